From an optimization exercise on the open Yosys and OpenROAD flow, aimed at small area, a short achievable clock period and few clock cycles per item; shortcuts taken in it are not production practice.
Where RTL was checked, it was by simulation tests only, not by an equivalence proof against the original.
The runs stand in the order in which they began. Some may have run side by side, so a run need not build on the results above it, and the first need not be the original design.
Some runs may be left out. An edit can pass the tests and still lose a function that they never use.
Only the layout flow was run in runs 1 to 4, 6 to 9, 13, 18 to 20, 22 to 26 and 30 to 32; the RTL was not checked for function there.
Power figures rest on the tool's default switching activity, not on a simulated workload.

--- flow/config.mk ---
export PLATFORM = sky130hd
export DESIGN_NAME = risc14Exec
export DESIGN_NICKNAME = risc14Exec
export VERILOG_FILES = /design/flow/design.v
export SDC_FILE = /design/flow/constraint.sdc
export NUM_CORES = 4
export LEC_CHECK = 0
export ABC_AREA = 1
export CAP_MARGIN = 20
export CORE_MARGIN = 2
export CORE_UTILIZATION = 50
export SETUP_SLACK_MARGIN = 4.5
export SLEW_MARGIN = 20
--- flow/constraint.sdc ---
create_clock -name core_clock -period 7.5 [get_ports {Clock_not}]
set_input_delay 1.5000 -clock core_clock [delete_from_list [all_inputs] [get_ports {Clock_not}]]
set_output_delay 1.5000 -clock core_clock [all_outputs]
set_load 0.01 [all_outputs]
--- flow/design.v ---
`default_nettype none
package risc14Pkg;
	typedef struct packed {
		logic [7-1:0] laneHi;  
		logic [7-1:0] laneLo;  
	} risc14Lanes;
	typedef union packed {
		logic [14-1:0] scalar;
		risc14Lanes lanes;
	} risc14Word;
endpackage
`default_nettype wire
`default_nettype none
module mulTree
(
	input wire logic [13:0] a,
	input wire logic [13:0] b,
	output logic [13:0] sumRow,
	output logic [13:0] carryRow
);
	wire one0 = b[0] ^ 1'b0;
	wire two0 = (b[1] & ~b[0] & ~1'b0) | (~b[1] & b[0] & 1'b0);
	wire neg0 = b[1];
	wire pp0_0 = ((one0 & a[0]) | (two0 & 1'b0)) ^ neg0;
	wire pp0_1 = ((one0 & a[1]) | (two0 & a[0])) ^ neg0;
	wire pp0_2 = ((one0 & a[2]) | (two0 & a[1])) ^ neg0;
	wire pp0_3 = ((one0 & a[3]) | (two0 & a[2])) ^ neg0;
	wire pp0_4 = ((one0 & a[4]) | (two0 & a[3])) ^ neg0;
	wire pp0_5 = ((one0 & a[5]) | (two0 & a[4])) ^ neg0;
	wire pp0_6 = ((one0 & a[6]) | (two0 & a[5])) ^ neg0;
	wire pp0_7 = ((one0 & a[7]) | (two0 & a[6])) ^ neg0;
	wire pp0_8 = ((one0 & a[8]) | (two0 & a[7])) ^ neg0;
	wire pp0_9 = ((one0 & a[9]) | (two0 & a[8])) ^ neg0;
	wire pp0_10 = ((one0 & a[10]) | (two0 & a[9])) ^ neg0;
	wire pp0_11 = ((one0 & a[11]) | (two0 & a[10])) ^ neg0;
	wire pp0_12 = ((one0 & a[12]) | (two0 & a[11])) ^ neg0;
	wire pp0_13 = ((one0 & a[13]) | (two0 & a[12])) ^ neg0;
	wire one1 = b[2] ^ b[1];
	wire two1 = (b[3] & ~b[2] & ~b[1]) | (~b[3] & b[2] & b[1]);
	wire neg1 = b[3];
	wire pp1_0 = ((one1 & a[0]) | (two1 & 1'b0)) ^ neg1;
	wire pp1_1 = ((one1 & a[1]) | (two1 & a[0])) ^ neg1;
	wire pp1_2 = ((one1 & a[2]) | (two1 & a[1])) ^ neg1;
	wire pp1_3 = ((one1 & a[3]) | (two1 & a[2])) ^ neg1;
	wire pp1_4 = ((one1 & a[4]) | (two1 & a[3])) ^ neg1;
	wire pp1_5 = ((one1 & a[5]) | (two1 & a[4])) ^ neg1;
	wire pp1_6 = ((one1 & a[6]) | (two1 & a[5])) ^ neg1;
	wire pp1_7 = ((one1 & a[7]) | (two1 & a[6])) ^ neg1;
	wire pp1_8 = ((one1 & a[8]) | (two1 & a[7])) ^ neg1;
	wire pp1_9 = ((one1 & a[9]) | (two1 & a[8])) ^ neg1;
	wire pp1_10 = ((one1 & a[10]) | (two1 & a[9])) ^ neg1;
	wire pp1_11 = ((one1 & a[11]) | (two1 & a[10])) ^ neg1;
	wire one2 = b[4] ^ b[3];
	wire two2 = (b[5] & ~b[4] & ~b[3]) | (~b[5] & b[4] & b[3]);
	wire neg2 = b[5];
	wire pp2_0 = ((one2 & a[0]) | (two2 & 1'b0)) ^ neg2;
	wire pp2_1 = ((one2 & a[1]) | (two2 & a[0])) ^ neg2;
	wire pp2_2 = ((one2 & a[2]) | (two2 & a[1])) ^ neg2;
	wire pp2_3 = ((one2 & a[3]) | (two2 & a[2])) ^ neg2;
	wire pp2_4 = ((one2 & a[4]) | (two2 & a[3])) ^ neg2;
	wire pp2_5 = ((one2 & a[5]) | (two2 & a[4])) ^ neg2;
	wire pp2_6 = ((one2 & a[6]) | (two2 & a[5])) ^ neg2;
	wire pp2_7 = ((one2 & a[7]) | (two2 & a[6])) ^ neg2;
	wire pp2_8 = ((one2 & a[8]) | (two2 & a[7])) ^ neg2;
	wire pp2_9 = ((one2 & a[9]) | (two2 & a[8])) ^ neg2;
	wire one3 = b[6] ^ b[5];
	wire two3 = (b[7] & ~b[6] & ~b[5]) | (~b[7] & b[6] & b[5]);
	wire neg3 = b[7];
	wire pp3_0 = ((one3 & a[0]) | (two3 & 1'b0)) ^ neg3;
	wire pp3_1 = ((one3 & a[1]) | (two3 & a[0])) ^ neg3;
	wire pp3_2 = ((one3 & a[2]) | (two3 & a[1])) ^ neg3;
	wire pp3_3 = ((one3 & a[3]) | (two3 & a[2])) ^ neg3;
	wire pp3_4 = ((one3 & a[4]) | (two3 & a[3])) ^ neg3;
	wire pp3_5 = ((one3 & a[5]) | (two3 & a[4])) ^ neg3;
	wire pp3_6 = ((one3 & a[6]) | (two3 & a[5])) ^ neg3;
	wire pp3_7 = ((one3 & a[7]) | (two3 & a[6])) ^ neg3;
	wire one4 = b[8] ^ b[7];
	wire two4 = (b[9] & ~b[8] & ~b[7]) | (~b[9] & b[8] & b[7]);
	wire neg4 = b[9];
	wire pp4_0 = ((one4 & a[0]) | (two4 & 1'b0)) ^ neg4;
	wire pp4_1 = ((one4 & a[1]) | (two4 & a[0])) ^ neg4;
	wire pp4_2 = ((one4 & a[2]) | (two4 & a[1])) ^ neg4;
	wire pp4_3 = ((one4 & a[3]) | (two4 & a[2])) ^ neg4;
	wire pp4_4 = ((one4 & a[4]) | (two4 & a[3])) ^ neg4;
	wire pp4_5 = ((one4 & a[5]) | (two4 & a[4])) ^ neg4;
	wire one5 = b[10] ^ b[9];
	wire two5 = (b[11] & ~b[10] & ~b[9]) | (~b[11] & b[10] & b[9]);
	wire neg5 = b[11];
	wire pp5_0 = ((one5 & a[0]) | (two5 & 1'b0)) ^ neg5;
	wire pp5_1 = ((one5 & a[1]) | (two5 & a[0])) ^ neg5;
	wire pp5_2 = ((one5 & a[2]) | (two5 & a[1])) ^ neg5;
	wire pp5_3 = ((one5 & a[3]) | (two5 & a[2])) ^ neg5;
	wire one6 = b[12] ^ b[11];
	wire two6 = (b[13] & ~b[12] & ~b[11]) | (~b[13] & b[12] & b[11]);
	wire neg6 = b[13];
	wire pp6_0 = ((one6 & a[0]) | (two6 & 1'b0)) ^ neg6;
	wire pp6_1 = ((one6 & a[1]) | (two6 & a[0])) ^ neg6;
	wire s1 = pp0_10 ^ pp1_8;
	wire c2 = pp0_10 & pp1_8;
	wire s3 = pp0_11 ^ pp1_9;
	wire c4 = pp0_11 & pp1_9;
	wire s5 = pp0_12 ^ pp1_10 ^ pp2_8;
	wire c6 = (pp0_12 & pp1_10) | (pp2_8 & (pp0_12 ^ pp1_10));
	wire s7 = pp3_6 ^ pp4_4;
	wire c8 = pp3_6 & pp4_4;
	wire s9 = pp0_13 ^ pp1_11 ^ pp2_9;
	wire c10 = (pp0_13 & pp1_11) | (pp2_9 & (pp0_13 ^ pp1_11));
	wire s11 = pp3_7 ^ pp4_5;
	wire c12 = pp3_7 & pp4_5;
	wire s13 = pp0_6 ^ pp1_4;
	wire c14 = pp0_6 & pp1_4;
	wire s15 = pp0_7 ^ pp1_5;
	wire c16 = pp0_7 & pp1_5;
	wire s17 = pp0_8 ^ pp1_6 ^ pp2_4;
	wire c18 = (pp0_8 & pp1_6) | (pp2_4 & (pp0_8 ^ pp1_6));
	wire s19 = pp3_2 ^ pp4_0;
	wire c20 = pp3_2 & pp4_0;
	wire s21 = pp0_9 ^ pp1_7 ^ pp2_5;
	wire c22 = (pp0_9 & pp1_7) | (pp2_5 & (pp0_9 ^ pp1_7));
	wire s23 = pp3_3 ^ pp4_1;
	wire c24 = pp3_3 & pp4_1;
	wire s25 = pp2_6 ^ pp3_4 ^ pp4_2;
	wire c26 = (pp2_6 & pp3_4) | (pp4_2 & (pp2_6 ^ pp3_4));
	wire s27 = pp5_0 ^ neg5 ^ s1;
	wire c28 = (pp5_0 & neg5) | (s1 & (pp5_0 ^ neg5));
	wire s29 = pp2_7 ^ pp3_5 ^ pp4_3;
	wire c30 = (pp2_7 & pp3_5) | (pp4_3 & (pp2_7 ^ pp3_5));
	wire s31 = pp5_1 ^ s3 ^ c2;
	wire c32 = (pp5_1 & s3) | (c2 & (pp5_1 ^ s3));
	wire s33 = pp5_2 ^ pp6_0 ^ neg6;
	wire c34 = (pp5_2 & pp6_0) | (neg6 & (pp5_2 ^ pp6_0));
	wire s35 = s5 ^ s7 ^ c4;
	wire c36 = (s5 & s7) | (c4 & (s5 ^ s7));
	wire s37 = pp5_3 ^ pp6_1 ^ s9;
	wire c38 = (pp5_3 & pp6_1) | (s9 & (pp5_3 ^ pp6_1));
	wire s39 = s11 ^ c6 ^ c8;
	wire c40 = (s11 & c6) | (c8 & (s11 ^ c6));
	wire s41 = pp0_4 ^ pp1_2;
	wire c42 = pp0_4 & pp1_2;
	wire s43 = pp0_5 ^ pp1_3;
	wire c44 = pp0_5 & pp1_3;
	wire s45 = pp2_2 ^ pp3_0 ^ neg3;
	wire c46 = (pp2_2 & pp3_0) | (neg3 & (pp2_2 ^ pp3_0));
	wire s47 = pp2_3 ^ pp3_1 ^ s15;
	wire c48 = (pp2_3 & pp3_1) | (s15 & (pp2_3 ^ pp3_1));
	wire s49 = neg4 ^ s17 ^ s19;
	wire c50 = (neg4 & s17) | (s19 & (neg4 ^ s17));
	wire s51 = s21 ^ s23 ^ c18;
	wire c52 = (s21 & s23) | (c18 & (s21 ^ s23));
	wire s53 = s25 ^ s27 ^ c22;
	wire c54 = (s25 & s27) | (c22 & (s25 ^ s27));
	wire s55 = s29 ^ s31 ^ c26;
	wire c56 = (s29 & s31) | (c26 & (s29 ^ s31));
	wire s57 = s33 ^ s35 ^ c30;
	wire c58 = (s33 & s35) | (c30 & (s33 ^ s35));
	wire s59 = s37 ^ s39 ^ c34;
	wire c60 = (s37 & s39) | (c34 & (s37 ^ s39));
	wire s61 = pp0_2 ^ pp1_0;
	wire c62 = pp0_2 & pp1_0;
	wire s63 = pp0_3 ^ pp1_1;
	wire c64 = pp0_3 & pp1_1;
	wire s65 = pp2_0 ^ neg2 ^ s41;
	wire c66 = (pp2_0 & neg2) | (s41 & (pp2_0 ^ neg2));
	wire s67 = pp2_1 ^ s43 ^ c42;
	wire c68 = (pp2_1 & s43) | (c42 & (pp2_1 ^ s43));
	wire s69 = s13 ^ s45 ^ c44;
	wire c70 = (s13 & s45) | (c44 & (s13 ^ s45));
	wire s71 = c14 ^ s47 ^ c46;
	wire c72 = (c14 & s47) | (c46 & (c14 ^ s47));
	wire s73 = c16 ^ s49 ^ c48;
	wire c74 = (c16 & s49) | (c48 & (c16 ^ s49));
	wire s75 = c20 ^ s51 ^ c50;
	wire c76 = (c20 & s51) | (c50 & (c20 ^ s51));
	wire s77 = c24 ^ s53 ^ c52;
	wire c78 = (c24 & s53) | (c52 & (c24 ^ s53));
	wire s79 = c28 ^ s55 ^ c54;
	wire c80 = (c28 & s55) | (c54 & (c28 ^ s55));
	wire s81 = c32 ^ s57 ^ c56;
	wire c82 = (c32 & s57) | (c56 & (c32 ^ s57));
	wire s83 = c36 ^ s59 ^ c58;
	wire c84 = (c36 & s59) | (c58 & (c36 ^ s59));
	assign sumRow = {s83, s81, s79, s77, s75, s73, s71, s69, s67, s65, s63, neg1, pp0_1, pp0_0};
	assign carryRow = {c82, c80, c78, c76, c74, c72, c70, c68, c66, c64, c62, s61, 1'b0, neg0};
endmodule
`default_nettype wire
`timescale 1ns/100ps
`default_nettype none
module risc14Exec
(
	input wire logic Clock_not,
	input wire logic rstN,
	input wire logic psel,
	input wire logic penable,
	input wire logic pwrite,
	input wire logic [8-1:0] paddr,
	input wire logic [32-1:0] pwdata,
	output logic [32-1:0] prdata,
	output logic pready,
	output logic pslverr
);
	localparam logic [3:0] K_CPY = 4'd0;   
	localparam logic [3:0] K_ADD = 4'd1;   
	localparam logic [3:0] K_VEC = 4'd2;   
	localparam logic [3:0] K_MULF = 4'd3;  
	localparam logic [3:0] K_NOT = 4'd4;
	localparam logic [3:0] K_AND = 4'd5;
	localparam logic [3:0] K_OR = 4'd6;
	localparam logic [3:0] K_XOR = 4'd7;
	localparam logic [3:0] K_SRL = 4'd8;
	localparam logic [3:0] K_SRA = 4'd9;
	localparam logic [3:0] K_ROTL = 4'd10;
	localparam logic [3:0] K_ROTR = 4'd11;
	logic [14-1:0] regFile [0:16-1];
	logic [12-1:0] statusReg;
	logic [14-1:0] opA;  
	logic [14-1:0] opB;  
	logic [4-1:0] destIdx;
	logic [3:0] kOp;
	logic isSub;
	logic commit;   
	logic mulBusy;  
	logic errQ;
	logic [5-1:0] wordIdx;
	logic [6-1:0] opc;
	logic setup;
	logic isReg, isInstr, isStatus;
	logic opcLegal, useImm, instrExec, hostWrite, isMul;
	logic [3:0] kNew;
	logic [4-1:0] idxA, idxB;
	logic [14-1:0] portA, portB;
	assign wordIdx = paddr[6:2];
	assign opc = pwdata[13:8];
	assign setup = psel & ~penable;
	assign isReg = ~wordIdx[4];
	assign isInstr = (wordIdx == 5'd16);
	assign isStatus = (wordIdx == 5'd17);
	always_comb begin
		opcLegal = 1'b1;
		useImm = 1'b0;
		kNew = K_CPY;
		case (opc)
			6'h02: kNew = K_CPY;
			6'h05, 6'h06: kNew = K_ADD;
			6'h07, 6'h08: begin kNew = K_ADD; useImm = 1'b1; end
			6'h09: kNew = K_MULF;
			6'h0B: kNew = K_NOT;
			6'h0C: kNew = K_AND;
			6'h0D: kNew = K_OR;
			6'h0E: kNew = K_XOR;
			6'h0F: begin kNew = K_SRL; useImm = 1'b1; end
			6'h10: begin kNew = K_SRA; useImm = 1'b1; end
			6'h11: begin kNew = K_ROTL; useImm = 1'b1; end
			6'h12: begin kNew = K_ROTR; useImm = 1'b1; end
			6'h17, 6'h18: kNew = K_VEC;
			default: opcLegal = 1'b0;
		endcase
	end
	assign instrExec = isInstr & pwrite & opcLegal;
	assign hostWrite = isReg & pwrite;
	assign isMul = (opc == 6'h09);
	assign idxA = pwrite ? pwdata[7:4] : wordIdx[4-1:0];
	assign idxB = pwdata[3:0];
	assign portA = regFile[idxA];
	assign portB = regFile[idxB];
	logic [14-1:0] mulSum, mulCarry;
	mulTree mulUnit (.a(opA), .b(opB), .sumRow(mulSum), .carryRow(mulCarry));
	always_ff @(posedge Clock_not) begin
		mulBusy <= setup & instrExec & isMul;
		commit <= (setup & (hostWrite | (instrExec & ~isMul))) | mulBusy;
		errQ <= ~(isReg | instrExec | (isStatus & ~pwrite));
		destIdx <= hostWrite ? wordIdx[4-1:0] : pwdata[7:4];
		isSub <= (opc == 6'h06) | (opc == 6'h08) | (opc == 6'h18);
		if (mulBusy) begin
			opA <= mulSum;
			opB <= mulCarry;
			kOp <= K_MULF;
		end else begin
			opA <= (pwrite | isReg) ? portA
				: (isStatus ? {{(14-12){1'b0}}, statusReg} : '0);
			if (hostWrite) begin
				opB <= pwdata[14-1:0];
			end else if (useImm) begin
				opB <= {{(14-4){1'b0}}, idxB};
			end else begin
				opB <= portB;
			end
			kOp <= hostWrite ? K_CPY : kNew;
		end
	end
	logic isVec;
	logic [14-1:0] bx;
	logic gapX, gapY;
	logic [16:0] sum;
	logic [14-1:0] addRes;
	assign isVec = (kOp == K_VEC);
	assign bx = opB ^ {14{isSub}};
	assign gapX = ~isVec | isSub;
	assign gapY = isVec & isSub;
	assign sum = {1'b0, opA[13:7], gapX, opA[6:0], 1'b1} + {1'b0, bx[13:7], gapY, bx[6:0], isSub};
	assign addRes = {sum[15:9], sum[7:1]};
	logic [1:0] shamt;
	logic [2:0] fill;
	logic [16:0] shrOut;
	logic [27:0] rotl;
	assign shamt = opB[1:0];
	assign fill = (kOp == K_ROTR) ? opA[2:0] : ((kOp == K_SRA) ? {3{opA[13]}} : 3'b000);
	assign shrOut = {fill, opA} >> shamt;
	assign rotl = {opA, opA} << shamt;
	logic [14-1:0] result;
	always_comb begin
		case (kOp)
			K_ADD, K_VEC, K_MULF: result = addRes;
			K_NOT: result = ~opA;
			K_AND: result = opA & opB;
			K_OR: result = opA | opB;
			K_XOR: result = opA ^ opB;
			K_SRL, K_SRA, K_ROTR: result = shrOut[13:0];
			K_ROTL: result = rotl[27:14];
			default: result = opB;
		endcase
	end
	logic zLo, zHi;
	logic flagC, flagV, loC, loV;
	logic wrCV, wrNZ, wrLane;
	assign zLo = (result[6:0] == '0);
	assign zHi = (result[13:7] == '0);
	assign flagC = sum[16] ^ isSub;
	assign flagV = (opA[13] == bx[13]) & (addRes[13] != opA[13]);
	assign loC = sum[8] ^ isSub;
	assign loV = (opA[6] == bx[6]) & (addRes[6] != opA[6]);
	assign wrCV = commit & (kOp == K_ADD);
	assign wrNZ = commit & ((kOp == K_ADD) | (kOp == K_MULF) | (kOp == K_NOT)
		| (kOp == K_AND) | (kOp == K_OR) | (kOp == K_XOR));
	assign wrLane = commit & isVec;
	logic [14-1:0] wrData;
	assign wrData = rstN ? result : '0;
	always_ff @(posedge Clock_not) begin
		for (int i = 0; i < 16; i++) begin
			if (!rstN || (commit && destIdx == i)) begin
				regFile[i] <= wrData;
			end
		end
	end
	always_ff @(posedge Clock_not) begin
		if (!rstN || wrCV) begin
			statusReg[11] <= rstN & flagC;
			statusReg[9] <= rstN & flagV;
		end
		if (!rstN || wrNZ) begin
			statusReg[10] <= rstN & result[13];
			statusReg[8] <= rstN & zLo & zHi;
		end
		if (!rstN || wrLane) begin
			statusReg[7:0] <= {8{rstN}} & {flagC, result[13], flagV, zHi,
				loC, result[6], loV, zLo};
		end
	end
	assign prdata = {{(32-14){1'b0}}, opA};
	assign pready = ~mulBusy;
	assign pslverr = errQ;
endmodule
`default_nettype wire
--- flow/run.sh ---
#!/bin/bash
# synth_recipe.tcl (not shown) runs the flow's synth.tcl, then flattens the netlist and writes it again
# the make line also repeats each setting of config.mk as NAME=value (left out here)
make -C /OpenROAD-flow-scripts/flow DESIGN_CONFIG=/design/flow/config.mk WORK_HOME=/design/flow/orfs CLKGATE_MAP_FILE= SYNTH_SCRIPT=/design/flow/synth_recipe.tcl finish
==> impl_metrics.env, run 1 <==
export IMPL_fin_crit_sh_pct=45.38
export IMPL_path_cells="buf_12 > clkinvlp_4 > nand2_4 > nand2_4 > nand2_4 > buf_4 > o22ai_2 > xor2_1 > fa_1 > inv_1 > fa_1 > inv_1 > fa_1 > nand2_1 > nand2_1 > inv_1 > nand2_1"
export IMPL_worstReg2RegStart="opB[1]"
export IMPL_p_total_mw=6.036
export IMPL_post_route_min_period_ns=3.403
export IMPL_instances_no_fill=2782
export IMPL_use_met3_pct=8.225
export IMPL_final_antenna_net_count=0
export IMPL_rsz0062_at_grt="yes"
export IMPL_crit_slowest_cell="fa_1"
export IMPL_max_cap_viol_count=0
export IMPL_antenna_cells=0
export IMPL_drc_errors=0
export IMPL_grt_busiest_layer="met2"
export IMPL_grt_first_pass_wirelength_um=101200
export IMPL_syn_inst=2123
export IMPL_yosys_cell_types_count=53
export IMPL_synth_comb_area_leader="simple AND/OR/NAND/NOR gates"
export IMPL_end_kind="register"
export IMPL_placed_cells=2572
export IMPL_grt_max_degree=33
export IMPL_regArea_um2=7968
export IMPL_final_common_cell="nand2_1"
export IMPL_path_max_fanout=4
export IMPL_worstMarginPinSlew_ns=1.133
export IMPL_ys_ff_latch=276
export IMPL_hold_violations=0
export IMPL_routed_via_density=6.206
export IMPL_async_reset_ff_share_pct=0
export IMPL_synth_xor_area_share_pct=2.492
export IMPL_crit_arrival_ns=3.85
export IMPL_dieArea_um2=36660
export IMPL_yosysWarnings=2
export IMPL_row_count=68
export IMPL_start_util_pct=50.87
export IMPL_drive_above_1_share_pct=20.20
export IMPL_gr_usage_met2_pct=60.86
export IMPL_whs_path_depth=2
export IMPL_fp_dieH_um=191.5
export IMPL_worstSkewPairLatency_ns=0.57
export IMPL_r2r_cells=17
export IMPL_post_route_util_pct=63.78
export IMPL_antenna_found_initial=0
export IMPL_gp_congestion=0.9908
export IMPL_synth_area_um2=17570
export IMPL_vias=17270
export IMPL_nets=2432
export IMPL_port_buffer_count=39
export IMPL_ir_drop_mv=0.3826
export IMPL_grt_ovfl_total=0
export IMPL_cts_buffer_depth=3
export IMPL_wl_per_cell_um=25.50
export IMPL_worst_slack_ns=4.097
export IMPL_multi_input_area_um2=8855
export IMPL_cts_sinks=276
export IMPL_cpPeakStageDelay_ns=0.53
export IMPL_synth_seq_area_share_pct=44.95
export IMPL_filler_cell_count=2912
export IMPL_dr_pass1_iters=8
export IMPL_cts_hold_buf=0
export IMPL_dp_hpwl_um=45040
export IMPL_core_area_um2=34540
export IMPL_crit_type="register to register"
export IMPL_place_ws_ns=2.516
export IMPL_whs_endpoint="opA[5]"
export IMPL_numCtsBuffers=30
export IMPL_setup_viol=0
export IMPL_cellPowerDensity_nw_per_um2=274.0
export IMPL_r2r_setup_slack_ns=4.10
export IMPL_setup_tns_final_ns=0
export IMPL_p_leak_nw=9.510
export IMPL_skew_ns=0.02182
export IMPL_io_pins=79
export IMPL_fp_dieW_um=191.5
export IMPL_cp_start_kind="register"
export IMPL_hp_class="register to register"
export IMPL_max_slew_margin_pct=24.50
export IMPL_use_met1_pct=45.71
export IMPL_yosys_area_share_simple_pct=20.77
export IMPL_synthMuxAreaShare_pct=0.05697
export IMPL_route_final_wire_length_um=70940
export IMPL_cp_required_ns=7.95
export IMPL_synthAdderAreaFrac_pct=6.665
export IMPL_cts_tree="built"
export IMPL_htreeDepth=1
export IMPL_synthToLayoutAreaGrowth_pct=25.39
export IMPL_r2r_end="opA[8]"
export IMPL_cts_root_buf="clkbuf_16"
export IMPL_fmaxAchievable_mhz=293.8
export IMPL_drt_iter0_drc=2361
export IMPL_drv_slew=0
export IMPL_grt_pass1_vias=16320
export IMPL_synth_compound_area_share_pct=14.63
export IMPL_min_from="statusReg[5]"
export IMPL_final_cell_mix="nand2_1, inv_1, edfxtp_1, nand3_1, o22ai_1"
export IMPL_avgSynthCellArea_um2=8.276
export IMPL_synth_edff_count=237
export IMPL_grt_usage_pct=37.96
export IMPL_clk_pin_slew_ns=0.06
export IMPL_outcome="no timing/DRC/antenna violations"
export IMPL_synthFlopType="edfxtp_1"
==> final cells by class <==
| class | instances | share of cell area, % |
|---|---|---|
| clock buffers | 36 | 3.606 |
| repair inverters | 2 | 0.06247 |
| inverters | 352 | 6.355 |
| clock inverters | 17 | 1.011 |
| flip-flops and latches | 276 | 36.17 |
| multi-input cells | 1421 | 40.19 |
| well taps | 455 | 2.584 |
| repair buffers | 223 | 10.02 |
==> cells in the mapped netlist (all sizes together) (3+ instances only) <==
master / instances / area share, %
or2: 3 / 0.11
inv: 345 / 7.4
edfxtp: 237 / 41
nor3: 13 / 0.37
xor2: 47 / 2.3
nand3b: 6 / 0.26
a22oi: 4 / 0.17
o211ai: 21 / 0.90
a21oi: 57 / 1.6
xnor2: 3 / 0.15
a221oi: 13 / 0.65
ha: 60 / 4.3
nor2: 187 / 4.3
clkbuf: 34 / 0.73
o22ai: 162 / 5.8
dfxtp: 39 / 4.4
fa: 21 / 2.4
nor4: 13 / 0.46
nand2: 405 / 8.8
nand3: 178 / 5.1
a31oi: 11 / 0.39
a211oi: 3 / 0.13
buf: 58 / 2.2
o21ai: 141 / 4.3
o21bai: 3 / 0.13
nand4: 29 / 1.0
clkinv: 7 / 0.15
o2111ai: 5 / 0.25
o31ai: 3 / 0.13
and2: 6 / 0.23
==> report_power, final <==
group / internal (mW) / switching (mW)
Clock: 0.924 / 0.613
Combinational: 0.909 / 1.53
Sequential: 1.91 / 0.152
Total: 3.74 / 2.29
==> kinds of logic (layout without fill, tap and decap cells) <==
group	after synthesis	count (layout)
adder cells (fa/ha/maj)	81	81
multiplexers	1	1
AND/OR/NAND/NOR	842	843
AO/OA/AOI/OAI	428	428
buffers and inverters	444	630
flip-flops	276	276
XOR/XNOR	50	50
other	1	18
==> sequential cells by signal, indices dropped and copies added, names as in the netlist, named ones only <==
signal and cells:
regFile 224, opA 14, opB 13, statusReg 12
destIdx 4, kOp 4, commit 1, errQ 1
isSub 1, mulBusy 1
==> critical path: cells and delay by family (launching register included) <==
kind	cells	cell delay [ns]
AOI/OAI and AO/OA	1	0.07
xor gates and xnor gates	1	0.17
adders and majority gates	3	1.52
buffers and inverters	6	0.57
DFF	1	0.36
and+or+nand+nor	6	0.61
==> metrics by stage <==
stage	area (µm²)	hold slack (ns)
CTS	21450	0.4929
global route	22030	0.5283
global placement	18430	0.4794
floorplan	17730	0.4657
finish	22030	0.5024
detailed placement	18430	0.4860
==> worst max path at each step <==
stage,from,to,slack (ns),cells after the start
4_1_cts,isSub,regFile[12][10],4.09,14
5_1_grt,opB[1],opA[12],4.00,14
6_report,opB[1],opA[8],4.10,17
2_1_floorplan,opB[3],opA[12],4.23,15
3_3_place_gp,pwrite,opA[5],2.64,13
3_5_place_dp,pwrite,opA[5],2.52,11
==> repair_timing <==
action,CTS,global route
pin swaps,65,36
gates resized for setup,262,92
setup buffers,125,26
gates cloned,5,1
setup endpoints to repair,226,265
==> per-layer routing <==
metal	wire length [µm]	vias to the layer above	part of all wire (%)
met2	32220	1221	45
li1	-	7603	-
met4	5896	2	8.3
met5	32	-	0.045
met1	24790	8045	35
met3	8002	395	11
==> run 2, diff against run 1 <==
--- a/flow/config.mk
+++ b/flow/config.mk
@@ -11,3 +11,3 @@
 export CORE_UTILIZATION = 50
-export SETUP_SLACK_MARGIN = 4.5
+export SETUP_SLACK_MARGIN = 3.5
 export SLEW_MARGIN = 20
==> run 2 against run 1 <==
Still clean. Flip-flop and latch count is the same. Sequential share of layout area increased by 3.9 points. Combinational power is 16% lower. Power shrank 7.2%. Synthesized area did not move. Highest routed layer is now met4.
==> impl_metrics.env, run 2 <==
export IMPL_end_kind="register"
export IMPL_max_slew_margin_pct=22.93
export IMPL_cp_required_ns=8.03
export IMPL_path_cells="clkdlybuf4s50_1 > inv_2 > nand2_1 > o21ai_2 > nor2_4 > nand2_2 > o21ai_0 > nor2_1 > nand4_1 > o211ai_1 > nand3_1"
export IMPL_rsz0062_at_grt="no"
export IMPL_synth_top_cell_area_share_pct=40.50
export IMPL_cts_tree="built"
export IMPL_cts_root_buf="clkbuf_16"
export IMPL_p_int_mw=3.468
export IMPL_synth_largest_area_cell="edfxtp_1"
export IMPL_htreeDepth=1
export IMPL_crit_arrival_ns=4.47
export IMPL_p_switching_mw=2.135
export IMPL_placed_cells=2571
export IMPL_setup_viol=0
export IMPL_syn_inst=2123
export IMPL_grt_max_degree=50
export IMPL_worstReg2RegStart="opB[7]"
export IMPL_ir_drop_mv=0.2609
export IMPL_yosysWarnings=2
export IMPL_grt_first_pass_wirelength_um=95990
export IMPL_final_antenna_net_count=0
export IMPL_async_reset_ff_share_pct=0
export IMPL_grt_usage_pct=36.29
export IMPL_crit_type="primary input to register"
export IMPL_largest_register="regFile"
export IMPL_avgSynthCellArea_um2=8.276
export IMPL_drc_errors=0
export IMPL_fmaxAchievable_mhz=253.5
export IMPL_route_final_wire_length_um=66560
export IMPL_worstMarginPinSlew_ns=1.152
export IMPL_cts_sinks=276
export IMPL_synthAdderAreaFrac_pct=6.665
export IMPL_nets=2300
export IMPL_synthFlopType="edfxtp_1"
export IMPL_grt_pass1_vias=14940
export IMPL_crit_slowest_cell="clkdlybuf4s50_1"
export IMPL_final_common_cell="nand2_1"
export IMPL_wl_met3_um=6543
export IMPL_cp_start_kind="primary input"
export IMPL_routed_via_density=6.070
export IMPL_instances_no_fill=2653
export IMPL_synth_area_um2=17570
export IMPL_drv_slew=0
export IMPL_synth_seq_area_share_pct=44.95
export IMPL_synth_edff_count=237
export IMPL_fin_crit_sh_pct=52.60
export IMPL_dr_wl_met2_um=30760
export IMPL_port_buffer_count=39
export IMPL_io_pins=79
export IMPL_worstSetupStartpoint="pwrite"
export IMPL_fp_dieW_um=191.5
export IMPL_start_util_pct=50.87
export IMPL_yosys_area_share_simple_pct=20.77
export IMPL_worstSkewPairLatency_ns=0.59
export IMPL_cellPowerDensity_nw_per_um2=283.9
export IMPL_yosys_cell_types_count=53
export IMPL_hold_violations=0
export IMPL_fin_hold_ws_ns=0.5012
export IMPL_switching_share_pct=38.10
export IMPL_synth_xor_area_share_pct=2.492
export IMPL_ys_ff_latch=276
export IMPL_reg_top3="regFile: 224 flops, opA: 14 flops, opB: 13 flops"
export IMPL_core_area_um2=34540
export IMPL_max_cap_viol_count=0
export IMPL_setup_tns_final_ns=0
export IMPL_hp_class="register to register"
export IMPL_synth_comb_area_leader="simple AND/OR/NAND/NOR gates"
export IMPL_numCtsBuffers=30
export IMPL_synth_compound_area_share_pct=14.63
export IMPL_cts_hold_buf=0
export IMPL_synthMuxAreaShare_pct=0.05697
export IMPL_drt_iter0_drc=1779
export IMPL_gp_congestion=0.9850
export IMPL_combPwrFrac_pct=36.4
export IMPL_highest_layer="met4"
export IMPL_antenna_cells=0
export IMPL_wl_per_cell_um=25.09
export IMPL_seqPwrFrac_pct=36.7
export IMPL_vias=16100
export IMPL_fp_dieH_um=191.5
export IMPL_cts_buffer_depth=3
export IMPL_final_cell_mix="nand2_1, inv_1, edfxtp_1, nand3_1, o22ai_1"
export IMPL_post_route_min_period_ns=3.945
export IMPL_pwr_share_clk_pct=26.9
export IMPL_row_count=68
export IMPL_clk_pin_slew_ns=0.06
export IMPL_dieArea_um2=36660
export IMPL_antenna_found_initial=1
export IMPL_skew_ns=0.02661
export IMPL_grt_ovfl_total=0
export IMPL_synthToLayoutAreaGrowth_pct=12.33
export IMPL_synthTopCellsByArea="edfxtp_1, nand2_1, inv_1"
export IMPL_post_synth_top_count_cell="nand2_1"
export IMPL_dr_pass1_iters=8
export IMPL_largest_reg_flops=224
export IMPL_min_from="statusReg[5]"
export IMPL_drive_above_1_share_pct=9.372
export IMPL_outcome="no timing/DRC/antenna violations"
export IMPL_filler_cell_count=3203
export IMPL_cpPeakStageDelay_ns=0.75
export IMPL_met1_length_um=24590
export IMPL_p_leak_nw=8.507
export IMPL_path_max_fanout=13
export IMPL_dp_hpwl_um=45320
export IMPL_synth_common_cells="nand2_1, inv_1, edfxtp_1"
run 2: changes by cell type in the layout (fill, tap and decap cells not counted), moves of 17 or more:
cell,delta
dlygate4sd2_1,-22
buf_12,-24
nor2_4,-25
buf_4,-88
nand2_8,-17
dfxtp_1,+19
clkdlybuf4s50_1,+30
nand2_1,+32
run 2: path summary, 6_finish.rpt:
kind / depth (start not counted) / slack (ns) / end
max: 11 / 3.56 / opA[9]
min: 2 / 0.50 / opA[5]
max reg2reg: 13 / 3.73 / opA[12]
min reg2reg: 2 / 0.50 / opA[5]
run 2: final cells by class:
type / instances / area (µm²) / area share (%)
multi-input combinational: 1420 / 8090 / 40.99
sequential: 276 / 7904 / 40.04
inverter: 352 / 1340 / 6.789
timing repair buffer: 92 / 833.3 / 4.222
clock buffer: 34 / 787.0 / 3.987
tap: 455 / 569.3 / 2.884
clock inverter: 22 / 201.4 / 1.021
timing repair inverter: 2 / 12.51 / 0.06339
run 2: per-layer routing:
metal / GRT usage (%) / up-vias
met5: 0 / -
met1: 44.73 / 7536
met2: 58.84 / 998
li1: - / 7323
met3: 7.160 / 247
met4: 22.01 / 0
run 2: timing repair:
item / CTS / global route
setup buffers: 7 / 15
cloned: 2 / 0
endpoints found under the setup margin: 37 / 20
pin swaps: 0 / 3
resized for setup: 21 / 24
run 2: through the flow:
stage	cell area, µm²	total power [mW]	setup WS, ns	util [%]
after CTS	19500	5.554	3.496	56.45
after global placement	18370	4.021	2.603	53.17
after floorplan	17630	3.348	3.999	-
after global routing	19740	5.896	3.504	57.14
after detailed placement	18390	4.031	2.509	53.25
final	19740	5.603	3.555	57.14
run 2: kinds of logic (layout without fill, tap and decap cells):
| logic type | after synthesis | count (layout) |
|---|---|---|
| compound gates | 428 | 428 |
| xor+xnor | 50 | 50 |
| fa+ha+maj | 81 | 81 |
| buf+inv | 444 | 502 |
| flops | 276 | 276 |
| mux | 1 | 1 |
| other cells | 1 | 18 |
| simple gates | 842 | 842 |
run 2: power by group through the flow:
stage	logic (mW)	registers [mW]	clock network, mW
3_3_place_gp	1.94	2.09	0
6_report	2.04	2.06	1.51
2_1_floorplan	1.33	2.01	0
4_1_cts	1.99	2.05	1.52
5_1_grt	2.26	2.07	1.57
3_5_place_dp	1.94	2.09	0
run 2: worst max-delay path: cells and delay by family:
kind	cells	cell delay, ns
compound gates	3	0.58
buf+inv	2	0.90
simple gates	6	1.46
==> run 3, diff against run 2 <==
--- a/flow/design.v
+++ b/flow/design.v
@@ -101,84 +101,114 @@
 	wire c4 = pp0_11 & pp1_9;
-	wire s5 = pp0_12 ^ pp1_10 ^ pp2_8;
-	wire c6 = (pp0_12 & pp1_10) | (pp2_8 & (pp0_12 ^ pp1_10));
-	wire s7 = pp3_6 ^ pp4_4;
-	wire c8 = pp3_6 & pp4_4;
-	wire s9 = pp0_13 ^ pp1_11 ^ pp2_9;
-	wire c10 = (pp0_13 & pp1_11) | (pp2_9 & (pp0_13 ^ pp1_11));
-	wire s11 = pp3_7 ^ pp4_5;
-	wire c12 = pp3_7 & pp4_5;
-	wire s13 = pp0_6 ^ pp1_4;
-	wire c14 = pp0_6 & pp1_4;
-	wire s15 = pp0_7 ^ pp1_5;
-	wire c16 = pp0_7 & pp1_5;
-	wire s17 = pp0_8 ^ pp1_6 ^ pp2_4;
-	wire c18 = (pp0_8 & pp1_6) | (pp2_4 & (pp0_8 ^ pp1_6));
-	wire s19 = pp3_2 ^ pp4_0;
-	wire c20 = pp3_2 & pp4_0;
-	wire s21 = pp0_9 ^ pp1_7 ^ pp2_5;
-	wire c22 = (pp0_9 & pp1_7) | (pp2_5 & (pp0_9 ^ pp1_7));
-	wire s23 = pp3_3 ^ pp4_1;
-	wire c24 = pp3_3 & pp4_1;
-	wire s25 = pp2_6 ^ pp3_4 ^ pp4_2;
-	wire c26 = (pp2_6 & pp3_4) | (pp4_2 & (pp2_6 ^ pp3_4));
-	wire s27 = pp5_0 ^ neg5 ^ s1;
-	wire c28 = (pp5_0 & neg5) | (s1 & (pp5_0 ^ neg5));
-	wire s29 = pp2_7 ^ pp3_5 ^ pp4_3;
-	wire c30 = (pp2_7 & pp3_5) | (pp4_3 & (pp2_7 ^ pp3_5));
-	wire s31 = pp5_1 ^ s3 ^ c2;
-	wire c32 = (pp5_1 & s3) | (c2 & (pp5_1 ^ s3));
-	wire s33 = pp5_2 ^ pp6_0 ^ neg6;
-	wire c34 = (pp5_2 & pp6_0) | (neg6 & (pp5_2 ^ pp6_0));
-	wire s35 = s5 ^ s7 ^ c4;
-	wire c36 = (s5 & s7) | (c4 & (s5 ^ s7));
-	wire s37 = pp5_3 ^ pp6_1 ^ s9;
-	wire c38 = (pp5_3 & pp6_1) | (s9 & (pp5_3 ^ pp6_1));
-	wire s39 = s11 ^ c6 ^ c8;
-	wire c40 = (s11 & c6) | (c8 & (s11 ^ c6));
-	wire s41 = pp0_4 ^ pp1_2;
-	wire c42 = pp0_4 & pp1_2;
-	wire s43 = pp0_5 ^ pp1_3;
-	wire c44 = pp0_5 & pp1_3;
-	wire s45 = pp2_2 ^ pp3_0 ^ neg3;
-	wire c46 = (pp2_2 & pp3_0) | (neg3 & (pp2_2 ^ pp3_0));
-	wire s47 = pp2_3 ^ pp3_1 ^ s15;
-	wire c48 = (pp2_3 & pp3_1) | (s15 & (pp2_3 ^ pp3_1));
-	wire s49 = neg4 ^ s17 ^ s19;
-	wire c50 = (neg4 & s17) | (s19 & (neg4 ^ s17));
-	wire s51 = s21 ^ s23 ^ c18;
-	wire c52 = (s21 & s23) | (c18 & (s21 ^ s23));
-	wire s53 = s25 ^ s27 ^ c22;
-	wire c54 = (s25 & s27) | (c22 & (s25 ^ s27));
-	wire s55 = s29 ^ s31 ^ c26;
-	wire c56 = (s29 & s31) | (c26 & (s29 ^ s31));
-	wire s57 = s33 ^ s35 ^ c30;
-	wire c58 = (s33 & s35) | (c30 & (s33 ^ s35));
-	wire s59 = s37 ^ s39 ^ c34;
-	wire c60 = (s37 & s39) | (c34 & (s37 ^ s39));
-	wire s61 = pp0_2 ^ pp1_0;
-	wire c62 = pp0_2 & pp1_0;
-	wire s63 = pp0_3 ^ pp1_1;
-	wire c64 = pp0_3 & pp1_1;
-	wire s65 = pp2_0 ^ neg2 ^ s41;
-	wire c66 = (pp2_0 & neg2) | (s41 & (pp2_0 ^ neg2));
-	wire s67 = pp2_1 ^ s43 ^ c42;
-	wire c68 = (pp2_1 & s43) | (c42 & (pp2_1 ^ s43));
-	wire s69 = s13 ^ s45 ^ c44;
-	wire c70 = (s13 & s45) | (c44 & (s13 ^ s45));
-	wire s71 = c14 ^ s47 ^ c46;
-	wire c72 = (c14 & s47) | (c46 & (c14 ^ s47));
-	wire s73 = c16 ^ s49 ^ c48;
-	wire c74 = (c16 & s49) | (c48 & (c16 ^ s49));
-	wire s75 = c20 ^ s51 ^ c50;
-	wire c76 = (c20 & s51) | (c50 & (c20 ^ s51));
-	wire s77 = c24 ^ s53 ^ c52;
-	wire c78 = (c24 & s53) | (c52 & (c24 ^ s53));
-	wire s79 = c28 ^ s55 ^ c54;
-	wire c80 = (c28 & s55) | (c54 & (c28 ^ s55));
-	wire s81 = c32 ^ s57 ^ c56;
-	wire c82 = (c32 & s57) | (c56 & (c32 ^ s57));
-	wire s83 = c36 ^ s59 ^ c58;
-	wire c84 = (c36 & s59) | (c58 & (c36 ^ s59));
-	assign sumRow = {s83, s81, s79, s77, s75, s73, s71, s69, s67, s65, s63, neg1, pp0_1, pp0_0};
-	assign carryRow = {c82, c80, c78, c76, c74, c72, c70, c68, c66, c64, c62, s61, 1'b0, neg0};
+	wire p7 = pp0_12 ^ pp1_10;
+	wire s5 = p7 ? ~pp2_8 : pp2_8;
+	wire c6 = p7 ? pp2_8 : pp0_12;
+	wire s8 = pp3_6 ^ pp4_4;
+	wire c9 = pp3_6 & pp4_4;
+	wire p12 = pp0_13 ^ pp1_11;
+	wire s10 = p12 ? ~pp2_9 : pp2_9;
+	wire c11 = p12 ? pp2_9 : pp0_13;
+	wire s13 = pp3_7 ^ pp4_5;
+	wire c14 = pp3_7 & pp4_5;
+	wire s15 = pp0_6 ^ pp1_4;
+	wire c16 = pp0_6 & pp1_4;
+	wire s17 = pp0_7 ^ pp1_5;
+	wire c18 = pp0_7 & pp1_5;
+	wire p21 = pp0_8 ^ pp1_6;
+	wire s19 = p21 ? ~pp2_4 : pp2_4;
+	wire c20 = p21 ? pp2_4 : pp0_8;
+	wire s22 = pp3_2 ^ pp4_0;
+	wire c23 = pp3_2 & pp4_0;
+	wire p26 = pp0_9 ^ pp1_7;
+	wire s24 = p26 ? ~pp2_5 : pp2_5;
+	wire c25 = p26 ? pp2_5 : pp0_9;
+	wire s27 = pp3_3 ^ pp4_1;
+	wire c28 = pp3_3 & pp4_1;
+	wire p31 = pp2_6 ^ pp3_4;
+	wire s29 = p31 ? ~pp4_2 : pp4_2;
+	wire c30 = p31 ? pp4_2 : pp2_6;
+	wire p34 = pp5_0 ^ neg5;
+	wire s32 = p34 ? ~s1 : s1;
+	wire c33 = p34 ? s1 : pp5_0;
+	wire p37 = pp2_7 ^ pp3_5;
+	wire s35 = p37 ? ~pp4_3 : pp4_3;
+	wire c36 = p37 ? pp4_3 : pp2_7;
+	wire p40 = pp5_1 ^ s3;
+	wire s38 = p40 ? ~c2 : c2;
+	wire c39 = p40 ? c2 : pp5_1;
+	wire p43 = pp5_2 ^ pp6_0;
+	wire s41 = p43 ? ~neg6 : neg6;
+	wire c42 = p43 ? neg6 : pp5_2;
+	wire p46 = s5 ^ s8;
+	wire s44 = p46 ? ~c4 : c4;
+	wire c45 = p46 ? c4 : s5;
+	wire p49 = pp5_3 ^ pp6_1;
+	wire s47 = p49 ? ~s10 : s10;
+	wire c48 = p49 ? s10 : pp5_3;
+	wire p52 = s13 ^ c6;
+	wire s50 = p52 ? ~c9 : c9;
+	wire c51 = p52 ? c9 : s13;
+	wire s53 = pp0_4 ^ pp1_2;
+	wire c54 = pp0_4 & pp1_2;
+	wire s55 = pp0_5 ^ pp1_3;
+	wire c56 = pp0_5 & pp1_3;
+	wire p59 = pp2_2 ^ pp3_0;
+	wire s57 = p59 ? ~neg3 : neg3;
+	wire c58 = p59 ? neg3 : pp2_2;
+	wire p62 = pp2_3 ^ pp3_1;
+	wire s60 = p62 ? ~s17 : s17;
+	wire c61 = p62 ? s17 : pp2_3;
+	wire p65 = neg4 ^ s19;
+	wire s63 = p65 ? ~s22 : s22;
+	wire c64 = p65 ? s22 : neg4;
+	wire p68 = s24 ^ s27;
+	wire s66 = p68 ? ~c20 : c20;
+	wire c67 = p68 ? c20 : s24;
+	wire p71 = s29 ^ s32;
+	wire s69 = p71 ? ~c25 : c25;
+	wire c70 = p71 ? c25 : s29;
+	wire p74 = s35 ^ s38;
+	wire s72 = p74 ? ~c30 : c30;
+	wire c73 = p74 ? c30 : s35;
+	wire p77 = s41 ^ s44;
+	wire s75 = p77 ? ~c36 : c36;
+	wire c76 = p77 ? c36 : s41;
+	wire p80 = s47 ^ s50;
+	wire s78 = p80 ? ~c42 : c42;
+	wire c79 = p80 ? c42 : s47;
+	wire s81 = pp0_2 ^ pp1_0;
+	wire c82 = pp0_2 & pp1_0;
+	wire s83 = pp0_3 ^ pp1_1;
+	wire c84 = pp0_3 & pp1_1;
+	wire p87 = pp2_0 ^ neg2;
+	wire s85 = p87 ? ~s53 : s53;
+	wire c86 = p87 ? s53 : pp2_0;
+	wire p90 = pp2_1 ^ s55;
+	wire s88 = p90 ? ~c54 : c54;
+	wire c89 = p90 ? c54 : pp2_1;
+	wire p93 = s15 ^ s57;
+	wire s91 = p93 ? ~c56 : c56;
+	wire c92 = p93 ? c56 : s15;
+	wire p96 = c16 ^ s60;
+	wire s94 = p96 ? ~c58 : c58;
+	wire c95 = p96 ? c58 : c16;
+	wire p99 = c18 ^ s63;
+	wire s97 = p99 ? ~c61 : c61;
+	wire c98 = p99 ? c61 : c18;
+	wire p102 = c23 ^ s66;
+	wire s100 = p102 ? ~c64 : c64;
+	wire c101 = p102 ? c64 : c23;
+	wire p105 = c28 ^ s69;
+	wire s103 = p105 ? ~c67 : c67;
+	wire c104 = p105 ? c67 : c28;
+	wire p108 = c33 ^ s72;
+	wire s106 = p108 ? ~c70 : c70;
+	wire c107 = p108 ? c70 : c33;
+	wire p111 = c39 ^ s75;
+	wire s109 = p111 ? ~c73 : c73;
+	wire c110 = p111 ? c73 : c39;
+	wire p114 = c45 ^ s78;
+	wire s112 = p114 ? ~c76 : c76;
+	wire c113 = p114 ? c76 : c45;
+	assign sumRow = {s112, s109, s106, s103, s100, s97, s94, s91, s88, s85, s83, neg1, pp0_1, pp0_0};
+	assign carryRow = {c110, c107, c104, c101, c98, c95, c92, c89, c86, c84, c82, s81, 1'b0, neg0};
 endmodule
--- a/flow/config.mk
+++ b/flow/config.mk
@@ -11,3 +11,3 @@
 export CORE_UTILIZATION = 50
-export SETUP_SLACK_MARGIN = 3.5
+export SETUP_SLACK_MARGIN = 4.5
 export SLEW_MARGIN = 20
==> run 3 against run 2 <==
Largest power group is now combinational logic. Hold slack worse by 0.038 ns. Maximum frequency rose by 26%. Design area increased by 14%. Combinational power increased by 14%. Via count is 6.9% higher. First-iteration DRC count rose by 20%. Highest routed layer is now met5. Critical path depth down 1. Global-route usage rose by 2.5 points. Power increased by 6.3%.
==> impl_metrics.env, run 3 <==
export IMPL_outcome="no timing/DRC/antenna violations"
export IMPL_yosys_area_share_simple_pct=18.69
export IMPL_worstReg2RegStart="opB[1]"
export IMPL_cts_sinks=276
export IMPL_yosysWarnings=2
export IMPL_async_reset_ff_share_pct=0
export IMPL_row_count=68
export IMPL_cellPowerDensity_nw_per_um2=263.7
export IMPL_dr_pass1_iters=8
export IMPL_final_common_cell="nand2_1"
export IMPL_synthMuxAreaShare_pct=0
export IMPL_worst_slack_ns=4.380
export IMPL_gp_congestion=1.005
export IMPL_syn_inst=1994
export IMPL_synth_compound_area_share_pct=19.07
export IMPL_drive_above_1_share_pct=27.53
export IMPL_grt_first_pass_wirelength_um=101700
export IMPL_synth_xor_area_share_pct=3.482
export IMPL_worstSkewPairLatency_ns=0.58
export IMPL_drv_slew=0
export IMPL_setup_tns_final_ns=0
export IMPL_reg_top3="regFile: 224 flops, opA: 14 flops, opB: 13 flops"
export IMPL_largest_register="regFile"
export IMPL_synth_area_um2=17250
export IMPL_yosys_cell_types_count=60
export IMPL_placed_cell_area_um2=18210
export IMPL_route_final_wire_length_um=73530
export IMPL_skew_ns=0.01901
export IMPL_routed_via_density=6.384
export IMPL_synthToLayoutAreaGrowth_pct=30.93
export IMPL_whs_endpoint="opA[2]"
export IMPL_start_util_pct=50.31
export IMPL_r2r_cells=16
export IMPL_crit_slowest_cell="a221oi_1"
export IMPL_grt_pass1_vias=15830
export IMPL_cts_hold_buf=0
export IMPL_nets=2323
export IMPL_end_kind="register"
export IMPL_avgSynthCellArea_um2=8.650
export IMPL_drt_iter0_drc=2128
export IMPL_hp_class="register to register"
export IMPL_min_from="statusReg[2]"
export IMPL_grt_ovfl_total=0
export IMPL_port_buffer_count=39
export IMPL_cp_required_ns=7.82
export IMPL_worstSetupStartpoint="pwdata[3]"
export IMPL_path_cells="clkbuf_4 > nand2_1 > inv_2 > nand2_4 > clkinvlp_4 > buf_4 > a221oi_1 > nand4_1 > o211ai_1 > a21oi_1"
export IMPL_cp_start_kind="primary input"
export IMPL_r2r_end="regFile[10][5]"
export IMPL_synth_common_cells="nand2_1, inv_1, edfxtp_1"
export IMPL_synthFlopType="edfxtp_1"
export IMPL_largest_reg_flops=224
export IMPL_final_area_um2=22580
export IMPL_cts_tree="built"
export IMPL_numCtsBuffers=30
export IMPL_grt_max_degree=37
export IMPL_whs_path_depth=2
export IMPL_synth_largest_area_cell="edfxtp_1"
export IMPL_clk_pin_slew_ns=0.06
export IMPL_final_cell_mix="nand2_1, edfxtp_1, inv_1, buf_4, o21ai_0"
export IMPL_synth_seq_area_share_pct=45.79
export IMPL_synth_edff_count=237
export IMPL_synth_comb_area_leader="compound AO/OA/AOI/OAI gates"
export IMPL_synthTopCellsByArea="edfxtp_1, nand2_1, inv_1"
export IMPL_max_slew_margin_pct=23.67
export IMPL_synthAdderAreaFrac_pct=4.352
export IMPL_drc_errors=0
export IMPL_placed_cells=2460
export IMPL_instances_no_fill=2697
export IMPL_post_route_min_period_ns=3.120
export IMPL_fin_crit_sh_pct=41.60
export IMPL_fp_dieH_um=189.7
export IMPL_worstMarginPinSlew_ns=1.141
export IMPL_vias=17220
export IMPL_htreeDepth=1
export IMPL_place_ws_ns=2.455
export IMPL_ys_ff_latch=276
export IMPL_cts_buffer_depth=3
export IMPL_core_area_um2=34290
export IMPL_r2r_setup_slack_ns=4.55
export IMPL_cpPeakStageDelay_ns=0.37
export IMPL_dieArea_um2=36000
export IMPL_antenna_found_initial=2
export IMPL_io_pins=79
export IMPL_path_max_fanout=7
export IMPL_cts_root_buf="clkbuf_16"
export IMPL_final_antenna_net_count=0
export IMPL_crit_arrival_ns=3.44
export IMPL_fmaxAchievable_mhz=320.5
export IMPL_synth_top_cell_area_share_pct=41.26
export IMPL_wl_per_cell_um=27.26
export IMPL_crit_type="primary input to register"
export IMPL_setup_viol=0
export IMPL_rsz0062_at_grt="yes"
export IMPL_grt_usage_pct=38.78
export IMPL_fp_dieW_um=189.7
export IMPL_hold_violations=0
export IMPL_max_cap_viol_count=0
export IMPL_p_leak_nw=9.551
export IMPL_post_synth_top_count_cell="nand2_1"
export IMPL_dp_hpwl_um=46870
export IMPL_ir_drop_mv=0.2014
-- run 3: cell type report --
cell class / instances / area (µm²)
Timing Repair Buffer: 249 / 2562
Clock inverter: 22 / 227.7
Sequential cell: 276 / 7971
Timing Repair inverter: 1 / 7.507
Fill cell: 2776 / 11700
Multi-Input combinational cell: 1382 / 9228
Antenna cell: 1 / 2.502
Inverter: 278 / 1232
Clock buffer: 33 / 783.3
Tap cell: 455 / 569.3
-- run 3: critical path, delay by kind of cell --
family                 cells  cell delay (ns)
AOI/OAI and AO/OA          3             0.75
buffers and inverters      4             0.59
and+or+nand+nor            3             0.57
-- run 3: cells by family after synthesis --
group	Yosys count
XOR/XNOR	66
flip-flops	276
adder cells (fa/ha/maj)	60
other	1
AO/OA/AOI/OAI	495
buffers and inverters	353
AND/OR/NAND/NOR	743
-- run 3: how the worst max path moves through the flow --
| stage | cells past startpoint | endpoint | slack [ns] |
|---|---|---|---|
| after global placement | 10 | opB[12] | 2.47 |
| after global routing | 15 | opA[11] | 4.38 |
| after detailed placement | 10 | opB[12] | 2.46 |
| after floorplan | 11 | opA[8] | 4.48 |
| after CTS | 4 | regFile[10][1] | 4.31 |
| final | 10 | register | 4.38 |
-- run 3: stage by stage --
step	utilization (%)	power [mW]	hold WS, ns
6_report	65.87	5.955	0.4631
3_3_place_gp	53.08	3.975	0.4373
2_1_floorplan	-	3.454	0.4268
4_1_cts	61.19	5.685	0.4613
3_5_place_dp	53.12	4.006	0.4477
5_1_grt	65.86	6.227	0.4792
-- run 3: repair_timing --
action	in CTS	in global routing
resized for setup	311	206
setup buffers	104	66
endpoints found under the hold margin	0	0
endpoints found under the setup margin	281	260
cloned	3	7
pin swaps	51	81
-- run 3: layer usage --
metal	global-route usage (%)	up-vias	part of all wire (%)
met3	7.655	414	11
met2	63.75	1236	45
met1	45.89	8037	35
met5	0	-	0.015
met4	27.04	2	9.5
li1	-	7528	-
-- run 3: power by group --
group          internal (mW)  switching [mW]
Clock                  0.891           0.655
Sequential              1.91           0.162
Combinational          0.838            1.50
==> run 4, diff against run 3 <==
--- a/flow/config.mk
+++ b/flow/config.mk
@@ -11,3 +11,3 @@
 export CORE_UTILIZATION = 50
-export SETUP_SLACK_MARGIN = 4.5
+export SETUP_SLACK_MARGIN = 5.0
 export SLEW_MARGIN = 20
==> run 4 against run 3 <==
Power is 9.4% higher. Cell count is 3.4% higher. Combinational power is 21% higher. Core utilization is 7.3 points higher. Clock skew is 0.0028 ns higher. Hold slack worse by 0.0064 ns. Worst setup slack worse by 0.057 ns. Routed wire length is 11% higher. Critical path depth stayed put.
==> impl_metrics.env, run 4 <==
export IMPL_wl_per_cell_um=29.21
export IMPL_fin_hold_ws_ns=0.4568
export IMPL_synth_edff_count=237
export IMPL_final_cell_mix="nand2_1, edfxtp_1, inv_1, buf_4, buf_6"
export IMPL_avgSynthCellArea_um2=8.650
export IMPL_post_route_min_period_ns=3.177
export IMPL_cts_tree="built"
export IMPL_worstSkewPairLatency_ns=0.58
export IMPL_synth_top_cell_area_share_pct=41.26
export IMPL_rsz0062_at_grt="yes"
export IMPL_row_count=68
export IMPL_worstReg2RegStart="isSub"
export IMPL_final_common_cell="nand2_1"
export IMPL_io_pins=79
export IMPL_skew_ns=0.02177
export IMPL_cts_hold_buf=0
export IMPL_core_area_um2=34290
export IMPL_cts_sinks=276
export IMPL_yosys_cell_types_count=60
export IMPL_htreeDepth=1
export IMPL_final_antenna_net_count=0
export IMPL_grt_max_degree=37
export IMPL_cellPowerDensity_nw_per_um2=259.8
export IMPL_hold_violations=0
export IMPL_fmaxAchievable_mhz=314.7
export IMPL_gp_congestion=0.9771
export IMPL_placed_cell_area_um2=18590
export IMPL_ys_ff_latch=276
export IMPL_nets=2415
export IMPL_synth_largest_area_cell="edfxtp_1"
export IMPL_start_util_pct=50.31
export IMPL_min_from="statusReg[9]"
export IMPL_outcome="no timing/DRC/antenna violations"
export IMPL_path_max_fanout=5
export IMPL_antenna_found_initial=2
export IMPL_cp_required_ns=7.92
export IMPL_cp_start_kind="primary input"
export IMPL_hp_class="register to register"
export IMPL_synth_area_um2=17250
export IMPL_synthToLayoutAreaGrowth_pct=45.42
export IMPL_p_leak_nw=10.39
export IMPL_max_slew_margin_pct=19.18
export IMPL_synthFlopType="edfxtp_1"
export IMPL_drive_above_1_share_pct=38.32
export IMPL_synthTopCellsByArea="edfxtp_1, nand2_1, inv_1"
export IMPL_routed_via_density=6.553
export IMPL_end_kind="register"
export IMPL_fp_dieW_um=189.7
export IMPL_syn_inst=1994
export IMPL_whs_path_depth=2
export IMPL_setup_viol=0
export IMPL_grt_ovfl_total=0
export IMPL_setup_tns_final_ns=0
export IMPL_cts_buffer_depth=3
export IMPL_largest_register="regFile"
export IMPL_vias=18280
export IMPL_r2r_cells=19
export IMPL_regArea_um2=7969
export IMPL_ir_drop_mv=0.2488
export IMPL_fin_crit_sh_pct=42.36
export IMPL_drv_slew=0
export IMPL_grt_pass1_vias=17340
export IMPL_largest_reg_flops=224
export IMPL_max_cap_viol_count=0
export IMPL_clk_pin_slew_ns=0.07
export IMPL_route_final_wire_length_um=81460
export IMPL_crit_arrival_ns=3.60
export IMPL_synth_common_cells="nand2_1, inv_1, edfxtp_1"
export IMPL_multi_input_area_um2=10400
export IMPL_dr_pass1_iters=10
export IMPL_dp_hpwl_um=47300
export IMPL_dieArea_um2=36000
export IMPL_grt_first_pass_wirelength_um=111100
export IMPL_drt_iter0_drc=2445
export IMPL_synth_seq_area_share_pct=45.79
export IMPL_grt_usage_pct=42.40
export IMPL_filler_cell_count=2378
export IMPL_drc_errors=0
export IMPL_port_buffer_count=39
export IMPL_final_area_um2=25080
export IMPL_cts_root_buf="clkbuf_16"
export IMPL_worstMarginPinSlew_ns=1.212
export IMPL_r2r_setup_slack_ns=4.49
export IMPL_yosysWarnings=2
export IMPL_fp_dieH_um=189.7
export IMPL_post_synth_top_count_cell="nand2_1"
export IMPL_crit_type="primary input to register"
export IMPL_numCtsBuffers=30
export IMPL_reg_top3="regFile: 224 flops, opA: 14 flops, opB: 13 flops"
export IMPL_async_reset_ff_share_pct=0
export IMPL_worstSetupStartpoint="pwrite"
## run 4: repair_timing
item,4_1_cts,5_1_grt
setup endpoints to repair,368,296
resized for setup,591,248
cloned,9,5
pin swaps,150,162
setup buffers,190,77
## run 4: layout make-up
cell class,instances,area share [%]
antenna,1,0.009976
clock buffer,35,3.152
clock inverter,20,1.018
inverter,278,5.646
multi-input combinational,1385,41.48
sequential,276,31.77
tap,455,2.270
timing repair buffer,336,14.55
timing repair inverter,3,0.1147
## run 4: worst paths after layout
path | endpoint
min | opA[9]
max | opA[2]
min reg2reg | opA[9]
max reg2reg | regFile[12][12]
## run 4: cells by family (layout without fill, tap and decap cells)
group / count (synthesis) / in the layout / share of synthesized area (%)
flip-flops: 276 / 276 / 45.79
XOR/XNOR: 66 / 66 / 3.482
AO/OA/AOI/OAI: 495 / 495 / 19.07
adder cells (fa/ha/maj): 60 / 60 / 4.352
other: 1 / 19 / 0.02174
AND/OR/NAND/NOR: 743 / 746 / 18.69
buffers and inverters: 353 / 672 / 8.603
## run 4: per-layer routing
metal	wire, µm	track usage (%)	up-vias	share of wire (%)
met5	8	0	-	0.0098
met1	26750	47.60	8524	33
met2	36020	69.20	1474	44
met4	9124	34.29	2	11
li1	-	-	7732	-
met3	9549	10.02	545	12
## run 4: power breakdown
part	leakage, nW	switching, mW	internal [mW]
Combinational	7.12	1.75	1.09
Sequential	2.76	0.168	1.91
Clock	0.504	0.644	0.956
## run 4: per-stage QoR
step           worst slack (ns)  total power, mW  instances  util [%]
6_report                  4.323            6.516       2789     73.16
5_1_grt                   4.412            6.776       2789     73.16
4_1_cts                   4.599            6.056       2706     67.86
3_5_place_dp              2.487            4.061       2452     54.22
3_3_place_gp              2.514            4.018       2452     54.18
2_1_floorplan             4.499            3.503       2011         -
## run 4: worst max-delay path: stages
cell	delay, ns
buf_16	0.12
o21ai_4	0.30
nor2_4	0.15
buf_12	0.16
buf_4	0.16
a32o_1	0.26
a21oi_1	0.21
nand4_1	0.30
a21oi_2	0.27
o221ai_1	0.15
==> run 5, diff against run 4 <==
--- a/flow/design.v
+++ b/flow/design.v
@@ -296,2 +296,5 @@
 	mulTree mulUnit (.a(opA), .b(opB), .sumRow(mulSum), .carryRow(mulCarry));
+	logic passA, isNot;
+	assign passA = pwrite ? (opc != 6'h02) : isReg;
+	assign isNot = (opc == 6'h0B);
 	always_ff @(posedge Clock_not) begin
@@ -301,3 +304,3 @@
 		destIdx <= hostWrite ? wordIdx[4-1:0] : pwdata[7:4];
-		isSub <= (opc == 6'h06) | (opc == 6'h08) | (opc == 6'h18);
+		isSub <= ~hostWrite & ((opc == 6'h06) | (opc == 6'h08) | (opc == 6'h18) | (opc == 6'h0B));
 		if (mulBusy) begin
@@ -307,4 +310,9 @@
 		end else begin
-			opA <= (pwrite | isReg) ? portA
-				: (isStatus ? {{(14-12){1'b0}}, statusReg} : '0);
+			if (~pwrite & isStatus) begin
+				opA <= {{(14-12){1'b0}}, statusReg};
+			end else if (passA & ~hostWrite) begin
+				opA <= portA;
+			end else begin
+				opA <= '0;
+			end
 			if (hostWrite) begin
@@ -313,2 +321,4 @@
 				opB <= {{(14-4){1'b0}}, idxB};
+			end else if (isNot) begin
+				opB <= '0;
 			end else begin
@@ -320,3 +330,3 @@
 	logic isVec;
-	logic [14-1:0] bx;
+	logic [14-1:0] bx, prop, gen;
 	logic gapX, gapY;
@@ -326,2 +336,4 @@
 	assign bx = opB ^ {14{isSub}};
+	assign prop = opA ^ bx;
+	assign gen = opA & bx;
 	assign gapX = ~isVec | isSub;
@@ -338,15 +350,14 @@
 	assign rotl = {opA, opA} << shamt;
+	logic selAdd, selProp, selGen, selShr, selRotl;
+	assign selAdd = rstN & ((kOp == K_ADD) | (kOp == K_VEC) | (kOp == K_MULF));
+	assign selProp = rstN & ((kOp == K_CPY) | (kOp == K_NOT) | (kOp == K_XOR) | (kOp == K_OR));
+	assign selGen = rstN & ((kOp == K_AND) | (kOp == K_OR));
+	assign selShr = rstN & ((kOp == K_SRL) | (kOp == K_SRA) | (kOp == K_ROTR));
+	assign selRotl = rstN & (kOp == K_ROTL);
 	logic [14-1:0] result;
-	always_comb begin
-		case (kOp)
-			K_ADD, K_VEC, K_MULF: result = addRes;
-			K_NOT: result = ~opA;
-			K_AND: result = opA & opB;
-			K_OR: result = opA | opB;
-			K_XOR: result = opA ^ opB;
-			K_SRL, K_SRA, K_ROTR: result = shrOut[13:0];
-			K_ROTL: result = rotl[27:14];
-			default: result = opB;
-		endcase
-	end
+	assign result = ({14{selAdd}} & addRes)
+		| ({14{selProp}} & prop)
+		| ({14{selGen}} & gen)
+		| ({14{selShr}} & shrOut[13:0])
+		| ({14{selRotl}} & rotl[27:14]);
 	logic zLo, zHi;
@@ -364,4 +375,2 @@
 	assign wrLane = commit & isVec;
-	logic [14-1:0] wrData;
-	assign wrData = rstN ? result : '0;
 	always_ff @(posedge Clock_not) begin
@@ -369,3 +378,3 @@
 			if (!rstN || (commit && destIdx == i)) begin
-				regFile[i] <= wrData;
+				regFile[i] <= result;
 			end
--- a/flow/config.mk
+++ b/flow/config.mk
@@ -11,3 +11,3 @@
 export CORE_UTILIZATION = 50
-export SETUP_SLACK_MARGIN = 5.0
+export SETUP_SLACK_MARGIN = 4.0
 export SLEW_MARGIN = 20
==> run 5 against run 4 <==
Critical path type unchanged. Via count is 15% lower. Maximum frequency shrank 8.5%. Die area down 3.6%. Critical path depth up 4. Worst setup slack got worse by 0.30 ns. First-iteration DRC count down 25%. Largest cell class unchanged. Largest power group is now sequential cells. Sequential power rose by 6%.
==> impl_metrics.env, run 5 <==
export IMPL_cellPowerDensity_nw_per_um2=292.5
export IMPL_grt_usage_pct=35.67
export IMPL_grt_first_pass_wirelength_um=89420
export IMPL_path_max_fanout=6
export IMPL_max_slew_margin_pct=56.31
export IMPL_r2r_setup_slack_ns=4.26
export IMPL_p_leak_nw=8.447
export IMPL_async_reset_ff_share_pct=0
export IMPL_synth_edff_count=237
export IMPL_synth_top_cell_area_share_pct=42.84
export IMPL_outcome="no timing/DRC/antenna violations"
export IMPL_htreeDepth=1
export IMPL_setup_viol=0
export IMPL_final_cell_mix="nand2_1, edfxtp_1, inv_1, o21ai_0, buf_4"
export IMPL_final_common_cell="nand2_1"
export IMPL_antenna_cells=0
export IMPL_synth_compound_area_share_pct=18.06
export IMPL_skew_ns=0.02574
export IMPL_regArea_um2=7898
export IMPL_post_route_min_period_ns=3.473
export IMPL_cts_buffer_depth=3
export IMPL_avgSynthCellArea_um2=8.594
export IMPL_vias=15490
export IMPL_p_switching_mw=2.214
export IMPL_largest_register="regFile"
export IMPL_whs_path_depth=2
export IMPL_route_final_wire_length_um=62490
export IMPL_io_pins=79
export IMPL_gp_congestion=1.020
export IMPL_syn_inst=1933
export IMPL_r2r_cells=15
export IMPL_wl_per_cell_um=24.88
export IMPL_switching_share_pct=37.94
export IMPL_fin_hold_ws_ns=0.5541
export IMPL_synthTopCellsByArea="edfxtp_1, nand2_1, inv_1"
export IMPL_crit_arrival_ns=3.88
export IMPL_cp_start_kind="primary input"
export IMPL_hp_class="register to register"
export IMPL_cts_tree="built"
export IMPL_ys_ff_latch=276
export IMPL_synthMuxAreaShare_pct=0
export IMPL_rsz0062_at_grt="yes"
export IMPL_worstMarginPinSlew_ns=0.6544
export IMPL_synth_seq_area_share_pct=47.54
export IMPL_grt_pass1_vias=14170
export IMPL_start_util_pct=50.93
export IMPL_fp_dieW_um=186.3
export IMPL_seqPwrFrac_pct=37.7
export IMPL_core_area_um2=32620
export IMPL_fin_crit_sh_pct=46.31
export IMPL_filler_cell_count=2868
export IMPL_synthFlopType="edfxtp_1"
export IMPL_numCtsBuffers=30
export IMPL_end_kind="register"
export IMPL_yosysWarnings=2
export IMPL_p_int_mw=3.621
export IMPL_ir_drop_mv=0.2059
export IMPL_synth_xor_area_share_pct=3.751
export IMPL_antenna_found_initial=0
export IMPL_post_synth_top_count_cell="nand2_1"
export IMPL_r2r_end="regFile[4][13]"
export IMPL_worstReg2RegStart="isSub"
export IMPL_grt_max_degree=39
export IMPL_multi_input_area_um2=8175
export IMPL_crit_type="primary input to register"
export IMPL_grt_ovfl_total=0
export IMPL_min_from="statusReg[0]"
export IMPL_synth_largest_area_cell="edfxtp_1"
export IMPL_whs_endpoint="opA[0]"
export IMPL_synthAdderAreaFrac_pct=2.486
export IMPL_post_route_util_pct=61.15
export IMPL_yosys_area_share_simple_pct=19.97
export IMPL_clk_pin_slew_ns=0.06
export IMPL_drc_errors=0
export IMPL_combPwrFrac_pct=36.8
export IMPL_fmaxAchievable_mhz=287.9
export IMPL_drive_above_1_share_pct=17.25
export IMPL_cp_required_ns=7.91
export IMPL_setup_tns_final_ns=0
export IMPL_port_buffer_count=39
export IMPL_synth_common_cells="nand2_1, edfxtp_1, inv_1"
export IMPL_yosys_cell_types_count=66
export IMPL_routed_via_density=6.164
export IMPL_drt_iter0_drc=1831
export IMPL_nets=2124
export IMPL_dieArea_um2=34700
export IMPL_synth_area_um2=16610
export IMPL_largest_reg_flops=224
export IMPL_path_cells="clkdlybuf4s50_1 > inv_2 > nand2_1 > o21ai_4 > inv_1 > nor2_4 > nand2_2 > inv_1 > nand2_1 > o21ai_0 > a221oi_2 > nand4_1 > o211ai_1 > a32oi_1"
export IMPL_hold_violations=0
export IMPL_dp_hpwl_um=44720
export IMPL_crit_slowest_cell="clkdlybuf4s50_1"
export IMPL_synth_comb_area_leader="simple AND/OR/NAND/NOR gates"
export IMPL_cts_hold_buf=0
export IMPL_cts_root_buf="clkbuf_16"
export IMPL_synthToLayoutAreaGrowth_pct=20.06
export IMPL_reg_top3="regFile: 224 flops, opA: 14 flops, opB: 13 flops"
export IMPL_cts_sinks=276
export IMPL_final_antenna_net_count=0
export IMPL_row_count=66
export IMPL_dr_pass1_iters=6
export IMPL_pwr_share_clk_pct=25.5
export IMPL_cpPeakStageDelay_ns=0.51
export IMPL_worstSkewPairLatency_ns=0.57
export IMPL_max_cap_viol_count=0
export IMPL_fp_dieH_um=186.3
export IMPL_drv_slew=0
==> run 5: changes by cell type in the layout (fill, tap and decap cells not counted), moves of 25 or more <==
| cell | previous run | this run |
|---|---|---|
| nand2_1 | 339 | 483 |
| buf_4 | 181 | 86 |
| buf_6 | 79 | 8 |
| buf_12 | 48 | 6 |
| nand2_2 | 65 | 30 |
| a221oi_2 | 56 | 22 |
| nor2_4 | 35 | 10 |
==> run 5: worst max path at each step <==
stage,slack (ns),depth (start not counted),startpoint,end
finish,4.03,14,pwdata[7],opA[0]
global route,3.95,15,rstN,statusReg[8]
CTS,3.91,14,rstN,statusReg[8]
detailed placement,2.33,13,rstN,statusReg[8]
global placement,2.36,13,rstN,statusReg[8]
floorplan,4.01,19,isSub,statusReg[8]
==> run 5: metrics by stage <==
stage	cell area (µm²)	setup slack (ns)	power, mW	std cells
after floorplan	16680	4.008	3.577	1950
after global placement	17550	2.363	4.135	2397
after detailed placement	17550	2.335	4.170	2397
after CTS	19370	3.906	5.724	2489
after global routing	19950	3.954	6.124	2512
final	19950	4.027	5.835	2512
==> run 5: cell families after synthesis <==
kind of cell,count (synthesis)
AOI/OAI and AO/OA,450
xor gates and xnor gates,69
adders and majority gates,33
buffers and inverters,327
DFF,276
other,1
and+or+nand+nor,777
==> run 5: timing repair <==
| action | CTS | global route |
|---|---|---|
| gates resized for setup | 134 | 103 |
| gates cloned | 1 | 0 |
| setup buffers | 35 | 23 |
| pin swaps | 16 | 32 |
| setup endpoints to repair | 210 | 63 |
==> run 5: area by class of cell <==
cell class	instances	area share, %
multi-input cells	1347	40.99
flip-flops and latches	276	39.60
repair buffers	140	6.442
inverters	251	5.263
clock buffers	36	3.983
well taps	442	2.773
clock inverters	20	0.9535
==> run 5: per-layer routing <==
layer	up-vias	part of all wire, %	GRT usage, %	routed length [µm]
li1	7005	-	-	-
met2	895	47	60.54	29330
met3	210	9.7	6.464	6053
met5	-	0	0	0
met4	0	5.9	17.32	3679
met1	7375	37	44.06	23420
==> run 5: worst max-delay path: cells and delay by family <==
family          cells  cell delay [ns]
compound gates      5             0.80
buf+inv             4             0.85
simple gates        5             0.72
==> run 5: power by group through the flow <==
stage | clock network, mW | registers (mW) | logic [mW]
after floorplan | 0 | 2.15 | 1.43
after global placement | 0 | 2.21 | 1.92
after detailed placement | 0 | 2.21 | 1.96
after CTS | 1.49 | 2.18 | 2.05
after global routing | 1.56 | 2.22 | 2.35
final | 1.49 | 2.20 | 2.14
Testbench counts for the RTL of run 5, summed over its fixed seeds: cycles 19,530, transfers 9,600.
==> run 6, diff against run 5 <==
--- a/flow/design.v
+++ b/flow/design.v
@@ -258,4 +258,2 @@
 	logic [3:0] kNew;
-	logic [4-1:0] idxA, idxB;
-	logic [14-1:0] portA, portB;
 	assign wordIdx = paddr[6:2];
@@ -290,11 +288,27 @@
 	assign isMul = (opc == 6'h09);
-	assign idxA = pwrite ? pwdata[7:4] : wordIdx[4-1:0];
-	assign idxB = pwdata[3:0];
-	assign portA = regFile[idxA];
-	assign portB = regFile[idxB];
 	logic [14-1:0] mulSum, mulCarry;
 	mulTree mulUnit (.a(opA), .b(opB), .sumRow(mulSum), .carryRow(mulCarry));
-	logic passA, isNot;
-	assign passA = pwrite ? (opc != 6'h02) : isReg;
+	logic isNot, readA, instrA, useB, selSr;
+	logic [16-1:0] selA, selB;
+	logic [14-1:0] nextA, nextB;
 	assign isNot = (opc == 6'h0B);
+	assign readA = ~mulBusy & ~pwrite & isReg;
+	assign instrA = ~mulBusy & pwrite & ~isReg & (opc != 6'h02);
+	assign useB = ~mulBusy & ~isReg & ~useImm & ~isNot;
+	assign selSr = ~mulBusy & ~pwrite & isStatus;
+	always_comb begin
+		nextA = ({14{mulBusy}} & mulSum)
+			| ({14{selSr}} & {{(14-12){1'b0}}, statusReg});
+		nextB = ({14{mulBusy}} & mulCarry)
+			| ({14{~mulBusy & hostWrite}} & pwdata[14-1:0])
+			| ({14{~mulBusy & ~isReg & useImm}}
+				& {{(14-4){1'b0}}, pwdata[3:0]});
+		for (int i = 0; i < 16; i++) begin
+			selA[i] = (readA & (wordIdx[4-1:0] == i))
+				| (instrA & (pwdata[7:4] == i));
+			selB[i] = useB & (pwdata[3:0] == i);
+			nextA = nextA | ({14{selA[i]}} & regFile[i]);
+			nextB = nextB | ({14{selB[i]}} & regFile[i]);
+		end
+	end
 	always_ff @(posedge Clock_not) begin
@@ -305,25 +319,5 @@
 		isSub <= ~hostWrite & ((opc == 6'h06) | (opc == 6'h08) | (opc == 6'h18) | (opc == 6'h0B));
-		if (mulBusy) begin
-			opA <= mulSum;
-			opB <= mulCarry;
-			kOp <= K_MULF;
-		end else begin
-			if (~pwrite & isStatus) begin
-				opA <= {{(14-12){1'b0}}, statusReg};
-			end else if (passA & ~hostWrite) begin
-				opA <= portA;
-			end else begin
-				opA <= '0;
-			end
-			if (hostWrite) begin
-				opB <= pwdata[14-1:0];
-			end else if (useImm) begin
-				opB <= {{(14-4){1'b0}}, idxB};
-			end else if (isNot) begin
-				opB <= '0;
-			end else begin
-				opB <= portB;
-			end
-			kOp <= hostWrite ? K_CPY : kNew;
-		end
+		kOp <= mulBusy ? K_MULF : (hostWrite ? K_CPY : kNew);
+		opA <= nextA;
+		opB <= nextB;
 	end
--- a/flow/config.mk
+++ b/flow/config.mk
@@ -11,3 +11,3 @@
 export CORE_UTILIZATION = 50
-export SETUP_SLACK_MARGIN = 4.0
+export SETUP_SLACK_MARGIN = 4.5
 export SLEW_MARGIN = 20
==> run 6 against run 5 <==
Clock power grew 14%. Maximum frequency increased by 3.7%. Flip-flop and latch count unchanged. Design area grew 10%. First-iteration DRC count increased by 14%. Critical path type unchanged. Largest cell class unchanged.
==> impl_metrics.env, run 6 <==
export IMPL_outcome="no timing/DRC/antenna violations"
export IMPL_post_synth_top_count_cell="nand2_1"
export IMPL_fp_dieW_um=186.2
export IMPL_largest_register="regFile"
export IMPL_worst_slack_ns=4.150
export IMPL_avgSynthCellArea_um2=8.466
export IMPL_start_util_pct=50.90
export IMPL_synthTopCellsByArea="edfxtp_1, nand2_1, inv_1"
export IMPL_grt_ovfl_total=0
export IMPL_placed_cells=2424
export IMPL_vias=16410
export IMPL_crit_family="simple AND/OR/NAND/NOR gates"
export IMPL_async_reset_ff_share_pct=0
export IMPL_grt_pass1_vias=15090
export IMPL_crit_type="primary input to register"
export IMPL_grt_first_pass_wirelength_um=96430
export IMPL_max_slew_margin_pct=53.71
export IMPL_ys_ff_latch=276
export IMPL_ir_drop_mv=0.2214
export IMPL_dieArea_um2=34680
export IMPL_dp_hpwl_um=45660
export IMPL_p_leak_nw=9.242
export IMPL_crit_arrival_ns=3.78
export IMPL_cts_root_buf="clkbuf_16"
export IMPL_wl_per_cell_um=26.03
export IMPL_yosys_cell_types_count=64
export IMPL_clk_pin_slew_ns=0.06
export IMPL_drv_slew=0
export IMPL_routed_via_density=6.206
export IMPL_instances_no_fill=2645
export IMPL_final_cell_mix="nand2_1, edfxtp_1, inv_1, buf_4, nand3_1"
export IMPL_core_area_um2=32620
export IMPL_numCtsBuffers=31
export IMPL_cp_start_kind="primary input"
export IMPL_path_buf_inv=4
export IMPL_cts_tree="built"
export IMPL_row_count=66
export IMPL_drive_above_1_share_pct=27.43
export IMPL_syn_inst=1961
export IMPL_synth_area_um2=16600
export IMPL_antenna_found_initial=2
export IMPL_worstSkewPairLatency_ns=0.58
export IMPL_synthFlopType="edfxtp_1"
export IMPL_fmaxAchievable_mhz=298.5
export IMPL_htreeDepth=1
export IMPL_max_cap_viol_count=0
export IMPL_synth_seq_area_share_pct=47.51
export IMPL_hp_class="register to register"
export IMPL_io_pins=79
export IMPL_worstReg2RegStart="isSub"
export IMPL_nets=2255
export IMPL_skew_ns=0.01674
export IMPL_cpMostUsedCell="nand2_4"
export IMPL_hold_violations=0
export IMPL_synth_common_cells="nand2_1, edfxtp_1, inv_1"
export IMPL_synth_largest_area_cell="edfxtp_1"
export IMPL_setup_viol=0
export IMPL_post_route_min_period_ns=3.350
export IMPL_fin_crit_sh_pct=44.66
export IMPL_grt_max_degree=38
export IMPL_drc_errors=0
export IMPL_rsz0062_at_grt="yes"
export IMPL_cts_sinks=276
export IMPL_worstMarginPinSlew_ns=0.6898
export IMPL_dr_pass1_iters=6
export IMPL_final_common_cell="nand2_1"
export IMPL_fp_dieH_um=186.2
export IMPL_cellPowerDensity_nw_per_um2=257.0
export IMPL_cpPeakStageDelay_ns=0.31
export IMPL_route_final_wire_length_um=68840
export IMPL_p_total_mw=5.646
export IMPL_worstSetupStartpoint="pwdata[9]"
export IMPL_place_ws_ns=2.451
export IMPL_crit_slowest_cell="nand4_1"
export IMPL_gp_congestion=0.9749
export IMPL_synthToLayoutAreaGrowth_pct=32.32
export IMPL_final_antenna_net_count=0
export IMPL_synth_edff_count=236
export IMPL_cts_buffer_depth=3
export IMPL_largest_reg_flops=224
export IMPL_end_kind="register"
export IMPL_cp_required_ns=7.93
export IMPL_setup_tns_final_ns=0
export IMPL_grt_usage_pct=38.70
export IMPL_yosysWarnings=2
export IMPL_path_max_fanout=9
export IMPL_drt_iter0_drc=2081
export IMPL_synth_top_cell_area_share_pct=42.69
export IMPL_min_from="regFile[11][2]"
export IMPL_reg_top3="regFile: 224 flops, opA: 14 flops, opB: 14 flops"
export IMPL_port_buffer_count=39
export IMPL_path_cells="buf_12 > ha_4 > inv_4 > ha_4 > nand2_4 > nor2_4 > a21oi_4 > nand2_4 > inv_8 > nand2_4 > nor2_4 > buf_4 > a221oi_2 > nand4_1 > nor2_1 > nand4_1"
-- run 6: worst paths after layout --
| check | end | slack, ns | depth (start not counted) |
|---|---|---|---|
| hold reg to reg | opB[2] | 0.52 | 2 |
| setup reg to reg | statusReg[4] | 4.60 | 15 |
| setup / recovery | opB[4] | 4.15 | 16 |
| hold / removal | opB[2] | 0.52 | 2 |
-- run 6: layout make-up --
class	instances	area (µm²)
timing repair buffer	233	2265
sequential	276	7949
clock inverter	27	356.6
multi-input combinational	1382	8995
clock buffer	31	775.7
tap	442	553.0
antenna	1	2.502
inverter	253	1072
fill	2657	10650
-- run 6: per-layer routing --
| metal | track usage, % | wire length, µm | vias up |
|---|---|---|---|
| li1 | - | - | 7282 |
| met1 | 48.69 | 24710 | 7684 |
| met2 | 62.36 | 31530 | 1161 |
| met3 | 7.029 | 7381 | 287 |
| met4 | 23.56 | 5220 | 0 |
| met5 | 0 | 0 | - |
-- run 6: logic make-up after synthesis --
family | count (synthesis) | synth area share, %
AND/OR/NAND/NOR | 860 | 22.38
AO/OA/AOI/OAI | 408 | 16.35
buffers and inverters | 321 | 7.981
flip-flops | 276 | 47.51
XOR/XNOR | 62 | 3.271
adder cells (fa/ha/maj) | 33 | 2.487
other | 1 | 0.02259
-- run 6: timing repair --
| item | in CTS | in global routing |
|---|---|---|
| gates resized for setup | 297 | 165 |
| hold buffers | 0 | 0 |
| pin swaps | 73 | 67 |
| setup buffers | 97 | 59 |
| setup endpoints to repair | 278 | 115 |
| cloned | 2 | 4 |
-- run 6: tightest hold or removal path: stages, from the launching register on --
cell and delay [ns]:
edfxtp_1 0.34, a21oi_1 0.07, nand4_1 0.08
-- run 6: stage by stage --
step           hold slack, ns  area [µm²]  utilization, %
4_1_cts                0.5124       20680           63.40
5_1_grt                0.5384       21970           67.34
3_3_place_gp           0.5000       17740           54.39
3_5_place_dp           0.4992       17740           54.39
6_report               0.5200       21970           67.35
2_1_floorplan          0.4479       16970               -
-- run 6: power breakdown --
part	total (mW)	internal, mW	switching (mW)	leakage, nW
logic	1.77	0.608	1.17	5.94
clock network	1.70	1.03	0.667	0.546
registers	2.17	1.99	0.188	2.76
==> run 7, diff against run 6 <==
--- a/flow/config.mk
+++ b/flow/config.mk
@@ -11,3 +11,3 @@
 export CORE_UTILIZATION = 50
-export SETUP_SLACK_MARGIN = 4.5
+export SETUP_SLACK_MARGIN = 5.0
 export SLEW_MARGIN = 20
==> run 7 against run 6 <==
Clock skew rose by 0.0068 ns. Synthesized area did not move. Maximum frequency rose by 3.4%. Die area did not move. Clock power fell by 12%. First-iteration DRC count rose by 12%. Flip-flop and latch count did not move. Sequential power barely moved. Core utilization rose by 4.2 points. Still clean. Via count rose by 4.6%. Combinational power rose by 21%. Largest power group unchanged. Global-route usage rose by 3.0 points.
==> impl_metrics.env, run 7 <==
export IMPL_wl_met3_um=8211
export IMPL_worstSkewPairLatency_ns=0.57
export IMPL_met1_length_um=25250
export IMPL_cts_tree="built"
export IMPL_async_reset_ff_share_pct=0
export IMPL_post_route_min_period_ns=3.239
export IMPL_synth_edff_count=236
export IMPL_antenna_found_initial=2
export IMPL_synth_largest_area_cell="edfxtp_1"
export IMPL_hp_class="register to register"
export IMPL_min_from="regFile[12][2]"
export IMPL_fp_dieW_um=186.2
export IMPL_final_common_cell="nand2_1"
export IMPL_nets=2324
export IMPL_rsz0062_at_grt="yes"
export IMPL_yosys_cell_types_count=64
export IMPL_place_ws_ns=2.561
export IMPL_final_antenna_net_count=0
export IMPL_crit_arrival_ns=3.68
export IMPL_numCtsBuffers=28
export IMPL_clk_pin_slew_ns=0.07
export IMPL_r2r_end="statusReg[8]"
export IMPL_filler_cell_count=2451
export IMPL_vias=17160
export IMPL_drive_above_1_share_pct=33.77
export IMPL_path_buf_inv=5
export IMPL_fmaxAchievable_mhz=308.7
export IMPL_path_cells="buf_8 > ha_4 > inv_4 > ha_4 > nand2_2 > nor2_4 > a21oi_2 > nand2_4 > inv_8 > nand2_8 > nor2_4 > buf_4 > buf_4 > nand2_1 > nand4_1 > or4_1"
export IMPL_port_buffer_count=39
export IMPL_p_total_mw=5.837
export IMPL_ir_drop_mv=0.2160
export IMPL_post_synth_top_count_cell="nand2_1"
export IMPL_avgSynthCellArea_um2=8.466
export IMPL_max_cap_viol_count=0
export IMPL_crit_family="simple AND/OR/NAND/NOR gates"
export IMPL_worstMarginPinSlew_ns=1.139
export IMPL_dr_wl_met2_um=32620
export IMPL_cp_required_ns=7.94
export IMPL_routed_via_density=6.331
export IMPL_gp_congestion=0.9810
export IMPL_syn_inst=1961
export IMPL_synthTopCellsByArea="edfxtp_1, nand2_1, inv_1"
export IMPL_synthFlopType="edfxtp_1"
export IMPL_outcome="no timing/DRC/antenna violations"
export IMPL_start_util_pct=50.90
export IMPL_r2r_cells=17
export IMPL_hold_violations=0
export IMPL_crit_slowest_cell="or4_1"
export IMPL_drt_iter0_drc=2338
export IMPL_dp_hpwl_um=45750
export IMPL_cpPeakStageDelay_ns=0.56
export IMPL_grt_ovfl_total=0
export IMPL_cellPowerDensity_nw_per_um2=250.0
export IMPL_cts_hold_buf=0
export IMPL_largest_register="regFile"
export IMPL_grt_max_degree=35
export IMPL_synthToLayoutAreaGrowth_pct=40.66
export IMPL_grt_usage_pct=41.66
export IMPL_p_leak_nw=9.790
export IMPL_crit_type="primary input to register"
export IMPL_io_pins=79
export IMPL_ys_ff_latch=276
export IMPL_grt_first_pass_wirelength_um=103200
export IMPL_setup_tns_final_ns=0
export IMPL_highest_layer="met5"
export IMPL_r2r_setup_slack_ns=4.57
export IMPL_grt_pass1_vias=15980
export IMPL_whs_endpoint="opB[2]"
export IMPL_drv_slew=0
export IMPL_final_cell_mix="nand2_1, edfxtp_1, inv_1, buf_4, nand3_1"
export IMPL_worst_slack_ns=4.261
export IMPL_regArea_um2=7966
export IMPL_yosysWarnings=2
export IMPL_setup_viol=0
export IMPL_dieArea_um2=34680
export IMPL_route_final_wire_length_um=73420
export IMPL_drc_errors=0
export IMPL_fin_hold_ws_ns=0.5171
export IMPL_multi_input_area_um2=9419
export IMPL_synth_seq_area_share_pct=47.51
export IMPL_path_max_fanout=9
export IMPL_cp_start_kind="primary input"
export IMPL_cts_buffer_depth=3
export IMPL_reg_top3="regFile: 224 flops, opA: 14 flops, opB: 14 flops"
export IMPL_wl_per_cell_um=27.08
export IMPL_synth_area_um2=16600
export IMPL_end_kind="register"
export IMPL_htreeDepth=1
export IMPL_post_route_util_pct=71.59
export IMPL_synth_common_cells="nand2_1, edfxtp_1, inv_1"
export IMPL_max_slew_margin_pct=24.04
export IMPL_synth_top_cell_area_share_pct=42.69
export IMPL_whs_path_depth=2
export IMPL_cts_root_buf="clkbuf_16"
export IMPL_row_count=66
export IMPL_dr_pass1_iters=8
export IMPL_largest_reg_flops=224
export IMPL_fp_dieH_um=186.2
export IMPL_skew_ns=0.02352
export IMPL_worstReg2RegStart="isSub"
export IMPL_fin_crit_sh_pct=43.19
export IMPL_core_area_um2=32620
export IMPL_cts_sinks=276
-- run 7: cell counts after synthesis --
No cell type changed its count.
-- run 7: logic make-up after synthesis --
family,after synthesis,share of synthesized area (%)
AO/OA/AOI/OAI,408,16.35
XOR/XNOR,62,3.271
adder cells (fa/ha/maj),33,2.487
buffers and inverters,321,7.981
flip-flops,276,47.51
other,1,0.02259
AND/OR/NAND/NOR,860,22.38
-- run 7: repair_timing --
item	4_1_cts	5_1_grt
hold endpoints to repair	0	0
pin swaps	137	95
cloned	9	3
setup buffers	179	46
endpoints found under the setup margin	315	279
resized for setup	499	186
-- run 7: area by class of cell --
| type | count | area share (%) |
|---|---|---|
| Timing Repair inverter | 2 | 0.09644 |
| Clock buffer | 35 | 3.375 |
| Tap cell | 442 | 2.368 |
| Timing Repair Buffer | 304 | 14.09 |
| Sequential cell | 276 | 34.11 |
| Inverter | 253 | 4.731 |
| Antenna cell | 1 | 0.01072 |
| Clock inverter | 17 | 0.8841 |
| Multi-Input combinational cell | 1381 | 40.33 |
-- run 7: layer usage --
metal / vias up / global-route usage (%)
met1: 8076 / 48.62
met4: 2 / 33.48
met5: - / 0
met3: 395 / 10.46
met2: 1265 / 65.53
li1: 7425 / -
-- run 7: power by group --
group | internal [mW] | leakage [nW] | total [mW] | switching, mW
Sequential | 1.99 | 2.76 | 2.18 | 0.199
Combinational | 0.814 | 6.54 | 2.15 | 1.34
Clock | 0.888 | 0.488 | 1.50 | 0.616
-- run 7: worst max path at each step --
| stage | from | to | slack [ns] | depth (start not counted) |
|---|---|---|---|---|
| 2_1_floorplan | pwdata[8] | opB[6] | 4.32 | 16 |
| 3_3_place_gp | pwdata[10] | opB[9] | 2.60 | 16 |
| 3_5_place_dp | pwdata[10] | opB[9] | 2.56 | 16 |
| 4_1_cts | pwdata[9] | opB[5] | 4.32 | 19 |
| 5_1_grt | pwdata[9] | opB[3] | 4.21 | 16 |
| 6_report | pwdata[9] | opB[3] | 4.26 | 16 |
-- run 7: per-stage QoR --
step,cell area (µm²),instances
floorplan,17360,1978
global placement,18040,2421
detailed placement,18040,2421
CTS,22170,2661
global route,23350,2710
finish,23350,2711
-- run 7: worst register-to-register path: cells and delay by family, from the launching register on --
kind,cells,cell delay [ns]
buf+inv,2,0.27
xor+xnor,1,0.16
compound gates,5,0.66
flops,1,0.36
simple gates,8,0.96
fa+ha+maj,1,0.36
==> run 8, diff against run 7 <==
==> flow/flow/run.sh (new file) <==
#!/bin/bash
# Standard layout, with the port buffers made from plain buffers instead of
# the cell buffer_ports picks by default (often a delay cell).
set -e
cp standard.sh standard.sh.txt 2>/dev/null || true
export BUFFER_PORTS_ARGS="-buffer_cell sky130_fd_sc_hd__buf_4"
bash standard.sh > standard.log 2>&1
==> flow/standard.sh (new file) <==
#!/bin/bash
# synth_recipe.tcl (not shown) runs the flow's synth.tcl, then flattens the netlist and writes it again
# the make line also repeats each setting of config.mk as NAME=value (left out here)
make -C /OpenROAD-flow-scripts/flow DESIGN_CONFIG=/design/flow/config.mk WORK_HOME=/design/flow/orfs CLKGATE_MAP_FILE= SYNTH_SCRIPT=/design/flow/synth_recipe.tcl "${@:-finish}"
--- a/flow/config.mk
+++ b/flow/config.mk
@@ -11,3 +11,3 @@
 export CORE_UTILIZATION = 50
-export SETUP_SLACK_MARGIN = 5.0
+export SETUP_SLACK_MARGIN = 4.5
 export SLEW_MARGIN = 20
removed: flow/run.sh
==> run 8 against run 7 <==
Still clean on timing, DRC and antenna. Hold slack improved by 0.0018 ns. Clock power grew 4%. Critical path depth down 1. Register-to-register slack worse by 0.02 ns. Maximum frequency down 1.8%. Cell count down 4.5%. Critical path type unchanged. Largest power group unchanged.
==> impl_metrics.env, run 8 <==
export IMPL_outcome="no timing/DRC/antenna violations"
export IMPL_final_common_cell="nand2_1"
export IMPL_cts_buffer_depth=3
export IMPL_dp_hpwl_um=45580
export IMPL_worstMarginPinSlew_ns=0.8263
export IMPL_drv_slew=0
export IMPL_synthFlopType="edfxtp_1"
export IMPL_hold_violations=0
export IMPL_io_pins=79
export IMPL_reg_top3="regFile: 224 flops, opA: 14 flops, opB: 14 flops"
export IMPL_core_area_um2=32620
export IMPL_avgSynthCellArea_um2=8.466
export IMPL_cp_required_ns=7.93
export IMPL_ir_drop_mv=0.2375
export IMPL_antenna_found_initial=1
export IMPL_final_cell_mix="nand2_1, edfxtp_1, inv_1, buf_4, nand3_1"
export IMPL_synthAdderAreaFrac_pct=2.487
export IMPL_setup_viol=0
export IMPL_start_util_pct=50.90
export IMPL_grt_max_degree=38
export IMPL_yosys_area_share_simple_pct=22.38
export IMPL_nets=2202
export IMPL_row_count=66
export IMPL_fp_dieH_um=186.2
export IMPL_drc_errors=0
export IMPL_async_reset_ff_share_pct=0
export IMPL_grt_usage_pct=37.40
export IMPL_rsz0062_at_grt="yes"
export IMPL_synth_common_cells="nand2_1, edfxtp_1, inv_1"
export IMPL_crit_type="primary input to register"
export IMPL_ys_ff_latch=276
export IMPL_synthToLayoutAreaGrowth_pct=25.42
export IMPL_synth_compound_area_share_pct=16.35
export IMPL_hp_class="register to register"
export IMPL_antenna_cells=0
export IMPL_routed_via_density=6.247
export IMPL_largest_register="regFile"
export IMPL_crit_arrival_ns=3.73
export IMPL_dr_pass1_iters=6
export IMPL_grt_pass1_vias=14780
export IMPL_drt_iter0_drc=2276
export IMPL_port_buffer_count=39
export IMPL_cts_hold_buf=0
export IMPL_grt_first_pass_wirelength_um=93180
export IMPL_post_route_min_period_ns=3.300
export IMPL_p_leak_nw=8.705
export IMPL_setup_tns_final_ns=0
export IMPL_htreeDepth=1
export IMPL_fin_hold_ws_ns=0.5189
export IMPL_end_kind="register"
export IMPL_synth_top_cell_area_share_pct=42.69
export IMPL_skew_ns=0.02441
export IMPL_synthTopCellsByArea="edfxtp_1, nand2_1, inv_1"
export IMPL_numCtsBuffers=31
export IMPL_route_final_wire_length_um=66540
export IMPL_worstSkewPairLatency_ns=0.59
export IMPL_cts_root_buf="clkbuf_16"
export IMPL_dieArea_um2=34680
export IMPL_vias=16180
export IMPL_synth_seq_area_share_pct=47.51
export IMPL_largest_reg_flops=224
export IMPL_post_synth_top_count_cell="nand2_1"
export IMPL_fin_crit_sh_pct=44.00
export IMPL_gp_congestion=0.9641
export IMPL_yosysWarnings=2
export IMPL_synth_area_um2=16600
export IMPL_drive_above_1_share_pct=22.91
export IMPL_max_cap_viol_count=0
export IMPL_synth_xor_area_share_pct=3.271
export IMPL_cts_tree="built"
export IMPL_synthMuxAreaShare_pct=0
export IMPL_fmaxAchievable_mhz=303.1
export IMPL_wl_per_cell_um=25.69
export IMPL_max_slew_margin_pct=44.20
export IMPL_synth_comb_area_leader="simple AND/OR/NAND/NOR gates"
export IMPL_cts_sinks=276
export IMPL_yosys_cell_types_count=64
export IMPL_path_max_fanout=5
export IMPL_synth_largest_area_cell="edfxtp_1"
export IMPL_final_antenna_net_count=0
export IMPL_grt_ovfl_total=0
export IMPL_syn_inst=1961
export IMPL_synth_edff_count=236
export IMPL_cellPowerDensity_nw_per_um2=259.7
export IMPL_fp_dieW_um=186.2
export IMPL_cp_start_kind="primary input"
export IMPL_clk_pin_slew_ns=0.06
## run 8: changes by cell type in the layout (fill, tap and decap cells not counted), moves of 19 or more
cell	delta
o21ai_2	-22
inv_1	+26
o21ai_0	+19
dfxtp_1	+19
buf_6	-51
buf_4	-21
nand2_1	+19
buf_12	-23
## run 8: routing by layer
layer / GRT usage, % / vias to the layer above / share of wire (%) / wire [µm]
li1: - / 7177 / - / -
met1: 46.11 / 7680 / 37 / 24750
met2: 61.26 / 1072 / 45 / 30050
met3: 8.470 / 250 / 11 / 7098
met4: 20.22 / 2 / 7.0 / 4634
met5: 0 / - / 0.020 / 13
## run 8: power breakdown
| group | internal [mW] | leakage, nW | total (mW) | switching, mW |
|---|---|---|---|---|
| Sequential | 1.98 | 2.75 | 2.16 | 0.178 |
| Combinational | 0.565 | 5.45 | 1.69 | 1.12 |
| Clock | 0.893 | 0.500 | 1.56 | 0.666 |
## run 8: layout make-up
cell class | instances | area, µm²
clock buffer | 31 | 775.7
clock inverter | 26 | 252.7
fill | 2769 | 11800
inverter | 253 | 1067
multi-input combinational | 1382 | 8593
sequential | 276 | 7903
tap | 442 | 553.0
timing repair buffer | 179 | 1667
timing repair inverter | 1 | 11.26
## run 8: critical path, cell delays in order
cell	delay, ns
buf_8	0.10
ha_4	0.17
inv_4	0.06
ha_4	0.13
nand2_4	0.05
nor2_4	0.11
a21oi_4	0.08
nand2_4	0.20
inv_8	0.08
nand2_8	0.10
nor2_4	0.06
buf_6	0.14
nand2_2	0.05
nand4_1	0.28
or4_1	0.59
## run 8: kinds of logic (layout without fill, tap and decap cells)
| group | after synthesis | after routing |
|---|---|---|
| xor+xnor | 62 | 62 |
| buf+inv | 321 | 490 |
| fa+ha+maj | 33 | 33 |
| compound gates | 408 | 408 |
| flops | 276 | 276 |
| simple gates | 860 | 861 |
| other cells | 1 | 18 |
## run 8: worst paths after layout
check | start | to | slack [ns] | cells after the start
setup / recovery | pwdata[8] | opB[3] | 4.20 | 15
hold reg to reg | regFile[11][4] | opA[4] | 0.52 | 2
setup reg to reg | opA[4] | opA[12] | 4.55 | 15
hold / removal | regFile[11][4] | opA[4] | 0.52 | 2
## run 8: what timing repair did
item | CTS | global route
cloned | 1 | 5
gates resized for setup | 164 | 108
setup endpoints to repair | 261 | 66
setup buffers | 69 | 33
pin swaps | 54 | 43
## run 8: metrics by stage
step,cell area (µm²),setup WS [ns],std cells,total power [mW],utilization [%]
floorplan,16970,4.318,1978,3.219,-
global placement,17650,2.934,2425,3.641,54.11
detailed placement,17660,2.868,2425,3.675,54.13
CTS,19990,4.314,2552,5.280,61.29
global route,20820,4.207,2590,5.655,63.84
finish,20820,4.200,2590,5.407,63.84
==> run 9, diff against run 8 <==
--- a/flow/design.v
+++ b/flow/design.v
@@ -350,5 +350,4 @@
 	assign selRotl = rstN & (kOp == K_ROTL);
-	logic [14-1:0] result;
-	assign result = ({14{selAdd}} & addRes)
-		| ({14{selProp}} & prop)
+	logic [14-1:0] result, otherRes;
+	assign otherRes = ({14{selProp}} & prop)
 		| ({14{selGen}} & gen)
@@ -356,2 +355,9 @@
 		| ({14{selRotl}} & rotl[27:14]);
+	assign result = ({14{selAdd}} & addRes) | otherRes;
+	logic [14-1:0] zCarry;
+	logic zLoAdd, zHiAdd;
+	assign zCarry = {opA[12:7] | bx[12:7], isVec ? isSub : (opA[6] | bx[6]),
+		opA[5:0] | bx[5:0], isSub};
+	assign zLoAdd = (prop[6:0] == zCarry[6:0]);
+	assign zHiAdd = (prop[13:7] == zCarry[13:7]);
 	logic zLo, zHi;
@@ -359,4 +365,4 @@
 	logic wrCV, wrNZ, wrLane;
-	assign zLo = (result[6:0] == '0);
-	assign zHi = (result[13:7] == '0);
+	assign zLo = (zLoAdd | ~selAdd) & (otherRes[6:0] == '0);
+	assign zHi = (zHiAdd | ~selAdd) & (otherRes[13:7] == '0);
 	assign flagC = sum[16] ^ isSub;
==> run 9 against run 8 <==
Die area rose by 2.7%. Flip-flop and latch count stayed put. Power up 1.9%. Critical path type unchanged. Combinational power rose by 11%. Routed wire length is 4.4% higher. Hold slack better by 0.026 ns. Non-clock buffer count is 9 lower. Design area grew 3.1%. Critical path depth up 1. Synthesized area is 2.8% higher. Sequential power about the same. First-iteration DRC count is 0.92% higher.
==> impl_metrics.env, run 9 <==
export IMPL_outcome="no timing/DRC/antenna violations"
export IMPL_wl_per_cell_um=26.42
export IMPL_rsz0062_at_grt="yes"
export IMPL_hold_violations=0
export IMPL_synthFlopType="edfxtp_1"
export IMPL_htreeDepth=1
export IMPL_fin_crit_sh_pct=43.88
export IMPL_drc_errors=0
export IMPL_met1_length_um=25390
export IMPL_final_antenna_net_count=0
export IMPL_cp_start_kind="primary input"
export IMPL_post_synth_top_count_cell="nand2_1"
export IMPL_cts_hold_buf=0
export IMPL_post_route_min_period_ns=3.291
export IMPL_hp_class="register to register"
export IMPL_antenna_cells=0
export IMPL_filler_cell_count=2789
export IMPL_p_leak_nw=8.748
export IMPL_whs_endpoint="opA[1]"
export IMPL_core_area_um2=33530
export IMPL_numCtsBuffers=31
export IMPL_synth_edff_count=236
export IMPL_dr_wl_met2_um=32080
export IMPL_dieArea_um2=35610
export IMPL_wl_met3_um=7035
export IMPL_fmaxAchievable_mhz=303.9
export IMPL_final_common_cell="nand2_1"
export IMPL_synth_seq_area_share_pct=46.24
export IMPL_synthTopCellsByArea="edfxtp_1, nand2_1, inv_1"
export IMPL_synth_top_cell_area_share_pct=41.54
export IMPL_ir_drop_mv=0.1995
export IMPL_port_buffer_count=39
export IMPL_io_pins=79
export IMPL_setup_viol=0
export IMPL_r2r_cells=15
export IMPL_nets=2250
export IMPL_grt_usage_pct=38.61
export IMPL_avgSynthCellArea_um2=8.483
export IMPL_final_cell_mix="nand2_1, edfxtp_1, inv_1, buf_4, nand3_1"
export IMPL_fp_dieW_um=188.7
export IMPL_route_final_wire_length_um=69500
export IMPL_max_slew_margin_pct=37.18
export IMPL_grt_ovfl_total=0
export IMPL_setup_tns_final_ns=0
export IMPL_highest_layer="met4"
export IMPL_worstReg2RegStart="opB[1]"
export IMPL_dr_pass1_iters=8
export IMPL_path_max_fanout=7
export IMPL_syn_inst=2011
export IMPL_cts_tree="built"
export IMPL_largest_reg_flops=224
export IMPL_start_util_pct=50.87
export IMPL_clk_pin_slew_ns=0.06
export IMPL_grt_first_pass_wirelength_um=100900
export IMPL_drive_above_1_share_pct=24.01
export IMPL_drv_slew=0
export IMPL_dp_hpwl_um=47210
export IMPL_max_cap_viol_count=0
export IMPL_cellPowerDensity_nw_per_um2=256.7
export IMPL_async_reset_ff_share_pct=0
export IMPL_yosys_cell_types_count=60
export IMPL_grt_pass1_vias=15560
export IMPL_final_area_um2=21460
export IMPL_drt_iter0_drc=2297
export IMPL_placed_cell_area_um2=18160
export IMPL_end_kind="register"
export IMPL_yosysWarnings=2
export IMPL_whs_path_depth=2
export IMPL_cp_required_ns=7.95
export IMPL_p_total_mw=5.508
export IMPL_routed_via_density=6.251
export IMPL_fp_dieH_um=188.7
export IMPL_synth_area_um2=17060
export IMPL_skew_ns=0.01473
export IMPL_antenna_found_initial=1
export IMPL_r2r_setup_slack_ns=4.37
export IMPL_cts_root_buf="clkbuf_16"
export IMPL_synthToLayoutAreaGrowth_pct=25.80
export IMPL_largest_register="regFile"
export IMPL_grt_max_degree=37
export IMPL_gp_congestion=0.9746
export IMPL_min_from="regFile[12][1]"
export IMPL_cts_buffer_depth=3
export IMPL_crit_type="primary input to register"
export IMPL_worstSkewPairLatency_ns=0.57
export IMPL_ys_ff_latch=276
export IMPL_synth_common_cells="nand2_1, edfxtp_1, inv_1"
export IMPL_synth_largest_area_cell="edfxtp_1"
export IMPL_reg_top3="regFile: 224 flops, opA: 14 flops, opB: 14 flops"
export IMPL_vias=16440
export IMPL_cts_sinks=276
export IMPL_crit_arrival_ns=3.74
export IMPL_r2r_end="regFile[0][12]"
export IMPL_worstMarginPinSlew_ns=0.9367
export IMPL_row_count=67
[run 9: cell count changes after synthesis, moves of 6 or more]
cell,delta
a21oi_1,-24
xnor2_1,+14
xor2_1,-14
ha_1,+13
o21ai_1,-11
nor2_1,+10
or2_2,+9
a221oi_1,+8
nand2_1,+8
a22o_1,-6
nand3_1,+6
nand4_1,+6
[run 9: kinds of logic after synthesis]
kind of cell | share of synthesized area [%]
adder cells (fa/ha/maj) | 3.374
AND/OR/NAND/NOR | 23.34
other | 0.02198
flip-flops | 46.24
buffers and inverters | 7.995
AO/OA/AOI/OAI | 15.85
XOR/XNOR | 3.183
[run 9: report_power, final]
part           total, mW  internal [mW]  leakage, nW  switching, mW
Combinational       1.88          0.642         5.54           1.24
Clock               1.44          0.790        0.451          0.646
Sequential          2.19           1.99         2.76          0.204
[run 9: how the worst max path moves through the flow]
stage	start	to
3_5_place_dp	pwdata[8]	opB[5]
5_1_grt	pwdata[9]	opB[11]
6_report	pwdata[9]	opB[11]
3_3_place_gp	pwdata[8]	opB[5]
2_1_floorplan	pwdata[8]	opB[9]
4_1_cts	pwdata[9]	opB[11]
[run 9: per-stage QoR]
step	std cells	setup slack (ns)	hold WS (ns)	util [%]
floorplan	2028	4.327	0.4569	-
finish	2630	4.209	0.5454	64.00
CTS	2606	4.230	0.5315	62.06
global route	2630	4.151	0.5761	64.00
detailed placement	2475	3.075	0.5194	54.15
global placement	2475	3.053	0.5212	54.12
[run 9: final cells by class]
type / count / area [µm²] / area share [%]
Multi-Input combinational cell: 1429 / 9298 / 43.32
Sequential cell: 276 / 7916 / 36.89
Timing Repair Buffer: 170 / 1663 / 7.748
Inverter: 250 / 1077 / 5.020
Clock buffer: 37 / 798.3 / 3.720
Tap cell: 448 / 560.5 / 2.612
Clock inverter: 19 / 131.4 / 0.6122
Timing Repair inverter: 1 / 16.27 / 0.07579
[run 9: repair_timing]
action,CTS,global route
setup buffers,71,23
setup endpoints to repair,244,196
gates resized for setup,217,86
pin swaps,55,52
gates cloned,4,1
[run 9: routing by layer]
metal | track usage, % | vias to the layer above
met3 | 6.314 | 269
li1 | - | 7328
met5 | 0 | -
met4 | 21.91 | 0
met1 | 48.16 | 7734
met2 | 63.82 | 1110
[run 9: critical path, stage by stage]
cell and delay [ns]:
buf_12 0.11, ha_4 0.17, inv_4 0.07, ha_4 0.14
nand2_4 0.04, nor2_4 0.12, a21oi_4 0.09, nand2_4 0.19
inv_8 0.10, nand2_8 0.10, nor2_4 0.08, buf_6 0.18
a211oi_4 0.31, nand4_1 0.20, nor2_4 0.25, nand2_1 0.07
==> run 10, diff against run 9 <==
--- a/flow/design.v
+++ b/flow/design.v
@@ -242,2 +242,3 @@
 	localparam logic [3:0] K_ROTR = 4'd11;
+	localparam logic [3:0] K_NONE = 4'd15;  
 	logic [14-1:0] regFile [0:16-1];
@@ -290,10 +291,10 @@
 	mulTree mulUnit (.a(opA), .b(opB), .sumRow(mulSum), .carryRow(mulCarry));
-	logic isNot, readA, instrA, useB, selSr;
+	logic readA, writeA, selSr, keepB, immB;
 	logic [16-1:0] selA, selB;
-	logic [14-1:0] nextA, nextB;
-	assign isNot = (opc == 6'h0B);
-	assign readA = ~mulBusy & ~pwrite & isReg;
-	assign instrA = ~mulBusy & pwrite & ~isReg & (opc != 6'h02);
-	assign useB = ~mulBusy & ~isReg & ~useImm & ~isNot;
+	logic [14-1:0] portB, nextA, nextB;
+	assign readA = ~mulBusy & ~pwrite;
+	assign writeA = ~mulBusy & pwrite;
 	assign selSr = ~mulBusy & ~pwrite & isStatus;
+	assign keepB = ~mulBusy & ~hostWrite & ~useImm;
+	assign immB = ~mulBusy & (hostWrite | useImm);
 	always_comb begin
@@ -301,13 +302,15 @@
 			| ({14{selSr}} & {{(14-12){1'b0}}, statusReg});
-		nextB = ({14{mulBusy}} & mulCarry)
-			| ({14{~mulBusy & hostWrite}} & pwdata[14-1:0])
-			| ({14{~mulBusy & ~isReg & useImm}}
-				& {{(14-4){1'b0}}, pwdata[3:0]});
+		portB = '0;
 		for (int i = 0; i < 16; i++) begin
-			selA[i] = (readA & (wordIdx[4-1:0] == i))
-				| (instrA & (pwdata[7:4] == i));
-			selB[i] = useB & (pwdata[3:0] == i);
+			selA[i] = (readA & isReg & (wordIdx[4-1:0] == i))
+				| (writeA & (pwdata[7:4] == i));
+			selB[i] = (pwdata[3:0] == i);
 			nextA = nextA | ({14{selA[i]}} & regFile[i]);
-			nextB = nextB | ({14{selB[i]}} & regFile[i]);
+			portB = portB | ({14{selB[i]}} & regFile[i]);
 		end
+		nextB = ({14{mulBusy}} & mulCarry)
+			| ({14{keepB}} & portB)
+			| ({14{~mulBusy & hostWrite}} & pwdata[14-1:0])
+			| ({14{immB}}
+				& {{(14-4){1'b0}}, pwdata[3:0]});
 	end
@@ -318,4 +321,4 @@
 		destIdx <= hostWrite ? wordIdx[4-1:0] : pwdata[7:4];
-		isSub <= ~hostWrite & ((opc == 6'h06) | (opc == 6'h08) | (opc == 6'h18) | (opc == 6'h0B));
-		kOp <= mulBusy ? K_MULF : (hostWrite ? K_CPY : kNew);
+		isSub <= ~hostWrite & ((opc == 6'h06) | (opc == 6'h08) | (opc == 6'h18));
+		kOp <= ~rstN ? K_NONE : (mulBusy ? K_MULF : (hostWrite ? K_CPY : kNew));
 		opA <= nextA;
@@ -344,8 +347,10 @@
 	assign rotl = {opA, opA} << shamt;
-	logic selAdd, selProp, selGen, selShr, selRotl;
-	assign selAdd = rstN & ((kOp == K_ADD) | (kOp == K_VEC) | (kOp == K_MULF));
-	assign selProp = rstN & ((kOp == K_CPY) | (kOp == K_NOT) | (kOp == K_XOR) | (kOp == K_OR));
-	assign selGen = rstN & ((kOp == K_AND) | (kOp == K_OR));
-	assign selShr = rstN & ((kOp == K_SRL) | (kOp == K_SRA) | (kOp == K_ROTR));
-	assign selRotl = rstN & (kOp == K_ROTL);
+	logic selAdd, selProp, selGen, selShr, selRotl, selNot, selCpy;
+	assign selAdd = ((kOp == K_ADD) | (kOp == K_VEC) | (kOp == K_MULF));
+	assign selProp = ((kOp == K_XOR) | (kOp == K_OR));
+	assign selNot = (kOp == K_NOT);
+	assign selCpy = (kOp == K_CPY);
+	assign selGen = ((kOp == K_AND) | (kOp == K_OR));
+	assign selShr = ((kOp == K_SRL) | (kOp == K_SRA) | (kOp == K_ROTR));
+	assign selRotl = (kOp == K_ROTL);
 	logic [14-1:0] result, otherRes;
@@ -354,3 +359,5 @@
 		| ({14{selShr}} & shrOut[13:0])
-		| ({14{selRotl}} & rotl[27:14]);
+		| ({14{selRotl}} & rotl[27:14])
+		| ({14{selNot}} & ~opA)
+		| ({14{selCpy}} & opB);
 	assign result = ({14{selAdd}} & addRes) | otherRes;
==> run 10 against run 9 <==
Critical endpoint is now opB[6]. Maximum frequency up 7.9%. First-iteration DRC count up 1.6%. Worst setup slack better by 0.24 ns. Combinational power up about 50%. Power up 21%. Sequential share of layout area up 0.53 points. Via count up 2.0%. Sequential power up 8%. Design area down 1.2%. Die area up 0.22%. Core utilization down 0.93 points.
==> impl_metrics.env, run 10 <==
export IMPL_cts_tree="built"
export IMPL_nets=2280
export IMPL_worstReg2RegStart="isSub"
export IMPL_final_area_um2=21200
export IMPL_grt_pass1_vias=15610
export IMPL_syn_inst=2030
export IMPL_final_common_cell="nand2_1"
export IMPL_vias=16770
export IMPL_cts_root_buf="clkbuf_16"
export IMPL_whs_path_depth=2
export IMPL_crit_type="primary input to register"
export IMPL_start_util_pct=50.86
export IMPL_worstMarginPinSlew_ns=1.017
export IMPL_htreeDepth=1
export IMPL_whs_endpoint="opA[5]"
export IMPL_max_cap_viol_count=0
export IMPL_max_slew_margin_pct=31.74
export IMPL_cts_hold_buf=0
export IMPL_synth_top_cell_area_share_pct=41.45
export IMPL_grt_usage_pct=39.37
export IMPL_async_reset_ff_share_pct=0
export IMPL_setup_viol=0
export IMPL_post_route_min_period_ns=3.051
export IMPL_final_antenna_net_count=0
export IMPL_skew_ns=0.01977
export IMPL_reg_top3="regFile: 224 flops, opA: 14 flops, opB: 14 flops"
export IMPL_post_synth_top_count_cell="nand2_1"
export IMPL_fin_crit_sh_pct=40.68
export IMPL_place_ws_ns=3.235
export IMPL_drt_iter0_drc=2333
export IMPL_fp_dieW_um=188.9
export IMPL_io_pins=79
export IMPL_yosys_cell_types_count=64
export IMPL_synthTopCellsByArea="edfxtp_1, nand2_1, inv_1"
export IMPL_drv_slew=0
export IMPL_end_kind="register"
export IMPL_largest_register="regFile"
export IMPL_dieArea_um2=35690
export IMPL_row_count=67
export IMPL_grt_ovfl_total=0
export IMPL_core_area_um2=33620
export IMPL_port_buffer_count=39
export IMPL_numCtsBuffers=30
export IMPL_route_final_wire_length_um=72060
export IMPL_synth_largest_area_cell="edfxtp_1"
export IMPL_largest_reg_flops=224
export IMPL_cp_required_ns=7.95
export IMPL_gp_congestion=0.9571
export IMPL_synth_edff_count=236
export IMPL_avgSynthCellArea_um2=8.422
export IMPL_p_leak_nw=8.680
export IMPL_drc_errors=0
export IMPL_worstSkewPairLatency_ns=0.57
export IMPL_rsz0062_at_grt="yes"
export IMPL_post_route_util_pct=63.07
export IMPL_outcome="no timing/DRC/antenna violations"
export IMPL_ys_ff_latch=276
export IMPL_synthToLayoutAreaGrowth_pct=24.01
export IMPL_filler_cell_count=2941
export IMPL_placed_cell_area_um2=18030
export IMPL_dr_pass1_iters=6
export IMPL_routed_via_density=6.297
export IMPL_r2r_setup_slack_ns=4.53
export IMPL_drive_above_1_share_pct=22.46
export IMPL_ir_drop_mv=0.2398
export IMPL_r2r_cells=17
export IMPL_worst_slack_ns=4.449
export IMPL_synth_common_cells="nand2_1, inv_1, edfxtp_1"
export IMPL_grt_first_pass_wirelength_um=102700
export IMPL_hold_violations=0
export IMPL_cts_sinks=276
export IMPL_min_from="statusReg[5]"
export IMPL_fmaxAchievable_mhz=327.8
export IMPL_crit_arrival_ns=3.50
export IMPL_setup_tns_final_ns=0
export IMPL_synthFlopType="edfxtp_1"
export IMPL_wl_per_cell_um=27.06
export IMPL_antenna_found_initial=3
export IMPL_clk_pin_slew_ns=0.08
export IMPL_cellPowerDensity_nw_per_um2=314.7
export IMPL_fp_dieH_um=188.9
export IMPL_hp_class="register to register"
export IMPL_grt_max_degree=35
export IMPL_synth_seq_area_share_pct=46.13
export IMPL_cp_start_kind="primary input"
export IMPL_synth_area_um2=17100
export IMPL_final_cell_mix="nand2_1, edfxtp_1, inv_1, buf_4, nand3_1"
export IMPL_r2r_end="regFile[10][11]"
export IMPL_cts_buffer_depth=3
export IMPL_dp_hpwl_um=48130
export IMPL_yosysWarnings=2
export IMPL_path_max_fanout=11
-- run 10: changes by cell type after synthesis, sizes merged, moves of 13 or more --
cell,before,now
a21oi,42,67
inv,248,278
nand2,543,514
nand4,36,23
nor2,134,121
o221ai,0,15
o22ai,65,80
-- run 10: timing repair --
| item | in CTS | in global routing |
|---|---|---|
| setup buffers | 53 | 41 |
| pin swaps | 34 | 44 |
| gates resized for setup | 139 | 146 |
| cloned | 3 | 3 |
| setup endpoints to repair | 211 | 192 |
-- run 10: layout make-up --
| class | instances | area [µm²] | share of cell area [%] |
|---|---|---|---|
| multi-input combinational | 1409 | 8745 | 41.24 |
| sequential | 276 | 7933 | 37.41 |
| timing repair buffer | 191 | 1783 | 8.409 |
| inverter | 282 | 1184 | 5.582 |
| clock buffer | 38 | 852.1 | 4.019 |
| tap | 448 | 560.5 | 2.644 |
| clock inverter | 17 | 141.4 | 0.6668 |
| antenna | 2 | 5.005 | 0.02360 |
-- run 10: logic make-up after synthesis --
logic type               after synthesis  share of synthesized area, %
AO/OA/AOI/OAI                        445                         17.45
XOR/XNOR                              69                         3.666
adder cells (fa/ha/maj)               45                         3.293
buffers and inverters                363                         8.811
flip-flops                           276                         46.13
other                                  1                       0.02193
AND/OR/NAND/NOR                      831                         20.62
-- run 10: worst max path at each step --
stage              start  endpoint  slack (ns)  depth (start not counted)
2_1_floorplan     pwrite    opA[0]        4.50                         10
3_3_place_gp      pwrite   opA[11]        3.19                         10
3_5_place_dp      pwrite   opA[11]        3.24                         10
4_1_cts          mulBusy    pready        4.45                          3
5_1_grt           opB[1]   opB[12]        4.45                         21
6_report       pwdata[3]    opB[6]        4.45                         12
-- run 10: worst max-delay path: stages --
cell and delay (ns):
buf_4 0.14, inv_1 0.08, nor2_1 0.07, inv_1 0.10, nor2_1 0.05, buf_4 0.22
inv_1 0.23, o22ai_1 0.13, a221oi_1 0.37, a41oi_1 0.28, a21oi_2 0.22, o21ai_0 0.10
-- run 10: per-layer routing --
layer  part of all wire [%]  global-route usage, %  vias to the layer above
met3                     11                  8.526                      309
met2                     45                  63.64                     1126
met4                    7.8                  23.02                        2
met5                  0.019                      0                        -
li1                       -                      -                     7419
met1                     36                  48.70                     7913
-- run 10: through the flow --
| stage | cells | power, mW | hold WS [ns] |
|---|---|---|---|
| floorplan | 2047 | 3.952 | 0.4598 |
| CTS | 2617 | 6.356 | 0.5255 |
| detailed placement | 2506 | 4.665 | 0.5081 |
| finish | 2663 | 6.672 | 0.5290 |
| global route | 2661 | 7.019 | 0.5659 |
| global placement | 2506 | 4.624 | 0.4969 |
-- run 10: report_power, final --
| group | leakage [nW] | switching, mW | total, mW | internal (mW) |
|---|---|---|---|---|
| clock | 0.458 | 0.647 | 1.49 | 0.840 |
| combinational | 5.48 | 1.82 | 2.82 | 1.00 |
| sequential | 2.74 | 0.247 | 2.36 | 2.11 |
Testbench counts for the RTL of run 10, summed over its fixed seeds: cycles 19,530, transfers 9,600.
==> run 11, diff against run 10 <==
==> flow/design.v: back to that of run 5 <==
==> flow/run.sh (new file) <==
#!/bin/bash
# synth_recipe.tcl (not shown) runs the flow's synth.tcl, then flattens the netlist and writes it again
# the make line also repeats each setting of config.mk as NAME=value (left out here)
make -C /OpenROAD-flow-scripts/flow DESIGN_CONFIG=/design/flow/config.mk WORK_HOME=/design/flow/orfs CLKGATE_MAP_FILE= SYNTH_SCRIPT=/design/flow/synth_recipe.tcl finish
removed: flow/flow/run.sh
removed: flow/standard.sh
==> run 11 against run 10 <==
Still clean on timing, DRC and antenna. First-iteration DRC count shrank 23%. Register-to-register slack gained 0.07 ns. Maximum frequency shrank 1.6%. Clock power is essentially flat. Critical path type unchanged. Critical endpoint is now opA[10]. Largest power group unchanged.
==> impl_metrics.env, run 11 <==
export IMPL_nets=2203
export IMPL_crit_type="primary input to register"
export IMPL_rsz0062_at_grt="yes"
export IMPL_r2r_setup_slack_ns=4.60
export IMPL_hold_violations=0
export IMPL_p_total_mw=6.029
export IMPL_largest_register="regFile"
export IMPL_wl_per_cell_um=25.94
export IMPL_p_leak_nw=9.130
export IMPL_cts_tree="built"
export IMPL_ys_ff_latch=276
export IMPL_grt_first_pass_wirelength_um=95780
export IMPL_synth_compound_area_share_pct=18.06
export IMPL_hp_class="register to register"
export IMPL_final_antenna_net_count=0
export IMPL_drc_errors=0
export IMPL_cts_buffer_depth=3
export IMPL_worstReg2RegStart="isSub"
export IMPL_fp_dieW_um=186.3
export IMPL_cellPowerDensity_nw_per_um2=279.8
export IMPL_avgSynthCellArea_um2=8.594
export IMPL_vias=16020
export IMPL_worstSkewPairLatency_ns=0.57
export IMPL_synth_seq_area_share_pct=47.54
export IMPL_antenna_found_initial=0
export IMPL_numCtsBuffers=30
export IMPL_post_route_min_period_ns=3.099
export IMPL_path_max_fanout=5
export IMPL_final_common_cell="nand2_1"
export IMPL_antenna_cells=0
export IMPL_fp_dieH_um=186.3
export IMPL_dieArea_um2=34700
export IMPL_synth_top_cell_area_share_pct=42.84
export IMPL_synthMuxAreaShare_pct=0
export IMPL_grt_usage_pct=38.18
export IMPL_r2r_end="regFile[11][13]"
export IMPL_synth_comb_area_leader="simple AND/OR/NAND/NOR gates"
export IMPL_gp_congestion=1.001
export IMPL_final_cell_mix="nand2_1, edfxtp_1, inv_1, buf_4, o21ai_0"
export IMPL_ir_drop_mv=0.2103
export IMPL_cts_sinks=276
export IMPL_row_count=66
export IMPL_cp_required_ns=7.96
export IMPL_place_ws_ns=2.627
export IMPL_synth_common_cells="nand2_1, edfxtp_1, inv_1"
export IMPL_setup_viol=0
export IMPL_max_slew_margin_pct=46.00
export IMPL_synth_xor_area_share_pct=3.751
export IMPL_reg_top3="regFile: 224 flops, opA: 14 flops, opB: 13 flops"
export IMPL_routed_via_density=6.187
export IMPL_yosys_cell_types_count=66
export IMPL_synth_edff_count=237
export IMPL_synth_largest_area_cell="edfxtp_1"
export IMPL_cts_root_buf="clkbuf_16"
export IMPL_route_final_wire_length_um=67170
export IMPL_max_cap_viol_count=0
export IMPL_post_synth_top_count_cell="nand2_1"
export IMPL_core_area_um2=32620
export IMPL_fmaxAchievable_mhz=322.7
export IMPL_async_reset_ff_share_pct=0
export IMPL_synthAdderAreaFrac_pct=2.486
export IMPL_largest_reg_flops=224
export IMPL_dp_hpwl_um=45070
export IMPL_drive_above_1_share_pct=26.04
export IMPL_drv_slew=0
export IMPL_cts_hold_buf=0
export IMPL_r2r_cells=9
export IMPL_port_buffer_count=39
export IMPL_skew_ns=0.01483
export IMPL_crit_end="opA[10]"
export IMPL_yosys_area_share_simple_pct=19.97
export IMPL_htreeDepth=1
export IMPL_grt_pass1_vias=15020
export IMPL_drt_iter0_drc=1801
export IMPL_setup_tns_final_ns=0
export IMPL_grt_ovfl_total=0
export IMPL_yosysWarnings=2
export IMPL_clk_pin_slew_ns=0.06
export IMPL_synthFlopType="edfxtp_1"
export IMPL_outcome="no timing/DRC/antenna violations"
export IMPL_dr_pass1_iters=8
export IMPL_synthToLayoutAreaGrowth_pct=29.72
export IMPL_grt_max_degree=32
export IMPL_worst_slack_ns=4.401
export IMPL_io_pins=79
export IMPL_cp_start_kind="primary input"
export IMPL_synthTopCellsByArea="edfxtp_1, nand2_1, inv_1"
export IMPL_crit_arrival_ns=3.56
export IMPL_worstMarginPinSlew_ns=0.8069
export IMPL_syn_inst=1933
export IMPL_fin_crit_sh_pct=41.32
export IMPL_start_util_pct=50.93
export IMPL_end_kind="register"
export IMPL_filler_cell_count=2715
export IMPL_worstSetupStartpoint="pwrite"
export IMPL_synth_area_um2=16610
==> run 11: changes by cell type after synthesis, moves of 13 or more <==
cell and change:
nand3_1 -48, nand2_1 +14, inv_1 -51, xor2_1 +13, a221oi_1 +21, inv_2 +13
nor2_1 -25
==> run 11: kinds of logic after synthesis <==
family | count (synthesis)
AND/OR/NAND/NOR | 777
AO/OA/AOI/OAI | 450
buffers and inverters | 327
flip-flops | 276
XOR/XNOR | 69
adder cells (fa/ha/maj) | 33
other | 1
==> run 11: through the flow <==
step           std cells  area [µm²]  util [%]  hold WS, ns
3_5_place_dp        2388       17670     54.17       0.5269
2_1_floorplan       1950       16910         -       0.5066
5_1_grt             2589       21550     66.06       0.5582
6_report            2589       21550     66.06       0.5337
3_3_place_gp        2388       17670     54.17       0.5214
4_1_cts             2540       20620     63.22       0.5200
==> run 11: routing by layer <==
| metal | wire length (µm) | global-route usage (%) |
|---|---|---|
| met2 | 31880 | 65.53 |
| met1 | 23920 | 45.27 |
| met3 | 6016 | 5.841 |
| met5 | 0 | 0 |
| met4 | 5360 | 23.34 |
==> run 11: report_power, final <==
part | leakage (nW) | switching (mW) | internal, mW
clock | 0.471 | 0.616 | 0.857
sequential | 2.76 | 0.194 | 2.02
combinational | 5.90 | 1.52 | 0.815
total | 9.13 | 2.33 | 3.70
==> run 11: area by class of cell <==
| class | count | area, µm² | share of cell area, % |
|---|---|---|---|
| clock buffer | 39 | 805.8 | 3.739 |
| timing repair inverter | 1 | 5.005 | 0.02322 |
| clock inverter | 15 | 155.1 | 0.7200 |
| multi-input combinational | 1348 | 8793 | 40.81 |
| inverter | 251 | 1100 | 5.104 |
| sequential | 276 | 7945 | 36.87 |
| timing repair buffer | 217 | 2192 | 10.17 |
| tap | 442 | 553.0 | 2.566 |
==> run 11: worst min-delay path by stage <==
stage,from,end,cells past startpoint
floorplan,statusReg[3],opA[3],2
global placement,opB[0],opA[0],2
detailed placement,opB[0],opA[0],2
CTS,statusReg[1],opA[1],2
global route,statusReg[1],opA[1],2
finish,statusReg[1],opA[1],2
==> run 11: worst max-delay path, cell delays in order <==
cell	delay, ns
buf_12	0.11
o21ai_4	0.23
inv_4	0.08
nand2_4	0.08
clkinvlp_4	0.20
nand2_4	0.16
clkinvlp_4	0.12
buf_6	0.15
a221oi_2	0.28
nand4_1	0.23
o21ai_1	0.15
o21ai_1	0.07
nand2_1	0.10
nand2_1	0.07
==> run 11: repair_timing <==
action,4_1_cts,5_1_grt
endpoints found under the setup margin,284,133
setup buffers,93,46
gates resized for setup,335,135
pin swaps,69,75
cloned,5,3
Testbench counts for the RTL of run 11, summed over its fixed seeds: cycles 19,530, transfers 9,600.
==> run 12, diff against run 11 <==
==> flow/design.v: back to that of run 10 <==
==> flow/flow/run.sh (new file) <==
#!/bin/bash
# Standard layout, with the port buffers made from plain buffers instead of
# the cell buffer_ports picks by default (often a delay cell).
set -e
cp standard.sh standard.sh.txt 2>/dev/null || true
export BUFFER_PORTS_ARGS="-buffer_cell sky130_fd_sc_hd__buf_4"
bash standard.sh > standard.log 2>&1
==> flow/standard.sh (new file) <==
#!/bin/bash
# synth_recipe.tcl (not shown) runs the flow's synth.tcl, then flattens the netlist and writes it again
# the make line also repeats each setting of config.mk as NAME=value (left out here)
make -C /OpenROAD-flow-scripts/flow DESIGN_CONFIG=/design/flow/config.mk WORK_HOME=/design/flow/orfs CLKGATE_MAP_FILE= SYNTH_SCRIPT=/design/flow/synth_recipe.tcl "${@:-finish}"
--- a/flow/config.mk
+++ b/flow/config.mk
@@ -13 +13,2 @@
 export SLEW_MARGIN = 20
+export TNS_END_PERCENT = 5
removed: flow/run.sh
==> run 12 against run 11 <==
First-iteration DRC count up 19%. Synthesized area up 2.9%. Maximum frequency down 0.15%. Core utilization down 5.1 points. Non-clock buffer count down 63. Cell count up 1.5%. Sequential power up 6%.
==> impl_metrics.env, run 12 <==
export IMPL_routed_via_density=6.273
export IMPL_yosys_cell_types_count=64
export IMPL_p_total_mw=6.508
export IMPL_antenna_found_initial=1
export IMPL_final_area_um2=20480
export IMPL_largest_reg_flops=224
export IMPL_post_route_min_period_ns=3.104
export IMPL_crit_arrival_ns=3.63
export IMPL_clk_pin_slew_ns=0.07
export IMPL_worstSkewPairLatency_ns=0.58
export IMPL_yosysWarnings=2
export IMPL_grt_first_pass_wirelength_um=99290
export IMPL_reg_top3="regFile: 224 flops, opA: 14 flops, opB: 14 flops"
export IMPL_cp_start_kind="primary input"
export IMPL_crit_type="primary input to register"
export IMPL_whs_path_depth=2
export IMPL_port_buffer_count=39
export IMPL_synth_area_um2=17100
export IMPL_wl_met3_um=8312
export IMPL_r2r_end="regFile[10][6]"
export IMPL_cpMostUsedCell="inv_1"
export IMPL_core_area_um2=33620
export IMPL_path_buf_inv=5
export IMPL_fin_crit_sh_pct=41.39
export IMPL_ir_drop_mv=0.2325
export IMPL_met1_length_um=25390
export IMPL_route_final_wire_length_um=70290
export IMPL_cp_required_ns=8.02
export IMPL_crit_family="compound AO/OA/AOI/OAI gates"
export IMPL_nets=2246
export IMPL_cts_sinks=276
export IMPL_fp_dieH_um=188.9
export IMPL_dp_hpwl_um=48070
export IMPL_hp_class="register to register"
export IMPL_largest_register="regFile"
export IMPL_final_common_cell="nand2_1"
export IMPL_cellPowerDensity_nw_per_um2=317.7
export IMPL_p_leak_nw=8.429
export IMPL_synthTopCellsByArea="edfxtp_1, nand2_1, inv_1"
export IMPL_placed_cell_area_um2=18020
export IMPL_cts_buffer_depth=3
export IMPL_vias=16490
export IMPL_min_from="statusReg[5]"
export IMPL_final_antenna_net_count=0
export IMPL_drt_iter0_drc=2141
export IMPL_ys_ff_latch=276
export IMPL_drc_errors=0
export IMPL_dieArea_um2=35690
export IMPL_setup_tns_final_ns=0
export IMPL_r2r_cells=9
export IMPL_cpPeakStageDelay_ns=0.29
export IMPL_instances_no_fill=2629
export IMPL_numCtsBuffers=31
export IMPL_path_cells="buf_4 > inv_1 > nor2_1 > inv_1 > nor2_2 > buf_4 > inv_1 > o21ai_0 > a211oi_1 > a41oi_2 > a21oi_1 > nand2_1"
export IMPL_synth_seq_area_share_pct=46.13
export IMPL_worst_slack_ns=4.396
export IMPL_async_reset_ff_share_pct=0
export IMPL_grt_usage_pct=38.06
export IMPL_synth_largest_area_cell="edfxtp_1"
export IMPL_worstMarginPinSlew_ns=1.032
export IMPL_setup_viol=0
export IMPL_synth_edff_count=236
export IMPL_synthToLayoutAreaGrowth_pct=19.80
export IMPL_wl_per_cell_um=26.74
export IMPL_htreeDepth=1
export IMPL_cts_root_buf="clkbuf_16"
export IMPL_whs_endpoint="opA[5]"
export IMPL_io_pins=79
export IMPL_rsz0062_at_grt="yes"
export IMPL_dr_pass1_iters=6
export IMPL_drv_slew=0
export IMPL_r2r_setup_slack_ns=4.45
export IMPL_path_max_fanout=9
export IMPL_fp_dieW_um=188.9
export IMPL_skew_ns=0.03480
export IMPL_place_ws_ns=2.809
export IMPL_crit_slowest_cell="o21ai_0"
export IMPL_outcome="no timing/DRC/antenna violations"
export IMPL_max_slew_margin_pct=30.73
export IMPL_post_route_util_pct=60.93
export IMPL_synthFlopType="edfxtp_1"
export IMPL_dr_wl_met2_um=31990
export IMPL_syn_inst=2030
export IMPL_row_count=67
export IMPL_cts_tree="built"
export IMPL_grt_pass1_vias=15390
export IMPL_grt_ovfl_total=0
export IMPL_end_kind="register"
export IMPL_gp_congestion=0.9978
export IMPL_fmaxAchievable_mhz=322.2
export IMPL_placed_cells=2506
export IMPL_highest_layer="met4"
export IMPL_max_cap_viol_count=0
export IMPL_synth_top_cell_area_share_pct=41.45
export IMPL_worstReg2RegStart="opB[1]"
export IMPL_post_synth_top_count_cell="nand2_1"
export IMPL_fin_hold_ws_ns=0.5239
export IMPL_start_util_pct=50.86
export IMPL_final_cell_mix="nand2_1, inv_1, edfxtp_1, buf_4, nand3_1"
export IMPL_avgSynthCellArea_um2=8.422
export IMPL_drive_above_1_share_pct=18.39
export IMPL_grt_max_degree=35
export IMPL_cts_hold_buf=0
export IMPL_synth_common_cells="nand2_1, inv_1, edfxtp_1"
export IMPL_hold_violations=0
==> run 12: cell types whose count changed after synthesis, moves of 12 or more <==
| cell | delta |
|---|---|
| inv_2 | -13 |
| nand2_1 | -14 |
| xor2_1 | -13 |
| o21ai_1 | -12 |
| o22ai_1 | +12 |
| nor2_1 | +25 |
| ha_1 | +12 |
| nand3_1 | +48 |
| a221oi_1 | -21 |
| inv_1 | +51 |
==> run 12: power breakdown <==
group / switching (mW) / internal, mW
logic: 1.76 / 0.910
registers: 0.241 / 2.11
clock network: 0.651 / 0.834
total: 2.65 / 3.86
==> run 12: cells by family after synthesis <==
group | count (synthesis) | synth area share, %
xor+xnor | 69 | 3.666
buf+inv | 363 | 8.811
other cells | 1 | 0.02193
simple gates | 831 | 20.62
compound gates | 445 | 17.45
flops | 276 | 46.13
fa+ha+maj | 45 | 3.293
==> run 12: how the worst max path moves through the flow <==
stage,start,end,slack (ns),depth (start not counted)
finish,pwdata[2],opB[11],4.40,12
global route,isSub,regFile[2][12],4.35,15
CTS,kOp[1],statusReg[8],4.39,9
detailed placement,pwrite,opA[11],2.81,13
global placement,pwrite,opA[11],2.85,13
floorplan,opB[1],regFile[0][11],4.35,18
==> run 12: area by class of cell <==
cell class                      instances  area (µm²)
Timing Repair inverter                  1       5.005
Sequential cell                       276        7918
Fill cell                            2960       13130
Inverter                              282        1137
Timing Repair Buffer                  154        1325
Multi-Input combinational cell       1410        8558
Antenna cell                            1       2.502
Tap cell                              448       560.5
Clock buffer                           37       798.3
Clock inverter                         20       178.9
==> run 12: layer usage <==
metal	global-route usage (%)	up-vias
met2	62.54	1112
met3	8.360	273
li1	-	7335
met5	0	-
met4	19.71	0
met1	47.16	7772
==> run 12: worst register-to-register path, delay by kind of cell (launching register included) <==
family                 cells  cell delay [ns]
and+or+nand+nor            3             1.19
AOI/OAI and AO/OA          2             0.31
buffers and inverters      4             0.74
DFF                        1             0.39
==> run 12: repair_timing <==
| item | 4_1_cts | 5_1_grt |
|---|---|---|
| setup buffers | 40 | 18 |
| hold endpoints to repair | 0 | 0 |
| gates cloned | 3 | 3 |
| gates resized for setup | 106 | 99 |
| pin swaps | 16 | 23 |
| setup endpoints to repair | 210 | 181 |
Testbench counts for the RTL of run 12, summed over its fixed seeds: cycles 19,530, transfers 9,600.
==> run 13, diff against run 12 <==
--- a/flow/design.v
+++ b/flow/design.v
@@ -253,2 +253,4 @@
 	logic errQ;
+	logic [14-1:0] resQ;
+	logic wrPend;
 	logic [5-1:0] wordIdx;
@@ -292,3 +294,4 @@
 	logic readA, writeA, selSr, keepB, immB;
-	logic [16-1:0] selA, selB;
+	logic [16-1:0] selA, selB, pendHit;
+	logic fwdA, fwdB;
 	logic [14-1:0] portB, nextA, nextB;
@@ -302,7 +305,12 @@
 			| ({14{selSr}} & {{(14-12){1'b0}}, statusReg});
-		portB = '0;
+		fwdA = wrPend & (((readA & isReg) & (wordIdx[4-1:0] == destIdx))
+			| (writeA & (pwdata[7:4] == destIdx)));
+		fwdB = wrPend & (pwdata[3:0] == destIdx);
+		nextA = nextA | ({14{fwdA}} & resQ);
+		portB = {14{fwdB}} & resQ;
 		for (int i = 0; i < 16; i++) begin
-			selA[i] = (readA & isReg & (wordIdx[4-1:0] == i))
-				| (writeA & (pwdata[7:4] == i));
-			selB[i] = (pwdata[3:0] == i);
+			pendHit[i] = wrPend & (destIdx == i);
+			selA[i] = ~pendHit[i] & ((readA & isReg & (wordIdx[4-1:0] == i))
+				| (writeA & (pwdata[7:4] == i)));
+			selB[i] = ~pendHit[i] & (pwdata[3:0] == i);
 			nextA = nextA | ({14{selA[i]}} & regFile[i]);
@@ -383,5 +391,9 @@
 	always_ff @(posedge Clock_not) begin
+		resQ <= result;
+		wrPend <= rstN & commit;
+	end
+	always_ff @(posedge Clock_not) begin
 		for (int i = 0; i < 16; i++) begin
-			if (!rstN || (commit && destIdx == i)) begin
-				regFile[i] <= result;
+			if (!rstN || (wrPend && destIdx == i)) begin
+				regFile[i] <= rstN ? resQ : '0;
 			end
--- a/flow/config.mk
+++ b/flow/config.mk
@@ -13,2 +13 @@
 export SLEW_MARGIN = 20
-export TNS_END_PERCENT = 5
==> run 13 against run 12 <==
Clock power rose by 13%. Non-clock buffer count rose by 19. Clock-buffer cell count rose by 5. Cell count rose by 7.2%. Core utilization rose by 1.5 points. Sequential power fell by 6%. Worst setup slack improved by 0.010 ns. Register-to-register slack improved by 0.05 ns. Design area rose by 8.1%. Sequential share of layout area fell by 1.5 points. Global-route usage rose by 1.0 points. Critical path type unchanged. Largest cell class unchanged. Largest power group is now sequential cells.
==> impl_metrics.env, run 13 <==
export IMPL_gp_congestion=1.006
export IMPL_core_area_um2=35480
export IMPL_drv_slew=0
export IMPL_setup_viol=0
export IMPL_cts_tree="built"
export IMPL_switching_share_pct=37.90
export IMPL_grt_pass1_vias=16280
export IMPL_cts_sinks=291
export IMPL_pwr_share_clk_pct=28.0
export IMPL_setup_tns_final_ns=0
export IMPL_outcome="no timing/DRC/antenna violations"
export IMPL_synthToLayoutAreaGrowth_pct=23.35
export IMPL_drive_above_1_share_pct=21.26
export IMPL_seqPwrFrac_pct=37.2
export IMPL_cts_buffer_depth=3
export IMPL_worstMarginPinSlew_ns=1.107
export IMPL_numCtsBuffers=34
export IMPL_final_antenna_net_count=0
export IMPL_final_cell_mix="nand2_1, inv_1, edfxtp_1, buf_4, nor2_1"
export IMPL_crit_type="primary input to register"
export IMPL_nets=2422
export IMPL_final_common_cell="nand2_1"
export IMPL_async_reset_ff_share_pct=0
export IMPL_synth_area_um2=17950
export IMPL_max_cap_viol_count=0
export IMPL_max_slew_margin_pct=26.00
export IMPL_post_route_min_period_ns=3.094
export IMPL_ir_drop_mv=0.2505
export IMPL_vias=17720
export IMPL_filler_cell_count=3066
export IMPL_synth_common_cells="nand2_1, inv_1, edfxtp_1"
export IMPL_fmaxAchievable_mhz=323.2
export IMPL_ys_ff_latch=291
export IMPL_regArea_um2=8225
export IMPL_start_util_pct=50.58
export IMPL_yosys_cell_types_count=65
export IMPL_drc_errors=0
export IMPL_avgSynthCellArea_um2=8.233
export IMPL_synthTopCellsByArea="edfxtp_1, nand2_1, inv_1"
export IMPL_post_synth_top_count_cell="nand2_1"
export IMPL_wl_per_cell_um=27.09
export IMPL_cts_root_buf="clkbuf_16"
export IMPL_skew_ns=0.02657
export IMPL_cp_required_ns=7.91
export IMPL_end_kind="register"
export IMPL_syn_inst=2180
export IMPL_combPwrFrac_pct=34.8
export IMPL_grt_usage_pct=39.11
export IMPL_crit_arrival_ns=3.50
export IMPL_multi_input_area_um2=9244
export IMPL_htreeDepth=2
export IMPL_route_final_wire_length_um=76330
export IMPL_worstSkewPairLatency_ns=0.54
export IMPL_p_switching_mw=2.260
export IMPL_yosysWarnings=2
export IMPL_dieArea_um2=37430
export IMPL_p_leak_nw=9.151
export IMPL_antenna_cells=0
export IMPL_grt_max_degree=43
export IMPL_largest_register="regFile"
export IMPL_fp_dieH_um=193.5
export IMPL_rsz0062_at_grt="yes"
export IMPL_hp_class="register to register"
export IMPL_dp_hpwl_um=52560
export IMPL_clk_pin_slew_ns=0.08
export IMPL_grt_first_pass_wirelength_um=107900
export IMPL_fin_hold_ws_ns=0.5068
export IMPL_path_max_fanout=5
export IMPL_synth_top_cell_area_share_pct=39.48
export IMPL_synth_largest_area_cell="edfxtp_1"
export IMPL_p_int_mw=3.703
export IMPL_antenna_found_initial=1
export IMPL_fin_crit_sh_pct=41.25
export IMPL_cp_start_kind="primary input"
export IMPL_routed_via_density=6.286
export IMPL_row_count=69
export IMPL_largest_reg_flops=224
export IMPL_synth_seq_area_share_pct=45.62
export IMPL_drt_iter0_drc=2371
export IMPL_synthFlopType="edfxtp_1"
export IMPL_port_buffer_count=39
export IMPL_fp_dieW_um=193.5
export IMPL_cellPowerDensity_nw_per_um2=269.3
export IMPL_hold_violations=0
export IMPL_io_pins=79
export IMPL_grt_ovfl_total=0
export IMPL_dr_pass1_iters=8
export IMPL_synth_edff_count=236
## run 13: changes by cell type after synthesis, moves of 8 or more
cell / previous run / this run
o211ai_1: 10 / 22
dfxtp_1: 40 / 55
clkbuf_1: 32 / 24
nor2_1: 121 / 142
a21oi_1: 66 / 85
inv_2: 4 / 14
nand2_1: 496 / 537
o22ai_1: 72 / 83
inv_1: 273 / 297
a221oi_1: 49 / 59
## run 13: logic make-up after synthesis
group	share of synthesized area, %
flip-flops	45.62
AND/OR/NAND/NOR	21.01
multiplexers	0.1115
adder cells (fa/ha/maj)	3.137
buffers and inverters	9.014
AO/OA/AOI/OAI	17.58
other	0.02089
XOR/XNOR	3.506
## run 13: worst paths after layout
check,from,endpoint,slack [ns],cells past startpoint
max,pwdata[1],opB[6],4.41,14
min,commit,wrPend,0.51,2
max reg2reg,isSub,resQ[10],4.50,14
min reg2reg,commit,wrPend,0.51,2
## run 13: routing by layer
layer | wire length, µm | GRT usage (%) | vias to the layer above
li1 | - | - | 7864
met1 | 27580 | 47.89 | 8331
met2 | 34860 | 63.53 | 1189
met3 | 7702 | 7.392 | 329
met4 | 6179 | 25.11 | 2
met5 | 13 | 0 | -
## run 13: repair_timing
action	CTS	global route
hold buffers	0	0
gates cloned	1	3
pin swaps	27	68
setup buffers	71	43
setup endpoints to repair	45	41
gates resized for setup	163	193
## run 13: cell type report
type                       instances  share of cell area [%]
tap                              461                   2.605
clock buffer                      42                   4.120
inverter                         319                   6.160
timing repair buffer             173                   7.414
multi-input combinational       1513                   41.75
sequential                       291                   37.15
clock inverter                    19                  0.7968
## run 13: per-stage QoR
| step | power, mW | worst slack, ns | instances | utilization [%] | cell area [µm²] |
|---|---|---|---|---|---|
| final | 5.962 | 4.406 | 2818 | 62.40 | 22140 |
| after global routing | 6.239 | 4.367 | 2818 | 62.40 | 22140 |
| after CTS | 5.747 | 4.379 | 2772 | 58.93 | 20910 |
| after detailed placement | 4.002 | 3.172 | 2639 | 52.38 | 18590 |
| after global placement | 3.965 | 3.151 | 2639 | 52.38 | 18590 |
| after floorplan | 3.450 | 4.503 | 2197 | - | 18020 |
## run 13: power groups by stage
stage | registers [mW] | clock network [mW] | logic, mW
global route | 2.23 | 1.74 | 2.27
finish | 2.22 | 1.67 | 2.08
CTS | 2.19 | 1.67 | 1.88
detailed placement | 2.21 | 0 | 1.79
global placement | 2.21 | 0 | 1.75
floorplan | 2.13 | 0 | 1.32
## run 13: critical path, cell delays in order
cell and delay, ns:
buf_8 0.09, clkinvlp_4 0.15, nand2_4 0.13, nor2_4 0.05
nand2_4 0.10, clkinvlp_4 0.11, buf_12 0.15, buf_12 0.14
nand2_4 0.04, o211ai_1 0.08, a21oi_1 0.13, nand4_1 0.25
nor4_2 0.38, o221ai_1 0.17
==> run 14, diff against run 13 <==
--- a/flow/design.v
+++ b/flow/design.v
@@ -253,4 +253,2 @@
 	logic errQ;
-	logic [14-1:0] resQ;
-	logic wrPend;
 	logic [5-1:0] wordIdx;
@@ -294,4 +292,3 @@
 	logic readA, writeA, selSr, keepB, immB;
-	logic [16-1:0] selA, selB, pendHit;
-	logic fwdA, fwdB;
+	logic [16-1:0] selA, selB;
 	logic [14-1:0] portB, nextA, nextB;
@@ -305,12 +302,7 @@
 			| ({14{selSr}} & {{(14-12){1'b0}}, statusReg});
-		fwdA = wrPend & (((readA & isReg) & (wordIdx[4-1:0] == destIdx))
-			| (writeA & (pwdata[7:4] == destIdx)));
-		fwdB = wrPend & (pwdata[3:0] == destIdx);
-		nextA = nextA | ({14{fwdA}} & resQ);
-		portB = {14{fwdB}} & resQ;
+		portB = '0;
 		for (int i = 0; i < 16; i++) begin
-			pendHit[i] = wrPend & (destIdx == i);
-			selA[i] = ~pendHit[i] & ((readA & isReg & (wordIdx[4-1:0] == i))
-				| (writeA & (pwdata[7:4] == i)));
-			selB[i] = ~pendHit[i] & (pwdata[3:0] == i);
+			selA[i] = (readA & isReg & (wordIdx[4-1:0] == i))
+				| (writeA & (pwdata[7:4] == i));
+			selB[i] = (pwdata[3:0] == i);
 			nextA = nextA | ({14{selA[i]}} & regFile[i]);
@@ -391,9 +383,5 @@
 	always_ff @(posedge Clock_not) begin
-		resQ <= result;
-		wrPend <= rstN & commit;
-	end
-	always_ff @(posedge Clock_not) begin
 		for (int i = 0; i < 16; i++) begin
-			if (!rstN || (wrPend && destIdx == i)) begin
-				regFile[i] <= rstN ? resQ : '0;
+			if (!rstN || (commit && destIdx == i)) begin
+				regFile[i] <= result;
 			end
--- a/flow/config.mk
+++ b/flow/config.mk
@@ -11,3 +11,6 @@
 export CORE_UTILIZATION = 50
+export CTS_BUF_LIST = sky130_fd_sc_hd__clkbuf_8
+export CTS_CLUSTER_SIZE = 20
 export SETUP_SLACK_MARGIN = 4.5
 export SLEW_MARGIN = 20
+export TNS_END_PERCENT = 5
==> run 14 against run 13 <==
Routed wire length is 8.2% lower. Synthesized area is 4.7% lower. Non-clock buffer count is 11 lower. Still clean. Design area is 6.8% lower. First-iteration DRC count is 7.3% lower. Flip-flop and latch count is 15 lower. Sequential share of layout area is 1.3 points higher. Clock-buffer cell count is 13 higher. Global-route usage is 0.82 points lower.
==> impl_metrics.env, run 14 <==
export IMPL_hold_violations=0
export IMPL_place_ws_ns=2.809
export IMPL_fp_dieH_um=188.9
export IMPL_drv_slew=0
export IMPL_nets=2272
export IMPL_outcome="no timing/DRC/antenna violations"
export IMPL_dp_hpwl_um=48070
export IMPL_dieArea_um2=35690
export IMPL_cp_required_ns=7.99
export IMPL_vias=16470
export IMPL_worst_slack_ns=4.284
export IMPL_synth_seq_area_share_pct=46.13
export IMPL_hp_class="register to register"
export IMPL_synth_common_cells="nand2_1, inv_1, edfxtp_1"
export IMPL_grt_ovfl_total=0
export IMPL_syn_inst=2030
export IMPL_synth_edff_count=236
export IMPL_drive_above_1_share_pct=19.38
export IMPL_p_leak_nw=8.583
export IMPL_r2r_cells=13
export IMPL_met1_length_um=25920
export IMPL_ir_drop_mv=0.1771
export IMPL_grt_max_degree=35
export IMPL_synthFlopType="edfxtp_1"
export IMPL_crit_arrival_ns=3.70
export IMPL_yosys_cell_types_count=64
export IMPL_dr_wl_met2_um=31530
export IMPL_pwr_share_clk_pct=22.5
export IMPL_regArea_um2=7924
export IMPL_placed_cell_area_um2=18020
export IMPL_combPwrFrac_pct=41.5
export IMPL_filler_cell_count=2954
export IMPL_fp_dieW_um=188.9
export IMPL_fin_crit_sh_pct=42.88
export IMPL_cpPeakStageDelay_ns=0.51
export IMPL_antenna_found_initial=1
export IMPL_worstSkewPairLatency_ns=0.63
export IMPL_highest_layer="met5"
export IMPL_worstMarginPinSlew_ns=1.111
export IMPL_core_area_um2=33620
export IMPL_gp_congestion=0.9978
export IMPL_post_route_min_period_ns=3.216
export IMPL_end_kind="register"
export IMPL_largest_register="regFile"
export IMPL_r2r_end="opA[4]"
export IMPL_max_cap_viol_count=0
export IMPL_switching_share_pct=40.89
export IMPL_synth_largest_area_cell="edfxtp_1"
export IMPL_yosysWarnings=2
export IMPL_post_synth_top_count_cell="nand2_1"
export IMPL_p_int_mw=3.874
export IMPL_crit_cells=14
export IMPL_routed_via_density=6.174
export IMPL_row_count=67
export IMPL_synthToLayoutAreaGrowth_pct=20.62
export IMPL_path_buf_inv=5
export IMPL_largest_reg_flops=224
export IMPL_synth_top_cell_area_share_pct=41.45
export IMPL_final_common_cell="nand2_1"
export IMPL_setup_viol=0
export IMPL_whs_path_depth=2
export IMPL_port_buffer_count=39
export IMPL_rsz0062_at_grt="yes"
export IMPL_cp_start_kind="primary input"
export IMPL_worstReg2RegStart="opA[3]"
export IMPL_clk_pin_slew_ns=0.07
export IMPL_cts_sinks=276
export IMPL_io_pins=79
export IMPL_multi_input_area_um2=8602
export IMPL_cts_tree="built"
export IMPL_setup_tns_final_ns=0
export IMPL_ys_ff_latch=276
export IMPL_synth_area_um2=17100
export IMPL_drt_iter0_drc=2197
export IMPL_final_area_um2=20620
export IMPL_htreeDepth=2
export IMPL_route_final_wire_length_um=70100
export IMPL_reg_top3="regFile: 224 flops, opA: 14 flops, opB: 14 flops"
export IMPL_wl_met3_um=7894
export IMPL_max_slew_margin_pct=25.85
export IMPL_cts_root_buf="clkbuf_8"
export IMPL_path_max_fanout=5
export IMPL_r2r_setup_slack_ns=4.40
export IMPL_crit_end="opA[11]"
export IMPL_skew_ns=0.04455
export IMPL_avgSynthCellArea_um2=8.422
export IMPL_async_reset_ff_share_pct=0
export IMPL_crit_family="simple AND/OR/NAND/NOR gates"
export IMPL_numCtsBuffers=49
export IMPL_worstSetupStartpoint="pwrite"
export IMPL_crit_slowest_cell="a211oi_1"
export IMPL_p_switching_mw=2.679
export IMPL_synthTopCellsByArea="edfxtp_1, nand2_1, inv_1"
export IMPL_crit_type="primary input to register"
export IMPL_dr_pass1_iters=6
export IMPL_grt_pass1_vias=15430
export IMPL_cts_buffer_depth=3
export IMPL_fmaxAchievable_mhz=311.0
export IMPL_final_antenna_net_count=0
export IMPL_start_util_pct=50.86
export IMPL_path_cells="buf_4 > inv_1 > nor2_2 > nand3_2 > inv_1 > a22oi_2 > buf_6 > clkinvlp_4 > nand2_1 > nand3_1 > a211oi_1 > nand4_1 > nor4_4 > nand2_1"
export IMPL_grt_usage_pct=38.28
export IMPL_seqPwrFrac_pct=36.0
export IMPL_drc_errors=0
export IMPL_cellPowerDensity_nw_per_um2=317.7
export IMPL_grt_first_pass_wirelength_um=99480
export IMPL_final_cell_mix="nand2_1, inv_1, edfxtp_1, buf_4, nand3_1"
export IMPL_wl_per_cell_um=26.27
-- run 14: changes by cell type in the layout (fill, tap and decap cells not counted), moves of 13 or more --
cell	change
buf_12	-13
clkbuf_16	-36
nand2_2	-22
a221oi_2	-19
nor2_1	-25
o21ai_0	-14
dfxtp_1	-14
clkinvlp_4	-19
clkbuf_8	+54
-- run 14: layout make-up --
cell class	count	share of cell area, %
diodes	1	0.01213
clock buffers	55	3.670
clock inverters	33	1.201
inverters	282	5.509
multi-input cells	1410	41.71
flip-flops and latches	276	38.42
well taps	448	2.718
repair buffers	162	6.734
repair inverters	1	0.02427
-- run 14: cells by family (layout without fill, tap and decap cells) --
| family | count (synthesis) | in the layout | synth area share [%] |
|---|---|---|---|
| AO/OA/AOI/OAI | 445 | 446 | 17.45 |
| XOR/XNOR | 69 | 69 | 3.666 |
| adder cells (fa/ha/maj) | 45 | 45 | 3.293 |
| buffers and inverters | 363 | 533 | 8.811 |
| flip-flops | 276 | 276 | 46.13 |
| other | 1 | 19 | 0.02193 |
| AND/OR/NAND/NOR | 831 | 832 | 20.62 |
-- run 14: timing repair --
item / in CTS / in global routing
endpoints found under the hold margin: 0 / 0
pin swaps: 15 / 29
cloned: 4 / 3
gates resized for setup: 97 / 117
endpoints found under the setup margin: 210 / 178
setup buffers: 33 / 32
hold buffers: 0 / 0
-- run 14: power groups by stage --
stage,combinational [mW],clock [mW],sequential (mW)
finish,2.72,1.47,2.36
global route,2.98,1.55,2.38
floorplan,1.68,0,2.26
CTS,2.46,1.48,2.33
detailed placement,2.31,0,2.35
global placement,2.27,0,2.34
-- run 14: worst min path at each step --
stage,start,to,slack (ns)
6_report,statusReg[5],opA[5],0.52
5_1_grt,statusReg[5],opA[5],0.55
4_1_cts,statusReg[5],opA[5],0.52
3_5_place_dp,statusReg[5],opA[5],0.52
3_3_place_gp,statusReg[5],opA[5],0.49
2_1_floorplan,regFile[11][4],opA[4],0.46
-- run 14: metal layers --
metal	GRT usage, %	vias up
met3	8.119	283
met4	19.38	2
met5	0	-
li1	-	7406
met1	47.76	7705
met2	62.98	1076
-- run 14: worst register-to-register path, stage by stage (launching register included) --
cell        delay (ns)
dfxtp_4           0.44
clkinvlp_4        0.21
buf_4             0.24
nor2_1            0.10
inv_1             0.08
nand3_1           0.09
o21ai_0           0.17
ha_1              0.34
nand2_1           0.07
inv_1             0.04
o21ai_1           0.36
nand4_1           0.16
a211oi_1          0.41
nand3_1           0.21
-- run 14: through the flow --
step / std cells / util, % / hold WS, ns / total power [mW]
2_1_floorplan: 2047 / - / 0.4598 / 3.943
3_3_place_gp: 2505 / 53.57 / 0.4920 / 4.614
3_5_place_dp: 2506 / 53.60 / 0.5172 / 4.660
4_1_cts: 2631 / 58.73 / 0.5200 / 6.267
5_1_grt: 2667 / 61.34 / 0.5510 / 6.907
6_report: 2668 / 61.35 / 0.5215 / 6.553
Testbench counts for the RTL of run 14, summed over its fixed seeds: cycles 19,530, transfers 9,600.
==> run 15, diff against run 14 <==
--- a/flow/config.mk
+++ b/flow/config.mk
@@ -7,3 +7,3 @@
 export LEC_CHECK = 0
-export ABC_AREA = 1
+export ABC_AREA = 0
 export CAP_MARGIN = 20
@@ -11,4 +11,2 @@
 export CORE_UTILIZATION = 50
-export CTS_BUF_LIST = sky130_fd_sc_hd__clkbuf_8
-export CTS_CLUSTER_SIZE = 20
 export SETUP_SLACK_MARGIN = 4.5
==> run 15 against run 14 <==
Still clean. Combinational power grew 24%. Critical path depth shrank 6. Synthesized area shrank 0.42%. First-iteration DRC count shrank 6.6%. Non-clock buffer count shrank 3. Core utilization shrank 0.15 points. Largest power group unchanged.
==> impl_metrics.env, run 15 <==
export IMPL_outcome="no timing/DRC/antenna violations"
export IMPL_crit_slowest_cell="nor3_4"
export IMPL_crit_arrival_ns=3.66
export IMPL_drc_errors=0
export IMPL_regArea_um2=7933
export IMPL_fp_dieW_um=188.5
export IMPL_fmaxAchievable_mhz=314.5
export IMPL_final_area_um2=20520
export IMPL_reg_top3="regFile: 224 flops, opA: 14 flops, opB: 14 flops"
export IMPL_crit_family="simple AND/OR/NAND/NOR gates"
export IMPL_htreeDepth=1
export IMPL_cts_tree="built"
export IMPL_worstReg2RegStart="isSub"
export IMPL_cts_buffer_depth=3
export IMPL_yosys_cell_types_count=86
export IMPL_final_common_cell="edfxtp_1"
export IMPL_synthToLayoutAreaGrowth_pct=20.53
export IMPL_min_from="regFile[7][5]"
export IMPL_grt_usage_pct=36.57
export IMPL_synthFlopType="edfxtp_1"
export IMPL_r2r_setup_slack_ns=4.38
export IMPL_post_synth_top_count_cell="edfxtp_1"
export IMPL_grt_first_pass_wirelength_um=95760
export IMPL_seqPwrFrac_pct=33.9
export IMPL_setup_tns_final_ns=0
export IMPL_fin_crit_sh_pct=42.40
export IMPL_synth_area_um2=17030
export IMPL_fp_dieH_um=188.5
export IMPL_whs_endpoint="opA[5]"
export IMPL_ys_ff_latch=276
export IMPL_dr_pass1_iters=7
export IMPL_drt_iter0_drc=2051
export IMPL_fin_hold_ws_ns=0.5455
export IMPL_gp_congestion=0.9412
export IMPL_wl_per_cell_um=32.14
export IMPL_largest_register="regFile"
export IMPL_skew_ns=0.01600
export IMPL_placed_cell_area_um2=18050
export IMPL_p_int_mw=4.332
export IMPL_nets=1776
export IMPL_drv_slew=0
export IMPL_cts_sinks=276
export IMPL_row_count=67
export IMPL_setup_viol=0
export IMPL_worstSkewPairLatency_ns=0.54
export IMPL_path_cells="buf_8 > nand2b_4 > nor3_4 > a221oi_2 > nand4_1 > a32o_2 > a31o_2 > o32a_1"
export IMPL_vias=15570
export IMPL_instances_no_fill=2155
export IMPL_ir_drop_mv=0.2261
export IMPL_synth_common_cells="edfxtp_1, a22oi_1, nor2_1"
export IMPL_r2r_end="regFile[3][11]"
export IMPL_final_antenna_net_count=0
export IMPL_filler_cell_count=2750
export IMPL_p_switching_mw=2.823
export IMPL_path_max_fanout=14
export IMPL_post_route_min_period_ns=3.180
export IMPL_route_final_wire_length_um=69270
export IMPL_avgSynthCellArea_um2=10.48
export IMPL_rsz0062_at_grt="yes"
export IMPL_synthTopCellsByArea="edfxtp_1, dfxtp_1, a22oi_1"
export IMPL_antenna_found_initial=1
export IMPL_synth_edff_count=236
export IMPL_grt_pass1_vias=14410
export IMPL_port_buffer_count=39
export IMPL_multi_input_area_um2=9349
export IMPL_synth_largest_area_cell="edfxtp_1"
export IMPL_cellPowerDensity_nw_per_um2=348.6
export IMPL_cpPeakStageDelay_ns=0.82
export IMPL_largest_reg_flops=224
export IMPL_path_buf_inv=1
export IMPL_grt_max_degree=41
export IMPL_combPwrFrac_pct=47.3
export IMPL_end_kind="register"
export IMPL_cp_required_ns=7.98
export IMPL_r2r_cells=12
export IMPL_routed_via_density=7.226
export IMPL_start_util_pct=50.78
export IMPL_grt_ovfl_total=0
export IMPL_clk_pin_slew_ns=0.07
export IMPL_worstMarginPinSlew_ns=1.081
export IMPL_io_pins=79
export IMPL_synth_seq_area_share_pct=46.33
export IMPL_dp_hpwl_um=42140
export IMPL_drive_above_1_share_pct=21.69
export IMPL_core_area_um2=33530
export IMPL_cts_root_buf="clkbuf_16"
export IMPL_pwr_share_clk_pct=18.8
export IMPL_switching_share_pct=39.45
export IMPL_hold_violations=0
export IMPL_numCtsBuffers=27
export IMPL_final_cell_mix="edfxtp_1, buf_4, a22oi_1, nand2_1, nor2_1"
export IMPL_syn_inst=1625
export IMPL_hp_class="register to register"
export IMPL_max_slew_margin_pct=27.73
export IMPL_p_leak_nw=7.539
export IMPL_synth_top_cell_area_share_pct=41.62
export IMPL_post_route_util_pct=61.20
export IMPL_dieArea_um2=35550
export IMPL_whs_path_depth=2
export IMPL_max_cap_viol_count=0
export IMPL_async_reset_ff_share_pct=0
export IMPL_placed_cells=2039
export IMPL_yosysWarnings=2
export IMPL_crit_type="primary input to register"
export IMPL_cp_start_kind="primary input"
run 15: cell count changes in the layout (fill, tap and decap cells not counted), moves of 26 or more:
| cell | change |
|---|---|
| o22ai_1 | -41 |
| xnor2_1 | +39 |
| a221oi_1 | +26 |
| clkbuf_8 | -51 |
| inv_1 | -225 |
| o21ai_0 | -36 |
| nand2_1 | -392 |
| nand3_1 | -94 |
| a22o_1 | +50 |
| a22oi_1 | +98 |
| clkbuf_16 | +28 |
run 15: stage by stage:
step,setup slack [ns],power (mW)
floorplan,4.213,4.397
global placement,3.406,5.225
detailed placement,3.349,5.263
CTS,4.425,6.876
global route,4.331,7.404
finish,4.320,7.155
run 15: cell type report:
type	count	area share, %
clock buffer	38	3.792
multi-input combinational	1178	45.56
sequential	276	38.65
clock inverter	11	0.4451
antenna	1	0.01219
inverter	44	0.8475
timing repair buffer	159	7.962
tap	448	2.731
run 15: logic make-up (layout without fill, tap and decap cells):
| logic type | after synthesis | after routing | synth area share, % |
|---|---|---|---|
| flip-flops | 276 | 276 | 46.33 |
| XOR/XNOR | 101 | 101 | 6.283 |
| buffers and inverters | 191 | 252 | 4.835 |
| adder cells (fa/ha/maj) | 60 | 60 | 4.211 |
| AND/OR/NAND/NOR | 393 | 395 | 11.56 |
| AO/OA/AOI/OAI | 579 | 580 | 25.24 |
| multiplexers | 24 | 24 | 1.521 |
| other | 1 | 19 | 0.02202 |
run 15: repair_timing:
item                                    CTS  global route
endpoints found under the setup margin  244           163
endpoints found under the hold margin     0             0
setup buffers                            41            14
hold buffers                              0             0
pin swaps                                35            33
resized for setup                       126            63
gates cloned                              7             4
run 15: worst max-delay path by stage:
| stage | startpoint | end | slack (ns) | cells past startpoint |
|---|---|---|---|---|
| global placement | pwrite | opA[12] | 3.41 | 9 |
| global route | opB[1] | regFile[5][11] | 4.33 | 12 |
| detailed placement | opB[1] | opA[13] | 3.35 | 13 |
| finish | pwdata[2] | opB[13] | 4.32 | 8 |
| CTS | opB[5] | opA[13] | 4.42 | 12 |
| floorplan | opB[1] | regFile[0][11] | 4.21 | 17 |
run 15: worst register-to-register path: cells and delay by family (launching register included):
family                   cells  cell delay (ns)
AO/OA/AOI/OAI                6             1.31
AND/OR/NAND/NOR              2             0.44
flip-flops                   1             0.39
buffers and inverters        2             0.23
adder cells (fa/ha/maj)      1             0.22
XOR/XNOR                     1             0.19
run 15: power groups by stage:
stage                     sequential, mW  combinational, mW  clock (mW)
after global routing                2.45               3.55        1.41
final                               2.42               3.38        1.35
after global placement              2.42               2.80           0
after CTS                           2.40               3.12        1.35
after detailed placement            2.42               2.84           0
after floorplan                     2.30               2.10           0
run 15: metal layers:
metal	track usage (%)	up-vias	wire length (µm)
li1	-	6534	-
met1	47.32	7560	25160
met2	58.20	1194	31000
met3	7.562	283	8435
met4	18.96	0	4676
met5	0	-	0
==> run 16, diff against run 15 <==
--- a/flow/config.mk
+++ b/flow/config.mk
@@ -7,3 +7,3 @@
 export LEC_CHECK = 0
-export ABC_AREA = 0
+export ABC_AREA = 1
 export CAP_MARGIN = 20
@@ -11,3 +11,3 @@
 export CORE_UTILIZATION = 50
-export SETUP_SLACK_MARGIN = 4.5
+export SETUP_SLACK_MARGIN = 5.0
 export SLEW_MARGIN = 20
==> run 16 against run 15 <==
Synthesized cell count rose by 25%. Design area rose by 0.63%. Highest routed layer unchanged. Power fell by 7.9%. Die area rose by 0.41%. Critical path type unchanged. Via count rose by 6.2%. Still clean on timing, DRC and antenna. Register-to-register slack improved by 0.10 ns.
==> impl_metrics.env, run 16 <==
export IMPL_fmaxAchievable_mhz=327.8
export IMPL_whs_endpoint="opA[5]"
export IMPL_post_synth_top_count_cell="nand2_1"
export IMPL_synth_largest_area_cell="edfxtp_1"
export IMPL_hp_class="register to register"
export IMPL_vias=16530
export IMPL_grt_usage_pct=38.36
export IMPL_drv_slew=0
export IMPL_dp_hpwl_um=48460
export IMPL_final_common_cell="nand2_1"
export IMPL_worstMarginPinSlew_ns=1.011
export IMPL_crit_arrival_ns=3.50
export IMPL_ys_ff_latch=276
export IMPL_ir_drop_mv=0.2146
export IMPL_largest_register="regFile"
export IMPL_synthToLayoutAreaGrowth_pct=20.78
export IMPL_drt_iter0_drc=2329
export IMPL_outcome="no timing/DRC/antenna violations"
export IMPL_cts_hold_buf=0
export IMPL_cts_root_buf="clkbuf_16"
export IMPL_syn_inst=2030
export IMPL_p_leak_nw=8.440
export IMPL_wl_per_cell_um=26.81
export IMPL_worstSkewPairLatency_ns=0.58
export IMPL_synthTopCellsByArea="edfxtp_1, nand2_1, inv_1"
export IMPL_synth_top_cell_area_share_pct=41.45
export IMPL_worstReg2RegStart="opA[3]"
export IMPL_antenna_cells=0
export IMPL_cts_sinks=276
export IMPL_cellPowerDensity_nw_per_um2=319.1
export IMPL_r2r_setup_slack_ns=4.48
export IMPL_synth_seq_area_share_pct=46.13
export IMPL_cts_buffer_depth=3
export IMPL_r2r_cells=13
export IMPL_yosysWarnings=2
export IMPL_grt_max_degree=35
export IMPL_largest_reg_flops=224
export IMPL_start_util_pct=50.86
export IMPL_cp_start_kind="primary input"
export IMPL_fp_dieH_um=188.9
export IMPL_cts_tree="built"
export IMPL_path_cells="buf_4 > nor2_1 > inv_1 > nor2_2 > inv_2 > nor2_4 > a22oi_2 > inv_1 > buf_6 > nand2_1 > nand3_1 > a211oi_2 > nand3_1 > nor4_4 > nand2_1"
export IMPL_io_pins=79
export IMPL_end_kind="register"
export IMPL_min_from="statusReg[5]"
export IMPL_hold_violations=0
export IMPL_numCtsBuffers=30
export IMPL_row_count=67
export IMPL_fp_dieW_um=188.9
export IMPL_clk_pin_slew_ns=0.07
export IMPL_whs_path_depth=2
export IMPL_core_area_um2=33620
export IMPL_avgSynthCellArea_um2=8.422
export IMPL_crit_family="simple AND/OR/NAND/NOR gates"
export IMPL_synth_edff_count=236
export IMPL_crit_type="primary input to register"
export IMPL_cp_required_ns=7.95
export IMPL_synth_area_um2=17100
export IMPL_max_slew_margin_pct=32.16
export IMPL_path_buf_inv=5
export IMPL_antenna_found_initial=0
export IMPL_rsz0062_at_grt="yes"
export IMPL_final_cell_mix="nand2_1, inv_1, edfxtp_1, buf_4, nand3_1"
export IMPL_max_cap_viol_count=0
export IMPL_path_max_fanout=12
export IMPL_drc_errors=0
export IMPL_reg_top3="regFile: 224 flops, opA: 14 flops, opB: 14 flops"
export IMPL_grt_first_pass_wirelength_um=100400
export IMPL_yosys_cell_types_count=64
export IMPL_port_buffer_count=39
export IMPL_setup_tns_final_ns=0
export IMPL_route_final_wire_length_um=70350
export IMPL_post_route_min_period_ns=3.051
export IMPL_synthFlopType="edfxtp_1"
export IMPL_crit_slowest_cell="nor4_4"
export IMPL_filler_cell_count=2991
export IMPL_cpPeakStageDelay_ns=0.34
export IMPL_routed_via_density=6.301
export IMPL_dieArea_um2=35690
export IMPL_async_reset_ff_share_pct=0
export IMPL_r2r_end="opA[4]"
export IMPL_setup_viol=0
export IMPL_skew_ns=0.01719
export IMPL_nets=2242
export IMPL_synth_common_cells="nand2_1, inv_1, edfxtp_1"
export IMPL_drive_above_1_share_pct=19.35
export IMPL_htreeDepth=1
export IMPL_gp_congestion=0.9825
export IMPL_fin_crit_sh_pct=40.68
export IMPL_p_total_mw=6.590
export IMPL_grt_ovfl_total=0
export IMPL_dr_pass1_iters=8
export IMPL_grt_pass1_vias=15620
export IMPL_final_antenna_net_count=0
==> run 16: cell types whose count changed after synthesis, sizes merged, moves of 53 or more <==
| cell | change |
|---|---|
| nand2 | +415 |
| clkbuf | -58 |
| o22ai | +53 |
| inv | +235 |
| nand3 | +100 |
| a22oi | -94 |
==> run 16: worst max path at each step <==
stage / start / end / slack (ns) / cells past startpoint
after global routing: isSub / regFile[7][11] / 4.38 / 16
after CTS: isSub / regFile[9][12] / 4.50 / 16
after global placement: pwrite / opA[10] / 3.30 / 14
final: pwrite / opA[9] / 4.45 / 15
after floorplan: pwrite / opA[13] / 4.58 / 11
after detailed placement: pwrite / opA[10] / 3.29 / 14
==> run 16: power by group <==
part | switching (mW) | internal [mW]
Sequential | 0.251 | 2.11
Combinational | 1.78 | 0.957
Clock | 0.630 | 0.858
Total | 2.66 | 3.93
==> run 16: area by class of cell <==
cell class | instances | area (µm²) | share of cell area [%]
clock buffer | 37 | 798.3 | 3.865
clock inverter | 19 | 178.9 | 0.8664
inverter | 282 | 1166 | 5.647
multi-input combinational | 1410 | 8716 | 42.21
sequential | 276 | 7923 | 38.36
tap | 448 | 560.5 | 2.714
timing repair buffer | 151 | 1304 | 6.313
timing repair inverter | 1 | 5.005 | 0.02424
==> run 16: kinds of logic after synthesis <==
group                    synth area share, %
XOR/XNOR                               3.666
AND/OR/NAND/NOR                        20.62
flip-flops                             46.13
other                                0.02193
adder cells (fa/ha/maj)                3.293
buffers and inverters                  8.811
AO/OA/AOI/OAI                          17.45
==> run 16: layer usage <==
layer | routed length (µm) | part of all wire, % | vias to the layer above | GRT usage, %
met5 | 0 | 0 | - | 0
met3 | 7756 | 11 | 306 | 8.007
met1 | 25930 | 37 | 7768 | 47.79
met2 | 31100 | 44 | 1118 | 61.12
li1 | - | - | 7341 | -
met4 | 5564 | 7.9 | 0 | 24.04
==> run 16: tightest hold or removal path: cells and delay by family, from the launching register on <==
| family | cells | cell delay, ns |
|---|---|---|
| DFF | 1 | 0.33 |
| and+or+nand+nor | 1 | 0.09 |
| AOI/OAI and AO/OA | 1 | 0.07 |
==> run 16: timing repair <==
| item | CTS | global route |
|---|---|---|
| pin swaps | 10 | 29 |
| cloned | 2 | 4 |
| resized for setup | 116 | 106 |
| setup buffers | 35 | 22 |
| endpoints found under the setup margin | 280 | 279 |
==> run 16: through the flow <==
step	std cells	hold slack (ns)	utilization, %	setup slack, ns	instance area [µm²]
CTS	2598	0.5188	59.29	4.503	19930
global route	2624	0.5556	61.43	4.383	20650
global placement	2505	0.4979	53.78	3.296	18080
floorplan	2047	0.4598	-	4.581	17260
finish	2624	0.5178	61.43	4.449	20650
detailed placement	2505	0.5026	53.78	3.292	18080
==> run 17, diff against run 16 <==
--- a/flow/design.v
+++ b/flow/design.v
@@ -292,3 +292,5 @@
 	logic readA, writeA, selSr, keepB, immB;
-	logic [16-1:0] selA, selB;
+	logic [3:0] loA, hiA, loB, hiB;
+	logic [14-1:0] grpA [0:3];
+	logic [14-1:0] grpB [0:3];
 	logic [14-1:0] portB, nextA, nextB;
@@ -300,2 +302,9 @@
 	always_comb begin
+		for (int l = 0; l < 4; l++) begin
+			loA[l] = (readA & isReg & (wordIdx[1:0] == l))
+				| (writeA & (pwdata[4+1:4] == l));
+			hiA[l] = pwrite ? (pwdata[7:7-1] == l) : (wordIdx[3:2] == l);
+			loB[l] = (pwdata[0+1:0] == l);
+			hiB[l] = (pwdata[3:3-1] == l);
+		end
 		nextA = ({14{mulBusy}} & mulSum)
@@ -303,8 +312,11 @@
 		portB = '0;
-		for (int i = 0; i < 16; i++) begin
-			selA[i] = (readA & isReg & (wordIdx[4-1:0] == i))
-				| (writeA & (pwdata[7:4] == i));
-			selB[i] = (pwdata[3:0] == i);
-			nextA = nextA | ({14{selA[i]}} & regFile[i]);
-			portB = portB | ({14{selB[i]}} & regFile[i]);
+		for (int h = 0; h < 4; h++) begin
+			grpA[h] = '0;
+			grpB[h] = '0;
+			for (int l = 0; l < 4; l++) begin
+				grpA[h] = grpA[h] | ({14{loA[l]}} & regFile[4*h+l]);
+				grpB[h] = grpB[h] | ({14{loB[l]}} & regFile[4*h+l]);
+			end
+			nextA = nextA | ({14{hiA[h]}} & grpA[h]);
+			portB = portB | ({14{hiB[h]}} & grpB[h]);
 		end
==> run 17 against run 16 <==
Via count is the same. Clock-buffer cell count shrank 1. Combinational power decreased by 1%. Critical path depth fell by 4. Cell count increased by 1.3%.
==> impl_metrics.env, run 17 <==
export IMPL_final_cell_mix="nand2_1, inv_1, edfxtp_1, a21oi_1, o22ai_1"
export IMPL_seqPwrFrac_pct=34.8
export IMPL_max_slew_margin_pct=25.75
export IMPL_htreeDepth=1
export IMPL_grt_first_pass_wirelength_um=98850
export IMPL_core_area_um2=34370
export IMPL_numCtsBuffers=31
export IMPL_synth_area_um2=17350
export IMPL_worstSkewPairLatency_ns=0.59
export IMPL_hp_class="register to register"
export IMPL_end_kind="register"
export IMPL_cpPeakStageDelay_ns=0.42
export IMPL_synth_edff_count=236
export IMPL_path_max_fanout=32
export IMPL_start_util_pct=50.48
export IMPL_max_cap_viol_count=0
export IMPL_p_total_mw=6.438
export IMPL_crit_family="simple AND/OR/NAND/NOR gates"
export IMPL_io_pins=79
export IMPL_p_leak_nw=8.875
export IMPL_yosys_cell_types_count=67
export IMPL_switching_share_pct=39.59
export IMPL_port_buffer_count=39
export IMPL_ir_drop_mv=0.2402
export IMPL_drc_errors=0
export IMPL_ys_ff_latch=276
export IMPL_grt_ovfl_total=0
export IMPL_grt_max_degree=47
export IMPL_combPwrFrac_pct=41.9
export IMPL_crit_arrival_ns=3.43
export IMPL_place_ws_ns=2.817
export IMPL_filler_cell_count=2968
export IMPL_cp_required_ns=7.97
export IMPL_post_synth_top_count_cell="nand2_1"
export IMPL_drive_above_1_share_pct=19.75
export IMPL_synthTopCellsByArea="edfxtp_1, nand2_1, inv_1"
export IMPL_final_antenna_net_count=0
export IMPL_fmaxAchievable_mhz=337.9
export IMPL_row_count=68
export IMPL_path_cells="buf_4 > clkinvlp_4 > nand2_8 > buf_12 > o22ai_1 > a21oi_1 > a21oi_1 > nor4_4 > nor2_1 > a21oi_1 > nand2_1"
export IMPL_rsz0062_at_grt="yes"
export IMPL_outcome="no timing/DRC/antenna violations"
export IMPL_cts_root_buf="clkbuf_16"
export IMPL_cts_buffer_depth=3
export IMPL_dieArea_um2=36210
export IMPL_drv_slew=0
export IMPL_worst_slack_ns=4.540
export IMPL_grt_usage_pct=37.51
export IMPL_nets=2267
export IMPL_yosysWarnings=4
export IMPL_clk_pin_slew_ns=0.06
export IMPL_worstMarginPinSlew_ns=1.114
export IMPL_synth_common_cells="nand2_1, inv_1, edfxtp_1"
export IMPL_setup_tns_final_ns=0
export IMPL_synth_top_cell_area_share_pct=40.85
export IMPL_p_switching_mw=2.549
export IMPL_pwr_share_clk_pct=23.3
export IMPL_route_final_wire_length_um=68340
export IMPL_vias=16530
export IMPL_largest_reg_flops=224
export IMPL_synth_seq_area_share_pct=45.46
export IMPL_async_reset_ff_share_pct=0
export IMPL_hold_violations=0
export IMPL_crit_slowest_cell="nor4_4"
export IMPL_fin_hold_ws_ns=0.4925
export IMPL_routed_via_density=6.220
export IMPL_cts_tree="built"
export IMPL_cpMostUsedCell="a21oi_1"
export IMPL_drt_iter0_drc=1788
export IMPL_dp_hpwl_um=43090
export IMPL_cts_sinks=276
export IMPL_syn_inst=2074
export IMPL_fp_dieH_um=190.3
export IMPL_grt_pass1_vias=15610
export IMPL_cts_hold_buf=0
export IMPL_skew_ns=0.01890
export IMPL_antenna_found_initial=2
export IMPL_fp_dieW_um=190.3
export IMPL_synthToLayoutAreaGrowth_pct=22.28
export IMPL_fin_crit_sh_pct=39.46
export IMPL_dr_pass1_iters=6
export IMPL_synth_largest_area_cell="edfxtp_1"
export IMPL_final_common_cell="nand2_1"
export IMPL_avgSynthCellArea_um2=8.366
export IMPL_path_buf_inv=3
export IMPL_setup_viol=0
export IMPL_largest_register="regFile"
export IMPL_cp_start_kind="primary input"
export IMPL_post_route_min_period_ns=2.960
export IMPL_p_int_mw=3.889
export IMPL_synthFlopType="edfxtp_1"
export IMPL_wl_per_cell_um=25.71
export IMPL_gp_congestion=0.9915
export IMPL_crit_type="primary input to register"
export IMPL_cellPowerDensity_nw_per_um2=303.5
export IMPL_antenna_cells=0
export IMPL_reg_top3="regFile: 224 flops, opA: 14 flops, opB: 14 flops"
-- run 17: cells by family (layout without fill, tap and decap cells) --
family                     after synthesis  after routing  synth area share, %
AOI/OAI and AO/OA                      594            595                20.61
xor gates and xnor gates                74             74                3.865
adders and majority gates               43             43                3.101
buffers and inverters                  419            527                9.916
DFF                                    276            276                45.46
other                                    1             18              0.02161
and+or+nand+nor                        667            670                17.03
-- run 17: path summary, 6_finish.rpt --
kind         slack (ns)  cells past startpoint              end          from
max                4.54                     11          opB[11]     pwdata[1]
min reg2reg        0.49                      2           opA[6]  statusReg[6]
min                0.49                      2           opA[6]  statusReg[6]
max reg2reg        4.54                     16  regFile[11][12]        opA[1]
-- run 17: metal layers --
layer / vias up / track usage, % / share of wire [%]
met2: 1050 / 60.39 / 45
met5: - / 0 / 0.040
met3: 259 / 6.551 / 11
li1: 7446 / - / -
met1: 7774 / 46.62 / 37
met4: 4 / 24.36 / 7.4
-- run 17: worst register-to-register path, cell delays in order (launching register included) --
cell and delay (ns):
dfxtp_2 0.32, buf_6 0.14, clkinvlp_4 0.21, ha_4 0.37
nand3_1 0.08, nand2_1 0.09, inv_2 0.06, o21ai_4 0.15
a21oi_2 0.09, nor2_2 0.12, nor2_1 0.06, a21oi_2 0.14
nand3_2 0.12, and2_4 0.16, or2_4 0.25, nand3_4 0.19
nand2_8 0.12
-- run 17: power by group through the flow --
stage                     logic [mW]  registers, mW  clock network (mW)
after global placement          2.27           2.25                   0
after global routing            2.94           2.26                1.56
after floorplan                 1.70           2.21                   0
after CTS                       2.61           2.23                1.50
final                           2.70           2.24                1.50
after detailed placement        2.32           2.26                   0
-- run 17: cell type report --
class	count	area (µm²)	area share, %
multi-input cells	1400	8650	40.77
clock buffers	36	794.5	3.745
clock inverters	21	186.4	0.8787
well taps	455	569.3	2.683
flip-flops and latches	276	7919	37.33
inverters	313	1301	6.134
repair buffers	157	1795	8.463
-- run 17: per-stage QoR --
step | std cells | cell area, µm² | util, %
6_report | 2658 | 21220 | 61.72
5_1_grt | 2658 | 21220 | 61.72
4_1_cts | 2652 | 21100 | 61.40
3_5_place_dp | 2521 | 18260 | 53.12
3_3_place_gp | 2517 | 18210 | 52.97
2_1_floorplan | 2091 | 17560 | -
-- run 17: timing repair --
action / CTS / global route
gates cloned: 17 / 1
setup buffers: 57 / 4
gates resized for setup: 231 / 11
setup endpoints to repair: 263 / 263
pin swaps: 47 / 13
Testbench counts for the RTL of run 17, summed over its fixed seeds: cycles 19,530, transfers 9,600.
==> run 18, diff against run 17 <==
--- a/flow/design.v
+++ b/flow/design.v
@@ -292,5 +292,3 @@
 	logic readA, writeA, selSr, keepB, immB;
-	logic [3:0] loA, hiA, loB, hiB;
-	logic [14-1:0] grpA [0:3];
-	logic [14-1:0] grpB [0:3];
+	logic [16-1:0] selA, selB;
 	logic [14-1:0] portB, nextA, nextB;
@@ -302,9 +300,2 @@
 	always_comb begin
-		for (int l = 0; l < 4; l++) begin
-			loA[l] = (readA & isReg & (wordIdx[1:0] == l))
-				| (writeA & (pwdata[4+1:4] == l));
-			hiA[l] = pwrite ? (pwdata[7:7-1] == l) : (wordIdx[3:2] == l);
-			loB[l] = (pwdata[0+1:0] == l);
-			hiB[l] = (pwdata[3:3-1] == l);
-		end
 		nextA = ({14{mulBusy}} & mulSum)
@@ -312,11 +303,8 @@
 		portB = '0;
-		for (int h = 0; h < 4; h++) begin
-			grpA[h] = '0;
-			grpB[h] = '0;
-			for (int l = 0; l < 4; l++) begin
-				grpA[h] = grpA[h] | ({14{loA[l]}} & regFile[4*h+l]);
-				grpB[h] = grpB[h] | ({14{loB[l]}} & regFile[4*h+l]);
-			end
-			nextA = nextA | ({14{hiA[h]}} & grpA[h]);
-			portB = portB | ({14{hiB[h]}} & grpB[h]);
+		for (int i = 0; i < 16; i++) begin
+			selA[i] = (readA & isReg & (wordIdx[4-1:0] == i))
+				| (writeA & (pwdata[7:4] == i));
+			selB[i] = (pwdata[3:0] == i);
+			nextA = nextA | ({14{selA[i]}} & regFile[i]);
+			portB = portB | ({14{selB[i]}} & regFile[i]);
 		end
@@ -375,8 +363,2 @@
 	assign result = ({14{selAdd}} & addRes) | otherRes;
-	logic [14-1:0] zCarry;
-	logic zLoAdd, zHiAdd;
-	assign zCarry = {opA[12:7] | bx[12:7], isVec ? isSub : (opA[6] | bx[6]),
-		opA[5:0] | bx[5:0], isSub};
-	assign zLoAdd = (prop[6:0] == zCarry[6:0]);
-	assign zHiAdd = (prop[13:7] == zCarry[13:7]);
 	logic zLo, zHi;
@@ -384,4 +366,4 @@
 	logic wrCV, wrNZ, wrLane;
-	assign zLo = (zLoAdd | ~selAdd) & (otherRes[6:0] == '0);
-	assign zHi = (zHiAdd | ~selAdd) & (otherRes[13:7] == '0);
+	assign zLo = (result[6:0] == '0);
+	assign zHi = (result[13:7] == '0);
 	assign flagC = sum[16] ^ isSub;
==> run 18 against run 17 <==
Critical path type is now register to register. Register-to-register slack better by 0.06 ns. Combinational power about the same. Cell count up 1.1%. Worst setup slack better by 0.055 ns. Synthesized area down 2.9%. Sequential share of layout area down 1.1 points. Largest power group unchanged.
==> impl_metrics.env, run 18 <==
export IMPL_outcome="no timing/DRC/antenna violations"
export IMPL_crit_family="simple AND/OR/NAND/NOR gates"
export IMPL_wl_per_cell_um=25.56
export IMPL_nets=2291
export IMPL_worst_slack_ns=4.596
export IMPL_r2r_setup_slack_ns=4.60
export IMPL_combPwrFrac_pct=41.3
export IMPL_setup_viol=0
export IMPL_cellPowerDensity_nw_per_um2=298.0
export IMPL_core_area_um2=33360
export IMPL_worstSkewPairLatency_ns=0.57
export IMPL_port_buffer_count=39
export IMPL_cts_buffer_depth=3
export IMPL_crit_type="register to register"
export IMPL_regArea_um2=7931
export IMPL_io_pins=79
export IMPL_final_area_um2=21910
export IMPL_clk_pin_slew_ns=0.06
export IMPL_hold_violations=0
export IMPL_rsz0062_at_grt="yes"
export IMPL_path_cells="nor2_1 > nand2_2 > inv_1 > nand2_1 > o211ai_1 > a2111oi_2 > nand2_2 > nor2_1 > nand2_1 > nor3_1"
export IMPL_syn_inst=1986
export IMPL_route_final_wire_length_um=68680
export IMPL_synthFlopType="edfxtp_1"
export IMPL_fp_dieW_um=187.5
export IMPL_yosys_cell_types_count=66
export IMPL_grt_first_pass_wirelength_um=96590
export IMPL_worstMarginPinSlew_ns=1.135
export IMPL_async_reset_ff_share_pct=0
export IMPL_pwr_share_clk_pct=22.5
export IMPL_p_switching_mw=2.587
export IMPL_p_int_mw=3.941
export IMPL_final_cell_mix="nand2_1, edfxtp_1, inv_1, buf_4, nand3_1"
export IMPL_cts_tree="built"
export IMPL_post_route_min_period_ns=2.904
export IMPL_path_buf_inv=1
export IMPL_cts_hold_buf=0
export IMPL_start_util_pct=50.47
export IMPL_largest_reg_flops=224
export IMPL_largest_register="regFile"
export IMPL_placed_cell_area_um2=17720
export IMPL_drt_iter0_drc=2053
export IMPL_reg_top3="regFile: 224 flops, opA: 14 flops, opB: 14 flops"
export IMPL_grt_usage_pct=36.89
export IMPL_fmaxAchievable_mhz=344.3
export IMPL_vias=16680
export IMPL_numCtsBuffers=30
export IMPL_synthToLayoutAreaGrowth_pct=30.11
export IMPL_place_ws_ns=2.708
export IMPL_filler_cell_count=2709
export IMPL_synthTopCellsByArea="edfxtp_1, nand2_1, inv_1"
export IMPL_antenna_found_initial=3
export IMPL_cp_start_kind="register"
export IMPL_cp_required_ns=7.90
export IMPL_switching_share_pct=39.63
export IMPL_cts_root_buf="clkbuf_16"
export IMPL_drc_errors=0
export IMPL_ys_ff_latch=276
export IMPL_routed_via_density=6.208
export IMPL_dieArea_um2=35160
export IMPL_synth_seq_area_share_pct=46.84
export IMPL_crit_slowest_cell="a2111oi_2"
export IMPL_crit_arrival_ns=3.30
export IMPL_p_leak_nw=9.111
export IMPL_cts_sinks=276
export IMPL_hp_class="register to register"
export IMPL_synth_common_cells="nand2_1, inv_1, edfxtp_1"
export IMPL_final_common_cell="nand2_1"
export IMPL_grt_pass1_vias=15160
export IMPL_seqPwrFrac_pct=36.2
export IMPL_gp_congestion=0.9784
export IMPL_skew_ns=0.01792
export IMPL_dp_hpwl_um=46710
export IMPL_grt_max_degree=39
export IMPL_grt_ovfl_total=0
export IMPL_yosysWarnings=2
export IMPL_ir_drop_mv=0.1987
export IMPL_row_count=67
export IMPL_dr_pass1_iters=6
export IMPL_fin_crit_sh_pct=38.73
export IMPL_htreeDepth=1
export IMPL_max_slew_margin_pct=24.35
export IMPL_setup_tns_final_ns=0
export IMPL_synth_area_um2=16840
export IMPL_synth_edff_count=236
export IMPL_fp_dieH_um=187.5
export IMPL_path_max_fanout=17
export IMPL_synth_largest_area_cell="edfxtp_1"
export IMPL_drive_above_1_share_pct=29.37
export IMPL_multi_input_area_um2=8930
export IMPL_end_kind="register"
export IMPL_drv_slew=0
export IMPL_max_cap_viol_count=0
export IMPL_post_synth_top_count_cell="nand2_1"
export IMPL_synth_top_cell_area_share_pct=42.08
export IMPL_avgSynthCellArea_um2=8.479
export IMPL_final_antenna_net_count=0
export IMPL_cpPeakStageDelay_ns=0.60
[run 18: routing by layer]
layer,vias to the layer above,GRT usage (%),wire (µm)
li1,7443,-,-
met1,7847,47.68,25560
met2,1114,57.72,31050
met3,275,7.262,7151
met4,2,21.99,4904
met5,-,0,11
[run 18: final cells by class]
| class | instances | area share (%) |
|---|---|---|
| antenna | 2 | 0.02284 |
| clock buffer | 33 | 3.575 |
| clock inverter | 22 | 0.8680 |
| inverter | 275 | 5.288 |
| multi-input combinational | 1373 | 40.76 |
| sequential | 276 | 36.20 |
| tap | 448 | 2.558 |
| timing repair buffer | 257 | 10.69 |
| timing repair inverter | 1 | 0.03997 |
[run 18: worst reg2reg max path, stage by stage, from the launching register on]
cell	delay, ns
dfxtp_1	0.49
nor2_1	0.16
nand2_2	0.27
inv_1	0.19
nand2_1	0.09
o211ai_1	0.09
a2111oi_2	0.60
nand2_2	0.40
nor2_1	0.22
nand2_1	0.09
nor3_1	0.15
[run 18: repair_timing]
action,CTS,global route
setup endpoints to repair,281,232
gates cloned,1,4
pin swaps,44,78
setup buffers,91,79
resized for setup,223,234
[run 18: stage by stage]
step	hold slack (ns)	util [%]	cells	total power, mW
2_1_floorplan	0.4383	-	2003	3.853
3_3_place_gp	0.4573	53.08	2454	4.456
3_5_place_dp	0.4666	53.12	2455	4.498
4_1_cts	0.4800	60.96	2602	6.163
5_1_grt	0.5224	65.65	2685	6.862
6_report	0.4814	65.67	2687	6.529
[run 18: worst paths after layout]
check	startpoint	end	cells past startpoint
max reg2reg	kOp[3]	statusReg[8]	10
min reg2reg	statusReg[2]	opA[2]	2
min	statusReg[2]	opA[2]	2
max	kOp[3]	statusReg[8]	10
[run 18: logic make-up (layout without fill, tap and decap cells)]
kind of cell | count (synthesis) | in the layout | share of synthesized area (%)
flops | 276 | 276 | 46.84
simple gates | 813 | 813 | 20.86
compound gates | 452 | 452 | 17.99
xor+xnor | 58 | 58 | 3.061
fa+ha+maj | 32 | 32 | 2.378
other cells | 1 | 20 | 0.02227
buf+inv | 354 | 588 | 8.849
[run 18: power groups by stage]
stage / Clock (mW) / Sequential [mW] / Combinational, mW
finish: 1.47 / 2.37 / 2.69
global route: 1.54 / 2.38 / 2.94
CTS: 1.48 / 2.33 / 2.35
detailed placement: 0 / 2.36 / 2.14
global placement: 0 / 2.35 / 2.10
floorplan: 0 / 2.25 / 1.60
==> run 19, diff against run 18 <==
--- a/flow/design.v
+++ b/flow/design.v
@@ -242,3 +242,2 @@
 	localparam logic [3:0] K_ROTR = 4'd11;
-	localparam logic [3:0] K_NONE = 4'd15;  
 	logic [14-1:0] regFile [0:16-1];
@@ -248,3 +247,5 @@
 	logic [4-1:0] destIdx;
-	logic [3:0] kOp;
+	logic selAdd, selProp, selGen, selShr, selRotl, selNot, selCpy;
+	logic isVec, fillRot, fillSign;
+	logic wrCV, wrNZ, wrLane;
 	logic isSub;
@@ -292,3 +293,5 @@
 	logic readA, writeA, selSr, keepB, immB;
-	logic [16-1:0] selA, selB;
+	logic [3:0] loA, hiA, loB, hiB;
+	logic [14-1:0] grpA [0:3];
+	logic [14-1:0] grpB [0:3];
 	logic [14-1:0] portB, nextA, nextB;
@@ -300,2 +303,9 @@
 	always_comb begin
+		for (int l = 0; l < 4; l++) begin
+			loA[l] = (readA & isReg & (wordIdx[1:0] == l))
+				| (writeA & (pwdata[4+1:4] == l));
+			hiA[l] = pwrite ? (pwdata[7:7-1] == l) : (wordIdx[3:2] == l);
+			loB[l] = (pwdata[0+1:0] == l);
+			hiB[l] = (pwdata[3:3-1] == l);
+		end
 		nextA = ({14{mulBusy}} & mulSum)
@@ -303,8 +313,11 @@
 		portB = '0;
-		for (int i = 0; i < 16; i++) begin
-			selA[i] = (readA & isReg & (wordIdx[4-1:0] == i))
-				| (writeA & (pwdata[7:4] == i));
-			selB[i] = (pwdata[3:0] == i);
-			nextA = nextA | ({14{selA[i]}} & regFile[i]);
-			portB = portB | ({14{selB[i]}} & regFile[i]);
+		for (int h = 0; h < 4; h++) begin
+			grpA[h] = '0;
+			grpB[h] = '0;
+			for (int l = 0; l < 4; l++) begin
+				grpA[h] = grpA[h] | ({14{loA[l]}} & regFile[4*h+l]);
+				grpB[h] = grpB[h] | ({14{loB[l]}} & regFile[4*h+l]);
+			end
+			nextA = nextA | ({14{hiA[h]}} & grpA[h]);
+			portB = portB | ({14{hiB[h]}} & grpB[h]);
 		end
@@ -322,3 +335,16 @@
 		isSub <= ~hostWrite & ((opc == 6'h06) | (opc == 6'h08) | (opc == 6'h18));
-		kOp <= ~rstN ? K_NONE : (mulBusy ? K_MULF : (hostWrite ? K_CPY : kNew));
+		selAdd <= rstN & (mulBusy | (~hostWrite & ((kNew == K_ADD) | (kNew == K_VEC))));
+		selProp <= rstN & ~mulBusy & ~hostWrite & ((kNew == K_XOR) | (kNew == K_OR));
+		selGen <= rstN & ~mulBusy & ~hostWrite & ((kNew == K_AND) | (kNew == K_OR));
+		selShr <= rstN & ~mulBusy & ~hostWrite & ((kNew == K_SRL) | (kNew == K_SRA) | (kNew == K_ROTR));
+		selRotl <= rstN & ~mulBusy & ~hostWrite & (kNew == K_ROTL);
+		selNot <= rstN & ~mulBusy & ~hostWrite & (kNew == K_NOT);
+		selCpy <= rstN & ~mulBusy & (hostWrite | (kNew == K_CPY));
+		isVec <= ~mulBusy & ~hostWrite & (kNew == K_VEC);
+		fillRot <= (kNew == K_ROTR);
+		fillSign <= (kNew == K_SRA);
+		wrCV <= setup & instrExec & (kNew == K_ADD);
+		wrNZ <= mulBusy | (setup & instrExec & ~isMul & ((kNew == K_ADD) | (kNew == K_NOT)
+			| (kNew == K_AND) | (kNew == K_OR) | (kNew == K_XOR)));
+		wrLane <= setup & instrExec & (kNew == K_VEC);
 		opA <= nextA;
@@ -326,3 +352,2 @@
 	end
-	logic isVec;
 	logic [14-1:0] bx, prop, gen;
@@ -331,3 +356,2 @@
 	logic [14-1:0] addRes;
-	assign isVec = (kOp == K_VEC);
 	assign bx = opB ^ {14{isSub}};
@@ -344,13 +368,5 @@
 	assign shamt = opB[1:0];
-	assign fill = (kOp == K_ROTR) ? opA[2:0] : ((kOp == K_SRA) ? {3{opA[13]}} : 3'b000);
+	assign fill = fillRot ? opA[2:0] : (fillSign ? {3{opA[13]}} : 3'b000);
 	assign shrOut = {fill, opA} >> shamt;
 	assign rotl = {opA, opA} << shamt;
-	logic selAdd, selProp, selGen, selShr, selRotl, selNot, selCpy;
-	assign selAdd = ((kOp == K_ADD) | (kOp == K_VEC) | (kOp == K_MULF));
-	assign selProp = ((kOp == K_XOR) | (kOp == K_OR));
-	assign selNot = (kOp == K_NOT);
-	assign selCpy = (kOp == K_CPY);
-	assign selGen = ((kOp == K_AND) | (kOp == K_OR));
-	assign selShr = ((kOp == K_SRL) | (kOp == K_SRA) | (kOp == K_ROTR));
-	assign selRotl = (kOp == K_ROTL);
 	logic [14-1:0] result, otherRes;
@@ -363,7 +379,12 @@
 	assign result = ({14{selAdd}} & addRes) | otherRes;
+	logic [14-1:0] zCarry;
+	logic zLoAdd, zHiAdd;
+	assign zCarry = {opA[12:7] | bx[12:7], isVec ? isSub : (opA[6] | bx[6]),
+		opA[5:0] | bx[5:0], isSub};
+	assign zLoAdd = (prop[6:0] == zCarry[6:0]);
+	assign zHiAdd = (prop[13:7] == zCarry[13:7]);
 	logic zLo, zHi;
 	logic flagC, flagV, loC, loV;
-	logic wrCV, wrNZ, wrLane;
-	assign zLo = (result[6:0] == '0);
-	assign zHi = (result[13:7] == '0);
+	assign zLo = (zLoAdd | ~selAdd) & (otherRes[6:0] == '0);
+	assign zHi = (zHiAdd | ~selAdd) & (otherRes[13:7] == '0);
 	assign flagC = sum[16] ^ isSub;
@@ -372,6 +393,2 @@
 	assign loV = (opA[6] == bx[6]) & (addRes[6] != opA[6]);
-	assign wrCV = commit & (kOp == K_ADD);
-	assign wrNZ = commit & ((kOp == K_ADD) | (kOp == K_MULF) | (kOp == K_NOT)
-		| (kOp == K_AND) | (kOp == K_OR) | (kOp == K_XOR));
-	assign wrLane = commit & isVec;
 	always_ff @(posedge Clock_not) begin
==> run 19 against run 18 <==
Still clean. Sequential share of layout area up 1.9 points. Register-to-register slack worse by 0.07 ns. Cell count down 1.1%. Non-clock buffer count down 118. Clock-buffer cell count down 1. Critical path type is now primary input to register.
==> impl_metrics.env, run 19 <==
export IMPL_largest_register="regFile"
export IMPL_worstMarginPinSlew_ns=1.150
export IMPL_clk_pin_slew_ns=0.07
export IMPL_reg_top3="regFile: 224 flops, opA: 14 flops, opB: 14 flops"
export IMPL_synthFlopType="edfxtp_1"
export IMPL_path_max_fanout=23
export IMPL_instances_no_fill=2658
export IMPL_synth_common_cells="nand2_1, inv_1, edfxtp_1"
export IMPL_final_area_um2=21290
export IMPL_route_final_wire_length_um=65600
export IMPL_yosysWarnings=4
export IMPL_p_total_mw=5.822
export IMPL_grt_max_degree=49
export IMPL_p_switching_mw=2.135
export IMPL_worstSkewPairLatency_ns=0.57
export IMPL_place_ws_ns=2.800
export IMPL_filler_cell_count=3006
export IMPL_dieArea_um2=36480
export IMPL_numCtsBuffers=30
export IMPL_synthToLayoutAreaGrowth_pct=21.75
export IMPL_post_synth_top_count_cell="nand2_1"
export IMPL_synth_area_um2=17490
export IMPL_cts_root_buf="clkbuf_16"
export IMPL_cp_required_ns=7.95
export IMPL_drc_errors=0
export IMPL_multi_input_area_um2=8852
export IMPL_outcome="no timing/DRC/antenna violations"
export IMPL_grt_usage_pct=35.45
export IMPL_syn_inst=2096
export IMPL_cts_buffer_depth=3
export IMPL_dr_pass1_iters=6
export IMPL_end_kind="register"
export IMPL_post_route_min_period_ns=2.988
export IMPL_avgSynthCellArea_um2=8.343
export IMPL_max_cap_viol_count=0
export IMPL_synth_largest_area_cell="edfxtp_1"
export IMPL_fin_hold_ws_ns=0.4716
export IMPL_ys_ff_latch=285
export IMPL_setup_tns_final_ns=0
export IMPL_grt_first_pass_wirelength_um=95140
export IMPL_async_reset_ff_share_pct=0
export IMPL_synth_top_cell_area_share_pct=40.53
export IMPL_vias=16250
export IMPL_p_int_mw=3.687
export IMPL_final_antenna_net_count=0
export IMPL_cts_sinks=285
export IMPL_worstReg2RegStart="isSub"
export IMPL_htreeDepth=1
export IMPL_fp_dieH_um=191.0
export IMPL_synthTopCellsByArea="edfxtp_1, nand2_1, inv_1"
export IMPL_skew_ns=0.02057
export IMPL_synth_seq_area_share_pct=46.14
export IMPL_fmaxAchievable_mhz=334.7
export IMPL_ir_drop_mv=0.2307
export IMPL_regArea_um2=8109
export IMPL_worstSetupStartpoint="pwrite"
export IMPL_dp_hpwl_um=43120
export IMPL_drt_iter0_drc=1580
export IMPL_pwr_share_clk_pct=27.5
export IMPL_largest_reg_flops=224
export IMPL_synth_edff_count=236
export IMPL_worst_slack_ns=4.512
export IMPL_core_area_um2=34460
export IMPL_cts_hold_buf=0
export IMPL_crit_arrival_ns=3.43
export IMPL_cts_tree="built"
export IMPL_placed_cells=2533
export IMPL_antenna_found_initial=2
export IMPL_hp_class="register to register"
export IMPL_p_leak_nw=8.738
export IMPL_gp_congestion=0.9743
export IMPL_row_count=68
export IMPL_drive_above_1_share_pct=18.39
export IMPL_routed_via_density=6.115
export IMPL_fp_dieW_um=191.0
export IMPL_max_slew_margin_pct=23.35
export IMPL_cp_start_kind="primary input"
export IMPL_grt_ovfl_total=0
export IMPL_fin_crit_sh_pct=39.83
export IMPL_rsz0062_at_grt="yes"
export IMPL_hold_violations=0
export IMPL_drv_slew=0
export IMPL_switching_share_pct=36.67
export IMPL_nets=2270
export IMPL_min_from="statusReg[1]"
export IMPL_grt_pass1_vias=15640
export IMPL_cellPowerDensity_nw_per_um2=273.5
export IMPL_post_route_util_pct=61.79
export IMPL_start_util_pct=50.75
export IMPL_placed_cell_area_um2=18330
export IMPL_seqPwrFrac_pct=36.1
export IMPL_port_buffer_count=39
export IMPL_crit_type="primary input to register"
export IMPL_io_pins=79
export IMPL_combPwrFrac_pct=36.5
export IMPL_final_cell_mix="nand2_1, inv_1, edfxtp_1, a21oi_1, o22ai_1"
export IMPL_setup_viol=0
export IMPL_wl_per_cell_um=24.68
export IMPL_yosys_cell_types_count=57
export IMPL_r2r_setup_slack_ns=4.53
export IMPL_final_common_cell="nand2_1"
run 19: cell types whose count changed after synthesis, moves of 12 or more:
| cell | change |
|---|---|
| a21oi_1 | +146 |
| nand2_1 | -93 |
| o22ai_1 | +93 |
| a221oi_1 | -51 |
| inv_1 | +43 |
| nand3_1 | -33 |
| xnor2_1 | +19 |
| nor2_1 | -17 |
| clkbuf_1 | +16 |
| a22o_1 | +14 |
| buf_1 | +14 |
| ha_1 | +13 |
| nand2_2 | -12 |
run 19: cell type report:
| cell class | instances | area share [%] |
|---|---|---|
| Tap cell | 455 | 2.674 |
| Timing Repair Buffer | 139 | 6.694 |
| Inverter | 317 | 5.971 |
| Timing Repair inverter | 2 | 0.07052 |
| Clock buffer | 32 | 3.661 |
| Sequential cell | 285 | 38.09 |
| Multi-Input combinational cell | 1405 | 41.58 |
| Antenna cell | 1 | 0.01175 |
| Clock inverter | 22 | 1.252 |
run 19: critical path, cell delays in order:
cell     delay, ns
buf_6         0.11
inv_4         0.07
nor2_1        0.05
inv_2         0.09
nor2_2        0.07
a32oi_4       0.23
inv_4         0.10
buf_4         0.17
buf_16        0.18
a21oi_2       0.17
a21oi_2       0.08
nor4_4        0.50
nand2_1       0.10
run 19: metal layers:
layer  global-route usage, %  vias up  part of all wire (%)  routed length [µm]
li1                        -     7456                     -                   -
met1                   42.94     7650                    37               24090
met2                   58.78      910                    47               30930
met3                   6.426      238                   9.4                6156
met4                   21.62        0                   6.8                4428
met5                       0        -                     0                   0
run 19: power groups by stage:
stage | registers, mW | logic, mW | clock network [mW]
finish | 2.10 | 2.12 | 1.60
global route | 2.12 | 2.32 | 1.66
floorplan | 2.06 | 1.33 | 0
global placement | 2.12 | 1.75 | 0
CTS | 2.09 | 1.95 | 1.60
detailed placement | 2.12 | 1.79 | 0
run 19: path summary, 6_finish.rpt:
| kind | to | cells after the start |
|---|---|---|
| worst max-delay path | opA[12] | 13 |
| worst min-delay path | opA[1] | 2 |
| worst max register to register | statusReg[5] | 18 |
| worst min register to register | opA[1] | 2 |
run 19: kinds of logic (layout without fill, tap and decap cells):
group	after synthesis	in the layout	synth area share [%]
AND/OR/NAND/NOR	655	656	16.08
XOR/XNOR	75	75	3.799
flip-flops	285	285	46.14
adder cells (fa/ha/maj)	45	45	3.220
other	1	19	0.02144
AO/OA/AOI/OAI	610	611	20.79
buffers and inverters	425	512	9.946
run 19: repair_timing:
item / in CTS / in global routing
setup buffers: 44 / 15
pin swaps: 29 / 34
resized for setup: 140 / 108
endpoints found under the setup margin: 278 / 263
cloned: 8 / 3
==> run 20, diff against run 19 <==
--- a/flow/design.v
+++ b/flow/design.v
@@ -354,10 +354,38 @@
 	logic gapX, gapY;
-	logic [16:0] sum;
+	logic [14:0] ax, ay, ap, ag;
+	logic [15:0] gk [0:4];
+	logic [15:0] pk [0:4];
+	logic [16:0] sum;  
 	logic [14-1:0] addRes;
 	assign bx = opB ^ {14{isSub}};
-	assign prop = opA ^ bx;
-	assign gen = opA & bx;
 	assign gapX = ~isVec | isSub;
 	assign gapY = isVec & isSub;
-	assign sum = {1'b0, opA[13:7], gapX, opA[6:0], 1'b1} + {1'b0, bx[13:7], gapY, bx[6:0], isSub};
+	assign ax = {opA[13:7], gapX, opA[6:0]};
+	assign ay = {bx[13:7], gapY, bx[6:0]};
+	always_comb begin
+		for (int k = 0; k < 15; k++) begin
+			ap[k] = ax[k] ? ~ay[k] : ay[k];
+			ag[k] = ax[k] ? ay[k] : 1'b0;
+		end
+		gk[0] = {ag, isSub};
+		pk[0] = {ap, 1'b0};
+		for (int l = 0; l < 4; l++) begin
+			for (int k = 0; k < 16; k++) begin
+				if (k >= (1 << l)) begin
+					gk[l + 1][k] = gk[l][k] | (pk[l][k] & gk[l][k - (1 << l)]);
+					pk[l + 1][k] = pk[l][k] & pk[l][k - (1 << l)];
+				end else begin
+					gk[l + 1][k] = gk[l][k];
+					pk[l + 1][k] = pk[l][k];
+				end
+			end
+		end
+		sum[0] = 1'b0;
+		for (int k = 0; k < 15; k++) begin
+			sum[k + 1] = ap[k] ? ~gk[4][k] : gk[4][k];
+		end
+		sum[16] = gk[4][15];
+	end
+	assign prop = {ap[14:8], ap[6:0]};
+	assign gen = {ag[14:8], ag[6:0]};
 	assign addRes = {sum[15:9], sum[7:1]};
==> run 20 against run 19 <==
Core utilization rose by 2.2 points. Sequential power about the same. Via count rose by 2.6%. Clock power is 7% lower. Design area rose by 3.8%. Non-clock buffer count increased by 52. Still clean. Synthesized cell count is 0.43% lower. Clock skew about the same. Hold slack improved by 0.0042 ns. Flip-flop and latch count unchanged. Routed wire length increased by 4.3%. Critical path depth shrank 2.
==> impl_metrics.env, run 20 <==
export IMPL_multi_input_area_um2=8994
export IMPL_cp_start_kind="primary input"
export IMPL_antenna_cells=0
export IMPL_reg_top3="regFile: 224 flops, opA: 14 flops, opB: 14 flops"
export IMPL_fin_crit_sh_pct=39.44
export IMPL_crit_slowest_cell="nor4_4"
export IMPL_avgSynthCellArea_um2=8.421
export IMPL_cts_sinks=285
export IMPL_cellPowerDensity_nw_per_um2=264.2
export IMPL_post_route_min_period_ns=2.958
export IMPL_worstReg2RegStart="isSub"
export IMPL_dp_hpwl_um=43170
export IMPL_synth_largest_area_cell="edfxtp_1"
export IMPL_port_buffer_count=39
export IMPL_skew_ns=0.02083
export IMPL_hp_class="register to register"
export IMPL_cpPeakStageDelay_ns=0.45
export IMPL_numCtsBuffers=30
export IMPL_synth_area_um2=17580
export IMPL_clk_pin_slew_ns=0.08
export IMPL_async_reset_ff_share_pct=0
export IMPL_max_cap_viol_count=0
export IMPL_final_antenna_net_count=0
export IMPL_path_cells="buf_4 > clkinvlp_4 > buf_4 > nor2_4 > buf_8 > a21oi_1 > a21oi_1 > nor4_4 > nor2_1 > a21oi_2 > nand2_1"
export IMPL_dieArea_um2=36670
export IMPL_syn_inst=2087
export IMPL_regArea_um2=8108
export IMPL_worstSkewPairLatency_ns=0.58
export IMPL_setup_viol=0
export IMPL_synthTopCellsByArea="edfxtp_1, nand2_1, a21oi_1"
export IMPL_rsz0062_at_grt="yes"
export IMPL_cts_hold_buf=0
export IMPL_fmaxAchievable_mhz=338.1
export IMPL_grt_pass1_vias=15010
export IMPL_drive_above_1_share_pct=22.91
export IMPL_synthToLayoutAreaGrowth_pct=25.77
export IMPL_yosysWarnings=6
export IMPL_wl_per_cell_um=25.27
export IMPL_core_area_um2=34540
export IMPL_grt_max_degree=49
export IMPL_whs_path_depth=2
export IMPL_final_cell_mix="nand2_1, inv_1, edfxtp_1, a21oi_1, o22ai_1"
export IMPL_synth_seq_area_share_pct=45.90
export IMPL_largest_register="regFile"
export IMPL_filler_cell_count=2999
export IMPL_dr_pass1_iters=6
export IMPL_grt_usage_pct=35.47
export IMPL_cts_tree="built"
export IMPL_synthFlopType="edfxtp_1"
export IMPL_cts_buffer_depth=3
export IMPL_gp_congestion=1.008
export IMPL_outcome="no timing/DRC/antenna violations"
export IMPL_crit_end="opB[12]"
export IMPL_grt_first_pass_wirelength_um=94910
export IMPL_hold_violations=0
export IMPL_p_leak_nw=9.120
export IMPL_start_util_pct=50.88
export IMPL_cp_required_ns=7.97
export IMPL_post_synth_top_count_cell="nand2_1"
export IMPL_synth_edff_count=236
export IMPL_worstMarginPinSlew_ns=0.8107
export IMPL_max_slew_margin_pct=45.47
export IMPL_place_ws_ns=2.964
export IMPL_yosys_cell_types_count=61
export IMPL_r2r_end="regFile[1][13]"
export IMPL_cts_root_buf="clkbuf_16"
export IMPL_vias=16680
export IMPL_nets=2318
export IMPL_worstSetupStartpoint="pwdata[1]"
export IMPL_fp_dieH_um=191.5
export IMPL_drc_errors=0
export IMPL_setup_tns_final_ns=0
export IMPL_htreeDepth=1
export IMPL_drt_iter0_drc=1611
export IMPL_end_kind="register"
export IMPL_crit_type="primary input to register"
export IMPL_fp_dieW_um=191.5
export IMPL_synth_common_cells="nand2_1, inv_1, edfxtp_1"
export IMPL_synth_top_cell_area_share_pct=40.32
export IMPL_r2r_cells=15
export IMPL_ir_drop_mv=0.1822
export IMPL_grt_ovfl_total=0
export IMPL_crit_arrival_ns=3.42
export IMPL_ys_ff_latch=285
export IMPL_final_common_cell="nand2_1"
export IMPL_r2r_setup_slack_ns=4.61
export IMPL_drv_slew=0
export IMPL_antenna_found_initial=0
export IMPL_post_route_util_pct=63.99
export IMPL_worst_slack_ns=4.542
export IMPL_routed_via_density=6.163
export IMPL_largest_reg_flops=224
export IMPL_io_pins=79
export IMPL_row_count=68
export IMPL_path_max_fanout=48
export IMPL_route_final_wire_length_um=68400
==> run 20: cell count changes after synthesis, sizes merged, moves of 4 or more <==
cell | before | now
nand2 | 386 | 376
a21oi | 214 | 222
a2111oi | 1 | 6
xor2 | 52 | 47
inv | 310 | 306
nand3 | 102 | 98
nor2 | 96 | 100
==> run 20: worst max-delay path: cells and delay by family <==
kind / cells / cell delay (ns)
simple gates: 4 / 0.68
buf+inv: 4 / 0.65
compound gates: 3 / 0.53
==> run 20: metal layers <==
metal  global-route usage (%)  wire length (µm)
met3                    3.782              5882
met5                        0                 0
met4                    14.56              3684
met1                    46.07             26160
met2                    60.47             32670
==> run 20: what timing repair did <==
action	CTS	global route
setup buffers	44	48
setup endpoints to repair	290	294
pin swaps	21	47
endpoints found under the hold margin	0	0
gates cloned	15	12
gates resized for setup	212	130
==> run 20: report_power, final <==
| part | internal [mW] | total, mW | switching [mW] |
|---|---|---|---|
| registers | 1.96 | 2.10 | 0.142 |
| logic | 0.848 | 2.26 | 1.41 |
| clock network | 0.852 | 1.49 | 0.634 |
| total | 3.66 | 5.84 | 2.19 |
==> run 20: final cells by class <==
| cell class | instances | area share [%] |
|---|---|---|
| sequential | 285 | 36.68 |
| timing repair buffer | 191 | 9.707 |
| inverter | 315 | 5.921 |
| tap | 455 | 2.575 |
| clock inverter | 21 | 0.7924 |
| clock buffer | 35 | 3.577 |
| timing repair inverter | 2 | 0.06226 |
| multi-input combinational | 1403 | 40.69 |
==> run 20: through the flow <==
stage,std cells,instance area [µm²],total power [mW],hold WS [ns]
final,2707,22110,5.841,0.4758
after global routing,2707,22110,6.108,0.4999
after CTS,2647,20850,5.637,0.4749
after detailed placement,2532,18330,3.946,0.4684
after global placement,2532,18330,3.911,0.4553
after floorplan,2104,17690,3.436,0.4331
==> run 20: kinds of logic (layout without fill, tap and decap cells) <==
group,Yosys count,count (layout),synth area share (%)
and+or+nand+nor,640,646,15.93
buffers and inverters,422,564,9.995
AOI/OAI and AO/OA,621,621,21.19
xor gates and xnor gates,73,73,3.766
DFF,285,285,45.90
adders and majority gates,45,45,3.204
other,1,18,0.02134
==> run 20: worst min path at each step <==
stage / startpoint / to / slack [ns]
2_1_floorplan: statusReg[3] / opA[3] / 0.43
3_3_place_gp: statusReg[1] / opA[1] / 0.46
3_5_place_dp: statusReg[0] / opA[0] / 0.47
4_1_cts: statusReg[1] / opA[1] / 0.47
5_1_grt: statusReg[1] / opA[1] / 0.50
6_report: statusReg[1] / opA[1] / 0.48
==> run 21, diff against run 20 <==
==> flow/design.v: back to that of run 17 <==
==> flow/flow/run.sh (replaced) <==
#!/bin/bash
# Standard layout, with the port buffers made from plain buffers instead of
# the cell buffer_ports picks by default (often a delay cell), and power
# recovery (downsizing of gates off the critical paths) after global routing.
set -e
export BUFFER_PORTS_ARGS="-buffer_cell sky130_fd_sc_hd__buf_4"
export RECOVER_POWER=50
bash standard.sh > standard.log 2>&1
==> run 21 against run 20 <==
The layout now fails its checks (max-capacitance violations, max-slew violations). Sequential share of layout area up 0.97 points. Cell count shrank 1.8%. Critical path type unchanged. Power rose by 9.9%. Critical path depth shrank 9. Clock-buffer cell count grew 1. Non-clock buffer count decreased by 34. Sequential power increased by 7%. Via count decreased by 1.2%. Global-route usage rose by 2.0 points. Clock power hardly changed. Highest routed layer is now met5. First-iteration DRC count up 18%. Maximum frequency fell by 29%.
==> impl_metrics.env, run 21 <==
export IMPL_regArea_um2=7915
export IMPL_core_area_um2=34370
export IMPL_post_route_min_period_ns=4.139
export IMPL_synthTopCellsByArea="edfxtp_1, nand2_1, inv_1"
export IMPL_synthMuxAreaShare_pct=0
export IMPL_cellPowerDensity_nw_per_um2=305.2
export IMPL_yosys_area_share_simple_pct=17.03
export IMPL_worstSkewPairLatency_ns=0.59
export IMPL_cts_tree="built"
export IMPL_largest_reg_flops=224
export IMPL_synth_comb_area_leader="compound AO/OA/AOI/OAI gates"
export IMPL_crit_arrival_ns=3.99
export IMPL_met1_length_um=25130
export IMPL_synthToLayoutAreaGrowth_pct=21.17
export IMPL_start_util_pct=50.48
export IMPL_synth_top_cell_area_share_pct=40.85
export IMPL_grt_ovfl_total=0
export IMPL_path_cells="clkbuf_1 > o21ai_0"
export IMPL_avgSynthCellArea_um2=8.366
export IMPL_nets=2267
export IMPL_dieArea_um2=36210
export IMPL_antenna_found_initial=2
export IMPL_post_synth_top_count_cell="nand2_1"
export IMPL_cp_start_kind="primary input"
export IMPL_ys_ff_latch=276
export IMPL_route_final_wire_length_um=68290
export IMPL_fin_crit_sh_pct=55.19
export IMPL_worstSetupStartpoint="rstN"
export IMPL_synth_largest_area_cell="edfxtp_1"
export IMPL_path_max_fanout=25
export IMPL_clk_pin_slew_ns=0.06
export IMPL_grt_usage_pct=37.51
export IMPL_final_cell_mix="nand2_1, inv_1, edfxtp_1, a21oi_1, o22ai_1"
export IMPL_synthFlopType="edfxtp_1"
export IMPL_outcome="complete, but fails checks"
export IMPL_highest_layer="met5"
export IMPL_wl_per_cell_um=25.69
export IMPL_hp_class="register to register"
export IMPL_synth_xor_area_share_pct=3.865
export IMPL_path_buf_inv=1
export IMPL_min_from="statusReg[6]"
export IMPL_drt_iter0_drc=1895
export IMPL_ir_drop_mv=0.2389
export IMPL_dp_hpwl_um=43090
export IMPL_p_leak_nw=8.770
export IMPL_drive_above_1_share_pct=18.29
export IMPL_numCtsBuffers=31
export IMPL_synth_seq_area_share_pct=45.46
export IMPL_cts_hold_buf=0
export IMPL_worstMarginPinSlew_ns=3.285
export IMPL_fmaxAchievable_mhz=241.6
export IMPL_check_faults="max-capacitance violations, max-slew violations"
export IMPL_setup_tns_final_ns=0
export IMPL_row_count=68
export IMPL_synth_area_um2=17350
export IMPL_max_cap_viol_count=2
export IMPL_antenna_cells=0
export IMPL_fin_hold_ws_ns=0.4973
export IMPL_final_common_cell="nand2_1"
export IMPL_filler_cell_count=3000
export IMPL_setup_viol=0
export IMPL_multi_input_area_um2=8579
export IMPL_fp_dieH_um=190.3
export IMPL_grt_max_degree=47
export IMPL_port_buffer_count=39
export IMPL_syn_inst=2074
export IMPL_async_reset_ff_share_pct=0
export IMPL_rsz0062_at_grt="yes"
export IMPL_dr_pass1_iters=6
export IMPL_skew_ns=0.01990
export IMPL_wl_met3_um=7118
export IMPL_cts_root_buf="clkbuf_16"
export IMPL_crit_type="primary input to register"
export IMPL_cp_required_ns=7.35
export IMPL_max_slew_margin_pct=-121.3
export IMPL_drv_slew=30
export IMPL_drc_errors=0
export IMPL_cpPeakStageDelay_ns=1.62
export IMPL_gp_congestion=0.9915
export IMPL_hold_violations=0
export IMPL_largest_register="regFile"
export IMPL_yosys_cell_types_count=67
export IMPL_fp_dieW_um=190.3
export IMPL_htreeDepth=1
export IMPL_reg_top3="regFile: 224 flops, opA: 14 flops, opB: 14 flops"
export IMPL_worstReg2RegStart="destIdx[0]"
export IMPL_cts_buffer_depth=3
export IMPL_grt_pass1_vias=15610
export IMPL_cts_sinks=276
export IMPL_vias=16480
export IMPL_routed_via_density=6.201
export IMPL_io_pins=79
export IMPL_post_route_util_pct=61.16
export IMPL_synth_common_cells="nand2_1, inv_1, edfxtp_1"
export IMPL_dr_wl_met2_um=31040
export IMPL_synthAdderAreaFrac_pct=3.101
export IMPL_crit_family="compound AO/OA/AOI/OAI gates"
export IMPL_synth_compound_area_share_pct=20.61
export IMPL_yosysWarnings=4
export IMPL_final_antenna_net_count=0
export IMPL_end_kind="register"
export IMPL_crit_slowest_cell="o21ai_0"
export IMPL_grt_first_pass_wirelength_um=98850
export IMPL_synth_edff_count=236
## run 21: changes by cell type in the layout (fill, tap and decap cells not counted), sizes merged, moves of 10 or more
| cell | delta |
|---|---|
| buf | -50 |
| a21oi | -38 |
| nand3 | +34 |
| nor2 | -19 |
| o21ai | +18 |
| clkbuf | +15 |
| nand2 | +13 |
| o211ai | -10 |
## run 21: stage by stage
stage	cells	area (µm²)	total power, mW	worst slack (ns)
4_1_cts	2652	21100	6.347	4.612
2_1_floorplan	2091	17560	3.913	4.553
3_3_place_gp	2517	18210	4.515	2.899
5_1_grt	2658	21020	6.747	3.344
6_report	2658	21020	6.417	3.361
3_5_place_dp	2521	18260	4.573	2.817
## run 21: where the power goes
part / switching (mW) / internal (mW)
Clock: 0.634 / 0.859
Combinational: 1.74 / 0.940
Sequential: 0.166 / 2.08
Total: 2.54 / 3.88
## run 21: routing by layer
metal / up-vias / GRT usage [%]
met5: - / 0
met2: 996 / 60.39
met4: 4 / 24.36
met1: 7787 / 46.62
li1: 7442 / -
met3: 252 / 6.551
## run 21: what timing repair did
| action | 4_1_cts | 5_1_grt |
|---|---|---|
| gates cloned | 17 | 1 |
| pin swaps | 47 | 13 |
| setup endpoints to repair | 263 | 263 |
| setup buffers | 57 | 4 |
| gates resized for setup | 231 | 11 |
## run 21: cells by family after synthesis
| group | count (synthesis) |
|---|---|
| flops | 276 |
| fa+ha+maj | 43 |
| buf+inv | 419 |
| compound gates | 594 |
| simple gates | 667 |
| other cells | 1 |
| xor+xnor | 74 |
## run 21: worst min-delay path, stage by stage, from the launching register on
cell and delay [ns]:
edfxtp_1 0.33, nand2_1 0.06, nand4_1 0.07
## run 21: area by class of cell
class	instances	area share [%]
inverter	313	6.189
tap	455	2.708
timing repair buffer	157	7.981
clock buffer	36	3.779
clock inverter	21	0.8867
multi-input combinational	1400	40.81
sequential	276	37.65
## run 21: path summary, 6_finish.rpt
kind	to	slack, ns	depth (start not counted)
setup / recovery	regFile[9][5]	3.36	2
hold / removal	opA[6]	0.50	2
setup reg to reg	regFile[9][5]	3.83	4
hold reg to reg	opA[6]	0.50	2
Testbench counts for the RTL of run 21, summed over its fixed seeds: cycles 19,530, transfers 9,600.
==> run 22, diff against run 21 <==
--- a/flow/design.v
+++ b/flow/design.v
@@ -242,3 +242,2 @@
 	localparam logic [3:0] K_ROTR = 4'd11;
-	localparam logic [3:0] K_NONE = 4'd15;  
 	logic [14-1:0] regFile [0:16-1];
@@ -248,3 +247,5 @@
 	logic [4-1:0] destIdx;
-	logic [3:0] kOp;
+	logic selAdd, selProp, selGen, selShr, selRotl, selNot, selCpy;
+	logic isVec, fillRot, fillSign;
+	logic wrCV, wrNZ, wrLane;
 	logic isSub;
@@ -299,4 +300,8 @@
 	assign selSr = ~mulBusy & ~pwrite & isStatus;
-	assign keepB = ~mulBusy & ~hostWrite & ~useImm;
-	assign immB = ~mulBusy & (hostWrite | useImm);
+	logic immOpc;
+	assign immOpc = (opc[4] & ~opc[3] & ~opc[2])
+		| (~opc[4] & opc[2] & opc[1] & opc[0])
+		| (~opc[4] & opc[3] & ~opc[2] & ~opc[1] & ~opc[0]);
+	assign keepB = ~mulBusy & ~hostWrite & ~immOpc;
+	assign immB = ~mulBusy & (hostWrite | immOpc);
 	always_comb begin
@@ -334,3 +339,16 @@
 		isSub <= ~hostWrite & ((opc == 6'h06) | (opc == 6'h08) | (opc == 6'h18));
-		kOp <= ~rstN ? K_NONE : (mulBusy ? K_MULF : (hostWrite ? K_CPY : kNew));
+		selAdd <= rstN & (mulBusy | (~hostWrite & ((kNew == K_ADD) | (kNew == K_VEC))));
+		selProp <= rstN & ~mulBusy & ~hostWrite & ((kNew == K_XOR) | (kNew == K_OR));
+		selGen <= rstN & ~mulBusy & ~hostWrite & ((kNew == K_AND) | (kNew == K_OR));
+		selShr <= rstN & ~mulBusy & ~hostWrite & ((kNew == K_SRL) | (kNew == K_SRA) | (kNew == K_ROTR));
+		selRotl <= rstN & ~mulBusy & ~hostWrite & (kNew == K_ROTL);
+		selNot <= rstN & ~mulBusy & ~hostWrite & (kNew == K_NOT);
+		selCpy <= rstN & ~mulBusy & (hostWrite | (kNew == K_CPY));
+		isVec <= ~mulBusy & ~hostWrite & (kNew == K_VEC);
+		fillRot <= (kNew == K_ROTR);
+		fillSign <= (kNew == K_SRA);
+		wrCV <= setup & instrExec & (kNew == K_ADD);
+		wrNZ <= mulBusy | (setup & instrExec & ~isMul & ((kNew == K_ADD) | (kNew == K_NOT)
+			| (kNew == K_AND) | (kNew == K_OR) | (kNew == K_XOR)));
+		wrLane <= setup & instrExec & (kNew == K_VEC);
 		opA <= nextA;
@@ -338,14 +356,40 @@
 	end
-	logic isVec;
 	logic [14-1:0] bx, prop, gen;
 	logic gapX, gapY;
-	logic [16:0] sum;
+	logic [14:0] ax, ay, ap, ag;
+	logic [15:0] gk [0:4];
+	logic [15:0] pk [0:4];
+	logic [16:0] sum;  
 	logic [14-1:0] addRes;
-	assign isVec = (kOp == K_VEC);
 	assign bx = opB ^ {14{isSub}};
-	assign prop = opA ^ bx;
-	assign gen = opA & bx;
 	assign gapX = ~isVec | isSub;
 	assign gapY = isVec & isSub;
-	assign sum = {1'b0, opA[13:7], gapX, opA[6:0], 1'b1} + {1'b0, bx[13:7], gapY, bx[6:0], isSub};
+	assign ax = {opA[13:7], gapX, opA[6:0]};
+	assign ay = {bx[13:7], gapY, bx[6:0]};
+	always_comb begin
+		for (int k = 0; k < 15; k++) begin
+			ap[k] = ax[k] ? ~ay[k] : ay[k];
+			ag[k] = ax[k] ? ay[k] : 1'b0;
+		end
+		gk[0] = {ag, isSub};
+		pk[0] = {ap, 1'b0};
+		for (int l = 0; l < 4; l++) begin
+			for (int k = 0; k < 16; k++) begin
+				if (k >= (1 << l)) begin
+					gk[l + 1][k] = gk[l][k] | (pk[l][k] & gk[l][k - (1 << l)]);
+					pk[l + 1][k] = pk[l][k] & pk[l][k - (1 << l)];
+				end else begin
+					gk[l + 1][k] = gk[l][k];
+					pk[l + 1][k] = pk[l][k];
+				end
+			end
+		end
+		sum[0] = 1'b0;
+		for (int k = 0; k < 15; k++) begin
+			sum[k + 1] = ap[k] ? ~gk[4][k] : gk[4][k];
+		end
+		sum[16] = gk[4][15];
+	end
+	assign prop = {ap[14:8], ap[6:0]};
+	assign gen = {ag[14:8], ag[6:0]};
 	assign addRes = {sum[15:9], sum[7:1]};
@@ -356,13 +400,5 @@
 	assign shamt = opB[1:0];
-	assign fill = (kOp == K_ROTR) ? opA[2:0] : ((kOp == K_SRA) ? {3{opA[13]}} : 3'b000);
+	assign fill = fillRot ? opA[2:0] : (fillSign ? {3{opA[13]}} : 3'b000);
 	assign shrOut = {fill, opA} >> shamt;
 	assign rotl = {opA, opA} << shamt;
-	logic selAdd, selProp, selGen, selShr, selRotl, selNot, selCpy;
-	assign selAdd = ((kOp == K_ADD) | (kOp == K_VEC) | (kOp == K_MULF));
-	assign selProp = ((kOp == K_XOR) | (kOp == K_OR));
-	assign selNot = (kOp == K_NOT);
-	assign selCpy = (kOp == K_CPY);
-	assign selGen = ((kOp == K_AND) | (kOp == K_OR));
-	assign selShr = ((kOp == K_SRL) | (kOp == K_SRA) | (kOp == K_ROTR));
-	assign selRotl = (kOp == K_ROTL);
 	logic [14-1:0] result, otherRes;
@@ -383,13 +419,8 @@
 	logic flagC, flagV, loC, loV;
-	logic wrCV, wrNZ, wrLane;
 	assign zLo = (zLoAdd | ~selAdd) & (otherRes[6:0] == '0);
 	assign zHi = (zHiAdd | ~selAdd) & (otherRes[13:7] == '0);
-	assign flagC = sum[16] ^ isSub;
-	assign flagV = (opA[13] == bx[13]) & (addRes[13] != opA[13]);
-	assign loC = sum[8] ^ isSub;
-	assign loV = (opA[6] == bx[6]) & (addRes[6] != opA[6]);
-	assign wrCV = commit & (kOp == K_ADD);
-	assign wrNZ = commit & ((kOp == K_ADD) | (kOp == K_MULF) | (kOp == K_NOT)
-		| (kOp == K_AND) | (kOp == K_OR) | (kOp == K_XOR));
-	assign wrLane = commit & isVec;
+	assign flagC = gk[4][15] ^ isSub;
+	assign flagV = gk[4][14] ^ gk[4][15];
+	assign loC = gk[4][7] ^ isSub;
+	assign loV = gk[4][6] ^ gk[4][7];
 	always_ff @(posedge Clock_not) begin
==> flow/flow/run.sh (replaced) <==
#!/bin/bash
# Standard layout, with the port buffers made from plain buffers instead of
# the cell buffer_ports picks by default (often a delay cell).
set -e
cp standard.sh standard.sh.txt 2>/dev/null || true
export BUFFER_PORTS_ARGS="-buffer_cell sky130_fd_sc_hd__buf_4"
bash standard.sh > standard.log 2>&1
==> run 22 against run 21 <==
Now clean on timing, DRC and antenna. Maximum frequency is 40% higher. Worst setup slack improved by 1.2 ns. Flip-flop and latch count rose by 9. Design area grew 3.2%. Power down 11%. Critical path type unchanged.
==> impl_metrics.env, run 22 <==
export IMPL_outcome="no timing/DRC/antenna violations"
export IMPL_p_total_mw=5.731
export IMPL_hold_violations=0
export IMPL_fp_dieW_um=191.2
export IMPL_crit_arrival_ns=3.38
export IMPL_skew_ns=0.02325
export IMPL_final_common_cell="nand2_1"
export IMPL_fin_hold_ws_ns=0.4681
export IMPL_synth_area_um2=17510
export IMPL_grt_max_degree=49
export IMPL_p_leak_nw=8.850
export IMPL_synth_common_cells="nand2_1, inv_1, edfxtp_1"
export IMPL_cts_hold_buf=0
export IMPL_post_route_min_period_ns=2.958
export IMPL_grt_ovfl_total=0
export IMPL_p_int_mw=3.600
export IMPL_cts_sinks=285
export IMPL_worst_slack_ns=4.542
export IMPL_yosys_cell_types_count=64
export IMPL_drc_errors=0
export IMPL_antenna_found_initial=0
export IMPL_crit_type="primary input to register"
export IMPL_whs_path_depth=2
export IMPL_htreeDepth=1
export IMPL_cp_required_ns=7.92
export IMPL_grt_first_pass_wirelength_um=95030
export IMPL_avgSynthCellArea_um2=8.408
export IMPL_grt_pass1_vias=15010
export IMPL_start_util_pct=50.70
export IMPL_largest_reg_flops=224
export IMPL_port_buffer_count=39
export IMPL_pwr_share_clk_pct=26.3
export IMPL_final_area_um2=21700
export IMPL_largest_register="regFile"
export IMPL_synthFlopType="edfxtp_1"
export IMPL_ys_ff_latch=285
export IMPL_async_reset_ff_share_pct=0
export IMPL_antenna_cells=0
export IMPL_drv_slew=0
export IMPL_place_ws_ns=2.965
export IMPL_routed_via_density=6.131
export IMPL_dr_pass1_iters=8
export IMPL_io_pins=79
export IMPL_path_max_fanout=12
export IMPL_crit_slowest_cell="nor4_1"
export IMPL_drive_above_1_share_pct=21.34
export IMPL_post_synth_top_count_cell="nand2_1"
export IMPL_synth_top_cell_area_share_pct=40.46
export IMPL_core_area_um2=34540
export IMPL_placed_cell_area_um2=18270
export IMPL_seqPwrFrac_pct=36.7
export IMPL_ir_drop_mv=0.2207
export IMPL_max_cap_viol_count=0
export IMPL_grt_usage_pct=35.50
export IMPL_dp_hpwl_um=42340
export IMPL_cts_tree="built"
export IMPL_wl_per_cell_um=24.68
export IMPL_reg_top3="regFile: 224 flops, opA: 14 flops, opB: 14 flops"
export IMPL_path_buf_inv=3
export IMPL_r2r_cells=16
export IMPL_synthToLayoutAreaGrowth_pct=23.92
export IMPL_setup_viol=0
export IMPL_cellPowerDensity_nw_per_um2=264.1
export IMPL_max_slew_margin_pct=19.55
export IMPL_setup_tns_final_ns=0
export IMPL_drt_iter0_drc=1806
export IMPL_cp_start_kind="primary input"
export IMPL_vias=16320
export IMPL_worstMarginPinSlew_ns=1.207
export IMPL_syn_inst=2083
export IMPL_crit_cells=9
export IMPL_gp_congestion=0.9547
export IMPL_combPwrFrac_pct=37.1
export IMPL_final_antenna_net_count=0
export IMPL_numCtsBuffers=31
export IMPL_synth_seq_area_share_pct=46.06
export IMPL_row_count=68
export IMPL_fmaxAchievable_mhz=338.0
export IMPL_cpPeakStageDelay_ns=0.44
export IMPL_path_cells="buf_4 > clkinvlp_4 > buf_4 > nand2_4 > o22ai_1 > a21oi_1 > a21oi_1 > nor4_1 > o221ai_1"
export IMPL_nets=2273
export IMPL_final_cell_mix="nand2_1, inv_1, edfxtp_1, a21oi_1, o22ai_1"
export IMPL_end_kind="register"
export IMPL_switching_share_pct=37.18
export IMPL_rsz0062_at_grt="yes"
export IMPL_route_final_wire_length_um=65700
export IMPL_cts_root_buf="clkbuf_16"
export IMPL_fin_crit_sh_pct=39.45
export IMPL_crit_family="simple AND/OR/NAND/NOR gates"
export IMPL_clk_pin_slew_ns=0.07
export IMPL_hp_class="register to register"
export IMPL_synth_largest_area_cell="edfxtp_1"
export IMPL_synth_edff_count=236
export IMPL_cts_buffer_depth=3
export IMPL_yosysWarnings=6
export IMPL_p_switching_mw=2.131
export IMPL_fp_dieH_um=191.2
export IMPL_dieArea_um2=36540
export IMPL_synthTopCellsByArea="edfxtp_1, nand2_1, inv_1"
export IMPL_worstSkewPairLatency_ns=0.59
## run 22: kinds of logic (layout without fill, tap and decap cells)
kind of cell	count (synthesis)	count (layout)	synth area share, %
xor+xnor	73	73	3.693
other cells	1	18	0.02141
simple gates	644	650	15.93
buf+inv	414	515	9.787
compound gates	620	620	21.22
fa+ha+maj	45	45	3.215
flops	285	285	46.06
mux	1	1	0.06429
## run 22: per-stage QoR
step | cells | util [%]
detailed placement | 2513 | 52.88
CTS | 2634 | 61.15
global placement | 2513 | 52.85
floorplan | 2100 | -
global route | 2662 | 62.83
finish | 2662 | 62.83
## run 22: cell type report
class	count	area (µm²)
clock buffer	40	849.6
multi-input combinational	1407	9096
clock inverter	17	137.6
fill	2982	12840
sequential	285	8115
timing repair inverter	1	6.256
inverter	303	1237
tap	455	569.3
timing repair buffer	154	1692
## run 22: what timing repair did
item / 4_1_cts / 5_1_grt
cloned: 16 / 2
pin swaps: 58 / 48
resized for setup: 235 / 73
endpoints found under the hold margin: 0 / 0
setup endpoints to repair: 293 / 264
setup buffers: 48 / 26
## run 22: power groups by stage
stage	Clock (mW)	Combinational [mW]	Sequential (mW)
2_1_floorplan	0	1.33	2.05
3_3_place_gp	0	1.72	2.11
3_5_place_dp	0	1.76	2.11
4_1_cts	1.51	1.99	2.09
5_1_grt	1.58	2.32	2.12
6_report	1.51	2.12	2.10
## run 22: final timing paths
check                   end         start  slack, ns
min reg2reg          opA[0]  statusReg[0]       0.47
max                  opB[0]     pwdata[1]       4.54
max reg2reg  regFile[3][11]        opB[0]       4.67
min                  opA[0]  statusReg[0]       0.47
## run 22: per-layer routing
| metal | vias up | track usage, % | routed length [µm] |
|---|---|---|---|
| li1 | 7459 | - | - |
| met1 | 7723 | 45.35 | 25450 |
| met2 | 950 | 58.90 | 30960 |
| met3 | 188 | 5.251 | 5729 |
| met4 | 0 | 17.69 | 3563 |
| met5 | - | 0 | 0 |
## run 22: worst reg2reg max path, stage by stage (launching register included)
cell and delay (ns):
dfxtp_4 0.38, buf_12 0.16, xnor2_4 0.19, inv_1 0.07
ha_2 0.19, nand2_2 0.07, nand3_2 0.09, nand2_2 0.10
nand2_4 0.07, a21oi_4 0.20, o21ai_4 0.12, a21oi_2 0.20
o21ai_2 0.09, nand3_2 0.10, nand2_4 0.06, o21ai_4 0.29
nand2_4 0.16
==> run 23, diff against run 22 <==
--- a/flow/design.v
+++ b/flow/design.v
@@ -300,8 +300,4 @@
 	assign selSr = ~mulBusy & ~pwrite & isStatus;
-	logic immOpc;
-	assign immOpc = (opc[4] & ~opc[3] & ~opc[2])
-		| (~opc[4] & opc[2] & opc[1] & opc[0])
-		| (~opc[4] & opc[3] & ~opc[2] & ~opc[1] & ~opc[0]);
-	assign keepB = ~mulBusy & ~hostWrite & ~immOpc;
-	assign immB = ~mulBusy & (hostWrite | immOpc);
+	assign keepB = ~mulBusy & ~hostWrite & ~useImm;
+	assign immB = ~mulBusy & (hostWrite | useImm);
 	always_comb begin
@@ -421,6 +417,6 @@
 	assign zHi = (zHiAdd | ~selAdd) & (otherRes[13:7] == '0);
-	assign flagC = gk[4][15] ^ isSub;
-	assign flagV = gk[4][14] ^ gk[4][15];
-	assign loC = gk[4][7] ^ isSub;
-	assign loV = gk[4][6] ^ gk[4][7];
+	assign flagC = sum[16] ^ isSub;
+	assign flagV = (opA[13] == bx[13]) & (addRes[13] != opA[13]);
+	assign loC = sum[8] ^ isSub;
+	assign loV = (opA[6] == bx[6]) & (addRes[6] != opA[6]);
 	always_ff @(posedge Clock_not) begin
--- a/flow/config.mk
+++ b/flow/config.mk
@@ -11,2 +11,4 @@
 export CORE_UTILIZATION = 50
+export CTS_CLUSTER_DIAMETER = 60
+export CTS_CLUSTER_SIZE = 30
 export SETUP_SLACK_MARGIN = 5.0
==> run 23 against run 22 <==
Cell count is 0.15% higher. Core utilization is 0.50 points lower. Largest cell class unchanged. Clock-buffer cell count is 14 lower. Flip-flop and latch count stayed put. Highest routed layer unchanged. Non-clock buffer count is 10 higher. Maximum frequency is 1.6% lower. Combinational power is 2% higher. Still clean on timing, DRC and antenna. Sequential power hardly changed. Design area is 0.80% lower. Synthesized cell count is 0.19% higher. Die area is 0.34% higher.
==> impl_metrics.env, run 23 <==
export IMPL_dr_pass1_iters=6
export IMPL_core_area_um2=34540
export IMPL_drv_slew=0
export IMPL_dp_hpwl_um=43170
export IMPL_syn_inst=2087
export IMPL_crit_type="primary input to register"
export IMPL_io_pins=79
export IMPL_cp_required_ns=7.93
export IMPL_row_count=68
export IMPL_clk_pin_slew_ns=0.08
export IMPL_synthTopCellsByArea="edfxtp_1, nand2_1, a21oi_1"
export IMPL_post_route_util_pct=62.33
export IMPL_p_leak_nw=8.903
export IMPL_drive_above_1_share_pct=20.62
export IMPL_ir_drop_mv=0.2077
export IMPL_synthToLayoutAreaGrowth_pct=22.50
export IMPL_grt_usage_pct=36.10
export IMPL_wl_met3_um=5803
export IMPL_final_cell_mix="nand2_1, inv_1, edfxtp_1, a21oi_1, o22ai_1"
export IMPL_grt_ovfl_total=0
export IMPL_fp_dieH_um=191.5
export IMPL_dieArea_um2=36670
export IMPL_p_int_mw=3.464
export IMPL_nets=2284
export IMPL_final_common_cell="nand2_1"
export IMPL_routed_via_density=6.140
export IMPL_synth_edff_count=236
export IMPL_met1_length_um=25360
export IMPL_cts_buffer_depth=3
export IMPL_cts_hold_buf=0
export IMPL_worstMarginPinSlew_ns=0.8080
export IMPL_highest_layer="met4"
export IMPL_htreeDepth=1
export IMPL_synth_common_cells="nand2_1, inv_1, edfxtp_1"
export IMPL_cts_root_buf="clkbuf_16"
export IMPL_start_util_pct=50.88
export IMPL_yosysWarnings=6
export IMPL_end_kind="register"
export IMPL_synth_top_cell_area_share_pct=40.32
export IMPL_port_buffer_count=39
export IMPL_p_total_mw=5.598
export IMPL_worstSkewPairLatency_ns=0.56
export IMPL_fin_hold_ws_ns=0.4756
export IMPL_post_synth_top_count_cell="nand2_1"
export IMPL_largest_reg_flops=224
export IMPL_vias=16370
export IMPL_setup_tns_final_ns=0
export IMPL_instances_no_fill=2666
export IMPL_synth_largest_area_cell="edfxtp_1"
export IMPL_dr_wl_met2_um=32180
export IMPL_hold_violations=0
export IMPL_ys_ff_latch=285
export IMPL_numCtsBuffers=24
export IMPL_grt_first_pass_wirelength_um=96520
export IMPL_grt_pass1_vias=15150
export IMPL_p_switching_mw=2.134
export IMPL_seqPwrFrac_pct=37.3
export IMPL_avgSynthCellArea_um2=8.421
export IMPL_cts_sinks=285
export IMPL_max_slew_margin_pct=45.65
export IMPL_synth_area_um2=17580
export IMPL_drc_errors=0
export IMPL_final_area_um2=21530
export IMPL_route_final_wire_length_um=66850
export IMPL_cp_start_kind="primary input"
export IMPL_drt_iter0_drc=1764
export IMPL_yosys_cell_types_count=61
export IMPL_place_ws_ns=2.964
export IMPL_grt_max_degree=49
export IMPL_max_cap_viol_count=0
export IMPL_antenna_cells=0
export IMPL_placed_cell_area_um2=18330
export IMPL_hp_class="register to register"
export IMPL_synthFlopType="edfxtp_1"
export IMPL_reg_top3="regFile: 224 flops, opA: 14 flops, opB: 14 flops"
export IMPL_outcome="no timing/DRC/antenna violations"
export IMPL_final_antenna_net_count=0
export IMPL_switching_share_pct=38.12
export IMPL_setup_viol=0
export IMPL_wl_per_cell_um=25.07
export IMPL_fp_dieW_um=191.5
export IMPL_crit_arrival_ns=3.44
export IMPL_rsz0062_at_grt="yes"
export IMPL_async_reset_ff_share_pct=0
export IMPL_fin_crit_sh_pct=40.09
export IMPL_synth_seq_area_share_pct=45.90
export IMPL_filler_cell_count=3046
export IMPL_worst_slack_ns=4.493
export IMPL_placed_cells=2532
export IMPL_cts_tree="built"
export IMPL_path_max_fanout=12
export IMPL_fmaxAchievable_mhz=332.6
export IMPL_post_route_min_period_ns=3.007
export IMPL_cellPowerDensity_nw_per_um2=260.0
export IMPL_antenna_found_initial=0
export IMPL_combPwrFrac_pct=38.6
export IMPL_skew_ns=0.02914
export IMPL_largest_register="regFile"
export IMPL_pwr_share_clk_pct=24.1
export IMPL_gp_congestion=1.008
run 23: worst paths after layout:
kind,start,to,slack (ns),cells after the start
max,pwrite,opA[12],4.49,9
min,statusReg[5],opA[5],0.48,2
max reg2reg,isSub,statusReg[8],4.54,11
min reg2reg,statusReg[5],opA[5],0.48,2
run 23: cells by family (layout without fill, tap and decap cells):
kind of cell	count (synthesis)	in the layout	share of synthesized area (%)
flip-flops	285	285	45.90
AND/OR/NAND/NOR	640	645	15.93
XOR/XNOR	73	73	3.766
AO/OA/AOI/OAI	621	621	21.19
adder cells (fa/ha/maj)	45	45	3.204
other	1	18	0.02134
buffers and inverters	422	524	9.995
run 23: layout make-up:
class,instances,area [µm²],area share [%]
clock buffers,26,608.1,2.824
clock inverters,17,232.7,1.081
inverters,315,1272,5.910
multi-input cells,1402,8798,40.87
flip-flops and latches,285,8103,37.64
well taps,455,569.3,2.644
repair buffers,164,1934,8.985
repair inverters,2,11.26,0.05230
run 23: metal layers:
| metal | track usage, % | up-vias |
|---|---|---|
| li1 | - | 7491 |
| met2 | 61.94 | 881 |
| met5 | 0 | - |
| met4 | 15.47 | 0 |
| met1 | 45.35 | 7793 |
| met3 | 5.269 | 204 |
run 23: what timing repair did:
item / in CTS / in global routing
endpoints found under the hold margin: 0 / 0
resized for setup: 221 / 61
pin swaps: 40 / 24
gates cloned: 20 / 2
setup buffers: 49 / 20
setup endpoints to repair: 290 / 294
run 23: critical path, stage by stage:
cell and delay [ns]:
buf_12 0.10, clkinv_8 0.05, buf_4 0.12, nand2_1 0.09
o21ai_1 0.24, inv_1 0.64, a21oi_2 0.09, nor4_4 0.51
nand2_1 0.09
run 23: power groups by stage:
stage	sequential [mW]	combinational [mW]	clock, mW
floorplan	2.06	1.37	0
global route	2.10	2.36	1.41
detailed placement	2.11	1.84	0
CTS	2.08	2.04	1.35
global placement	2.10	1.81	0
finish	2.09	2.16	1.35
==> run 24, diff against run 23 <==
--- a/flow/design.v
+++ b/flow/design.v
@@ -300,4 +300,8 @@
 	assign selSr = ~mulBusy & ~pwrite & isStatus;
-	assign keepB = ~mulBusy & ~hostWrite & ~useImm;
-	assign immB = ~mulBusy & (hostWrite | useImm);
+	logic immOpc;
+	assign immOpc = (opc[4] & ~opc[3] & ~opc[2])
+		| (~opc[4] & opc[2] & opc[1] & opc[0])
+		| (~opc[4] & opc[3] & ~opc[2] & ~opc[1] & ~opc[0]);
+	assign keepB = ~mulBusy & ~hostWrite & ~immOpc;
+	assign immB = ~mulBusy & (hostWrite | immOpc);
 	always_comb begin
@@ -417,6 +421,6 @@
 	assign zHi = (zHiAdd | ~selAdd) & (otherRes[13:7] == '0);
-	assign flagC = sum[16] ^ isSub;
-	assign flagV = (opA[13] == bx[13]) & (addRes[13] != opA[13]);
-	assign loC = sum[8] ^ isSub;
-	assign loV = (opA[6] == bx[6]) & (addRes[6] != opA[6]);
+	assign flagC = gk[4][15] ^ isSub;
+	assign flagV = gk[4][14] ^ gk[4][15];
+	assign loC = gk[4][7] ^ isSub;
+	assign loV = gk[4][6] ^ gk[4][7];
 	always_ff @(posedge Clock_not) begin
--- a/flow/config.mk
+++ b/flow/config.mk
@@ -11,4 +11,3 @@
 export CORE_UTILIZATION = 50
-export CTS_CLUSTER_DIAMETER = 60
-export CTS_CLUSTER_SIZE = 30
+export PLACE_DENSITY = 0.72
 export SETUP_SLACK_MARGIN = 5.0
==> run 24 against run 23 <==
Critical path depth grew 3. Maximum frequency rose by 0.94%. Largest power group unchanged. Critical endpoint is now opA[9]. Clock-buffer cell count increased by 16. Still clean.
==> impl_metrics.env, run 24 <==
export IMPL_synthFlopType="edfxtp_1"
export IMPL_synthToLayoutAreaGrowth_pct=24.95
export IMPL_drc_errors=0
export IMPL_final_antenna_net_count=0
export IMPL_async_reset_ff_share_pct=0
export IMPL_cts_hold_buf=0
export IMPL_whs_path_depth=2
export IMPL_row_count=68
export IMPL_synth_common_cells="nand2_1, inv_1, edfxtp_1"
export IMPL_setup_viol=0
export IMPL_ys_ff_latch=285
export IMPL_avgSynthCellArea_um2=8.408
export IMPL_syn_inst=2083
export IMPL_post_route_util_pct=63.35
export IMPL_max_slew_margin_pct=31.75
export IMPL_fin_hold_ws_ns=0.4811
export IMPL_fin_crit_sh_pct=39.72
export IMPL_p_total_mw=5.674
export IMPL_cellPowerDensity_nw_per_um2=259.3
export IMPL_fmaxAchievable_mhz=335.7
export IMPL_ir_drop_mv=0.2175
export IMPL_post_synth_top_count_cell="nand2_1"
export IMPL_place_ws_ns=3.018
export IMPL_synth_largest_area_cell="edfxtp_1"
export IMPL_grt_first_pass_wirelength_um=96970
export IMPL_drt_iter0_drc=2447
export IMPL_nets=2295
export IMPL_synth_seq_area_share_pct=46.06
export IMPL_fp_dieH_um=191.2
export IMPL_placed_cell_area_um2=18300
export IMPL_numCtsBuffers=30
export IMPL_grt_pass1_vias=16140
export IMPL_vias=16990
export IMPL_crit_arrival_ns=3.43
export IMPL_p_leak_nw=8.996
export IMPL_worstSkewPairLatency_ns=0.57
export IMPL_crit_type="primary input to register"
export IMPL_yosys_cell_types_count=64
export IMPL_hp_class="register to register"
export IMPL_setup_tns_final_ns=0
export IMPL_synth_area_um2=17510
export IMPL_skew_ns=0.02275
export IMPL_start_util_pct=50.70
export IMPL_synthTopCellsByArea="edfxtp_1, nand2_1, inv_1"
export IMPL_filler_cell_count=2829
export IMPL_route_final_wire_length_um=66060
export IMPL_core_area_um2=34540
export IMPL_rsz0062_at_grt="yes"
export IMPL_cts_buffer_depth=3
export IMPL_yosysWarnings=6
export IMPL_htreeDepth=1
export IMPL_wl_per_cell_um=24.60
export IMPL_largest_register="regFile"
export IMPL_cp_required_ns=7.95
export IMPL_cts_root_buf="clkbuf_16"
export IMPL_grt_usage_pct=35.60
export IMPL_hold_violations=0
export IMPL_worst_slack_ns=4.521
export IMPL_post_route_min_period_ns=2.979
export IMPL_drv_slew=0
export IMPL_final_common_cell="nand2_1"
export IMPL_reg_top3="regFile: 224 flops, opA: 14 flops, opB: 14 flops"
export IMPL_synth_top_cell_area_share_pct=40.46
export IMPL_final_cell_mix="nand2_1, inv_1, edfxtp_1, a21oi_1, o22ai_1"
export IMPL_cp_start_kind="primary input"
export IMPL_clk_pin_slew_ns=0.07
export IMPL_dieArea_um2=36540
export IMPL_grt_max_degree=37
export IMPL_drive_above_1_share_pct=21.49
export IMPL_end_kind="register"
export IMPL_synth_edff_count=236
export IMPL_largest_reg_flops=224
export IMPL_routed_via_density=6.327
export IMPL_dp_hpwl_um=40390
export IMPL_port_buffer_count=39
export IMPL_dr_pass1_iters=6
export IMPL_placed_cells=2518
export IMPL_max_cap_viol_count=0
export IMPL_final_area_um2=21880
export IMPL_r2r_cells=10
export IMPL_worstMarginPinSlew_ns=1.024
export IMPL_gp_congestion=0.9296
export IMPL_instances_no_fill=2685
export IMPL_cts_sinks=285
export IMPL_path_max_fanout=11
export IMPL_cts_tree="built"
export IMPL_outcome="no timing/DRC/antenna violations"
export IMPL_antenna_found_initial=0
export IMPL_io_pins=79
export IMPL_fp_dieW_um=191.2
export IMPL_grt_ovfl_total=0
## run 24: changes by cell type after synthesis, moves of 4 or more
cell      change
o22ai_1      -19
a21oi_1       -8
o21ai_1      +10
o21ai_2       -4
clkinv_1      -6
nand2_2       -8
inv_1         -8
clkbuf_1      +9
nand2_1      +18
o21ai_0      +13
nor2_1        -4
## run 24: worst paths after layout
check               startpoint             end  slack [ns]
hold reg to reg   statusReg[6]          opA[6]        0.48
setup / recovery        pwrite          opA[9]        4.52
setup reg to reg         isSub  regFile[4][13]        4.61
hold / removal    statusReg[6]          opA[6]        0.48
## run 24: critical path, stage by stage
cell	delay, ns
buf_12	0.11
inv_8	0.06
nor2_4	0.04
inv_4	0.10
nor3_4	0.06
buf_4	0.17
a31oi_4	0.48
o22ai_1	0.22
a21oi_1	0.22
a21oi_1	0.11
nor3_2	0.25
nand2_1	0.10
## run 24: what timing repair did
action | CTS | global route
cloned | 21 | 1
endpoints found under the hold margin | 0 | 0
pin swaps | 47 | 26
setup buffers | 64 | 24
resized for setup | 246 | 57
endpoints found under the setup margin | 291 | 261
## run 24: where the power goes
| part | internal, mW | switching, mW |
|---|---|---|
| Combinational | 0.805 | 1.36 |
| Clock | 0.788 | 0.638 |
| Sequential | 1.95 | 0.134 |
| Total | 3.54 | 2.13 |
## run 24: cell type report
| class | count | area (µm²) | area share [%] |
|---|---|---|---|
| Clock inverter | 14 | 78.83 | 0.3602 |
| Inverter | 303 | 1244 | 5.683 |
| Timing Repair Buffer | 178 | 2098 | 9.588 |
| Clock buffer | 42 | 847.1 | 3.871 |
| Sequential cell | 285 | 8097 | 37.00 |
| Multi-Input combinational cell | 1406 | 8941 | 40.86 |
| Timing Repair inverter | 1 | 7.507 | 0.03430 |
| Antenna cell | 1 | 2.502 | 0.01143 |
| Tap cell | 455 | 569.3 | 2.601 |
## run 24: cell families (layout without fill, tap and decap cells)
group,Yosys count,in the layout,synth area share (%)
buffers and inverters,414,538,9.787
and+or+nand+nor,644,648,15.93
xor gates and xnor gates,73,73,3.693
adders and majority gates,45,45,3.215
AOI/OAI and AO/OA,620,621,21.22
other,1,19,0.02141
DFF,285,285,46.06
muxes,1,1,0.06429
## run 24: routing by layer
metal | vias up | global-route usage [%] | part of all wire (%)
met5 | - | 0 | 0
met4 | 0 | 22.96 | 7.7
met3 | 350 | 6.848 | 12
met2 | 1287 | 58.11 | 46
met1 | 7842 | 43.21 | 35
li1 | 7508 | - | -
==> run 25, diff against run 24 <==
--- a/flow/config.mk
+++ b/flow/config.mk
@@ -11,3 +11,3 @@
 export CORE_UTILIZATION = 50
-export PLACE_DENSITY = 0.72
+export GPL_ROUTABILITY_DRIVEN = 0
 export SETUP_SLACK_MARGIN = 5.0
==> run 25 against run 24 <==
Critical path type unchanged. Largest cell class unchanged. Synthesized cell count unchanged. Still clean on timing, DRC and antenna. Critical endpoint is now opA[1]. Sequential share of layout area up 0.61 points. Worst setup slack worse by 0.047 ns.
==> impl_metrics.env, run 25 <==
export IMPL_outcome="no timing/DRC/antenna violations"
export IMPL_fp_dieW_um=191.2
export IMPL_cts_buffer_depth=3
export IMPL_max_slew_margin_pct=24.58
export IMPL_cellPowerDensity_nw_per_um2=263.1
export IMPL_placed_cells=2517
export IMPL_max_cap_viol_count=0
export IMPL_dp_hpwl_um=41150
export IMPL_synth_area_um2=17510
export IMPL_fp_dieH_um=191.2
export IMPL_cp_start_kind="primary input"
export IMPL_setup_tns_final_ns=0
export IMPL_vias=16340
export IMPL_synth_largest_area_cell="edfxtp_1"
export IMPL_synthToLayoutAreaGrowth_pct=23.05
export IMPL_min_from="statusReg[5]"
export IMPL_ir_drop_mv=0.2038
export IMPL_crit_slowest_cell="bufbuf_16"
export IMPL_filler_cell_count=2944
export IMPL_reg_top3="regFile: 224 flops, opA: 14 flops, opB: 14 flops"
export IMPL_worst_slack_ns=4.474
export IMPL_p_total_mw=5.669
export IMPL_ys_ff_latch=285
export IMPL_yosys_area_share_simple_pct=15.93
export IMPL_drv_slew=0
export IMPL_skew_ns=0.02208
export IMPL_synth_edff_count=236
export IMPL_placed_cell_area_um2=18300
export IMPL_synth_seq_area_share_pct=46.06
export IMPL_cp_required_ns=7.90
export IMPL_syn_inst=2083
export IMPL_crit_family="buffers and inverters"
export IMPL_antenna_cells=0
export IMPL_cts_sinks=285
export IMPL_fin_crit_sh_pct=40.35
export IMPL_htreeDepth=1
export IMPL_drc_errors=0
export IMPL_port_buffer_count=39
export IMPL_largest_register="regFile"
export IMPL_synthTopCellsByArea="edfxtp_1, nand2_1, inv_1"
export IMPL_p_leak_nw=8.803
export IMPL_grt_ovfl_total=0
export IMPL_place_ws_ns=2.805
export IMPL_worstSkewPairLatency_ns=0.57
export IMPL_hold_violations=0
export IMPL_final_area_um2=21550
export IMPL_r2r_cells=13
export IMPL_post_route_util_pct=62.39
export IMPL_r2r_end="regFile[1][10]"
export IMPL_setup_viol=0
export IMPL_drt_iter0_drc=1927
export IMPL_io_pins=79
export IMPL_path_cells="buf_12 > inv_8 > nor2_4 > inv_2 > nor2_4 > a32oi_4 > clkinvlp_4 > buf_12 > bufbuf_16 > a21oi_1 > a21oi_1 > a221oi_2 > nand4_1"
export IMPL_cpPeakStageDelay_ns=0.30
export IMPL_drive_above_1_share_pct=19.67
export IMPL_yosys_cell_types_count=64
export IMPL_synth_compound_area_share_pct=21.22
export IMPL_clk_pin_slew_ns=0.06
export IMPL_synth_xor_area_share_pct=3.693
export IMPL_fmaxAchievable_mhz=330.5
export IMPL_avgSynthCellArea_um2=8.408
export IMPL_synth_common_cells="nand2_1, inv_1, edfxtp_1"
export IMPL_r2r_setup_slack_ns=4.56
export IMPL_grt_first_pass_wirelength_um=94680
export IMPL_crit_arrival_ns=3.42
export IMPL_cts_root_buf="clkbuf_16"
export IMPL_final_cell_mix="nand2_1, inv_1, edfxtp_1, a21oi_1, o22ai_1"
export IMPL_whs_path_depth=2
export IMPL_grt_usage_pct=34.97
export IMPL_async_reset_ff_share_pct=0
export IMPL_cts_tree="built"
export IMPL_route_final_wire_length_um=64530
export IMPL_synthAdderAreaFrac_pct=3.215
export IMPL_end_kind="register"
export IMPL_wl_per_cell_um=24.29
export IMPL_whs_endpoint="opA[5]"
export IMPL_instances_no_fill=2656
export IMPL_path_buf_inv=6
export IMPL_grt_max_degree=30
export IMPL_nets=2267
export IMPL_post_synth_top_count_cell="nand2_1"
export IMPL_synth_top_cell_area_share_pct=40.46
export IMPL_synthMuxAreaShare_pct=0.06429
export IMPL_yosysWarnings=6
export IMPL_start_util_pct=50.70
export IMPL_grt_pass1_vias=15470
export IMPL_synthFlopType="edfxtp_1"
export IMPL_row_count=68
export IMPL_cts_hold_buf=0
export IMPL_crit_type="primary input to register"
export IMPL_dieArea_um2=36540
export IMPL_routed_via_density=6.153
export IMPL_post_route_min_period_ns=3.026
export IMPL_worstReg2RegStart="isSub"
export IMPL_core_area_um2=34540
export IMPL_final_common_cell="nand2_1"
export IMPL_fin_hold_ws_ns=0.4646
export IMPL_path_max_fanout=15
export IMPL_antenna_found_initial=0
export IMPL_final_antenna_net_count=0
export IMPL_dr_pass1_iters=8
export IMPL_numCtsBuffers=31
export IMPL_largest_reg_flops=224
export IMPL_synth_comb_area_leader="compound AO/OA/AOI/OAI gates"
export IMPL_hp_class="register to register"
export IMPL_worstMarginPinSlew_ns=1.131
export IMPL_rsz0062_at_grt="yes"
[run 25: cell types whose count changed in the layout (fill, tap and decap cells not counted), moves of 4 or more]
cell / previous run / this run
ha_2: 7 / 2
dfxtp_1: 34 / 30
buf_12: 24 / 20
inv_2: 8 / 13
buf_4: 124 / 103
clkinvlp_4: 15 / 9
a21oi_1: 183 / 187
a21oi_2: 25 / 18
xnor2_2: 11 / 4
nand2_2: 27 / 22
xnor2_4: 2 / 6
[run 25: report_power, final]
| group | internal [mW] | switching [mW] |
|---|---|---|
| sequential | 1.95 | 0.139 |
| clock | 0.827 | 0.650 |
| combinational | 0.776 | 1.33 |
[run 25: metal layers]
layer | share of wire, % | GRT usage [%] | up-vias | wire length, µm
li1 | - | - | 7443 | -
met1 | 38 | 43.35 | 7636 | 24240
met2 | 46 | 58.86 | 993 | 29930
met3 | 9.5 | 5.196 | 271 | 6104
met4 | 6.6 | 18.88 | 0 | 4251
met5 | 0 | 0 | - | 0
[run 25: repair_timing]
item	4_1_cts	5_1_grt
endpoints found under the setup margin	291	263
pin swaps	42	13
gates resized for setup	199	74
cloned	17	1
setup buffers	46	18
[run 25: cell families after synthesis]
logic type | after synthesis
xor+xnor | 73
simple gates | 644
mux | 1
flops | 285
fa+ha+maj | 45
buf+inv | 414
other cells | 1
compound gates | 620
[run 25: worst max path at each step]
stage	from	slack, ns	cells after the start	end
2_1_floorplan	opB[1]	4.49	21	regFile[0][11]
3_3_place_gp	pwrite	2.84	11	opA[13]
3_5_place_dp	pwrite	2.80	11	opA[13]
4_1_cts	pwrite	4.62	13	opA[1]
5_1_grt	opB[6]	4.34	20	opA[13]
6_report	pwrite	4.47	13	opA[1]
[run 25: layout make-up]
cell class / count / area (µm²) / share of cell area [%]
Sequential cell: 285 / 8104 / 37.60
Clock buffer: 36 / 794.5 / 3.687
Multi-Input combinational cell: 1405 / 8970 / 41.62
Timing Repair Buffer: 149 / 1723 / 7.994
Timing Repair inverter: 2 / 11.26 / 0.05225
Inverter: 303 / 1217 / 5.649
Tap cell: 455 / 569.3 / 2.642
Clock inverter: 21 / 162.7 / 0.7547
[run 25: worst reg2reg max path: stages (launching register included)]
cell and delay [ns]:
dfxtp_4 0.37, buf_12 0.17, buf_6 0.14, xnor2_4 0.19, inv_1 0.08, ha_1 0.23
a21oi_2 0.15, nand2_2 0.10, nand4_1 0.10, nand2_2 0.11, a21oi_4 0.21, o21ai_4 0.10
xnor2_1 0.18, o21ai_4 0.52
==> run 26, diff against run 25 <==
--- a/flow/config.mk
+++ b/flow/config.mk
@@ -11,4 +11,3 @@
 export CORE_UTILIZATION = 50
-export GPL_ROUTABILITY_DRIVEN = 0
-export SETUP_SLACK_MARGIN = 5.0
+export SETUP_SLACK_MARGIN = 4.7
 export SLEW_MARGIN = 20
==> run 26 against run 25 <==
Core utilization grew 1.9 points. Critical path depth grew 2. Worst setup slack gained 0.065 ns. Routed wire length grew 6.2%. Largest cell class unchanged.
==> impl_metrics.env, run 26 <==
export IMPL_outcome="no timing/DRC/antenna violations"
export IMPL_ir_drop_mv=0.2072
export IMPL_dp_hpwl_um=42040
export IMPL_clk_pin_slew_ns=0.07
export IMPL_drv_slew=0
export IMPL_ys_ff_latch=285
export IMPL_cts_buffer_depth=3
export IMPL_fp_dieW_um=191.2
export IMPL_cts_tree="built"
export IMPL_gp_congestion=0.9383
export IMPL_core_area_um2=34540
export IMPL_yosys_cell_types_count=64
export IMPL_rsz0062_at_grt="yes"
export IMPL_synth_edff_count=236
export IMPL_fmaxAchievable_mhz=337.7
export IMPL_post_synth_top_count_cell="nand2_1"
export IMPL_port_buffer_count=39
export IMPL_setup_viol=0
export IMPL_drc_errors=0
export IMPL_pwr_share_clk_pct=28.2
export IMPL_place_ws_ns=3.001
export IMPL_setup_tns_final_ns=0
export IMPL_numCtsBuffers=34
export IMPL_cp_start_kind="primary input"
export IMPL_cellPowerDensity_nw_per_um2=265.7
export IMPL_synth_common_cells="nand2_1, inv_1, edfxtp_1"
export IMPL_seqPwrFrac_pct=35.6
export IMPL_synthToLayoutAreaGrowth_pct=26.74
export IMPL_post_route_min_period_ns=2.962
export IMPL_path_cells="buf_12 > inv_8 > nor2_4 > inv_4 > nor3_4 > a31oi_4 > buf_12 > buf_8 > buf_16 > buf_12 > o22ai_2 > a21oi_2 > a21oi_2 > nor4_4 > nand2_1"
export IMPL_synth_top_cell_area_share_pct=40.46
export IMPL_crit_slowest_cell="nor4_4"
export IMPL_antenna_found_initial=1
export IMPL_grt_first_pass_wirelength_um=96340
export IMPL_max_slew_margin_pct=30.58
export IMPL_grt_ovfl_total=0
export IMPL_grt_usage_pct=36.09
export IMPL_synthFlopType="edfxtp_1"
export IMPL_avgSynthCellArea_um2=8.408
export IMPL_worstSkewPairLatency_ns=0.56
export IMPL_worst_slack_ns=4.538
export IMPL_final_common_cell="nand2_1"
export IMPL_p_int_mw=3.720
export IMPL_r2r_cells=10
export IMPL_dr_pass1_iters=7
export IMPL_drive_above_1_share_pct=21.97
export IMPL_io_pins=79
export IMPL_p_total_mw=5.897
export IMPL_largest_register="regFile"
export IMPL_fin_crit_sh_pct=39.49
export IMPL_crit_type="primary input to register"
export IMPL_vias=16680
export IMPL_syn_inst=2083
export IMPL_p_switching_mw=2.177
export IMPL_cts_sinks=285
export IMPL_row_count=68
export IMPL_max_cap_viol_count=0
export IMPL_whs_path_depth=2
export IMPL_cts_root_buf="clkbuf_16"
export IMPL_skew_ns=0.02495
export IMPL_dieArea_um2=36540
export IMPL_hold_violations=0
export IMPL_nets=2295
export IMPL_cpPeakStageDelay_ns=0.45
export IMPL_synth_seq_area_share_pct=46.06
export IMPL_end_kind="register"
export IMPL_routed_via_density=6.208
export IMPL_grt_busiest_layer="met2"
export IMPL_worstMarginPinSlew_ns=1.041
export IMPL_htreeDepth=2
export IMPL_reg_top3="regFile: 224 flops, opA: 14 flops, opB: 14 flops"
export IMPL_synth_largest_area_cell="edfxtp_1"
export IMPL_cp_required_ns=7.92
export IMPL_fp_dieH_um=191.2
export IMPL_route_final_wire_length_um=68530
export IMPL_cpMostUsedCell="buf_12"
export IMPL_use_met3_pct=5.838
export IMPL_final_area_um2=22200
export IMPL_wl_per_cell_um=25.51
export IMPL_combPwrFrac_pct=36.3
export IMPL_hp_class="register to register"
export IMPL_crit_arrival_ns=3.38
export IMPL_use_met1_pct=45.78
export IMPL_start_util_pct=50.70
export IMPL_switching_share_pct=36.92
export IMPL_final_antenna_net_count=0
export IMPL_final_cell_mix="nand2_1, inv_1, edfxtp_1, a21oi_1, o22ai_1"
export IMPL_gr_usage_met2_pct=60.69
export IMPL_grt_pass1_vias=15370
export IMPL_grt_max_degree=40
export IMPL_placed_cell_area_um2=18270
export IMPL_largest_reg_flops=224
export IMPL_p_leak_nw=9.085
export IMPL_drt_iter0_drc=1958
export IMPL_path_max_fanout=6
export IMPL_synthTopCellsByArea="edfxtp_1, nand2_1, inv_1"
export IMPL_synth_area_um2=17510
export IMPL_yosysWarnings=6
export IMPL_async_reset_ff_share_pct=0
[run 26: power groups by stage]
stage	clock network, mW	registers (mW)	logic [mW]
floorplan	0	2.05	1.33
global route	1.73	2.11	2.33
finish	1.66	2.10	2.14
CTS	1.67	2.08	1.97
detailed placement	0	2.11	1.76
global placement	0	2.10	1.72
[run 26: worst paths after layout]
path | slack (ns) | end | from
worst max-delay path | 4.54 | opA[13] | pwrite
worst min-delay path | 0.50 | opA[2] | statusReg[2]
worst max register to register | 4.58 | statusReg[8] | isSub
worst min register to register | 0.50 | opA[2] | statusReg[2]
[run 26: what timing repair did]
item / in CTS / in global routing
setup endpoints to repair: 257 / 190
setup buffers: 46 / 37
pin swaps: 39 / 56
gates resized for setup: 224 / 106
cloned: 15 / 9
hold buffers: 0 / 0
[run 26: layout make-up]
class                   count  area, µm²
fillers                  2859      12350
multi-input cells        1405       8996
flip-flops and latches    285       8114
repair buffers            175       2168
inverters                 303       1239
clock buffers              47      929.6
well taps                 455      569.3
clock inverters            14      172.7
repair inverters            1      6.256
diodes                      1      2.502
[run 26: routing by layer]
metal / up-vias / share of wire (%)
met5: - / 0
met4: 0 / 5.8
met3: 201 / 10
met2: 1046 / 47
met1: 7920 / 37
li1: 7509 / -
[run 26: critical path, delay by kind of cell]
| kind | cells | cell delay [ns] |
|---|---|---|
| buffers and inverters | 7 | 0.76 |
| AND/OR/NAND/NOR | 4 | 0.64 |
| AO/OA/AOI/OAI | 4 | 0.46 |
[run 26: kinds of logic (layout without fill, tap and decap cells)]
| logic type | Yosys count | count (layout) | share of synthesized area [%] |
|---|---|---|---|
| AO/OA/AOI/OAI | 620 | 620 | 21.22 |
| XOR/XNOR | 73 | 73 | 3.693 |
| adder cells (fa/ha/maj) | 45 | 45 | 3.215 |
| buffers and inverters | 414 | 540 | 9.787 |
| flip-flops | 285 | 285 | 46.06 |
| multiplexers | 1 | 1 | 0.06429 |
| other | 1 | 19 | 0.02141 |
| AND/OR/NAND/NOR | 644 | 648 | 15.93 |
[run 26: per-stage QoR]
stage | instances | util, % | hold WS [ns]
after CTS | 2639 | 61.28 | 0.4865
after global placement | 2517 | 52.87 | 0.4575
after floorplan | 2100 | - | 0.4230
after global routing | 2685 | 64.25 | 0.5210
final | 2686 | 64.26 | 0.4996
after detailed placement | 2517 | 52.89 | 0.4751
==> run 27, diff against run 26 <==
==> flow/design.v: back to that of run 17 <==
--- a/flow/config.mk
+++ b/flow/config.mk
@@ -11,3 +11,5 @@
 export CORE_UTILIZATION = 50
-export SETUP_SLACK_MARGIN = 4.7
+export CTS_CLUSTER_DIAMETER = 60
+export CTS_CLUSTER_SIZE = 30
+export SETUP_SLACK_MARGIN = 5.0
 export SLEW_MARGIN = 20
==> run 27 against run 26 <==
Die area fell by 0.92%. Still clean on timing, DRC and antenna. Largest cell class unchanged. Hold slack got worse by 0.0011 ns. Synthesized cell count fell by 0.43%. Power rose by 9.7%. Synthesized area fell by 0.94%.
==> impl_metrics.env, run 27 <==
export IMPL_wl_per_cell_um=25.72
export IMPL_use_met3_pct=7.435
export IMPL_dieArea_um2=36210
export IMPL_clk_pin_slew_ns=0.08
export IMPL_synthToLayoutAreaGrowth_pct=22.86
export IMPL_gr_usage_met2_pct=60.45
export IMPL_cts_sinks=276
export IMPL_row_count=68
export IMPL_rsz0062_at_grt="yes"
export IMPL_largest_reg_flops=224
export IMPL_yosysWarnings=4
export IMPL_hold_violations=0
export IMPL_end_kind="register"
export IMPL_grt_ovfl_total=0
export IMPL_dp_hpwl_um=43090
export IMPL_worstMarginPinSlew_ns=1.142
export IMPL_p_leak_nw=8.880
export IMPL_crit_family="simple AND/OR/NAND/NOR gates"
export IMPL_yosys_cell_types_count=67
export IMPL_drv_slew=0
export IMPL_setup_tns_final_ns=0
export IMPL_fin_crit_sh_pct=39.86
export IMPL_start_util_pct=50.48
export IMPL_port_buffer_count=39
export IMPL_crit_type="register to register"
export IMPL_synth_edff_count=236
export IMPL_crit_end="regFile[0][12]"
export IMPL_syn_inst=2074
export IMPL_final_common_cell="nand2_1"
export IMPL_final_antenna_net_count=0
export IMPL_antenna_cells=0
export IMPL_crit_cells=16
export IMPL_avgSynthCellArea_um2=8.366
export IMPL_reg_top3="regFile: 224 flops, opA: 14 flops, opB: 14 flops"
export IMPL_largest_register="regFile"
export IMPL_cp_start_kind="register"
export IMPL_htreeDepth=1
export IMPL_gp_congestion=0.9915
export IMPL_fp_dieH_um=190.3
export IMPL_cts_hold_buf=0
export IMPL_synth_largest_area_cell="edfxtp_1"
export IMPL_cts_buffer_depth=3
export IMPL_setup_viol=0
export IMPL_core_area_um2=34370
export IMPL_worstSkewPairLatency_ns=0.57
export IMPL_synthFlopType="edfxtp_1"
export IMPL_cp_required_ns=7.80
export IMPL_async_reset_ff_share_pct=0
export IMPL_fin_hold_ws_ns=0.4985
export IMPL_cts_tree="built"
export IMPL_path_buf_inv=2
export IMPL_drt_iter0_drc=1937
export IMPL_io_pins=79
export IMPL_nets=2263
export IMPL_hp_class="register to register"
export IMPL_ys_ff_latch=276
export IMPL_synth_area_um2=17350
export IMPL_cellPowerDensity_nw_per_um2=303.5
export IMPL_synth_top_cell_area_share_pct=40.85
export IMPL_r2r_setup_slack_ns=4.51
export IMPL_max_cap_viol_count=0
export IMPL_synth_seq_area_share_pct=45.46
export IMPL_use_met1_pct=46.15
export IMPL_grt_pass1_vias=15520
export IMPL_vias=16450
export IMPL_ir_drop_mv=0.3065
export IMPL_grt_busiest_layer="met2"
export IMPL_path_max_fanout=8
export IMPL_cts_root_buf="clkbuf_16"
export IMPL_worstSetupStartpoint="isSub"
export IMPL_outcome="no timing/DRC/antenna violations"
export IMPL_final_cell_mix="nand2_1, inv_1, edfxtp_1, a21oi_1, o22ai_1"
export IMPL_drive_above_1_share_pct=20.65
export IMPL_route_final_wire_length_um=68120
export IMPL_synth_common_cells="nand2_1, inv_1, edfxtp_1"
export IMPL_max_slew_margin_pct=23.87
export IMPL_dr_pass1_iters=5
export IMPL_routed_via_density=6.210
export IMPL_post_synth_top_count_cell="nand2_1"
export IMPL_r2r_end="regFile[0][12]"
export IMPL_worstReg2RegStart="isSub"
export IMPL_r2r_cells=16
export IMPL_filler_cell_count=2960
export IMPL_fmaxAchievable_mhz=334.5
export IMPL_synthTopCellsByArea="edfxtp_1, nand2_1, inv_1"
export IMPL_drc_errors=0
export IMPL_grt_max_degree=47
export IMPL_crit_arrival_ns=3.28
export IMPL_numCtsBuffers=26
export IMPL_antenna_found_initial=1
export IMPL_skew_ns=0.01836
export IMPL_cpPeakStageDelay_ns=0.52
export IMPL_post_route_min_period_ns=2.989
export IMPL_fp_dieW_um=190.3
export IMPL_grt_first_pass_wirelength_um=99020
export IMPL_crit_slowest_cell="dfxtp_4"
export IMPL_path_cells="buf_12 > xnor2_4 > ha_4 > nand3_2 > nand2_2 > inv_2 > o21ai_4 > a21oi_2 > nor2_2 > nor2_2 > a21oi_2 > nand3_2 > and2_4 > or2_4 > nand3_4 > nand2_8"
export IMPL_grt_usage_pct=37.62
run 27: cell types whose count changed in the layout (fill, tap and decap cells not counted), sizes merged, moves of 14 or more:
| cell | delta |
|---|---|
| inv | +17 |
| clkbuf | -28 |
| o22ai | +14 |
| nand3 | +35 |
| nor2 | -16 |
| a21oi | -30 |
run 27: what timing repair did:
item,CTS,global route
cloned,18,0
setup buffers,56,6
pin swaps,58,21
resized for setup,240,18
endpoints found under the setup margin,263,263
run 27: how the worst min path moves through the flow:
| stage | startpoint | end | slack (ns) | cells past startpoint |
|---|---|---|---|---|
| after global placement | statusReg[2] | opA[2] | 0.47 | 2 |
| after CTS | statusReg[6] | opA[6] | 0.50 | 2 |
| after detailed placement | statusReg[2] | opA[2] | 0.46 | 2 |
| after floorplan | statusReg[5] | opA[5] | 0.42 | 2 |
| after global routing | statusReg[6] | opA[6] | 0.51 | 2 |
| final | statusReg[6] | opA[6] | 0.50 | 2 |
run 27: power breakdown:
| group | internal [mW] | total (mW) | switching (mW) | leakage, nW |
|---|---|---|---|---|
| logic | 0.976 | 2.74 | 1.76 | 5.68 |
| clock network | 0.829 | 1.50 | 0.670 | 0.463 |
| registers | 2.07 | 2.23 | 0.162 | 2.74 |
run 27: tightest hold or removal path, cell delays in order (launching register included):
cell	delay (ns)
edfxtp_1	0.34
nand2_1	0.06
nand4_1	0.07
run 27: metal layers:
layer	up-vias	routed length, µm	part of all wire, %
li1	7448	-	-
met5	-	13	0.019
met2	969	31350	46
met3	248	6902	10
met1	7784	24840	36
met4	2	5016	7.4
run 27: metrics by stage:
stage / utilization [%] / worst slack [ns] / instances / total power, mW / instance area, µm²
floorplan: - / 4.553 / 2091 / 3.913 / 17560
global placement: 52.97 / 2.899 / 2517 / 4.515 / 18210
detailed placement: 53.12 / 2.817 / 2521 / 4.573 / 18260
CTS: 61.63 / 4.560 / 2642 / 6.394 / 21190
global route: 62.02 / 4.454 / 2649 / 6.812 / 21320
finish: 62.02 / 4.511 / 2649 / 6.471 / 21320
run 27: logic make-up after synthesis:
kind of cell             after synthesis  synth area share [%]
AO/OA/AOI/OAI                        594                 20.61
XOR/XNOR                              74                 3.865
AND/OR/NAND/NOR                      667                 17.03
other                                  1               0.02161
adder cells (fa/ha/maj)               43                 3.101
buffers and inverters                419                 9.916
flip-flops                           276                 45.46
run 27: cell type report:
| class | instances | area (µm²) | share of cell area [%] |
|---|---|---|---|
| Clock buffer | 27 | 675.6 | 3.170 |
| Timing Repair Buffer | 157 | 1788 | 8.388 |
| Inverter | 313 | 1300 | 6.099 |
| Sequential cell | 276 | 7919 | 37.15 |
| Clock inverter | 20 | 300.3 | 1.409 |
| Timing Repair inverter | 1 | 8.758 | 0.04109 |
| Multi-Input combinational cell | 1400 | 8756 | 41.08 |
| Tap cell | 455 | 569.3 | 2.671 |
Testbench counts for the RTL of run 27, summed over its fixed seeds: cycles 19,530, transfers 9,600.
==> run 28, diff against run 27 <==
--- a/flow/config.mk
+++ b/flow/config.mk
@@ -11,6 +11,4 @@
 export CORE_UTILIZATION = 50
-export CTS_CLUSTER_DIAMETER = 60
-export CTS_CLUSTER_SIZE = 30
 export SETUP_SLACK_MARGIN = 5.0
 export SLEW_MARGIN = 20
-export TNS_END_PERCENT = 5
+export TNS_END_PERCENT = 20
==> run 28 against run 27 <==
Still clean. Sequential share of layout area is 1.2 points lower. Synthesized area stayed put. Routed wire length up 4.5%. Hold slack got worse by 0.0023 ns. Clock skew down 0.0018 ns. Combinational power up 3%. Flip-flop and latch count unchanged. First-iteration DRC count increased by 18%. Clock-buffer cell count is 7 higher. Critical endpoint unchanged. Highest routed layer is now met4.
==> impl_metrics.env, run 28 <==
export IMPL_grt_first_pass_wirelength_um=95970
export IMPL_cp_required_ns=7.80
export IMPL_final_cell_mix="nand2_1, inv_1, edfxtp_1, o22ai_1, a21oi_1"
export IMPL_route_final_wire_length_um=71170
export IMPL_ys_ff_latch=276
export IMPL_numCtsBuffers=31
export IMPL_synthFlopType="edfxtp_1"
export IMPL_drive_above_1_share_pct=24.63
export IMPL_drt_iter0_drc=2288
export IMPL_fin_hold_ws_ns=0.4961
export IMPL_nets=2305
export IMPL_start_util_pct=50.48
export IMPL_grt_pass1_vias=15540
export IMPL_r2r_cells=17
export IMPL_path_max_fanout=8
export IMPL_instances_no_fill=2696
export IMPL_core_area_um2=34370
export IMPL_end_kind="register"
export IMPL_fp_dieW_um=190.3
export IMPL_combPwrFrac_pct=42.6
export IMPL_grt_usage_pct=35.77
export IMPL_cts_sinks=276
export IMPL_crit_type="register to register"
export IMPL_largest_register="regFile"
export IMPL_io_pins=79
export IMPL_synth_edff_count=236
export IMPL_clk_pin_slew_ns=0.07
export IMPL_p_leak_nw=9.168
export IMPL_dieArea_um2=36210
export IMPL_max_slew_margin_pct=32.27
export IMPL_synth_largest_area_cell="edfxtp_1"
export IMPL_max_cap_viol_count=0
export IMPL_pwr_share_clk_pct=23.2
export IMPL_largest_reg_flops=224
export IMPL_setup_tns_final_ns=0
export IMPL_filler_cell_count=2853
export IMPL_fmaxAchievable_mhz=338.2
export IMPL_wl_per_cell_um=26.40
export IMPL_whs_path_depth=2
export IMPL_synthTopCellsByArea="edfxtp_1, nand2_1, inv_1"
export IMPL_reg_top3="regFile: 224 flops, opA: 14 flops, opB: 14 flops"
export IMPL_row_count=68
export IMPL_synth_area_um2=17350
export IMPL_syn_inst=2074
export IMPL_placed_cell_area_um2=18230
export IMPL_routed_via_density=6.353
export IMPL_synth_top_cell_area_share_pct=40.85
export IMPL_cts_buffer_depth=3
export IMPL_async_reset_ff_share_pct=0
export IMPL_gp_congestion=0.9813
export IMPL_yosys_cell_types_count=67
export IMPL_cp_start_kind="register"
export IMPL_ir_drop_mv=0.2548
export IMPL_switching_share_pct=39.71
export IMPL_fp_dieH_um=190.3
export IMPL_vias=17130
export IMPL_final_common_cell="nand2_1"
export IMPL_skew_ns=0.01652
export IMPL_cts_root_buf="clkbuf_16"
export IMPL_fin_crit_sh_pct=39.43
export IMPL_dp_hpwl_um=42570
export IMPL_hp_class="register to register"
export IMPL_grt_max_degree=57
export IMPL_yosysWarnings=4
export IMPL_port_buffer_count=39
export IMPL_post_synth_top_count_cell="nand2_1"
export IMPL_rsz0062_at_grt="yes"
export IMPL_avgSynthCellArea_um2=8.366
export IMPL_antenna_found_initial=0
export IMPL_synthToLayoutAreaGrowth_pct=27.46
export IMPL_seqPwrFrac_pct=34.2
export IMPL_synth_seq_area_share_pct=45.46
export IMPL_p_switching_mw=2.636
export IMPL_worstSkewPairLatency_ns=0.57
export IMPL_antenna_cells=0
export IMPL_hold_violations=0
export IMPL_grt_ovfl_total=0
export IMPL_cellPowerDensity_nw_per_um2=300.2
export IMPL_post_route_min_period_ns=2.957
export IMPL_cts_tree="built"
export IMPL_final_antenna_net_count=0
export IMPL_placed_cells=2513
export IMPL_crit_arrival_ns=3.25
export IMPL_htreeDepth=1
export IMPL_drv_slew=0
export IMPL_worstMarginPinSlew_ns=1.009
export IMPL_setup_viol=0
export IMPL_drc_errors=0
export IMPL_final_area_um2=22120
export IMPL_synth_common_cells="nand2_1, inv_1, edfxtp_1"
export IMPL_dr_pass1_iters=9
export IMPL_p_int_mw=4.002
export IMPL_outcome="no timing/DRC/antenna violations"
## run 28: cell count changes in the layout (fill, tap and decap cells not counted), moves of 7 or more
cell,previous run,this run
clkbuf_16,27,42
nor2_1,72,64
dfxtp_1,27,18
o21ai_0,95,85
a21oi_2,13,31
buf_4,108,129
clkinv_1,4,11
a21oi_1,169,152
## run 28: cell type report
class	instances	area (µm²)	area share [%]
inverter	313	1329	6.008
clock buffer	34	787.0	3.559
timing repair inverter	3	33.78	0.1528
tap	455	569.3	2.574
sequential	276	7940	35.90
clock inverter	23	227.7	1.030
timing repair buffer	191	2147	9.709
multi-input combinational	1401	9081	41.06
## run 28: worst paths after layout
path                     start        endpoint  slack, ns
setup / recovery         isSub  regFile[0][12]       4.54
hold / removal    statusReg[2]          opA[2]       0.50
setup reg to reg         isSub  regFile[0][12]       4.54
hold reg to reg   statusReg[2]          opA[2]       0.50
## run 28: worst max-delay path: stages, from the launching register on
cell and delay [ns]:
dfxtp_4 0.46, buf_12 0.18, xnor2_4 0.10, inv_1 0.08, ha_2 0.20, inv_1 0.06, o21ai_2 0.16, a31oi_2 0.07
o21ai_4 0.10, a21oi_2 0.09, nor2_2 0.12, nor2_2 0.06, a21oi_2 0.17, nand3_2 0.12, and2_4 0.16, or2_4 0.25
nand3_4 0.16, nand2_8 0.11
## run 28: what timing repair did
action,in CTS,in global routing
cloned,6,21
hold buffers,0,0
gates resized for setup,147,211
setup endpoints to repair,280,279
pin swaps,34,65
setup buffers,41,58
## run 28: logic make-up after synthesis
| family | share of synthesized area [%] |
|---|---|
| XOR/XNOR | 3.865 |
| AO/OA/AOI/OAI | 20.61 |
| flip-flops | 45.46 |
| buffers and inverters | 9.916 |
| other | 0.02161 |
| AND/OR/NAND/NOR | 17.03 |
| adder cells (fa/ha/maj) | 3.101 |
## run 28: stage by stage
step	util, %	worst slack [ns]	total power, mW
6_report	64.34	4.543	6.638
5_1_grt	64.34	4.475	6.952
4_1_cts	59.28	4.546	6.329
3_5_place_dp	53.03	3.244	4.570
3_3_place_gp	52.90	3.251	4.506
2_1_floorplan	-	4.553	3.920
## run 28: metal layers
layer / GRT usage [%] / part of all wire, %
met5: 0 / 0
met4: 20.07 / 7.6
met3: 4.711 / 11
met2: 58.03 / 46
met1: 46.35 / 35
## run 28: power by group through the flow
stage | logic (mW) | clock network [mW] | registers, mW
2_1_floorplan | 1.71 | 0 | 2.21
6_report | 2.83 | 1.54 | 2.27
5_1_grt | 3.06 | 1.60 | 2.29
3_5_place_dp | 2.28 | 0 | 2.29
3_3_place_gp | 2.22 | 0 | 2.28
4_1_cts | 2.53 | 1.55 | 2.26
==> run 29, diff against run 28 <==
--- a/flow/config.mk
+++ b/flow/config.mk
@@ -13,2 +13,2 @@
 export SLEW_MARGIN = 20
-export TNS_END_PERCENT = 20
+export TNS_END_PERCENT = 1
==> run 29 against run 28 <==
Maximum frequency down 0.49%. Design area down 4.7%. Largest cell class unchanged. Highest routed layer is now met5. Die area unchanged.
==> impl_metrics.env, run 29 <==
export IMPL_outcome="no timing/DRC/antenna violations"
export IMPL_cts_hold_buf=0
export IMPL_wl_per_cell_um=25.66
export IMPL_largest_register="regFile"
export IMPL_yosys_cell_types_count=67
export IMPL_synthAdderAreaFrac_pct=3.101
export IMPL_highest_layer="met5"
export IMPL_synth_top_cell_area_share_pct=40.85
export IMPL_yosysWarnings=4
export IMPL_synth_common_cells="nand2_1, inv_1, edfxtp_1"
export IMPL_synth_compound_area_share_pct=20.61
export IMPL_clk_pin_slew_ns=0.07
export IMPL_final_antenna_net_count=0
export IMPL_placed_cells=2513
export IMPL_route_final_wire_length_um=67640
export IMPL_path_max_fanout=8
export IMPL_grt_max_degree=47
export IMPL_syn_inst=2074
export IMPL_worstMarginPinSlew_ns=1.109
export IMPL_cp_start_kind="register"
export IMPL_final_common_cell="nand2_1"
export IMPL_synth_edff_count=236
export IMPL_grt_ovfl_total=0
export IMPL_post_synth_top_count_cell="nand2_1"
export IMPL_crit_type="register to register"
export IMPL_final_area_um2=21070
export IMPL_fmaxAchievable_mhz=336.5
export IMPL_synth_comb_area_leader="compound AO/OA/AOI/OAI gates"
export IMPL_place_ws_ns=2.846
export IMPL_ys_ff_latch=276
export IMPL_final_cell_mix="nand2_1, inv_1, edfxtp_1, a21oi_1, o22ai_1"
export IMPL_synthToLayoutAreaGrowth_pct=21.46
export IMPL_synthTopCellsByArea="edfxtp_1, nand2_1, inv_1"
export IMPL_dieArea_um2=36210
export IMPL_hp_class="register to register"
export IMPL_p_leak_nw=8.774
export IMPL_dr_pass1_iters=6
export IMPL_antenna_found_initial=1
export IMPL_met1_length_um=25720
export IMPL_fp_dieH_um=190.3
export IMPL_dr_wl_met2_um=31460
export IMPL_post_route_min_period_ns=2.972
export IMPL_dp_hpwl_um=42530
export IMPL_drc_errors=0
export IMPL_drive_above_1_share_pct=19.21
export IMPL_cts_sinks=276
export IMPL_grt_first_pass_wirelength_um=97350
export IMPL_cts_root_buf="clkbuf_16"
export IMPL_avgSynthCellArea_um2=8.366
export IMPL_cts_buffer_depth=3
export IMPL_nets=2247
export IMPL_wl_met3_um=6405
export IMPL_synthMuxAreaShare_pct=0
export IMPL_synth_xor_area_share_pct=3.865
export IMPL_end_kind="register"
export IMPL_drt_iter0_drc=1895
export IMPL_htreeDepth=1
export IMPL_crit_arrival_ns=3.26
export IMPL_fin_crit_sh_pct=39.62
export IMPL_rsz0062_at_grt="yes"
export IMPL_fp_dieW_um=190.3
export IMPL_row_count=68
export IMPL_cellPowerDensity_nw_per_um2=302.0
export IMPL_p_total_mw=6.365
export IMPL_synth_area_um2=17350
export IMPL_skew_ns=0.01918
export IMPL_gp_congestion=0.9729
export IMPL_placed_cell_area_um2=18190
export IMPL_worst_slack_ns=4.528
export IMPL_routed_via_density=6.223
export IMPL_numCtsBuffers=29
export IMPL_grt_usage_pct=36.74
export IMPL_synthFlopType="edfxtp_1"
export IMPL_yosys_area_share_simple_pct=17.03
export IMPL_instances_no_fill=2636
export IMPL_drv_slew=0
export IMPL_port_buffer_count=39
export IMPL_ir_drop_mv=0.2012
export IMPL_start_util_pct=50.48
export IMPL_io_pins=79
export IMPL_synth_largest_area_cell="edfxtp_1"
export IMPL_max_cap_viol_count=0
export IMPL_grt_pass1_vias=15400
export IMPL_worstSkewPairLatency_ns=0.58
export IMPL_largest_reg_flops=224
export IMPL_synth_seq_area_share_pct=45.46
export IMPL_setup_tns_final_ns=0
export IMPL_hold_violations=0
export IMPL_antenna_cells=0
export IMPL_setup_viol=0
export IMPL_vias=16400
export IMPL_reg_top3="regFile: 224 flops, opA: 14 flops, opB: 14 flops"
export IMPL_async_reset_ff_share_pct=0
export IMPL_max_slew_margin_pct=26.07
export IMPL_core_area_um2=34370
export IMPL_cp_required_ns=7.79
export IMPL_cts_tree="built"
-- run 29: stage by stage --
stage	hold slack [ns]	util, %
floorplan	0.4230	-
global placement	0.4537	52.84
detailed placement	0.4581	52.93
CTS	0.4753	60.44
global route	0.5149	61.31
finish	0.5018	61.31
-- run 29: path summary, 6_finish.rpt --
| kind | start | end | slack, ns | cells after the start |
|---|---|---|---|---|
| max reg2reg | isSub | regFile[9][11] | 4.53 | 15 |
| min reg2reg | statusReg[2] | opA[2] | 0.50 | 2 |
| max | isSub | regFile[9][11] | 4.53 | 15 |
| min | statusReg[2] | opA[2] | 0.50 | 2 |
-- run 29: cell families (layout without fill, tap and decap cells) --
group | count (synthesis) | after routing
and+or+nand+nor | 667 | 671
AOI/OAI and AO/OA | 594 | 595
buffers and inverters | 419 | 504
DFF | 276 | 276
xor gates and xnor gates | 74 | 74
adders and majority gates | 43 | 43
other | 1 | 18
-- run 29: worst max-delay path: stages (launching register included) --
cell and delay, ns:
dfxtp_4 0.38, buf_12 0.16, xnor2_2 0.16, ha_1 0.34, nand3_1 0.11, nand2_2 0.10
nand2_2 0.06, nand2_2 0.11, a21oi_4 0.08, o21ai_4 0.25, a21boi_2 0.11, o21ai_2 0.17
a31oi_1 0.12, or2_1 0.27, nand3_4 0.14, nand2_8 0.10
-- run 29: per-layer routing --
metal  up-vias  GRT usage (%)
met5         -              0
met3       228          5.944
met4         2          18.93
met1      7777          46.75
met2       980          60.55
li1       7416              -
-- run 29: final cells by class --
class,count,area [µm²]
Fill cell,2999,13300
Sequential cell,276,7933
Inverter,313,1290
Clock inverter,15,153.9
Clock buffer,38,789.5
Multi-Input combinational cell,1401,8705
Tap cell,455,569.3
Timing Repair Buffer,138,1634
-- run 29: power breakdown --
part	internal [mW]	total [mW]	switching [mW]	leakage [nW]
Combinational	0.951	2.64	1.69	5.57
Sequential	2.08	2.27	0.196	2.74
Clock	0.840	1.45	0.610	0.457
-- run 29: what timing repair did --
item,in CTS,in global routing
endpoints found under the setup margin,280,278
hold endpoints to repair,0,0
setup buffers,39,13
pin swaps,36,16
gates cloned,16,2
resized for setup,197,32
==> run 30, diff against run 29 <==
==> flow/design.v: back to that of run 19 <==
==> run 30 against run 29 <==
Critical path depth fell by 6. Hold slack got worse by 0.017 ns. Die area rose by 0.77%. Clock power rose by 6%. Global-route usage fell by 0.79 points. Still clean on timing, DRC and antenna. Synthesized area rose by 0.79%. Critical path type is now primary input to register. Design area rose by 1.4%. Via count rose by 0.56%. Cell count rose by 1.2%. Combinational power fell by 19%.
==> impl_metrics.env, run 30 <==
export IMPL_synth_edff_count=236
export IMPL_largest_register="regFile"
export IMPL_core_area_um2=34460
export IMPL_port_buffer_count=39
export IMPL_p_leak_nw=8.798
export IMPL_final_cell_mix="nand2_1, inv_1, edfxtp_1, a21oi_1, o22ai_1"
export IMPL_crit_arrival_ns=3.39
export IMPL_fp_dieH_um=191.0
export IMPL_drv_slew=0
export IMPL_synth_largest_area_cell="edfxtp_1"
export IMPL_synth_area_um2=17490
export IMPL_dieArea_um2=36480
export IMPL_p_total_mw=5.759
export IMPL_path_max_fanout=47
export IMPL_grt_max_degree=48
export IMPL_instances_no_fill=2668
export IMPL_cts_buffer_depth=3
export IMPL_gp_congestion=0.9531
export IMPL_drive_above_1_share_pct=19.07
export IMPL_p_int_mw=3.606
export IMPL_largest_reg_flops=224
export IMPL_numCtsBuffers=31
export IMPL_antenna_cells=0
export IMPL_start_util_pct=50.75
export IMPL_place_ws_ns=2.935
export IMPL_cp_start_kind="primary input"
export IMPL_post_route_min_period_ns=2.975
export IMPL_fmaxAchievable_mhz=336.2
export IMPL_async_reset_ff_share_pct=0
export IMPL_max_slew_margin_pct=39.82
export IMPL_final_antenna_net_count=0
export IMPL_skew_ns=0.02157
export IMPL_synthToLayoutAreaGrowth_pct=22.20
export IMPL_fp_dieW_um=191.0
export IMPL_cp_required_ns=7.91
export IMPL_grt_pass1_vias=15530
export IMPL_synth_top_cell_area_share_pct=40.53
export IMPL_route_final_wire_length_um=66590
export IMPL_routed_via_density=6.183
export IMPL_end_kind="register"
export IMPL_cellPowerDensity_nw_per_um2=269.5
export IMPL_regArea_um2=8112
export IMPL_fin_hold_ws_ns=0.4852
export IMPL_pwr_share_clk_pct=26.7
export IMPL_p_switching_mw=2.154
export IMPL_synth_seq_area_share_pct=46.14
export IMPL_yosysWarnings=4
export IMPL_cts_root_buf="clkbuf_16"
export IMPL_cts_hold_buf=0
export IMPL_crit_type="primary input to register"
export IMPL_vias=16500
export IMPL_grt_usage_pct=35.95
export IMPL_synth_common_cells="nand2_1, inv_1, edfxtp_1"
export IMPL_clk_pin_slew_ns=0.06
export IMPL_outcome="no timing/DRC/antenna violations"
export IMPL_synthFlopType="edfxtp_1"
export IMPL_synthTopCellsByArea="edfxtp_1, nand2_1, inv_1"
export IMPL_seqPwrFrac_pct=36.3
export IMPL_dp_hpwl_um=42870
export IMPL_dr_pass1_iters=9
export IMPL_hold_violations=0
export IMPL_row_count=68
export IMPL_syn_inst=2096
export IMPL_ir_drop_mv=0.2014
export IMPL_nets=2279
export IMPL_worstMarginPinSlew_ns=0.9005
export IMPL_reg_top3="regFile: 224 flops, opA: 14 flops, opB: 14 flops"
export IMPL_io_pins=79
export IMPL_placed_cells=2537
export IMPL_yosys_cell_types_count=57
export IMPL_post_synth_top_count_cell="nand2_1"
export IMPL_htreeDepth=1
export IMPL_avgSynthCellArea_um2=8.343
export IMPL_rsz0062_at_grt="yes"
export IMPL_grt_first_pass_wirelength_um=96270
export IMPL_switching_share_pct=37.40
export IMPL_filler_cell_count=2941
export IMPL_drc_errors=0
export IMPL_multi_input_area_um2=8823
export IMPL_antenna_found_initial=1
export IMPL_setup_viol=0
export IMPL_hp_class="register to register"
export IMPL_fin_crit_sh_pct=39.66
export IMPL_worst_slack_ns=4.525
export IMPL_cts_tree="built"
export IMPL_max_cap_viol_count=0
export IMPL_worstSkewPairLatency_ns=0.59
export IMPL_wl_per_cell_um=24.96
export IMPL_cts_sinks=285
export IMPL_drt_iter0_drc=1833
export IMPL_grt_ovfl_total=0
export IMPL_ys_ff_latch=285
export IMPL_setup_tns_final_ns=0
export IMPL_combPwrFrac_pct=37.0
export IMPL_final_common_cell="nand2_1"
## run 30: cell count changes in the layout (fill, tap and decap cells not counted), sizes merged, moves of 6 or more
cell and delta:
dfxtp +9, a31oi -7, nor3 +6, inv +7, nand3 -30, o21ai -19
buf +13, o211ai +11, a21oi +30, bufbuf -7, nand2 -7, nor2 +15
## run 30: worst paths after layout
kind,from,endpoint,slack [ns],cells past startpoint
setup / recovery,pwdata[1],opB[1],4.53,9
hold reg to reg,statusReg[6],opA[6],0.49,2
setup reg to reg,isSub,statusReg[8],4.58,11
hold / removal,statusReg[6],opA[6],0.49,2
## run 30: worst max-delay path, cell delays in order
cell and delay, ns:
buf_4 0.14, clkinvlp_4 0.14, buf_4 0.14, nor2_4 0.03
buf_6 0.24, a21oi_1 0.23, a21oi_1 0.08, nor4_1 0.70
o22ai_1 0.17
## run 30: cell type report
type                    instances  area share [%]
repair buffers                146           7.155
repair inverters                3         0.09368
multi-input cells            1405           41.29
flip-flops and latches        285           37.96
clock buffers                  40           4.034
inverters                     317           6.072
well taps                     455           2.664
clock inverters                17          0.7319
## run 30: cell families (layout without fill, tap and decap cells)
logic type | count (synthesis) | after routing | share of synthesized area [%]
and+or+nand+nor | 655 | 657 | 16.08
AOI/OAI and AO/OA | 610 | 610 | 20.79
buffers and inverters | 425 | 523 | 9.946
DFF | 285 | 285 | 46.14
xor gates and xnor gates | 75 | 75 | 3.799
adders and majority gates | 45 | 45 | 3.220
other | 1 | 18 | 0.02144
## run 30: per-layer routing
layer / share of wire [%] / wire length [µm] / vias up / global-route usage, %
met5: 0 / 0 / - / 0
met4: 6.2 / 4139 / 0 / 17.89
met3: 10 / 6980 / 219 / 4.920
met2: 46 / 30400 / 1027 / 59.03
met1: 38 / 25070 / 7777 / 46.66
li1: - / - / 7472 / -
## run 30: power by group through the flow
stage	Sequential, mW	Combinational [mW]	Clock, mW
CTS	2.08	2.00	1.54
global route	2.10	2.33	1.61
global placement	2.11	1.75	0
floorplan	2.06	1.33	0
detailed placement	2.11	1.79	0
finish	2.09	2.13	1.54
## run 30: timing repair
item | CTS | global route
gates resized for setup | 201 | 77
endpoints found under the setup margin | 289 | 278
setup buffers | 52 | 10
gates cloned | 7 | 5
pin swaps | 38 | 29
## run 30: metrics by stage
stage	instance area, µm²	utilization, %
5_1_grt	21370	62.02
3_5_place_dp	18290	53.08
6_report	21370	62.02
4_1_cts	20840	60.49
2_1_floorplan	17670	-
3_3_place_gp	18290	53.06
==> run 31, diff against run 30 <==
--- a/flow/design.v
+++ b/flow/design.v
@@ -300,4 +300,8 @@
 	assign selSr = ~mulBusy & ~pwrite & isStatus;
-	assign keepB = ~mulBusy & ~hostWrite & ~useImm;
-	assign immB = ~mulBusy & (hostWrite | useImm);
+	logic immOpc;
+	assign immOpc = (opc[4] & ~opc[3] & ~opc[2])
+		| (~opc[4] & opc[2] & opc[1] & opc[0])
+		| (~opc[4] & opc[3] & ~opc[2] & ~opc[1] & ~opc[0]);
+	assign keepB = ~mulBusy & ~hostWrite & ~immOpc;
+	assign immB = ~mulBusy & (hostWrite | immOpc);
 	always_comb begin
==> run 31 against run 30 <==
Cell count unchanged. Synthesized area shrank 0.19%. Die area decreased by 0.19%. Hold slack got worse by 0.0059 ns. Largest cell class unchanged. Power shrank 3.7%. Sequential share of layout area increased by 0.52 points. Worst setup slack got worse by 0.068 ns. Synthesized cell count down 0.33%.
==> impl_metrics.env, run 31 <==
export IMPL_antenna_found_initial=1
export IMPL_core_area_um2=34460
export IMPL_largest_reg_flops=224
export IMPL_start_util_pct=50.65
export IMPL_drc_errors=0
export IMPL_synth_seq_area_share_pct=46.23
export IMPL_grt_ovfl_total=0
export IMPL_setup_tns_final_ns=0
export IMPL_vias=16660
export IMPL_io_pins=79
export IMPL_fmaxAchievable_mhz=328.7
export IMPL_nets=2283
export IMPL_worstSkewPairLatency_ns=0.57
export IMPL_dp_hpwl_um=43830
export IMPL_reg_top3="regFile: 224 flops, opA: 14 flops, opB: 14 flops"
export IMPL_post_route_min_period_ns=3.043
export IMPL_largest_register="regFile"
export IMPL_cts_tree="built"
export IMPL_cts_hold_buf=0
export IMPL_routed_via_density=6.243
export IMPL_p_leak_nw=8.615
export IMPL_cts_buffer_depth=3
export IMPL_final_antenna_net_count=0
export IMPL_gp_congestion=0.9927
export IMPL_final_cell_mix="nand2_1, inv_1, edfxtp_1, a21oi_1, o22ai_1"
export IMPL_port_buffer_count=39
export IMPL_yosysWarnings=4
export IMPL_p_int_mw=3.472
export IMPL_synthFlopType="edfxtp_1"
export IMPL_outcome="no timing/DRC/antenna violations"
export IMPL_setup_viol=0
export IMPL_hp_class="register to register"
export IMPL_clk_pin_slew_ns=0.07
export IMPL_fin_hold_ws_ns=0.4792
export IMPL_fp_dieW_um=190.8
export IMPL_yosys_cell_types_count=60
export IMPL_cp_start_kind="register"
export IMPL_dr_pass1_iters=6
export IMPL_filler_cell_count=2983
export IMPL_p_total_mw=5.548
export IMPL_path_buf_inv=1
export IMPL_skew_ns=0.01813
export IMPL_final_common_cell="nand2_1"
export IMPL_fp_dieH_um=190.8
export IMPL_worstMarginPinSlew_ns=0.7894
export IMPL_avgSynthCellArea_um2=8.355
export IMPL_max_slew_margin_pct=47.25
export IMPL_switching_share_pct=37.41
export IMPL_cellPowerDensity_nw_per_um2=263.5
export IMPL_grt_max_degree=48
export IMPL_cpPeakStageDelay_ns=0.39
export IMPL_drive_above_1_share_pct=18.12
export IMPL_route_final_wire_length_um=68490
export IMPL_numCtsBuffers=29
export IMPL_cts_root_buf="clkbuf_16"
export IMPL_hold_violations=0
export IMPL_path_cells="buf_12 > xnor2_2 > ha_4 > nand2_2 > nor3_2 > nand2_1 > o211ai_1 > nand2_1 > a31oi_2 > nand2_1 > nand3_2 > o21ai_4 > o21ai_4 > a21oi_2 > o21ai_4 > nand2_4"
export IMPL_synthToLayoutAreaGrowth_pct=20.61
export IMPL_synth_area_um2=17450
export IMPL_grt_pass1_vias=15540
export IMPL_row_count=68
export IMPL_synth_largest_area_cell="edfxtp_1"
export IMPL_crit_slowest_cell="dfxtp_4"
export IMPL_post_synth_top_count_cell="nand2_1"
export IMPL_crit_type="register to register"
export IMPL_synth_top_cell_area_share_pct=40.61
export IMPL_end_kind="register"
export IMPL_seqPwrFrac_pct=37.5
export IMPL_dieArea_um2=36420
export IMPL_drt_iter0_drc=1795
export IMPL_combPwrFrac_pct=37.5
export IMPL_p_switching_mw=2.075
export IMPL_async_reset_ff_share_pct=0
export IMPL_crit_family="compound AO/OA/AOI/OAI gates"
export IMPL_ir_drop_mv=0.2151
export IMPL_synthTopCellsByArea="edfxtp_1, nand2_1, inv_1"
export IMPL_crit_arrival_ns=3.30
export IMPL_rsz0062_at_grt="yes"
export IMPL_cts_sinks=285
export IMPL_worst_slack_ns=4.457
export IMPL_path_max_fanout=8
export IMPL_ys_ff_latch=285
export IMPL_synth_common_cells="nand2_1, inv_1, edfxtp_1"
export IMPL_drv_slew=0
export IMPL_grt_first_pass_wirelength_um=98560
export IMPL_fin_crit_sh_pct=40.57
export IMPL_max_cap_viol_count=0
export IMPL_synth_edff_count=236
export IMPL_wl_per_cell_um=25.67
export IMPL_cp_required_ns=7.75
export IMPL_pwr_share_clk_pct=25.0
export IMPL_antenna_cells=0
export IMPL_htreeDepth=1
export IMPL_place_ws_ns=3.043
export IMPL_grt_usage_pct=37.06
export IMPL_syn_inst=2089
-- run 31: cell types whose count changed in the layout (fill, tap and decap cells not counted), sizes merged, moves of 5 or more --
| cell | delta |
|---|---|
| a21oi | -6 |
| a31oi | +5 |
| buf | +12 |
| clkbuf | -6 |
| inv | -8 |
| o21ai | +11 |
| or2 | +5 |
| xor2 | -7 |
-- run 31: worst paths after layout --
path	startpoint	end	slack (ns)	cells past startpoint
worst min-delay path	statusReg[3]	opA[3]	0.48	2
worst max-delay path	isSub	regFile[14][11]	4.46	16
worst min register to register	statusReg[3]	opA[3]	0.48	2
worst max register to register	isSub	regFile[14][11]	4.46	16
-- run 31: kinds of logic (layout without fill, tap and decap cells) --
| group | count (synthesis) | in the layout | synth area share, % |
|---|---|---|---|
| and+or+nand+nor | 649 | 654 | 16.14 |
| AOI/OAI and AO/OA | 623 | 625 | 21.11 |
| buffers and inverters | 417 | 517 | 9.771 |
| DFF | 285 | 285 | 46.23 |
| xor gates and xnor gates | 69 | 69 | 3.506 |
| adders and majority gates | 45 | 45 | 3.226 |
| other | 1 | 18 | 0.02149 |
-- run 31: layout make-up --
| class | instances | area, µm² | area share, % |
|---|---|---|---|
| timing repair inverter | 3 | 18.77 | 0.08916 |
| timing repair buffer | 156 | 1627 | 7.727 |
| sequential | 285 | 8099 | 38.47 |
| tap | 455 | 569.3 | 2.704 |
| clock inverter | 15 | 123.9 | 0.5884 |
| clock buffer | 36 | 752.0 | 3.572 |
| inverter | 307 | 1241 | 5.896 |
| multi-input combinational | 1411 | 8620 | 40.95 |
-- run 31: metal layers --
layer,vias to the layer above,wire (µm),track usage [%]
met5,-,12,0
met4,2,4251,19.47
met3,239,6966,5.778
met2,1022,32100,62.57
met1,7887,25160,45.76
li1,7507,-,-
-- run 31: what timing repair did --
item / in CTS / in global routing
pin swaps: 46 / 26
setup buffers: 63 / 6
gates resized for setup: 174 / 50
setup endpoints to repair: 254 / 243
cloned: 14 / 2
-- run 31: stage by stage --
step | utilization (%) | std cells | area, µm²
CTS | 60.15 | 2660 | 20730
finish | 61.09 | 2668 | 21050
global route | 61.09 | 2668 | 21050
detailed placement | 53.06 | 2532 | 18280
global placement | 53.06 | 2532 | 18280
floorplan | - | 2106 | 17650
-- run 31: power by group through the flow --
stage	combinational, mW	clock [mW]	sequential (mW)
CTS	1.97	1.39	2.07
detailed placement	1.75	0	2.11
global route	2.27	1.45	2.10
finish	2.08	1.38	2.08
global placement	1.72	0	2.10
floorplan	1.31	0	2.05
-- run 31: worst register-to-register path, stage by stage (launching register included) --
cell      delay, ns
dfxtp_4        0.39
buf_12         0.16
xnor2_2        0.18
ha_4           0.29
nand2_2        0.06
nor3_2         0.19
nand2_1        0.08
o211ai_1       0.18
nand2_1        0.12
a31oi_2        0.20
nand2_1        0.11
nand3_2        0.10
o21ai_4        0.09
o21ai_4        0.19
a21oi_2        0.09
o21ai_4        0.14
nand2_4        0.15
==> run 32, diff against run 31 <==
--- a/flow/design.v
+++ b/flow/design.v
@@ -358,10 +358,38 @@
 	logic gapX, gapY;
-	logic [16:0] sum;
+	logic [14:0] ax, ay, ap, ag;
+	logic [15:0] gk [0:4];
+	logic [15:0] pk [0:4];
+	logic [16:0] sum;  
 	logic [14-1:0] addRes;
 	assign bx = opB ^ {14{isSub}};
-	assign prop = opA ^ bx;
-	assign gen = opA & bx;
 	assign gapX = ~isVec | isSub;
 	assign gapY = isVec & isSub;
-	assign sum = {1'b0, opA[13:7], gapX, opA[6:0], 1'b1} + {1'b0, bx[13:7], gapY, bx[6:0], isSub};
+	assign ax = {opA[13:7], gapX, opA[6:0]};
+	assign ay = {bx[13:7], gapY, bx[6:0]};
+	always_comb begin
+		for (int k = 0; k < 15; k++) begin
+			ap[k] = ax[k] ? ~ay[k] : ay[k];
+			ag[k] = ax[k] ? ay[k] : 1'b0;
+		end
+		gk[0] = {ag, isSub};
+		pk[0] = {ap, 1'b0};
+		for (int l = 0; l < 4; l++) begin
+			for (int k = 0; k < 16; k++) begin
+				if (k >= (1 << l)) begin
+					gk[l + 1][k] = gk[l][k] | (pk[l][k] & gk[l][k - (1 << l)]);
+					pk[l + 1][k] = pk[l][k] & pk[l][k - (1 << l)];
+				end else begin
+					gk[l + 1][k] = gk[l][k];
+					pk[l + 1][k] = pk[l][k];
+				end
+			end
+		end
+		sum[0] = 1'b0;
+		for (int k = 0; k < 15; k++) begin
+			sum[k + 1] = ap[k] ? ~gk[4][k] : gk[4][k];
+		end
+		sum[16] = gk[4][15];
+	end
+	assign prop = {ap[14:8], ap[6:0]};
+	assign gen = {ag[14:8], ag[6:0]};
 	assign addRes = {sum[15:9], sum[7:1]};
@@ -393,6 +421,6 @@
 	assign zHi = (zHiAdd | ~selAdd) & (otherRes[13:7] == '0);
-	assign flagC = sum[16] ^ isSub;
-	assign flagV = (opA[13] == bx[13]) & (addRes[13] != opA[13]);
-	assign loC = sum[8] ^ isSub;
-	assign loV = (opA[6] == bx[6]) & (addRes[6] != opA[6]);
+	assign flagC = gk[4][15] ^ isSub;
+	assign flagV = gk[4][14] ^ gk[4][15];
+	assign loC = gk[4][7] ^ isSub;
+	assign loV = gk[4][6] ^ gk[4][7];
 	always_ff @(posedge Clock_not) begin
==> run 32 against run 31 <==
Global-route usage fell by 0.93 points. Synthesized area is 0.35% higher. Non-clock buffer count is 26 higher. Worst setup slack gained 0.082 ns. Design area grew 6.4%. Sequential power about the same. Core utilization up 3.8 points. Synthesized cell count down 0.29%. Largest cell class unchanged.
==> impl_metrics.env, run 32 <==
export IMPL_grt_ovfl_total=0
export IMPL_max_cap_viol_count=0
export IMPL_avgSynthCellArea_um2=8.408
export IMPL_final_cell_mix="nand2_1, inv_1, edfxtp_1, a21oi_1, o22ai_1"
export IMPL_synthFlopType="edfxtp_1"
export IMPL_dr_wl_met2_um=32060
export IMPL_reg_top3="regFile: 224 flops, opA: 14 flops, opB: 14 flops"
export IMPL_gp_congestion=0.9383
export IMPL_highest_layer="met5"
export IMPL_fp_dieW_um=191.2
export IMPL_synth_largest_area_cell="edfxtp_1"
export IMPL_yosys_cell_types_count=64
export IMPL_synth_seq_area_share_pct=46.06
export IMPL_nets=2302
export IMPL_fp_dieH_um=191.2
export IMPL_r2r_setup_slack_ns=4.66
export IMPL_setup_tns_final_ns=0
export IMPL_cellPowerDensity_nw_per_um2=264.4
export IMPL_cts_sinks=285
export IMPL_grt_first_pass_wirelength_um=96370
export IMPL_wl_per_cell_um=25.42
export IMPL_worstMarginPinSlew_ns=1.054
export IMPL_instances_no_fill=2693
export IMPL_place_ws_ns=3.001
export IMPL_ir_drop_mv=0.2093
export IMPL_crit_type="primary input to register"
export IMPL_cts_tree="built"
export IMPL_grt_max_degree=40
export IMPL_r2r_end="regFile[15][12]"
export IMPL_worst_slack_ns=4.540
export IMPL_routed_via_density=6.209
export IMPL_final_antenna_net_count=0
export IMPL_numCtsBuffers=34
export IMPL_row_count=68
export IMPL_setup_viol=0
export IMPL_end_kind="register"
export IMPL_cp_required_ns=7.87
export IMPL_antenna_found_initial=2
export IMPL_vias=16720
export IMPL_crit_arrival_ns=3.33
export IMPL_start_util_pct=50.70
export IMPL_synth_area_um2=17510
export IMPL_wl_met3_um=6770
export IMPL_drive_above_1_share_pct=23.33
export IMPL_post_synth_top_count_cell="nand2_1"
export IMPL_synth_edff_count=236
export IMPL_clk_pin_slew_ns=0.05
export IMPL_synthToLayoutAreaGrowth_pct=27.93
export IMPL_met1_length_um=25500
export IMPL_post_route_min_period_ns=2.960
export IMPL_cts_buffer_depth=3
export IMPL_cp_start_kind="primary input"
export IMPL_ys_ff_latch=285
export IMPL_worstSkewPairLatency_ns=0.55
export IMPL_fin_crit_sh_pct=39.47
export IMPL_drc_errors=0
export IMPL_yosysWarnings=6
export IMPL_drv_slew=0
export IMPL_skew_ns=0.02129
export IMPL_synth_top_cell_area_share_pct=40.46
export IMPL_dieArea_um2=36540
export IMPL_io_pins=79
export IMPL_dr_pass1_iters=6
export IMPL_core_area_um2=34540
export IMPL_grt_usage_pct=36.12
export IMPL_largest_reg_flops=224
export IMPL_port_buffer_count=39
export IMPL_syn_inst=2083
export IMPL_rsz0062_at_grt="yes"
export IMPL_regArea_um2=8115
export IMPL_dp_hpwl_um=42040
export IMPL_worstSetupStartpoint="pwdata[4]"
export IMPL_final_common_cell="nand2_1"
export IMPL_placed_cells=2517
export IMPL_worstReg2RegStart="isSub"
export IMPL_max_slew_margin_pct=29.74
export IMPL_synth_common_cells="nand2_1, inv_1, edfxtp_1"
export IMPL_p_leak_nw=9.107
export IMPL_hp_class="register to register"
export IMPL_outcome="no timing/DRC/antenna violations"
export IMPL_multi_input_area_um2=9171
export IMPL_cts_root_buf="clkbuf_16"
export IMPL_filler_cell_count=2842
export IMPL_crit_end="opA[6]"
export IMPL_largest_register="regFile"
export IMPL_synthTopCellsByArea="edfxtp_1, nand2_1, inv_1"
export IMPL_path_max_fanout=6
export IMPL_hold_violations=0
export IMPL_route_final_wire_length_um=68470
export IMPL_async_reset_ff_share_pct=0
export IMPL_r2r_cells=13
export IMPL_grt_pass1_vias=15440
export IMPL_fmaxAchievable_mhz=337.8
export IMPL_htreeDepth=2
export IMPL_drt_iter0_drc=1897
run 32: changes by cell type in the layout (fill, tap and decap cells not counted), moves of 10 or more:
cell and delta:
o22ai_1 -24, dfxtp_1 -11, a21oi_2 +27, clkbuf_16 +13, o21ai_1 +15, o21ai_0 -14, dfxtp_2 +10, a21oi_1 -25
o22ai_2 +10
run 32: per-layer routing:
metal	GRT usage, %	vias up
met2	60.27	986
li1	-	7531
met3	6.003	234
met1	45.79	7967
met5	0	-
met4	17.13	2
run 32: cell type report:
cell class / count / share of cell area [%]
well taps: 455 / 2.541
clock buffers: 47 / 4.149
clock inverters: 14 / 0.7707
inverters: 303 / 5.618
repair inverters: 1 / 0.02792
repair buffers: 182 / 9.728
diodes: 1 / 0.01117
flip-flops and latches: 285 / 36.22
multi-input cells: 1405 / 40.93
run 32: how the worst min path moves through the flow:
stage | slack (ns) | end | depth (start not counted) | start
5_1_grt | 0.52 | opA[4] | 2 | statusReg[4]
2_1_floorplan | 0.42 | opA[5] | 2 | statusReg[5]
3_5_place_dp | 0.48 | opA[3] | 2 | statusReg[3]
4_1_cts | 0.49 | opA[3] | 2 | statusReg[3]
6_report | 0.50 | opA[2] | 2 | statusReg[2]
3_3_place_gp | 0.46 | opA[3] | 2 | statusReg[3]
run 32: what timing repair did:
action	CTS	global route
setup buffers	60	29
hold buffers	0	0
gates resized for setup	256	128
endpoints found under the setup margin	293	275
pin swaps	50	62
gates cloned	15	10
hold endpoints to repair	0	0
run 32: logic make-up (layout without fill, tap and decap cells):
kind of cell	after synthesis	count (layout)	synth area share, %
and+or+nand+nor	644	648	15.93
muxes	1	1	0.06429
adders and majority gates	45	45	3.215
xor gates and xnor gates	73	73	3.693
AOI/OAI and AO/OA	620	620	21.22
other	1	19	0.02141
DFF	285	285	46.06
buffers and inverters	414	547	9.787
run 32: worst max-delay path: stages:
cell and delay [ns]:
buf_6 0.11, clkinvlp_4 0.17, a32oi_4 0.28, clkinv_4 0.18, buf_8 0.19, buf_16 0.15, a21oi_4 0.13, a21oi_2 0.08
nor3_2 0.33, nand4_1 0.19
run 32: metrics by stage:
step / hold WS [ns] / power [mW] / instance area [µm²] / util [%]
floorplan: 0.4230 / 3.377 / 17670 / -
global placement: 0.4575 / 3.827 / 18260 / 52.87
detailed placement: 0.4751 / 3.870 / 18270 / 52.89
CTS: 0.4862 / 5.763 / 21390 / 61.93
global route: 0.5208 / 6.200 / 22400 / 64.85
finish: 0.5010 / 5.924 / 22410 / 64.86
run 32: power breakdown:
part / total (mW) / internal (mW) / switching [mW]
Clock: 1.67 / 0.979 / 0.688
Sequential: 2.10 / 1.95 / 0.148
Combinational: 2.16 / 0.803 / 1.36

## port drivers added, routing unchanged
Ports are ideal in the flow. The routed layouts listed here were re-timed in OpenROAD. Step 1, drivers: a clkbuf_16 drives Clock_not and a buf_2 each remaining input, both assumed. Step 2 also shifts input and output timing later by t, the mid clock arrival at the registers, as if the neighbouring blocks saw the same clock. Slacks: no drivers / after step 1 / after step 2; pairs: no drivers / after step 1.
run | shift t [ns] | setup slack, ns | worst slew at a driven data input, ns
run 1 | 0.612 | 4.097 / 4.097 / 3.839 | 0.04
run 2 | 0.636 | 3.555 / 3.579 / 2.943 | 0.04
run 3 | 0.617 | 4.380 / 4.356 / 3.740 | 0.13
run 4 | 0.621 | 4.323 / 4.279 / 3.659 | 0.15
run 5 | 0.613 | 4.027 / 4.055 / 3.443 | 0.04
run 6 | 0.631 | 4.150 / 4.159 / 3.528 | 0.06
run 7 | 0.607 | 4.261 / 4.275 / 3.668 | 0.05
run 8 | 0.625 | 4.200 / 4.197 / 3.571 | 0.06
run 9 | 0.621 | 4.209 / 4.204 / 3.583 | 0.08
run 10 | 0.615 | 4.449 / 4.480 / 3.866 | 0.04
run 11 | 0.609 | 4.401 / 4.371 / 3.763 | 0.11
run 12 | 0.619 | 4.396 / 4.427 / 3.808 | 0.03
run 13 | 0.577 | 4.406 / 4.330 / 3.753 | 0.14
run 14 | 0.657 | 4.284 / 4.315 / 3.657 | 0.03
run 15 | 0.586 | 4.320 / 4.325 / 3.739 | 0.08
run 16 | 0.621 | 4.449 / 4.476 / 3.854 | 0.04
run 17 | 0.637 | 4.540 / 4.542 / 3.933 | 0.08
run 18 | 0.613 | 4.596 / 4.596 / 4.014 | 0.08
run 19 | 0.616 | 4.512 / 4.494 / 3.919 | 0.05
run 20 | 0.621 | 4.542 / 4.572 / 3.951 | 0.07
run 21 | 0.636 | 3.361 / 3.384 / 2.748 | 0.08
run 22 | 0.627 | 4.542 / 4.569 / 3.942 | 0.07
run 23 | 0.599 | 4.493 / 4.471 / 3.873 | 0.07
run 24 | 0.613 | 4.521 / 4.521 / 3.908 | 0.07
run 25 | 0.612 | 4.474 / 4.464 / 3.852 | 0.08
run 26 | 0.597 | 4.538 / 4.547 / 3.949 | 0.07
run 27 | 0.617 | 4.511 / 4.511 / 3.927 | 0.07
run 28 | 0.619 | 4.543 / 4.508 / 4.000 | 0.06
run 29 | 0.623 | 4.528 / 4.528 / 3.976 | 0.06
run 30 | 0.632 | 4.525 / 4.552 / 3.920 | 0.04
run 31 | 0.617 | 4.457 / 4.457 / 3.856 | 0.06
run 32 | 0.591 | 4.540 / 4.531 / 3.939 | 0.06
The setup slack of run 4, which loses most, moves by -0.044 ns with the drivers and by -0.664 ns with both steps.
